Source: an optimization exercise on an open RTL-to-GDS flow (aim: small area and a short achievable clock period). Production flows keep margins and buffers that such runs may drop. At most, simulation tests tie the RTL to the original design; equivalence was not proved. Order is by start time. A run may have started before the one above it ended, and the first run may already hold edits. The series may have gaps, and a smaller design here may also do less where the tests do not look. Only the layout flow was run in runs 1 to 9, 19, 31, 32, 41 to 43, 45 and 49; the RTL was not checked for function there.

File: flow/constraint.sdc
create_clock -name core_clock -period 5.5 [get_ports {clk}]
set_input_delay 1.1000 -clock core_clock [delete_from_list [all_inputs] [get_ports {clk}]]
set_output_delay 1.1000 -clock core_clock [all_outputs]
set_load 0.01 [all_outputs]
File: flow/config.mk
export PLATFORM = sky130hd
export DESIGN_NAME = sb_top
export DESIGN_NICKNAME = sb_top
export VERILOG_FILES = /design/flow/design.v
export SDC_FILE = /design/flow/constraint.sdc
export NUM_CORES = 4
export LEC_CHECK = 0
export CAP_MARGIN = 20
export CORE_MARGIN = 2
export CORE_UTILIZATION = 40
export SLEW_MARGIN = 20
File: flow/design.v
`timescale 1ns/1ps
module inst_decoder (
    input  logic [31:0] inst,
    output logic [3:0]  sel,
    output logic [4:0]  alu_op,
    output logic [4:0]  rd,
    output logic [4:0]  rs1,
    output logic [4:0]  rs2
);
    logic [6:0] opcode;
    logic [2:0] f3;
    logic [6:0] f7;
    logic       is_r, is_i, is_ld, is_st;
    logic       f7_zero, f7_alt, f7_one;
    logic       alu_r, alu_i, mem_ok;
    assign opcode  = inst[6:0];
    assign f3      = inst[14:12];
    assign f7      = inst[31:25];
    assign is_r    = (opcode == 7'b0110011);
    assign is_i    = (opcode == 7'b0010011);
    assign is_ld   = (opcode == 7'b0000011);
    assign is_st   = (opcode == 7'b0100011);
    assign f7_zero = (f7 == 7'h00);
    assign f7_alt  = (f7 == 7'h20);
    assign f7_one  = (f7 == 7'h01);
    assign alu_r  = is_r && (f7_zero || (f7_alt && (f3 == 3'h0 || f3 == 3'h5)));
    assign alu_i  = is_i && ((f3 == 3'h1) ? f7_zero :
                             (f3 == 3'h5) ? (f7_zero || f7_alt) : 1'b1);
    assign mem_ok = (is_ld && f3 != 3'h3 && f3 != 3'h6 && f3 != 3'h7) ||
                    (is_st && !f3[2] && f3[1:0] != 2'h3);
    assign sel[0] = alu_r || alu_i;
    assign sel[1] = mem_ok;
    assign sel[2] = is_r && f7_one && !f3[2];
    assign sel[3] = is_r && f7_one && f3[2];
    always_comb begin
        case (f3)
            3'h0: alu_op[3:0] = {3'b000, inst[30] & inst[5]};
            3'h1: alu_op[3:0] = 4'd2;
            3'h2: alu_op[3:0] = 4'd3;
            3'h3: alu_op[3:0] = 4'd4;
            3'h4: alu_op[3:0] = 4'd5;
            3'h5: alu_op[3:0] = {3'b011, inst[30]};
            3'h6: alu_op[3:0] = 4'd8;
            default: alu_op[3:0] = 4'd9;
        endcase
        alu_op[4] = !inst[5];
    end
    assign rd  = (inst[4] || !inst[5]) ? inst[11:7] : 5'd0;
    assign rs1 = inst[19:15];
    assign rs2 = inst[5] ? inst[24:20] : 5'd0;
endmodule
`timescale 1ns/1ps
`timescale 1ns/1ps
`timescale 1ns/1ps
`timescale 1ns/1ps
module sb_top (
    input  logic        clk,
    input  logic        rst,
    input  logic        inst_valid,
    input  logic [31:0] inst,
    input  logic [3:0]  fu_done,      
    output logic        issue_ok,
    output logic [18:0] read,
    output logic [8:0]  wb
);
    localparam int N = 4;
    logic [3:0] sel;
    logic [4:0] alu_op;
    logic [4:0] rd, rs1, rs2;
    inst_decoder decoder_i (
        .inst   (inst),
        .sel    (sel),
        .alu_op (alu_op),
        .rd     (rd),
        .rs1    (rs1),
        .rs2    (rs2)
    );
    logic [N-1:0]      busy_q;
    logic [N-1:0]      done_q;
    logic [N-1:0]      took_q;       
    logic [N-1:0]      w1_q;         
    logic [N-1:0]      w2_q;
    logic [N-1:0][4:0] dst_q;
    logic [N-1:0][4:0] s1_q;
    logic [N-1:0][4:0] s2_q;
    logic [N-1:0][N-1:0] m1_q;       
    logic [N-1:0][N-1:0] m2_q;
    logic [4:0]        op_alu_q;
    logic [3:0]        op_mem_q;
    logic [1:0]        op_mul_q;
    logic [1:0]        op_div_q;
    logic [N-1:0] dnz, e1, e2, f1, f2, waw_hit;
    logic [N-1:0] rdy1, rdy2, rreq, rg, war, wreq, wg, wake1, wake2;
    logic         waw, w1_new, w2_new, rdnz;
    assign rdnz = |rd;
    always_comb begin
        for (int u = 0; u < N; u++) begin
            dnz[u]     = |dst_q[u];
            waw_hit[u] = busy_q[u] && dnz[u] && (dst_q[u] == rd);
            e1[u]      = dnz[u] && (dst_q[u] == rs1);
            e2[u]      = dnz[u] && (dst_q[u] == rs2);
            f1[u]      = rdnz && (s1_q[u] == rd);
            f2[u]      = rdnz && (s2_q[u] == rd);
            rdy1[u]    = busy_q[u] && !took_q[u] && !w1_q[u];
            rdy2[u]    = busy_q[u] && !took_q[u] && !w2_q[u];
            rreq[u]    = rdy1[u] && rdy2[u];
        end
    end
    assign waw      = |waw_hit;
    assign issue_ok = |(sel & ~busy_q) && !waw;
    always_comb begin
        for (int u = 0; u < N; u++) begin
            war[u] = 1'b0;
            for (int j = 0; j < N; j++) begin
                if (j != u) war[u] = war[u] || (rdy1[j] && m1_q[j][u]) || (rdy2[j] && m2_q[j][u]);
            end
            wreq[u] = busy_q[u] && done_q[u] && !war[u];
        end
    end
    assign rg[0] = rreq[0];
    assign rg[1] = rreq[1] && !rreq[0];
    assign rg[2] = rreq[2] && !rreq[1] && !rreq[0];
    assign rg[3] = rreq[3] && !rreq[2] && !rreq[1] && !rreq[0];
    assign wg[0] = wreq[0];
    assign wg[1] = wreq[1] && !wreq[0];
    assign wg[2] = wreq[2] && !wreq[1] && !wreq[0];
    assign wg[3] = wreq[3] && !wreq[2] && !wreq[1] && !wreq[0];
    always_comb begin
        for (int j = 0; j < N; j++) begin
            wake1[j] = 1'b0;
            wake2[j] = 1'b0;
            for (int u = 0; u < N; u++) begin
                if (u != j) begin
                    wake1[j] = wake1[j] || (wg[u] && m1_q[j][u]);
                    wake2[j] = wake2[j] || (wg[u] && m2_q[j][u]);
                end
            end
        end
    end
    assign w1_new = |(busy_q & e1 & ~wg);
    assign w2_new = |(busy_q & e2 & ~wg);
    always_ff @(posedge clk or posedge rst) begin
        if (rst) begin
            busy_q <= '0;
        end else begin
            for (int j = 0; j < N; j++) begin
                busy_q[j] <= busy_q[j] ? !wg[j] : (inst_valid && sel[j] && !waw);
            end
        end
    end
    always_ff @(posedge clk) begin
        for (int j = 0; j < N; j++) begin
            if (busy_q[j]) begin
                done_q[j] <= done_q[j] || fu_done[j];
                took_q[j] <= took_q[j] || rg[j];
                w1_q[j]   <= w1_q[j] && !wake1[j];
                w2_q[j]   <= w2_q[j] && !wake2[j];
                for (int u = 0; u < N; u++) begin
                    if (u != j && !busy_q[u]) begin
                        m1_q[j][u] <= f1[j];
                        m2_q[j][u] <= f2[j];
                    end
                end
            end else begin
                done_q[j] <= 1'b0;
                took_q[j] <= 1'b0;
                w1_q[j]   <= w1_new;
                w2_q[j]   <= w2_new;
                dst_q[j]  <= rd;
                s1_q[j]   <= rs1;
                s2_q[j]   <= rs2;
                for (int u = 0; u < N; u++) begin
                    if (u != j) begin
                        m1_q[j][u] <= e1[u];
                        m2_q[j][u] <= e2[u];
                    end
                end
            end
        end
        if (!busy_q[0]) op_alu_q <= alu_op;
        if (!busy_q[1]) op_mem_q <= {inst[14:12], inst[5]};
        if (!busy_q[2]) op_mul_q <= inst[13:12];
        if (!busy_q[3]) op_div_q <= inst[13:12];
    end
    always_comb begin
        read = '0;
        if (rg[0])      read = {1'b1, 3'd1, op_alu_q,         s1_q[0], s2_q[0]};
        else if (rg[1]) read = {1'b1, 3'd2, 1'b0, op_mem_q,   s1_q[1], s2_q[1]};
        else if (rg[2]) read = {1'b1, 3'd3, 3'b000, op_mul_q, s1_q[2], s2_q[2]};
        else if (rg[3]) read = {1'b1, 3'd4, 3'b000, op_div_q, s1_q[3], s2_q[3]};
    end
    always_comb begin
        wb = '0;
        if (wg[0])      wb = {1'b1, 3'd1, dst_q[0]};
        else if (wg[1]) wb = {1'b1, 3'd2, dst_q[1]};
        else if (wg[2]) wb = {1'b1, 3'd3, dst_q[2]};
        else if (wg[3]) wb = {1'b1, 3'd4, dst_q[3]};
    end
endmodule
File: flow/run.sh
#!/bin/bash
# synth_recipe.tcl (not shown) runs the flow's synth.tcl, then flattens the netlist and writes it again
# the make line also repeats each setting of config.mk as NAME=value (left out here)
make -C /OpenROAD-flow-scripts/flow DESIGN_CONFIG=/design/flow/config.mk WORK_HOME=/design/flow/orfs CLKGATE_MAP_FILE= SYNTH_SCRIPT=/design/flow/synth_recipe.tcl finish
==> results of run 1 <==
## how the worst min path moves through the flow
stage                          from         to  slack (ps)  cells past startpoint
after CTS                 took_q[2]  took_q[2]         480                      2
after floorplan           took_q[2]  took_q[2]         430                      2
after global placement    took_q[2]  took_q[2]         450                      2
after global routing      done_q[2]  done_q[2]         500                      2
after detailed placement  took_q[2]  took_q[2]         450                      2
final                     took_q[2]  took_q[2]         470                      2
## final cells by class
cell class	count	area [um2]
Clock buffer	23	554.3
Clock inverter	9	72.57
Multi-Input combinational cell	484	3302
Timing Repair Buffer	84	798.3
Tap cell	225	281.5
Sequential cell	117	3333
Inverter	25	96.34
Fill cell	1554	8678
## synth_stat cells (3+ instances only)
| master | instances | share of area [%] |
|---|---|---|
| xnor2_1 | 50 | 6.3 |
| a31oi_1 | 6 | 0.54 |
| edfxtp_1 | 97 | 42 |
| or2_2 | 3 | 0.27 |
| nand2b_1 | 23 | 2.1 |
| nand3_1 | 20 | 1.4 |
| or3_1 | 9 | 0.81 |
| o221ai_1 | 3 | 0.38 |
| dfxtp_1 | 16 | 4.6 |
| o22ai_1 | 4 | 0.36 |
| mux2_2 | 4 | 0.65 |
| nor4_1 | 6 | 0.54 |
| a311oi_1 | 6 | 0.76 |
| nor4bb_1 | 9 | 1.3 |
| a221oi_1 | 15 | 1.9 |
| buf_1 | 4 | 0.22 |
| a21oi_1 | 26 | 1.9 |
| xor2_1 | 28 | 3.5 |
| nor3_1 | 19 | 1.4 |
| o32ai_1 | 4 | 0.51 |
| nand2_1 | 43 | 2.3 |
| or4_1 | 6 | 0.65 |
| o21ai_0 | 44 | 3.2 |
| nor2b_1 | 5 | 0.45 |
| nor4_4 | 3 | 0.92 |
| nor2_1 | 47 | 2.5 |
| o2bb2ai_1 | 13 | 1.6 |
| nand4b_1 | 3 | 0.38 |
| a21o_1 | 6 | 0.65 |
| nand4_1 | 16 | 1.4 |
| inv_1 | 22 | 1.2 |
| and2_1 | 11 | 0.99 |
| buf_2 | 13 | 0.94 |
| clkbuf_1 | 27 | 1.5 |
| a21boi_0 | 3 | 0.32 |
| a221o_1 | 3 | 0.43 |
| dfrtp_1 | 4 | 1.4 |
## sequential cells by signal, indices dropped and copies added, names as in the netlist
signal / count
m2_q: 12
s2_q: 20
done_q: 4
w1_q: 4
s1_q: 20
m1_q: 12
busy_q: 4
dst_q: 20
took_q: 4
op_mem_q: 4
op_alu_q: 5
w2_q: 4
op_div_q: 2
op_mul_q: 2
## cell families after synthesis
family	count (synthesis)
AND/OR/NAND/NOR	241
multiplexers	6
AO/OA/AOI/OAI	159
buffers and inverters	73
XOR/XNOR	78
flip-flops	117
## worst reg2reg max path, delay by kind of cell (launching register included)
kind / cells / cell delay [ps]
DFF: 1 / 770
buffers and inverters: 1 / 350
and+or+nand+nor: 2 / 1200
AOI/OAI and AO/OA: 3 / 680
## metal layers
metal | share of wire (%) | track usage (%)
met2 | 48 | 40.60
met4 | 2.4 | 9.086
met5 | 0 | 0
met3 | 6.5 | 5.911
met1 | 43 | 32.68
## per-stage QoR
stage | worst slack [ps] | std cells | hold slack [ps]
CTS | 713.6 | 967 | 479.0
finish | 692.2 | 967 | 473.6
global route | 524.1 | 967 | 501.9
detailed placement | 717.6 | 935 | 452.4
floorplan | 2015 | 674 | 428.0
global placement | 741.6 | 935 | 445.4
==> flow_summary_export.csv, run 1 <==
group,metric,value,unit
setup_path,path_class,"in -> out",
setup_path,path_buf_inv,3,
placement,dpl.hpwl,15980,um
clocking,cts_buffers,17,
global_routing,antenna_found_initial,0,
yosys,avgSynthCellArea,10.29,um2
timing,rsz0062_at_grt,"false",
setup_path,cp_cell_sequence,"clkdlybuf4s50_1 -> nand2b_1 -> nand2_1 -> buf_4 -> o211a_1 -> nand4b_1 -> nand4_1 -> a31oi_1 -> clkdlybuf4s50_1",
global_routing,grt_first_pass_wirelength,33550,um
global_routing,grt_max_degree,27,
clocking,cts-root-buf,"clkbuf_16",
setup_path,crit_end,"issue_ok",
hold_path,hold_path_class,"reg -> reg",
global_routing,overflow,0,
route,wl_per_cell,23.05,um
global_routing,grt_pass1_vias,5528,
yosys,async_flop_share,3.419,%
setup_path,cp_top_family,"buffers and inverters",
setup_path,critPathArrivalTime,3710,ps
route,firstDrtPassIters,8,
yosys,ys_seq_elements,117,
final_layout,utilization,49.30,%
status,outcome,"no timing/DRC/antenna violations",
timing,setup_violations,0,
floorplanning,die_x,135.7,um
timing,slew_headroom,22.70,%
clocking,clk_latency,430,ps
route,dr.first_iter.drc_count,515,
setup_path,worst-path-max-fanout,11,
yosys,synth_area,0.006933,mm2
timing,fin_crit_sh,87.41,%
placement,portBuffers,67,
final_layout,area_growth,21.71,%
yosys,synth-compound-area-share,16.28,%
placement,globalplace.congestion,0.9787,
setup_path,cp_slowest_cell,"clkdlybuf4s50_1",
yosys,synth_xor_area_share,9.854,%
final_layout,most-common-layout-cells,"edfxtp_1 (97), clkdlybuf4s50_1 (67), xnor2_1 (50)",
route,viasPerCell,5.933,
route,wl,22290,um
final_layout,insertedDiodeCount,0,
global_routing,grtUsageTotal,25.01,%
yosys,ys.flop_type,"edfxtp_1",
setup_path,r2r_end,"w1_q[0]",
clocking,hold_buffers,0,
yosys,synth_fp_nets,713,
final_layout,drive_gt1_share,11.32,%
timing,worstMarginPinSlew,1151,ps
clocking,h-tree-depth,4,
route,ant_nets,0,
clocking,cts_resized,0,
setup_path,rr_worst_depth,6,
placement,place_area,0.007811,mm2
clocking,clkTransAtPathRegs,60,ps
final_layout,nets,768,
route,vias,5737,
job,drv_cap,0,
floorplanning,coreArea,0.01712,mm2
floorplanning,die_area,0.01840,mm2
yosys,ys_types,76,
timing,timing.fmax,208.0,MHz
floorplanning,pin_count,68,
yosys,synth_edf_count,97,
setup_path,startpoint,"inst[4]",
setup_path,cpPeakStageDelay,570,ps
setup_path,regToRegSetupSlack,2420,ps
floorplanning,std_cell_rows,48,
yosys,synth_cells,674,
floorplanning,die_h,135.7,um
yosys,synth_simple_gate_area_share,20.30,%
setup_path,crit_path_start_kind,"input pin",
clocking,cts_tree,"built",
setup_path,crit_cells,9,
timing,slew_viol_final,0,
timing,tns,0,ps
route,drc,0,
timing,hold_viol_final,0,
yosys,seq_area_frac_synth,48.08,%
yosys,yosys.area_share.adder,0,%
timing,min_period,4808,ps
setup_path,cp-end-kind,"primary output",
setup_path,r2r_start,"busy_q[0]",
yosys,yosysWarnings,2,
yosys,synth.area.mux_share,0.9385,%
floorplanning,start_util,40.50,%
clocking,cts_sinks,117,
clocking,post_cts_buffers,0,
timing,skew,12.05,ps
setup_path,worstPathRequired,4400,ps
final_layout,final_common_cell,"edfxtp_1",
final_layout,design_area,0.008438,mm2
setup_path,cpMostUsedCell,"clkdlybuf4s50_1",
yosys,synth_comb_area_leader,"simple AND/OR/NAND/NOR gates",
clocking,clockBufferDepth,2,
Power of run 1 is not shown: the default activity estimate is doubtful for this run.
==> run 2: changes to the inputs <==
--- a/flow/config.mk
+++ b/flow/config.mk
@@ -9,3 +9,4 @@
 export CORE_MARGIN = 2
 export CORE_UTILIZATION = 40
+export SETUP_SLACK_MARGIN = 2.0
 export SLEW_MARGIN = 20
==> flow_summary_export.csv, run 2 <==
group,metric,value,unit
clocking,h-tree-depth,4,
yosys,ys_types,76,
yosys,yosysWarnings,2,
floorplanning,die_x,135.7,um
yosys,synth_area,0.006933,mm2
route,firstDrtPassIters,7,
global_routing,grtUsageTotal,26.43,%
floorplanning,die_h,135.7,um
floorplanning,coreArea,0.01712,mm2
clocking,clk_latency,430,ps
clocking,cts_sinks,117,
global_routing,grt_first_pass_wirelength,35470,um
yosys,ys_seq_elements,117,
yosys,yosysTopAreaCellShare,42.01,%
route,ant_nets,0,
global_routing,antenna_found_initial,0,
yosys,synthMostInstantiatedCell,"edfxtp_1",
final_layout,insertedDiodeCount,0,
global_routing,grt_pass1_vias,5881,
global_routing,grt_max_degree,27,
route,vias,6075,
setup_path,crit_path_start_kind,"input pin",
hold_path,hold_path_class,"reg -> reg",
timing,holdWs,484.1,ps
timing,slew_headroom,34.12,%
clocking,cts-root-buf,"clkbuf_16",
setup_path,worstPathRequired,4400,ps
clocking,cts_buffers,17,
timing,timing.fmax,271.3,MHz
setup_path,cp_cell_sequence,"buf_6 -> nor2b_4 -> buf_6 -> buf_12 -> nor2_1 -> o32ai_1 -> nand4_1 -> nand4_1 -> a31oi_4 -> buf_6",
yosys,avgSynthCellArea,10.29,um2
yosys,synth_cells,674,
global_routing,overflow,0,
yosys,yosysTopAreaCell,"edfxtp_1",
hold_path,holdPathStages,2,
yosys,synth_edf_count,97,
setup_path,cp_slowest_cell,"nand4_1",
yosys,netlist_top_cells_count,"edfxtp_1 (97), xnor2_1 (50), nor2_1 (47)",
yosys,synth_comb_area_leader,"simple AND/OR/NAND/NOR gates",
route,wl_per_cell,23.14,um
yosys,synth.area.mux_share,0.9385,%
timing,worstMarginPinSlew,979.1,ps
route,viasPerCell,5.864,
timing,setup_violations,0,
placement,globalplace.congestion,0.9787,
timing,skew,13.95,ps
setup_path,cpMostUsedCell,"buf_6",
yosys,seq_area_frac_synth,48.08,%
floorplanning,die_area,0.01840,mm2
job,drv_cap,0,
final_layout,reg.largest.list,"dst_q: 20 flops, s1_q: 20 flops, s2_q: 20 flops",
final_layout,design_area,0.009281,mm2
timing,rsz0062_at_grt,"true",
clocking,clkTransAtPathRegs,60,ps
setup_path,cp-end-kind,"primary output",
final_layout,drive_gt1_share,29.47,%
timing,fin_crit_sh,67.01,%
yosys,yosys.area_share.adder,0,%
final_layout,final_common_cell,"edfxtp_1",
yosys,synth_simple_gate_area_share,20.30,%
timing,min_period,3685,ps
route,dr.first_iter.drc_count,538,
route,wl,23970,um
placement,portBuffers,67,
timing,slew_viol_final,0,
placement,place_area,0.007811,mm2
clocking,clockBufferDepth,2,
yosys,synth_xor_area_share,9.854,%
setup_path,cpPeakStageDelay,240,ps
floorplanning,start_util,40.50,%
final_layout,area_growth,33.87,%
final_layout,nets,837,
setup_path,path_class,"in -> out",
clocking,cts_tree,"built",
yosys,synth_fp_nets,713,
setup_path,worst-path-max-fanout,6,
yosys,synthTopCellsByArea,"edfxtp_1 (42%), xnor2_1 (6.3%), dfxtp_1 (4.6%), xor2_1 (3.5%), o21ai_0 (3.2%)",
status,outcome,"no timing/DRC/antenna violations",
setup_path,critPathArrivalTime,2590,ps
route,drc,0,
yosys,synth-compound-area-share,16.28,%
timing,tns,0,ps
setup_path,rr_worst_depth,6,
floorplanning,std_cell_rows,48,
placement,dpl.hpwl,15980,um
timing,hold_viol_final,0,
yosys,ys.flop_type,"edfxtp_1",
floorplanning,pin_count,68,
final_layout,most-common-layout-cells,"edfxtp_1 (97), buf_4 (71), xnor2_1 (50)",
yosys,async_flop_share,3.419,%
-- run 2: cell counts after synthesis --
No cell type changed its count.
-- run 2: through the flow --
stage                     instances  setup WS [ps]  utilization [%]
after floorplan                 674           2015                -
after global placement          935          741.6            45.64
after detailed placement        935          717.6            45.64
after CTS                      1012           1635            52.58
after global routing           1036           1771            54.23
final                          1036           1815            54.23
-- run 2: kinds of logic after synthesis --
kind of cell / after synthesis
flip-flops: 117
buffers and inverters: 73
AO/OA/AOI/OAI: 159
AND/OR/NAND/NOR: 241
multiplexers: 6
XOR/XNOR: 78
-- run 2: final timing paths --
| check | startpoint | end | slack [ps] |
|---|---|---|---|
| min in group asynchronous | rst | busy_q[0] | 860 |
| setup reg to reg | dst_q[2] | w1_q[2] | 2920 |
| max in group asynchronous | rst | busy_q[0] | 4470 |
| hold reg to reg | done_q[0] | done_q[0] | 480 |
| setup / recovery | inst[5] | issue_ok | 1810 |
| hold / removal | done_q[0] | done_q[0] | 480 |
-- run 2: metal layers --
metal  up-vias  global-route usage (%)  wire (um)
met5         -                       0          0
met4         0                   11.75        791
met3        55                   6.734       1500
li1       2767                       -          -
met1      3005                   33.62      10170
met2       248                   42.56      11510
-- run 2: cell type report --
type	instances	area, um2
clock buffer	23	554.3
clock inverter	9	72.57
fill	1496	7835
inverter	25	100.1
multi-input combinational	484	3641
sequential	117	3347
tap	225	281.5
timing repair buffer	153	1285
-- run 2: what timing repair did --
action,in CTS,in global routing
pin swaps,23,16
cloned,1,0
gates resized for setup,125,102
setup buffers,44,24
hold buffers,0,0
endpoints found under the setup margin,29,22
-- run 2: worst max-delay path, delay by kind of cell --
family / cells / cell delay [ps]
compound gates: 2 / 370
simple gates: 4 / 640
buf+inv: 4 / 470
Power of run 2 is not shown: the default activity estimate is doubtful for this run.
==> run 3: changes to the inputs <==
--- a/flow/config.mk
+++ b/flow/config.mk
@@ -9,4 +9,4 @@
 export CORE_MARGIN = 2
 export CORE_UTILIZATION = 40
-export SETUP_SLACK_MARGIN = 2.0
+export SETUP_SLACK_MARGIN = 1.0
 export SLEW_MARGIN = 20
==> flow_summary_export.csv, run 3 <==
group,metric,value,unit
floorplanning,std_cell_rows,48,
hold_path,holdPathStages,2,
global_routing,grt_pass1_vias,5549,
yosys,synth_edf_count,97,
yosys,async_flop_share,3.419,%
clocking,hold_buffers,0,
final_layout,most-common-layout-cells,"edfxtp_1 (97), clkdlybuf4s50_1 (63), xnor2_1 (50)",
timing,hold_viol_final,0,
global_routing,met3_usage,5.911,%
final_layout,insertedDiodeCount,0,
timing,skew,12.51,ps
global_routing,antenna_found_initial,0,
timing,min_period,4289,ps
route,viasPerCell,5.940,
setup_path,rr_worst_depth,8,
placement,globalplace.congestion,0.9787,
route,drc,0,
yosys,synth_fp_nets,713,
global_routing,gr-usage-met1,32.80,%
route,wl,22390,um
timing,rsz0062_at_grt,"false",
setup_path,critPathArrivalTime,3190,ps
yosys,synth-compound-area-share,16.28,%
yosys,seq_area_frac_synth,48.08,%
timing,slew_headroom,24.20,%
setup_path,worst-path-max-fanout,20,
yosys,avgSynthCellArea,10.29,um2
yosys,ys_seq_elements,117,
clocking,clk_latency,430,ps
yosys,ys_types,76,
clocking,clockBufferDepth,2,
timing,slew_viol_final,0,
timing,tns,0,ps
route,ant_nets,0,
setup_path,crit_path_start_kind,"register",
status,outcome,"no timing/DRC/antenna violations",
yosys,synthTopCellsByArea,"edfxtp_1 (42%), xnor2_1 (6.3%), dfxtp_1 (4.6%), xor2_1 (3.5%), o21ai_0 (3.2%)",
global_routing,grt_max_degree,27,
yosys,ys.flop_type,"edfxtp_1",
final_layout,fin_cells,974,
floorplanning,start_util,40.50,%
floorplanning,pin_count,68,
route,vias,5786,
placement,dp.cells,935,
yosys,synth_area,0.006933,mm2
yosys,yosysTopAreaCellShare,42.01,%
clocking,cts_tree,"built",
global_routing,use_met2,40.68,%
setup_path,path_class,"reg -> out",
setup_path,worstPathRequired,4400,ps
global_routing,overflow,0,
final_layout,drive_gt1_share,12.95,%
yosys,synth.area.mux_share,0.9385,%
final_layout,nets,775,
yosys,synth_cells,674,
global_routing,grt.busiest_layer,"met2",
clocking,h-tree-depth,4,
yosys,yosys.area_share.adder,0,%
clocking,cts_buffers,17,
floorplanning,die_x,135.7,um
route,firstDrtPassIters,5,
floorplanning,coreArea,0.01712,mm2
yosys,synth_xor_area_share,9.854,%
route,dr.first_iter.drc_count,463,
floorplanning,die_h,135.7,um
placement,portBuffers,67,
yosys,synth_comb_area_leader,"simple AND/OR/NAND/NOR gates",
final_layout,area_growth,22.99,%
yosys,yosysTopAreaCell,"edfxtp_1",
route,wl_per_cell,22.99,um
yosys,yosysWarnings,2,
timing,setup_violations,0,
final_layout,final_common_cell,"edfxtp_1",
placement,dpl.hpwl,15980,um
yosys,synthMostInstantiatedCell,"edfxtp_1",
clocking,cts_sinks,117,
final_layout,reg.largest.list,"dst_q: 20 flops, s1_q: 20 flops, s2_q: 20 flops",
yosys,netlist_top_cells_count,"edfxtp_1 (97), xnor2_1 (50), nor2_1 (47)",
global_routing,grt_first_pass_wirelength,33640,um
setup_path,cp-end-kind,"primary output",
global_routing,grtUsageTotal,25.10,%
yosys,synth_simple_gate_area_share,20.30,%
clocking,clkTransAtPathRegs,60,ps
clocking,cts-root-buf,"clkbuf_16",
timing,worstMarginPinSlew,1129,ps
timing,timing.fmax,233.2,MHz
timing,fin_crit_sh,77.98,%
hold_path,hold_path_class,"reg -> reg",
job,drv_cap,0,
floorplanning,die_area,0.01840,mm2
==> run 3: kinds of logic after synthesis <==
logic type      after synthesis
xor+xnor                     78
mux                           6
buf+inv                      73
simple gates                241
compound gates              159
flops                       117
==> run 3: final cells by class <==
class                   count  area, um2
well taps                 225      281.5
clock buffers              23      554.3
repair buffers             91      864.6
multi-input cells         484       3323
flip-flops and latches    117       3334
inverters                  25      96.34
clock inverters             9      72.57
fillers                  1540       8589
==> run 3: metrics by stage <==
| step | utilization (%) | area, um2 | hold WS [ps] | setup slack (ps) |
|---|---|---|---|---|
| after floorplan | - | 6933 | 428.0 | 2015 |
| after global placement | 45.64 | 7811 | 445.4 | 741.6 |
| after detailed placement | 45.64 | 7811 | 452.4 | 717.6 |
| after CTS | 49.45 | 8464 | 479.0 | 940.3 |
| after global routing | 49.82 | 8527 | 501.9 | 1003 |
| final | 49.82 | 8527 | 476.3 | 1211 |
==> run 3: metal layers <==
layer  vias up  wire (um)  share of wire, %
met4         0        619               2.8
met5         -          0                 0
met1      2849       9482                42
met3        51       1454               6.5
li1       2638          -                 -
met2       248      10840                48
==> run 3: timing repair <==
| action | CTS | global route |
|---|---|---|
| gates resized for setup | 3 | 9 |
| setup buffers | 2 | 5 |
| pin swaps | 2 | 1 |
| setup endpoints to repair | 6 | 7 |
| gates cloned | 0 | 0 |
==> run 3: path summary, 6_finish.rpt <==
kind	from	endpoint	slack, ps
worst min register to register	took_q[2]	took_q[2]	480
worst max-delay path	busy_q[0]	wb[2]	1210
max in group asynchronous	rst	busy_q[0]	4470
worst min-delay path	took_q[2]	took_q[2]	480
worst max register to register	busy_q[2]	w1_q[0]	2630
min in group asynchronous	rst	busy_q[0]	870
==> run 3: critical path: stages, from the launching register on <==
cell,delay (ps)
dfrtp_2,610
nor4bb_1,480
nor4_4,90
nand2_2,310
nand3_1,120
a311oi_1,460
a21o_1,140
clkdlybuf4s50_1,540
Power of run 3 is not shown: the default activity estimate is doubtful for this run.
==> run 4: changes to the inputs <==
--- a/flow/config.mk
+++ b/flow/config.mk
@@ -9,4 +9,4 @@
 export CORE_MARGIN = 2
 export CORE_UTILIZATION = 40
-export SETUP_SLACK_MARGIN = 1.0
+export SETUP_SLACK_MARGIN = 3.0
 export SLEW_MARGIN = 20
==> flow_summary_export.csv, run 4 <==
group,metric,value,unit
status,outcome,"no timing/DRC/antenna violations",
timing,fin_crit_sh,66.07,%
clocking,cts_sinks,117,
placement,globalplace.congestion,0.9811,
setup_path,startpoint,"inst[27]",
yosys,yosysTopAreaCell,"edfxtp_1",
placement,dpl.hpwl,15830,um
floorplanning,std_cell_rows,48,
route,wl_per_cell,24.22,um
floorplanning,start_util,40.50,%
route,wl,26190,um
final_layout,drive_gt1_share,41.47,%
yosys,yosysWarnings,2,
yosys,synth_fp_nets,713,
clocking,cts-root-buf,"clkbuf_16",
yosys,ys_types,76,
global_routing,grtUsageTotal,28.27,%
hold_path,hold_path_class,"reg -> reg",
timing,min_period,3634,ps
yosys,synth_edf_count,97,
clocking,clk_latency,420,ps
clocking,cts_tree,"built",
floorplanning,die_area,0.01840,mm2
timing,skew,12.90,ps
route,viasPerCell,5.998,
yosys,yosysTopAreaCellShare,42.01,%
setup_path,rr_worst_depth,11,
global_routing,grt_pass1_vias,6436,
setup_path,cp_slowest_cell,"or4_4",
setup_path,cp-end-kind,"primary output",
final_layout,nets,883,
timing,setup_violations,0,
yosys,async_flop_share,3.419,%
setup_path,path_class,"in -> out",
yosys,synth_cells,674,
final_layout,utilization,60.29,%
job,drv_cap,0,
yosys,ys_seq_elements,117,
setup_path,r2r_start,"busy_q[3]",
route,ant_nets,0,
timing,slew_headroom,60.97,%
final_layout,fillerInstances,1351,
final_layout,fin_cells,1081,
timing,timing.fmax,275.2,MHz
setup_path,critPathArrivalTime,2530,ps
route,vias,6484,
yosys,synth_area,0.006933,mm2
global_routing,antenna_found_initial,0,
global_routing,grt_first_pass_wirelength,38140,um
route,firstDrtPassIters,5,
floorplanning,die_x,135.7,um
route,dr.first_iter.drc_count,705,
setup_path,worst-path-max-fanout,2,
timing,worstMarginPinSlew,580.1,ps
placement,portBuffers,67,
yosys,netlist_top_cells_count,"edfxtp_1 (97), xnor2_1 (50), nor2_1 (47)",
global_routing,met3_usage,6.435,%
final_layout,most-common-layout-cells,"edfxtp_1 (97), buf_4 (80), xnor2_1 (50), buf_6 (50)",
final_layout,reg.largest.list,"dst_q: 20 flops, s1_q: 20 flops, s2_q: 20 flops",
setup_path,cpMostUsedCell,"buf_6",
hold_path,holdPathStages,2,
global_routing,overflow,0,
final_layout,multi_input_area,0.004158,mm2
timing,rsz0062_at_grt,"true",
global_routing,gr-usage-met1,35.76,%
floorplanning,pin_count,68,
final_layout,area_growth,48.84,%
global_routing,grt_max_degree,27,
clocking,clkTransAtPathRegs,50,ps
final_layout,register_area,0.003356,mm2
setup_path,cpPeakStageDelay,450,ps
final_layout,final_common_cell,"edfxtp_1",
setup_path,worstPathRequired,4400,ps
yosys,seq_area_frac_synth,48.08,%
clocking,clockBufferDepth,2,
floorplanning,coreArea,0.01712,mm2
setup_path,crit_path_start_kind,"input pin",
yosys,ys.flop_type,"edfxtp_1",
clocking,cts_buffers,17,
placement,dp.cells,934,
global_routing,grt.busiest_layer,"met2",
setup_path,r2r_end,"w2_q[3]",
timing,hold_viol_final,0,
floorplanning,die_h,135.7,um
yosys,avgSynthCellArea,10.29,um2
route,drc,0,
global_routing,use_met2,45.96,%
final_layout,insertedDiodeCount,0,
yosys,synthTopCellsByArea,"edfxtp_1 (42%), xnor2_1 (6.3%), dfxtp_1 (4.6%), xor2_1 (3.5%), o21ai_0 (3.2%)",
yosys,synthMostInstantiatedCell,"edfxtp_1",
clocking,h-tree-depth,4,
setup_path,regToRegSetupSlack,2760,ps
timing,tns,0,ps
timing,slew_viol_final,0,
setup_path,crit_end,"issue_ok",
setup_path,cp_cell_sequence,"buf_6 -> or3_4 -> nor4_4 -> a21oi_1 -> or4_4 -> a31oi_4 -> buf_6",
[run 4: cell count changes in the layout (fill, tap and decap cells not counted), sizes merged]
cell,delta
dlygate4sd2,+2
clkdlybuf4s18,+1
clkinv,+4
clkdlybuf4s15,+6
buf,+146
inv,-4
bufinv,+4
clkbuf,+4
or4,+1
clkdlybuf4s50,-57
[run 4: kinds of logic after synthesis]
family          share of synthesized area (%)
buf+inv                                 4.548
flops                                   48.08
simple gates                            20.30
compound gates                          16.28
xor+xnor                                9.854
mux                                    0.9384
[run 4: final cells by class]
class | instances | share of cell area [%]
clock buffers | 18 | 4.159
multi-input cells | 485 | 40.29
repair buffers | 198 | 17.78
inverters | 25 | 0.9337
clock inverters | 13 | 1.588
well taps | 225 | 2.728
flip-flops and latches | 117 | 32.52
[run 4: critical path, delay by kind of cell]
kind	cells	cell delay (ps)
buffers and inverters	2	210
AND/OR/NAND/NOR	3	970
AO/OA/AOI/OAI	2	250
[run 4: worst min path at each step]
stage / slack (ps) / start / end
final: 480 / done_q[3] / done_q[3]
after global routing: 530 / took_q[2] / took_q[2]
after CTS: 480 / done_q[3] / done_q[3]
after detailed placement: 460 / done_q[3] / done_q[3]
after global placement: 460 / done_q[1] / done_q[1]
after floorplan: 440 / took_q[2] / took_q[2]
[run 4: per-stage QoR]
stage	setup slack (ps)	hold WS [ps]	cell area [um2]
finish	1866	484.5	10320
global route	1782	525.7	10320
CTS	1662	475.3	9757
detailed placement	464.3	461.9	8070
global placement	575.9	456.5	8070
floorplan	2090	437.5	7300
[run 4: what timing repair did]
item,4_1_cts,5_1_grt
resized for setup,314,104
cloned,2,0
hold buffers,0,0
endpoints found under the setup margin,78,56
setup buffers,73,41
pin swaps,36,37
[run 4: per-layer routing]
layer	wire length, um	share of wire (%)
met4	1118	4.3
met1	10460	40
met5	0	0
met2	12550	48
met3	2057	7.9
Power of run 4 is not shown: the default activity estimate is doubtful for this run.
==> run 5: changes to the inputs <==
--- a/flow/config.mk
+++ b/flow/config.mk
@@ -9,4 +9,4 @@
 export CORE_MARGIN = 2
 export CORE_UTILIZATION = 40
-export SETUP_SLACK_MARGIN = 3.0
+export SETUP_SLACK_MARGIN = 2.5
 export SLEW_MARGIN = 20
==> flow_summary_export.csv, run 5 <==
group,metric,value,unit
status,outcome,"no timing/DRC/antenna violations",
yosys,yosysWarnings,2,
placement,place_area,0.007820,mm2
setup_path,cp-end-kind,"primary output",
route,dr.first_iter.drc_count,654,
clocking,h-tree-depth,4,
final_layout,most-common-layout-cells,"edfxtp_1 (97), buf_4 (63), buf_6 (54)",
global_routing,overflow,0,
clocking,hold_buffers,0,
final_layout,reg.largest.list,"dst_q: 20 flops, s1_q: 20 flops, s2_q: 20 flops",
clocking,clkTransAtPathRegs,60,ps
timing,worstMarginPinSlew,1058,ps
global_routing,grt_first_pass_wirelength,37080,um
final_layout,design_area,0.009809,mm2
yosys,ys_seq_elements,117,
hold_path,hold_path_class,"reg -> reg",
yosys,seq_area_frac_synth,48.08,%
setup_path,worstPathRequired,4400,ps
clocking,clk_latency,430,ps
setup_path,rr_worst_depth,10,
global_routing,grt_pass1_vias,6278,
placement,globalplace.congestion,1.032,
yosys,synth_area,0.006933,mm2
job,drv_cap,0,
setup_path,cp_slowest_cell,"dfrtp_2",
route,firstDrtPassIters,7,
setup_path,path_class,"reg -> out",
global_routing,grtUsageTotal,27.45,%
clocking,clockBufferDepth,2,
final_layout,final_common_cell,"edfxtp_1",
final_layout,drive_gt1_share,35.44,%
timing,fin_crit_sh,67.84,%
setup_path,critPathArrivalTime,2630,ps
floorplanning,pin_count,68,
clocking,cts_buffers,17,
setup_path,startpoint,"busy_q[3]",
floorplanning,die_area,0.01840,mm2
floorplanning,start_util,40.50,%
route,wl_per_cell,23.73,um
final_layout,utilization,57.31,%
timing,hold_viol_final,0,
placement,portBuffers,67,
placement,dpl.hpwl,15610,um
yosys,netlist_top_cells_count,"edfxtp_1 (97), xnor2_1 (50), nor2_1 (47)",
timing,skew,9.828,ps
route,ant_nets,0,
floorplanning,die_x,135.7,um
clocking,cts_tree,"built",
timing,tns,0,ps
timing,rsz0062_at_grt,"true",
placement,dp.cells,935,
floorplanning,die_h,135.7,um
timing,slew_headroom,29.02,%
timing,setup_violations,0,
yosys,synth_fp_nets,713,
timing,timing.fmax,268.0,MHz
yosys,yosysTopAreaCell,"edfxtp_1",
timing,min_period,3731,ps
yosys,synthTopCellsByArea,"edfxtp_1 (42%), xnor2_1 (6.3%), dfxtp_1 (4.6%), xor2_1 (3.5%), o21ai_0 (3.2%)",
final_layout,insertedDiodeCount,0,
floorplanning,coreArea,0.01712,mm2
floorplanning,std_cell_rows,48,
clocking,cts-root-buf,"clkbuf_16",
yosys,synthMostInstantiatedCell,"edfxtp_1",
final_layout,fin_cells,1063,
global_routing,antenna_found_initial,0,
route,viasPerCell,6.040,
clocking,cts_sinks,117,
yosys,yosysTopAreaCellShare,42.01,%
global_routing,grt_max_degree,27,
yosys,avgSynthCellArea,10.29,um2
yosys,async_flop_share,3.419,%
final_layout,nets,864,
setup_path,cp_cell_sequence,"and4bb_2 -> nor4_4 -> and2_4 -> buf_6 -> buf_6 -> nand2_2 -> a311oi_2 -> a21o_1 -> buf_2",
setup_path,worst-path-max-fanout,4,
setup_path,cpMostUsedCell,"buf_6",
setup_path,cpPeakStageDelay,440,ps
route,drc,0,
timing,slew_viol_final,0,
yosys,synth_edf_count,97,
yosys,synth_cells,674,
final_layout,area_growth,41.49,%
yosys,ys.flop_type,"edfxtp_1",
setup_path,crit_path_start_kind,"register",
setup_path,r2r_start,"busy_q[3]",
hold_path,min_from,"done_q[2]",
route,vias,6420,
route,wl,25220,um
yosys,ys_types,76,
hold_path,holdPathStages,2,
run 5: changes by cell type in the layout (fill, tap and decap cells not counted), moves of 5 or more:
cell             previous run  this run
clkdlybuf4s50_1             6        12
a221oi_4                    9         0
a221oi_1                    3        14
buf_12                     10         5
nand2_1                    31        36
buf_4                      80        63
run 5: metal layers:
metal	wire length, um	vias up	track usage [%]
met3	2053	83	6.285
met2	11840	406	43.43
li1	-	2818	-
met5	0	-	0
met1	10230	3113	35.89
met4	1096	0	12.56
run 5: path summary, 6_finish.rpt:
path	endpoint	slack, ps
min in group asynchronous	busy_q[3]	860
worst min register to register	done_q[2]	480
max in group asynchronous	busy_q[2]	4460
worst max register to register	w2_q[3]	2700
worst max-delay path	wb[4]	1770
worst min-delay path	done_q[2]	480
run 5: worst max-delay path, delay by kind of cell (launching register included):
| kind | cells | cell delay (ps) |
|---|---|---|
| buffers and inverters | 3 | 340 |
| and+or+nand+nor | 4 | 980 |
| AOI/OAI and AO/OA | 2 | 450 |
| DFF | 1 | 440 |
run 5: logic make-up after synthesis:
kind of cell           share of synthesized area, %
AND/OR/NAND/NOR                               20.30
AO/OA/AOI/OAI                                 16.28
flip-flops                                    48.08
XOR/XNOR                                      9.854
buffers and inverters                         4.548
multiplexers                                 0.9384
run 5: timing repair:
item,CTS,global route
endpoints found under the setup margin,56,39
pin swaps,26,25
endpoints found under the hold margin,0,0
cloned,3,0
resized for setup,259,98
setup buffers,67,26
run 5: area by class of cell:
| class | count | area [um2] |
|---|---|---|
| Tap cell | 225 | 281.5 |
| Fill cell | 1429 | 7307 |
| Clock inverter | 15 | 148.9 |
| Clock buffer | 17 | 425.4 |
| Multi-Input combinational cell | 484 | 3832 |
| Sequential cell | 117 | 3349 |
| Inverter | 25 | 96.34 |
| Timing Repair Buffer | 180 | 1675 |
run 5: per-stage QoR:
step	hold slack, ps	setup WS [ps]
floorplan	428.0	2090
global placement	452.2	689.6
detailed placement	463.8	638.0
CTS	484.9	1675
global route	499.2	1717
finish	483.9	1769
Power of run 5 is not shown: the default activity estimate is doubtful for this run.
==> run 6: changes to the inputs <==
--- a/flow/config.mk
+++ b/flow/config.mk
@@ -8,5 +8,8 @@
 export CAP_MARGIN = 20
 export CORE_MARGIN = 2
-export CORE_UTILIZATION = 40
-export SETUP_SLACK_MARGIN = 2.5
+export CORE_UTILIZATION = 60
+export CTS_BUF_LIST = sky130_fd_sc_hd__clkbuf_4 sky130_fd_sc_hd__clkbuf_8
+export CTS_CLUSTER_DIAMETER = 100
+export CTS_CLUSTER_SIZE = 40
+export SETUP_SLACK_MARGIN = 2.0
 export SLEW_MARGIN = 20
==> flow_summary_export.csv, run 6 <==
group,metric,value,unit
floorplanning,die_h,111.5,um
placement,portBuffers,67,
clocking,h-tree-depth,4,
route,ant_nets,0,
global_routing,overflow,0,
setup_path,regToRegSetupSlack,2940,ps
route,firstDrtPassIters,7,
global_routing,antenna_found_initial,1,
clocking,clkTransAtPathRegs,70,ps
timing,timing.fmax,263.4,MHz
yosys,synth_cells,674,
timing,slew_viol_final,0,
floorplanning,std_cell_rows,39,
timing,fin_crit_sh,69.02,%
final_layout,multi_input_area,0.003737,mm2
timing,hold_viol_final,0,
final_layout,nets,839,
route,drc,0,
route,viasPerCell,6.906,
setup_path,worstPathRequired,4400,ps
clocking,clk_latency,460,ps
yosys,synth_fp_nets,713,
global_routing,grt_pass1_vias,6198,
timing,worstMarginPinSlew,757.3,ps
yosys,yosysTopAreaCellShare,42.01,%
clocking,cts-root-buf,"clkbuf_8",
final_layout,register_area,0.003344,mm2
setup_path,cp-end-kind,"primary output",
job,drv_cap,0,
setup_path,worst-path-max-fanout,5,
setup_path,path_class,"in -> out",
timing,tns,0,ps
timing,slew_headroom,48.98,%
final_layout,reg.largest.list,"dst_q: 20 flops, s1_q: 20 flops, s2_q: 20 flops",
route,vias,6602,
global_routing,grt_max_degree,28,
placement,dpl.hpwl,14480,um
yosys,synth_edf_count,97,
floorplanning,die_area,0.01243,mm2
yosys,avgSynthCellArea,10.29,um2
final_layout,drive_gt1_share,30.75,%
yosys,async_flop_share,3.419,%
timing,rsz0062_at_grt,"true",
placement,globalplace.congestion,1.009,
setup_path,critPathArrivalTime,2700,ps
clocking,cts_sinks,117,
floorplanning,die_x,111.5,um
yosys,yosysTopAreaCell,"edfxtp_1",
yosys,synth_area,0.006933,mm2
timing,min_period,3796,ps
yosys,ys_seq_elements,117,
floorplanning,pin_count,68,
final_layout,area_growth,33.51,%
final_layout,most-common-layout-cells,"edfxtp_1 (97), buf_4 (59), xnor2_1 (50)",
global_routing,grtUsageTotal,37.96,%
final_layout,insertedDiodeCount,0,
route,dr.first_iter.drc_count,996,
yosys,synthMostInstantiatedCell,"edfxtp_1",
yosys,ys_types,76,
final_layout,final_common_cell,"edfxtp_1",
yosys,ys.flop_type,"edfxtp_1",
status,outcome,"no timing/DRC/antenna violations",
route,wl,25490,um
yosys,netlist_top_cells_count,"edfxtp_1 (97), xnor2_1 (50), nor2_1 (47)",
yosys,yosysWarnings,2,
clocking,cts_tree,"built",
hold_path,holdPathStages,2,
setup_path,rr_worst_depth,6,
final_layout,fillerInstances,635,
setup_path,crit_path_start_kind,"input pin",
route,wl_per_cell,26.66,um
yosys,seq_area_frac_synth,48.08,%
floorplanning,coreArea,0.01137,mm2
timing,setup_violations,0,
timing,skew,10.58,ps
global_routing,grt_first_pass_wirelength,35380,um
clocking,cts_buffers,17,
hold_path,hold_path_class,"reg -> reg",
floorplanning,start_util,60.98,%
clocking,hold_buffers,0,
yosys,synthTopCellsByArea,"edfxtp_1 (42%), xnor2_1 (6.3%), dfxtp_1 (4.6%), xor2_1 (3.5%), o21ai_0 (3.2%)",
clocking,clockBufferDepth,2,
## run 6: cell counts after synthesis
No cell type changed its count.
## run 6: cells by family (layout without fill, tap and decap cells)
group                  Yosys count  count (layout)  share of synthesized area [%]
multiplexers                     6               6                         0.9384
AO/OA/AOI/OAI                  159             159                          16.28
buffers and inverters           73             211                          4.548
flip-flops                     117             117                          48.08
XOR/XNOR                        78              78                          9.854
AND/OR/NAND/NOR                241             242                          20.30
## run 6: worst paths after layout
kind                              to  startpoint
setup / recovery            issue_ok     inst[5]
hold / removal             done_q[3]   done_q[3]
setup reg to reg             w1_q[2]    dst_q[3]
hold reg to reg            done_q[3]   done_q[3]
max in group asynchronous  busy_q[2]         rst
min in group asynchronous  busy_q[0]         rst
## run 6: through the flow
step	setup WS, ps	area, um2	instances	hold WS (ps)	util, %
after CTS	1604	8708	920	475.7	76.59
after detailed placement	631.8	7695	852	450.2	67.68
final	1704	9256	956	487.4	81.41
after floorplan	2015	6933	674	428.0	-
after global routing	1693	9256	956	502.7	81.41
after global placement	689.6	7695	852	443.2	67.68
## run 6: repair_timing
action | in CTS | in global routing
setup endpoints to repair | 28 | 23
cloned | 3 | 2
pin swaps | 19 | 22
gates resized for setup | 151 | 108
setup buffers | 33 | 33
## run 6: metal layers
layer	vias to the layer above	share of wire, %	global-route usage (%)
met5	-	0.039	0
met4	2	7.5	20.33
met3	162	11	9.690
met2	537	47	61.46
met1	3132	34	47.08
li1	2769	-	-
## run 6: worst max-delay path, stage by stage
cell and delay, ps:
buf_8 110, nor2b_4 120, buf_6 120, buf_4 140
a311oi_2 230, a21oi_1 80, nand4_1 130, nand4_1 260
a31oi_1 250, buf_2 160
## run 6: final cells by class
type | instances | share of cell area (%)
Clock buffer | 20 | 2.974
Clock inverter | 12 | 1.892
Inverter | 25 | 1.041
Multi-Input combinational cell | 485 | 40.38
Sequential cell | 117 | 36.13
Tap cell | 143 | 1.933
Timing Repair Buffer | 154 | 15.65
Power of run 6 is not shown: the default activity estimate is doubtful for this run.
==> run 7: changes to the inputs <==
==> flow/config.mk (replaced) <==
export PLATFORM = sky130hd
export DESIGN_NAME = sb_top
export DESIGN_NICKNAME = sb_top
export VERILOG_FILES = /design/flow/design.v
export SDC_FILE = /design/flow/constraint.sdc
export NUM_CORES = 4
export LEC_CHECK = 0
export ABC_AREA = 1
export CAP_MARGIN = 20
export CORE_MARGIN = 2
export CORE_UTILIZATION = 40
export SETUP_SLACK_MARGIN = 2.0
export SLEW_MARGIN = 20
==> flow_summary_export.csv, run 7 <==
group,metric,value,unit
timing,rsz0062_at_grt,"true",
floorplanning,pin_count,68,
yosys,netlist_top_cells_count,"nand2_1 (197), inv_1 (106), edfxtp_1 (97)",
setup_path,cp_slowest_cell,"buf_4",
hold_path,holdPathStages,2,
setup_path,crit_path_start_kind,"input pin",
final_layout,reg.largest.list,"dst_q: 20 flops, s1_q: 20 flops, s2_q: 20 flops",
final_layout,nets,981,
setup_path,cp_top_family,"buffers and inverters",
clocking,cts_tree,"built",
final_layout,area_growth,31.43,%
setup_path,regToRegSetupSlack,3460,ps
hold_path,hold_path_class,"reg -> reg",
timing,setup_violations,0,
yosys,avgSynthCellArea,8.280,um2
yosys,synth_fp_nets,868,
floorplanning,die_area,0.01822,mm2
route,wl,24680,um
final_layout,final_common_cell,"nand2_1",
setup_path,path_class,"in -> out",
setup_path,rr_worst_depth,12,
setup_path,startpoint,"inst[5]",
floorplanning,die_h,135.0,um
global_routing,overflow,0,
route,dr.first_iter.drc_count,724,
hold_path,hold_end,"done_q[3]",
yosys,ys_types,40,
global_routing,antenna_found_initial,0,
final_layout,most-common-layout-cells,"nand2_1 (190), inv_1 (101), edfxtp_1 (97)",
floorplanning,coreArea,0.01670,mm2
yosys,yosysTopAreaCellShare,42.44,%
yosys,synthMostInstantiatedCell,"nand2_1",
timing,final.setup.worst_slack,1810,ps
setup_path,cp-end-kind,"primary output",
route,ant_nets,0,
global_routing,grt_max_degree,25,
hold_path,min_from,"done_q[3]",
clocking,cts_sinks,117,
route,drc,0,
yosys,synth_edf_count,97,
global_routing,grtUsageTotal,27.31,%
floorplanning,die_x,135.0,um
timing,holdWs,447.2,ps
yosys,ys.flop_type,"edfxtp_1",
yosys,async_flop_share,3.419,%
floorplanning,start_util,41.10,%
setup_path,path_buf_inv,5,
timing,slew_headroom,61.82,%
timing,worstMarginPinSlew,570.9,ps
timing,timing.fmax,271.0,MHz
yosys,seq_area_frac_synth,48.56,%
timing,hold_viol_final,0,
route,firstDrtPassIters,5,
route,vias,6574,
setup_path,worstPathRequired,4400,ps
status,outcome,"no timing/DRC/antenna violations",
yosys,synthTopCellsByArea,"edfxtp_1 (42%), nand2_1 (11%), inv_1 (5.8%), dfxtp_1 (4.7%), nand3_1 (3.9%)",
clocking,clockBufferDepth,2,
setup_path,critPathArrivalTime,2590,ps
placement,portBuffers,67,
yosys,synth_area,0.006864,mm2
timing,slew_viol_final,0,
route,viasPerCell,5.595,
yosys,synth_cells,829,
placement,globalplace.congestion,0.9595,
timing,min_period,3690,ps
final_layout,fillerInstances,1547,
clocking,clk_latency,420,ps
route,wl_per_cell,21.00,um
yosys,ys_seq_elements,117,
clocking,cts_buffers,17,
yosys,yosysWarnings,2,
floorplanning,std_cell_rows,47,
setup_path,cpMostUsedCell,"nor2_1",
placement,pre_cts_slack,503.3,ps
yosys,yosysTopAreaCell,"edfxtp_1",
setup_path,r2r_end,"w2_q[0]",
clocking,cts-root-buf,"clkbuf_16",
setup_path,cpPeakStageDelay,180,ps
clocking,clkTransAtPathRegs,60,ps
setup_path,worst-path-max-fanout,11,
clocking,hold_buffers,0,
global_routing,grt_first_pass_wirelength,36360,um
setup_path,cp_cell_sequence,"clkbuf_4 -> buf_8 -> inv_2 -> nor2_1 -> nor2_1 -> buf_4 -> o21ai_0 -> a21oi_1 -> nand3_1 -> nand2_1 -> nor2_4 -> o21a_1 -> buf_2",
timing,tns,0,ps
clocking,h-tree-depth,4,
timing,skew,6.272,ps
timing,fin_crit_sh,67.10,%
final_layout,insertedDiodeCount,0,
final_layout,drive_gt1_share,17.28,%
job,drv_cap,0,
setup_path,r2r_start,"busy_q[1]",
global_routing,grt_pass1_vias,6054,
placement,dpl.hpwl,16710,um
run 7: cell types whose count changed after synthesis, sizes merged, moves of 11 or more:
cell / delta
nand3: +37
nand2: +165
o22ai: +20
nor2: +28
inv: +94
clkbuf: -14
nand2b: -25
xnor2: -32
and2: -11
o2bb2ai: -13
nand4: +16
run 7: stage by stage:
step                      std cells  area (um2)  util, %
after floorplan                 829        6864        -
after global placement         1100        7752    46.42
after detailed placement       1100        7752    46.42
after CTS                      1163        8825    52.84
after global routing           1175        9021    54.02
final                          1175        9021    54.02
run 7: kinds of logic (layout without fill, tap and decap cells):
family | count (synthesis) | after routing | share of synthesized area (%)
AOI/OAI and AO/OA | 128 | 128 | 11.48
buffers and inverters | 150 | 275 | 9.059
xor gates and xnor gates | 37 | 37 | 4.721
DFF | 117 | 117 | 48.56
and+or+nand+nor | 397 | 398 | 26.18
run 7: per-layer routing:
metal,global-route usage [%],wire (um),up-vias
met1,36.86,10330,3114
met4,11.23,884,0
met2,43.57,11490,338
met5,0,0,-
met3,4.880,1972,67
li1,-,-,3055
run 7: layout make-up:
| type | count | area [um2] | area share (%) |
|---|---|---|---|
| repair inverters | 1 | 8.758 | 0.09709 |
| multi-input cells | 563 | 3164 | 35.08 |
| flip-flops and latches | 117 | 3341 | 37.03 |
| repair buffers | 123 | 1155 | 12.80 |
| clock buffers | 19 | 442.9 | 4.910 |
| clock inverters | 13 | 147.6 | 1.637 |
| inverters | 119 | 486.7 | 5.395 |
| well taps | 220 | 275.3 | 3.051 |
run 7: worst register-to-register path, stage by stage, from the launching register on:
cell and delay, ps:
dfrtp_4 480, buf_4 180, nand4_1 120, nand2_1 100, inv_1 60, nand2_1 50, nor2_2 340, nor2_1 150
buf_4 200, nand2_1 60, nand2_1 50, nand3b_1 150, nand2_1 60
run 7: how the worst max path moves through the flow:
stage               endpoint  slack, ps  cells after the start
floorplan           issue_ok       2240                     10
global placement    issue_ok        620                     12
detailed placement  issue_ok        500                     12
CTS                 issue_ok       1760                     12
global route        issue_ok       1750                     13
finish              issue_ok       1810                     13
run 7: timing repair:
item,CTS,global route
gates resized for setup,113,39
setup buffers,29,11
gates cloned,2,1
setup endpoints to repair,29,13
pin swaps,12,14
Power of run 7 is not shown: the default activity estimate is doubtful for this run.
==> run 8: changes to the inputs <==
--- a/flow/design.v
+++ b/flow/design.v
@@ -6,5 +6,7 @@
     output logic [4:0]  rd,
     output logic [4:0]  rs1,
-    output logic [4:0]  rs2
+    output logic [4:0]  rs2,
+    output logic        has_rd,
+    output logic        has_rs2
 );
     logic [6:0] opcode;
@@ -46,7 +48,9 @@
         alu_op[4] = !inst[5];
     end
-    assign rd  = (inst[4] || !inst[5]) ? inst[11:7] : 5'd0;
-    assign rs1 = inst[19:15];
-    assign rs2 = inst[5] ? inst[24:20] : 5'd0;
+    assign has_rd  = inst[4] || !inst[5];
+    assign has_rs2 = inst[5];
+    assign rd      = inst[11:7];
+    assign rs1     = inst[19:15];
+    assign rs2     = inst[24:20];
 endmodule
 `timescale 1ns/1ps
@@ -68,30 +72,34 @@
     logic [4:0] alu_op;
     logic [4:0] rd, rs1, rs2;
+    logic       has_rd, has_rs2;
     inst_decoder decoder_i (
-        .inst   (inst),
-        .sel    (sel),
-        .alu_op (alu_op),
-        .rd     (rd),
-        .rs1    (rs1),
-        .rs2    (rs2)
+        .inst    (inst),
+        .sel     (sel),
+        .alu_op  (alu_op),
+        .rd      (rd),
+        .rs1     (rs1),
+        .rs2     (rs2),
+        .has_rd  (has_rd),
+        .has_rs2 (has_rs2)
     );
-    logic [N-1:0]      busy_q;
-    logic [N-1:0]      done_q;
-    logic [N-1:0]      took_q;       
-    logic [N-1:0]      w1_q;         
-    logic [N-1:0]      w2_q;
-    logic [N-1:0][4:0] dst_q;
-    logic [N-1:0][4:0] s1_q;
-    logic [N-1:0][4:0] s2_q;
+    logic [N-1:0]        busy_q;
+    logic [N-1:0]        done_q;
+    logic [N-1:0]        r1_q;       
+    logic [N-1:0]        r2_q;
+    logic [N-1:0]        w1_q;       
+    logic [N-1:0]        w2_q;
+    logic [N-1:0][4:0]   dst_q;
+    logic [N-1:0][4:0]   s1_q;
+    logic [N-1:0][4:0]   s2_q;
     logic [N-1:0][N-1:0] m1_q;       
     logic [N-1:0][N-1:0] m2_q;
-    logic [4:0]        op_alu_q;
-    logic [3:0]        op_mem_q;
-    logic [1:0]        op_mul_q;
-    logic [1:0]        op_div_q;
-    logic [N-1:0] dnz, e1, e2, f1, f2, waw_hit;
-    logic [N-1:0] rdy1, rdy2, rreq, rg, war, wreq, wg, wake1, wake2;
+    logic [4:0]          op_alu_q;
+    logic [3:0]          op_mem_q;
+    logic [1:0]          op_mul_q;
+    logic [1:0]          op_div_q;
+    logic [N-1:0] dnz, e1, e2, f1, f2, waw_hit, fire;
+    logic [N-1:0] rreq, rg, war, wreq, wg, wake1, wake2;
     logic         waw, w1_new, w2_new, rdnz;
-    assign rdnz = |rd;
+    assign rdnz = has_rd && (|rd);
     always_comb begin
         for (int u = 0; u < N; u++) begin
@@ -99,21 +107,20 @@
             waw_hit[u] = busy_q[u] && dnz[u] && (dst_q[u] == rd);
             e1[u]      = dnz[u] && (dst_q[u] == rs1);
-            e2[u]      = dnz[u] && (dst_q[u] == rs2);
+            e2[u]      = dnz[u] && (dst_q[u] == rs2) && has_rs2;
             f1[u]      = rdnz && (s1_q[u] == rd);
             f2[u]      = rdnz && (s2_q[u] == rd);
-            rdy1[u]    = busy_q[u] && !took_q[u] && !w1_q[u];
-            rdy2[u]    = busy_q[u] && !took_q[u] && !w2_q[u];
-            rreq[u]    = rdy1[u] && rdy2[u];
-        end
-    end
-    assign waw      = |waw_hit;
+            rreq[u]    = r1_q[u] && r2_q[u];
+        end
+    end
+    assign waw      = has_rd && (|waw_hit);
     assign issue_ok = |(sel & ~busy_q) && !waw;
+    assign fire     = {N{inst_valid && !waw}} & sel & ~busy_q;
     always_comb begin
         for (int u = 0; u < N; u++) begin
             war[u] = 1'b0;
             for (int j = 0; j < N; j++) begin
-                if (j != u) war[u] = war[u] || (rdy1[j] && m1_q[j][u]) || (rdy2[j] && m2_q[j][u]);
-            end
-            wreq[u] = busy_q[u] && done_q[u] && !war[u];
+                if (j != u) war[u] = war[u] || (r1_q[j] && m1_q[j][u]) || (r2_q[j] && m2_q[j][u]);
+            end
+            wreq[u] = done_q[u] && !war[u];
         end
     end
@@ -136,4 +143,6 @@
                 end
             end
+            wake1[j] = wake1[j] && w1_q[j];
+            wake2[j] = wake2[j] && w2_q[j];
         end
     end
@@ -143,7 +152,20 @@
         if (rst) begin
             busy_q <= '0;
+            done_q <= '0;
+            r1_q   <= '0;
+            r2_q   <= '0;
         end else begin
             for (int j = 0; j < N; j++) begin
-                busy_q[j] <= busy_q[j] ? !wg[j] : (inst_valid && sel[j] && !waw);
+                if (busy_q[j]) begin
+                    busy_q[j] <= !wg[j];
+                    done_q[j] <= !wg[j] && (done_q[j] || fu_done[j]);
+                    r1_q[j]   <= !wg[j] && ((r1_q[j] && !rg[j]) || wake1[j]);
+                    r2_q[j]   <= !wg[j] && ((r2_q[j] && !rg[j]) || wake2[j]);
+                end else begin
+                    busy_q[j] <= fire[j];
+                    done_q[j] <= 1'b0;
+                    r1_q[j]   <= fire[j] && !w1_new;
+                    r2_q[j]   <= fire[j] && !w2_new;
+                end
             end
         end
@@ -152,6 +174,4 @@
         for (int j = 0; j < N; j++) begin
             if (busy_q[j]) begin
-                done_q[j] <= done_q[j] || fu_done[j];
-                took_q[j] <= took_q[j] || rg[j];
                 w1_q[j]   <= w1_q[j] && !wake1[j];
                 w2_q[j]   <= w2_q[j] && !wake2[j];
@@ -163,11 +183,9 @@
                 end
             end else begin
-                done_q[j] <= 1'b0;
-                took_q[j] <= 1'b0;
                 w1_q[j]   <= w1_new;
                 w2_q[j]   <= w2_new;
-                dst_q[j]  <= rd;
+                dst_q[j]  <= has_rd ? rd : 5'd0;
                 s1_q[j]   <= rs1;
-                s2_q[j]   <= rs2;
+                s2_q[j]   <= has_rs2 ? rs2 : 5'd0;
                 for (int u = 0; u < N; u++) begin
                     if (u != j) begin
--- a/flow/config.mk
+++ b/flow/config.mk
@@ -6,5 +6,4 @@
 export NUM_CORES = 4
 export LEC_CHECK = 0
-export ABC_AREA = 1
 export CAP_MARGIN = 20
 export CORE_MARGIN = 2
==> flow_summary_export.csv, run 8 <==
group,metric,value,unit
yosys,synthTopCellsByArea,"edfxtp_1 (44%), xor2_1 (7.1%), xnor2_1 (6.3%), dfrtp_1 (6.1%), o21ai_0 (3.2%)",
setup_path,cp_top_family,"simple AND/OR/NAND/NOR gates",
yosys,netlist_top_cells_count,"edfxtp_1 (97), xor2_1 (53), nor2_1 (47), xnor2_1 (47), o21ai_0 (42)",
timing,setup_violations,0,
clocking,cts_buffers,17,
status,outcome,"no timing/DRC/antenna violations",
route,firstDrtPassIters,7,
clocking,cts_tree,"built",
timing,tns,0,ps
route,ant_nets,0,
yosys,ys_seq_elements,121,
timing,slew_headroom,37.29,%
clocking,h-tree-depth,4,
route,viasPerCell,5.909,
global_routing,antenna_found_initial,0,
final_layout,final_common_cell,"edfxtp_1",
setup_path,cp_cell_sequence,"buf_6 -> or4_4 -> or4_4 -> a31o_4 -> a21boi_2 -> buf_2",
clocking,clkTransAtPathRegs,50,ps
final_layout,drive_gt1_share,19.64,%
setup_path,cp-end-kind,"primary output",
route,dr.first_iter.drc_count,675,
yosys,ys.flop_type,"edfxtp_1",
yosys,synthMostInstantiatedCell,"edfxtp_1",
final_layout,nets,749,
setup_path,path_class,"in -> out",
setup_path,path_buf_inv,2,
floorplanning,die_area,0.01749,mm2
yosys,seq_area_frac_synth,52.81,%
clocking,clk_latency,430,ps
final_layout,insertedDiodeCount,0,
placement,dpl.hpwl,14620,um
setup_path,worstPathRequired,4400,ps
floorplanning,die_h,132.2,um
floorplanning,std_cell_rows,46,
yosys,synth_area,0.006578,mm2
final_layout,fin_cells,939,
yosys,yosysWarnings,2,
yosys,yosysTopAreaCellShare,44.28,%
final_layout,most-common-layout-cells,"edfxtp_1 (97), xor2_1 (53), xnor2_1 (47)",
timing,hold_viol_final,0,
job,drv_cap,0,
setup_path,cp_slowest_cell,"or4_4",
route,drc,0,
yosys,synth_cells,613,
floorplanning,start_util,41.11,%
timing,min_period,3756,ps
timing,slew_viol_final,0,
clocking,clockBufferDepth,2,
clocking,cts_sinks,121,
clocking,hold_buffers,0,
global_routing,grt_pass1_vias,5520,
yosys,async_flop_share,13.22,%
global_routing,grt_first_pass_wirelength,32060,um
route,wl_per_cell,22.48,um
floorplanning,coreArea,0.01600,mm2
route,wl,21110,um
route,vias,5549,
setup_path,worst-path-max-fanout,3,
hold_path,hold_path_class,"reg -> reg",
placement,dp.cells,859,
setup_path,cpPeakStageDelay,530,ps
setup_path,critPathArrivalTime,2660,ps
yosys,avgSynthCellArea,10.73,um2
timing,timing.fmax,266.2,MHz
yosys,ys_types,58,
setup_path,crit_path_start_kind,"input pin",
yosys,synth_fp_nets,652,
timing,skew,10.89,ps
setup_path,cpMostUsedCell,"or4_4",
timing,rsz0062_at_grt,"true",
global_routing,overflow,0,
global_routing,grt_max_degree,26,
final_layout,area_growth,28.57,%
clocking,cts-root-buf,"clkbuf_16",
floorplanning,die_x,132.2,um
timing,fin_crit_sh,68.29,%
global_routing,grtUsageTotal,24.29,%
yosys,yosysTopAreaCell,"edfxtp_1",
placement,globalplace.congestion,0.9430,
yosys,synth_edf_count,97,
timing,worstMarginPinSlew,939.7,ps
final_layout,reg.largest.list,"dst_q: 20 flops, s1_q: 20 flops, s2_q: 20 flops",
floorplanning,pin_count,68,
placement,portBuffers,67,
-- run 8: area by class of cell --
| type | count | area [um2] |
|---|---|---|
| Sequential cell | 121 | 3478 |
| Multi-Input combinational cell | 431 | 2947 |
| Fill cell | 1432 | 7543 |
| Tap cell | 216 | 270.3 |
| Clock buffer | 17 | 425.4 |
| Timing Repair Buffer | 123 | 1055 |
| Inverter | 16 | 60.06 |
| Clock inverter | 15 | 221.5 |
-- run 8: path summary, 6_finish.rpt --
| check | to | slack [ps] | from | cells after the start |
|---|---|---|---|---|
| worst max-delay path | issue_ok | 1740 | inst[31] | 6 |
| worst min-delay path | w2_q[3] | 480 | w2_q[3] | 2 |
| worst max register to register | r2_q[1] | 2480 | r2_q[0] | 12 |
| worst min register to register | w2_q[3] | 480 | w2_q[3] | 2 |
| max in group asynchronous | r1_q[1] | 4010 | rst | 2 |
| min in group asynchronous | busy_q[0] | 1060 | rst | 2 |
-- run 8: logic make-up after synthesis --
family / after synthesis / share of synthesized area (%)
AO/OA/AOI/OAI: 134 / 13.91
XOR/XNOR: 100 / 13.32
buffers and inverters: 61 / 4.451
flip-flops: 121 / 52.81
AND/OR/NAND/NOR: 197 / 15.52
-- run 8: repair_timing --
item | 4_1_cts | 5_1_grt
setup endpoints to repair | 25 | 8
resized for setup | 137 | 8
setup buffers | 37 | 11
pin swaps | 25 | 13
-- run 8: worst register-to-register path, delay by kind of cell (launching register included) --
family	cells	cell delay (ps)
and+or+nand+nor	3	620
DFF	1	420
AOI/OAI and AO/OA	3	970
buffers and inverters	6	870
-- run 8: metrics by stage --
step | util [%] | hold slack, ps | worst slack, ps | cell area (um2)
after CTS | 52.15 | 472.1 | 1739 | 8344
after global placement | 45.96 | 455.5 | 740.2 | 7353
after floorplan | - | 444.9 | 1917 | 6585
after detailed placement | 45.96 | 464.7 | 657.9 | 7353
after global routing | 52.85 | 506.3 | 1650 | 8457
final | 52.85 | 475.5 | 1744 | 8457
-- run 8: routing by layer --
metal	global-route usage, %	wire [um]	up-vias
li1	-	-	2470
met1	31.79	8870	2740
met2	37.99	9860	293
met3	6.690	1762	46
met4	10.39	619	0
met5	0	0	-
Power of run 8 is not shown: the default activity estimate is doubtful for this run.
==> run 9: changes to the inputs <==
--- a/flow/config.mk
+++ b/flow/config.mk
@@ -6,4 +6,5 @@
 export NUM_CORES = 4
 export LEC_CHECK = 0
+export ABC_AREA = 1
 export CAP_MARGIN = 20
 export CORE_MARGIN = 2
==> flow_summary_export.csv, run 9 <==
group,metric,value,unit
status,outcome,"no timing/DRC/antenna violations",
yosys,async_flop_share,13.22,%
timing,setup_violations,0,
final_layout,most-common-layout-cells,"nand2_1 (342), edfxtp_1 (97), inv_1 (90)",
route,firstDrtPassIters,6,
hold_path,hold_path_class,"reg -> reg",
setup_path,path_class,"in -> reg",
floorplanning,die_h,138.7,um
global_routing,antenna_found_initial,0,
floorplanning,std_cell_rows,49,
yosys,yosysWarnings,2,
yosys,synth_area,0.007262,mm2
timing,tns,0,ps
yosys,yosysTopAreaCell,"edfxtp_1",
floorplanning,coreArea,0.01790,mm2
final_layout,nets,1100,
timing,rsz0062_at_grt,"true",
timing,slew_viol_final,0,
yosys,netlist_top_cells_count,"nand2_1 (346), inv_1 (99), edfxtp_1 (97)",
hold_path,min_from,"w1_q[0]",
setup_path,cp_top_family,"buffers and inverters",
yosys,synthMostInstantiatedCell,"nand2_1",
placement,portBuffers,67,
route,wl,26200,um
global_routing,grt_first_pass_wirelength,39120,um
yosys,synth_cells,940,
final_layout,multi_input_area,0.003334,mm2
clocking,clkTransAtPathRegs,60,ps
setup_path,regToRegSetupSlack,2550,ps
setup_path,crit_cells,21,
clocking,cts_buffers,17,
clocking,cts_sinks,121,
setup_path,cp-end-kind,"register",
route,viasPerCell,5.332,
yosys,ys_seq_elements,121,
setup_path,critPathArrivalTime,3740,ps
yosys,synthTopCellsByArea,"edfxtp_1 (40%), nand2_1 (18%), dfrtp_1 (5.5%), inv_1 (5.1%), nor2_1 (4.5%)",
route,ant_nets,0,
yosys,seq_area_frac_synth,47.83,%
global_routing,grt_max_degree,22,
setup_path,worst-path-max-fanout,8,
global_routing,grt_pass1_vias,6590,
yosys,avgSynthCellArea,7.725,um2
timing,skew,8.913,ps
setup_path,r2r_end,"r2_q[1]",
route,dr.first_iter.drc_count,720,
clocking,h-tree-depth,4,
placement,globalplace.congestion,0.9874,
timing,slew_headroom,28.84,%
floorplanning,die_area,0.01925,mm2
clocking,cts_tree,"built",
setup_path,cp_cell_sequence,"buf_6 -> buf_8 -> clkinvlp_4 -> buf_6 -> buf_4 -> buf_4 -> buf_4 -> buf_4 -> buf_6 -> buf_6 -> buf_6 -> buf_6 -> buf_4 -> buf_4 -> buf_4 -> buf_4 -> nand4_1 -> o21ai_2 -> inv_2 -> nand4_1 -> o21ai_1",
yosys,synth_fp_nets,979,
final_layout,register_area,0.003482,mm2
timing,hold_viol_final,0,
setup_path,rr_worst_depth,7,
floorplanning,start_util,40.56,%
global_routing,overflow,0,
hold_path,holdPathStages,2,
yosys,ys_types,45,
yosys,yosysTopAreaCellShare,40.11,%
setup_path,r2r_start,"busy_q[0]",
floorplanning,die_x,138.7,um
route,wl_per_cell,20.10,um
final_layout,reg.largest.list,"dst_q: 20 flops, s1_q: 20 flops, s2_q: 20 flops",
global_routing,grtUsageTotal,27.29,%
setup_path,crit_path_start_kind,"input pin",
timing,timing.fmax,288.2,MHz
timing,fin_crit_sh,63.09,%
clocking,hold_buffers,0,
placement,dpl.hpwl,18350,um
setup_path,cpPeakStageDelay,250,ps
timing,worstMarginPinSlew,1066,ps
setup_path,cpMostUsedCell,"buf_4",
yosys,synth_edf_count,97,
floorplanning,pin_count,68,
route,vias,6947,
final_layout,fillerInstances,1718,
setup_path,worstPathRequired,5770,ps
setup_path,path_buf_inv,17,
clocking,clockBufferDepth,2,
final_layout,insertedDiodeCount,0,
yosys,ys.flop_type,"edfxtp_1",
hold_path,hold_end,"w1_q[0]",
setup_path,cp_slowest_cell,"nand4_1",
final_layout,area_growth,28.55,%
final_layout,final_common_cell,"nand2_1",
clocking,cts-root-buf,"clkbuf_16",
timing,min_period,3470,ps
final_layout,drive_gt1_share,17.97,%
clocking,clk_latency,430,ps
job,drv_cap,0,
route,drc,0,
-- run 9: cell types whose count changed in the layout (fill, tap and decap cells not counted), sizes merged, moves of 9 or more --
cell | previous run | this run
a221oi | 11 | 1
a222oi | 16 | 0
and2 | 14 | 0
clkbuf | 18 | 29
inv | 19 | 111
nand2 | 40 | 354
nand3 | 19 | 63
nor2 | 49 | 100
o21ai | 48 | 39
or2 | 1 | 11
xnor2 | 47 | 25
xor2 | 53 | 9
-- run 9: through the flow --
stage	setup slack [ps]	util, %	cell area, um2	instances	hold slack, ps
2_1_floorplan	2323	-	7262	940	454.5
3_3_place_gp	944.9	45.39	8127	1214	463.3
3_5_place_dp	827.6	45.39	8127	1214	467.1
4_1_cts	1819	51.40	9203	1296	476.2
5_1_grt	1958	52.15	9335	1303	499.4
6_report	2030	52.15	9335	1303	478.7
-- run 9: how the worst max path moves through the flow --
stage	endpoint	slack (ps)	start
finish	m2_q[9]	2030	inst[9]
global route	issue_ok	1960	inst[31]
CTS	issue_ok	1820	inst[3]
detailed placement	issue_ok	830	inst[5]
global placement	issue_ok	940	inst[5]
floorplan	issue_ok	2320	inst[5]
-- run 9: worst min-delay path: stages, from the launching register on --
cell	delay [ps]
dfxtp_1	310
nand2_1	60
o22ai_1	60
-- run 9: layout make-up --
class	instances	area share [%]
Clock buffer	18	4.597
Clock inverter	14	1.984
Inverter	110	4.812
Multi-Input combinational cell	679	35.72
Sequential cell	121	37.30
Tap cell	229	3.069
Timing Repair Buffer	131	12.48
Timing Repair inverter	1	0.04021
-- run 9: metal layers --
| metal | GRT usage (%) | up-vias | part of all wire (%) |
|---|---|---|---|
| met4 | 10.47 | 0 | 3.4 |
| met2 | 44.40 | 322 | 47 |
| li1 | - | 3301 | - |
| met3 | 5.456 | 56 | 7.9 |
| met5 | 0 | - | 0 |
| met1 | 36.21 | 3268 | 42 |
-- run 9: cell families after synthesis --
group,after synthesis,synth area share [%]
AND/OR/NAND/NOR,565,33.56
buffers and inverters,140,7.891
flip-flops,121,47.83
AO/OA/AOI/OAI,80,6.616
XOR/XNOR,34,4.101
-- run 9: timing repair --
item / CTS / global route
endpoints found under the setup margin: 22 / 37
pin swaps: 11 / 27
cloned: 2 / 0
gates resized for setup: 87 / 79
setup buffers: 48 / 7
Power of run 9 is not shown: the default activity estimate is doubtful for this run.
==> run 10: changes to the inputs <==
==> flow/design.v (replaced) <==
`timescale 1ns/1ps
module inst_decoder (
    input  logic [31:0] inst,
    output logic [4:0]  alu_op,
    output logic [4:0]  rd,
    output logic [4:0]  rs1,
    output logic [4:0]  rs2,
    output logic        has_rd,
    output logic        has_rs2
);
    logic [2:0] f3;
    assign f3 = inst[14:12];
    always_comb begin
        case (f3)
            3'h0: alu_op[3:0] = {3'b000, inst[30] & inst[5]};
            3'h1: alu_op[3:0] = 4'd2;
            3'h2: alu_op[3:0] = 4'd3;
            3'h3: alu_op[3:0] = 4'd4;
            3'h4: alu_op[3:0] = 4'd5;
            3'h5: alu_op[3:0] = {3'b011, inst[30]};
            3'h6: alu_op[3:0] = 4'd8;
            default: alu_op[3:0] = 4'd9;
        endcase
        alu_op[4] = !inst[5];
    end
    assign has_rd  = inst[4] || !inst[5];
    assign has_rs2 = inst[5];
    assign rd      = inst[11:7];
    assign rs1     = inst[19:15];
    assign rs2     = inst[24:20];
endmodule
module issue_check (
    input  logic [31:0] inst,
    input  logic        inst_valid,
    input  logic [3:0]  busy,
    input  logic [19:0] dst,         
    output logic        issue_ok,
    output logic [3:0]  fire
);
    logic       opc_ok, f7_mid, a, b;
    logic [2:0] f3;
    logic [1:0] cls;
    logic [3:0] sel;
    logic [3:0] hit;
    logic       waw;
    assign opc_ok = inst[1] && inst[0] && !inst[2] && !inst[3] && !inst[6];
    assign cls    = inst[5:4];      
    assign f3     = inst[14:12];
    assign f7_mid = !(inst[31] || inst[29] || inst[28] || inst[27] || inst[26]);
    assign a      = inst[30];
    assign b      = inst[25];
    always_comb begin
        sel = '0;
        case (cls)
            2'b11: begin
                sel[0] = f7_mid && !b && (!a || f3 == 3'h0 || f3 == 3'h5);
                sel[2] = f7_mid && !a && b && !f3[2];
                sel[3] = f7_mid && !a && b && f3[2];
            end
            2'b01: begin
                sel[0] = (f3 == 3'h1) ? (f7_mid && !a && !b) :
                         (f3 == 3'h5) ? (f7_mid && !b) : 1'b1;
            end
            2'b00: sel[1] = !(f3 == 3'h3 || f3 == 3'h6 || f3 == 3'h7);
            default: sel[1] = !f3[2] && !(f3[1] && f3[0]);
        endcase
        sel = sel & {4{opc_ok}};
    end
    always_comb begin
        for (int u = 0; u < 4; u++) begin
            hit[u] = busy[u] && (|dst[5*u +: 5]) && (dst[5*u +: 5] == inst[11:7]);
        end
    end
    assign waw      = (inst[4] || !inst[5]) && (|hit);
    assign issue_ok = |(sel & ~busy) && !waw;
    assign fire     = {4{inst_valid && !waw}} & sel & ~busy;
endmodule
`timescale 1ns/1ps
`timescale 1ns/1ps
module read_dispatch (
    input  logic [3:0]   r1,
    input  logic [3:0]   r2,
    input  logic [4:0]   op_alu,
    input  logic [3:0]   op_mem,
    input  logic [1:0]   op_mul,
    input  logic [1:0]   op_div,
    input  logic [19:0]  s1,         
    input  logic [19:0]  s2,
    output logic [3:0]   rg,
    output logic [18:0]  read
);
    logic [3:0] rreq;
    assign rreq  = r1 & r2;
    assign rg[0] = rreq[0];
    assign rg[1] = rreq[1] && !rreq[0];
    assign rg[2] = rreq[2] && !rreq[1] && !rreq[0];
    assign rg[3] = rreq[3] && !rreq[2] && !rreq[1] && !rreq[0];
    assign read[18]    = |rreq;
    assign read[17]    = rg[3];
    assign read[16]    = rg[1] || rg[2];
    assign read[15]    = rg[0] || rg[2];
    assign read[14:10] = ({5{rg[0]}} & op_alu) | ({5{rg[1]}} & {1'b0, op_mem}) |
                         ({5{rg[2]}} & {3'b000, op_mul}) | ({5{rg[3]}} & {3'b000, op_div});
    assign read[9:5]   = ({5{rg[0]}} & s1[4:0])   | ({5{rg[1]}} & s1[9:5]) |
                         ({5{rg[2]}} & s1[14:10]) | ({5{rg[3]}} & s1[19:15]);
    assign read[4:0]   = ({5{rg[0]}} & s2[4:0])   | ({5{rg[1]}} & s2[9:5]) |
                         ({5{rg[2]}} & s2[14:10]) | ({5{rg[3]}} & s2[19:15]);
endmodule
`timescale 1ns/1ps
module writeback_select (
    input  logic [3:0]   done,
    input  logic [3:0]   r1,
    input  logic [3:0]   r2,
    input  logic [15:0]  m1,
    input  logic [15:0]  m2,
    input  logic [19:0]  dst,        
    output logic [3:0]   wg,
    output logic [8:0]   wb
);
    logic [3:0] war;
    logic [3:0] wreq;
    always_comb begin
        for (int u = 0; u < 4; u++) begin
            war[u] = 1'b0;
            for (int j = 0; j < 4; j++) begin
                if (j != u) war[u] = war[u] || (r1[j] && m1[4*j+u]) || (r2[j] && m2[4*j+u]);
            end
        end
    end
    assign wreq  = done & ~war;
    assign wg[0] = wreq[0];
    assign wg[1] = wreq[1] && !wreq[0];
    assign wg[2] = wreq[2] && !wreq[1] && !wreq[0];
    assign wg[3] = wreq[3] && !wreq[2] && !wreq[1] && !wreq[0];
    assign wb[8]   = |wreq;
    assign wb[7]   = wg[3];
    assign wb[6]   = wg[1] || wg[2];
    assign wb[5]   = wg[0] || wg[2];
    assign wb[4:0] = ({5{wg[0]}} & dst[4:0])   | ({5{wg[1]}} & dst[9:5]) |
                     ({5{wg[2]}} & dst[14:10]) | ({5{wg[3]}} & dst[19:15]);
endmodule
`timescale 1ns/1ps
module sb_top (
    input  logic        clk,
    input  logic        rst,
    input  logic        inst_valid,
    input  logic [31:0] inst,
    input  logic [3:0]  fu_done,      
    output logic        issue_ok,
    output logic [18:0] read,
    output logic [8:0]  wb
);
    localparam int N = 4;
    logic [4:0] alu_op;
    logic [4:0] rd, rs1, rs2;
    logic       has_rd, has_rs2;
    logic [N-1:0]        busy_q;
    logic [N-1:0]        done_q;
    logic [N-1:0]        r1_q;       
    logic [N-1:0]        r2_q;
    logic [N-1:0]        w1_q;       
    logic [N-1:0]        w2_q;
    logic [N-1:0][4:0]   dst_q;
    logic [N-1:0][4:0]   s1_q;
    logic [N-1:0][4:0]   s2_q;
    logic [N-1:0][N-1:0] m1_q;       
    logic [N-1:0][N-1:0] m2_q;
    logic [4:0]          op_alu_q;
    logic [3:0]          op_mem_q;
    logic [1:0]          op_mul_q;
    logic [1:0]          op_div_q;
    logic [N-1:0] dnz, e1, e2, f1, f2, fire;
    logic [N-1:0] rg, wg, wake1, wake2;
    logic         w1_new, w2_new, rdnz;
    inst_decoder decoder_i (
        .inst    (inst),
        .alu_op  (alu_op),
        .rd      (rd),
        .rs1     (rs1),
        .rs2     (rs2),
        .has_rd  (has_rd),
        .has_rs2 (has_rs2)
    );
    issue_check issue_i (
        .inst       (inst),
        .inst_valid (inst_valid),
        .busy       (busy_q),
        .dst        (dst_q),
        .issue_ok   (issue_ok),
        .fire       (fire)
    );
    read_dispatch read_i (
        .r1     (r1_q),
        .r2     (r2_q),
        .op_alu (op_alu_q),
        .op_mem (op_mem_q),
        .op_mul (op_mul_q),
        .op_div (op_div_q),
        .s1     (s1_q),
        .s2     (s2_q),
        .rg     (rg),
        .read   (read)
    );
    writeback_select wb_i (
        .done (done_q),
        .r1   (r1_q),
        .r2   (r2_q),
        .m1   (m1_q),
        .m2   (m2_q),
        .dst  (dst_q),
        .wg   (wg),
        .wb   (wb)
    );
    assign rdnz = has_rd && (|rd);
    always_comb begin
        for (int u = 0; u < N; u++) begin
            dnz[u] = |dst_q[u];
            e1[u]  = dnz[u] && (dst_q[u] == rs1);
            e2[u]  = dnz[u] && (dst_q[u] == rs2) && has_rs2;
            f1[u]  = rdnz && (s1_q[u] == rd);
            f2[u]  = rdnz && (s2_q[u] == rd);
        end
    end
    always_comb begin
        for (int j = 0; j < N; j++) begin
            wake1[j] = 1'b0;
            wake2[j] = 1'b0;
            for (int u = 0; u < N; u++) begin
                if (u != j) begin
                    wake1[j] = wake1[j] || (wg[u] && m1_q[j][u]);
                    wake2[j] = wake2[j] || (wg[u] && m2_q[j][u]);
                end
            end
            wake1[j] = wake1[j] && w1_q[j];
            wake2[j] = wake2[j] && w2_q[j];
        end
    end
    assign w1_new = |(busy_q & e1 & ~wg);
    assign w2_new = |(busy_q & e2 & ~wg);
    always_ff @(posedge clk or posedge rst) begin
        if (rst) begin
            busy_q <= '0;
            done_q <= '0;
            r1_q   <= '0;
            r2_q   <= '0;
        end else begin
            for (int j = 0; j < N; j++) begin
                if (busy_q[j]) begin
                    busy_q[j] <= !wg[j];
                    done_q[j] <= !wg[j] && (done_q[j] || fu_done[j]);
                    r1_q[j]   <= !wg[j] && ((r1_q[j] && !rg[j]) || wake1[j]);
                    r2_q[j]   <= !wg[j] && ((r2_q[j] && !rg[j]) || wake2[j]);
                end else begin
                    busy_q[j] <= fire[j];
                    done_q[j] <= 1'b0;
                    r1_q[j]   <= fire[j] && !w1_new;
                    r2_q[j]   <= fire[j] && !w2_new;
                end
            end
        end
    end
    always_ff @(posedge clk) begin
        for (int j = 0; j < N; j++) begin
            if (busy_q[j]) begin
                w1_q[j] <= w1_q[j] && !wake1[j];
                w2_q[j] <= w2_q[j] && !wake2[j];
                for (int u = 0; u < N; u++) begin
                    if (u != j && !busy_q[u]) begin
                        m1_q[j][u] <= f1[j];
                        m2_q[j][u] <= f2[j];
                    end
                end
            end else begin
                w1_q[j]  <= w1_new;
                w2_q[j]  <= w2_new;
                dst_q[j] <= has_rd ? rd : 5'd0;
                s1_q[j]  <= rs1;
                s2_q[j]  <= has_rs2 ? rs2 : 5'd0;
                for (int u = 0; u < N; u++) begin
                    if (u != j) begin
                        m1_q[j][u] <= e1[u];
                        m2_q[j][u] <= e2[u];
                    end
                end
            end
        end
        if (!busy_q[0]) op_alu_q <= alu_op;
        if (!busy_q[1]) op_mem_q <= {inst[14:12], inst[5]};
        if (!busy_q[2]) op_mul_q <= inst[13:12];
        if (!busy_q[3]) op_div_q <= inst[13:12];
    end
endmodule
--- a/flow/config.mk
+++ b/flow/config.mk
@@ -6,5 +6,4 @@
 export NUM_CORES = 4
 export LEC_CHECK = 0
-export ABC_AREA = 1
 export CAP_MARGIN = 20
 export CORE_MARGIN = 2
@@ -12,2 +11,3 @@
 export SETUP_SLACK_MARGIN = 2.0
 export SLEW_MARGIN = 20
+export SYNTH_HIERARCHICAL = 1
==> flow_summary_export.csv, run 10 <==
group,metric,value,unit
global_routing,grtUsageTotal,24.74,%
final_layout,multi_input_area,0.003214,mm2
route,ant_nets,0,
global_routing,antenna_found_initial,0,
floorplanning,die_area,0.01841,mm2
global_routing,grt_max_degree,22,
final_layout,register_area,0.003492,mm2
floorplanning,die_h,135.7,um
route,wl_per_cell,23.14,um
route,firstDrtPassIters,5,
timing,slew_viol_final,0,
final_layout,fillerInstances,1559,
clocking,clockBufferDepth,2,
floorplanning,start_util,40.53,%
global_routing,grt_first_pass_wirelength,33270,um
clocking,cts_sinks,121,
clocking,cts-root-buf,"clkbuf_16",
timing,setup_violations,0,
global_routing,grt_pass1_vias,5647,
timing,rsz0062_at_grt,"true",
timing,skew,8.459,ps
final_layout,area_growth,24.71,%
clocking,h-tree-depth,4,
setup_path,crit_path_start_kind,"input pin",
timing,tns,0,ps
route,vias,5745,
route,viasPerCell,5.960,
setup_path,cp-end-kind,"primary output",
clocking,cts_tree,"built",
route,drc,0,
timing,min_period,3712,ps
yosys,synth_area,0.006937,mm2
placement,portBuffers,67,
floorplanning,pin_count,68,
setup_path,worst-path-max-fanout,7,
route,wl,22300,um
setup_path,path_class,"in -> out",
placement,globalplace.congestion,0.9561,
yosys,synth_cells,647,
timing,hold_viol_final,0,
timing,timing.fmax,269.4,MHz
global_routing,overflow,0,
route,dr.first_iter.drc_count,542,
final_layout,drive_gt1_share,20.30,%
final_layout,most-common-layout-cells,"edfxtp_1 (97), xnor2_1 (64), o21ai_0 (45)",
floorplanning,std_cell_rows,48,
hold_path,hold_path_class,"reg -> reg",
floorplanning,die_x,135.7,um
setup_path,critPathArrivalTime,2610,ps
job,drv_cap,0,
setup_path,worstPathRequired,4400,ps
status,outcome,"no timing/DRC/antenna violations",
placement,dpl.hpwl,15570,um
floorplanning,coreArea,0.01712,mm2
clocking,cts_buffers,17,
clocking,clk_latency,430,ps
yosys,avgSynthCellArea,10.72,um2
timing,worstMarginPinSlew,1031,ps
yosys,yosysWarnings,10,
final_layout,reg.largest.list,"dst_q: 20 flops, s1_q: 20 flops, s2_q: 20 flops",
final_layout,final_common_cell,"edfxtp_1",
final_layout,nets,765,
clocking,clkTransAtPathRegs,60,ps
yosys,synth_fp_nets,686,
timing,slew_headroom,31.19,%
final_layout,insertedDiodeCount,0,
timing,fin_crit_sh,67.49,%
-- run 10: cell type report --
type                       instances  area share [%]
sequential                       121           40.37
multi-input combinational        449           37.16
timing repair buffer             106           11.21
clock buffer                      20           5.583
tap                              225           3.254
inverter                          31           1.432
clock inverter                    12          0.9980
-- run 10: worst max-delay path, stage by stage --
cell             delay, ps
clkdlybuf4s15_1        200
buf_6                  150
or2_2                  300
o21ai_2                150
nand4_1                100
a41o_1                 350
o21a_1                 130
buf_2                  130
-- run 10: routing by layer --
layer	track usage (%)	up-vias	routed length, um
met3	5.425	50	1723
met4	9.838	0	574
li1	-	2574	-
met1	31.93	2835	9340
met2	40.54	286	10670
met5	0	-	0
-- run 10: metrics by stage --
stage | hold slack (ps) | util [%] | setup slack [ps] | instances | instance area [um2]
finish | 468.9 | 50.54 | 1788 | 964 | 8651
global route | 503.8 | 50.54 | 1743 | 964 | 8651
CTS | 468.6 | 49.79 | 1811 | 955 | 8522
detailed placement | 459.8 | 44.81 | 866.9 | 899 | 7670
global placement | 459.3 | 44.81 | 875.0 | 899 | 7670
floorplan | 445.7 | - | 2013 | 647 | 6937
-- run 10: final timing paths --
kind | end | depth (start not counted) | startpoint | slack (ps)
min in group asynchronous | r2_q[1] | 2 | rst | 1040
setup reg to reg | r1_q[2] | 10 | r2_q[3] | 2310
setup / recovery | issue_ok | 8 | inst[11] | 1790
max in group asynchronous | r1_q[1] | 2 | rst | 4010
hold / removal | w2_q[1] | 2 | w2_q[1] | 470
hold reg to reg | w2_q[1] | 2 | w2_q[1] | 470
-- run 10: timing repair --
action	in CTS	in global routing
setup endpoints to repair	42	36
resized for setup	97	30
gates cloned	0	0
setup buffers	24	9
hold buffers	0	0
pin swaps	18	15
Power of run 10 is not shown: the default activity estimate is doubtful for this run.
==> run 11: changes to the inputs <==
--- a/flow/config.mk
+++ b/flow/config.mk
@@ -6,8 +6,8 @@
 export NUM_CORES = 4
 export LEC_CHECK = 0
+export ABC_AREA = 1
 export CAP_MARGIN = 20
 export CORE_MARGIN = 2
 export CORE_UTILIZATION = 40
-export SETUP_SLACK_MARGIN = 2.0
+export SETUP_SLACK_MARGIN = 2.5
 export SLEW_MARGIN = 20
-export SYNTH_HIERARCHICAL = 1
==> flow_summary_export.csv, run 11 <==
group,metric,value,unit
yosys,netlist_top_cells_count,"nand2_1 (317), edfxtp_1 (97), inv_1 (92)",
timing,rsz0062_at_grt,"true",
timing,slew_headroom,30.97,%
setup_path,cp_slowest_cell,"buf_2",
yosys,yosysWarnings,4,
timing,setup_violations,0,
hold_path,hold_end,"w2_q[0]",
setup_path,rr_worst_depth,17,
timing,tns,0,ps
final_layout,area_growth,37.07,%
status,outcome,"no timing/DRC/antenna violations",
timing,skew,8.657,ps
global_routing,grt_pass1_vias,6720,
placement,portBuffers,67,
setup_path,r2r_start,"busy_q[2]",
hold_path,holdPathStages,2,
setup_path,cpPeakStageDelay,140,ps
setup_path,worst-path-max-fanout,4,
global_routing,antenna_found_initial,0,
final_layout,reg.largest.list,"dst_q: 20 flops, s1_q: 20 flops, s2_q: 20 flops",
yosys,ys_types,42,
placement,dpl.hpwl,17410,um
clocking,clockBufferDepth,2,
route,drc,0,
setup_path,crit_path_start_kind,"input pin",
route,wl_per_cell,19.60,um
yosys,synth_area,0.007193,mm2
yosys,ys.flop_type,"edfxtp_1",
global_routing,grt_first_pass_wirelength,38140,um
timing,hold_viol_final,0,
yosys,seq_area_frac_synth,48.29,%
final_layout,final_common_cell,"nand2_1",
yosys,synth_edf_count,97,
final_layout,nets,1092,
yosys,yosysTopAreaCellShare,40.49,%
final_layout,drive_gt1_share,27.49,%
clocking,h-tree-depth,4,
yosys,ys_seq_elements,121,
clocking,hold_buffers,0,
global_routing,overflow,0,
route,wl,25390,um
yosys,synth_cells,909,
floorplanning,die_area,0.01907,mm2
setup_path,cpMostUsedCell,"nand2_1",
yosys,synthMostInstantiatedCell,"nand2_1",
clocking,cts-root-buf,"clkbuf_16",
floorplanning,die_x,138.1,um
final_layout,insertedDiodeCount,0,
floorplanning,pin_count,68,
clocking,clk_latency,430,ps
setup_path,critPathArrivalTime,2340,ps
setup_path,cp-end-kind,"primary output",
clocking,clkTransAtPathRegs,60,ps
floorplanning,std_cell_rows,49,
clocking,cts_sinks,121,
setup_path,path_class,"in -> out",
setup_path,r2r_end,"r1_q[2]",
route,vias,6936,
setup_path,worstPathRequired,4400,ps
floorplanning,die_h,138.1,um
floorplanning,start_util,40.46,%
timing,fin_crit_sh,62.46,%
timing,timing.fmax,291.1,MHz
clocking,cts_buffers,17,
yosys,async_flop_share,13.22,%
placement,dp.cells,1185,
global_routing,grt_max_degree,23,
yosys,synthTopCellsByArea,"edfxtp_1 (40%), nand2_1 (17%), dfrtp_1 (5.6%), inv_1 (4.8%), nor2_1 (4.4%)",
clocking,cts_tree,"built",
floorplanning,coreArea,0.01778,mm2
route,dr.first_iter.drc_count,835,
hold_path,hold_path_class,"reg -> reg",
final_layout,most-common-layout-cells,"nand2_1 (280), edfxtp_1 (97), inv_1 (83)",
timing,slew_viol_final,0,
route,ant_nets,0,
route,firstDrtPassIters,6,
setup_path,cp_cell_sequence,"buf_6 -> buf_6 -> buf_6 -> nand2_1 -> nand2_1 -> nor2_1 -> nand2_1 -> nor2_1 -> nor2_1 -> nand2_1 -> nand2_2 -> o21a_1 -> buf_2",
placement,globalplace.congestion,0.9947,
route,viasPerCell,5.356,
yosys,yosysTopAreaCell,"edfxtp_1",
hold_path,min_from,"w2_q[0]",
final_layout,fin_cells,1295,
yosys,avgSynthCellArea,7.913,um2
final_layout,fillerInstances,1649,
job,drv_cap,0,
yosys,synth_fp_nets,948,
timing,worstMarginPinSlew,1034,ps
setup_path,regToRegSetupSlack,2840,ps
timing,min_period,3436,ps
global_routing,grtUsageTotal,26.26,%
[run 11: logic make-up after synthesis]
logic type | synth area share (%)
AO/OA/AOI/OAI | 6.697
XOR/XNOR | 5.479
buffers and inverters | 7.584
flip-flops | 48.29
AND/OR/NAND/NOR | 31.95
[run 11: routing by layer]
metal	global-route usage [%]	up-vias	wire, um
met2	42.39	322	11910
met4	12.30	0	1195
met1	34.10	3261	10610
met3	5.334	93	1667
li1	-	3260	-
met5	0	-	0
[run 11: what timing repair did]
action                     CTS  global route
setup endpoints to repair   34            31
pin swaps                   53            36
setup buffers               61            17
resized for setup          210           133
[run 11: area by class of cell]
type,instances,area [um2],area share (%)
multi-input cells,655,3552,36.03
repair buffers,156,1428,14.48
flip-flops and latches,121,3481,35.30
clock buffers,17,425.4,4.315
clock inverters,15,260.3,2.640
inverters,102,426.7,4.327
well taps,229,286.5,2.906
[run 11: worst max path at each step]
stage | depth (start not counted) | startpoint | slack (ps) | end
after floorplan | 5 | inst[29] | 2420 | issue_ok
after global placement | 7 | inst[5] | 1110 | issue_ok
after detailed placement | 8 | inst[5] | 1010 | issue_ok
after CTS | 13 | inst[10] | 2110 | issue_ok
after global routing | 13 | inst[8] | 1960 | issue_ok
final | 13 | inst[10] | 2060 | issue_ok
[run 11: critical path, delay by kind of cell]
family | cells | cell delay, ps
simple gates | 8 | 630
buf+inv | 4 | 480
compound gates | 1 | 120
[run 11: per-stage QoR]
stage	setup slack [ps]	utilization (%)	hold slack, ps	instance area [um2]
6_report	2064	55.45	468.1	9859
4_1_cts	2110	52.91	468.9	9407
2_1_floorplan	2415	-	437.4	7193
3_3_place_gp	1107	45.40	448.4	8073
3_5_place_dp	1009	45.40	453.9	8073
5_1_grt	1959	55.45	498.1	9859
Power of run 11 is not shown: the default activity estimate is doubtful for this run.
==> run 12: changes to the inputs <==
--- a/flow/config.mk
+++ b/flow/config.mk
@@ -10,4 +10,4 @@
 export CORE_MARGIN = 2
 export CORE_UTILIZATION = 40
-export SETUP_SLACK_MARGIN = 2.5
+export SETUP_SLACK_MARGIN = 2.0
 export SLEW_MARGIN = 20
==> flow_summary_export.csv, run 12 <==
group,metric,value,unit
setup_path,regToRegSetupSlack,2840,ps
clocking,cts-root-buf,"clkbuf_16",
yosys,synthTopCellsByArea,"edfxtp_1 (40%), nand2_1 (17%), dfrtp_1 (5.6%), inv_1 (4.8%), nor2_1 (4.4%)",
route,wl,24120,um
yosys,synth_fp_nets,948,
yosys,synth_edf_count,97,
setup_path,r2r_start,"busy_q[1]",
placement,portBuffers,67,
yosys,seq_area_frac_synth,48.29,%
job,drv_cap,0,
floorplanning,die_x,138.1,um
clocking,cts_sinks,121,
route,dr.first_iter.drc_count,661,
yosys,ys_seq_elements,121,
timing,slew_viol_final,0,
setup_path,critPathArrivalTime,2410,ps
clocking,cts_tree,"built",
hold_path,min_from,"w2_q[1]",
final_layout,insertedDiodeCount,0,
timing,skew,7.610,ps
final_layout,utilization,51.46,%
yosys,yosysTopAreaCellShare,40.49,%
global_routing,overflow,0,
final_layout,register_area,0.003476,mm2
route,wl_per_cell,19.21,um
timing,worstMarginPinSlew,1053,ps
setup_path,crit_path_start_kind,"input pin",
status,outcome,"no timing/DRC/antenna violations",
final_layout,reg.largest.list,"dst_q: 20 flops, s1_q: 20 flops, s2_q: 20 flops",
yosys,ys_types,42,
timing,min_period,3514,ps
yosys,synthMostInstantiatedCell,"nand2_1",
hold_path,hold_path_class,"reg -> reg",
floorplanning,std_cell_rows,49,
floorplanning,start_util,40.46,%
route,vias,6696,
route,firstDrtPassIters,6,
placement,dp.cells,1187,
global_routing,grt_max_degree,24,
clocking,clockBufferDepth,2,
final_layout,fillerInstances,1712,
setup_path,path_class,"in -> out",
yosys,netlist_top_cells_count,"nand2_1 (317), edfxtp_1 (97), inv_1 (92)",
placement,globalplace.congestion,0.9555,
clocking,h-tree-depth,4,
clocking,hold_buffers,0,
setup_path,cpPeakStageDelay,190,ps
setup_path,worst-path-max-fanout,5,
final_layout,drive_gt1_share,15.68,%
final_layout,multi_input_area,0.003288,mm2
route,ant_nets,0,
yosys,synth_area,0.007193,mm2
clocking,clkTransAtPathRegs,60,ps
timing,tns,0,ps
setup_path,cp_slowest_cell,"clkdlybuf4s15_1",
final_layout,fin_cells,1256,
setup_path,cpMostUsedCell,"nand2_1",
yosys,async_flop_share,13.22,%
global_routing,grt_pass1_vias,6193,
route,drc,0,
yosys,avgSynthCellArea,7.913,um2
floorplanning,die_h,138.1,um
setup_path,cp-end-kind,"primary output",
timing,timing.fmax,284.6,MHz
timing,fin_crit_sh,63.89,%
final_layout,final_common_cell,"nand2_1",
yosys,yosysWarnings,4,
setup_path,cp_cell_sequence,"clkdlybuf4s15_1 -> buf_8 -> buf_4 -> nand2_1 -> nand2_1 -> nor2_1 -> nand2_1 -> nor2_1 -> nor2_1 -> nand2_1 -> nand2_2 -> o21a_1 -> buf_2",
final_layout,nets,1053,
setup_path,worstPathRequired,4400,ps
final_layout,area_growth,27.20,%
yosys,ys.flop_type,"edfxtp_1",
setup_path,r2r_end,"s2_q[5]",
placement,dpl.hpwl,17340,um
clocking,clk_latency,420,ps
route,viasPerCell,5.331,
floorplanning,coreArea,0.01778,mm2
global_routing,grtUsageTotal,25.10,%
setup_path,rr_worst_depth,1,
global_routing,antenna_found_initial,0,
timing,setup_violations,0,
timing,holdWs,461.2,ps
timing,rsz0062_at_grt,"true",
yosys,yosysTopAreaCell,"edfxtp_1",
yosys,synth_cells,909,
clocking,cts_buffers,17,
global_routing,grt_first_pass_wirelength,36340,um
floorplanning,pin_count,68,
timing,hold_viol_final,0,
floorplanning,die_area,0.01907,mm2
hold_path,holdPathStages,2,
hold_path,hold_end,"w2_q[1]",
timing,slew_headroom,29.35,%
final_layout,most-common-layout-cells,"nand2_1 (311), edfxtp_1 (97), inv_1 (85)",
-- run 12: cell counts after synthesis --
No cell type changed its count.
-- run 12: area by class of cell --
type	instances	area share, %
repair buffers	116	11.90
well taps	229	3.131
clock inverters	15	1.791
repair inverters	1	0.08205
flip-flops and latches	121	37.99
inverters	102	4.526
multi-input cells	655	35.94
clock buffers	17	4.649
-- run 12: critical path: cells and delay by family --
family / cells / cell delay, ps
simple gates: 8 / 590
compound gates: 1 / 120
buf+inv: 4 / 600
-- run 12: cells by family (layout without fill, tap and decap cells) --
logic type	after synthesis	after routing	share of synthesized area, %
AOI/OAI and AO/OA	84	84	6.697
buffers and inverters	133	251	7.584
DFF	121	121	48.29
xor gates and xnor gates	45	45	5.479
and+or+nand+nor	526	526	31.95
-- run 12: timing repair --
item | 4_1_cts | 5_1_grt
setup endpoints to repair | 22 | 12
resized for setup | 58 | 51
pin swaps | 14 | 28
hold endpoints to repair | 0 | 0
setup buffers | 26 | 10
gates cloned | 1 | 0
-- run 12: metal layers --
metal	track usage, %	vias up	share of wire [%]	wire, um
met2	40.78	335	47	11320
met3	4.780	61	7.3	1754
met5	0	-	0	0
li1	-	3173	-	-
met1	33.89	3127	43	10260
met4	8.647	0	3.3	789
-- run 12: worst max-delay path by stage --
| stage | endpoint | from | cells after the start |
|---|---|---|---|
| after global placement | issue_ok | inst[7] | 13 |
| final | issue_ok | inst[11] | 13 |
| after global routing | issue_ok | inst[28] | 7 |
| after detailed placement | issue_ok | inst[7] | 13 |
| after floorplan | issue_ok | inst[29] | 5 |
| after CTS | issue_ok | inst[5] | 9 |
-- run 12: metrics by stage --
step           cell area (um2)  worst slack (ps)
6_report                  9150              1986
5_1_grt                   9150              1903
3_3_place_gp              8088              1096
2_1_floorplan             7193              2415
3_5_place_dp              8088              1079
4_1_cts                   8970              1865
Power of run 12 is not shown: the default activity estimate is doubtful for this run.
==> run 13: changes to the inputs <==
--- a/flow/config.mk
+++ b/flow/config.mk
@@ -6,5 +6,4 @@
 export NUM_CORES = 4
 export LEC_CHECK = 0
-export ABC_AREA = 1
 export CAP_MARGIN = 20
 export CORE_MARGIN = 2
==> flow_summary_export.csv, run 13 <==
group,metric,value,unit
final_layout,drive_gt1_share,17.75,%
floorplanning,start_util,41.01,%
floorplanning,std_cell_rows,46,
clocking,hold_buffers,0,
timing,fin_crit_sh,68.17,%
route,dr.first_iter.drc_count,497,
setup_path,path_class,"in -> out",
clocking,cts_buffers,17,
global_routing,grt_first_pass_wirelength,31190,um
final_layout,final_common_cell,"edfxtp_1",
hold_path,holdPathStages,2,
hold_path,min_from,"w1_q[3]",
setup_path,critPathArrivalTime,2650,ps
yosys,ys_seq_elements,121,
yosys,synth_cells,593,
clocking,h-tree-depth,4,
placement,portBuffers,67,
yosys,ys.flop_type,"edfxtp_1",
global_routing,grt_max_degree,22,
yosys,synthMostInstantiatedCell,"edfxtp_1",
yosys,netlist_top_cells_count,"edfxtp_1 (97), xnor2_1 (69), o21ai_0 (55)",
timing,hold_viol_final,0,
setup_path,cp-end-kind,"primary output",
floorplanning,coreArea,0.01594,mm2
yosys,synth_area,0.006538,mm2
clocking,clk_latency,420,ps
placement,dpl.hpwl,13930,um
global_routing,overflow,0,
setup_path,regToRegSetupSlack,2510,ps
clocking,clkTransAtPathRegs,50,ps
route,ant_nets,0,
timing,skew,8.614,ps
setup_path,worstPathRequired,4400,ps
yosys,ys_types,55,
job,drv_cap,0,
global_routing,grtUsageTotal,23.68,%
final_layout,reg.largest.list,"dst_q: 20 flops, s1_q: 20 flops, s2_q: 20 flops",
floorplanning,die_area,0.01738,mm2
timing,min_period,3749,ps
route,drc,0,
yosys,yosysTopAreaCell,"edfxtp_1",
route,viasPerCell,5.770,
route,wl_met1,8341,um
setup_path,rr_worst_depth,8,
timing,tns,0,ps
final_layout,nets,719,
timing,slew_viol_final,0,
hold_path,hold_end,"w1_q[3]",
yosys,yosysTopAreaCellShare,44.56,%
final_layout,insertedDiodeCount,0,
yosys,synth_fp_nets,632,
yosys,avgSynthCellArea,11.02,um2
timing,worstMarginPinSlew,863.2,ps
floorplanning,pin_count,68,
clocking,cts_tree,"built",
timing,rsz0062_at_grt,"true",
final_layout,area_growth,27.08,%
clocking,cts_sinks,121,
route,wl,20100,um
route,firstDrtPassIters,6,
timing,slew_headroom,41.85,%
clocking,clockBufferDepth,2,
setup_path,worst-path-max-fanout,2,
yosys,synthTopCellsByArea,"edfxtp_1 (45%), xnor2_1 (9.2%), dfrtp_1 (6.1%), o21ai_0 (4.2%), xor2_1 (4.2%)",
route,vias,5245,
hold_path,hold_path_class,"reg -> reg",
setup_path,r2r_end,"w2_q[1]",
route,top_signal_layer_used,"met4",
setup_path,r2r_start,"r1_q[2]",
global_routing,grt_pass1_vias,5437,
timing,timing.fmax,266.7,MHz
route,wl_met2,9789,um
yosys,yosysWarnings,4,
clocking,cts-root-buf,"clkbuf_16",
floorplanning,die_h,131.8,um
route,wl_per_cell,22.11,um
timing,setup_violations,0,
setup_path,crit_path_start_kind,"input pin",
yosys,async_flop_share,13.22,%
global_routing,antenna_found_initial,0,
yosys,synth_edf_count,97,
final_layout,most-common-layout-cells,"edfxtp_1 (97), xnor2_1 (69), o21ai_0 (50)",
yosys,seq_area_frac_synth,53.13,%
status,outcome,"no timing/DRC/antenna violations",
placement,globalplace.congestion,0.9166,
floorplanning,die_x,131.8,um
route,wl_met3,1413,um
[run 13: cell count changes in the layout (fill, tap and decap cells not counted), sizes merged, moves of 10 or more]
| cell | change |
|---|---|
| and2 | +14 |
| xnor2 | +36 |
| a221oi | +12 |
| inv | -90 |
| xor2 | +19 |
| nor2 | -63 |
| or4 | +20 |
| nand3 | -35 |
| a222oi | +10 |
| dlymetal6s2s | -10 |
| o21ai | +13 |
| nand2 | -281 |
| a22oi | +13 |
[run 13: timing repair]
| item | in CTS | in global routing |
|---|---|---|
| setup buffers | 23 | 8 |
| cloned | 1 | 0 |
| resized for setup | 74 | 30 |
| pin swaps | 22 | 15 |
| setup endpoints to repair | 25 | 19 |
[run 13: layer usage]
metal	track usage [%]	up-vias
li1	-	2382
met1	30.22	2565
met2	38.71	255
met3	4.806	43
met4	11.29	0
met5	0	-
[run 13: logic make-up after synthesis]
family,synth area share (%)
compound gates,15.20
xor+xnor,13.40
buf+inv,3.770
flops,53.13
mux,0.1531
simple gates,14.35
[run 13: how the worst max path moves through the flow]
stage,from,to,cells after the start
floorplan,inst[31],issue_ok,5
global placement,inst[11],issue_ok,7
detailed placement,inst[11],issue_ok,7
CTS,inst[26],issue_ok,7
global route,inst[26],issue_ok,7
finish,inst[26],issue_ok,7
[run 13: final cells by class]
| type | count | area (um2) |
|---|---|---|
| clock buffers | 22 | 444.2 |
| clock inverters | 10 | 78.83 |
| fillers | 1412 | 7635 |
| inverters | 14 | 56.30 |
| multi-input cells | 417 | 2960 |
| flip-flops and latches | 121 | 3476 |
| well taps | 216 | 270.3 |
| repair buffers | 109 | 1022 |
[run 13: critical path: stages]
cell	delay [ps]
buf_6	90
or4_4	520
or3_4	390
a211oi_4	220
nand2_1	90
a21boi_2	110
buf_2	130
[run 13: per-stage QoR]
stage | cell area [um2] | cells | setup WS, ps | hold slack (ps) | utilization [%]
floorplan | 6553 | 593 | 1986 | 444.9 | -
global placement | 7367 | 844 | 761.7 | 457.1 | 46.21
detailed placement | 7367 | 844 | 726.4 | 467.9 | 46.21
CTS | 8178 | 900 | 1700 | 475.8 | 51.29
global route | 8308 | 909 | 1692 | 503.0 | 52.11
finish | 8308 | 909 | 1751 | 475.6 | 52.11
Power of run 13 is not shown: the default activity estimate is doubtful for this run.
==> run 14: changes to the inputs <==
--- a/flow/design.v
+++ b/flow/design.v
@@ -159,6 +159,5 @@
     logic [N-1:0]        r1_q;       
     logic [N-1:0]        r2_q;
-    logic [N-1:0]        w1_q;       
-    logic [N-1:0]        w2_q;
+    logic [N-1:0]        took_q;     
     logic [N-1:0][4:0]   dst_q;
     logic [N-1:0][4:0]   s1_q;
@@ -232,6 +231,6 @@
                 end
             end
-            wake1[j] = wake1[j] && w1_q[j];
-            wake2[j] = wake2[j] && w2_q[j];
+            wake1[j] = wake1[j] && !r1_q[j] && !took_q[j];
+            wake2[j] = wake2[j] && !r2_q[j] && !took_q[j];
         end
     end
@@ -263,6 +262,5 @@
         for (int j = 0; j < N; j++) begin
             if (busy_q[j]) begin
-                w1_q[j] <= w1_q[j] && !wake1[j];
-                w2_q[j] <= w2_q[j] && !wake2[j];
+                took_q[j] <= took_q[j] || rg[j];
                 for (int u = 0; u < N; u++) begin
                     if (u != j && !busy_q[u]) begin
@@ -272,6 +270,5 @@
                 end
             end else begin
-                w1_q[j]  <= w1_new;
-                w2_q[j]  <= w2_new;
+                took_q[j] <= 1'b0;
                 dst_q[j] <= has_rd ? rd : 5'd0;
                 s1_q[j]  <= rs1;
==> flow_summary_export.csv, run 14 <==
group,metric,value,unit
timing,hold_viol_final,0,
floorplanning,die_h,129.2,um
setup_path,path_buf_inv,2,
setup_path,worstPathRequired,4400,ps
yosys,ys_types,53,
global_routing,grt_pass1_vias,5210,
route,viasPerCell,5.879,
yosys,synth_area,0.006271,mm2
timing,min_period,3580,ps
final_layout,nets,717,
yosys,synthMostInstantiatedCell,"edfxtp_1",
placement,pre_cts_slack,770.1,ps
timing,final.setup.worst_slack,1920,ps
global_routing,grtUsageTotal,25.10,%
timing,holdWs,511.9,ps
yosys,netlist_top_cells_count,"edfxtp_1 (97), xnor2_1 (68), nand2_1 (56)",
setup_path,critPathArrivalTime,2480,ps
route,wl_met3,1616,um
yosys,ys.flop_type,"edfxtp_1",
clocking,cts-root-buf,"clkbuf_16",
global_routing,grt_max_degree,23,
placement,place_area,0.007149,mm2
job,drv_cap,0,
yosys,yosysWarnings,4,
route,wl_met2,10040,um
clocking,clkTransAtPathRegs,50,ps
clocking,h-tree-depth,4,
route,drc,0,
final_layout,drive_gt1_share,21.45,%
setup_path,path_class,"in -> out",
setup_path,cp-end-kind,"primary output",
clocking,hold_buffers,0,
yosys,ys_seq_elements,117,
timing,rsz0062_at_grt,"true",
setup_path,r2r_start,"r2_q[0]",
setup_path,cp_top_family,"buffers and inverters",
setup_path,crit_path_start_kind,"input pin",
route,vias,5297,
clocking,cts_tree,"built",
setup_path,startpoint,"inst[30]",
timing,tns,0,ps
clocking,clk_latency,430,ps
final_layout,area_growth,34.46,%
global_routing,antenna_found_initial,0,
hold_path,hold_path_class,"reg -> reg",
route,firstDrtPassIters,6,
setup_path,cp_cell_sequence,"clkdlybuf4s50_1 -> nand3b_1 -> nor3_4 -> a21oi_2 -> a21boi_2 -> buf_2",
yosys,synth_cells,561,
final_layout,most-common-layout-cells,"edfxtp_1 (97), xnor2_1 (66), nand2_1 (55)",
timing,slew_headroom,25.56,%
route,ant_nets,0,
floorplanning,die_area,0.01670,mm2
yosys,synthTopCellsByArea,"edfxtp_1 (46%), xnor2_1 (9.5%), dfrtp_1 (6.4%), xor2_1 (4.5%), nand2_1 (3.4%)",
route,dr.first_iter.drc_count,809,
yosys,yosysTopAreaCell,"edfxtp_1",
clocking,cts_buffers,17,
yosys,synth_edf_count,97,
placement,dpl.hpwl,13380,um
final_layout,final_common_cell,"edfxtp_1",
floorplanning,coreArea,0.01526,mm2
final_layout,design_area,0.008432,mm2
timing,setup_violations,0,
clocking,clockBufferDepth,2,
final_layout,insertedDiodeCount,0,
floorplanning,pin_count,68,
yosys,seq_area_frac_synth,54.11,%
route,wl_per_cell,22.95,um
clocking,cts_sinks,117,
timing,worstMarginPinSlew,1115,ps
route,wl,20680,um
yosys,yosysTopAreaCellShare,46.45,%
setup_path,worst-path-max-fanout,4,
global_routing,overflow,0,
timing,skew,7.235,ps
route,top_signal_layer_used,"met4",
floorplanning,std_cell_rows,45,
status,outcome,"no timing/DRC/antenna violations",
floorplanning,die_x,129.2,um
yosys,avgSynthCellArea,11.18,um2
yosys,synth_fp_nets,600,
final_layout,fillerInstances,1298,
hold_path,min_from,"took_q[2]",
timing,slew_viol_final,0,
setup_path,cpPeakStageDelay,460,ps
placement,globalplace.congestion,0.9596,
timing,timing.fmax,279.3,MHz
placement,portBuffers,67,
setup_path,cp_slowest_cell,"clkdlybuf4s50_1",
global_routing,grt_first_pass_wirelength,30600,um
yosys,async_flop_share,13.68,%
floorplanning,start_util,41.10,%
timing,fin_crit_sh,65.09,%
route,wl_met1,8409,um
final_layout,reg.largest.list,"dst_q: 20 flops, s1_q: 20 flops, s2_q: 20 flops",
## run 14: changes by cell type after synthesis, sizes merged, moves of 3 or more
cell    delta
a21oi      -3
a221oi    -10
a222oi    +10
clkbuf     -6
dfxtp      -4
nand2     +11
nand3      -3
o21a       -3
o21ai     -23
o22ai      -5
## run 14: path summary, 6_finish.rpt
path	to	cells after the start	slack, ps
setup / recovery	issue_ok	6	1920
hold / removal	took_q[2]	2	510
setup reg to reg	r1_q[2]	19	2030
hold reg to reg	took_q[2]	2	510
max in group asynchronous	r1_q[3]	2	3970
min in group asynchronous	done_q[0]	2	1070
## run 14: cell type report
class / instances / area [um2] / area share (%)
Clock inverter: 11 / 157.7 / 1.870
Multi-Input combinational cell: 394 / 2875 / 34.10
Sequential cell: 117 / 3397 / 40.29
Timing Repair Buffer: 135 / 1252 / 14.85
Inverter: 13 / 48.80 / 0.5787
Clock buffer: 20 / 436.7 / 5.179
Tap cell: 211 / 264.0 / 3.131
## run 14: kinds of logic (layout without fill, tap and decap cells)
family | after synthesis | count (layout) | share of synthesized area, %
compound gates | 112 | 112 | 13.41
xor+xnor | 100 | 100 | 13.97
buf+inv | 50 | 179 | 3.292
flops | 117 | 117 | 54.11
mux | 1 | 1 | 0.1596
simple gates | 181 | 181 | 15.06
## run 14: tightest hold or removal path: stages, from the launching register on
cell     delay [ps]
dfxtp_1         340
nor2_1           60
nor2_1           70
## run 14: timing repair
item                       4_1_cts  5_1_grt
hold endpoints to repair         0        0
setup buffers                   41       13
resized for setup               69       71
pin swaps                       17       32
setup endpoints to repair       24       23
gates cloned                     1        1
## run 14: through the flow
stage               util (%)  cells
detailed placement     46.86    814
global route           55.26    901
finish                 55.26    901
global placement       46.86    814
CTS                    53.55    887
floorplan                  -    561
## run 14: per-layer routing
metal | GRT usage (%) | vias up
met4 | 9.527 | 0
met3 | 5.739 | 57
met5 | 0 | -
met2 | 41.61 | 308
met1 | 32.13 | 2598
li1 | - | 2334
Power of run 14 is not shown: the default activity estimate is doubtful for this run.
==> run 15: changes to the inputs <==
--- a/flow/config.mk
+++ b/flow/config.mk
@@ -9,4 +9,6 @@
 export CORE_MARGIN = 2
 export CORE_UTILIZATION = 40
+export CTS_CLUSTER_DIAMETER = 200
+export CTS_CLUSTER_SIZE = 50
 export SETUP_SLACK_MARGIN = 2.0
 export SLEW_MARGIN = 20
==> flow_summary_export.csv, run 15 <==
group,metric,value,unit
clocking,cts-root-buf,"clkbuf_16",
yosys,netlist_top_cells_count,"edfxtp_1 (97), xnor2_1 (68), nand2_1 (56)",
setup_path,worstPathRequired,4400,ps
placement,dpl.hpwl,13380,um
route,drc,0,
clocking,clk_latency,430,ps
timing,slew_viol_final,0,
setup_path,cp_cell_sequence,"clkdlybuf4s50_1 -> nand3b_1 -> nor3_4 -> a21oi_2 -> a21boi_2 -> buf_2",
yosys,synth_area,0.006271,mm2
yosys,ys_types,53,
clocking,clkTransAtPathRegs,50,ps
clocking,cts_sinks,117,
job,drv_cap,0,
clocking,h-tree-depth,4,
timing,tns,0,ps
route,vias,5297,
setup_path,path_buf_inv,2,
yosys,yosysTopAreaCell,"edfxtp_1",
timing,setup_violations,0,
floorplanning,coreArea,0.01526,mm2
global_routing,antenna_found_initial,0,
hold_path,hold_path_class,"reg -> reg",
yosys,synthTopCellsByArea,"edfxtp_1 (46%), xnor2_1 (9.5%), dfrtp_1 (6.4%), xor2_1 (4.5%), nand2_1 (3.4%)",
floorplanning,std_cell_rows,45,
final_layout,register_area,0.003397,mm2
timing,skew,7.235,ps
setup_path,worst-path-max-fanout,4,
yosys,yosysWarnings,4,
yosys,seq_area_frac_synth,54.11,%
route,wl,20680,um
placement,place_area,0.007149,mm2
final_layout,multi_input_area,0.002875,mm2
placement,globalplace.congestion,0.9596,
global_routing,grt_max_degree,23,
timing,rsz0062_at_grt,"true",
floorplanning,start_util,41.10,%
clocking,clockBufferDepth,2,
timing,timing.fmax,279.3,MHz
yosys,avgSynthCellArea,11.18,um2
timing,fin_crit_sh,65.09,%
clocking,hold_buffers,0,
global_routing,grtUsageTotal,25.10,%
yosys,synth_fp_nets,600,
yosys,ys_seq_elements,117,
timing,slew_headroom,25.56,%
setup_path,cpPeakStageDelay,460,ps
yosys,yosysTopAreaCellShare,46.45,%
floorplanning,die_h,129.2,um
yosys,synthMostInstantiatedCell,"edfxtp_1",
setup_path,crit_path_start_kind,"input pin",
route,viasPerCell,5.879,
floorplanning,die_area,0.01670,mm2
final_layout,fillerInstances,1298,
setup_path,critPathArrivalTime,2480,ps
placement,portBuffers,67,
yosys,synth_edf_count,97,
route,ant_nets,0,
floorplanning,die_x,129.2,um
global_routing,overflow,0,
setup_path,path_class,"in -> out",
global_routing,grt_first_pass_wirelength,30600,um
final_layout,final_common_cell,"edfxtp_1",
setup_path,cp_top_family,"buffers and inverters",
final_layout,utilization,55.26,%
clocking,cts_tree,"built",
timing,worstMarginPinSlew,1115,ps
global_routing,grt_pass1_vias,5210,
setup_path,cp_slowest_cell,"clkdlybuf4s50_1",
yosys,ys.flop_type,"edfxtp_1",
timing,hold_viol_final,0,
final_layout,nets,717,
timing,min_period,3580,ps
route,firstDrtPassIters,6,
status,outcome,"no timing/DRC/antenna violations",
setup_path,cp-end-kind,"primary output",
final_layout,reg.largest.list,"dst_q: 20 flops, s1_q: 20 flops, s2_q: 20 flops",
final_layout,insertedDiodeCount,0,
final_layout,most-common-layout-cells,"edfxtp_1 (97), xnor2_1 (66), nand2_1 (55)",
final_layout,drive_gt1_share,21.45,%
route,wl_per_cell,22.95,um
floorplanning,pin_count,68,
final_layout,design_area,0.008432,mm2
final_layout,area_growth,34.46,%
timing,holdWs,511.9,ps
clocking,cts_buffers,17,
yosys,synth_cells,561,
yosys,async_flop_share,13.68,%
route,dr.first_iter.drc_count,809,
-- run 15: cell counts in the layout (fill, tap and decap cells not counted) --
Identical to the previous run, type by type.
-- run 15: timing repair --
| action | 4_1_cts | 5_1_grt |
|---|---|---|
| endpoints found under the setup margin | 24 | 23 |
| pin swaps | 17 | 32 |
| gates cloned | 1 | 1 |
| setup buffers | 41 | 13 |
| gates resized for setup | 69 | 71 |
-- run 15: worst reg2reg max path, stage by stage, from the launching register on --
cell	delay (ps)
dfrtp_2	440
a222oi_1	350
buf_4	180
nand4_1	130
buf_4	180
buf_6	110
buf_4	120
buf_4	120
buf_6	100
buf_6	100
buf_6	110
buf_4	120
buf_4	120
buf_4	120
buf_6	110
buf_6	130
a31o_4	260
or3b_1	370
o21ai_1	80
o21bai_1	120
-- run 15: worst paths after layout --
kind	startpoint	endpoint	slack [ps]	cells past startpoint
setup reg to reg	r2_q[0]	r1_q[2]	2030	19
hold / removal	took_q[2]	took_q[2]	510	2
max in group asynchronous	rst	r1_q[3]	3970	2
setup / recovery	inst[30]	issue_ok	1920	6
min in group asynchronous	rst	done_q[0]	1070	2
hold reg to reg	took_q[2]	took_q[2]	510	2
-- run 15: per-layer routing --
| layer | routed length (um) | track usage (%) |
|---|---|---|
| met5 | 0 | 0 |
| met4 | 612 | 9.527 |
| met3 | 1616 | 5.739 |
| met2 | 10040 | 41.61 |
| met1 | 8409 | 32.13 |
-- run 15: cell type report --
cell class | instances | share of cell area (%)
Clock inverter | 11 | 1.870
Inverter | 13 | 0.5787
Tap cell | 211 | 3.131
Timing Repair Buffer | 135 | 14.85
Multi-Input combinational cell | 394 | 34.10
Clock buffer | 20 | 5.179
Sequential cell | 117 | 40.29
-- run 15: kinds of logic after synthesis --
family / Yosys count / share of synthesized area, %
mux: 1 / 0.1596
flops: 117 / 54.11
buf+inv: 50 / 3.292
xor+xnor: 100 / 13.97
compound gates: 112 / 13.41
simple gates: 181 / 15.06
-- run 15: per-stage QoR --
stage               setup slack [ps]  cells
finish                          1920    901
global route                    1815    901
CTS                             1752    887
detailed placement             770.1    814
global placement               828.1    814
floorplan                       2040    561
Power of run 15 is not shown: the default activity estimate is doubtful for this run.
==> run 16: changes to the inputs <==
==> flow/flow/run.sh (new file) <==
#!/bin/bash
# The standard layout (standard.sh, unchanged synthesis and steps), except that
# the port buffers are plain buffers (buf_2) instead of the delay cells that
# buffer_ports picks by default; the resizer still sizes them as timing needs.
set -euo pipefail
export BUFFER_PORTS_ARGS="-buffer_cell sky130_fd_sc_hd__buf_2"
bash standard.sh BUFFER_PORTS_ARGS="$BUFFER_PORTS_ARGS" finish > standard.log 2>&1
==> flow/standard.sh (new file) <==
#!/bin/bash
# synth_recipe.tcl (not shown) runs the flow's synth.tcl, then flattens the netlist and writes it again
# the make line also repeats each setting of config.mk as NAME=value (left out here)
make -C /OpenROAD-flow-scripts/flow DESIGN_CONFIG=/design/flow/config.mk WORK_HOME=/design/flow/orfs CLKGATE_MAP_FILE= SYNTH_SCRIPT=/design/flow/synth_recipe.tcl "${@:-finish}"
--- a/flow/config.mk
+++ b/flow/config.mk
@@ -9,6 +9,4 @@
 export CORE_MARGIN = 2
 export CORE_UTILIZATION = 40
-export CTS_CLUSTER_DIAMETER = 200
-export CTS_CLUSTER_SIZE = 50
-export SETUP_SLACK_MARGIN = 2.0
+export SETUP_SLACK_MARGIN = 3.0
 export SLEW_MARGIN = 20
removed: flow/run.sh
==> flow_summary_export.csv, run 16 <==
group,metric,value,unit
yosys,ys_seq_elements,117,
route,wl,20880,um
floorplanning,std_cell_rows,45,
timing,slew_viol_final,0,
final_layout,insertedDiodeCount,0,
placement,globalplace.congestion,0.9603,
route,wl_per_cell,23.38,um
setup_path,worst-path-max-fanout,7,
floorplanning,die_h,129.2,um
job,drv_cap,0,
final_layout,fillerInstances,1321,
yosys,yosysTopAreaCell,"edfxtp_1",
placement,dpl.hpwl,13520,um
floorplanning,die_area,0.01670,mm2
status,outcome,"no timing/DRC/antenna violations",
setup_path,critPathArrivalTime,2300,ps
final_layout,utilization,53.78,%
route,viasPerCell,5.923,
global_routing,grt_first_pass_wirelength,31270,um
setup_path,cp_top_family,"compound AO/OA/AOI/OAI gates",
timing,worstMarginPinSlew,999.7,ps
final_layout,area_growth,30.85,%
timing,setup_violations,0,
placement,place_area,0.006817,mm2
global_routing,grt_max_degree,22,
yosys,ys.flop_type,"edfxtp_1",
route,ant_nets,0,
clocking,cts-root-buf,"clkbuf_16",
route,dr.first_iter.drc_count,785,
yosys,synth_edf_count,97,
timing,tns,0,ps
timing,skew,8.639,ps
yosys,seq_area_frac_synth,54.11,%
final_layout,reg.largest.list,"dst_q: 20 flops, s1_q: 20 flops, s2_q: 20 flops",
yosys,synthMostInstantiatedCell,"edfxtp_1",
clocking,clockBufferDepth,2,
yosys,synth_area,0.006271,mm2
final_layout,design_area,0.008205,mm2
clocking,cts_buffers,17,
yosys,synth_cells,561,
setup_path,path_class,"reg -> out",
setup_path,worstPathRequired,4400,ps
clocking,hold_buffers,0,
yosys,async_flop_share,13.68,%
global_routing,grtUsageTotal,25.79,%
timing,slew_headroom,33.28,%
setup_path,cp_slowest_cell,"dfrtp_2",
clocking,cts_tree,"built",
yosys,netlist_top_cells_count,"edfxtp_1 (97), xnor2_1 (68), nand2_1 (56)",
yosys,ys_types,53,
setup_path,crit_path_start_kind,"register",
route,drc,0,
clocking,clk_latency,420,ps
hold_path,hold_path_class,"reg -> reg",
yosys,yosysWarnings,4,
final_layout,most-common-layout-cells,"edfxtp_1 (97), xnor2_1 (65), buf_2 (58)",
global_routing,antenna_found_initial,0,
yosys,avgSynthCellArea,11.18,um2
clocking,cts_sinks,117,
placement,portBuffers,67,
timing,hold_viol_final,0,
clocking,clkTransAtPathRegs,50,ps
timing,min_period,3401,ps
timing,timing.fmax,294.0,MHz
final_layout,drive_gt1_share,30.79,%
route,firstDrtPassIters,6,
global_routing,grt_pass1_vias,5229,
floorplanning,die_x,129.2,um
yosys,synth_fp_nets,600,
global_routing,overflow,0,
floorplanning,start_util,41.10,%
clocking,h-tree-depth,4,
floorplanning,coreArea,0.01526,mm2
setup_path,cp-end-kind,"primary output",
setup_path,cpPeakStageDelay,440,ps
setup_path,cp_cell_sequence,"a222oi_1 -> nand4_1 -> nor4_4 -> buf_6 -> a22oi_1 -> o21ai_1 -> buf_2",
yosys,synthTopCellsByArea,"edfxtp_1 (46%), xnor2_1 (9.5%), dfrtp_1 (6.4%), xor2_1 (4.5%), nand2_1 (3.4%)",
yosys,yosysTopAreaCellShare,46.45,%
setup_path,path_buf_inv,2,
timing,rsz0062_at_grt,"true",
final_layout,nets,708,
floorplanning,pin_count,68,
timing,fin_crit_sh,61.84,%
final_layout,final_common_cell,"edfxtp_1",
route,vias,5289,
## run 16: cell count changes in the layout (fill, tap and decap cells not counted), moves of 4 or more
cell,previous run,this run
clkinvlp_4,0,5
or4_4,1,5
buf_2,5,58
or4_1,18,14
dlygate4sd2_1,11,0
buf_4,49,45
clkdlybuf4s50_1,32,0
dlymetal6s2s_1,7,0
clkbuf_2,9,0
## run 16: layer usage
layer | global-route usage [%] | vias to the layer above | part of all wire [%]
li1 | - | 2323 | -
met1 | 33.87 | 2580 | 41
met2 | 41.21 | 321 | 48
met3 | 4.748 | 65 | 7.1
met4 | 12.79 | 0 | 3.8
met5 | 0 | - | 0
## run 16: repair_timing
| action | in CTS | in global routing |
|---|---|---|
| setup endpoints to repair | 53 | 35 |
| pin swaps | 14 | 32 |
| gates cloned | 2 | 0 |
| setup buffers | 35 | 18 |
| gates resized for setup | 44 | 32 |
## run 16: layout make-up
| type | count | area (um2) | area share [%] |
|---|---|---|---|
| clock inverter | 15 | 211.5 | 2.577 |
| multi-input combinational | 396 | 2944 | 35.88 |
| clock buffer | 17 | 425.4 | 5.185 |
| tap | 211 | 264.0 | 3.217 |
| inverter | 13 | 52.55 | 0.6404 |
| timing repair buffer | 124 | 907.1 | 11.06 |
| sequential | 117 | 3401 | 41.45 |
## run 16: final timing paths
check	startpoint	endpoint	slack, ps	depth (start not counted)
max	r2_q[0]	wb[1]	2100	7
min	took_q[2]	took_q[2]	490	2
max reg2reg	r2_q[2]	r1_q[0]	3110	8
min reg2reg	took_q[2]	took_q[2]	490	2
max in group asynchronous	rst	r2_q[1]	4280	2
min in group asynchronous	rst	done_q[2]	760	2
## run 16: kinds of logic after synthesis
family,count (synthesis),share of synthesized area (%)
xor+xnor,100,13.97
mux,1,0.1596
compound gates,112,13.41
flops,117,54.11
buf+inv,50,3.292
simple gates,181,15.06
## run 16: worst reg2reg max path: cells and delay by family, from the launching register on
| family | cells | cell delay [ps] |
|---|---|---|
| AOI/OAI and AO/OA | 5 | 1140 |
| buffers and inverters | 2 | 300 |
| and+or+nand+nor | 1 | 340 |
| DFF | 1 | 480 |
## run 16: metrics by stage
stage,hold WS (ps),instances,setup slack [ps]
3_3_place_gp,473.0,806,1779
6_report,493.7,893,2099
2_1_floorplan,452.7,561,2180
3_5_place_dp,493.0,806,1756
5_1_grt,526.4,893,2016
4_1_cts,503.1,875,2040
Power of run 16 is not shown: the default activity estimate is doubtful for this run.
==> run 17: changes to the inputs <==
--- a/flow/config.mk
+++ b/flow/config.mk
@@ -9,4 +9,4 @@
 export CORE_MARGIN = 2
 export CORE_UTILIZATION = 40
-export SETUP_SLACK_MARGIN = 3.0
+export SETUP_SLACK_MARGIN = 2.5
 export SLEW_MARGIN = 20
==> flow_summary_export.csv, run 17 <==
group,metric,value,unit
timing,fin_crit_sh,62.47,%
job,drv_cap,0,
timing,setup_violations,0,
final_layout,most-common-layout-cells,"edfxtp_1 (97), xnor2_1 (61), buf_2 (58)",
setup_path,r2r_start,"r2_q[0]",
global_routing,grtUsageTotal,24.90,%
yosys,ys_seq_elements,117,
final_layout,area_growth,35.99,%
timing,slew_headroom,34.41,%
global_routing,grt_pass1_vias,5288,
hold_path,hold_path_class,"reg -> reg",
floorplanning,start_util,41.10,%
final_layout,insertedDiodeCount,0,
timing,timing.fmax,291.0,MHz
setup_path,path_buf_inv,3,
setup_path,cp_top_family,"compound AO/OA/AOI/OAI gates",
final_layout,nets,731,
setup_path,rr_worst_depth,15,
yosys,yosysTopAreaCellShare,46.45,%
yosys,synth_area,0.006271,mm2
yosys,ys.flop_type,"edfxtp_1",
yosys,avgSynthCellArea,11.18,um2
yosys,async_flop_share,13.68,%
yosys,synthMostInstantiatedCell,"edfxtp_1",
global_routing,antenna_found_initial,0,
yosys,yosysTopAreaCell,"edfxtp_1",
setup_path,regToRegSetupSlack,2390,ps
clocking,cts_buffers,17,
route,ant_nets,0,
setup_path,cp_slowest_cell,"a21boi_4",
floorplanning,coreArea,0.01526,mm2
setup_path,crit_end,"issue_ok",
timing,hold_viol_final,0,
global_routing,grt_first_pass_wirelength,30430,um
timing,rsz0062_at_grt,"true",
floorplanning,die_x,129.2,um
setup_path,critPathArrivalTime,2340,ps
floorplanning,die_area,0.01670,mm2
status,outcome,"no timing/DRC/antenna violations",
setup_path,worstPathRequired,4400,ps
clocking,clk_latency,420,ps
setup_path,r2r_end,"r1_q[2]",
placement,globalplace.congestion,0.9692,
final_layout,fillerInstances,1273,
yosys,synthTopCellsByArea,"edfxtp_1 (46%), xnor2_1 (9.5%), dfrtp_1 (6.4%), xor2_1 (4.5%), nand2_1 (3.4%)",
floorplanning,pin_count,68,
yosys,netlist_top_cells_count,"edfxtp_1 (97), xnor2_1 (68), nand2_1 (56)",
setup_path,worst-path-max-fanout,6,
placement,dpl.hpwl,13290,um
timing,tns,0,ps
yosys,yosysWarnings,4,
yosys,synth_cells,561,
final_layout,final_common_cell,"edfxtp_1",
route,wl_per_cell,22.62,um
clocking,hold_buffers,0,
setup_path,cp-end-kind,"primary output",
timing,min_period,3436,ps
timing,worstMarginPinSlew,982.8,ps
global_routing,overflow,0,
placement,portBuffers,67,
timing,final.setup.worst_slack,2064,ps
placement,pre_cts_slack,1758,ps
yosys,seq_area_frac_synth,54.11,%
yosys,ys_types,53,
global_routing,grt_max_degree,22,
final_layout,reg.largest.list,"dst_q: 20 flops, s1_q: 20 flops, s2_q: 20 flops",
clocking,cts_sinks,117,
clocking,cts-root-buf,"clkbuf_16",
setup_path,startpoint,"inst[8]",
route,dr.first_iter.drc_count,735,
setup_path,cpPeakStageDelay,250,ps
clocking,cts_tree,"built",
setup_path,crit_path_start_kind,"input pin",
route,drc,0,
floorplanning,std_cell_rows,45,
floorplanning,die_h,129.2,um
route,wl,20700,um
clocking,h-tree-depth,4,
clocking,clockBufferDepth,2,
timing,skew,6.432,ps
route,firstDrtPassIters,7,
clocking,clkTransAtPathRegs,50,ps
setup_path,path_class,"in -> out",
route,vias,5289,
setup_path,crit_cells,8,
yosys,synth_edf_count,97,
yosys,synth_fp_nets,600,
final_layout,drive_gt1_share,33.52,%
route,viasPerCell,5.780,
timing,slew_viol_final,0,
setup_path,cp_cell_sequence,"buf_16 -> buf_4 -> xnor2_1 -> nand4_1 -> o22ai_2 -> o31ai_4 -> a21boi_4 -> buf_6",
==> run 17: worst min path at each step <==
stage                     startpoint        end  slack (ps)  cells after the start
after detailed placement   took_q[2]  took_q[2]         480                      2
after global placement     took_q[2]  took_q[2]         470                      2
after global routing       took_q[1]  took_q[1]         510                      2
after floorplan            took_q[2]  took_q[2]         450                      2
after CTS                  took_q[2]  took_q[2]         490                      2
final                      took_q[2]  took_q[2]         500                      2
==> run 17: cells by family after synthesis <==
kind of cell,share of synthesized area (%)
flops,54.11
buf+inv,3.292
compound gates,13.41
mux,0.1596
simple gates,15.06
xor+xnor,13.97
==> run 17: final cells by class <==
type / instances / area, um2 / share of cell area (%)
clock buffers: 19 / 432.9 / 5.076
clock inverters: 12 / 161.4 / 1.893
inverters: 13 / 48.80 / 0.5722
multi-input cells: 395 / 3032 / 35.55
flip-flops and latches: 117 / 3401 / 39.88
well taps: 211 / 264.0 / 3.096
repair buffers: 148 / 1189 / 13.94
==> run 17: tightest hold or removal path: stages, from the launching register on <==
cell and delay, ps:
dfxtp_1 330, nor2_1 60, nor2_1 70
==> run 17: metal layers <==
layer | track usage (%) | up-vias | part of all wire, %
li1 | - | 2364 | -
met4 | 11.25 | 0 | 3.4
met1 | 30.58 | 2589 | 41
met2 | 40.90 | 259 | 49
met5 | 0 | - | 0
met3 | 7.060 | 77 | 7.0
==> run 17: repair_timing <==
| action | in CTS | in global routing |
|---|---|---|
| setup buffers | 50 | 23 |
| pin swaps | 20 | 24 |
| gates cloned | 3 | 0 |
| endpoints found under the setup margin | 25 | 35 |
| gates resized for setup | 57 | 69 |
==> run 17: stage by stage <==
step | instance area [um2] | utilization, % | instances | hold slack (ps)
after floorplan | 6379 | - | 561 | 452.7
after CTS | 8006 | 52.47 | 892 | 493.9
after global routing | 8528 | 55.89 | 915 | 511.6
final | 8528 | 55.89 | 915 | 500.9
after global placement | 6803 | 44.58 | 808 | 473.9
after detailed placement | 6809 | 44.62 | 808 | 481.0
Power of run 17 is not shown: the default activity estimate is doubtful for this run.
==> run 18: changes to the inputs <==
==> flow/flow/run.sh (replaced) <==
#!/bin/bash
# The standard layout (standard.sh, unchanged synthesis and steps), except that
# the port buffers are plain buffers (buf_2) instead of the delay cells that
# buffer_ports picks by default, and the clock tree is built from larger sink
# clusters with smaller buffers.
set -euo pipefail
export BUFFER_PORTS_ARGS="-buffer_cell sky130_fd_sc_hd__buf_2"
export CTS_ARGS="-sink_clustering_enable -repair_clock_nets -sink_clustering_size 30 -sink_clustering_max_diameter 80 -sink_clustering_buffer sky130_fd_sc_hd__clkbuf_8 -buf_list {sky130_fd_sc_hd__clkbuf_8 sky130_fd_sc_hd__clkbuf_16} -root_buf sky130_fd_sc_hd__clkbuf_16"
bash standard.sh BUFFER_PORTS_ARGS="$BUFFER_PORTS_ARGS" CTS_ARGS="$CTS_ARGS" finish > standard.log 2>&1
--- a/flow/config.mk
+++ b/flow/config.mk
@@ -9,4 +9,4 @@
 export CORE_MARGIN = 2
 export CORE_UTILIZATION = 40
-export SETUP_SLACK_MARGIN = 2.5
+export SETUP_SLACK_MARGIN = 2.0
 export SLEW_MARGIN = 20
==> flow_summary_export.csv, run 18 <==
group,metric,value,unit
status,outcome,"no timing/DRC/antenna violations",
floorplanning,die_h,129.2,um
clocking,cts_buffers,17,
final_layout,register_area,0.003396,mm2
yosys,yosysTopAreaCellShare,46.45,%
global_routing,antenna_found_initial,0,
floorplanning,pin_count,68,
global_routing,overflow,0,
final_layout,fin_cells,872,
clocking,cts_sinks,117,
floorplanning,start_util,41.10,%
timing,min_period,3502,ps
placement,portBuffers,67,
yosys,synthTopCellsByArea,"edfxtp_1 (46%), xnor2_1 (9.5%), dfrtp_1 (6.4%), xor2_1 (4.5%), nand2_1 (3.4%)",
final_layout,final_common_cell,"edfxtp_1",
timing,worstMarginPinSlew,1063,ps
yosys,synth_fp_nets,600,
route,wl_per_cell,22.59,um
final_layout,area_growth,24.66,%
global_routing,grt_max_degree,24,
route,vias,5114,
yosys,avgSynthCellArea,11.18,um2
timing,rsz0062_at_grt,"true",
clocking,cts_tree,"built",
yosys,async_flop_share,13.68,%
yosys,ys.flop_type,"edfxtp_1",
final_layout,insertedDiodeCount,0,
placement,place_area,0.006769,mm2
route,viasPerCell,5.865,
timing,slew_headroom,29.08,%
timing,setup_violations,0,
timing,fin_crit_sh,63.68,%
setup_path,crit_path_start_kind,"register",
final_layout,design_area,0.007818,mm2
clocking,h-tree-depth,4,
job,drv_cap,0,
global_routing,grtUsageTotal,24.01,%
final_layout,fillerInstances,1339,
clocking,cts-root-buf,"clkbuf_16",
placement,globalplace.congestion,0.9618,
yosys,seq_area_frac_synth,54.11,%
floorplanning,die_area,0.01670,mm2
final_layout,most-common-layout-cells,"edfxtp_1 (97), xnor2_1 (68), buf_2 (62)",
yosys,synthMostInstantiatedCell,"edfxtp_1",
route,dr.first_iter.drc_count,690,
timing,timing.fmax,285.5,MHz
route,wl,19700,um
placement,dp.cells,808,
yosys,ys_types,53,
yosys,netlist_top_cells_count,"edfxtp_1 (97), xnor2_1 (68), nand2_1 (56)",
timing,hold_viol_final,0,
timing,tns,0,ps
clocking,clockBufferDepth,2,
placement,dpl.hpwl,13480,um
yosys,yosysTopAreaCell,"edfxtp_1",
clocking,hold_buffers,0,
final_layout,drive_gt1_share,24.66,%
floorplanning,coreArea,0.01526,mm2
setup_path,path_class,"reg -> out",
final_layout,reg.largest.list,"dst_q: 20 flops, s1_q: 20 flops, s2_q: 20 flops",
setup_path,cp-end-kind,"primary output",
route,ant_nets,0,
setup_path,critPathArrivalTime,2400,ps
floorplanning,std_cell_rows,45,
global_routing,grt_first_pass_wirelength,29550,um
timing,slew_viol_final,0,
yosys,synth_edf_count,97,
final_layout,nets,687,
yosys,synth_cells,561,
yosys,ys_seq_elements,117,
hold_path,hold_path_class,"reg -> reg",
route,drc,0,
yosys,synth_area,0.006271,mm2
route,firstDrtPassIters,8,
yosys,yosysWarnings,4,
floorplanning,die_x,129.2,um
setup_path,worst-path-max-fanout,10,
clocking,clkTransAtPathRegs,50,ps
clocking,clk_latency,430,ps
setup_path,worstPathRequired,4400,ps
global_routing,grt_pass1_vias,5053,
timing,skew,15.73,ps
final_layout,multi_input_area,0.002793,mm2
## run 18: cell count changes in the layout (fill, tap and decap cells not counted), moves of 4 or more
cell / delta
dfrtp_2: -4
xnor2_1: +7
buf_6: -24
dfrtp_1: +4
buf_4: -18
o21ai_0: +4
nand2_1: +5
buf_2: +4
a22oi_2: -4
a22oi_1: +4
xnor2_2: -6
## run 18: final cells by class
class,count,area share (%)
well taps,211,3.377
multi-input cells,394,35.72
clock inverters,15,2.401
flip-flops and latches,117,43.44
inverters,13,0.6242
clock buffers,17,5.442
repair buffers,105,8.995
## run 18: metal layers
layer	share of wire (%)	GRT usage [%]	vias up
li1	-	-	2272
met1	41	31.23	2507
met2	49	39.16	293
met3	7.4	5.863	42
met4	2.3	8.696	0
met5	0	0	-
## run 18: cells by family after synthesis
group	after synthesis	synth area share, %
xor+xnor	100	13.97
simple gates	181	15.06
mux	1	0.1596
compound gates	112	13.41
buf+inv	50	3.292
flops	117	54.11
## run 18: repair_timing
action / in CTS / in global routing
endpoints found under the hold margin: 0 / 0
pin swaps: 9 / 11
setup endpoints to repair: 20 / 14
cloned: 0 / 1
setup buffers: 18 / 13
resized for setup: 28 / 13
## run 18: path summary, 6_finish.rpt
| kind | from | endpoint | slack (ps) | cells past startpoint |
|---|---|---|---|---|
| max | r1_q[3] | wb[3] | 2000 | 6 |
| min | took_q[3] | took_q[3] | 510 | 2 |
| max reg2reg | r1_q[3] | r1_q[0] | 2850 | 8 |
| min reg2reg | took_q[3] | took_q[3] | 510 | 2 |
| max in group asynchronous | rst | r2_q[1] | 4290 | 2 |
| min in group asynchronous | rst | r2_q[0] | 760 | 2 |
## run 18: worst max-delay path, stage by stage, from the launching register on
cell and delay (ps):
dfrtp_1 470, a222oi_1 480, nand4_1 280, and2_4 300, a22oi_1 180, o21ai_0 130, buf_2 160
## run 18: metrics by stage
stage	hold slack, ps	setup slack (ps)	util (%)
2_1_floorplan	452.7	2040	-
3_3_place_gp	473.2	1832	44.36
3_5_place_dp	505.2	1785	44.36
4_1_cts	516.3	2000	50.00
5_1_grt	549.7	1900	51.23
6_report	512.6	1998	51.23
Power of run 18 is not shown: the default activity estimate is doubtful for this run.
==> run 19: changes to the inputs <==
--- a/flow/design.v
+++ b/flow/design.v
@@ -34,4 +34,5 @@
     input  logic        inst_valid,
     input  logic [3:0]  busy,
+    input  logic [3:0]  pend,        
     input  logic [19:0] dst,         
     output logic        issue_ok,
@@ -69,5 +70,5 @@
     always_comb begin
         for (int u = 0; u < 4; u++) begin
-            hit[u] = busy[u] && (|dst[5*u +: 5]) && (dst[5*u +: 5] == inst[11:7]);
+            hit[u] = pend[u] && (dst[5*u +: 5] == inst[11:7]);
         end
     end
@@ -160,4 +161,5 @@
     logic [N-1:0]        r2_q;
     logic [N-1:0]        took_q;     
+    logic [N-1:0]        pend_q;     
     logic [N-1:0][4:0]   dst_q;
     logic [N-1:0][4:0]   s1_q;
@@ -169,5 +171,5 @@
     logic [1:0]          op_mul_q;
     logic [1:0]          op_div_q;
-    logic [N-1:0] dnz, e1, e2, f1, f2, fire;
+    logic [N-1:0] e1, e2, f1, f2, fire;
     logic [N-1:0] rg, wg, wake1, wake2;
     logic         w1_new, w2_new, rdnz;
@@ -185,4 +187,5 @@
         .inst_valid (inst_valid),
         .busy       (busy_q),
+        .pend       (pend_q),
         .dst        (dst_q),
         .issue_ok   (issue_ok),
@@ -214,7 +217,6 @@
     always_comb begin
         for (int u = 0; u < N; u++) begin
-            dnz[u] = |dst_q[u];
-            e1[u]  = dnz[u] && (dst_q[u] == rs1);
-            e2[u]  = dnz[u] && (dst_q[u] == rs2) && has_rs2;
+            e1[u]  = pend_q[u] && (dst_q[u] == rs1);
+            e2[u]  = pend_q[u] && (dst_q[u] == rs2) && has_rs2;
             f1[u]  = rdnz && (s1_q[u] == rd);
             f2[u]  = rdnz && (s2_q[u] == rd);
@@ -235,9 +237,10 @@
         end
     end
-    assign w1_new = |(busy_q & e1 & ~wg);
-    assign w2_new = |(busy_q & e2 & ~wg);
+    assign w1_new = |(e1 & ~wg);
+    assign w2_new = |(e2 & ~wg);
     always_ff @(posedge clk or posedge rst) begin
         if (rst) begin
             busy_q <= '0;
+            pend_q <= '0;
             done_q <= '0;
             r1_q   <= '0;
@@ -247,4 +250,5 @@
                 if (busy_q[j]) begin
                     busy_q[j] <= !wg[j];
+                    pend_q[j] <= pend_q[j] && !wg[j];
                     done_q[j] <= !wg[j] && (done_q[j] || fu_done[j]);
                     r1_q[j]   <= !wg[j] && ((r1_q[j] && !rg[j]) || wake1[j]);
@@ -252,4 +256,5 @@
                 end else begin
                     busy_q[j] <= fire[j];
+                    pend_q[j] <= fire[j] && rdnz;
                     done_q[j] <= 1'b0;
                     r1_q[j]   <= fire[j] && !w1_new;
==> flow/flow/run.sh (replaced) <==
#!/bin/bash
# The standard layout (standard.sh, unchanged synthesis and steps), except that
# the port buffers are plain buffers (buf_2) instead of the delay cells that
# buffer_ports picks by default; the resizer still sizes them as timing needs.
set -euo pipefail
export BUFFER_PORTS_ARGS="-buffer_cell sky130_fd_sc_hd__buf_2"
bash standard.sh BUFFER_PORTS_ARGS="$BUFFER_PORTS_ARGS" finish > standard.log 2>&1
==> flow_summary_export.csv, run 19 <==
group,metric,value,unit
setup_path,crit_path_start_kind,"input pin",
placement,portBuffers,67,
route,wl_per_cell,22.34,um
yosys,ys_types,56,
yosys,synth_simple_gate_area_share,15.00,%
yosys,seq_area_frac_synth,54.31,%
global_routing,grt_first_pass_wirelength,30330,um
floorplanning,die_area,0.01711,mm2
timing,setup_violations,0,
yosys,ys_seq_elements,121,
route,wl,20060,um
timing,min_period,3540,ps
timing,rsz0062_at_grt,"true",
clocking,clk_latency,420,ps
global_routing,grtUsageTotal,24.29,%
global_routing,use_met2,39.49,%
yosys,synth_xor_area_share,13.34,%
final_layout,fillerInstances,1427,
hold_path,hold_path_class,"reg -> reg",
final_layout,nets,708,
timing,slew_headroom,34.33,%
global_routing,grt.busiest_layer,"met2",
floorplanning,die_h,130.8,um
placement,globalplace.congestion,0.9023,
job,drv_cap,0,
timing,slew_viol_final,0,
yosys,synth_fp_nets,620,
final_layout,drive_gt1_share,23.31,%
final_layout,final_common_cell,"edfxtp_1",
clocking,h-tree-depth,4,
floorplanning,start_util,40.64,%
setup_path,critPathArrivalTime,2440,ps
route,drc,0,
yosys,ys.flop_type,"edfxtp_1",
setup_path,path_class,"in -> out",
yosys,avgSynthCellArea,11.07,um2
route,dr.first_iter.drc_count,672,
yosys,yosys.area_share.adder,0,%
yosys,synthMostInstantiatedCell,"edfxtp_1",
floorplanning,die_x,130.8,um
yosys,yosysTopAreaCellShare,45.28,%
setup_path,worst-path-max-fanout,5,
final_layout,insertedDiodeCount,0,
timing,tns,0,ps
timing,skew,6.993,ps
global_routing,met3_usage,7.044,%
yosys,synth_comb_area_leader,"simple AND/OR/NAND/NOR gates",
final_layout,reg.largest.list,"dst_q: 20 flops, s1_q: 20 flops, s2_q: 20 flops",
yosys,async_flop_share,16.53,%
timing,timing.fmax,282.5,MHz
global_routing,antenna_found_initial,0,
clocking,clkTransAtPathRegs,50,ps
global_routing,gr-usage-met1,31.11,%
timing,worstMarginPinSlew,983.9,ps
clocking,cts_buffers,17,
setup_path,worstPathRequired,4400,ps
yosys,synth-compound-area-share,13.97,%
yosys,netlist_top_cells_count,"edfxtp_1 (97), nand2_1 (59), xor2_1 (55)",
route,firstDrtPassIters,5,
clocking,cts_sinks,121,
route,vias,5248,
final_layout,most-common-layout-cells,"edfxtp_1 (97), buf_2 (62), nand2_1 (59)",
timing,fin_crit_sh,64.35,%
yosys,synth_area,0.006432,mm2
yosys,synth.area.mux_share,0.1556,%
route,ant_nets,0,
setup_path,cp-end-kind,"primary output",
clocking,cts-root-buf,"clkbuf_16",
floorplanning,std_cell_rows,46,
final_layout,area_growth,24.14,%
yosys,synthTopCellsByArea,"edfxtp_1 (45%), dfrtp_1 (7.8%), xor2_1 (7.5%), xnor2_1 (5.9%), nand2_1 (3.4%)",
yosys,yosysWarnings,4,
status,outcome,"no timing/DRC/antenna violations",
timing,hold_viol_final,0,
global_routing,grt_max_degree,24,
placement,dpl.hpwl,13790,um
global_routing,grt_pass1_vias,5189,
yosys,synth_cells,581,
global_routing,overflow,0,
yosys,yosysTopAreaCell,"edfxtp_1",
clocking,cts_tree,"built",
route,viasPerCell,5.844,
floorplanning,coreArea,0.01583,mm2
floorplanning,pin_count,68,
yosys,synth_edf_count,97,
clocking,clockBufferDepth,2,
-- run 19: layer usage --
layer,part of all wire (%),vias to the layer above
met5,0,-
met4,3.4,0
met3,8.5,53
met2,47,279
met1,41,2580
li1,-,2336
-- run 19: stage by stage --
stage / worst slack (ps) / area (um2) / hold slack (ps) / instances / util [%]
2_1_floorplan: 2023 / 6435 / 441.1 / 581 / -
3_3_place_gp: 1553 / 6903 / 461.8 / 834 / 43.61
3_5_place_dp: 1497 / 6903 / 469.2 / 834 / 43.61
4_1_cts: 1994 / 7861 / 481.6 / 888 / 49.67
5_1_grt: 1890 / 7985 / 548.8 / 898 / 50.45
6_report: 1960 / 7985 / 478.4 / 898 / 50.45
-- run 19: worst paths after layout --
check | from | to | slack (ps) | cells past startpoint
worst max-delay path | inst[10] | issue_ok | 1960 | 7
worst min-delay path | took_q[1] | took_q[1] | 480 | 2
worst max register to register | r2_q[1] | r1_q[2] | 2970 | 10
worst min register to register | took_q[1] | took_q[1] | 480 | 2
max in group asynchronous | rst | r1_q[0] | 4150 | 2
min in group asynchronous | rst | r2_q[1] | 820 | 2
-- run 19: cells by family (layout without fill, tap and decap cells) --
kind of cell    Yosys count  count (layout)
simple gates            192             192
compound gates          124             124
flops                   121             121
xor+xnor                 98              98
buf+inv                  45             146
mux                       1               1
-- run 19: worst max-delay path, cell delays in order --
cell and delay, ps:
buf_12 110, xor2_1 130, nor4_1 80, and3_1 210, o41ai_4 460, o21a_1 210, buf_2 140
-- run 19: what timing repair did --
action	in CTS	in global routing
hold buffers	0	0
setup buffers	22	8
setup endpoints to repair	24	19
pin swaps	9	3
gates resized for setup	40	12
-- run 19: cell type report --
cell class,instances,area (um2),share of cell area [%]
flip-flops and latches,121,3497,43.79
well taps,216,270.3,3.385
clock inverters,14,202.7,2.538
multi-input cells,415,2829,35.43
repair buffers,102,704.4,8.822
clock buffers,18,429.2,5.374
inverters,12,52.55,0.6581
Power of run 19 is not shown: the default activity estimate is doubtful for this run.
==> run 20: changes to the inputs <==
--- a/flow/design.v
+++ b/flow/design.v
@@ -34,5 +34,4 @@
     input  logic        inst_valid,
     input  logic [3:0]  busy,
-    input  logic [3:0]  pend,        
     input  logic [19:0] dst,         
     output logic        issue_ok,
@@ -70,5 +69,5 @@
     always_comb begin
         for (int u = 0; u < 4; u++) begin
-            hit[u] = pend[u] && (dst[5*u +: 5] == inst[11:7]);
+            hit[u] = busy[u] && (|dst[5*u +: 5]) && (dst[5*u +: 5] == inst[11:7]);
         end
     end
@@ -161,5 +160,4 @@
     logic [N-1:0]        r2_q;
     logic [N-1:0]        took_q;     
-    logic [N-1:0]        pend_q;     
     logic [N-1:0][4:0]   dst_q;
     logic [N-1:0][4:0]   s1_q;
@@ -171,5 +169,5 @@
     logic [1:0]          op_mul_q;
     logic [1:0]          op_div_q;
-    logic [N-1:0] e1, e2, f1, f2, fire;
+    logic [N-1:0] dnz, e1, e2, f1, f2, fire;
     logic [N-1:0] rg, wg, wake1, wake2;
     logic         w1_new, w2_new, rdnz;
@@ -187,5 +185,4 @@
         .inst_valid (inst_valid),
         .busy       (busy_q),
-        .pend       (pend_q),
         .dst        (dst_q),
         .issue_ok   (issue_ok),
@@ -217,6 +214,7 @@
     always_comb begin
         for (int u = 0; u < N; u++) begin
-            e1[u]  = pend_q[u] && (dst_q[u] == rs1);
-            e2[u]  = pend_q[u] && (dst_q[u] == rs2) && has_rs2;
+            dnz[u] = |dst_q[u];
+            e1[u]  = dnz[u] && (dst_q[u] == rs1);
+            e2[u]  = dnz[u] && (dst_q[u] == rs2) && has_rs2;
             f1[u]  = rdnz && (s1_q[u] == rd);
             f2[u]  = rdnz && (s2_q[u] == rd);
@@ -237,10 +235,9 @@
         end
     end
-    assign w1_new = |(e1 & ~wg);
-    assign w2_new = |(e2 & ~wg);
+    assign w1_new = |(busy_q & e1 & ~wg);
+    assign w2_new = |(busy_q & e2 & ~wg);
     always_ff @(posedge clk or posedge rst) begin
         if (rst) begin
             busy_q <= '0;
-            pend_q <= '0;
             done_q <= '0;
             r1_q   <= '0;
@@ -250,5 +247,4 @@
                 if (busy_q[j]) begin
                     busy_q[j] <= !wg[j];
-                    pend_q[j] <= pend_q[j] && !wg[j];
                     done_q[j] <= !wg[j] && (done_q[j] || fu_done[j]);
                     r1_q[j]   <= !wg[j] && ((r1_q[j] && !rg[j]) || wake1[j]);
@@ -256,5 +252,4 @@
                 end else begin
                     busy_q[j] <= fire[j];
-                    pend_q[j] <= fire[j] && rdnz;
                     done_q[j] <= 1'b0;
                     r1_q[j]   <= fire[j] && !w1_new;
==> flow/flow/run.sh (replaced) <==
#!/bin/bash
# The standard layout (standard.sh, unchanged synthesis and steps), except that
# the port buffers are plain buffers (buf_2) instead of the delay cells that
# buffer_ports picks by default, and the clock tree is built from larger sink
# clusters with smaller buffers.
set -euo pipefail
export BUFFER_PORTS_ARGS="-buffer_cell sky130_fd_sc_hd__buf_2"
export CTS_ARGS="-sink_clustering_enable -repair_clock_nets -sink_clustering_size 80 -sink_clustering_max_diameter 300 -sink_clustering_buffer sky130_fd_sc_hd__clkbuf_8 -buf_list {sky130_fd_sc_hd__clkbuf_8 sky130_fd_sc_hd__clkbuf_16} -root_buf sky130_fd_sc_hd__clkbuf_16"
bash standard.sh BUFFER_PORTS_ARGS="$BUFFER_PORTS_ARGS" CTS_ARGS="$CTS_ARGS" finish > standard.log 2>&1
==> flow_summary_export.csv, run 20 <==
group,metric,value,unit
floorplanning,std_cell_rows,45,
timing,skew,15.73,ps
clocking,clkTransAtPathRegs,50,ps
yosys,synth_fp_nets,600,
timing,tns,0,ps
yosys,async_flop_share,13.68,%
timing,final.setup.worst_slack,1998,ps
timing,min_period,3502,ps
yosys,yosysWarnings,4,
floorplanning,die_area,0.01670,mm2
yosys,synth_area,0.006271,mm2
setup_path,path_class,"reg -> out",
final_layout,register_area,0.003396,mm2
hold_path,hold_path_class,"reg -> reg",
route,drc,0,
yosys,yosysTopAreaCellShare,46.45,%
yosys,yosysTopAreaCell,"edfxtp_1",
global_routing,grt.busiest_layer,"met2",
yosys,synthTopCellsByArea,"edfxtp_1 (46%), xnor2_1 (9.5%), dfrtp_1 (6.4%), xor2_1 (4.5%), nand2_1 (3.4%)",
route,ant_nets,0,
timing,slew_viol_final,0,
timing,fin_crit_sh,63.68,%
setup_path,regToRegSetupSlack,2850,ps
yosys,ys.flop_type,"edfxtp_1",
route,wl,19700,um
floorplanning,die_x,129.2,um
global_routing,grt_pass1_vias,5053,
global_routing,grt_max_degree,24,
timing,slew_headroom,29.08,%
final_layout,drive_gt1_share,24.66,%
global_routing,grtUsageTotal,24.01,%
global_routing,use_met2,39.16,%
clocking,cts_buffers,17,
yosys,ys_types,53,
global_routing,antenna_found_initial,0,
hold_path,holdPathStages,2,
yosys,synth_cells,561,
timing,worstMarginPinSlew,1063,ps
route,firstDrtPassIters,8,
global_routing,met3_usage,5.863,%
setup_path,critPathArrivalTime,2400,ps
setup_path,rr_worst_depth,8,
global_routing,gr-usage-met1,31.23,%
timing,hold_viol_final,0,
route,viasPerCell,5.865,
yosys,ys_seq_elements,117,
final_layout,insertedDiodeCount,0,
final_layout,reg.largest.list,"dst_q: 20 flops, s1_q: 20 flops, s2_q: 20 flops",
final_layout,area_growth,24.66,%
final_layout,most-common-layout-cells,"edfxtp_1 (97), xnor2_1 (68), buf_2 (62)",
placement,pre_cts_slack,1785,ps
final_layout,nets,687,
floorplanning,die_h,129.2,um
clocking,cts-root-buf,"clkbuf_16",
final_layout,multi_input_area,0.002793,mm2
timing,holdWs,512.6,ps
floorplanning,pin_count,68,
clocking,h-tree-depth,4,
timing,rsz0062_at_grt,"true",
final_layout,final_common_cell,"edfxtp_1",
setup_path,cp-end-kind,"primary output",
placement,dpl.hpwl,13480,um
job,drv_cap,0,
final_layout,fillerInstances,1339,
yosys,netlist_top_cells_count,"edfxtp_1 (97), xnor2_1 (68), nand2_1 (56)",
timing,timing.fmax,285.5,MHz
global_routing,overflow,0,
clocking,clockBufferDepth,2,
route,wl_per_cell,22.59,um
route,dr.first_iter.drc_count,690,
floorplanning,start_util,41.10,%
clocking,cts_sinks,117,
status,outcome,"no timing/DRC/antenna violations",
clocking,cts_tree,"built",
setup_path,worstPathRequired,4400,ps
yosys,seq_area_frac_synth,54.11,%
clocking,clk_latency,430,ps
yosys,synth_edf_count,97,
setup_path,worst-path-max-fanout,10,
setup_path,crit_path_start_kind,"register",
placement,globalplace.congestion,0.9618,
yosys,avgSynthCellArea,11.18,um2
global_routing,grt_first_pass_wirelength,29550,um
placement,portBuffers,67,
yosys,synthMostInstantiatedCell,"edfxtp_1",
route,vias,5114,
timing,setup_violations,0,
floorplanning,coreArea,0.01526,mm2
==> run 20: changes by cell type in the layout (fill, tap and decap cells not counted), moves of 7 or more <==
cell     previous run  this run
xnor2_1            43        68
nor4_1              9         2
o31ai_1            10         2
xor2_1             53        31
nand4_1             7        15
==> run 20: kinds of logic (layout without fill, tap and decap cells) <==
logic type / count (synthesis) / after routing / synth area share (%)
AO/OA/AOI/OAI: 112 / 112 / 13.41
AND/OR/NAND/NOR: 181 / 181 / 15.06
XOR/XNOR: 100 / 100 / 13.97
flip-flops: 117 / 117 / 54.11
buffers and inverters: 50 / 150 / 3.292
multiplexers: 1 / 1 / 0.1596
==> run 20: area by class of cell <==
| type | count | share of cell area, % |
|---|---|---|
| clock buffer | 17 | 5.442 |
| clock inverter | 15 | 2.401 |
| inverter | 13 | 0.6242 |
| multi-input combinational | 394 | 35.72 |
| sequential | 117 | 43.44 |
| tap | 211 | 3.377 |
| timing repair buffer | 105 | 8.995 |
==> run 20: through the flow <==
| stage | util (%) | std cells | cell area [um2] |
|---|---|---|---|
| after global placement | 44.36 | 808 | 6769 |
| final | 51.23 | 872 | 7818 |
| after floorplan | - | 561 | 6277 |
| after detailed placement | 44.36 | 808 | 6769 |
| after global routing | 51.23 | 872 | 7818 |
| after CTS | 50.00 | 858 | 7629 |
==> run 20: routing by layer <==
layer,routed length [um],vias to the layer above
met4,451,0
met3,1467,42
met5,0,-
met1,8155,2507
li1,-,2272
met2,9624,293
==> run 20: worst max-delay path: stages (launching register included) <==
cell      delay [ps]
dfrtp_1          470
a222oi_1         480
nand4_1          280
and2_4           300
a22oi_1          180
o21ai_0          130
buf_2            160
==> run 20: timing repair <==
action,4_1_cts,5_1_grt
gates resized for setup,28,13
hold endpoints to repair,0,0
pin swaps,9,11
setup buffers,18,13
cloned,0,1
setup endpoints to repair,20,14
hold buffers,0,0
==> run 20: worst paths after layout <==
kind                                  end       from
worst min register to register  took_q[3]  took_q[3]
worst max register to register    r1_q[0]    r1_q[3]
worst min-delay path            took_q[3]  took_q[3]
worst max-delay path                wb[3]    r1_q[3]
max in group asynchronous         r2_q[1]        rst
min in group asynchronous         r2_q[0]        rst
Power of run 20 is not shown: the default activity estimate is doubtful for this run.
==> run 21: changes to the inputs <==
==> flow/flow/run.sh (replaced) <==
#!/bin/bash
# The standard layout (standard.sh, unchanged synthesis and steps), except that
# the port buffers are plain buffers (buf_2) instead of the delay cells that
# buffer_ports picks by default; the resizer still sizes them as timing needs.
set -euo pipefail
export BUFFER_PORTS_ARGS="-buffer_cell sky130_fd_sc_hd__buf_2"
bash standard.sh BUFFER_PORTS_ARGS="$BUFFER_PORTS_ARGS" finish > standard.log 2>&1
--- a/flow/config.mk
+++ b/flow/config.mk
@@ -9,4 +9,4 @@
 export CORE_MARGIN = 2
 export CORE_UTILIZATION = 40
-export SETUP_SLACK_MARGIN = 2.0
+export SETUP_SLACK_MARGIN = 1.5
 export SLEW_MARGIN = 20
==> flow_summary_export.csv, run 21 <==
group,metric,value,unit
final_layout,utilization,48.46,%
final_layout,reg.largest.list,"dst_q: 20 flops, s1_q: 20 flops, s2_q: 20 flops",
yosys,yosysTopAreaCell,"edfxtp_1",
timing,slew_viol_final,0,
timing,tns,0,ps
setup_path,cp_slowest_cell,"a222oi_1",
yosys,avgSynthCellArea,11.18,um2
floorplanning,coreArea,0.01526,mm2
clocking,cts_buffers,17,
clocking,hold_buffers,0,
final_layout,nets,655,
placement,globalplace.congestion,0.9952,
clocking,clockBufferDepth,2,
timing,holdWs,504.6,ps
yosys,synth_edf_count,97,
floorplanning,start_util,41.10,%
clocking,h-tree-depth,4,
final_layout,drive_gt1_share,18.12,%
clocking,cts_tree,"built",
clocking,post_cts_buffers,0,
final_layout,most-common-layout-cells,"edfxtp_1 (97), xnor2_1 (68), buf_2 (67)",
yosys,synthMostInstantiatedCell,"edfxtp_1",
timing,timing.fmax,256.8,MHz
yosys,yosysTopAreaCellShare,46.45,%
timing,rsz0062_at_grt,"false",
setup_path,regToRegSetupSlack,2670,ps
yosys,synth_cells,561,
global_routing,antenna_found_initial,0,
yosys,synthTopCellsByArea,"edfxtp_1 (46%), xnor2_1 (9.5%), dfrtp_1 (6.4%), xor2_1 (4.5%), nand2_1 (3.4%)",
placement,place_area,0.006763,mm2
yosys,netlist_top_cells_count,"edfxtp_1 (97), xnor2_1 (68), nand2_1 (56)",
global_routing,grtUsageTotal,23.05,%
timing,slew_headroom,30.02,%
setup_path,path_class,"reg -> out",
timing,worstMarginPinSlew,1049,ps
placement,portBuffers,67,
timing,skew,8.480,ps
final_layout,design_area,0.007395,mm2
placement,dpl.hpwl,13160,um
setup_path,r2r_start,"r2_q[0]",
setup_path,critPathArrivalTime,2790,ps
yosys,ys_seq_elements,117,
timing,fin_crit_sh,70.81,%
setup_path,cp_cell_sequence,"a222oi_1 -> and3_1 -> and2_1 -> a22oi_1 -> o21ai_0 -> buf_2",
timing,min_period,3895,ps
setup_path,worstPathRequired,4400,ps
route,drc,0,
global_routing,grt_first_pass_wirelength,28520,um
final_layout,area_growth,17.92,%
final_layout,insertedDiodeCount,0,
route,viasPerCell,5.876,
yosys,yosysWarnings,4,
yosys,synth_area,0.006271,mm2
route,firstDrtPassIters,9,
hold_path,min_from,"took_q[3]",
final_layout,final_common_cell,"edfxtp_1",
timing,hold_viol_final,0,
setup_path,cpPeakStageDelay,550,ps
setup_path,crit_path_start_kind,"register",
clocking,cts-root-buf,"clkbuf_16",
route,ant_nets,0,
clocking,cts_resized,1,
hold_path,hold_path_class,"reg -> reg",
yosys,synth_fp_nets,600,
yosys,async_flop_share,13.68,%
setup_path,path_buf_inv,1,
setup_path,cp-end-kind,"primary output",
clocking,clk_latency,420,ps
floorplanning,std_cell_rows,45,
status,outcome,"no timing/DRC/antenna violations",
floorplanning,die_area,0.01670,mm2
yosys,ys.flop_type,"edfxtp_1",
global_routing,overflow,0,
timing,setup_violations,0,
global_routing,grt_max_degree,24,
floorplanning,die_h,129.2,um
clocking,clkTransAtPathRegs,50,ps
route,vias,4936,
setup_path,worst-path-max-fanout,10,
floorplanning,die_x,129.2,um
clocking,cts_sinks,117,
yosys,ys_types,53,
floorplanning,pin_count,68,
yosys,seq_area_frac_synth,54.11,%
setup_path,startpoint,"r1_q[1]",
job,drv_cap,0,
route,dr.first_iter.drc_count,633,
setup_path,cp_top_family,"compound AO/OA/AOI/OAI gates",
route,wl,18690,um
route,wl_per_cell,22.25,um
global_routing,grt_pass1_vias,4876,
run 21: cell counts after synthesis:
No cell type changed its count.
run 21: worst min-delay path, cell delays in order, from the launching register on:
cell,delay (ps)
dfxtp_1,320
nor2_1,100
nor2_1,40
run 21: cell families after synthesis:
logic type / synth area share, %
muxes: 0.1596
and+or+nand+nor: 15.06
xor gates and xnor gates: 13.97
DFF: 54.11
AOI/OAI and AO/OA: 13.41
buffers and inverters: 3.292
run 21: final cells by class:
| type | instances | area [um2] |
|---|---|---|
| multi-input cells | 394 | 2691 |
| inverters | 13 | 48.80 |
| flip-flops and latches | 117 | 3393 |
| well taps | 211 | 264.0 |
| clock inverters | 9 | 148.9 |
| repair buffers | 73 | 380.4 |
| fillers | 1409 | 7864 |
| clock buffers | 23 | 467.9 |
run 21: routing by layer:
metal / track usage [%] / up-vias / part of all wire (%) / wire length [um]
met5: 0 / - / 0 / 0
met4: 6.650 / 0 / 1.7 / 317
met3: 5.698 / 36 / 7.5 / 1411
met2: 36.93 / 254 / 48 / 8912
met1: 31.23 / 2435 / 43 / 8047
li1: - / 2211 / - / -
run 21: path summary, 6_finish.rpt:
| path | to | cells past startpoint |
|---|---|---|
| max | wb[2] | 6 |
| min | took_q[3] | 2 |
| max reg2reg | r2_q[0] | 7 |
| min reg2reg | took_q[3] | 2 |
| max in group asynchronous | busy_q[3] | 2 |
| min in group asynchronous | busy_q[1] | 2 |
run 21: per-stage QoR:
stage / setup slack (ps) / std cells
floorplan: 1966 / 561
global placement: 1784 / 808
detailed placement: 1732 / 808
CTS: 1655 / 840
global route: 1519 / 840
finish: 1605 / 840
Power of run 21 is not shown: the default activity estimate is doubtful for this run.
==> run 22: changes to the inputs <==
--- a/flow/config.mk
+++ b/flow/config.mk
@@ -9,4 +9,4 @@
 export CORE_MARGIN = 2
 export CORE_UTILIZATION = 40
-export SETUP_SLACK_MARGIN = 1.5
+export SETUP_SLACK_MARGIN = 2.0
 export SLEW_MARGIN = 20
==> flow_summary_export.csv, run 22 <==
group,metric,value,unit
setup_path,cp-end-kind,"primary output",
timing,timing.fmax,286.3,MHz
route,dr.first_iter.drc_count,667,
yosys,ys.flop_type,"edfxtp_1",
placement,dp.cells,808,
timing,rsz0062_at_grt,"true",
placement,globalplace.congestion,0.9618,
global_routing,antenna_found_initial,0,
yosys,synthTopCellsByArea,"edfxtp_1 (46%), xnor2_1 (9.5%), dfrtp_1 (6.4%), xor2_1 (4.5%), nand2_1 (3.4%)",
placement,pre_cts_slack,1785,ps
setup_path,worstPathRequired,4400,ps
setup_path,rr_worst_depth,9,
floorplanning,die_x,129.2,um
setup_path,worst-path-max-fanout,3,
clocking,clk_latency,430,ps
timing,worstMarginPinSlew,1076,ps
clocking,cts_sinks,117,
route,viasPerCell,5.874,
yosys,netlist_top_cells_count,"edfxtp_1 (97), xnor2_1 (68), nand2_1 (56)",
route,wl_per_cell,22.54,um
global_routing,grt_first_pass_wirelength,29550,um
yosys,synthMostInstantiatedCell,"edfxtp_1",
final_layout,most-common-layout-cells,"edfxtp_1 (97), xnor2_1 (68), buf_2 (62)",
yosys,synth_fp_nets,600,
floorplanning,start_util,41.10,%
floorplanning,coreArea,0.01526,mm2
yosys,avgSynthCellArea,11.18,um2
hold_path,hold_path_class,"reg -> reg",
final_layout,drive_gt1_share,24.55,%
timing,min_period,3493,ps
final_layout,fin_cells,871,
setup_path,crit_end,"issue_ok",
yosys,synth_cells,561,
yosys,yosysWarnings,4,
timing,setup_violations,0,
setup_path,startpoint,"dst_q[13]",
timing,hold_viol_final,0,
floorplanning,die_h,129.2,um
clocking,cts_buffers,17,
floorplanning,std_cell_rows,45,
setup_path,r2r_end,"r1_q[0]",
setup_path,regToRegSetupSlack,2840,ps
setup_path,path_class,"reg -> out",
final_layout,reg.largest.list,"dst_q: 20 flops, s1_q: 20 flops, s2_q: 20 flops",
placement,dpl.hpwl,13480,um
final_layout,final_common_cell,"edfxtp_1",
global_routing,grtUsageTotal,24.01,%
route,firstDrtPassIters,6,
route,wl,19640,um
global_routing,overflow,0,
final_layout,area_growth,24.54,%
job,drv_cap,0,
setup_path,r2r_start,"r2_q[1]",
floorplanning,pin_count,68,
yosys,ys_seq_elements,117,
final_layout,insertedDiodeCount,0,
final_layout,nets,686,
timing,tns,0,ps
clocking,clockBufferDepth,2,
timing,fin_crit_sh,63.51,%
timing,slew_headroom,28.18,%
floorplanning,die_area,0.01670,mm2
clocking,cts-root-buf,"clkbuf_16",
global_routing,grt_pass1_vias,5053,
clocking,cts_tree,"built",
timing,skew,16.59,ps
setup_path,crit_path_start_kind,"register",
yosys,seq_area_frac_synth,54.11,%
yosys,yosysTopAreaCell,"edfxtp_1",
placement,portBuffers,67,
timing,slew_viol_final,0,
route,drc,0,
route,vias,5116,
status,outcome,"no timing/DRC/antenna violations",
route,ant_nets,0,
global_routing,grt_max_degree,24,
clocking,h-tree-depth,4,
clocking,clkTransAtPathRegs,50,ps
setup_path,critPathArrivalTime,2390,ps
yosys,ys_types,53,
yosys,async_flop_share,13.68,%
yosys,yosysTopAreaCellShare,46.45,%
yosys,synth_edf_count,97,
final_layout,fillerInstances,1339,
timing,final.setup.worst_slack,2007,ps
yosys,synth_area,0.006271,mm2
run 22: per-stage QoR:
step	utilization [%]	area [um2]	hold WS [ps]
3_5_place_dp	44.36	6769	505.2
6_report	51.18	7810	512.4
4_1_cts	50.00	7629	516.3
2_1_floorplan	-	6277	452.7
3_3_place_gp	44.36	6769	473.2
5_1_grt	51.18	7810	549.7
run 22: worst min-delay path by stage:
| stage | start | to | slack, ps | cells after the start |
|---|---|---|---|---|
| floorplan | took_q[2] | took_q[2] | 450 | 2 |
| global placement | took_q[2] | took_q[2] | 470 | 2 |
| detailed placement | took_q[3] | took_q[3] | 510 | 2 |
| CTS | took_q[3] | took_q[3] | 520 | 2 |
| global route | took_q[3] | took_q[3] | 550 | 2 |
| finish | took_q[3] | took_q[3] | 510 | 2 |
run 22: cell type report:
cell class	count	area, um2	share of cell area, %
tap	211	264.0	3.380
timing repair buffer	104	695.7	8.907
sequential	117	3396	43.48
clock inverter	14	183.9	2.355
inverter	13	48.80	0.6248
multi-input combinational	394	2793	35.76
clock buffer	18	429.2	5.495
run 22: critical path, stage by stage, from the launching register on:
cell	delay, ps
edfxtp_1	420
or4_4	570
o211ai_2	170
o22ai_2	110
o31ai_4	330
a21boi_2	230
buf_2	140
run 22: cells by family (layout without fill, tap and decap cells):
| family | Yosys count | count (layout) | synth area share [%] |
|---|---|---|---|
| simple gates | 181 | 181 | 15.06 |
| flops | 117 | 117 | 54.11 |
| compound gates | 112 | 112 | 13.41 |
| xor+xnor | 100 | 100 | 13.97 |
| buf+inv | 50 | 149 | 3.292 |
| mux | 1 | 1 | 0.1596 |
run 22: routing by layer:
metal / vias to the layer above / GRT usage [%] / wire length [um]
met1: 2495 / 31.23 / 7948
li1: 2276 / - / -
met3: 42 / 5.863 / 1587
met2: 303 / 39.16 / 9639
met5: - / 0 / 0
met4: 0 / 8.696 / 461
run 22: timing repair:
action	in CTS	in global routing
setup buffers	18	12
pin swaps	9	10
gates cloned	0	1
hold buffers	0	0
setup endpoints to repair	20	14
gates resized for setup	28	13
Power of run 22 is not shown: the default activity estimate is doubtful for this run.
==> run 23: changes to the inputs <==
--- a/flow/config.mk
+++ b/flow/config.mk
@@ -11,2 +11,3 @@
 export SETUP_SLACK_MARGIN = 2.0
 export SLEW_MARGIN = 20
+export TNS_END_PERCENT = 30
==> flow_summary_export.csv, run 23 <==
group,metric,value,unit
placement,globalplace.congestion,0.9618,
yosys,synthTopCellsByArea,"edfxtp_1 (46%), xnor2_1 (9.5%), dfrtp_1 (6.4%), xor2_1 (4.5%), nand2_1 (3.4%)",
timing,min_period,3548,ps
yosys,synthMostInstantiatedCell,"edfxtp_1",
route,dr.first_iter.drc_count,592,
yosys,ys_seq_elements,117,
clocking,cts_sinks,117,
global_routing,grt_first_pass_wirelength,29140,um
timing,timing.fmax,281.8,MHz
floorplanning,die_area,0.01670,mm2
setup_path,worst-path-max-fanout,4,
final_layout,nets,687,
setup_path,worstPathRequired,4400,ps
yosys,synth.area.mux_share,0.1596,%
yosys,yosysTopAreaCell,"edfxtp_1",
yosys,seq_area_frac_synth,54.11,%
setup_path,r2r_end,"r1_q[0]",
route,wl,19510,um
global_routing,grt_pass1_vias,4994,
yosys,synth_comb_area_leader,"simple AND/OR/NAND/NOR gates",
route,wl_per_cell,22.38,um
route,vias,5120,
yosys,synth_xor_area_share,13.97,%
setup_path,path_class,"reg -> out",
clocking,clockBufferDepth,2,
yosys,synth_cells,561,
route,ant_nets,0,
yosys,yosysWarnings,4,
global_routing,grtUsageTotal,23.65,%
setup_path,cp-end-kind,"primary output",
status,outcome,"no timing/DRC/antenna violations",
route,viasPerCell,5.872,
floorplanning,die_h,129.2,um
job,drv_cap,0,
yosys,ys.flop_type,"edfxtp_1",
yosys,async_flop_share,13.68,%
route,firstDrtPassIters,6,
final_layout,insertedDiodeCount,0,
placement,pre_cts_slack,1785,ps
setup_path,regToRegSetupSlack,2850,ps
placement,dpl.hpwl,13480,um
clocking,clk_latency,430,ps
timing,final.setup.worst_slack,1952,ps
setup_path,startpoint,"dst_q[2]",
final_layout,reg.largest.list,"dst_q: 20 flops, s1_q: 20 flops, s2_q: 20 flops",
yosys,ys_types,53,
setup_path,critPathArrivalTime,2450,ps
setup_path,r2r_start,"r2_q[1]",
timing,worstMarginPinSlew,1044,ps
global_routing,grt_max_degree,24,
final_layout,drive_gt1_share,24.66,%
final_layout,register_area,0.003397,mm2
setup_path,rr_worst_depth,9,
floorplanning,start_util,41.10,%
final_layout,area_growth,24.10,%
timing,fin_crit_sh,64.51,%
timing,slew_viol_final,0,
global_routing,antenna_found_initial,0,
final_layout,most-common-layout-cells,"edfxtp_1 (97), xnor2_1 (68), buf_2 (62)",
clocking,cts_buffers,17,
floorplanning,pin_count,68,
yosys,synth_simple_gate_area_share,15.06,%
timing,hold_viol_final,0,
placement,portBuffers,67,
clocking,hold_buffers,0,
final_layout,utilization,51.00,%
floorplanning,coreArea,0.01526,mm2
clocking,clkTransAtPathRegs,50,ps
floorplanning,std_cell_rows,45,
yosys,avgSynthCellArea,11.18,um2
floorplanning,die_x,129.2,um
final_layout,final_common_cell,"edfxtp_1",
timing,skew,18.41,ps
final_layout,multi_input_area,0.002771,mm2
route,drc,0,
setup_path,crit_end,"issue_ok",
yosys,yosys.area_share.adder,0,%
final_layout,fillerInstances,1343,
clocking,cts_tree,"built",
global_routing,overflow,0,
timing,setup_violations,0,
clocking,h-tree-depth,4,
yosys,synth-compound-area-share,13.41,%
yosys,synth_area,0.006271,mm2
timing,tns,0,ps
setup_path,crit_path_start_kind,"register",
yosys,yosysTopAreaCellShare,46.45,%
timing,slew_headroom,30.31,%
hold_path,hold_path_class,"reg -> reg",
yosys,synth_fp_nets,600,
yosys,netlist_top_cells_count,"edfxtp_1 (97), xnor2_1 (68), nand2_1 (56)",
yosys,synth_edf_count,97,
clocking,cts-root-buf,"clkbuf_16",
timing,rsz0062_at_grt,"true",
## run 23: cell count changes in the layout (fill, tap and decap cells not counted), moves of 2 or more
cell / previous run / this run
nor4_4: 4 / 2
nor4_2: 0 / 2
or4_4: 3 / 1
o21ai_0: 34 / 31
buf_6: 4 / 0
or4_1: 16 / 18
o21ai_1: 3 / 6
buf_4: 34 / 38
## run 23: timing repair
| item | in CTS | in global routing |
|---|---|---|
| cloned | 0 | 1 |
| setup buffers | 7 | 24 |
| setup endpoints to repair | 20 | 17 |
| gates resized for setup | 7 | 32 |
| pin swaps | 2 | 10 |
## run 23: worst min-delay path by stage
stage               from        end  cells after the start
2_1_floorplan  took_q[2]  took_q[2]                      2
3_3_place_gp   took_q[2]  took_q[2]                      2
3_5_place_dp   took_q[3]  took_q[3]                      2
4_1_cts        took_q[3]  took_q[3]                      2
5_1_grt        took_q[3]  took_q[3]                      2
6_report       took_q[3]  took_q[3]                      2
## run 23: critical path, stage by stage (launching register included)
cell and delay (ps):
edfxtp_1 450, or4_1 610, nor2_4 170, nor4_4 70, o31ai_4 340, a21boi_2 230, buf_2 150
## run 23: cell families after synthesis
logic type	after synthesis
xor+xnor	100
flops	117
buf+inv	50
simple gates	181
compound gates	112
mux	1
## run 23: stage by stage
| step | instance area [um2] | cells | hold WS [ps] |
|---|---|---|---|
| global route | 7782 | 872 | 549.7 |
| CTS | 7472 | 847 | 516.3 |
| finish | 7782 | 872 | 513.4 |
| global placement | 6769 | 808 | 473.2 |
| floorplan | 6277 | 561 | 452.7 |
| detailed placement | 6769 | 808 | 505.2 |
## run 23: layer usage
layer,global-route usage [%],vias to the layer above,wire [um]
met1,31.06,2499,8091
met5,0,-,0
met2,38.51,298,9536
met3,5.450,50,1385
met4,8.504,0,502
li1,-,2273,-
## run 23: final cells by class
type / instances / share of cell area (%)
Sequential cell: 117 / 43.65
Timing Repair Buffer: 105 / 8.842
Tap cell: 211 / 3.392
Inverter: 13 / 0.6270
Clock buffer: 18 / 5.514
Multi-Input combinational cell: 394 / 35.61
Clock inverter: 14 / 2.363
Power of run 23 is not shown: the default activity estimate is doubtful for this run.
==> run 24: changes to the inputs <==
--- a/flow/config.mk
+++ b/flow/config.mk
@@ -9,5 +9,5 @@
 export CORE_MARGIN = 2
 export CORE_UTILIZATION = 40
-export SETUP_SLACK_MARGIN = 2.0
+export SETUP_SLACK_MARGIN = 2.5
 export SLEW_MARGIN = 20
 export TNS_END_PERCENT = 30
==> flow_summary_export.csv, run 24 <==
group,metric,value,unit
timing,skew,6.190,ps
yosys,netlist_top_cells_count,"edfxtp_1 (97), xnor2_1 (68), nand2_1 (56)",
final_layout,drive_gt1_share,26.93,%
final_layout,area_growth,26.24,%
setup_path,startpoint,"r1_q[2]",
timing,rsz0062_at_grt,"true",
global_routing,overflow,0,
yosys,yosysWarnings,4,
yosys,yosysTopAreaCell,"edfxtp_1",
final_layout,register_area,0.003398,mm2
clocking,cts_sinks,117,
global_routing,grt_first_pass_wirelength,29510,um
global_routing,grtUsageTotal,24.12,%
route,ant_nets,0,
timing,min_period,3496,ps
setup_path,regToRegSetupSlack,2790,ps
setup_path,crit_path_start_kind,"register",
route,vias,5141,
floorplanning,die_x,129.2,um
yosys,avgSynthCellArea,11.18,um2
setup_path,cp-end-kind,"primary output",
timing,hold_viol_final,0,
clocking,clockBufferDepth,2,
setup_path,rr_worst_depth,13,
route,viasPerCell,5.822,
final_layout,utilization,51.88,%
route,wl_per_cell,22.39,um
floorplanning,coreArea,0.01526,mm2
final_layout,insertedDiodeCount,0,
clocking,h-tree-depth,4,
floorplanning,die_h,129.2,um
yosys,synth_edf_count,97,
setup_path,critPathArrivalTime,2400,ps
global_routing,grt_pass1_vias,5046,
final_layout,most-common-layout-cells,"edfxtp_1 (97), xnor2_1 (65), buf_2 (60)",
status,outcome,"no timing/DRC/antenna violations",
yosys,synth_area,0.006271,mm2
setup_path,worst-path-max-fanout,6,
route,dr.first_iter.drc_count,732,
final_layout,fillerInstances,1350,
hold_path,hold_end,"took_q[2]",
job,drv_cap,0,
yosys,synthMostInstantiatedCell,"edfxtp_1",
floorplanning,die_area,0.01670,mm2
floorplanning,std_cell_rows,45,
yosys,synth_fp_nets,600,
route,firstDrtPassIters,6,
clocking,hold_buffers,0,
yosys,seq_area_frac_synth,54.11,%
timing,timing.fmax,286.0,MHz
route,wl,19770,um
route,drc,0,
clocking,clk_latency,420,ps
clocking,cts_tree,"built",
placement,globalplace.congestion,0.9692,
global_routing,grt_max_degree,22,
clocking,cts_buffers,17,
hold_path,holdPathStages,2,
clocking,cts-root-buf,"clkbuf_16",
setup_path,r2r_start,"m2_q[8]",
timing,setup_violations,0,
yosys,synth_cells,561,
timing,worstMarginPinSlew,999.1,ps
yosys,ys_types,53,
yosys,ys.flop_type,"edfxtp_1",
placement,portBuffers,67,
final_layout,final_common_cell,"edfxtp_1",
yosys,async_flop_share,13.68,%
yosys,ys_seq_elements,117,
timing,holdWs,491.7,ps
timing,fin_crit_sh,63.57,%
setup_path,path_class,"reg -> out",
setup_path,r2r_end,"r1_q[1]",
clocking,clkTransAtPathRegs,50,ps
timing,slew_viol_final,0,
hold_path,min_from,"took_q[2]",
final_layout,reg.largest.list,"dst_q: 20 flops, s1_q: 20 flops, s2_q: 20 flops",
floorplanning,pin_count,68,
timing,slew_headroom,33.32,%
setup_path,worstPathRequired,4400,ps
final_layout,nets,699,
placement,dpl.hpwl,13290,um
final_layout,multi_input_area,0.002814,mm2
yosys,yosysTopAreaCellShare,46.45,%
timing,tns,0,ps
hold_path,hold_path_class,"reg -> reg",
yosys,synthTopCellsByArea,"edfxtp_1 (46%), xnor2_1 (9.5%), dfrtp_1 (6.4%), xor2_1 (4.5%), nand2_1 (3.4%)",
global_routing,antenna_found_initial,0,
floorplanning,start_util,41.10,%
## run 24: cells by family (layout without fill, tap and decap cells)
logic type	Yosys count	after routing	synth area share (%)
buffers and inverters	50	160	3.292
DFF	117	117	54.11
xor gates and xnor gates	100	100	13.97
and+or+nand+nor	181	182	15.06
muxes	1	1	0.1596
AOI/OAI and AO/OA	112	112	13.41
## run 24: per-stage QoR
step / cell area (um2) / std cells / setup slack (ps)
6_report: 7916 / 883 / 2004
5_1_grt: 7916 / 883 / 1896
4_1_cts: 7835 / 877 / 2033
3_5_place_dp: 6809 / 808 / 1758
3_3_place_gp: 6803 / 808 / 1806
2_1_floorplan: 6379 / 561 / 2180
## run 24: cell type report
type                       count  share of cell area, %
multi-input combinational    395                  35.55
timing repair buffer         116                  10.07
clock inverter                12                  2.039
inverter                      13                 0.6164
sequential                   117                  42.93
clock buffer                  19                  5.469
tap                          211                  3.335
## run 24: worst max-delay path by stage
stage	cells after the start	slack [ps]	end
floorplan	7	2180	issue_ok
global placement	7	1810	issue_ok
detailed placement	7	1760	issue_ok
CTS	6	2030	issue_ok
global route	7	1900	wb[0]
finish	7	2000	wb[1]
## run 24: worst max-delay path, cell delays in order (launching register included)
cell,delay [ps]
dfrtp_2,470
a222oi_1,450
nand4_1,260
nor4_4,300
buf_6,190
a22oi_2,50
o21ai_1,90
buf_2,150
## run 24: metal layers
layer	GRT usage [%]	part of all wire [%]
met1	30.55	41
met2	40.12	50
met3	5.945	6.8
met4	9.015	2.6
met5	0	0
## run 24: timing repair
action | CTS | global route
hold endpoints to repair | 0 | 0
setup buffers | 36 | 6
cloned | 2 | 0
resized for setup | 39 | 7
pin swaps | 14 | 5
setup endpoints to repair | 25 | 22
Power of run 24 is not shown: the default activity estimate is doubtful for this run.
==> run 25: changes to the inputs <==
==> flow/flow/run.sh (replaced) <==
#!/bin/bash
# The standard layout (standard.sh, unchanged synthesis and steps), except that
# the port buffers are plain buffers (buf_2) instead of the delay cells that
# buffer_ports picks by default, and the clock tree is built from larger sink
# clusters with smaller buffers.
set -euo pipefail
export BUFFER_PORTS_ARGS="-buffer_cell sky130_fd_sc_hd__buf_2"
export CTS_ARGS="-sink_clustering_enable -repair_clock_nets -tree_buf sky130_fd_sc_hd__clkbuf_8 -buf_list {sky130_fd_sc_hd__clkbuf_8} -root_buf sky130_fd_sc_hd__clkbuf_16 -sink_clustering_buffer sky130_fd_sc_hd__clkbuf_8"
bash standard.sh BUFFER_PORTS_ARGS="$BUFFER_PORTS_ARGS" CTS_ARGS="$CTS_ARGS" finish > standard.log 2>&1
--- a/flow/config.mk
+++ b/flow/config.mk
@@ -9,5 +9,4 @@
 export CORE_MARGIN = 2
 export CORE_UTILIZATION = 40
-export SETUP_SLACK_MARGIN = 2.5
+export SETUP_SLACK_MARGIN = 2.0
 export SLEW_MARGIN = 20
-export TNS_END_PERCENT = 30
==> flow_summary_export.csv, run 25 <==
group,metric,value,unit
status,outcome,"no timing/DRC/antenna violations",
final_layout,final_common_cell,"edfxtp_1",
yosys,yosysTopAreaCellShare,46.45,%
setup_path,r2r_end,"r1_q[0]",
final_layout,fillerInstances,1366,
hold_path,hold_path_class,"reg -> reg",
yosys,seq_area_frac_synth,54.11,%
route,wl_per_cell,22.32,um
final_layout,most-common-layout-cells,"edfxtp_1 (97), xnor2_1 (68), buf_2 (62)",
route,viasPerCell,5.883,
yosys,avgSynthCellArea,11.18,um2
floorplanning,die_x,129.2,um
setup_path,worst-path-max-fanout,14,
floorplanning,std_cell_rows,45,
yosys,synth_cells,561,
clocking,cts_buffers,17,
clocking,cts-root-buf,"clkbuf_16",
yosys,netlist_top_cells_count,"edfxtp_1 (97), xnor2_1 (68), nand2_1 (56)",
yosys,yosysTopAreaCell,"edfxtp_1",
timing,tns,0,ps
final_layout,multi_input_area,0.002784,mm2
route,ant_nets,0,
clocking,cts_tree,"built",
global_routing,overflow,0,
global_routing,grtUsageTotal,23.54,%
setup_path,cp_top_family,"compound AO/OA/AOI/OAI gates",
final_layout,drive_gt1_share,24.16,%
final_layout,nets,684,
clocking,cts_sinks,117,
placement,dpl.hpwl,13480,um
placement,dp.cells,808,
yosys,synth_area,0.006271,mm2
setup_path,regToRegSetupSlack,2840,ps
floorplanning,die_area,0.01670,mm2
setup_path,cpPeakStageDelay,330,ps
timing,worstMarginPinSlew,1078,ps
global_routing,grt_pass1_vias,5006,
timing,slew_viol_final,0,
timing,setup_violations,0,
floorplanning,die_h,129.2,um
setup_path,critPathArrivalTime,2400,ps
placement,portBuffers,67,
clocking,clockBufferDepth,2,
timing,slew_headroom,28.05,%
timing,skew,11.88,ps
yosys,synth_fp_nets,600,
setup_path,path_class,"in -> out",
route,vias,5112,
setup_path,cp-end-kind,"primary output",
clocking,hold_buffers,0,
route,drc,0,
yosys,async_flop_share,13.68,%
timing,hold_viol_final,0,
final_layout,reg.largest.list,"dst_q: 20 flops, s1_q: 20 flops, s2_q: 20 flops",
floorplanning,coreArea,0.01526,mm2
timing,timing.fmax,286.1,MHz
setup_path,worstPathRequired,4400,ps
clocking,clkTransAtPathRegs,70,ps
timing,final.setup.worst_slack,2005,ps
floorplanning,pin_count,68,
yosys,ys.flop_type,"edfxtp_1",
global_routing,antenna_found_initial,0,
setup_path,r2r_start,"r2_q[1]",
timing,min_period,3495,ps
yosys,synthMostInstantiatedCell,"edfxtp_1",
placement,globalplace.congestion,0.9618,
final_layout,fin_cells,869,
setup_path,crit_cells,7,
final_layout,area_growth,21.29,%
job,drv_cap,0,
yosys,ys_seq_elements,117,
yosys,ys_types,53,
final_layout,register_area,0.003396,mm2
global_routing,grt_max_degree,24,
yosys,yosysWarnings,4,
setup_path,rr_worst_depth,9,
global_routing,grt_first_pass_wirelength,29120,um
placement,pre_cts_slack,1785,ps
route,dr.first_iter.drc_count,659,
setup_path,startpoint,"inst[11]",
setup_path,cp_cell_sequence,"buf_4 -> xnor2_1 -> nand4_1 -> o22ai_2 -> o31ai_4 -> a21boi_2 -> buf_2",
setup_path,path_buf_inv,2,
setup_path,cp_slowest_cell,"o31ai_4",
floorplanning,start_util,41.10,%
route,wl,19390,um
clocking,clk_latency,370,ps
route,firstDrtPassIters,7,
timing,rsz0062_at_grt,"true",
yosys,synthTopCellsByArea,"edfxtp_1 (46%), xnor2_1 (9.5%), dfrtp_1 (6.4%), xor2_1 (4.5%), nand2_1 (3.4%)",
setup_path,crit_path_start_kind,"input pin",
setup_path,crit_end,"issue_ok",
clocking,h-tree-depth,4,
timing,fin_crit_sh,63.55,%
final_layout,insertedDiodeCount,0,
final_layout,utilization,49.85,%
yosys,synth_edf_count,97,
[run 25: kinds of logic after synthesis]
family	synth area share [%]
mux	0.1596
compound gates	13.41
flops	54.11
simple gates	15.06
buf+inv	3.292
xor+xnor	13.97
[run 25: worst min path at each step]
stage	start	end	slack, ps	depth (start not counted)
finish	took_q[3]	took_q[3]	520	2
global route	took_q[3]	took_q[3]	550	2
CTS	took_q[3]	took_q[3]	520	2
detailed placement	took_q[3]	took_q[3]	510	2
global placement	took_q[2]	took_q[2]	470	2
floorplan	took_q[2]	took_q[2]	450	2
[run 25: repair_timing]
item	in CTS	in global routing
cloned	0	1
setup buffers	17	11
pin swaps	8	10
gates resized for setup	24	15
setup endpoints to repair	20	9
[run 25: layout make-up]
cell class / instances / share of cell area (%)
Clock buffer: 17 / 3.224
Clock inverter: 15 / 2.468
Timing Repair Buffer: 102 / 8.949
Inverter: 13 / 0.6416
Multi-Input combinational cell: 394 / 36.60
Sequential cell: 117 / 44.65
Tap cell: 211 / 3.471
[run 25: metrics by stage]
step           instance area (um2)  hold slack (ps)
2_1_floorplan                 6277            452.7
3_3_place_gp                  6769            473.2
3_5_place_dp                  6769            505.2
4_1_cts                       7428            518.5
5_1_grt                       7606            552.1
6_report                      7606            519.2
[run 25: tightest hold or removal path: stages, from the launching register on]
cell	delay, ps
dfxtp_1	330
nor2_1	100
nor2_1	50
[run 25: metal layers]
layer / vias to the layer above / GRT usage (%) / wire length, um
li1: 2269 / - / -
met4: 0 / 7.545 / 510
met5: - / 0 / 0
met1: 2489 / 30.57 / 7982
met3: 49 / 6.317 / 1600
met2: 305 / 38.51 / 9299
Power of run 25 is not shown: the default activity estimate is doubtful for this run.
==> run 26: changes to the inputs <==
--- a/flow/design.v
+++ b/flow/design.v
@@ -160,7 +160,13 @@
     logic [N-1:0]        r2_q;
     logic [N-1:0]        took_q;     
-    logic [N-1:0][4:0]   dst_q;
+    logic [4:0]          dst0_q, dst2_q, dst3_q;
     logic [N-1:0][4:0]   s1_q;
-    logic [N-1:0][4:0]   s2_q;
+    logic [4:0]          s20_q, s22_q, s23_q;
+    logic [4:0]          mreg_q;     
+    logic [N-1:0][4:0]   dst_v;      
+    logic [N-1:0][4:0]   s2_v;
+    logic [N-1:0][4:0]   dcmp;       
+    logic [N-1:0][4:0]   s2cmp;      
+    logic [N-1:0]        s2ok;
     logic [N-1:0][N-1:0] m1_q;       
     logic [N-1:0][N-1:0] m2_q;
@@ -185,5 +191,5 @@
         .inst_valid (inst_valid),
         .busy       (busy_q),
-        .dst        (dst_q),
+        .dst        (dst_v),
         .issue_ok   (issue_ok),
         .fire       (fire)
@@ -197,5 +203,5 @@
         .op_div (op_div_q),
         .s1     (s1_q),
-        .s2     (s2_q),
+        .s2     (s2_v),
         .rg     (rg),
         .read   (read)
@@ -207,5 +213,5 @@
         .m1   (m1_q),
         .m2   (m2_q),
-        .dst  (dst_q),
+        .dst  (dst_v),
         .wg   (wg),
         .wb   (wb)
@@ -213,10 +219,27 @@
     assign rdnz = has_rd && (|rd);
     always_comb begin
+        dst_v[0] = dst0_q;
+        dst_v[1] = op_mem_q[0] ? 5'd0 : mreg_q;
+        dst_v[2] = dst2_q;
+        dst_v[3] = dst3_q;
+        s2_v[0]  = s20_q;
+        s2_v[1]  = op_mem_q[0] ? mreg_q : 5'd0;
+        s2_v[2]  = s22_q;
+        s2_v[3]  = s23_q;
         for (int u = 0; u < N; u++) begin
-            dnz[u] = |dst_q[u];
-            e1[u]  = dnz[u] && (dst_q[u] == rs1);
-            e2[u]  = dnz[u] && (dst_q[u] == rs2) && has_rs2;
+            dcmp[u]  = dst_v[u];
+            s2cmp[u] = s2_v[u];
+            dnz[u]   = |dst_v[u];
+            s2ok[u]  = 1'b1;
+        end
+        dcmp[1]  = mreg_q;
+        s2cmp[1] = mreg_q;
+        dnz[1]   = !op_mem_q[0] && (|mreg_q);
+        s2ok[1]  = op_mem_q[0];
+        for (int u = 0; u < N; u++) begin
+            e1[u]  = dnz[u] && (dcmp[u] == rs1);
+            e2[u]  = dnz[u] && (dcmp[u] == rs2) && has_rs2;
             f1[u]  = rdnz && (s1_q[u] == rd);
-            f2[u]  = rdnz && (s2_q[u] == rd);
+            f2[u]  = rdnz && s2ok[u] && (s2cmp[u] == rd);
         end
     end
@@ -271,7 +294,5 @@
             end else begin
                 took_q[j] <= 1'b0;
-                dst_q[j] <= has_rd ? rd : 5'd0;
                 s1_q[j]  <= rs1;
-                s2_q[j]  <= has_rs2 ? rs2 : 5'd0;
                 for (int u = 0; u < N; u++) begin
                     if (u != j) begin
@@ -284,4 +305,11 @@
         if (!busy_q[0]) op_alu_q <= alu_op;
         if (!busy_q[1]) op_mem_q <= {inst[14:12], inst[5]};
+        if (!busy_q[1]) mreg_q   <= inst[5] ? rs2 : rd;
+        if (!busy_q[0]) dst0_q   <= rd;      
+        if (!busy_q[2]) dst2_q   <= rd;      
+        if (!busy_q[3]) dst3_q   <= rd;
+        if (!busy_q[0]) s20_q    <= has_rs2 ? rs2 : 5'd0;
+        if (!busy_q[2]) s22_q    <= rs2;
+        if (!busy_q[3]) s23_q    <= rs2;
         if (!busy_q[2]) op_mul_q <= inst[13:12];
         if (!busy_q[3]) op_div_q <= inst[13:12];
==> flow/flow/run.sh (replaced) <==
#!/bin/bash
# The standard layout (standard.sh, unchanged synthesis and steps), except that
# the port buffers are plain buffers (buf_2) instead of the delay cells that
# buffer_ports picks by default; the resizer still sizes them as timing needs.
set -euo pipefail
export BUFFER_PORTS_ARGS="-buffer_cell sky130_fd_sc_hd__buf_2"
bash standard.sh BUFFER_PORTS_ARGS="$BUFFER_PORTS_ARGS" finish > standard.log 2>&1
==> flow_summary_export.csv, run 26 <==
group,metric,value,unit
yosys,yosysTopAreaCell,"edfxtp_1",
hold_path,hold_path_class,"reg -> reg",
yosys,ys.flop_type,"edfxtp_1",
route,drc,0,
route,dr.first_iter.drc_count,624,
final_layout,insertedDiodeCount,0,
timing,tns,0,ps
setup_path,r2r_end,"r2_q[1]",
setup_path,cp-end-kind,"primary output",
placement,portBuffers,67,
setup_path,path_class,"in -> out",
yosys,seq_area_frac_synth,52.53,%
clocking,clkTransAtPathRegs,70,ps
setup_path,critPathArrivalTime,2790,ps
yosys,ys_types,59,
setup_path,r2r_start,"m1_q[6]",
timing,min_period,3889,ps
timing,skew,8.094,ps
clocking,cts_buffers,9,
timing,setup_violations,0,
final_layout,area_growth,16.34,%
final_layout,multi_input_area,0.002785,mm2
setup_path,rr_worst_depth,9,
placement,place_area,0.006611,mm2
setup_path,worstPathRequired,4400,ps
floorplanning,die_x,128.2,um
route,ant_nets,0,
yosys,yosysTopAreaCellShare,44.75,%
final_layout,register_area,0.003246,mm2
clocking,cts-root-buf,"clkbuf_16",
placement,dpl.hpwl,13120,um
clocking,cts_tree,"built",
final_layout,largest_reg_flops,20,
final_layout,regMostFlops,"s1_q",
timing,slew_viol_final,0,
final_layout,reg.largest.list,"s1_q: 20 flops, m1_q: 12 flops, m2_q: 12 flops",
route,firstDrtPassIters,6,
yosys,avgSynthCellArea,10.91,um2
hold_path,hold_end,"took_q[0]",
route,wl_per_cell,22.64,um
yosys,synthTopCellsByArea,"edfxtp_1 (45%), xnor2_1 (8.7%), dfrtp_1 (6.5%), xor2_1 (4.5%), a222oi_1 (3.2%)",
timing,holdWs,491.6,ps
global_routing,grt_max_degree,24,
global_routing,overflow,0,
timing,timing.fmax,257.1,MHz
route,viasPerCell,6.083,
yosys,netlist_top_cells_count,"edfxtp_1 (92), xnor2_1 (61), nand2_1 (53)",
floorplanning,pin_count,68,
floorplanning,coreArea,0.01515,mm2
setup_path,worst-path-max-fanout,2,
hold_path,holdPathStages,2,
final_layout,final_common_cell,"edfxtp_1",
route,wl,18650,um
floorplanning,die_h,128.2,um
timing,hold_viol_final,0,
timing,worstMarginPinSlew,694.1,ps
route,vias,5012,
status,outcome,"no timing/DRC/antenna violations",
final_layout,nets,670,
yosys,async_flop_share,14.29,%
placement,globalplace.congestion,0.9251,
hold_path,min_from,"took_q[0]",
setup_path,crit_path_start_kind,"input pin",
final_layout,fillerInstances,1354,
clocking,hold_buffers,0,
clocking,cts_sinks,112,
floorplanning,std_cell_rows,45,
global_routing,grtUsageTotal,22.96,%
setup_path,regToRegSetupSlack,2680,ps
clocking,clk_latency,360,ps
timing,rsz0062_at_grt,"true",
floorplanning,die_area,0.01644,mm2
yosys,yosysWarnings,4,
clocking,h-tree-depth,3,
yosys,synth_fp_nets,605,
final_layout,design_area,0.007182,mm2
final_layout,drive_gt1_share,21.70,%
yosys,synthMostInstantiatedCell,"edfxtp_1",
yosys,synth_edf_count,92,
yosys,ys_seq_elements,112,
final_layout,most-common-layout-cells,"edfxtp_1 (92), xnor2_1 (61), buf_2 (61)",
global_routing,grt_pass1_vias,4803,
global_routing,grt_first_pass_wirelength,28300,um
global_routing,antenna_found_initial,0,
floorplanning,start_util,40.76,%
yosys,synth_cells,566,
clocking,clockBufferDepth,2,
timing,fin_crit_sh,70.71,%
timing,slew_headroom,53.67,%
job,drv_cap,0,
yosys,synth_area,0.006173,mm2
==> run 26: cell types whose count changed after synthesis, sizes merged, moves of 5 or more <==
cell | previous run | this run
clkbuf | 25 | 30
a21o | 0 | 7
a21oi | 7 | 13
nand3 | 18 | 28
and2 | 15 | 10
edfxtp | 97 | 92
a22oi | 14 | 9
xnor2 | 68 | 61
==> run 26: critical path, stage by stage <==
cell and delay [ps]:
buf_6 90, or4_4 530, nor2_4 100, and4b_1 250, nand3_4 90, a21o_1 190
a311oi_2 250, buf_2 190
==> run 26: cell type report <==
| class | count | area share, % |
|---|---|---|
| Tap cell | 188 | 3.275 |
| Multi-Input combinational cell | 400 | 38.78 |
| Clock buffer | 16 | 3.937 |
| Timing Repair Buffer | 97 | 8.240 |
| Sequential cell | 112 | 45.19 |
| Inverter | 11 | 0.5749 |
==> run 26: worst max path at each step <==
stage / start / end / slack [ps]
floorplan: inst[31] / issue_ok / 1910
global placement: inst[31] / issue_ok / 1520
detailed placement: inst[11] / issue_ok / 1520
CTS: inst[31] / issue_ok / 1630
global route: inst[31] / issue_ok / 1560
finish: inst[31] / issue_ok / 1610
==> run 26: what timing repair did <==
item | in CTS | in global routing
pin swaps | 5 | 12
gates resized for setup | 16 | 10
endpoints found under the setup margin | 19 | 17
setup buffers | 10 | 16
==> run 26: routing by layer <==
layer / routed length, um / vias to the layer above / share of wire [%] / track usage [%]
li1: - / 2238 / - / -
met1: 8072 / 2431 / 43 / 31.82
met2: 8562 / 302 / 46 / 35.51
met3: 1519 / 41 / 8.1 / 4.841
met4: 500 / 0 / 2.7 / 8.533
met5: 0 / - / 0 / 0
==> run 26: kinds of logic (layout without fill, tap and decap cells) <==
logic type | count (synthesis) | in the layout | share of synthesized area (%)
AOI/OAI and AO/OA | 118 | 118 | 14.25
xor gates and xnor gates | 93 | 93 | 13.19
buffers and inverters | 54 | 124 | 3.668
DFF | 112 | 112 | 52.53
muxes | 1 | 1 | 0.1621
and+or+nand+nor | 188 | 188 | 16.19
==> run 26: stage by stage <==
step                utilization (%)  std cells  setup WS [ps]
floorplan                         -        566           1907
global placement              43.61        782           1523
detailed placement            43.65        782           1519
CTS                           46.38        808           1635
global route                  47.42        824           1557
finish                        47.42        824           1611
Power of run 26 is not shown: the default activity estimate is doubtful for this run.
==> run 27: changes to the inputs <==
==> flow/design.v: back to that of run 14 <==
==> flow/flow/run.sh (replaced) <==
#!/bin/bash
# The standard layout (standard.sh, unchanged synthesis and steps), except that
# the port buffers are plain buffers (buf_2) instead of the delay cells that
# buffer_ports picks by default, and the clock tree is built from larger sink
# clusters with smaller buffers.
set -euo pipefail
export BUFFER_PORTS_ARGS="-buffer_cell sky130_fd_sc_hd__buf_2"
export CTS_ARGS="-sink_clustering_enable -repair_clock_nets -tree_buf sky130_fd_sc_hd__clkbuf_4 -buf_list {sky130_fd_sc_hd__clkbuf_4} -root_buf sky130_fd_sc_hd__clkbuf_8 -sink_clustering_buffer sky130_fd_sc_hd__clkbuf_4"
bash standard.sh BUFFER_PORTS_ARGS="$BUFFER_PORTS_ARGS" CTS_ARGS="$CTS_ARGS" finish > standard.log 2>&1
==> flow_summary_export.csv, run 27 <==
group,metric,value,unit
floorplanning,coreArea,0.01526,mm2
clocking,cts_sinks,117,
route,dr.first_iter.drc_count,578,
yosys,ys.flop_type,"edfxtp_1",
final_layout,fillerInstances,1375,
final_layout,register_area,0.003398,mm2
setup_path,cpPeakStageDelay,570,ps
final_layout,multi_input_area,0.002780,mm2
floorplanning,pin_count,68,
yosys,synth_fp_nets,600,
timing,min_period,3518,ps
yosys,netlist_top_cells_count,"edfxtp_1 (97), xnor2_1 (68), nand2_1 (56)",
setup_path,cp-end-kind,"primary output",
clocking,cts_buffers,17,
route,vias,5093,
floorplanning,die_h,129.2,um
timing,fin_crit_sh,63.96,%
yosys,synth_area,0.006271,mm2
timing,tns,0,ps
timing,timing.fmax,284.2,MHz
route,ant_nets,0,
final_layout,reg.largest.list,"dst_q: 20 flops, s1_q: 20 flops, s2_q: 20 flops",
timing,slew_viol_final,0,
global_routing,grt_pass1_vias,5050,
floorplanning,die_area,0.01670,mm2
setup_path,cp_slowest_cell,"or4_4",
yosys,yosysTopAreaCell,"edfxtp_1",
global_routing,overflow,0,
route,drc,0,
clocking,clkTransAtPathRegs,100,ps
clocking,hold_buffers,0,
placement,dpl.hpwl,13480,um
yosys,yosysWarnings,4,
yosys,yosysTopAreaCellShare,46.45,%
timing,hold_viol_final,0,
final_layout,area_growth,19.97,%
global_routing,grt_first_pass_wirelength,29370,um
yosys,avgSynthCellArea,11.18,um2
final_layout,nets,689,
setup_path,worst-path-max-fanout,3,
job,drv_cap,0,
clocking,clockBufferDepth,2,
timing,holdWs,525.7,ps
final_layout,drive_gt1_share,25.49,%
status,outcome,"no timing/DRC/antenna violations",
yosys,synthTopCellsByArea,"edfxtp_1 (46%), xnor2_1 (9.5%), dfrtp_1 (6.4%), xor2_1 (4.5%), nand2_1 (3.4%)",
yosys,synth_edf_count,97,
global_routing,antenna_found_initial,0,
yosys,seq_area_frac_synth,54.11,%
yosys,ys_seq_elements,117,
final_layout,most-common-layout-cells,"edfxtp_1 (97), xnor2_1 (68), buf_2 (62)",
timing,worstMarginPinSlew,1000,ps
final_layout,insertedDiodeCount,0,
floorplanning,die_x,129.2,um
route,viasPerCell,5.827,
setup_path,cp_cell_sequence,"or4_4 -> o211ai_2 -> o22ai_2 -> o31ai_4 -> a21boi_2 -> buf_2",
yosys,ys_types,53,
yosys,async_flop_share,13.68,%
setup_path,crit_path_start_kind,"register",
timing,setup_violations,0,
route,wl,19450,um
final_layout,final_common_cell,"edfxtp_1",
clocking,clk_latency,430,ps
route,firstDrtPassIters,6,
setup_path,critPathArrivalTime,2420,ps
placement,portBuffers,67,
hold_path,hold_path_class,"reg -> reg",
setup_path,worstPathRequired,4400,ps
clocking,cts-root-buf,"clkbuf_8",
placement,globalplace.congestion,0.9618,
timing,slew_headroom,33.23,%
floorplanning,start_util,41.10,%
timing,rsz0062_at_grt,"true",
yosys,synthMostInstantiatedCell,"edfxtp_1",
route,wl_per_cell,22.25,um
clocking,cts_tree,"built",
setup_path,path_class,"reg -> out",
clocking,h-tree-depth,4,
timing,skew,19.76,ps
global_routing,grtUsageTotal,23.76,%
yosys,synth_cells,561,
global_routing,grt_max_degree,24,
floorplanning,std_cell_rows,45,
-- run 27: cell types whose count changed after synthesis, sizes merged, moves of 5 or more --
cell    change
and2        +5
a21o        -7
clkbuf      -5
xnor2       +7
edfxtp      +5
a21oi       -6
a22oi       +5
nand3      -10
-- run 27: worst max-delay path: cells and delay by family, from the launching register on --
family          cells  cell delay, ps
simple gates        1             570
buf+inv             1             150
flops               1             440
compound gates      4             840
-- run 27: what timing repair did --
action | in CTS | in global routing
endpoints found under the setup margin | 20 | 18
cloned | 0 | 1
pin swaps | 9 | 10
gates resized for setup | 29 | 15
setup buffers | 22 | 11
-- run 27: layout make-up --
| class | instances | area share, % |
|---|---|---|
| flip-flops and latches | 117 | 45.17 |
| well taps | 211 | 3.509 |
| inverters | 13 | 0.6486 |
| clock buffers | 18 | 1.879 |
| multi-input cells | 394 | 36.95 |
| repair buffers | 107 | 9.396 |
| clock inverters | 14 | 2.445 |
-- run 27: stage by stage --
step | cell area (um2) | util, % | setup slack [ps] | cells
6_report | 7523 | 49.31 | 1982 | 874
3_5_place_dp | 6769 | 44.36 | 1785 | 808
4_1_cts | 7363 | 48.26 | 1980 | 862
5_1_grt | 7523 | 49.31 | 1835 | 874
2_1_floorplan | 6277 | - | 2040 | 561
3_3_place_gp | 6769 | 44.36 | 1832 | 808
-- run 27: layer usage --
metal	GRT usage, %	vias to the layer above	wire (um)
met1	30.79	2521	8063
met4	6.714	0	406
li1	-	2278	-
met2	39.04	261	9573
met5	0	-	0
met3	6.854	33	1401
-- run 27: cells by family (layout without fill, tap and decap cells) --
group	Yosys count	count (layout)	synth area share, %
flip-flops	117	117	54.11
multiplexers	1	1	0.1596
AO/OA/AOI/OAI	112	112	13.41
AND/OR/NAND/NOR	181	181	15.06
XOR/XNOR	100	100	13.97
buffers and inverters	50	152	3.292
-- run 27: final timing paths --
check                           from        end  slack [ps]  cells after the start
max                        dst_q[13]   issue_ok        1980                      6
min                        took_q[3]  took_q[3]         530                      2
max reg2reg                  r2_q[0]    r1_q[0]        2850                      8
min reg2reg                took_q[3]  took_q[3]         530                      2
max in group asynchronous        rst    r2_q[2]        4330                      2
min in group asynchronous        rst    r2_q[1]         730                      2
Power of run 27 is not shown: the default activity estimate is doubtful for this run.
==> run 28: changes to the inputs <==
==> flow/design.v: back to that of run 26 <==
==> flow/flow/run.sh (replaced) <==
#!/bin/bash
set -euo pipefail
SLOW=""
for c in or3_1 or3_2 or3_4 or3b_1 or3b_2 or3b_4 or4_1 or4_2 or4_4 or4b_1 or4b_2 or4b_4 \
         or4bb_1 or4bb_2 or4bb_4 o41a_1 o41a_2 o41a_4 o41ai_1 o41ai_2 o41ai_4 \
         a2111o_1 a2111o_2 a2111o_4 a2111oi_0 a2111oi_1 a2111oi_2 a2111oi_4 \
         o2111a_1 o2111a_2 o2111a_4 o2111ai_1 o2111ai_2 o2111ai_4 a41o_1 a41o_2 a41o_4; do
  SLOW="$SLOW sky130_fd_sc_hd__$c"
done
export DONT_USE_CELLS="${SLOW# }"
export BUFFER_PORTS_ARGS="-buffer_cell sky130_fd_sc_hd__buf_2"
export CTS_ARGS="-sink_clustering_enable -repair_clock_nets -tree_buf sky130_fd_sc_hd__clkbuf_8 -buf_list {sky130_fd_sc_hd__clkbuf_8} -root_buf sky130_fd_sc_hd__clkbuf_16 -sink_clustering_buffer sky130_fd_sc_hd__clkbuf_8"
bash standard.sh BUFFER_PORTS_ARGS="$BUFFER_PORTS_ARGS" CTS_ARGS="$CTS_ARGS" finish > standard.log 2>&1
==> flow_summary_export.csv, run 28 <==
group,metric,value,unit
hold_path,hold_path_class,"reg -> reg",
yosys,async_flop_share,14.29,%
placement,portBuffers,67,
clocking,cts_sinks,112,
yosys,avgSynthCellArea,10.91,um2
global_routing,use_met2,35.61,%
clocking,clkTransAtPathRegs,70,ps
floorplanning,die_area,0.01644,mm2
setup_path,cp_cell_sequence,"buf_6 -> or4_4 -> nor2_4 -> and4b_1 -> nand3_4 -> a21o_1 -> a311oi_2 -> buf_2",
clocking,cts_tree,"built",
clocking,cts_buffers,9,
placement,dpl.hpwl,13120,um
clocking,cts-root-buf,"clkbuf_16",
timing,hold_viol_final,0,
timing,rsz0062_at_grt,"true",
setup_path,crit_path_start_kind,"input pin",
final_layout,regMostFlops,"s1_q",
clocking,hold_buffers,0,
route,wl_per_cell,22.61,um
yosys,yosysTopAreaCell,"edfxtp_1",
final_layout,area_growth,16.42,%
setup_path,path_buf_inv,2,
hold_path,holdPathStages,2,
timing,fin_crit_sh,70.71,%
setup_path,worst-path-max-fanout,2,
timing,final.setup.worst_slack,1611,ps
setup_path,rr_worst_depth,9,
final_layout,utilization,47.45,%
setup_path,cp_top_family,"simple AND/OR/NAND/NOR gates",
final_layout,drive_gt1_share,21.70,%
status,outcome,"no timing/DRC/antenna violations",
floorplanning,die_h,128.2,um
final_layout,most-common-layout-cells,"edfxtp_1 (92), xnor2_1 (61), buf_2 (61)",
final_layout,multi_input_area,0.002785,mm2
setup_path,cp-end-kind,"primary output",
route,wl,18630,um
timing,slew_viol_final,0,
clocking,clockBufferDepth,2,
global_routing,grt_pass1_vias,4803,
final_layout,nets,670,
clocking,clk_latency,360,ps
floorplanning,start_util,40.76,%
clocking,h-tree-depth,3,
setup_path,worstPathRequired,4400,ps
yosys,netlist_top_cells_count,"edfxtp_1 (92), xnor2_1 (61), nand2_1 (53)",
global_routing,met3_usage,4.841,%
timing,min_period,3889,ps
floorplanning,coreArea,0.01515,mm2
final_layout,fillerInstances,1353,
route,vias,4988,
floorplanning,std_cell_rows,45,
yosys,synth_edf_count,92,
timing,holdWs,490.1,ps
final_layout,register_area,0.003246,mm2
global_routing,overflow,0,
timing,skew,7.266,ps
setup_path,cpPeakStageDelay,530,ps
final_layout,reg.largest.list,"s1_q: 20 flops, m1_q: 12 flops, m2_q: 12 flops",
final_layout,largest_reg_flops,20,
global_routing,gr-usage-met1,31.71,%
yosys,yosysTopAreaCellShare,44.75,%
route,viasPerCell,6.053,
route,firstDrtPassIters,6,
yosys,yosysWarnings,4,
global_routing,grtUsageTotal,22.95,%
yosys,seq_area_frac_synth,52.53,%
route,drc,0,
setup_path,path_class,"in -> out",
timing,timing.fmax,257.1,MHz
global_routing,grt.busiest_layer,"met2",
global_routing,grt_first_pass_wirelength,28280,um
yosys,ys_types,59,
floorplanning,pin_count,68,
route,ant_nets,0,
timing,worstMarginPinSlew,691.4,ps
yosys,synth_cells,566,
floorplanning,die_x,128.2,um
job,drv_cap,0,
yosys,synthTopCellsByArea,"edfxtp_1 (45%), xnor2_1 (8.7%), dfrtp_1 (6.5%), xor2_1 (4.5%), a222oi_1 (3.2%)",
placement,pre_cts_slack,1519,ps
final_layout,final_common_cell,"edfxtp_1",
yosys,synthMostInstantiatedCell,"edfxtp_1",
yosys,ys_seq_elements,112,
setup_path,crit_cells,8,
setup_path,regToRegSetupSlack,2700,ps
setup_path,critPathArrivalTime,2790,ps
timing,setup_violations,0,
global_routing,grt_max_degree,24,
final_layout,insertedDiodeCount,0,
setup_path,cp_slowest_cell,"or4_4",
placement,globalplace.congestion,0.9251,
yosys,synth_fp_nets,605,
timing,tns,0,ps
yosys,ys.flop_type,"edfxtp_1",
timing,slew_headroom,53.85,%
yosys,synth_area,0.006173,mm2
global_routing,antenna_found_initial,0,
route,dr.first_iter.drc_count,677,
[run 28: cell types whose count changed after synthesis, sizes merged, moves of 6 or more]
| cell | previous run | this run |
|---|---|---|
| xnor2 | 68 | 61 |
| nand3 | 18 | 28 |
| a21oi | 7 | 13 |
| a21o | 0 | 7 |
[run 28: tightest hold or removal path, cell delays in order (launching register included)]
cell and delay [ps]:
dfxtp_1 340, inv_1 60, a21oi_1 50
[run 28: final timing paths]
kind,start,end
min in group asynchronous,rst,r2_q[0]
worst max register to register,m1_q[6],r2_q[1]
max in group asynchronous,rst,r2_q[1]
worst min-delay path,took_q[0],took_q[0]
worst max-delay path,inst[31],issue_ok
worst min register to register,took_q[0],took_q[0]
[run 28: what timing repair did]
action / 4_1_cts / 5_1_grt
setup buffers: 10 / 16
resized for setup: 16 / 10
endpoints found under the setup margin: 19 / 17
pin swaps: 5 / 12
[run 28: cell families after synthesis]
| family | count (synthesis) | share of synthesized area (%) |
|---|---|---|
| simple gates | 188 | 16.19 |
| compound gates | 118 | 14.25 |
| flops | 112 | 52.53 |
| xor+xnor | 93 | 13.19 |
| buf+inv | 54 | 3.668 |
| mux | 1 | 0.1621 |
[run 28: metrics by stage]
stage	cell area, um2	instances
after floorplan	6185	566
after global placement	6605	782
after detailed placement	6611	782
after CTS	7029	808
after global routing	7187	824
final	7187	824
[run 28: layout make-up]
cell class | count | share of cell area (%)
Sequential cell | 112 | 45.16
Multi-Input combinational cell | 400 | 38.75
Timing Repair Buffer | 97 | 8.235
Clock buffer | 10 | 3.325
Tap cell | 188 | 3.273
Clock inverter | 6 | 0.6790
Inverter | 11 | 0.5745
[run 28: metal layers]
layer | vias up | wire length (um)
met4 | 0 | 490
met5 | - | 0
met1 | 2411 | 8012
li1 | 2240 | -
met2 | 301 | 8581
met3 | 36 | 1549
Power of run 28 is not shown: the default activity estimate is doubtful for this run.
==> run 29: changes to the inputs <==
==> flow/flow/run.sh (replaced) <==
#!/bin/bash
set -euo pipefail
P=sky130_fd_sc_hd__
DU=""
for c in probe_p_8 probec_p_8 lpflow_bleeder_1 \
         lpflow_clkbufkapwr_1 lpflow_clkbufkapwr_16 lpflow_clkbufkapwr_2 lpflow_clkbufkapwr_4 lpflow_clkbufkapwr_8 \
         lpflow_clkinvkapwr_1 lpflow_clkinvkapwr_16 lpflow_clkinvkapwr_2 lpflow_clkinvkapwr_4 lpflow_clkinvkapwr_8 \
         lpflow_decapkapwr_12 lpflow_decapkapwr_3 lpflow_decapkapwr_4 lpflow_decapkapwr_6 lpflow_decapkapwr_8 \
         lpflow_inputiso0n_1 lpflow_inputiso0p_1 lpflow_inputiso1n_1 lpflow_inputiso1p_1 lpflow_inputisolatch_1 \
         lpflow_isobufsrc_1 lpflow_isobufsrc_16 lpflow_isobufsrc_2 lpflow_isobufsrc_4 lpflow_isobufsrc_8 \
         lpflow_isobufsrckapwr_16 lpflow_lsbuf_lh_hl_isowell_tap_1 lpflow_lsbuf_lh_hl_isowell_tap_2 \
         lpflow_lsbuf_lh_hl_isowell_tap_4 lpflow_lsbuf_lh_isowell_4 lpflow_lsbuf_lh_isowell_tap_1 \
         lpflow_lsbuf_lh_isowell_tap_2 lpflow_lsbuf_lh_isowell_tap_4 \
         or3_1 or3_2 or3_4 or3b_1 or3b_2 or3b_4 or4_1 or4_2 or4_4 or4b_1 or4b_2 or4b_4 \
         or4bb_1 or4bb_2 or4bb_4 o41a_1 o41a_2 o41a_4 o41ai_1 o41ai_2 o41ai_4 \
         a2111o_1 a2111o_2 a2111o_4 a2111oi_0 a2111oi_1 a2111oi_2 a2111oi_4 \
         o2111a_1 o2111a_2 o2111a_4 o2111ai_1 o2111ai_2 o2111ai_4 a41o_1 a41o_2 a41o_4; do
  DU="$DU $P$c"
done
DU="${DU# }"
BP="-buffer_cell ${P}buf_2"
CTS="-sink_clustering_enable -repair_clock_nets -tree_buf ${P}clkbuf_8 -buf_list {${P}clkbuf_8} -root_buf ${P}clkbuf_16 -sink_clustering_buffer ${P}clkbuf_8"
bash standard.sh DONT_USE_CELLS="$DU" BUFFER_PORTS_ARGS="$BP" CTS_ARGS="$CTS" finish > standard.log 2>&1
--- a/flow/config.mk
+++ b/flow/config.mk
@@ -9,4 +9,4 @@
 export CORE_MARGIN = 2
 export CORE_UTILIZATION = 40
-export SETUP_SLACK_MARGIN = 2.0
+export SETUP_SLACK_MARGIN = 2.3
 export SLEW_MARGIN = 20
==> flow_summary_export.csv, run 29 <==
group,metric,value,unit
route,dr.first_iter.drc_count,508,
setup_path,crit_path_start_kind,"input pin",
floorplanning,start_util,40.88,%
setup_path,cp-end-kind,"primary output",
floorplanning,die_x,128.4,um
final_layout,fillerInstances,1357,
timing,timing.fmax,277.1,MHz
timing,rsz0062_at_grt,"true",
yosys,ys_seq_elements,112,
final_layout,most-common-layout-cells,"edfxtp_1 (92), xor2_1 (64), buf_2 (57)",
setup_path,path_buf_inv,2,
yosys,synthTopCellsByArea,"edfxtp_1 (45%), xor2_1 (9.1%), dfrtp_1 (6.5%), xnor2_1 (4.1%), a222oi_1 (2.9%)",
route,wl_met1,8192,um
setup_path,worstPathRequired,4400,ps
yosys,synthMostInstantiatedCell,"edfxtp_1",
yosys,seq_area_frac_synth,52.38,%
timing,slew_headroom,32.00,%
final_layout,reg.largest.list,"s1_q: 20 flops, m1_q: 12 flops, m2_q: 12 flops",
yosys,yosysTopAreaCellShare,44.62,%
global_routing,grt_max_degree,23,
floorplanning,die_area,0.01649,mm2
final_layout,nets,695,
clocking,cts_tree,"built",
route,wl,19610,um
final_layout,fin_cells,849,
clocking,clk_latency,360,ps
placement,dpl.hpwl,13560,um
route,wl_met3,1406,um
setup_path,cpPeakStageDelay,250,ps
yosys,synth_edf_count,92,
placement,portBuffers,67,
floorplanning,std_cell_rows,45,
final_layout,regMostFlops,"s1_q",
setup_path,worst-path-max-fanout,2,
global_routing,antenna_found_initial,1,
final_layout,drive_gt1_share,26.78,%
status,outcome,"no timing/DRC/antenna violations",
setup_path,path_class,"in -> out",
route,top_signal_layer_used,"met5",
yosys,yosysWarnings,4,
placement,globalplace.congestion,0.9223,
final_layout,insertedDiodeCount,0,
final_layout,largest_reg_flops,20,
yosys,ys_types,52,
timing,worstMarginPinSlew,1019,ps
timing,fin_crit_sh,65.62,%
yosys,synth_area,0.006191,mm2
placement,dp.cells,786,
timing,holdWs,473.1,ps
setup_path,cp_slowest_cell,"nor4b_4",
timing,setup_violations,0,
floorplanning,pin_count,68,
route,viasPerCell,6.112,
route,ant_nets,0,
route,drc,0,
final_layout,final_common_cell,"edfxtp_1",
timing,skew,8.284,ps
clocking,cts_buffers,9,
yosys,ys.flop_type,"edfxtp_1",
clocking,h-tree-depth,3,
yosys,async_flop_share,14.29,%
global_routing,grt_pass1_vias,5231,
hold_path,hold_path_class,"reg -> reg",
clocking,clockBufferDepth,2,
route,wl_per_cell,23.10,um
global_routing,overflow,0,
global_routing,grt_first_pass_wirelength,29830,um
floorplanning,die_h,128.4,um
route,wl_met2,9281,um
global_routing,grtUsageTotal,24.15,%
route,vias,5189,
clocking,cts-root-buf,"clkbuf_16",
yosys,netlist_top_cells_count,"edfxtp_1 (92), xor2_1 (64), nand2_1 (47)",
timing,tns,0,ps
floorplanning,coreArea,0.01515,mm2
setup_path,cp_cell_sequence,"buf_6 -> nor3_2 -> nor3b_4 -> nor4b_4 -> nand3_2 -> a211oi_2 -> o311a_1 -> buf_2",
clocking,clkTransAtPathRegs,70,ps
setup_path,critPathArrivalTime,2510,ps
yosys,avgSynthCellArea,10.66,um2
timing,min_period,3609,ps
final_layout,utilization,49.94,%
route,firstDrtPassIters,7,
timing,hold_viol_final,0,
setup_path,cp_top_family,"simple AND/OR/NAND/NOR gates",
yosys,synth_cells,581,
final_layout,area_growth,22.17,%
job,drv_cap,0,
timing,slew_viol_final,0,
yosys,yosysTopAreaCell,"edfxtp_1",
yosys,synth_fp_nets,620,
clocking,cts_sinks,112,
run 29: changes by cell type after synthesis, sizes merged, moves of 9 or more:
cell	change
or4	-18
xor2	+32
nor3	+18
nand3	-10
nand4	+9
xnor2	-32
run 29: kinds of logic (layout without fill, tap and decap cells):
kind of cell              after synthesis  count (layout)  synth area share (%)
buffers and inverters                  68             148                 4.386
AOI/OAI and AO/OA                     118             118                 14.17
and+or+nand+nor                       189             189                 15.74
DFF                                   112             112                 52.38
muxes                                   1               1                0.1617
xor gates and xnor gates               93              93                 13.16
run 29: worst reg2reg max path, cell delays in order (launching register included):
cell and delay [ps]:
edfxtp_1 440, a222oi_1 420, and4_4 390, nor4_4 70, buf_6 150, buf_6 120, buf_8 110, buf_4 120
buf_4 170, nand2b_1 280, o221a_2 410, a31o_2 260
run 29: final timing paths:
check | from | end | slack (ps) | cells after the start
worst max-delay path | inst[29] | issue_ok | 1890 | 8
worst min-delay path | took_q[2] | took_q[2] | 470 | 2
worst max register to register | m1_q[9] | r1_q[1] | 2460 | 11
worst min register to register | took_q[2] | took_q[2] | 470 | 2
max in group asynchronous | rst | r2_q[1] | 4200 | 2
min in group asynchronous | rst | done_q[3] | 820 | 2
run 29: per-layer routing:
layer | global-route usage (%) | vias up
met5 | 0 | -
met4 | 10.41 | 2
met3 | 6.029 | 61
met2 | 38.55 | 258
met1 | 31.39 | 2569
li1 | - | 2299
run 29: through the flow:
step | instance area, um2 | setup slack (ps)
after floorplan | 6230 | 2262
after global placement | 6599 | 1669
after detailed placement | 6599 | 1580
after CTS | 7387 | 1938
after global routing | 7564 | 1825
final | 7564 | 1891
run 29: timing repair:
action | in CTS | in global routing
pin swaps | 23 | 22
endpoints found under the setup margin | 30 | 21
cloned | 1 | 0
setup buffers | 37 | 9
hold buffers | 0 | 0
resized for setup | 44 | 26
run 29: cell type report:
class,count,area [um2],area share [%]
sequential,112,3251,42.98
multi-input combinational,401,2853,37.72
timing repair buffer,116,830.8,10.98
tap,188,235.2,3.110
clock buffer,9,225.2,2.978
clock inverter,7,95.09,1.257
inverter,15,68.82,0.9098
timing repair inverter,1,5.005,0.06617
Power of run 29 is not shown: the default activity estimate is doubtful for this run.
==> run 30: changes to the inputs <==
--- a/flow/config.mk
+++ b/flow/config.mk
@@ -9,4 +9,4 @@
 export CORE_MARGIN = 2
 export CORE_UTILIZATION = 40
-export SETUP_SLACK_MARGIN = 2.3
+export SETUP_SLACK_MARGIN = 2.6
 export SLEW_MARGIN = 20
==> flow_summary_export.csv, run 30 <==
group,metric,value,unit
setup_path,path_buf_inv,2,
placement,dp.cells,786,
final_layout,nets,714,
yosys,synth_edf_count,92,
floorplanning,die_area,0.01649,mm2
hold_path,min_from,"took_q[2]",
route,wl,20220,um
timing,holdWs,474.0,ps
clocking,h-tree-depth,3,
route,viasPerCell,6.074,
global_routing,overflow,0,
final_layout,regMostFlops,"s1_q",
timing,worstMarginPinSlew,1021,ps
status,outcome,"no timing/DRC/antenna violations",
yosys,netlist_top_cells_count,"edfxtp_1 (92), xor2_1 (64), nand2_1 (47)",
timing,skew,9.360,ps
global_routing,antenna_found_initial,1,
setup_path,worstPathRequired,4400,ps
route,vias,5272,
floorplanning,die_h,128.4,um
setup_path,cp_cell_sequence,"buf_6 -> nor3_2 -> nor3b_4 -> nor4b_4 -> nand3_2 -> a211oi_2 -> o311a_1 -> buf_2",
setup_path,cp_slowest_cell,"nor4b_4",
route,firstDrtPassIters,6,
floorplanning,pin_count,68,
placement,globalplace.congestion,0.9223,
timing,timing.fmax,276.2,MHz
placement,place_area,0.006599,mm2
yosys,ys_types,52,
global_routing,grtUsageTotal,24.43,%
setup_path,critPathArrivalTime,2520,ps
final_layout,insertedDiodeCount,0,
clocking,cts-root-buf,"clkbuf_16",
yosys,avgSynthCellArea,10.66,um2
yosys,synth_fp_nets,620,
setup_path,startpoint,"inst[29]",
timing,slew_viol_final,0,
setup_path,path_class,"in -> out",
placement,portBuffers,67,
floorplanning,std_cell_rows,45,
yosys,yosysWarnings,4,
hold_path,hold_path_class,"reg -> reg",
clocking,clkTransAtPathRegs,70,ps
final_layout,fillerInstances,1317,
clocking,clk_latency,360,ps
final_layout,fin_cells,868,
final_layout,area_growth,26.01,%
yosys,synth_area,0.006191,mm2
final_layout,design_area,0.007801,mm2
final_layout,most-common-layout-cells,"edfxtp_1 (92), xor2_1 (64), buf_2 (59)",
timing,hold_viol_final,0,
yosys,ys_seq_elements,112,
timing,tns,0,ps
placement,dpl.hpwl,13560,um
global_routing,grt_pass1_vias,5303,
setup_path,cpPeakStageDelay,250,ps
floorplanning,coreArea,0.01515,mm2
yosys,synthMostInstantiatedCell,"edfxtp_1",
timing,rsz0062_at_grt,"true",
setup_path,crit_path_start_kind,"input pin",
timing,min_period,3620,ps
clocking,cts_tree,"built",
route,wl_per_cell,23.29,um
route,dr.first_iter.drc_count,506,
setup_path,r2r_start,"r1_q[2]",
setup_path,cp-end-kind,"primary output",
yosys,synthTopCellsByArea,"edfxtp_1 (45%), xor2_1 (9.1%), dfrtp_1 (6.5%), xnor2_1 (4.1%), a222oi_1 (2.9%)",
clocking,cts_sinks,112,
global_routing,grt_first_pass_wirelength,30140,um
yosys,yosysTopAreaCell,"edfxtp_1",
final_layout,drive_gt1_share,30.59,%
clocking,clockBufferDepth,2,
yosys,seq_area_frac_synth,52.38,%
timing,setup_violations,0,
final_layout,largest_reg_flops,20,
setup_path,worst-path-max-fanout,2,
timing,fin_crit_sh,65.82,%
setup_path,cp_top_family,"simple AND/OR/NAND/NOR gates",
global_routing,grt_max_degree,23,
clocking,cts_buffers,9,
yosys,synth_cells,581,
final_layout,reg.largest.list,"s1_q: 20 flops, m1_q: 12 flops, m2_q: 12 flops",
floorplanning,start_util,40.88,%
yosys,ys.flop_type,"edfxtp_1",
route,drc,0,
route,ant_nets,0,
floorplanning,die_x,128.4,um
job,drv_cap,0,
yosys,yosysTopAreaCellShare,44.62,%
final_layout,final_common_cell,"edfxtp_1",
yosys,async_flop_share,14.29,%
timing,slew_headroom,31.85,%
[run 30: logic make-up (layout without fill, tap and decap cells)]
logic type             count (synthesis)  after routing  share of synthesized area, %
AND/OR/NAND/NOR                      189            189                         15.74
AO/OA/AOI/OAI                        118            118                         14.17
flip-flops                           112            112                         52.38
XOR/XNOR                              93             93                         13.16
buffers and inverters                 68            167                         4.386
multiplexers                           1              1                        0.1617
[run 30: path summary, 6_finish.rpt]
kind	slack, ps	endpoint	cells past startpoint
worst min register to register	470	took_q[2]	2
min in group asynchronous	810	done_q[3]	2
worst max-delay path	1880	issue_ok	8
max in group asynchronous	4230	r2_q[1]	2
worst max register to register	2500	r2_q[0]	11
worst min-delay path	470	took_q[2]	2
[run 30: layout make-up]
cell class	instances	area, um2	share of cell area (%)
Tap cell	188	235.2	3.015
Sequential cell	112	3252	41.68
Clock buffer	9	225.2	2.887
Timing Repair Buffer	135	1007	12.91
Inverter	15	68.82	0.8821
Timing Repair inverter	1	5.005	0.06415
Clock inverter	7	95.09	1.219
Multi-Input combinational cell	401	2913	37.34
[run 30: what timing repair did]
| action | CTS | global route |
|---|---|---|
| hold buffers | 0 | 0 |
| cloned | 1 | 1 |
| endpoints found under the setup margin | 34 | 34 |
| setup buffers | 45 | 19 |
| gates resized for setup | 65 | 29 |
| pin swaps | 31 | 27 |
[run 30: per-layer routing]
layer,track usage (%),vias up,share of wire [%]
met5,0,-,0.054
met4,10.86,2,3.3
met3,7.027,53,7.9
met2,38.61,286,47
met1,31.36,2589,42
li1,-,2342,-
[run 30: worst min-delay path: cells and delay by family, from the launching register on]
kind | cells | cell delay (ps)
AND/OR/NAND/NOR | 2 | 130
flip-flops | 1 | 310
[run 30: stage by stage]
step	worst slack (ps)	util, %
5_1_grt	1825	51.51
2_1_floorplan	2262	-
3_5_place_dp	1580	43.57
4_1_cts	1938	49.61
3_3_place_gp	1669	43.57
6_report	1880	51.51
Power of run 30 is not shown: the default activity estimate is doubtful for this run.
==> run 31: changes to the inputs <==
--- a/flow/design.v
+++ b/flow/design.v
@@ -110,22 +110,10 @@
 module writeback_select (
     input  logic [3:0]   done,
-    input  logic [3:0]   r1,
-    input  logic [3:0]   r2,
-    input  logic [15:0]  m1,
-    input  logic [15:0]  m2,
+    input  logic [3:0]   war,
     input  logic [19:0]  dst,        
     output logic [3:0]   wg,
     output logic [8:0]   wb
 );
-    logic [3:0] war;
     logic [3:0] wreq;
-    always_comb begin
-        for (int u = 0; u < 4; u++) begin
-            war[u] = 1'b0;
-            for (int j = 0; j < 4; j++) begin
-                if (j != u) war[u] = war[u] || (r1[j] && m1[4*j+u]) || (r2[j] && m2[4*j+u]);
-            end
-        end
-    end
     assign wreq  = done & ~war;
     assign wg[0] = wreq[0];
@@ -160,4 +148,5 @@
     logic [N-1:0]        r2_q;
     logic [N-1:0]        took_q;     
+    logic [N-1:0]        war_q;      
     logic [4:0]          dst0_q, dst2_q, dst3_q;
     logic [N-1:0][4:0]   s1_q;
@@ -176,5 +165,6 @@
     logic [1:0]          op_div_q;
     logic [N-1:0] dnz, e1, e2, f1, f2, fire;
-    logic [N-1:0] rg, wg, wake1, wake2;
+    logic [N-1:0] rg, wg, wake1, wake2, rk1, rk2, war_n;
+    logic         war_new;
     logic         w1_new, w2_new, rdnz;
     inst_decoder decoder_i (
@@ -209,8 +199,5 @@
     writeback_select wb_i (
         .done (done_q),
-        .r1   (r1_q),
-        .r2   (r2_q),
-        .m1   (m1_q),
-        .m2   (m2_q),
+        .war  (war_q),
         .dst  (dst_v),
         .wg   (wg),
@@ -258,4 +245,19 @@
         end
     end
+    assign rk1 = r1_q & ~rg & ~wg;
+    assign rk2 = r2_q & ~rg & ~wg;
+    assign war_new = |((rk1 & f1) | (rk2 & f2));
+    always_comb begin
+        for (int u = 0; u < N; u++) begin
+            war_n[u] = 1'b0;
+            for (int j = 0; j < N; j++) begin
+                if (j != u) war_n[u] = war_n[u] || (rk1[j] && m1_q[j][u]) || (rk2[j] && m2_q[j][u]);
+            end
+            if (!busy_q[u]) war_n[u] = war_new;
+        end
+    end
+    always_ff @(posedge clk) begin
+        war_q <= war_n;
+    end
     assign w1_new = |(busy_q & e1 & ~wg);
     assign w2_new = |(busy_q & e2 & ~wg);
--- a/flow/config.mk
+++ b/flow/config.mk
@@ -9,4 +9,4 @@
 export CORE_MARGIN = 2
 export CORE_UTILIZATION = 40
-export SETUP_SLACK_MARGIN = 2.6
+export SETUP_SLACK_MARGIN = 2.0
 export SLEW_MARGIN = 20
==> flow_summary_export.csv, run 31 <==
group,metric,value,unit
yosys,ys.flop_type,"edfxtp_1",
final_layout,most-common-layout-cells,"edfxtp_1 (92), buf_2 (62), xor2_1 (59)",
timing,skew,15.49,ps
floorplanning,die_h,131.0,um
yosys,yosysTopAreaCellShare,42.85,%
clocking,h-tree-depth,4,
clocking,cts-root-buf,"clkbuf_16",
global_routing,overflow,0,
setup_path,cp_top_family,"simple AND/OR/NAND/NOR gates",
clocking,clockBufferDepth,2,
route,wl,20700,um
final_layout,final_common_cell,"edfxtp_1",
job,drv_cap,0,
placement,dpl.hpwl,14640,um
clocking,cts_tree,"built",
clocking,cts_buffers,17,
floorplanning,die_x,131.0,um
setup_path,cpMostUsedCell,"buf_2",
global_routing,grt_max_degree,23,
timing,tns,0,ps
setup_path,cp_slowest_cell,"nor4_4",
floorplanning,coreArea,0.01583,mm2
timing,slew_viol_final,0,
final_layout,drive_gt1_share,19.05,%
timing,worstMarginPinSlew,834.8,ps
route,viasPerCell,5.916,
route,vias,5253,
final_layout,fillerInstances,1454,
timing,timing.fmax,278.3,MHz
yosys,synth_edf_count,92,
clocking,clkTransAtPathRegs,70,ps
final_layout,area_growth,16.81,%
status,outcome,"no timing/DRC/antenna violations",
yosys,netlist_top_cells_count,"edfxtp_1 (92), xor2_1 (59), nand2_1 (54)",
yosys,synth_fp_nets,648,
timing,hold_viol_final,0,
route,wl_met1,8614,um
global_routing,antenna_found_initial,0,
yosys,seq_area_frac_synth,51.54,%
final_layout,largest_reg_flops,20,
yosys,async_flop_share,13.79,%
global_routing,grt_first_pass_wirelength,31260,um
route,drc,0,
setup_path,path_class,"in -> out",
route,wl_met3,1376,um
placement,portBuffers,67,
route,firstDrtPassIters,6,
final_layout,reg.largest.list,"s1_q: 20 flops, m1_q: 12 flops, m2_q: 12 flops",
setup_path,cp_cell_sequence,"buf_2 -> nor4_2 -> nand2_1 -> nor4_4 -> a211oi_1 -> nor3b_1 -> buf_2",
timing,fin_crit_sh,65.34,%
yosys,synth_area,0.006447,mm2
timing,holdWs,502.7,ps
yosys,synthMostInstantiatedCell,"edfxtp_1",
yosys,yosysTopAreaCell,"edfxtp_1",
timing,slew_headroom,43.83,%
final_layout,nets,698,
floorplanning,start_util,40.74,%
floorplanning,std_cell_rows,46,
timing,min_period,3594,ps
timing,setup_violations,0,
yosys,avgSynthCellArea,10.59,um2
clocking,cts_sinks,116,
placement,globalplace.congestion,0.9482,
setup_path,crit_path_start_kind,"input pin",
floorplanning,pin_count,68,
global_routing,grt_pass1_vias,5292,
yosys,yosysWarnings,3,
route,wl_met2,10000,um
route,dr.first_iter.drc_count,607,
floorplanning,die_area,0.01715,mm2
clocking,clk_latency,380,ps
setup_path,cpPeakStageDelay,300,ps
timing,rsz0062_at_grt,"true",
setup_path,cp-end-kind,"primary output",
yosys,ys_types,52,
hold_path,hold_path_class,"reg -> reg",
setup_path,critPathArrivalTime,2490,ps
route,wl_per_cell,23.31,um
route,top_signal_layer_used,"met4",
yosys,ys_seq_elements,116,
final_layout,regMostFlops,"s1_q",
global_routing,grtUsageTotal,25.20,%
setup_path,worstPathRequired,4400,ps
setup_path,path_buf_inv,2,
yosys,synth_cells,609,
final_layout,insertedDiodeCount,0,
setup_path,worst-path-max-fanout,2,
route,ant_nets,0,
yosys,synthTopCellsByArea,"edfxtp_1 (43%), xor2_1 (8.0%), dfrtp_1 (6.2%), xnor2_1 (4.5%), nand2_1 (3.1%)",
## run 31: path summary, 6_finish.rpt
kind	startpoint	end	slack, ps	cells past startpoint
hold reg to reg	took_q[2]	took_q[2]	500	2
hold / removal	took_q[2]	took_q[2]	500	2
setup reg to reg	r1_q[2]	war_q[3]	2900	7
max in group asynchronous	rst	r1_q[1]	4290	2
min in group asynchronous	rst	done_q[3]	800	2
setup / recovery	inst[2]	issue_ok	1910	7
## run 31: per-stage QoR
step	std cells	utilization [%]	setup slack, ps	area [um2]
finish	888	47.58	1906	7531
global route	888	47.58	1875	7531
CTS	887	47.43	1950	7507
detailed placement	846	43.49	1567	6883
global placement	846	43.45	1582	6877
floorplan	609	-	2035	6447
## run 31: timing repair
action	in CTS	in global routing
pin swaps	7	2
setup endpoints to repair	19	13
setup buffers	9	1
resized for setup	19	4
hold buffers	0	0
## run 31: cells by family after synthesis
logic type / count (synthesis) / synth area share [%]
AOI/OAI and AO/OA: 137 / 15.52
DFF: 116 / 51.54
xor gates and xnor gates: 92 / 12.50
and+or+nand+nor: 197 / 15.85
buffers and inverters: 65 / 4.269
muxes: 2 / 0.3105
## run 31: worst reg2reg max path: stages (launching register included)
cell      delay, ps
dfrtp_1         530
a222oi_1        370
buf_4           180
and3_4          350
nor3b_1         190
a32o_1          270
nor4b_4         440
a22oi_1         140
## run 31: final cells by class
type | count | area, um2 | area share [%]
clock buffer | 20 | 286.5 | 3.805
tap | 216 | 270.3 | 3.589
clock inverter | 12 | 186.4 | 2.475
multi-input combinational | 428 | 2932 | 38.93
sequential | 116 | 3323 | 44.13
inverter | 13 | 52.55 | 0.6978
timing repair buffer | 83 | 480.5 | 6.380
## run 31: metal layers
metal	vias up	track usage, %
met5	-	0
li1	2358	-
met3	54	5.945
met4	0	11.39
met2	257	39.50
met1	2584	33.29
Power of run 31 is not shown: the default activity estimate is doubtful for this run.
==> run 32: changes to the inputs <==
--- a/flow/config.mk
+++ b/flow/config.mk
@@ -9,4 +9,4 @@
 export CORE_MARGIN = 2
 export CORE_UTILIZATION = 40
-export SETUP_SLACK_MARGIN = 2.0
+export SETUP_SLACK_MARGIN = 2.3
 export SLEW_MARGIN = 20
==> flow_summary_export.csv, run 32 <==
group,metric,value,unit
yosys,synth_fp_nets,648,
placement,globalplace.congestion,0.9704,
timing,rsz0062_at_grt,"true",
route,wl_per_cell,22.92,um
final_layout,final_common_cell,"edfxtp_1",
yosys,yosysTopAreaCell,"edfxtp_1",
timing,slew_viol_final,0,
yosys,synth_cells,609,
route,ant_nets,0,
yosys,avgSynthCellArea,10.59,um2
timing,tns,0,ps
job,drv_cap,0,
route,wl,20810,um
placement,dpl.hpwl,14340,um
global_routing,antenna_found_initial,1,
global_routing,use_met2,38.01,%
route,viasPerCell,6.024,
setup_path,path_class,"in -> out",
final_layout,area_growth,21.87,%
yosys,ys_seq_elements,116,
final_layout,drive_gt1_share,23.27,%
yosys,yosysWarnings,3,
setup_path,cpPeakStageDelay,290,ps
clocking,cts_sinks,116,
clocking,clk_latency,370,ps
timing,fin_crit_sh,62.95,%
global_routing,grtUsageTotal,24.38,%
timing,timing.fmax,288.8,MHz
floorplanning,pin_count,68,
timing,setup_violations,0,
global_routing,gr-usage-met1,31.19,%
setup_path,cp-end-kind,"primary output",
setup_path,cp_slowest_cell,"nor4_4",
floorplanning,die_area,0.01715,mm2
final_layout,reg.largest.list,"s1_q: 20 flops, m1_q: 12 flops, m2_q: 12 flops",
setup_path,worst-path-max-fanout,2,
setup_path,cp_cell_sequence,"buf_6 -> nor4_4 -> nand2_2 -> nor3_4 -> a211oi_2 -> nor3b_2 -> buf_2",
timing,skew,11.18,ps
global_routing,grt_first_pass_wirelength,30110,um
clocking,cts_buffers,17,
yosys,ys_types,52,
clocking,clkTransAtPathRegs,60,ps
route,dr.first_iter.drc_count,832,
floorplanning,die_h,131.0,um
yosys,netlist_top_cells_count,"edfxtp_1 (92), xor2_1 (59), nand2_1 (54)",
timing,worstMarginPinSlew,904.0,ps
floorplanning,start_util,40.74,%
setup_path,worstPathRequired,4400,ps
global_routing,grt_pass1_vias,5261,
final_layout,nets,718,
yosys,async_flop_share,13.79,%
setup_path,critPathArrivalTime,2360,ps
global_routing,met3_usage,6.596,%
final_layout,insertedDiodeCount,0,
clocking,clockBufferDepth,2,
yosys,synth_edf_count,92,
clocking,cts-root-buf,"clkbuf_16",
floorplanning,coreArea,0.01583,mm2
placement,portBuffers,67,
yosys,ys.flop_type,"edfxtp_1",
final_layout,largest_reg_flops,20,
timing,slew_headroom,39.18,%
floorplanning,std_cell_rows,46,
yosys,synthTopCellsByArea,"edfxtp_1 (43%), xor2_1 (8.0%), dfrtp_1 (6.2%), xnor2_1 (4.5%), nand2_1 (3.1%)",
timing,hold_viol_final,0,
floorplanning,die_x,131.0,um
yosys,seq_area_frac_synth,51.54,%
clocking,cts_tree,"built",
yosys,yosysTopAreaCellShare,42.85,%
setup_path,path_buf_inv,2,
global_routing,overflow,0,
yosys,synthMostInstantiatedCell,"edfxtp_1",
final_layout,regMostFlops,"s1_q",
yosys,synth_area,0.006447,mm2
route,drc,0,
route,firstDrtPassIters,8,
global_routing,grt_max_degree,23,
hold_path,hold_path_class,"reg -> reg",
global_routing,grt.busiest_layer,"met2",
final_layout,most-common-layout-cells,"edfxtp_1 (92), xor2_1 (57), buf_2 (57)",
clocking,h-tree-depth,4,
timing,min_period,3462,ps
clocking,hold_buffers,0,
final_layout,fillerInstances,1429,
status,outcome,"no timing/DRC/antenna violations",
setup_path,cp_top_family,"simple AND/OR/NAND/NOR gates",
setup_path,crit_path_start_kind,"input pin",
route,vias,5470,
[run 32: timing repair]
item / CTS / global route
setup buffers: 15 / 14
endpoints found under the setup margin: 23 / 18
resized for setup: 38 / 17
pin swaps: 17 / 8
gates cloned: 0 / 1
endpoints found under the hold margin: 0 / 0
[run 32: worst reg2reg max path, cell delays in order (launching register included)]
cell and delay [ps]:
dfrtp_2 480, a222oi_1 370, buf_4 200, and3_2 330, buf_4 160, nor3b_1 100
a31o_1 270, nor4b_4 440, a22oi_1 170
[run 32: path summary, 6_finish.rpt]
path / from / end / slack (ps) / depth (start not counted)
min in group asynchronous: rst / busy_q[0] / 800 / 2
min reg2reg: took_q[2] / took_q[2] / 510 / 2
max reg2reg: r2_q[2] / war_q[3] / 2840 / 8
min: took_q[2] / took_q[2] / 510 / 2
max in group asynchronous: rst / r1_q[2] / 4250 / 2
max: inst[6] / issue_ok / 2040 / 7
[run 32: final cells by class]
cell class | instances | area (um2) | share of cell area [%]
Tap cell | 216 | 270.3 | 3.439
Sequential cell | 116 | 3326 | 42.32
Clock inverter | 9 | 171.4 | 2.182
Clock buffer | 23 | 327.8 | 4.172
Inverter | 13 | 52.55 | 0.6688
Multi-Input combinational cell | 429 | 2995 | 38.12
Timing Repair Buffer | 102 | 714.4 | 9.092
[run 32: logic make-up after synthesis]
group	synth area share [%]
simple gates	15.85
compound gates	15.52
flops	51.54
xor+xnor	12.50
buf+inv	4.269
mux	0.3105
[run 32: stage by stage]
step / utilization, % / area [um2] / setup WS, ps / std cells / hold WS (ps)
after detailed placement: 43.54 / 6892 / 1698 / 846 / 496.2
after floorplan: - / 6492 / 2201 / 609 / 464.6
after CTS: 48.40 / 7660 / 2059 / 893 / 508.3
after global routing: 49.64 / 7858 / 1981 / 908 / 557.1
final: 49.64 / 7858 / 2038 / 908 / 512.7
after global placement: 43.54 / 6892 / 1711 / 846 / 478.2
[run 32: per-layer routing]
layer | vias up | share of wire [%]
li1 | 2401 | -
met1 | 2674 | 40
met2 | 318 | 47
met3 | 75 | 8.1
met4 | 2 | 4.1
met5 | - | 0.062
Power of run 32 is not shown: the default activity estimate is doubtful for this run.
==> run 33: changes to the inputs <==
--- a/flow/design.v
+++ b/flow/design.v
@@ -110,10 +110,22 @@
 module writeback_select (
     input  logic [3:0]   done,
-    input  logic [3:0]   war,
+    input  logic [3:0]   r1,
+    input  logic [3:0]   r2,
+    input  logic [15:0]  m1,
+    input  logic [15:0]  m2,
     input  logic [19:0]  dst,        
     output logic [3:0]   wg,
     output logic [8:0]   wb
 );
+    logic [3:0] war;
     logic [3:0] wreq;
+    always_comb begin
+        for (int u = 0; u < 4; u++) begin
+            war[u] = 1'b0;
+            for (int j = 0; j < 4; j++) begin
+                if (j != u) war[u] = war[u] || (r1[j] && m1[4*j+u]) || (r2[j] && m2[4*j+u]);
+            end
+        end
+    end
     assign wreq  = done & ~war;
     assign wg[0] = wreq[0];
@@ -148,5 +160,4 @@
     logic [N-1:0]        r2_q;
     logic [N-1:0]        took_q;     
-    logic [N-1:0]        war_q;      
     logic [4:0]          dst0_q, dst2_q, dst3_q;
     logic [N-1:0][4:0]   s1_q;
@@ -165,6 +176,5 @@
     logic [1:0]          op_div_q;
     logic [N-1:0] dnz, e1, e2, f1, f2, fire;
-    logic [N-1:0] rg, wg, wake1, wake2, rk1, rk2, war_n;
-    logic         war_new;
+    logic [N-1:0] rg, wg, wake1, wake2;
     logic         w1_new, w2_new, rdnz;
     inst_decoder decoder_i (
@@ -199,5 +209,8 @@
     writeback_select wb_i (
         .done (done_q),
-        .war  (war_q),
+        .r1   (r1_q),
+        .r2   (r2_q),
+        .m1   (m1_q),
+        .m2   (m2_q),
         .dst  (dst_v),
         .wg   (wg),
@@ -245,19 +258,4 @@
         end
     end
-    assign rk1 = r1_q & ~rg & ~wg;
-    assign rk2 = r2_q & ~rg & ~wg;
-    assign war_new = |((rk1 & f1) | (rk2 & f2));
-    always_comb begin
-        for (int u = 0; u < N; u++) begin
-            war_n[u] = 1'b0;
-            for (int j = 0; j < N; j++) begin
-                if (j != u) war_n[u] = war_n[u] || (rk1[j] && m1_q[j][u]) || (rk2[j] && m2_q[j][u]);
-            end
-            if (!busy_q[u]) war_n[u] = war_new;
-        end
-    end
-    always_ff @(posedge clk) begin
-        war_q <= war_n;
-    end
     assign w1_new = |(busy_q & e1 & ~wg);
     assign w2_new = |(busy_q & e2 & ~wg);
--- a/flow/config.mk
+++ b/flow/config.mk
@@ -9,4 +9,4 @@
 export CORE_MARGIN = 2
 export CORE_UTILIZATION = 40
-export SETUP_SLACK_MARGIN = 2.3
+export SETUP_SLACK_MARGIN = 2.0
 export SLEW_MARGIN = 20
==> flow_summary_export.csv, run 33 <==
group,metric,value,unit
yosys,synthTopCellsByArea,"edfxtp_1 (45%), xor2_1 (9.1%), dfrtp_1 (6.5%), xnor2_1 (4.1%), a222oi_1 (2.9%)",
clocking,clockBufferDepth,2,
global_routing,grt_max_degree,23,
clocking,cts-root-buf,"clkbuf_16",
timing,skew,10.32,ps
clocking,cts_sinks,112,
timing,fin_crit_sh,65.16,%
final_layout,regMostFlops,"s1_q",
route,wl,19060,um
global_routing,grt.busiest_layer,"met2",
timing,min_period,3584,ps
yosys,synth_cells,581,
global_routing,gr-usage-met1,32.44,%
timing,final.setup.worst_slack,1916,ps
yosys,ys_seq_elements,112,
timing,setup_violations,0,
clocking,clkTransAtPathRegs,70,ps
yosys,ys_types,52,
setup_path,rr_worst_depth,7,
global_routing,grt_first_pass_wirelength,29280,um
global_routing,overflow,0,
global_routing,use_met2,38.42,%
timing,tns,0,ps
placement,portBuffers,67,
yosys,yosysTopAreaCell,"edfxtp_1",
final_layout,reg.largest.list,"s1_q: 20 flops, m1_q: 12 flops, m2_q: 12 flops",
global_routing,grtUsageTotal,23.80,%
floorplanning,die_x,128.4,um
floorplanning,coreArea,0.01515,mm2
clocking,clk_latency,360,ps
hold_path,hold_end,"took_q[2]",
global_routing,grt_pass1_vias,4886,
yosys,yosysWarnings,4,
final_layout,nets,672,
setup_path,worstPathRequired,4400,ps
yosys,synth_area,0.006191,mm2
hold_path,hold_path_class,"reg -> reg",
yosys,synth_fp_nets,620,
route,firstDrtPassIters,6,
setup_path,r2r_end,"r1_q[1]",
final_layout,largest_reg_flops,20,
final_layout,area_growth,17.02,%
route,vias,5025,
yosys,seq_area_frac_synth,52.38,%
setup_path,crit_path_start_kind,"input pin",
yosys,async_flop_share,14.29,%
floorplanning,std_cell_rows,45,
global_routing,met3_usage,5.281,%
clocking,cts_tree,"built",
route,wl_per_cell,23.07,um
final_layout,drive_gt1_share,22.10,%
placement,globalplace.congestion,0.8886,
setup_path,path_class,"in -> out",
setup_path,cpPeakStageDelay,300,ps
final_layout,insertedDiodeCount,0,
setup_path,cp-end-kind,"primary output",
clocking,h-tree-depth,3,
route,dr.first_iter.drc_count,583,
job,drv_cap,0,
route,ant_nets,0,
setup_path,r2r_start,"r2_q[1]",
status,outcome,"no timing/DRC/antenna violations",
global_routing,antenna_found_initial,0,
yosys,avgSynthCellArea,10.66,um2
setup_path,critPathArrivalTime,2480,ps
setup_path,regToRegSetupSlack,2820,ps
yosys,netlist_top_cells_count,"edfxtp_1 (92), xor2_1 (64), nand2_1 (47)",
clocking,cts_buffers,9,
yosys,yosysTopAreaCellShare,44.62,%
timing,timing.fmax,279.1,MHz
floorplanning,die_h,128.4,um
yosys,ys.flop_type,"edfxtp_1",
floorplanning,pin_count,68,
yosys,synth_edf_count,92,
timing,slew_headroom,45.90,%
timing,slew_viol_final,0,
setup_path,worst-path-max-fanout,17,
route,viasPerCell,6.084,
timing,worstMarginPinSlew,800.3,ps
route,drc,0,
setup_path,cp_slowest_cell,"nor4_2",
floorplanning,die_area,0.01649,mm2
timing,rsz0062_at_grt,"true",
final_layout,most-common-layout-cells,"edfxtp_1 (92), xor2_1 (63), buf_2 (60)",
timing,hold_viol_final,0,
clocking,hold_buffers,0,
placement,pre_cts_slack,1538,ps
placement,dpl.hpwl,13340,um
yosys,synthMostInstantiatedCell,"edfxtp_1",
hold_path,min_from,"took_q[2]",
final_layout,final_common_cell,"edfxtp_1",
hold_path,holdPathStages,2,
setup_path,cp_cell_sequence,"buf_8 -> xor2_2 -> nor4_2 -> nand4_1 -> a21oi_2 -> nor2_1 -> o311a_1 -> buf_2",
floorplanning,start_util,40.88,%
==> run 33: how the worst max path moves through the flow <==
stage | start | endpoint | slack (ps) | depth (start not counted)
after floorplan | inst[29] | issue_ok | 2130 | 6
after global placement | inst[9] | issue_ok | 1570 | 8
after global routing | inst[11] | issue_ok | 1820 | 8
final | inst[11] | issue_ok | 1920 | 8
after detailed placement | inst[5] | issue_ok | 1540 | 7
after CTS | inst[28] | issue_ok | 1910 | 8
==> run 33: area by class of cell <==
type                            count  area (um2)
Multi-Input combinational cell    401        2788
Clock inverter                      7       70.07
Timing Repair inverter              1       5.005
Fill cell                        1371        7901
Clock buffer                        9       225.2
Timing Repair Buffer               93       610.6
Sequential cell                   112        3246
Inverter                           15       65.06
Tap cell                          188       235.2
==> run 33: critical path, delay by kind of cell <==
family / cells / cell delay, ps
simple gates: 3 / 500
xor+xnor: 1 / 190
buf+inv: 2 / 290
compound gates: 2 / 390
==> run 33: layer usage <==
metal  share of wire [%]  vias up
li1                    -     2249
met1                  43     2498
met2                  48      240
met3                 7.0       38
met4                 2.2        0
met5                   0        -
==> run 33: logic make-up after synthesis <==
group / share of synthesized area [%]
mux: 0.1617
flops: 52.38
xor+xnor: 13.16
buf+inv: 4.386
simple gates: 15.74
compound gates: 14.17
==> run 33: per-stage QoR <==
stage                     instances  cell area, um2  hold slack (ps)  util [%]
after global routing            826            7244            489.7     47.83
after global placement          785            6566            451.9     43.35
after detailed placement        785            6566            458.0     43.35
after floorplan                 581            6191            427.2         -
after CTS                       816            7091            474.6     46.82
final                           826            7244            464.9     47.83
==> run 33: what timing repair did <==
action / in CTS / in global routing
setup buffers: 14 / 9
endpoints found under the setup margin: 20 / 18
resized for setup: 32 / 15
gates cloned: 1 / 0
pin swaps: 14 / 15
Power of run 33 is not shown: the default activity estimate is doubtful for this run.
==> run 34: changes to the inputs <==
--- a/flow/flow/run.sh
+++ b/flow/flow/run.sh
@@ -19,5 +19,5 @@
 done
 DU="${DU# }"
-BP="-buffer_cell ${P}buf_2"
+BP="-buffer_cell ${P}buf_1"
 CTS="-sink_clustering_enable -repair_clock_nets -tree_buf ${P}clkbuf_8 -buf_list {${P}clkbuf_8} -root_buf ${P}clkbuf_16 -sink_clustering_buffer ${P}clkbuf_8"
 bash standard.sh DONT_USE_CELLS="$DU" BUFFER_PORTS_ARGS="$BP" CTS_ARGS="$CTS" finish > standard.log 2>&1
==> flow_summary_export.csv, run 34 <==
group,metric,value,unit
clocking,h-tree-depth,3,
yosys,yosysTopAreaCellShare,44.62,%
yosys,seq_area_frac_synth,52.38,%
setup_path,critPathArrivalTime,2530,ps
global_routing,overflow,0,
timing,setup_violations,0,
setup_path,crit_path_start_kind,"input pin",
clocking,cts_buffers,9,
floorplanning,die_h,128.4,um
clocking,clk_latency,360,ps
setup_path,worst-path-max-fanout,4,
final_layout,nets,688,
yosys,synth_cells,581,
yosys,ys.flop_type,"edfxtp_1",
final_layout,regMostFlops,"s1_q",
route,vias,5117,
timing,worstMarginPinSlew,1011,ps
clocking,cts_tree,"built",
final_layout,utilization,47.99,%
setup_path,startpoint,"inst[11]",
floorplanning,start_util,40.88,%
yosys,async_flop_share,14.29,%
global_routing,grt_pass1_vias,4995,
setup_path,cpMostUsedCell,"buf_6",
setup_path,cp-end-kind,"primary output",
final_layout,reg.largest.list,"s1_q: 20 flops, m1_q: 12 flops, m2_q: 12 flops",
yosys,avgSynthCellArea,10.66,um2
setup_path,cp_cell_sequence,"buf_6 -> buf_8 -> xor2_1 -> nor4_1 -> nand4_1 -> a21oi_2 -> nor2_1 -> o311a_1 -> buf_6",
floorplanning,die_area,0.01649,mm2
yosys,ys_types,52,
yosys,yosysWarnings,4,
setup_path,cp_top_family,"simple AND/OR/NAND/NOR gates",
yosys,yosysTopAreaCell,"edfxtp_1",
yosys,netlist_top_cells_count,"edfxtp_1 (92), xor2_1 (64), nand2_1 (47)",
floorplanning,pin_count,68,
hold_path,hold_path_class,"reg -> reg",
clocking,cts-root-buf,"clkbuf_16",
final_layout,fillerInstances,1398,
timing,slew_headroom,32.51,%
route,wl,19110,um
final_layout,most-common-layout-cells,"edfxtp_1 (92), xor2_1 (64), buf_1 (57)",
setup_path,crit_cells,9,
yosys,synthMostInstantiatedCell,"edfxtp_1",
setup_path,r2r_start,"r1_q[1]",
yosys,synth_area,0.006191,mm2
final_layout,area_growth,17.40,%
final_layout,drive_gt1_share,14.83,%
final_layout,largest_reg_flops,20,
timing,min_period,3629,ps
timing,slew_viol_final,0,
floorplanning,coreArea,0.01515,mm2
setup_path,worstPathRequired,4400,ps
route,dr.first_iter.drc_count,629,
placement,globalplace.congestion,0.9208,
timing,skew,6.280,ps
timing,rsz0062_at_grt,"true",
yosys,synthTopCellsByArea,"edfxtp_1 (45%), xor2_1 (9.1%), dfrtp_1 (6.5%), xnor2_1 (4.1%), a222oi_1 (2.9%)",
clocking,cts_sinks,112,
route,viasPerCell,6.077,
setup_path,rr_worst_depth,7,
clocking,clockBufferDepth,2,
setup_path,cp_slowest_cell,"nor4_1",
clocking,clkTransAtPathRegs,70,ps
timing,tns,0,ps
yosys,synth_edf_count,92,
hold_path,holdPathStages,2,
final_layout,final_common_cell,"edfxtp_1",
status,outcome,"no timing/DRC/antenna violations",
placement,portBuffers,67,
timing,hold_viol_final,0,
placement,dpl.hpwl,13320,um
timing,timing.fmax,275.5,MHz
global_routing,met3_usage,4.906,%
global_routing,gr-usage-met1,31.52,%
floorplanning,die_x,128.4,um
hold_path,min_from,"took_q[2]",
global_routing,grtUsageTotal,23.26,%
global_routing,grt_max_degree,23,
floorplanning,std_cell_rows,45,
route,wl_per_cell,22.69,um
route,ant_nets,0,
global_routing,grt_first_pass_wirelength,28810,um
route,firstDrtPassIters,7,
final_layout,insertedDiodeCount,0,
setup_path,path_class,"in -> out",
global_routing,use_met2,36.86,%
job,drv_cap,0,
route,drc,0,
global_routing,antenna_found_initial,0,
global_routing,grt.busiest_layer,"met2",
setup_path,cpPeakStageDelay,300,ps
setup_path,path_buf_inv,3,
timing,fin_crit_sh,65.99,%
yosys,synth_fp_nets,620,
yosys,ys_seq_elements,112,
==> run 34: area by class of cell <==
type                       count  area [um2]  share of cell area [%]
sequential                   112        3244                   44.64
multi-input combinational    401        2790                   38.39
timing repair buffer         110       640.6                   8.814
clock buffer                  10       239.0                   3.288
tap                          188       235.2                   3.236
inverter                      15       63.81                  0.8779
clock inverter                 6       55.05                  0.7574
==> run 34: worst min-delay path, cell delays in order (launching register included) <==
cell and delay, ps:
dfxtp_1 310, nor2_1 60, nor2_1 70
==> run 34: timing repair <==
action,4_1_cts,5_1_grt
pin swaps,13,19
setup buffers,20,16
setup endpoints to repair,19,18
resized for setup,27,24
hold buffers,0,0
hold endpoints to repair,0,0
==> run 34: per-layer routing <==
metal,share of wire [%],wire [um]
met1,43,8203
met2,47,8919
met3,7.9,1511
met4,2.5,472
met5,0,0
==> run 34: worst paths after layout <==
path / endpoint / slack, ps
min in group asynchronous: done_q[0] / 800
min: took_q[2] / 470
max: issue_ok / 1870
min reg2reg: took_q[2] / 470
max reg2reg: r2_q[3] / 2810
max in group asynchronous: r1_q[1] / 4220
==> run 34: stage by stage <==
stage / cells / cell area, um2 / setup slack [ps] / hold slack [ps]
2_1_floorplan: 581 / 6191 / 2132 / 427.2
3_3_place_gp: 790 / 6520 / 1251 / 453.8
3_5_place_dp: 790 / 6526 / 1170 / 455.8
4_1_cts: 826 / 7074 / 1844 / 472.1
5_1_grt: 842 / 7268 / 1765 / 492.7
6_report: 842 / 7268 / 1871 / 469.2
==> run 34: cells by family (layout without fill, tap and decap cells) <==
logic type	Yosys count	after routing	synth area share (%)
AOI/OAI and AO/OA	118	118	14.17
buffers and inverters	68	141	4.386
muxes	1	1	0.1617
and+or+nand+nor	189	189	15.74
xor gates and xnor gates	93	93	13.16
DFF	112	112	52.38
Power of run 34 is not shown: the default activity estimate is doubtful for this run.
==> run 35: changes to the inputs <==
--- a/flow/flow/run.sh
+++ b/flow/flow/run.sh
@@ -19,5 +19,5 @@
 done
 DU="${DU# }"
-BP="-buffer_cell ${P}buf_1"
-CTS="-sink_clustering_enable -repair_clock_nets -tree_buf ${P}clkbuf_8 -buf_list {${P}clkbuf_8} -root_buf ${P}clkbuf_16 -sink_clustering_buffer ${P}clkbuf_8"
+BP="-buffer_cell ${P}buf_2"
+CTS="-sink_clustering_enable -repair_clock_nets -tree_buf ${P}clkbuf_4 -buf_list {${P}clkbuf_4} -root_buf ${P}clkbuf_8 -sink_clustering_buffer ${P}clkbuf_4"
 bash standard.sh DONT_USE_CELLS="$DU" BUFFER_PORTS_ARGS="$BP" CTS_ARGS="$CTS" finish > standard.log 2>&1
==> flow_summary_export.csv, run 35 <==
group,metric,value,unit
clocking,clk_latency,400,ps
timing,worstMarginPinSlew,795.5,ps
timing,setup_violations,0,
final_layout,multi_input_area,0.002794,mm2
final_layout,reg.largest.list,"s1_q: 20 flops, m1_q: 12 flops, m2_q: 12 flops",
timing,slew_viol_final,0,
status,outcome,"no timing/DRC/antenna violations",
hold_path,hold_path_class,"reg -> reg",
yosys,synthTopCellsByArea,"edfxtp_1 (45%), xor2_1 (9.1%), dfrtp_1 (6.5%), xnor2_1 (4.1%), a222oi_1 (2.9%)",
global_routing,grt_first_pass_wirelength,29350,um
yosys,async_flop_share,14.29,%
yosys,synth_cells,581,
setup_path,crit_path_start_kind,"input pin",
timing,tns,0,ps
yosys,ys_seq_elements,112,
setup_path,r2r_start,"r1_q[1]",
setup_path,path_class,"in -> out",
final_layout,nets,674,
global_routing,grtUsageTotal,23.67,%
yosys,synth_edf_count,92,
final_layout,utilization,47.31,%
floorplanning,std_cell_rows,45,
clocking,cts_sinks,112,
setup_path,critPathArrivalTime,2460,ps
final_layout,final_common_cell,"edfxtp_1",
clocking,h-tree-depth,3,
setup_path,cpMostUsedCell,"buf_2",
yosys,ys_types,52,
floorplanning,die_area,0.01649,mm2
yosys,synthMostInstantiatedCell,"edfxtp_1",
setup_path,cp_cell_sequence,"buf_2 -> nor4_2 -> o21ai_0 -> nor3_2 -> o311a_1 -> buf_2",
setup_path,r2r_end,"r2_q[1]",
final_layout,fillerInstances,1393,
floorplanning,coreArea,0.01515,mm2
timing,skew,16.62,ps
yosys,ys.flop_type,"edfxtp_1",
yosys,yosysWarnings,4,
setup_path,regToRegSetupSlack,2800,ps
setup_path,cp_top_family,"simple AND/OR/NAND/NOR gates",
clocking,clockBufferDepth,2,
route,vias,5061,
hold_path,holdPathStages,2,
timing,min_period,3563,ps
floorplanning,start_util,40.88,%
clocking,cts-root-buf,"clkbuf_8",
final_layout,most-common-layout-cells,"edfxtp_1 (92), xor2_1 (64), buf_2 (59)",
setup_path,cp_slowest_cell,"nor4_2",
yosys,avgSynthCellArea,10.66,um2
setup_path,crit_cells,6,
route,ant_nets,0,
setup_path,cpPeakStageDelay,430,ps
setup_path,worst-path-max-fanout,3,
timing,timing.fmax,280.7,MHz
final_layout,register_area,0.003244,mm2
floorplanning,pin_count,68,
clocking,clkTransAtPathRegs,100,ps
timing,fin_crit_sh,64.77,%
route,wl,19030,um
clocking,hold_buffers,0,
setup_path,cp-end-kind,"primary output",
placement,portBuffers,67,
yosys,seq_area_frac_synth,52.38,%
final_layout,regMostFlops,"s1_q",
setup_path,worstPathRequired,4400,ps
route,viasPerCell,6.112,
global_routing,antenna_found_initial,0,
yosys,netlist_top_cells_count,"edfxtp_1 (92), xor2_1 (64), nand2_1 (47)",
placement,dpl.hpwl,13340,um
final_layout,insertedDiodeCount,0,
floorplanning,die_x,128.4,um
route,wl_per_cell,22.98,um
floorplanning,die_h,128.4,um
yosys,yosysTopAreaCellShare,44.62,%
setup_path,path_buf_inv,2,
yosys,yosysTopAreaCell,"edfxtp_1",
route,firstDrtPassIters,8,
clocking,cts_tree,"built",
final_layout,largest_reg_flops,20,
hold_path,min_from,"took_q[2]",
route,dr.first_iter.drc_count,538,
timing,rsz0062_at_grt,"true",
timing,hold_viol_final,0,
final_layout,area_growth,15.74,%
clocking,cts_buffers,9,
job,drv_cap,0,
global_routing,overflow,0,
timing,slew_headroom,46.22,%
hold_path,hold_end,"took_q[2]",
yosys,synth_area,0.006191,mm2
route,drc,0,
yosys,synth_fp_nets,620,
timing,holdWs,473.9,ps
final_layout,drive_gt1_share,22.66,%
placement,globalplace.congestion,0.8886,
setup_path,rr_worst_depth,7,
global_routing,grt_pass1_vias,4978,
global_routing,grt_max_degree,23,
==> run 35: cell families after synthesis <==
group | count (synthesis) | synth area share, %
xor gates and xnor gates | 93 | 13.16
AOI/OAI and AO/OA | 118 | 14.17
buffers and inverters | 68 | 4.386
and+or+nand+nor | 189 | 15.74
DFF | 112 | 52.38
muxes | 1 | 0.1617
==> run 35: metal layers <==
metal	part of all wire (%)	wire length (um)	up-vias	GRT usage [%]
li1	-	-	2253	-
met1	43	8181	2530	32.07
met2	48	9099	243	38.39
met3	6.9	1314	35	4.990
met4	2.3	434	0	7.240
met5	0	0	-	0
==> run 35: worst max path at each step <==
stage	start	to	slack [ps]
floorplan	inst[29]	issue_ok	2130
global placement	inst[9]	issue_ok	1570
detailed placement	inst[5]	issue_ok	1540
CTS	inst[28]	issue_ok	1910
global route	inst[8]	issue_ok	1840
finish	inst[2]	issue_ok	1940
==> run 35: layout make-up <==
class                      count  share of cell area [%]
multi-input combinational    401                   38.99
timing repair inverter         1                 0.06984
inverter                      15                  0.9080
clock buffer                  10                   1.833
sequential                   112                   45.28
clock inverter                 6                  0.9254
tap                          188                   3.283
timing repair buffer          95                   8.713
==> run 35: stage by stage <==
| stage | std cells | cell area (um2) | setup WS [ps] |
|---|---|---|---|
| 2_1_floorplan | 581 | 6191 | 2132 |
| 3_3_place_gp | 785 | 6566 | 1566 |
| 3_5_place_dp | 785 | 6566 | 1538 |
| 4_1_cts | 820 | 7009 | 1907 |
| 5_1_grt | 828 | 7166 | 1837 |
| 6_report | 828 | 7166 | 1937 |
==> run 35: worst min-delay path, delay by kind of cell, from the launching register on <==
family	cells	cell delay, ps
flip-flops	1	320
AND/OR/NAND/NOR	2	120
==> run 35: repair_timing <==
action                                  4_1_cts  5_1_grt
resized for setup                            30       17
endpoints found under the setup margin       20       18
setup buffers                                18        7
pin swaps                                    16       19
cloned                                        1        0
Power of run 35 is not shown: the default activity estimate is doubtful for this run.
==> run 36: changes to the inputs <==
--- a/flow/config.mk
+++ b/flow/config.mk
@@ -8,5 +8,6 @@
 export CAP_MARGIN = 20
 export CORE_MARGIN = 2
-export CORE_UTILIZATION = 40
+export CORE_UTILIZATION = 60
+export PLACE_DENSITY = 0.75
 export SETUP_SLACK_MARGIN = 2.0
 export SLEW_MARGIN = 20
==> flow_summary_export.csv, run 36 <==
group,metric,value,unit
status,outcome,"no timing/DRC/antenna violations",
timing,rsz0062_at_grt,"true",
yosys,ys_types,52,
yosys,yosysWarnings,4,
yosys,synth_cells,581,
clocking,cts_buffers,9,
floorplanning,std_cell_rows,37,
final_layout,nets,683,
route,viasPerCell,6.540,
setup_path,cp-end-kind,"primary output",
global_routing,grt_pass1_vias,4996,
setup_path,worstPathRequired,4400,ps
yosys,yosysTopAreaCell,"edfxtp_1",
clocking,hold_buffers,0,
yosys,avgSynthCellArea,10.66,um2
global_routing,grt_max_degree,23,
job,drv_cap,0,
yosys,synth_fp_nets,620,
final_layout,reg.largest.list,"s1_q: 20 flops, m1_q: 12 flops, m2_q: 12 flops",
floorplanning,coreArea,0.01018,mm2
global_routing,antenna_found_initial,0,
global_routing,grt_first_pass_wirelength,28730,um
route,ant_nets,0,
floorplanning,start_util,60.79,%
timing,skew,12.13,ps
yosys,ys_seq_elements,112,
clocking,clk_latency,390,ps
yosys,async_flop_share,14.29,%
timing,hold_viol_final,0,
yosys,seq_area_frac_synth,52.38,%
clocking,cts_sinks,112,
final_layout,insertedDiodeCount,0,
final_layout,fillerInstances,759,
route,wl,18670,um
final_layout,most-common-layout-cells,"edfxtp_1 (92), xor2_1 (64), buf_2 (60)",
clocking,h-tree-depth,3,
setup_path,critPathArrivalTime,2500,ps
timing,tns,0,ps
final_layout,drive_gt1_share,24.19,%
floorplanning,pin_count,68,
clocking,cts-root-buf,"clkbuf_8",
yosys,synth_edf_count,92,
route,wl_per_cell,23.78,um
placement,portBuffers,67,
clocking,cts_tree,"built",
global_routing,grtUsageTotal,34.33,%
timing,fin_crit_sh,65.45,%
yosys,synthMostInstantiatedCell,"edfxtp_1",
yosys,yosysTopAreaCellShare,44.62,%
route,vias,5134,
yosys,ys.flop_type,"edfxtp_1",
setup_path,crit_path_start_kind,"input pin",
setup_path,cp_top_family,"compound AO/OA/AOI/OAI gates",
timing,timing.fmax,277.8,MHz
final_layout,utilization,70.06,%
placement,globalplace.congestion,0.9605,
route,dr.first_iter.drc_count,549,
setup_path,cpPeakStageDelay,410,ps
hold_path,hold_path_class,"reg -> reg",
floorplanning,die_h,105.6,um
clocking,clkTransAtPathRegs,100,ps
yosys,synthTopCellsByArea,"edfxtp_1 (45%), xor2_1 (9.1%), dfrtp_1 (6.5%), xnor2_1 (4.1%), a222oi_1 (2.9%)",
setup_path,cp_slowest_cell,"a222oi_1",
timing,setup_violations,0,
route,firstDrtPassIters,7,
final_layout,area_growth,15.26,%
clocking,clockBufferDepth,2,
final_layout,final_common_cell,"edfxtp_1",
global_routing,overflow,0,
floorplanning,die_area,0.01115,mm2
setup_path,path_class,"in -> out",
timing,slew_viol_final,0,
yosys,netlist_top_cells_count,"edfxtp_1 (92), xor2_1 (64), nand2_1 (47)",
timing,slew_headroom,33.20,%
timing,holdWs,514.4,ps
yosys,synth_area,0.006191,mm2
final_layout,largest_reg_flops,20,
timing,min_period,3600,ps
route,drc,0,
setup_path,path_buf_inv,3,
floorplanning,die_x,105.6,um
placement,dpl.hpwl,12500,um
final_layout,regMostFlops,"s1_q",
setup_path,worst-path-max-fanout,16,
setup_path,cp_cell_sequence,"buf_8 -> inv_1 -> a222oi_1 -> a21oi_1 -> nor3_2 -> nor2_1 -> o311a_1 -> buf_2",
timing,worstMarginPinSlew,1001,ps
-- run 36: cell counts after synthesis --
No cell type changed its count.
-- run 36: kinds of logic (layout without fill, tap and decap cells) --
group / after synthesis / after routing / share of synthesized area [%]
DFF: 112 / 112 / 52.38
and+or+nand+nor: 189 / 189 / 15.74
AOI/OAI and AO/OA: 118 / 118 / 14.17
xor gates and xnor gates: 93 / 93 / 13.16
buffers and inverters: 68 / 136 / 4.386
muxes: 1 / 1 / 0.1617
-- run 36: what timing repair did --
action / in CTS / in global routing
hold endpoints to repair: 0 / 0
resized for setup: 33 / 14
gates cloned: 1 / 0
pin swaps: 18 / 15
setup buffers: 28 / 7
endpoints found under the setup margin: 19 / 21
-- run 36: layout make-up --
class / instances / area, um2 / area share (%)
repair buffers: 104 / 673.1 / 9.434
clock inverters: 7 / 70.07 / 0.9819
flip-flops and latches: 112 / 3249 / 45.54
multi-input cells: 401 / 2779 / 38.94
clock buffers: 9 / 123.9 / 1.736
repair inverters: 1 / 5.005 / 0.07014
well taps: 136 / 170.2 / 2.385
inverters: 15 / 65.06 / 0.9118
-- run 36: stage by stage --
stage	instance area [um2]	worst slack, ps	cells
after floorplan	6191	2132	581
after global placement	6501	1610	733
after detailed placement	6501	1574	733
after CTS	7043	1959	778
after global routing	7136	1813	785
final	7136	1900	785
-- run 36: worst paths after layout --
path / from / to / slack, ps / cells past startpoint
max: inst[9] / issue_ok / 1900 / 8
min: took_q[1] / took_q[1] / 510 / 2
max reg2reg: r2_q[1] / r1_q[1] / 2700 / 9
min reg2reg: took_q[1] / took_q[1] / 510 / 2
max in group asynchronous: rst / r2_q[1] / 4260 / 2
min in group asynchronous: rst / done_q[3] / 780 / 2
-- run 36: tightest hold or removal path, delay by kind of cell, from the launching register on --
family | cells | cell delay [ps]
DFF | 1 | 340
and+or+nand+nor | 2 | 140
-- run 36: routing by layer --
metal	routed length (um)	vias to the layer above	track usage [%]	part of all wire, %
met5	0	-	0	0
met2	8916	318	55.21	48
met1	7251	2484	45.44	39
li1	-	2273	-	-
met4	683	0	15.41	3.7
met3	1816	59	6.679	9.7
Power of run 36 is not shown: the default activity estimate is doubtful for this run.
==> run 37: changes to the inputs <==
--- a/flow/config.mk
+++ b/flow/config.mk
@@ -8,6 +8,5 @@
 export CAP_MARGIN = 20
 export CORE_MARGIN = 2
-export CORE_UTILIZATION = 60
-export PLACE_DENSITY = 0.75
-export SETUP_SLACK_MARGIN = 2.0
+export CORE_UTILIZATION = 40
+export SETUP_SLACK_MARGIN = 2.2
 export SLEW_MARGIN = 20
==> flow_summary_export.csv, run 37 <==
group,metric,value,unit
yosys,yosysWarnings,4,
placement,dpl.hpwl,13380,um
clocking,h-tree-depth,3,
clocking,cts_sinks,112,
final_layout,multi_input_area,0.002835,mm2
floorplanning,pin_count,68,
timing,timing.fmax,276.2,MHz
hold_path,min_from,"took_q[2]",
global_routing,overflow,0,
route,drc,0,
yosys,netlist_top_cells_count,"edfxtp_1 (92), xor2_1 (64), nand2_1 (47)",
setup_path,worst-path-max-fanout,2,
route,vias,5282,
setup_path,cp-end-kind,"primary output",
yosys,synth_fp_nets,620,
hold_path,hold_path_class,"reg -> reg",
final_layout,final_common_cell,"edfxtp_1",
global_routing,grt_first_pass_wirelength,29400,um
status,outcome,"no timing/DRC/antenna violations",
final_layout,nets,705,
setup_path,cp_slowest_cell,"nor3b_4",
setup_path,crit_path_start_kind,"input pin",
route,firstDrtPassIters,8,
floorplanning,std_cell_rows,45,
clocking,cts_buffers,9,
yosys,avgSynthCellArea,10.66,um2
final_layout,register_area,0.003248,mm2
global_routing,grtUsageTotal,23.88,%
yosys,synthTopCellsByArea,"edfxtp_1 (45%), xor2_1 (9.1%), dfrtp_1 (6.5%), xnor2_1 (4.1%), a222oi_1 (2.9%)",
clocking,cts-root-buf,"clkbuf_8",
final_layout,area_growth,20.80,%
timing,worstMarginPinSlew,1036,ps
job,drv_cap,0,
setup_path,critPathArrivalTime,2520,ps
final_layout,drive_gt1_share,26.83,%
placement,portBuffers,67,
final_layout,largest_reg_flops,20,
setup_path,cp_top_family,"simple AND/OR/NAND/NOR gates",
timing,slew_viol_final,0,
final_layout,regMostFlops,"s1_q",
yosys,synth_edf_count,92,
yosys,ys_types,52,
route,wl_per_cell,23.02,um
timing,skew,14.93,ps
route,wl,19780,um
route,viasPerCell,6.149,
floorplanning,coreArea,0.01515,mm2
timing,tns,0,ps
timing,setup_violations,0,
global_routing,grt_max_degree,23,
floorplanning,start_util,40.88,%
placement,globalplace.congestion,0.9113,
yosys,synthMostInstantiatedCell,"edfxtp_1",
route,ant_nets,0,
yosys,ys.flop_type,"edfxtp_1",
floorplanning,die_area,0.01649,mm2
timing,slew_headroom,30.88,%
timing,fin_crit_sh,65.83,%
timing,min_period,3621,ps
global_routing,antenna_found_initial,0,
setup_path,startpoint,"inst[28]",
clocking,cts_tree,"built",
setup_path,worstPathRequired,4400,ps
floorplanning,die_h,128.4,um
setup_path,cp_cell_sequence,"buf_6 -> nor3_4 -> nor3b_4 -> nor4b_4 -> nand3_2 -> a211oi_2 -> o311a_1 -> buf_2",
clocking,clkTransAtPathRegs,100,ps
timing,hold_viol_final,0,
setup_path,r2r_start,"r2_q[1]",
floorplanning,die_x,128.4,um
final_layout,insertedDiodeCount,0,
yosys,yosysTopAreaCell,"edfxtp_1",
yosys,async_flop_share,14.29,%
setup_path,cpPeakStageDelay,240,ps
setup_path,path_buf_inv,2,
clocking,clockBufferDepth,2,
yosys,ys_seq_elements,112,
clocking,clk_latency,410,ps
final_layout,most-common-layout-cells,"edfxtp_1 (92), xor2_1 (64), buf_2 (57)",
setup_path,path_class,"in -> out",
yosys,seq_area_frac_synth,52.38,%
yosys,yosysTopAreaCellShare,44.62,%
yosys,synth_area,0.006191,mm2
final_layout,fillerInstances,1350,
global_routing,grt_pass1_vias,5115,
route,dr.first_iter.drc_count,660,
final_layout,reg.largest.list,"s1_q: 20 flops, m1_q: 12 flops, m2_q: 12 flops",
yosys,synth_cells,581,
timing,rsz0062_at_grt,"true",
run 37: cell types whose count changed in the layout (fill, tap and decap cells not counted), sizes merged:
cell,delta
clkinvlp,+3
buf,+22
inv,-2
clkinv,-1
run 37: cell type report:
type	count	share of cell area (%)
Multi-Input combinational cell	401	37.91
Clock buffer	9	1.656
Sequential cell	112	43.43
Inverter	15	0.8700
Tap cell	188	3.145
Timing Repair Buffer	126	12.18
Timing Repair inverter	1	0.06692
Clock inverter	7	0.7362
run 37: cell families after synthesis:
| kind of cell | Yosys count | share of synthesized area (%) |
|---|---|---|
| compound gates | 118 | 14.17 |
| xor+xnor | 93 | 13.16 |
| buf+inv | 68 | 4.386 |
| flops | 112 | 52.38 |
| mux | 1 | 0.1617 |
| simple gates | 189 | 15.74 |
run 37: metal layers:
metal / global-route usage [%] / up-vias / share of wire [%]
li1: - / 2324 / -
met1: 31.72 / 2610 / 41
met2: 38.24 / 300 / 47
met3: 5.613 / 48 / 8.6
met4: 9.050 / 0 / 2.9
met5: 0 / - / 0
run 37: final timing paths:
kind	end	slack [ps]	depth (start not counted)
worst max-delay path	issue_ok	1880	8
worst min-delay path	took_q[2]	480	2
worst max register to register	r1_q[1]	2540	11
worst min register to register	took_q[2]	480	2
max in group asynchronous	busy_q[2]	4270	2
min in group asynchronous	done_q[0]	760	2
run 37: what timing repair did:
item                       in CTS  in global routing
cloned                          1                  0
setup buffers                  43                 13
resized for setup              36                 33
setup endpoints to repair      25                 27
pin swaps                      24                 20
hold buffers                    0                  0
run 37: through the flow:
step	hold slack, ps	worst slack, ps	instance area (um2)	cells	utilization [%]
after floorplan	427.2	2215	6212	581	-
after global placement	452.2	1673	6594	786	43.54
after detailed placement	460.2	1619	6594	786	43.54
after CTS	483.4	1898	7229	846	47.73
after global routing	502.0	1847	7478	859	49.38
final	480.4	1879	7478	859	49.38
run 37: worst min-delay path: stages (launching register included):
cell and delay (ps):
dfxtp_1 330, nor2_1 60, nor2_1 70
Power of run 37 is not shown: the default activity estimate is doubtful for this run.
==> run 38: changes to the inputs <==
--- a/flow/flow/run.sh
+++ b/flow/flow/run.sh
@@ -15,5 +15,6 @@
          or4bb_1 or4bb_2 or4bb_4 o41a_1 o41a_2 o41a_4 o41ai_1 o41ai_2 o41ai_4 \
          a2111o_1 a2111o_2 a2111o_4 a2111oi_0 a2111oi_1 a2111oi_2 a2111oi_4 \
-         o2111a_1 o2111a_2 o2111a_4 o2111ai_1 o2111ai_2 o2111ai_4 a41o_1 a41o_2 a41o_4; do
+         o2111a_1 o2111a_2 o2111a_4 o2111ai_1 o2111ai_2 o2111ai_4 a41o_1 a41o_2 a41o_4 \
+         nor4_1 nor4_2 nor4_4 nor4b_1 nor4b_2 nor4b_4 nor4bb_1 nor4bb_2 nor4bb_4 a222oi_1; do
   DU="$DU $P$c"
 done
--- a/flow/config.mk
+++ b/flow/config.mk
@@ -9,4 +9,4 @@
 export CORE_MARGIN = 2
 export CORE_UTILIZATION = 40
-export SETUP_SLACK_MARGIN = 2.2
+export SETUP_SLACK_MARGIN = 2.0
 export SLEW_MARGIN = 20
==> flow_summary_export.csv, run 38 <==
group,metric,value,unit
status,outcome,"no timing/DRC/antenna violations",
yosys,ys_types,61,
setup_path,worstPathRequired,4400,ps
final_layout,area_growth,12.54,%
floorplanning,die_area,0.01683,mm2
route,wl_per_cell,22.16,um
final_layout,insertedDiodeCount,0,
hold_path,holdPathStages,2,
timing,min_period,3559,ps
setup_path,rr_worst_depth,8,
yosys,synth_cells,594,
yosys,yosysTopAreaCellShare,43.68,%
placement,dp.cells,821,
global_routing,grt_pass1_vias,4897,
floorplanning,start_util,41.30,%
final_layout,most-common-layout-cells,"edfxtp_1 (92), buf_2 (61), xnor2_1 (50)",
setup_path,cp-end-kind,"primary output",
yosys,netlist_top_cells_count,"edfxtp_1 (92), xnor2_1 (50), nand2_1 (44)",
yosys,synthMostInstantiatedCell,"edfxtp_1",
global_routing,grt_max_degree,22,
setup_path,critPathArrivalTime,2460,ps
final_layout,reg.largest.list,"s1_q: 20 flops, m1_q: 12 flops, m2_q: 12 flops",
timing,slew_viol_final,0,
clocking,cts_tree,"built",
final_layout,drive_gt1_share,21.04,%
global_routing,grt.busiest_layer,"met2",
clocking,cts-root-buf,"clkbuf_8",
final_layout,final_common_cell,"edfxtp_1",
timing,skew,19.23,ps
global_routing,grtUsageTotal,22.99,%
clocking,hold_buffers,0,
yosys,synth_edf_count,92,
global_routing,overflow,0,
floorplanning,coreArea,0.01531,mm2
placement,globalplace.congestion,0.9721,
timing,worstMarginPinSlew,1012,ps
clocking,cts_sinks,112,
floorplanning,die_x,129.7,um
yosys,ys.flop_type,"edfxtp_1",
route,vias,4935,
timing,timing.fmax,281.0,MHz
yosys,avgSynthCellArea,10.65,um2
job,drv_cap,0,
setup_path,path_class,"in -> out",
yosys,async_flop_share,14.29,%
floorplanning,std_cell_rows,45,
setup_path,regToRegSetupSlack,3120,ps
yosys,synthTopCellsByArea,"edfxtp_1 (44%), xnor2_1 (6.9%), dfrtp_1 (6.3%), xor2_1 (6.0%), nand2_1 (2.6%)",
timing,fin_crit_sh,64.71,%
timing,tns,0,ps
hold_path,hold_path_class,"reg -> reg",
final_layout,largest_reg_flops,20,
floorplanning,pin_count,68,
yosys,ys_seq_elements,112,
timing,holdWs,481.8,ps
global_routing,met3_usage,5.125,%
yosys,synth_area,0.006325,mm2
final_layout,fin_cells,848,
setup_path,crit_path_start_kind,"input pin",
timing,slew_headroom,32.13,%
hold_path,hold_end,"took_q[2]",
route,drc,0,
route,ant_nets,0,
global_routing,antenna_found_initial,0,
clocking,clk_latency,400,ps
final_layout,nets,671,
yosys,seq_area_frac_synth,51.28,%
placement,dpl.hpwl,13440,um
yosys,synth_fp_nets,633,
yosys,yosysWarnings,4,
final_layout,utilization,46.48,%
final_layout,regMostFlops,"s1_q",
timing,hold_viol_final,0,
clocking,cts_buffers,9,
global_routing,gr-usage-met1,31.53,%
route,wl,18790,um
timing,setup_violations,0,
global_routing,grt_first_pass_wirelength,28680,um
route,dr.first_iter.drc_count,488,
yosys,yosysTopAreaCell,"edfxtp_1",
clocking,clkTransAtPathRegs,110,ps
global_routing,use_met2,36.99,%
route,firstDrtPassIters,5,
route,viasPerCell,5.820,
clocking,h-tree-depth,3,
clocking,clockBufferDepth,2,
setup_path,r2r_end,"r2_q[3]",
timing,rsz0062_at_grt,"true",
setup_path,r2r_start,"r1_q[2]",
floorplanning,die_h,129.7,um
placement,portBuffers,67,
setup_path,worst-path-max-fanout,17,
hold_path,min_from,"took_q[2]",
## run 38: cell count changes after synthesis, sizes merged, moves of 5 or more
cell	change
xnor2	+21
a222oi	-18
nor2	+5
xor2	-21
a31o	-6
nor3	+7
nor4	-11
a22oi	+7
a22o	+8
a221o	+11
## run 38: worst max-delay path by stage
stage / to / slack [ps] / depth (start not counted) / from
2_1_floorplan: issue_ok / 2110 / 7 / inst[14]
3_3_place_gp: issue_ok / 1670 / 8 / inst[8]
3_5_place_dp: issue_ok / 1640 / 8 / inst[11]
4_1_cts: issue_ok / 2000 / 8 / inst[11]
5_1_grt: issue_ok / 1860 / 9 / inst[29]
6_report: issue_ok / 1940 / 8 / inst[11]
## run 38: cell type report
type | count | area (um2)
clock buffers | 10 | 131.4
fillers | 1455 | 8197
repair buffers | 82 | 490.5
multi-input cells | 412 | 2834
inverters | 15 | 61.31
well taps | 211 | 264.0
flip-flops and latches | 112 | 3244
clock inverters | 6 | 92.59
## run 38: critical path, stage by stage
cell and delay, ps:
buf_6 150, xnor2_1 140, nand4_1 100, and4b_1 210, o22ai_2 140, nand2b_1 110, a311oi_2 290, buf_2 200
## run 38: metal layers
metal | vias up | part of all wire (%)
met5 | - | 0
met4 | 0 | 2.1
met3 | 32 | 6.6
met2 | 216 | 48
met1 | 2457 | 44
li1 | 2230 | -
## run 38: repair_timing
action | in CTS | in global routing
endpoints found under the setup margin | 18 | 9
pin swaps | 4 | 4
gates resized for setup | 24 | 5
setup buffers | 4 | 7
## run 38: kinds of logic (layout without fill, tap and decap cells)
group | after synthesis | count (layout) | synth area share, %
AOI/OAI and AO/OA | 124 | 124 | 14.92
xor gates and xnor gates | 93 | 93 | 12.88
buffers and inverters | 70 | 113 | 4.965
DFF | 112 | 112 | 51.28
muxes | 1 | 1 | 0.1583
and+or+nand+nor | 194 | 194 | 15.81
## run 38: metrics by stage
stage               cell area (um2)  worst slack, ps
floorplan                      6325             2111
global placement               6701             1668
detailed placement             6708             1645
CTS                            7046             2002
global route                   7118             1860
finish                         7118             1941
Power of run 38 is not shown: the default activity estimate is doubtful for this run.
==> run 39: changes to the inputs <==
--- a/flow/flow/run.sh
+++ b/flow/flow/run.sh
@@ -15,6 +15,5 @@
          or4bb_1 or4bb_2 or4bb_4 o41a_1 o41a_2 o41a_4 o41ai_1 o41ai_2 o41ai_4 \
          a2111o_1 a2111o_2 a2111o_4 a2111oi_0 a2111oi_1 a2111oi_2 a2111oi_4 \
-         o2111a_1 o2111a_2 o2111a_4 o2111ai_1 o2111ai_2 o2111ai_4 a41o_1 a41o_2 a41o_4 \
-         nor4_1 nor4_2 nor4_4 nor4b_1 nor4b_2 nor4b_4 nor4bb_1 nor4bb_2 nor4bb_4 a222oi_1; do
+         o2111a_1 o2111a_2 o2111a_4 o2111ai_1 o2111ai_2 o2111ai_4 a41o_1 a41o_2 a41o_4; do
   DU="$DU $P$c"
 done
--- a/flow/config.mk
+++ b/flow/config.mk
@@ -6,4 +6,5 @@
 export NUM_CORES = 4
 export LEC_CHECK = 0
+export ABC_AREA = 1
 export CAP_MARGIN = 20
 export CORE_MARGIN = 2
==> flow_summary_export.csv, run 39 <==
group,metric,value,unit
setup_path,cp_top_family,"simple AND/OR/NAND/NOR gates",
setup_path,cp-end-kind,"primary output",
final_layout,fillerInstances,1692,
clocking,clockBufferDepth,2,
timing,hold_viol_final,0,
yosys,yosysTopAreaCellShare,40.82,%
yosys,synth_area,0.006768,mm2
placement,portBuffers,67,
setup_path,rr_worst_depth,7,
hold_path,hold_path_class,"reg -> reg",
floorplanning,pin_count,68,
yosys,ys_types,46,
floorplanning,die_area,0.01798,mm2
clocking,cts_buffers,9,
global_routing,overflow,0,
clocking,cts_sinks,112,
yosys,netlist_top_cells_count,"nand2_1 (289), inv_1 (95), edfxtp_1 (92)",
route,viasPerCell,5.344,
final_layout,drive_gt1_share,17.02,%
setup_path,path_class,"in -> out",
yosys,ys.flop_type,"edfxtp_1",
route,firstDrtPassIters,5,
route,ant_nets,0,
global_routing,grtUsageTotal,25.84,%
yosys,synth_fp_nets,896,
timing,min_period,3435,ps
clocking,cts-root-buf,"clkbuf_8",
placement,globalplace.congestion,0.9691,
timing,worstMarginPinSlew,987.6,ps
route,wl_per_cell,19.60,um
clocking,h-tree-depth,3,
job,drv_cap,0,
yosys,avgSynthCellArea,7.897,um2
yosys,ys_seq_elements,112,
setup_path,r2r_start,"busy_q[3]",
floorplanning,die_x,134.1,um
setup_path,critPathArrivalTime,2340,ps
hold_path,min_from,"took_q[2]",
yosys,async_flop_share,14.29,%
floorplanning,coreArea,0.01658,mm2
final_layout,nets,974,
setup_path,worst-path-max-fanout,4,
yosys,yosysTopAreaCell,"edfxtp_1",
setup_path,crit_path_start_kind,"input pin",
timing,rsz0062_at_grt,"true",
global_routing,grt_pass1_vias,5816,
timing,slew_headroom,34.09,%
yosys,seq_area_frac_synth,47.92,%
final_layout,most-common-layout-cells,"nand2_1 (286), edfxtp_1 (92), inv_1 (90)",
global_routing,grt_first_pass_wirelength,34360,um
yosys,synthMostInstantiatedCell,"nand2_1",
route,drc,0,
setup_path,r2r_end,"r1_q[2]",
floorplanning,die_h,134.1,um
hold_path,holdPathStages,2,
setup_path,path_buf_inv,2,
route,vias,6199,
floorplanning,start_util,40.81,%
clocking,hold_buffers,0,
yosys,synth_edf_count,92,
status,outcome,"no timing/DRC/antenna violations",
global_routing,grt_max_degree,25,
setup_path,regToRegSetupSlack,3200,ps
final_layout,reg.largest.list,"s1_q: 20 flops, m1_q: 12 flops, m2_q: 12 flops",
timing,slew_viol_final,0,
placement,dpl.hpwl,16810,um
clocking,clkTransAtPathRegs,110,ps
final_layout,final_common_cell,"nand2_1",
timing,setup_violations,0,
route,dr.first_iter.drc_count,532,
final_layout,insertedDiodeCount,0,
clocking,cts_tree,"built",
final_layout,largest_reg_flops,20,
clocking,clk_latency,400,ps
setup_path,cp_slowest_cell,"nor4_4",
final_layout,regMostFlops,"s1_q",
timing,tns,0,ps
setup_path,worstPathRequired,4400,ps
hold_path,hold_end,"took_q[2]",
yosys,synthTopCellsByArea,"edfxtp_1 (41%), nand2_1 (16%), dfrtp_1 (5.9%), inv_1 (5.3%), nor2_1 (4.1%)",
timing,skew,18.45,ps
timing,timing.fmax,291.1,MHz
setup_path,cp_cell_sequence,"buf_2 -> nor4_4 -> nand3_1 -> nor2_1 -> nor2_1 -> nand2_1 -> o21a_1 -> buf_2",
route,wl,22740,um
floorplanning,std_cell_rows,47,
yosys,synth_cells,857,
timing,fin_crit_sh,62.46,%
final_layout,area_growth,15.47,%
yosys,yosysWarnings,4,
global_routing,antenna_found_initial,0,
setup_path,cpPeakStageDelay,390,ps
## run 39: per-layer routing
metal,track usage (%),wire [um]
met5,0,0
met4,10.99,853
met3,4.762,1536
met2,40.34,10340
met1,35.46,10000
## run 39: worst max-delay path by stage
stage,endpoint,slack [ps],start,depth (start not counted)
after detailed placement,issue_ok,1600,inst[8],12
after CTS,issue_ok,2000,inst[2],6
after global routing,issue_ok,1960,inst[2],8
final,issue_ok,2060,inst[2],8
after global placement,issue_ok,1610,inst[8],12
after floorplan,issue_ok,2310,inst[2],6
## run 39: kinds of logic (layout without fill, tap and decap cells)
| group | count (synthesis) | after routing | share of synthesized area (%) |
|---|---|---|---|
| AND/OR/NAND/NOR | 470 | 470 | 30.23 |
| buffers and inverters | 128 | 211 | 7.469 |
| flip-flops | 112 | 112 | 47.92 |
| XOR/XNOR | 40 | 40 | 5.176 |
| AO/OA/AOI/OAI | 107 | 107 | 9.207 |
## run 39: timing repair
item,in CTS,in global routing
pin swaps,3,6
endpoints found under the setup margin,11,5
gates resized for setup,22,23
setup buffers,7,13
## run 39: area by class of cell
class / count / area (um2) / share of cell area [%]
clock buffer: 10 / 131.4 / 1.681
timing repair buffer: 90 / 591.8 / 7.573
tap: 220 / 275.3 / 3.522
sequential: 112 / 3251 / 41.59
inverter: 105 / 421.7 / 5.395
multi-input combinational: 617 / 3072 / 39.31
clock inverter: 6 / 72.57 / 0.9286
## run 39: stage by stage
step                util, %  instances  area, um2  hold slack, ps  setup slack (ps)
floorplan                 -        857       6768           443.9              2306
global placement      43.97       1124       7292           466.0              1608
detailed placement    43.97       1124       7292           478.6              1597
CTS                   46.05       1147       7637           495.5              2003
global route          47.13       1160       7815           517.8              1964
finish                47.13       1160       7815           491.5              2065
## run 39: worst reg2reg max path, stage by stage, from the launching register on
cell	delay, ps
dfrtp_1	760
inv_1	640
nor3_1	390
nand2_2	90
nand2_2	80
nor2_4	50
nand4_1	130
nand2_1	60
Power of run 39 is not shown: the default activity estimate is doubtful for this run.
==> run 40: changes to the inputs <==
--- a/flow/flow/run.sh
+++ b/flow/flow/run.sh
@@ -15,9 +15,10 @@
          or4bb_1 or4bb_2 or4bb_4 o41a_1 o41a_2 o41a_4 o41ai_1 o41ai_2 o41ai_4 \
          a2111o_1 a2111o_2 a2111o_4 a2111oi_0 a2111oi_1 a2111oi_2 a2111oi_4 \
-         o2111a_1 o2111a_2 o2111a_4 o2111ai_1 o2111ai_2 o2111ai_4 a41o_1 a41o_2 a41o_4; do
+         o2111a_1 o2111a_2 o2111a_4 o2111ai_1 o2111ai_2 o2111ai_4 a41o_1 a41o_2 a41o_4 \
+         nor4_1 nor4_2 nor4_4 nor4b_1 nor4b_2 nor4b_4 nor4bb_1 nor4bb_2 nor4bb_4 a222oi_1; do
   DU="$DU $P$c"
 done
 DU="${DU# }"
 BP="-buffer_cell ${P}buf_2"
-CTS="-sink_clustering_enable -repair_clock_nets -tree_buf ${P}clkbuf_4 -buf_list {${P}clkbuf_4} -root_buf ${P}clkbuf_8 -sink_clustering_buffer ${P}clkbuf_4"
+CTS="-sink_clustering_enable -repair_clock_nets -tree_buf ${P}clkbuf_8 -buf_list {${P}clkbuf_8} -root_buf ${P}clkbuf_8 -sink_clustering_buffer ${P}clkbuf_8"
 bash standard.sh DONT_USE_CELLS="$DU" BUFFER_PORTS_ARGS="$BP" CTS_ARGS="$CTS" finish > standard.log 2>&1
--- a/flow/config.mk
+++ b/flow/config.mk
@@ -6,5 +6,4 @@
 export NUM_CORES = 4
 export LEC_CHECK = 0
-export ABC_AREA = 1
 export CAP_MARGIN = 20
 export CORE_MARGIN = 2
==> flow_summary_export.csv, run 40 <==
group,metric,value,unit
status,outcome,"no timing/DRC/antenna violations",
global_routing,grt.busiest_layer,"met2",
route,wl_per_cell,22.17,um
clocking,clkTransAtPathRegs,110,ps
yosys,synthTopCellsByArea,"edfxtp_1 (44%), xnor2_1 (6.9%), dfrtp_1 (6.3%), xor2_1 (6.0%), nand2_1 (2.6%)",
timing,tns,0,ps
floorplanning,pin_count,68,
route,vias,4937,
clocking,hold_buffers,0,
global_routing,grt_first_pass_wirelength,28680,um
final_layout,area_growth,12.48,%
route,dr.first_iter.drc_count,488,
yosys,synthMostInstantiatedCell,"edfxtp_1",
setup_path,critPathArrivalTime,2460,ps
yosys,ys_types,61,
placement,globalplace.congestion,0.9721,
final_layout,most-common-layout-cells,"edfxtp_1 (92), buf_2 (61), xnor2_1 (50)",
final_layout,insertedDiodeCount,0,
setup_path,cp-end-kind,"primary output",
final_layout,fillerInstances,1454,
final_layout,register_area,0.003244,mm2
placement,dpl.hpwl,13440,um
floorplanning,std_cell_rows,45,
setup_path,cp_top_family,"compound AO/OA/AOI/OAI gates",
clocking,h-tree-depth,3,
setup_path,path_class,"in -> out",
final_layout,final_common_cell,"edfxtp_1",
global_routing,gr-usage-met1,31.53,%
setup_path,crit_path_start_kind,"input pin",
setup_path,cp_cell_sequence,"buf_6 -> xnor2_1 -> nand4_1 -> and4b_1 -> o22ai_2 -> nand2b_1 -> a311oi_2 -> buf_2",
yosys,synth_simple_gate_area_share,15.81,%
timing,timing.fmax,281.0,MHz
final_layout,multi_input_area,0.002834,mm2
timing,hold_viol_final,0,
clocking,clockBufferDepth,2,
setup_path,worstPathRequired,4400,ps
yosys,synth-compound-area-share,14.92,%
clocking,cts-root-buf,"clkbuf_8",
route,firstDrtPassIters,5,
floorplanning,coreArea,0.01531,mm2
clocking,cts_buffers,9,
timing,rsz0062_at_grt,"true",
setup_path,path_buf_inv,2,
final_layout,largest_reg_flops,20,
setup_path,worst-path-max-fanout,17,
global_routing,overflow,0,
job,drv_cap,0,
floorplanning,die_h,129.7,um
global_routing,grt_max_degree,22,
yosys,yosysTopAreaCell,"edfxtp_1",
timing,slew_headroom,32.20,%
yosys,synth_fp_nets,633,
setup_path,cpPeakStageDelay,290,ps
yosys,synth_comb_area_leader,"simple AND/OR/NAND/NOR gates",
final_layout,nets,671,
final_layout,regMostFlops,"s1_q",
yosys,yosysWarnings,4,
yosys,ys_seq_elements,112,
yosys,synth_edf_count,92,
yosys,yosys.area_share.adder,0,%
timing,skew,19.90,ps
route,viasPerCell,5.822,
setup_path,cp_slowest_cell,"a311oi_2",
global_routing,use_met2,36.99,%
floorplanning,die_x,129.7,um
global_routing,antenna_found_initial,0,
placement,portBuffers,67,
yosys,yosysTopAreaCellShare,43.68,%
yosys,avgSynthCellArea,10.65,um2
global_routing,grt_pass1_vias,4897,
route,ant_nets,0,
yosys,synth_area,0.006325,mm2
final_layout,reg.largest.list,"s1_q: 20 flops, m1_q: 12 flops, m2_q: 12 flops",
clocking,cts_sinks,112,
hold_path,hold_path_class,"reg -> reg",
final_layout,drive_gt1_share,20.88,%
route,wl,18800,um
global_routing,grtUsageTotal,22.99,%
yosys,seq_area_frac_synth,51.28,%
yosys,synth.area.mux_share,0.1583,%
yosys,netlist_top_cells_count,"edfxtp_1 (92), xnor2_1 (50), nand2_1 (44)",
route,drc,0,
yosys,async_flop_share,14.29,%
floorplanning,start_util,41.30,%
yosys,ys.flop_type,"edfxtp_1",
global_routing,met3_usage,5.125,%
timing,fin_crit_sh,64.71,%
timing,setup_violations,0,
clocking,cts_tree,"built",
yosys,synth_cells,594,
timing,min_period,3559,ps
timing,worstMarginPinSlew,1011,ps
floorplanning,die_area,0.01683,mm2
yosys,synth_xor_area_share,12.88,%
timing,slew_viol_final,0,
clocking,clk_latency,410,ps
run 40: changes by cell type after synthesis, sizes merged, moves of 9 or more:
cell    before  now
a221o        2   16
a22oi        3   16
and2         0   14
buf         12   21
clkbuf      11   34
inv        104   14
nand2      301   44
nand3       47   21
nor2        82   38
nor3         9   30
o21ai       55   33
xnor2       16   50
xor2        24   43
run 40: kinds of logic (layout without fill, tap and decap cells):
kind of cell           count (synthesis)  count (layout)
multiplexers                           1               1
AO/OA/AOI/OAI                        124             124
XOR/XNOR                              93              93
flip-flops                           112             112
AND/OR/NAND/NOR                      194             194
buffers and inverters                 70             113
run 40: repair_timing:
item,CTS,global route
setup buffers,4,7
gates resized for setup,24,5
setup endpoints to repair,18,9
pin swaps,4,4
run 40: final timing paths:
path | startpoint | endpoint | slack [ps] | cells past startpoint
setup / recovery | inst[11] | issue_ok | 1940 | 8
hold / removal | took_q[2] | took_q[2] | 480 | 2
setup reg to reg | r1_q[2] | r2_q[3] | 3110 | 8
hold reg to reg | took_q[2] | took_q[2] | 480 | 2
max in group asynchronous | rst | busy_q[1] | 4260 | 2
min in group asynchronous | rst | done_q[3] | 780 | 2
run 40: metal layers:
| metal | wire length, um | vias to the layer above |
|---|---|---|
| met5 | 0 | - |
| met4 | 391 | 0 |
| met3 | 1142 | 30 |
| met2 | 8978 | 208 |
| met1 | 8288 | 2469 |
| li1 | - | 2230 |
run 40: worst min-delay path, cell delays in order (launching register included):
cell     delay (ps)
dfxtp_1         340
nor2_1           50
nor2_1           60
run 40: cell type report:
cell class	count	share of cell area, %
timing repair buffer	82	6.894
multi-input combinational	412	39.83
sequential	112	45.60
tap	211	3.711
clock buffer	9	1.741
inverter	15	0.8618
clock inverter	7	1.354
run 40: metrics by stage:
step | instance area, um2 | hold slack, ps | utilization (%) | setup slack, ps | instances
4_1_cts | 7042 | 486.2 | 45.98 | 2002 | 841
2_1_floorplan | 6325 | 440.3 | - | 2111 | 594
3_5_place_dp | 6708 | 462.0 | 43.80 | 1645 | 821
6_report | 7114 | 481.8 | 46.45 | 1941 | 848
3_3_place_gp | 6701 | 453.6 | 43.76 | 1668 | 821
5_1_grt | 7114 | 542.7 | 46.45 | 1860 | 848
Power of run 40 is not shown: the default activity estimate is doubtful for this run.
==> run 41: changes to the inputs <==
--- a/flow/design.v
+++ b/flow/design.v
@@ -34,4 +34,5 @@
     input  logic        inst_valid,
     input  logic [3:0]  busy,
+    input  logic [3:0]  pend,        
     input  logic [19:0] dst,         
     output logic        issue_ok,
@@ -69,5 +70,5 @@
     always_comb begin
         for (int u = 0; u < 4; u++) begin
-            hit[u] = busy[u] && (|dst[5*u +: 5]) && (dst[5*u +: 5] == inst[11:7]);
+            hit[u] = pend[u] && (dst[5*u +: 5] == inst[11:7]);
         end
     end
@@ -160,4 +161,5 @@
     logic [N-1:0]        r2_q;
     logic [N-1:0]        took_q;     
+    logic [N-1:0]        pend_q;     
     logic [4:0]          dst0_q, dst2_q, dst3_q;
     logic [N-1:0][4:0]   s1_q;
@@ -175,5 +177,5 @@
     logic [1:0]          op_mul_q;
     logic [1:0]          op_div_q;
-    logic [N-1:0] dnz, e1, e2, f1, f2, fire;
+    logic [N-1:0] e1, e2, f1, f2, fire;
     logic [N-1:0] rg, wg, wake1, wake2;
     logic         w1_new, w2_new, rdnz;
@@ -191,4 +193,5 @@
         .inst_valid (inst_valid),
         .busy       (busy_q),
+        .pend       (pend_q),
         .dst        (dst_v),
         .issue_ok   (issue_ok),
@@ -230,14 +233,12 @@
             dcmp[u]  = dst_v[u];
             s2cmp[u] = s2_v[u];
-            dnz[u]   = |dst_v[u];
             s2ok[u]  = 1'b1;
         end
         dcmp[1]  = mreg_q;
         s2cmp[1] = mreg_q;
-        dnz[1]   = !op_mem_q[0] && (|mreg_q);
         s2ok[1]  = op_mem_q[0];
         for (int u = 0; u < N; u++) begin
-            e1[u]  = dnz[u] && (dcmp[u] == rs1);
-            e2[u]  = dnz[u] && (dcmp[u] == rs2) && has_rs2;
+            e1[u]  = pend_q[u] && (dcmp[u] == rs1);
+            e2[u]  = pend_q[u] && (dcmp[u] == rs2) && has_rs2;
             f1[u]  = rdnz && (s1_q[u] == rd);
             f2[u]  = rdnz && s2ok[u] && (s2cmp[u] == rd);
@@ -258,9 +259,10 @@
         end
     end
-    assign w1_new = |(busy_q & e1 & ~wg);
-    assign w2_new = |(busy_q & e2 & ~wg);
+    assign w1_new = |(e1 & ~wg);
+    assign w2_new = |(e2 & ~wg);
     always_ff @(posedge clk or posedge rst) begin
         if (rst) begin
             busy_q <= '0;
+            pend_q <= '0;
             done_q <= '0;
             r1_q   <= '0;
@@ -270,4 +272,5 @@
                 if (busy_q[j]) begin
                     busy_q[j] <= !wg[j];
+                    pend_q[j] <= pend_q[j] && !wg[j];
                     done_q[j] <= !wg[j] && (done_q[j] || fu_done[j]);
                     r1_q[j]   <= !wg[j] && ((r1_q[j] && !rg[j]) || wake1[j]);
@@ -275,4 +278,5 @@
                 end else begin
                     busy_q[j] <= fire[j];
+                    pend_q[j] <= fire[j] && rdnz;
                     done_q[j] <= 1'b0;
                     r1_q[j]   <= fire[j] && !w1_new;
--- a/flow/flow/run.sh
+++ b/flow/flow/run.sh
@@ -21,4 +21,4 @@
 DU="${DU# }"
 BP="-buffer_cell ${P}buf_2"
-CTS="-sink_clustering_enable -repair_clock_nets -tree_buf ${P}clkbuf_8 -buf_list {${P}clkbuf_8} -root_buf ${P}clkbuf_8 -sink_clustering_buffer ${P}clkbuf_8"
+CTS="-sink_clustering_enable -repair_clock_nets -tree_buf ${P}clkbuf_8 -buf_list {${P}clkbuf_8} -root_buf ${P}clkbuf_16 -sink_clustering_buffer ${P}clkbuf_8"
 bash standard.sh DONT_USE_CELLS="$DU" BUFFER_PORTS_ARGS="$BP" CTS_ARGS="$CTS" finish > standard.log 2>&1
==> flow_summary_export.csv, run 41 <==
group,metric,value,unit
hold_path,hold_path_class,"reg -> reg",
placement,globalplace.congestion,0.9310,
placement,dpl.hpwl,13410,um
final_layout,fillerInstances,1477,
setup_path,r2r_end,"r2_q[0]",
global_routing,grtUsageTotal,23.23,%
global_routing,antenna_found_initial,0,
timing,hold_viol_final,0,
setup_path,worst-path-max-fanout,8,
clocking,hold_buffers,0,
route,dr.first_iter.drc_count,532,
final_layout,largest_reg_flops,20,
clocking,clockBufferDepth,2,
floorplanning,die_area,0.01699,mm2
timing,min_period,3454,ps
clocking,clk_latency,370,ps
yosys,synthMostInstantiatedCell,"edfxtp_1",
setup_path,cp_top_family,"simple AND/OR/NAND/NOR gates",
setup_path,cpMostUsedCell,"a22oi_1",
timing,slew_headroom,29.35,%
setup_path,crit_path_start_kind,"register",
yosys,ys.flop_type,"edfxtp_1",
job,drv_cap,0,
final_layout,fin_cells,875,
yosys,synth_fp_nets,635,
hold_path,min_from,"done_q[2]",
route,viasPerCell,5.958,
hold_path,holdPathStages,2,
final_layout,final_common_cell,"edfxtp_1",
setup_path,rr_worst_depth,9,
route,wl_per_cell,22.05,um
setup_path,cp_slowest_cell,"dfrtp_1",
final_layout,regMostFlops,"s1_q",
global_routing,overflow,0,
setup_path,r2r_start,"r1_q[3]",
timing,setup_violations,0,
final_layout,nets,685,
timing,rsz0062_at_grt,"true",
yosys,avgSynthCellArea,10.71,um2
yosys,async_flop_share,17.24,%
status,outcome,"no timing/DRC/antenna violations",
setup_path,regToRegSetupSlack,3240,ps
route,ant_nets,0,
floorplanning,std_cell_rows,46,
setup_path,cpPeakStageDelay,480,ps
yosys,synth_area,0.006384,mm2
floorplanning,coreArea,0.01571,mm2
timing,fin_crit_sh,62.80,%
timing,timing.fmax,289.5,MHz
setup_path,critPathArrivalTime,2350,ps
timing,tns,0,ps
timing,worstMarginPinSlew,1059,ps
placement,dp.cells,837,
yosys,yosysTopAreaCellShare,43.28,%
clocking,cts_tree,"built",
floorplanning,die_h,130.3,um
yosys,ys_types,56,
route,firstDrtPassIters,5,
floorplanning,die_x,130.3,um
floorplanning,start_util,40.63,%
setup_path,cp-end-kind,"primary output",
final_layout,insertedDiodeCount,0,
timing,skew,17.07,ps
setup_path,worstPathRequired,4400,ps
final_layout,area_growth,14.27,%
final_layout,most-common-layout-cells,"edfxtp_1 (92), xnor2_1 (63), buf_2 (61)",
global_routing,grt_first_pass_wirelength,29010,um
clocking,cts_sinks,116,
setup_path,cp_cell_sequence,"a22oi_1 -> and4_4 -> nand2_1 -> nor2_1 -> a22oi_1 -> o211ai_1 -> buf_2",
yosys,yosysTopAreaCell,"edfxtp_1",
placement,portBuffers,67,
global_routing,grt_max_degree,23,
yosys,ys_seq_elements,116,
hold_path,hold_end,"done_q[2]",
timing,holdWs,501.0,ps
final_layout,drive_gt1_share,18.82,%
yosys,netlist_top_cells_count,"edfxtp_1 (92), xnor2_1 (63), nand2_1 (49)",
global_routing,grt_pass1_vias,5032,
clocking,cts-root-buf,"clkbuf_16",
route,wl,19300,um
clocking,h-tree-depth,4,
yosys,seq_area_frac_synth,52.37,%
timing,slew_viol_final,0,
setup_path,path_buf_inv,1,
clocking,cts_buffers,17,
route,vias,5213,
route,drc,0,
yosys,synth_edf_count,92,
yosys,synthTopCellsByArea,"edfxtp_1 (43%), xnor2_1 (8.6%), dfrtp_1 (7.8%), xor2_1 (3.3%), nand2_1 (2.9%)",
clocking,clkTransAtPathRegs,80,ps
yosys,synth_cells,596,
setup_path,path_class,"reg -> out",
yosys,yosysWarnings,4,
final_layout,reg.largest.list,"s1_q: 20 flops, m1_q: 12 flops, m2_q: 12 flops",
floorplanning,pin_count,68,
-- run 41: changes by cell type in the layout (fill, tap and decap cells not counted), moves of 5 or more --
cell | before | now
xor2_1 | 43 | 24
buf_4 | 16 | 7
o211ai_1 | 1 | 8
nand4_1 | 19 | 11
xnor2_1 | 50 | 63
o21ai_1 | 1 | 9
and4_1 | 1 | 7
and2_1 | 12 | 7
nand3_1 | 20 | 29
dfrtp_1 | 15 | 20
clkbuf_8 | 9 | 16
nand2_1 | 44 | 49
-- run 41: worst max path at each step --
stage | startpoint | to | slack, ps | cells past startpoint
final | r1_q[0] | wb[4] | 2050 | 7
after global routing | inst[10] | issue_ok | 1920 | 7
after CTS | r1_q[0] | read[0] | 2000 | 5
after detailed placement | inst[8] | issue_ok | 1680 | 8
after global placement | inst[8] | issue_ok | 1720 | 8
after floorplan | inst[8] | issue_ok | 2120 | 7
-- run 41: through the flow --
step / area (um2) / util, % / worst slack [ps]
finish: 7295 / 46.42 / 2046
global route: 7295 / 46.42 / 1918
CTS: 7242 / 46.09 / 2002
detailed placement: 6789 / 43.21 / 1682
global placement: 6789 / 43.21 / 1718
floorplan: 6384 / - / 2122
-- run 41: layer usage --
metal,vias to the layer above,GRT usage [%],routed length (um)
li1,2295,-,-
met1,2588,31.26,8079
met2,286,36.65,9107
met3,44,4.920,1571
met4,0,9.762,538
met5,-,0,0
-- run 41: kinds of logic (layout without fill, tap and decap cells) --
| group | after synthesis | after routing | synth area share (%) |
|---|---|---|---|
| simple gates | 196 | 197 | 15.68 |
| compound gates | 140 | 140 | 15.80 |
| flops | 116 | 116 | 52.37 |
| xor+xnor | 87 | 87 | 11.94 |
| buf+inv | 56 | 118 | 4.057 |
| mux | 1 | 1 | 0.1568 |
-- run 41: cell type report --
class	count	area (um2)	area share, %
clock buffer	17	245.2	3.362
clock inverter	15	153.9	2.110
inverter	13	48.80	0.6690
multi-input combinational	425	2810	38.52
sequential	116	3343	45.83
tap	216	270.3	3.705
timing repair buffer	73	422.9	5.798
-- run 41: worst min-delay path, cell delays in order, from the launching register on --
cell and delay, ps:
dfrtp_1 350, nor2_1 50, nor2_1 70
-- run 41: repair_timing --
action | in CTS | in global routing
setup buffers | 2 | 3
endpoints found under the setup margin | 21 | 18
pin swaps | 2 | 2
resized for setup | 14 | 4
gates cloned | 0 | 1
Power of run 41 is not shown: the default activity estimate is doubtful for this run.
==> run 42: changes to the inputs <==
--- a/flow/flow/run.sh
+++ b/flow/flow/run.sh
@@ -16,5 +16,7 @@
          a2111o_1 a2111o_2 a2111o_4 a2111oi_0 a2111oi_1 a2111oi_2 a2111oi_4 \
          o2111a_1 o2111a_2 o2111a_4 o2111ai_1 o2111ai_2 o2111ai_4 a41o_1 a41o_2 a41o_4 \
-         nor4_1 nor4_2 nor4_4 nor4b_1 nor4b_2 nor4b_4 nor4bb_1 nor4bb_2 nor4bb_4 a222oi_1; do
+         nor4_1 nor4_2 nor4_4 nor4b_1 nor4b_2 nor4b_4 nor4bb_1 nor4bb_2 nor4bb_4 a222oi_1 \
+         a311o_1 a311o_2 a311o_4 a311oi_1 a311oi_2 a311oi_4 o311a_1 o311a_2 o311a_4 \
+         o311ai_0 o311ai_1 o311ai_2 o311ai_4 and4b_1 and4b_2 and4b_4 and4bb_1 and4bb_2 and4bb_4; do
   DU="$DU $P$c"
 done
==> flow_summary_export.csv, run 42 <==
group,metric,value,unit
yosys,yosysTopAreaCell,"edfxtp_1",
yosys,synth_cells,597,
final_layout,reg.largest.list,"s1_q: 20 flops, m1_q: 12 flops, m2_q: 12 flops",
yosys,ys.flop_type,"edfxtp_1",
global_routing,grt_pass1_vias,4991,
route,vias,5148,
route,drc,0,
timing,min_period,3473,ps
placement,portBuffers,67,
clocking,cts_buffers,17,
floorplanning,coreArea,0.01577,mm2
final_layout,final_common_cell,"edfxtp_1",
setup_path,cp_top_family,"compound AO/OA/AOI/OAI gates",
clocking,clk_latency,390,ps
setup_path,worstPathRequired,4400,ps
global_routing,overflow,0,
timing,rsz0062_at_grt,"true",
floorplanning,std_cell_rows,46,
timing,slew_headroom,31.37,%
route,firstDrtPassIters,5,
route,dr.first_iter.drc_count,579,
yosys,avgSynthCellArea,10.72,um2
setup_path,cpPeakStageDelay,260,ps
setup_path,cp-end-kind,"primary output",
timing,fin_crit_sh,63.15,%
floorplanning,die_x,130.5,um
yosys,synth_edf_count,92,
floorplanning,die_area,0.01703,mm2
global_routing,grt_first_pass_wirelength,29360,um
setup_path,worst-path-max-fanout,17,
hold_path,hold_path_class,"reg -> reg",
setup_path,critPathArrivalTime,2370,ps
yosys,ys_seq_elements,116,
final_layout,insertedDiodeCount,0,
clocking,h-tree-depth,4,
yosys,netlist_top_cells_count,"edfxtp_1 (92), xnor2_1 (63), nor2_1 (44)",
final_layout,regMostFlops,"s1_q",
timing,skew,12.78,ps
setup_path,path_buf_inv,2,
floorplanning,start_util,40.59,%
yosys,ys_types,56,
timing,timing.fmax,287.9,MHz
route,ant_nets,0,
clocking,cts-root-buf,"clkbuf_16",
job,drv_cap,0,
floorplanning,die_h,130.5,um
global_routing,grtUsageTotal,23.52,%
timing,holdWs,500.1,ps
floorplanning,pin_count,68,
final_layout,largest_reg_flops,20,
clocking,cts_sinks,116,
final_layout,drive_gt1_share,22.07,%
timing,setup_violations,0,
placement,dpl.hpwl,13530,um
timing,worstMarginPinSlew,1028,ps
setup_path,crit_path_start_kind,"input pin",
final_layout,area_growth,18.06,%
route,wl,19490,um
setup_path,path_class,"in -> out",
route,viasPerCell,5.778,
yosys,yosysTopAreaCellShare,43.16,%
yosys,seq_area_frac_synth,52.23,%
yosys,synthTopCellsByArea,"edfxtp_1 (43%), xnor2_1 (8.6%), dfrtp_1 (7.8%), xor2_1 (3.3%), nand3_1 (2.6%)",
setup_path,cp_cell_sequence,"buf_12 -> xnor2_1 -> and4_1 -> nand4_1 -> o21ai_2 -> a211oi_4 -> o21a_1 -> buf_2",
timing,slew_viol_final,0,
status,outcome,"no timing/DRC/antenna violations",
yosys,yosysWarnings,4,
final_layout,nets,701,
yosys,synth_area,0.006401,mm2
setup_path,cp_slowest_cell,"a211oi_4",
placement,globalplace.congestion,0.9231,
final_layout,fillerInstances,1454,
timing,hold_viol_final,0,
clocking,clkTransAtPathRegs,80,ps
yosys,synthMostInstantiatedCell,"edfxtp_1",
yosys,synth_fp_nets,636,
yosys,async_flop_share,17.24,%
final_layout,utilization,47.92,%
global_routing,antenna_found_initial,0,
timing,tns,0,ps
global_routing,grt_max_degree,22,
clocking,clockBufferDepth,2,
route,wl_per_cell,21.88,um
clocking,cts_tree,"built",
final_layout,most-common-layout-cells,"edfxtp_1 (92), xnor2_1 (63), buf_2 (61)",
==> run 42: area by class of cell <==
class | instances | area [um2] | share of cell area (%)
inverters | 15 | 61.31 | 0.8113
well taps | 216 | 270.3 | 3.576
clock buffers | 17 | 245.2 | 3.245
repair buffers | 87 | 576.8 | 7.632
flip-flops and latches | 116 | 3344 | 44.25
multi-input cells | 425 | 2853 | 37.75
clock inverters | 15 | 206.4 | 2.732
==> run 42: through the flow <==
step / cell area [um2] / instances / setup WS (ps)
after floorplan: 6401 / 597 / 2218
after global placement: 6805 / 841 / 1726
after detailed placement: 6805 / 841 / 1711
after CTS: 7331 / 874 / 2012
after global routing: 7557 / 891 / 1961
final: 7557 / 891 / 2027
==> run 42: path summary, 6_finish.rpt <==
kind | depth (start not counted) | slack (ps) | start | end
worst min-delay path | 2 | 500 | done_q[2] | done_q[2]
min in group asynchronous | 2 | 860 | rst | r2_q[2]
worst min register to register | 2 | 500 | done_q[2] | done_q[2]
max in group asynchronous | 2 | 4090 | rst | r2_q[1]
worst max register to register | 7 | 3330 | op_mem_q[0] | r1_q[2]
worst max-delay path | 8 | 2030 | inst[11] | issue_ok
==> run 42: routing by layer <==
| metal | share of wire, % | global-route usage, % |
|---|---|---|
| met1 | 43 | 31.13 |
| met2 | 49 | 38.54 |
| met3 | 5.7 | 4.520 |
| met4 | 2.5 | 8.949 |
| met5 | 0 | 0 |
==> run 42: cell families (layout without fill, tap and decap cells) <==
kind of cell	Yosys count	in the layout	synth area share, %
AOI/OAI and AO/OA	146	146	16.05
xor gates and xnor gates	87	87	11.90
buffers and inverters	56	134	4.339
DFF	116	116	52.23
muxes	1	1	0.1564
and+or+nand+nor	191	191	15.32
==> run 42: repair_timing <==
action,4_1_cts,5_1_grt
pin swaps,1,7
resized for setup,21,20
setup endpoints to repair,20,18
hold buffers,0,0
setup buffers,1,17
hold endpoints to repair,0,0
==> run 42: tightest hold or removal path: cells and delay by family (launching register included) <==
kind             cells  cell delay, ps
and+or+nand+nor      2             120
DFF                  1             350
Power of run 42 is not shown: the default activity estimate is doubtful for this run.
==> run 43: changes to the inputs <==
--- a/flow/flow/run.sh
+++ b/flow/flow/run.sh
@@ -16,7 +16,5 @@
          a2111o_1 a2111o_2 a2111o_4 a2111oi_0 a2111oi_1 a2111oi_2 a2111oi_4 \
          o2111a_1 o2111a_2 o2111a_4 o2111ai_1 o2111ai_2 o2111ai_4 a41o_1 a41o_2 a41o_4 \
-         nor4_1 nor4_2 nor4_4 nor4b_1 nor4b_2 nor4b_4 nor4bb_1 nor4bb_2 nor4bb_4 a222oi_1 \
-         a311o_1 a311o_2 a311o_4 a311oi_1 a311oi_2 a311oi_4 o311a_1 o311a_2 o311a_4 \
-         o311ai_0 o311ai_1 o311ai_2 o311ai_4 and4b_1 and4b_2 and4b_4 and4bb_1 and4bb_2 and4bb_4; do
+         nor4_1 nor4_2 nor4_4 nor4b_1 nor4b_2 nor4b_4 nor4bb_1 nor4bb_2 nor4bb_4 a222oi_1; do
   DU="$DU $P$c"
 done
--- a/flow/config.mk
+++ b/flow/config.mk
@@ -9,4 +9,4 @@
 export CORE_MARGIN = 2
 export CORE_UTILIZATION = 40
-export SETUP_SLACK_MARGIN = 2.0
+export SETUP_SLACK_MARGIN = 2.2
 export SLEW_MARGIN = 20
==> flow_summary_export.csv, run 43 <==
group,metric,value,unit
status,outcome,"no timing/DRC/antenna violations",
setup_path,cp_slowest_cell,"a211oi_2",
route,wl_per_cell,21.50,um
route,wl,19400,um
floorplanning,pin_count,68,
final_layout,largest_reg_flops,20,
final_layout,fillerInstances,1452,
final_layout,insertedDiodeCount,0,
timing,hold_viol_final,0,
final_layout,fin_cells,902,
timing,setup_violations,0,
yosys,ys_seq_elements,116,
global_routing,overflow,0,
timing,skew,12.47,ps
timing,slew_headroom,31.80,%
setup_path,worstPathRequired,4400,ps
timing,fin_crit_sh,60.93,%
route,firstDrtPassIters,5,
yosys,seq_area_frac_synth,52.37,%
floorplanning,die_area,0.01699,mm2
floorplanning,start_util,40.63,%
yosys,ys_types,56,
yosys,synthMostInstantiatedCell,"edfxtp_1",
clocking,cts-root-buf,"clkbuf_16",
clocking,cts_sinks,116,
floorplanning,std_cell_rows,46,
final_layout,reg.largest.list,"s1_q: 20 flops, m1_q: 12 flops, m2_q: 12 flops",
yosys,avgSynthCellArea,10.71,um2
job,drv_cap,0,
final_layout,drive_gt1_share,25.80,%
yosys,ys.flop_type,"edfxtp_1",
final_layout,area_growth,20.72,%
yosys,synth_area,0.006384,mm2
final_layout,regMostFlops,"s1_q",
floorplanning,coreArea,0.01571,mm2
timing,tns,0,ps
clocking,h-tree-depth,4,
final_layout,final_common_cell,"edfxtp_1",
clocking,cts_tree,"built",
placement,place_area,0.006798,mm2
placement,dp.cells,838,
setup_path,crit_path_start_kind,"input pin",
route,vias,5265,
timing,slew_viol_final,0,
hold_path,min_from,"done_q[2]",
setup_path,cp_cell_sequence,"buf_16 -> buf_4 -> a21oi_1 -> nand4_1 -> a211oi_2 -> nor3_2 -> a21boi_2 -> buf_2",
placement,globalplace.congestion,0.9470,
final_layout,nets,712,
route,viasPerCell,5.837,
global_routing,grtUsageTotal,23.19,%
route,ant_nets,0,
final_layout,design_area,0.007706,mm2
setup_path,startpoint,"inst[8]",
floorplanning,die_x,130.3,um
setup_path,worst-path-max-fanout,6,
timing,rsz0062_at_grt,"true",
placement,dpl.hpwl,13470,um
final_layout,most-common-layout-cells,"edfxtp_1 (92), xnor2_1 (61), buf_2 (61)",
setup_path,r2r_start,"r1_q[3]",
global_routing,grt_pass1_vias,4961,
yosys,async_flop_share,17.24,%
yosys,yosysTopAreaCell,"edfxtp_1",
yosys,yosysTopAreaCellShare,43.28,%
yosys,synthTopCellsByArea,"edfxtp_1 (43%), xnor2_1 (8.6%), dfrtp_1 (7.8%), xor2_1 (3.3%), nand2_1 (2.9%)",
clocking,hold_buffers,0,
global_routing,antenna_found_initial,0,
clocking,clockBufferDepth,2,
route,drc,0,
setup_path,cp-end-kind,"primary output",
clocking,clk_latency,380,ps
timing,worstMarginPinSlew,1022,ps
floorplanning,die_h,130.3,um
clocking,cts_buffers,17,
timing,min_period,3351,ps
clocking,clkTransAtPathRegs,70,ps
yosys,netlist_top_cells_count,"edfxtp_1 (92), xnor2_1 (63), nand2_1 (49)",
yosys,yosysWarnings,4,
yosys,synth_fp_nets,635,
placement,portBuffers,67,
global_routing,grt_first_pass_wirelength,28520,um
route,dr.first_iter.drc_count,499,
setup_path,cpPeakStageDelay,270,ps
hold_path,hold_path_class,"reg -> reg",
yosys,synth_edf_count,92,
timing,timing.fmax,298.4,MHz
global_routing,grt_max_degree,22,
setup_path,critPathArrivalTime,2250,ps
setup_path,path_class,"in -> out",
yosys,synth_cells,596,
[run 43: cell count changes in the layout (fill, tap and decap cells not counted), sizes merged, moves of 3 or more]
cell      before  now
o2bb2ai        0    4
clkinvlp       5    1
nor2          44   40
o21ai         51   36
nand3         33   29
o21bai         0    4
and2           7   10
buf           87   99
nand2         41   49
o211ai         2    8
[run 43: per-stage QoR]
step	setup WS [ps]	utilization (%)	hold slack [ps]
global placement	1742	43.26	485.6
CTS	2106	47.11	517.3
finish	2149	49.04	515.6
global route	2080	49.04	530.0
floorplan	2211	-	457.4
detailed placement	1638	43.26	498.9
[run 43: kinds of logic (layout without fill, tap and decap cells)]
| logic type | after synthesis | count (layout) | share of synthesized area, % |
|---|---|---|---|
| xor+xnor | 87 | 87 | 11.94 |
| buf+inv | 56 | 144 | 4.057 |
| mux | 1 | 1 | 0.1568 |
| flops | 116 | 116 | 52.37 |
| compound gates | 140 | 140 | 15.80 |
| simple gates | 196 | 198 | 15.68 |
[run 43: path summary, 6_finish.rpt]
| check | end | slack (ps) | cells past startpoint |
|---|---|---|---|
| max in group asynchronous | r1_q[3] | 4080 | 2 |
| min | done_q[2] | 520 | 2 |
| max | issue_ok | 2150 | 8 |
| min reg2reg | done_q[2] | 520 | 2 |
| max reg2reg | r1_q[3] | 3320 | 7 |
| min in group asynchronous | done_q[2] | 860 | 2 |
[run 43: final cells by class]
| class | instances | area [um2] | share of cell area [%] |
|---|---|---|---|
| well taps | 216 | 270.3 | 3.507 |
| flip-flops and latches | 116 | 3349 | 43.46 |
| inverters | 13 | 48.80 | 0.6332 |
| multi-input cells | 426 | 2952 | 38.30 |
| clock buffers | 17 | 245.2 | 3.182 |
| repair buffers | 99 | 690.7 | 8.962 |
| clock inverters | 15 | 150.1 | 1.948 |
[run 43: what timing repair did]
item	CTS	global route
setup buffers	10	20
endpoints found under the setup margin	25	10
gates resized for setup	32	36
gates cloned	1	1
pin swaps	6	12
[run 43: layer usage]
layer | track usage [%] | routed length [um] | vias up
li1 | - | - | 2349
met1 | 31.12 | 8369 | 2610
met2 | 35.91 | 9084 | 248
met3 | 5.494 | 1268 | 58
met4 | 10.45 | 672 | 0
met5 | 0 | 0 | -
[run 43: critical path: cells and delay by family]
family,cells,cell delay [ps]
compound gates,3,540
buf+inv,3,410
simple gates,2,200
Power of run 43 is not shown: the default activity estimate is doubtful for this run.
==> run 44: changes to the inputs <==
==> flow/design.v: back to that of run 26 <==
--- a/flow/config.mk
+++ b/flow/config.mk
@@ -9,4 +9,4 @@
 export CORE_MARGIN = 2
 export CORE_UTILIZATION = 40
-export SETUP_SLACK_MARGIN = 2.2
+export SETUP_SLACK_MARGIN = 2.0
 export SLEW_MARGIN = 20
==> flow_summary_export.csv, run 44 <==
group,metric,value,unit
route,ant_nets,0,
route,wl,18830,um
final_layout,drive_gt1_share,20.22,%
route,vias,4933,
clocking,cts_tree,"built",
global_routing,grt_max_degree,22,
timing,worstMarginPinSlew,1015,ps
clocking,clk_latency,370,ps
clocking,clkTransAtPathRegs,70,ps
floorplanning,coreArea,0.01531,mm2
floorplanning,die_area,0.01683,mm2
global_routing,grt_first_pass_wirelength,28810,um
yosys,yosysTopAreaCellShare,43.68,%
route,drc,0,
final_layout,reg.largest.list,"s1_q: 20 flops, m1_q: 12 flops, m2_q: 12 flops",
timing,slew_viol_final,0,
yosys,synth_edf_count,92,
global_routing,antenna_found_initial,0,
clocking,cts_buffers,9,
yosys,synthMostInstantiatedCell,"edfxtp_1",
timing,tns,0,ps
setup_path,path_class,"in -> out",
timing,hold_viol_final,0,
yosys,ys_seq_elements,112,
yosys,avgSynthCellArea,10.65,um2
placement,portBuffers,67,
setup_path,worstPathRequired,4400,ps
timing,fin_crit_sh,64.39,%
floorplanning,start_util,41.30,%
setup_path,path_buf_inv,2,
clocking,cts-root-buf,"clkbuf_16",
timing,skew,12.06,ps
yosys,ys.flop_type,"edfxtp_1",
final_layout,largest_reg_flops,20,
yosys,seq_area_frac_synth,51.28,%
yosys,netlist_top_cells_count,"edfxtp_1 (92), xnor2_1 (50), nand2_1 (44)",
yosys,synthTopCellsByArea,"edfxtp_1 (44%), xnor2_1 (6.9%), dfrtp_1 (6.3%), xor2_1 (6.0%), nand2_1 (2.6%)",
timing,min_period,3541,ps
timing,slew_headroom,31.92,%
yosys,async_flop_share,14.29,%
final_layout,area_growth,13.51,%
yosys,yosysWarnings,4,
floorplanning,die_h,129.7,um
final_layout,regMostFlops,"s1_q",
global_routing,overflow,0,
floorplanning,std_cell_rows,45,
job,drv_cap,0,
floorplanning,die_x,129.7,um
final_layout,nets,667,
hold_path,hold_path_class,"reg -> reg",
final_layout,insertedDiodeCount,0,
timing,timing.fmax,282.4,MHz
yosys,synth_area,0.006325,mm2
placement,globalplace.congestion,0.9721,
status,outcome,"no timing/DRC/antenna violations",
placement,dpl.hpwl,13440,um
placement,place_area,0.006708,mm2
final_layout,most-common-layout-cells,"edfxtp_1 (92), buf_2 (61), xnor2_1 (50)",
route,viasPerCell,5.845,
setup_path,cpPeakStageDelay,290,ps
clocking,cts_sinks,112,
route,dr.first_iter.drc_count,582,
route,wl_per_cell,22.30,um
global_routing,grtUsageTotal,23.09,%
setup_path,cp_top_family,"compound AO/OA/AOI/OAI gates",
floorplanning,pin_count,68,
setup_path,cp_slowest_cell,"a311oi_2",
final_layout,final_common_cell,"edfxtp_1",
final_layout,design_area,0.007179,mm2
yosys,yosysTopAreaCell,"edfxtp_1",
route,firstDrtPassIters,7,
yosys,synth_fp_nets,633,
setup_path,cp_cell_sequence,"buf_6 -> nand2b_1 -> o221a_2 -> a21oi_2 -> nor3_2 -> nand2b_1 -> a311oi_2 -> buf_2",
clocking,h-tree-depth,3,
global_routing,grt_pass1_vias,4875,
setup_path,crit_path_start_kind,"input pin",
setup_path,worst-path-max-fanout,17,
yosys,ys_types,61,
clocking,clockBufferDepth,2,
setup_path,cp-end-kind,"primary output",
timing,rsz0062_at_grt,"true",
yosys,synth_cells,594,
setup_path,critPathArrivalTime,2440,ps
setup_path,cpMostUsedCell,"nand2b_1",
timing,setup_violations,0,
==> run 44: area by class of cell <==
class	count	area, um2
fill	1442	8135
sequential	112	3243
multi-input combinational	412	2829
timing repair buffer	78	460.4
tap	211	264.0
clock buffer	9	225.2
clock inverter	7	96.34
inverter	15	61.31
==> run 44: cells by family (layout without fill, tap and decap cells) <==
kind of cell	count (synthesis)	in the layout	synth area share (%)
buffers and inverters	70	109	4.965
AOI/OAI and AO/OA	124	124	14.92
xor gates and xnor gates	93	93	12.88
DFF	112	112	51.28
muxes	1	1	0.1583
and+or+nand+nor	194	194	15.81
==> run 44: through the flow <==
stage	std cells	setup slack (ps)	util [%]	hold WS, ps
2_1_floorplan	594	2111	-	440.3
3_3_place_gp	821	1668	43.76	453.6
3_5_place_dp	821	1645	43.80	462.0
4_1_cts	841	2002	46.63	479.0
5_1_grt	844	1860	46.88	535.1
6_report	844	1959	46.88	475.0
==> run 44: worst paths after layout <==
check | startpoint | to | slack (ps) | cells past startpoint
max in group asynchronous | rst | r2_q[1] | 4260 | 2
worst max register to register | r1_q[2] | r2_q[3] | 3140 | 8
worst min register to register | took_q[2] | took_q[2] | 470 | 2
worst min-delay path | took_q[2] | took_q[2] | 470 | 2
min in group asynchronous | rst | done_q[3] | 810 | 2
worst max-delay path | inst[8] | issue_ok | 1960 | 8
==> run 44: layer usage <==
layer,up-vias,share of wire [%],GRT usage (%)
li1,2226,-,-
met1,2467,44,32.05
met2,203,48,37.14
met3,37,5.5,4.018
met4,0,2.3,7.211
met5,-,0,0
==> run 44: worst reg2reg max path, cell delays in order (launching register included) <==
cell	delay, ps
dfrtp_1	460
a22oi_2	300
nand4_4	170
o21ai_2	150
nor3_2	110
buf_4	190
nand2b_2	300
o221ai_2	390
o32ai_1	160
==> run 44: repair_timing <==
item | 4_1_cts | 5_1_grt
setup buffers | 4 | 3
endpoints found under the setup margin | 15 | 6
gates resized for setup | 23 | 4
hold buffers | 0 | 0
pin swaps | 4 | 3
Power of run 44 is not shown: the default activity estimate is doubtful for this run.
==> run 45: changes to the inputs <==
--- a/flow/design.v
+++ b/flow/design.v
@@ -34,4 +34,5 @@
     input  logic        inst_valid,
     input  logic [3:0]  busy,
+    input  logic [3:0]  pend,        
     input  logic [19:0] dst,         
     output logic        issue_ok,
@@ -69,5 +70,5 @@
     always_comb begin
         for (int u = 0; u < 4; u++) begin
-            hit[u] = busy[u] && (|dst[5*u +: 5]) && (dst[5*u +: 5] == inst[11:7]);
+            hit[u] = pend[u] && (dst[5*u +: 5] == inst[11:7]);
         end
     end
@@ -110,22 +111,10 @@
 module writeback_select (
     input  logic [3:0]   done,
-    input  logic [3:0]   r1,
-    input  logic [3:0]   r2,
-    input  logic [15:0]  m1,
-    input  logic [15:0]  m2,
+    input  logic [3:0]   war,
     input  logic [19:0]  dst,        
     output logic [3:0]   wg,
     output logic [8:0]   wb
 );
-    logic [3:0] war;
     logic [3:0] wreq;
-    always_comb begin
-        for (int u = 0; u < 4; u++) begin
-            war[u] = 1'b0;
-            for (int j = 0; j < 4; j++) begin
-                if (j != u) war[u] = war[u] || (r1[j] && m1[4*j+u]) || (r2[j] && m2[4*j+u]);
-            end
-        end
-    end
     assign wreq  = done & ~war;
     assign wg[0] = wreq[0];
@@ -160,4 +149,6 @@
     logic [N-1:0]        r2_q;
     logic [N-1:0]        took_q;     
+    logic [N-1:0]        pend_q;     
+    logic [N-1:0]        war_q;      
     logic [4:0]          dst0_q, dst2_q, dst3_q;
     logic [N-1:0][4:0]   s1_q;
@@ -175,6 +166,7 @@
     logic [1:0]          op_mul_q;
     logic [1:0]          op_div_q;
-    logic [N-1:0] dnz, e1, e2, f1, f2, fire;
-    logic [N-1:0] rg, wg, wake1, wake2;
+    logic [N-1:0] e1, e2, f1, f2, fire;
+    logic [N-1:0] rg, wg, wake1, wake2, rk1, rk2, war_n;
+    logic         war_new;
     logic         w1_new, w2_new, rdnz;
     inst_decoder decoder_i (
@@ -191,4 +183,5 @@
         .inst_valid (inst_valid),
         .busy       (busy_q),
+        .pend       (pend_q),
         .dst        (dst_v),
         .issue_ok   (issue_ok),
@@ -209,8 +202,5 @@
     writeback_select wb_i (
         .done (done_q),
-        .r1   (r1_q),
-        .r2   (r2_q),
-        .m1   (m1_q),
-        .m2   (m2_q),
+        .war  (war_q),
         .dst  (dst_v),
         .wg   (wg),
@@ -230,14 +220,12 @@
             dcmp[u]  = dst_v[u];
             s2cmp[u] = s2_v[u];
-            dnz[u]   = |dst_v[u];
             s2ok[u]  = 1'b1;
         end
         dcmp[1]  = mreg_q;
         s2cmp[1] = mreg_q;
-        dnz[1]   = !op_mem_q[0] && (|mreg_q);
         s2ok[1]  = op_mem_q[0];
         for (int u = 0; u < N; u++) begin
-            e1[u]  = dnz[u] && (dcmp[u] == rs1);
-            e2[u]  = dnz[u] && (dcmp[u] == rs2) && has_rs2;
+            e1[u]  = pend_q[u] && (dcmp[u] == rs1);
+            e2[u]  = pend_q[u] && (dcmp[u] == rs2) && has_rs2;
             f1[u]  = rdnz && (s1_q[u] == rd);
             f2[u]  = rdnz && s2ok[u] && (s2cmp[u] == rd);
@@ -258,9 +246,25 @@
         end
     end
-    assign w1_new = |(busy_q & e1 & ~wg);
-    assign w2_new = |(busy_q & e2 & ~wg);
+    assign rk1 = r1_q & ~rg & ~wg;
+    assign rk2 = r2_q & ~rg & ~wg;
+    assign war_new = |((rk1 & f1) | (rk2 & f2));
+    always_comb begin
+        for (int u = 0; u < N; u++) begin
+            war_n[u] = 1'b0;
+            for (int j = 0; j < N; j++) begin
+                if (j != u) war_n[u] = war_n[u] || (rk1[j] && m1_q[j][u]) || (rk2[j] && m2_q[j][u]);
+            end
+            if (!busy_q[u]) war_n[u] = war_new;
+        end
+    end
+    always_ff @(posedge clk) begin
+        war_q <= war_n;
+    end
+    assign w1_new = |(e1 & ~wg);
+    assign w2_new = |(e2 & ~wg);
     always_ff @(posedge clk or posedge rst) begin
         if (rst) begin
             busy_q <= '0;
+            pend_q <= '0;
             done_q <= '0;
             r1_q   <= '0;
@@ -270,4 +274,5 @@
                 if (busy_q[j]) begin
                     busy_q[j] <= !wg[j];
+                    pend_q[j] <= pend_q[j] && !wg[j];
                     done_q[j] <= !wg[j] && (done_q[j] || fu_done[j]);
                     r1_q[j]   <= !wg[j] && ((r1_q[j] && !rg[j]) || wake1[j]);
@@ -275,4 +280,5 @@
                 end else begin
                     busy_q[j] <= fire[j];
+                    pend_q[j] <= fire[j] && rdnz;
                     done_q[j] <= 1'b0;
                     r1_q[j]   <= fire[j] && !w1_new;
==> flow_summary_export.csv, run 45 <==
group,metric,value,unit
status,outcome,"no timing/DRC/antenna violations",
clocking,cts_sinks,120,
yosys,synthTopCellsByArea,"edfxtp_1 (41%), xnor2_1 (8.0%), dfrtp_1 (7.4%), xor2_1 (3.9%), a22o_1 (2.7%)",
clocking,cts_tree,"built",
final_layout,nets,716,
yosys,yosysTopAreaCellShare,40.64,%
yosys,ys.flop_type,"edfxtp_1",
floorplanning,std_cell_rows,47,
route,ant_nets,0,
floorplanning,die_h,134.4,um
setup_path,cp-end-kind,"primary output",
final_layout,most-common-layout-cells,"edfxtp_1 (92), xnor2_1 (62), buf_2 (59)",
global_routing,grt_pass1_vias,5480,
placement,place_area,0.007163,mm2
route,firstDrtPassIters,6,
placement,portBuffers,67,
yosys,synth_edf_count,92,
yosys,synth.area.mux_share,0.2945,%
timing,holdWs,492.0,ps
clocking,clockBufferDepth,2,
yosys,synth_fp_nets,660,
route,dr.first_iter.drc_count,668,
clocking,h-tree-depth,4,
setup_path,worst-path-max-fanout,3,
clocking,cts_buffers,17,
final_layout,final_common_cell,"edfxtp_1",
yosys,ys_types,63,
floorplanning,die_area,0.01805,mm2
timing,final.setup.worst_slack,1915,ps
timing,slew_viol_final,0,
yosys,synth_simple_gate_area_share,14.91,%
yosys,avgSynthCellArea,10.95,um2
floorplanning,die_x,134.4,um
yosys,ys_seq_elements,120,
global_routing,grt_max_degree,27,
placement,globalplace.congestion,0.8990,
floorplanning,pin_count,68,
clocking,cts-root-buf,"clkbuf_16",
yosys,synth_xor_area_share,11.85,%
timing,rsz0062_at_grt,"true",
floorplanning,start_util,40.99,%
yosys,synthMostInstantiatedCell,"edfxtp_1",
clocking,hold_buffers,0,
hold_path,hold_path_class,"reg -> reg",
hold_path,min_from,"done_q[3]",
final_layout,area_growth,13.92,%
timing,timing.fmax,279.0,MHz
setup_path,critPathArrivalTime,2480,ps
global_routing,overflow,0,
global_routing,grt_first_pass_wirelength,32230,um
yosys,synth-compound-area-share,17.43,%
job,drv_cap,0,
final_layout,drive_gt1_share,20.29,%
placement,pre_cts_slack,1300,ps
yosys,yosysWarnings,3,
route,viasPerCell,6.019,
timing,slew_headroom,33.05,%
route,drc,0,
setup_path,r2r_start,"dst3_q[4]",
final_layout,design_area,0.007744,mm2
setup_path,worstPathRequired,4400,ps
placement,dpl.hpwl,15230,um
yosys,synth_cells,621,
timing,fin_crit_sh,65.18,%
timing,setup_violations,0,
timing,min_period,3585,ps
timing,tns,0,ps
timing,skew,13.47,ps
yosys,netlist_top_cells_count,"edfxtp_1 (92), xnor2_1 (62), nand2_1 (44)",
yosys,synth_comb_area_leader,"compound AO/OA/AOI/OAI gates",
global_routing,grtUsageTotal,23.87,%
route,wl_per_cell,22.81,um
timing,hold_viol_final,0,
final_layout,regMostFlops,"s1_q",
timing,worstMarginPinSlew,1003,ps
yosys,async_flop_share,16.67,%
yosys,synth_area,0.006798,mm2
route,wl,20760,um
yosys,yosys.area_share.adder,0,%
final_layout,reg.largest.list,"s1_q: 20 flops, m1_q: 12 flops, m2_q: 12 flops",
yosys,yosysTopAreaCell,"edfxtp_1",
yosys,seq_area_frac_synth,50.36,%
final_layout,fillerInstances,1561,
route,vias,5477,
clocking,clk_latency,380,ps
setup_path,path_class,"in -> out",
final_layout,largest_reg_flops,20,
floorplanning,coreArea,0.01658,mm2
final_layout,insertedDiodeCount,0,
setup_path,crit_path_start_kind,"input pin",
clocking,clkTransAtPathRegs,70,ps
global_routing,antenna_found_initial,0,
setup_path,startpoint,"inst[6]",
run 45: changes by cell type after synthesis, sizes merged, moves of 11 or more:
cell    change
xor2       -13
xnor2      +12
a22o       +11
clkbuf     -19
nor3       -14
run 45: cell type report:
cell class                 instances  area, um2  area share [%]
inverter                          18      67.56          0.8725
clock buffer                      22      314.1           4.056
tap                              220      275.3           3.555
timing repair buffer              80      480.5           6.205
sequential                       120       3423           44.21
clock inverter                    10      101.3           1.309
multi-input combinational        440       3082           39.80
run 45: path summary, 6_finish.rpt:
kind                             endpoint  slack, ps  cells after the start
max in group asynchronous       pend_q[0]       4100                      2
worst max-delay path             issue_ok       1920                      8
worst max register to register    r2_q[3]       3230                      6
worst min register to register  done_q[3]        490                      1
worst min-delay path            done_q[3]        490                      1
min in group asynchronous       done_q[1]        880                      2
run 45: cells by family (layout without fill, tap and decap cells):
kind of cell / count (synthesis) / after routing
and+or+nand+nor: 188 / 188
buffers and inverters: 61 / 130
muxes: 2 / 2
DFF: 120 / 120
xor gates and xnor gates: 92 / 92
AOI/OAI and AO/OA: 158 / 158
run 45: layer usage:
metal  global-route usage [%]  wire length (um)
met2                    39.82             10240
met3                    5.178              1532
met4                    8.480               491
met5                        0                 0
met1                    30.67              8494
run 45: worst max-delay path, cell delays in order:
cell and delay (ps):
buf_6 90, nor3_4 170, and4_1 250, nand4_1 170, nor3_2 260, inv_1 100
a41oi_2 190, buf_2 160
run 45: repair_timing:
action	in CTS	in global routing
resized for setup	9	18
endpoints found under the setup margin	22	18
setup buffers	1	7
pin swaps	1	8
run 45: through the flow:
stage                     utilization (%)  instances
after floorplan                         -        621
after global placement              43.19        870
after detailed placement            43.19        870
after CTS                           45.96        903
after global routing                46.70        910
final                               46.70        910
Power of run 45 is not shown: the default activity estimate is doubtful for this run.
==> run 46: changes to the inputs <==
==> flow/design.v: back to that of run 26 <==
--- a/flow/config.mk
+++ b/flow/config.mk
@@ -8,5 +8,5 @@
 export CAP_MARGIN = 20
 export CORE_MARGIN = 2
-export CORE_UTILIZATION = 40
+export CORE_UTILIZATION = 50
 export SETUP_SLACK_MARGIN = 2.0
 export SLEW_MARGIN = 20
==> flow_summary_export.csv, run 46 <==
group,metric,value,unit
status,outcome,"no timing/DRC/antenna violations",
setup_path,regToRegSetupSlack,3010,ps
clocking,h-tree-depth,3,
timing,setup_violations,0,
final_layout,reg.largest.list,"s1_q: 20 flops, m1_q: 12 flops, m2_q: 12 flops",
floorplanning,coreArea,0.01247,mm2
timing,slew_headroom,27.56,%
yosys,ys_seq_elements,112,
route,ant_nets,0,
global_routing,grtUsageTotal,27.71,%
yosys,synth_simple_gate_area_share,15.81,%
clocking,clkTransAtPathRegs,70,ps
clocking,clk_latency,360,ps
placement,globalplace.congestion,0.8846,
yosys,yosysTopAreaCellShare,43.68,%
route,wl_met3,1246,um
yosys,ys_types,61,
global_routing,antenna_found_initial,0,
yosys,synth_fp_nets,633,
final_layout,nets,675,
yosys,seq_area_frac_synth,51.28,%
timing,hold_viol_final,0,
setup_path,cp-end-kind,"primary output",
yosys,synth.area.mux_share,0.1583,%
yosys,synthMostInstantiatedCell,"edfxtp_1",
hold_path,hold_path_class,"reg -> reg",
yosys,yosysWarnings,4,
global_routing,grt_pass1_vias,4684,
yosys,netlist_top_cells_count,"edfxtp_1 (92), xnor2_1 (50), nand2_1 (44)",
route,wl_met1,7863,um
setup_path,crit_path_start_kind,"input pin",
yosys,synthTopCellsByArea,"edfxtp_1 (44%), xnor2_1 (6.9%), dfrtp_1 (6.3%), xor2_1 (6.0%), nand2_1 (2.6%)",
timing,tns,0,ps
clocking,clockBufferDepth,2,
route,drc,0,
timing,worstMarginPinSlew,1080,ps
route,wl_met2,8685,um
route,wl,18320,um
route,viasPerCell,5.989,
route,top_signal_layer_used,"met4",
floorplanning,start_util,50.74,%
placement,dpl.hpwl,12880,um
clocking,cts_tree,"built",
setup_path,critPathArrivalTime,2400,ps
final_layout,most-common-layout-cells,"edfxtp_1 (92), buf_2 (59), xnor2_1 (47)",
final_layout,largest_reg_flops,20,
yosys,ys.flop_type,"edfxtp_1",
route,dr.first_iter.drc_count,439,
final_layout,multi_input_area,0.002874,mm2
floorplanning,pin_count,68,
yosys,synth_cells,594,
yosys,synth-compound-area-share,14.92,%
global_routing,grt_max_degree,22,
final_layout,drive_gt1_share,21.84,%
global_routing,overflow,0,
timing,timing.fmax,285.8,MHz
setup_path,path_class,"in -> out",
timing,skew,10.98,ps
yosys,yosysTopAreaCell,"edfxtp_1",
route,vias,4869,
clocking,cts_buffers,9,
final_layout,fillerInstances,1081,
placement,portBuffers,67,
timing,rsz0062_at_grt,"true",
yosys,synth_comb_area_leader,"simple AND/OR/NAND/NOR gates",
floorplanning,die_x,116.5,um
yosys,yosys.area_share.adder,0,%
final_layout,final_common_cell,"edfxtp_1",
route,wl_per_cell,22.54,um
yosys,avgSynthCellArea,10.65,um2
floorplanning,std_cell_rows,41,
final_layout,register_area,0.003244,mm2
yosys,synth_edf_count,92,
timing,min_period,3499,ps
setup_path,worstPathRequired,4400,ps
job,drv_cap,0,
clocking,cts-root-buf,"clkbuf_16",
setup_path,worst-path-max-fanout,17,
route,firstDrtPassIters,5,
floorplanning,die_h,116.5,um
floorplanning,die_area,0.01357,mm2
global_routing,grt_first_pass_wirelength,27330,um
clocking,cts_sinks,112,
yosys,async_flop_share,14.29,%
yosys,synth_xor_area_share,12.88,%
final_layout,insertedDiodeCount,0,
final_layout,area_growth,14.86,%
final_layout,regMostFlops,"s1_q",
timing,fin_crit_sh,63.63,%
timing,slew_viol_final,0,
yosys,synth_area,0.006325,mm2
==> run 46: worst paths after layout <==
| kind | cells past startpoint | end | startpoint |
|---|---|---|---|
| worst max-delay path | 8 | issue_ok | inst[11] |
| worst min-delay path | 2 | took_q[2] | took_q[2] |
| worst max register to register | 8 | r2_q[3] | r2_q[1] |
| worst min register to register | 2 | took_q[2] | took_q[2] |
| max in group asynchronous | 2 | busy_q[1] | rst |
| min in group asynchronous | 2 | done_q[2] | rst |
==> run 46: metrics by stage <==
step,area [um2],utilization (%),hold WS (ps),std cells,setup slack [ps]
after detailed placement,6648,53.33,481.3,781,1679
after CTS,7099,56.95,496.6,799,2002
after global routing,7264,58.28,529.8,813,1946
final,7264,58.28,502.7,813,2001
after global placement,6648,53.33,459.6,781,1705
after floorplan,6325,-,440.3,594,2111
==> run 46: metal layers <==
layer  GRT usage [%]  vias up
met3           4.619       32
met5               0        -
met4           11.27        0
li1                -     2235
met2           43.88      213
met1           38.16     2389
==> run 46: area by class of cell <==
cell class	count	share of cell area, %
well taps	172	2.962
inverters	15	0.8440
clock buffers	10	3.290
clock inverters	6	0.8267
repair buffers	86	7.854
multi-input cells	412	39.56
flip-flops and latches	112	44.66
==> run 46: cell families after synthesis <==
logic type	count (synthesis)
AOI/OAI and AO/OA	124
xor gates and xnor gates	93
buffers and inverters	70
DFF	112
muxes	1
and+or+nand+nor	194
==> run 46: critical path, stage by stage <==
cell and delay, ps:
buf_12 140, xnor2_1 120, nand4_1 80, and4b_1 220, o22ai_2 190, nand2b_4 80
a311oi_2 280, buf_2 190
==> run 46: timing repair <==
action / in CTS / in global routing
gates cloned: 0 / 0
hold buffers: 0 / 0
pin swaps: 8 / 8
setup endpoints to repair: 21 / 9
resized for setup: 35 / 13
setup buffers: 2 / 14
Power of run 46 is not shown: the default activity estimate is doubtful for this run.
==> run 47: changes to the inputs <==
--- a/flow/config.mk
+++ b/flow/config.mk
@@ -8,5 +8,6 @@
 export CAP_MARGIN = 20
 export CORE_MARGIN = 2
-export CORE_UTILIZATION = 50
+export CORE_UTILIZATION = 40
+export GPL_ROUTABILITY_DRIVEN = 0
 export SETUP_SLACK_MARGIN = 2.0
 export SLEW_MARGIN = 20
==> flow_summary_export.csv, run 47 <==
group,metric,value,unit
status,outcome,"no timing/DRC/antenna violations",
yosys,ys.flop_type,"edfxtp_1",
setup_path,critPathArrivalTime,2450,ps
timing,slew_headroom,27.67,%
final_layout,largest_reg_flops,20,
timing,min_period,3553,ps
route,drc,0,
global_routing,overflow,0,
timing,worstMarginPinSlew,1078,ps
yosys,ys_seq_elements,112,
route,wl_met2,8888,um
yosys,seq_area_frac_synth,51.28,%
timing,holdWs,481.6,ps
final_layout,most-common-layout-cells,"edfxtp_1 (92), buf_2 (58), xnor2_1 (48)",
clocking,cts_tree,"built",
final_layout,reg.largest.list,"s1_q: 20 flops, m1_q: 12 flops, m2_q: 12 flops",
setup_path,r2r_start,"r2_q[2]",
route,wl_met1,8099,um
global_routing,grt_first_pass_wirelength,29100,um
yosys,synth_fp_nets,633,
global_routing,grt_max_degree,22,
setup_path,crit_path_start_kind,"input pin",
setup_path,r2r_end,"r2_q[3]",
final_layout,nets,673,
route,wl_per_cell,22.33,um
hold_path,holdPathStages,2,
route,dr.first_iter.drc_count,443,
yosys,netlist_top_cells_count,"edfxtp_1 (92), xnor2_1 (50), nand2_1 (44)",
timing,timing.fmax,281.5,MHz
floorplanning,start_util,41.30,%
floorplanning,coreArea,0.01531,mm2
setup_path,regToRegSetupSlack,2840,ps
global_routing,grt_pass1_vias,5067,
placement,pre_cts_slack,1629,ps
yosys,synth_edf_count,92,
final_layout,fillerInstances,1460,
final_layout,area_growth,15.89,%
hold_path,hold_end,"took_q[2]",
final_layout,design_area,0.007330,mm2
final_layout,regMostFlops,"s1_q",
route,top_signal_layer_used,"met4",
clocking,cts_sinks,112,
floorplanning,pin_count,68,
placement,dpl.hpwl,13540,um
setup_path,rr_worst_depth,10,
global_routing,grtUsageTotal,23.36,%
floorplanning,die_h,129.7,um
yosys,synth_cells,594,
hold_path,min_from,"took_q[2]",
job,drv_cap,0,
floorplanning,std_cell_rows,45,
final_layout,drive_gt1_share,22.07,%
yosys,yosysTopAreaCell,"edfxtp_1",
placement,portBuffers,67,
clocking,clockBufferDepth,2,
route,wl_met3,1281,um
setup_path,path_class,"in -> out",
floorplanning,die_area,0.01683,mm2
final_layout,multi_input_area,0.002900,mm2
setup_path,cp-end-kind,"primary output",
final_layout,final_common_cell,"edfxtp_1",
yosys,avgSynthCellArea,10.65,um2
route,vias,4939,
clocking,cts-root-buf,"clkbuf_16",
yosys,yosysTopAreaCellShare,43.68,%
timing,fin_crit_sh,64.60,%
timing,tns,0,ps
yosys,async_flop_share,14.29,%
timing,setup_violations,0,
yosys,yosysWarnings,4,
yosys,synthMostInstantiatedCell,"edfxtp_1",
route,viasPerCell,5.811,
final_layout,insertedDiodeCount,0,
clocking,hold_buffers,0,
clocking,h-tree-depth,3,
timing,skew,8.995,ps
timing,hold_viol_final,0,
clocking,clkTransAtPathRegs,70,ps
setup_path,worstPathRequired,4400,ps
setup_path,worst-path-max-fanout,2,
global_routing,antenna_found_initial,0,
route,wl,18980,um
timing,rsz0062_at_grt,"true",
placement,place_area,0.006700,mm2
timing,final.setup.worst_slack,1947,ps
yosys,synthTopCellsByArea,"edfxtp_1 (44%), xnor2_1 (6.9%), dfrtp_1 (6.3%), xor2_1 (6.0%), nand2_1 (2.6%)",
route,ant_nets,0,
clocking,clk_latency,370,ps
clocking,cts_buffers,9,
yosys,ys_types,61,
final_layout,register_area,0.003243,mm2
yosys,synth_area,0.006325,mm2
floorplanning,die_x,129.7,um
route,firstDrtPassIters,5,
hold_path,hold_path_class,"reg -> reg",
timing,slew_viol_final,0,
[run 47: cell counts after synthesis]
Identical to the previous run, type by type.
[run 47: timing repair]
| item | in CTS | in global routing |
|---|---|---|
| setup buffers | 13 | 1 |
| setup endpoints to repair | 19 | 19 |
| gates resized for setup | 46 | 7 |
| pin swaps | 16 | 4 |
[run 47: cells by family (layout without fill, tap and decap cells)]
group | count (synthesis) | after routing | share of synthesized area, %
xor gates and xnor gates | 93 | 93 | 12.88
and+or+nand+nor | 194 | 194 | 15.81
AOI/OAI and AO/OA | 124 | 124 | 14.92
DFF | 112 | 112 | 51.28
muxes | 1 | 1 | 0.1583
buffers and inverters | 70 | 115 | 4.965
[run 47: how the worst max path moves through the flow]
| stage | startpoint | end | slack [ps] | depth (start not counted) |
|---|---|---|---|---|
| final | inst[28] | issue_ok | 1950 | 9 |
| after global routing | inst[28] | issue_ok | 1870 | 9 |
| after CTS | inst[3] | issue_ok | 2000 | 9 |
| after detailed placement | inst[11] | issue_ok | 1630 | 8 |
| after global placement | inst[8] | issue_ok | 1650 | 8 |
| after floorplan | inst[14] | issue_ok | 2110 | 7 |
[run 47: metrics by stage]
| step | instances | utilization (%) |
|---|---|---|
| after global routing | 850 | 47.86 |
| after global placement | 820 | 43.71 |
| after CTS | 849 | 47.62 |
| after floorplan | 594 | - |
| after detailed placement | 820 | 43.75 |
| final | 850 | 47.86 |
[run 47: per-layer routing]
metal | vias to the layer above | global-route usage, %
met5 | - | 0
met4 | 0 | 10.12
met3 | 53 | 4.264
met2 | 238 | 37.76
met1 | 2407 | 30.97
li1 | 2241 | -
[run 47: final cells by class]
cell class | count | share of cell area, %
Inverter | 15 | 0.8365
Clock buffer | 9 | 3.073
Clock inverter | 7 | 0.6316
Timing Repair Buffer | 84 | 8.040
Tap cell | 211 | 3.602
Multi-Input combinational cell | 412 | 39.57
Sequential cell | 112 | 44.25
[run 47: worst max-delay path, cell delays in order]
cell      delay [ps]
buf_6             90
nor3_2           190
nand2_2          110
nor2_2           130
a22oi_2           70
nor3_2           220
inv_1            100
a311oi_4         260
buf_2            190
Power of run 47 is not shown: the default activity estimate is doubtful for this run.
==> run 48: changes to the inputs <==
--- a/flow/flow/run.sh
+++ b/flow/flow/run.sh
@@ -21,4 +21,4 @@
 DU="${DU# }"
 BP="-buffer_cell ${P}buf_2"
-CTS="-sink_clustering_enable -repair_clock_nets -tree_buf ${P}clkbuf_8 -buf_list {${P}clkbuf_8} -root_buf ${P}clkbuf_16 -sink_clustering_buffer ${P}clkbuf_8"
+CTS="-sink_clustering_enable -repair_clock_nets -tree_buf ${P}clkbuf_4 -buf_list {${P}clkbuf_4} -root_buf ${P}clkbuf_16 -sink_clustering_buffer ${P}clkbuf_4"
 bash standard.sh DONT_USE_CELLS="$DU" BUFFER_PORTS_ARGS="$BP" CTS_ARGS="$CTS" finish > standard.log 2>&1
--- a/flow/config.mk
+++ b/flow/config.mk
@@ -9,5 +9,4 @@
 export CORE_MARGIN = 2
 export CORE_UTILIZATION = 40
-export GPL_ROUTABILITY_DRIVEN = 0
 export SETUP_SLACK_MARGIN = 2.0
 export SLEW_MARGIN = 20
==> flow_summary_export.csv, run 48 <==
group,metric,value,unit
status,outcome,"no timing/DRC/antenna violations",
clocking,clockBufferDepth,2,
floorplanning,coreArea,0.01531,mm2
route,firstDrtPassIters,7,
timing,timing.fmax,282.2,MHz
placement,portBuffers,67,
clocking,clkTransAtPathRegs,70,ps
final_layout,regMostFlops,"s1_q",
floorplanning,std_cell_rows,45,
placement,dpl.hpwl,13440,um
floorplanning,pin_count,68,
placement,globalplace.congestion,0.9721,
clocking,cts_tree,"built",
route,wl_per_cell,22.34,um
clocking,cts-root-buf,"clkbuf_16",
setup_path,cp-end-kind,"primary output",
clocking,hold_buffers,0,
yosys,synth_area,0.006325,mm2
timing,hold_viol_final,0,
final_layout,fillerInstances,1443,
final_layout,area_growth,13.57,%
route,vias,4958,
final_layout,reg.largest.list,"s1_q: 20 flops, m1_q: 12 flops, m2_q: 12 flops",
setup_path,path_buf_inv,2,
yosys,avgSynthCellArea,10.65,um2
clocking,clk_latency,370,ps
yosys,synth_cells,594,
timing,slew_headroom,32.10,%
clocking,cts_sinks,112,
setup_path,cp_top_family,"simple AND/OR/NAND/NOR gates",
clocking,cts_buffers,9,
timing,slew_viol_final,0,
timing,min_period,3544,ps
setup_path,cpPeakStageDelay,280,ps
floorplanning,die_x,129.7,um
job,drv_cap,0,
route,dr.first_iter.drc_count,582,
yosys,yosysWarnings,4,
global_routing,overflow,0,
yosys,async_flop_share,14.29,%
floorplanning,die_h,129.7,um
setup_path,path_class,"in -> out",
setup_path,cp_cell_sequence,"buf_4 -> nor2b_2 -> nor3_1 -> nand4_1 -> nor3_2 -> nand2b_1 -> a311oi_2 -> buf_2",
setup_path,crit_path_start_kind,"input pin",
yosys,ys_types,61,
yosys,netlist_top_cells_count,"edfxtp_1 (92), xnor2_1 (50), nand2_1 (44)",
route,ant_nets,0,
yosys,yosysTopAreaCell,"edfxtp_1",
yosys,synth_edf_count,92,
route,drc,0,
yosys,ys.flop_type,"edfxtp_1",
setup_path,worstPathRequired,4400,ps
yosys,synthTopCellsByArea,"edfxtp_1 (44%), xnor2_1 (6.9%), dfrtp_1 (6.3%), xor2_1 (6.0%), nand2_1 (2.6%)",
route,wl,18850,um
final_layout,insertedDiodeCount,0,
setup_path,worst-path-max-fanout,15,
yosys,yosysTopAreaCellShare,43.68,%
setup_path,cp_slowest_cell,"a311oi_2",
timing,rsz0062_at_grt,"true",
timing,skew,11.66,ps
global_routing,grt_pass1_vias,4875,
floorplanning,start_util,41.30,%
yosys,seq_area_frac_synth,51.28,%
floorplanning,die_area,0.01683,mm2
final_layout,largest_reg_flops,20,
clocking,h-tree-depth,3,
global_routing,grt_max_degree,22,
final_layout,most-common-layout-cells,"edfxtp_1 (92), buf_2 (61), xnor2_1 (50)",
final_layout,drive_gt1_share,20.38,%
yosys,synthMostInstantiatedCell,"edfxtp_1",
setup_path,critPathArrivalTime,2440,ps
route,viasPerCell,5.874,
timing,tns,0,ps
final_layout,nets,667,
timing,worstMarginPinSlew,1012,ps
yosys,ys_seq_elements,112,
timing,setup_violations,0,
timing,fin_crit_sh,64.43,%
hold_path,hold_path_class,"reg -> reg",
final_layout,final_common_cell,"edfxtp_1",
global_routing,grtUsageTotal,23.09,%
global_routing,antenna_found_initial,0,
yosys,synth_fp_nets,633,
global_routing,grt_first_pass_wirelength,28810,um
-- run 48: cell counts after synthesis --
No cell type changed its count.
-- run 48: through the flow --
| stage | area [um2] | hold WS (ps) | utilization (%) | worst slack (ps) | instances |
|---|---|---|---|---|---|
| global route | 7183 | 535.1 | 46.90 | 1860 | 844 |
| floorplan | 6325 | 440.3 | - | 2111 | 594 |
| global placement | 6701 | 453.6 | 43.76 | 1668 | 821 |
| CTS | 7144 | 479.0 | 46.65 | 2002 | 841 |
| detailed placement | 6708 | 462.0 | 43.80 | 1645 | 821 |
| finish | 7183 | 475.0 | 46.90 | 1956 | 844 |
-- run 48: kinds of logic (layout without fill, tap and decap cells) --
logic type	Yosys count	count (layout)	synth area share, %
AND/OR/NAND/NOR	194	194	15.81
AO/OA/AOI/OAI	124	124	14.92
flip-flops	112	112	51.28
XOR/XNOR	93	93	12.88
buffers and inverters	70	109	4.965
multiplexers	1	1	0.1583
-- run 48: path summary, 6_finish.rpt --
kind                       cells past startpoint         to  startpoint  slack (ps)
max                                            8   issue_ok     inst[5]        1960
min reg2reg                                    2  took_q[2]   took_q[2]         480
max reg2reg                                    8    r2_q[3]     r1_q[2]        3140
min in group asynchronous                      2  done_q[3]         rst         810
min                                            2  took_q[2]   took_q[2]         480
max in group asynchronous                      2    r2_q[1]         rst        4260
-- run 48: final cells by class --
| cell class | instances | area [um2] | area share, % |
|---|---|---|---|
| clock inverters | 6 | 92.59 | 1.289 |
| repair buffers | 78 | 460.4 | 6.410 |
| inverters | 15 | 61.31 | 0.8535 |
| clock buffers | 10 | 232.7 | 3.240 |
| multi-input cells | 412 | 2829 | 39.38 |
| flip-flops and latches | 112 | 3243 | 45.15 |
| well taps | 211 | 264.0 | 3.675 |
-- run 48: repair_timing --
action	in CTS	in global routing
gates resized for setup	23	4
pin swaps	4	3
setup buffers	4	3
endpoints found under the setup margin	15	6
endpoints found under the hold margin	0	0
-- run 48: tightest hold or removal path: cells and delay by family, from the launching register on --
kind | cells | cell delay [ps]
AND/OR/NAND/NOR | 2 | 110
flip-flops | 1 | 330
-- run 48: layer usage --
layer	GRT usage (%)	routed length [um]	vias up
li1	-	-	2227
met1	32.05	8374	2490
met2	37.14	9037	209
met3	4.018	1042	32
met4	7.211	400	0
met5	0	0	-
Power of run 48 is not shown: the default activity estimate is doubtful for this run.
==> run 49: changes to the inputs <==
==> flow/design.v: back to that of run 41 <==
--- a/flow/flow/run.sh
+++ b/flow/flow/run.sh
@@ -21,4 +21,4 @@
 DU="${DU# }"
 BP="-buffer_cell ${P}buf_2"
-CTS="-sink_clustering_enable -repair_clock_nets -tree_buf ${P}clkbuf_4 -buf_list {${P}clkbuf_4} -root_buf ${P}clkbuf_16 -sink_clustering_buffer ${P}clkbuf_4"
+CTS="-sink_clustering_enable -repair_clock_nets -tree_buf ${P}clkbuf_8 -buf_list {${P}clkbuf_8} -root_buf ${P}clkbuf_16 -sink_clustering_buffer ${P}clkbuf_8"
 bash standard.sh DONT_USE_CELLS="$DU" BUFFER_PORTS_ARGS="$BP" CTS_ARGS="$CTS" finish > standard.log 2>&1
--- a/flow/config.mk
+++ b/flow/config.mk
@@ -9,4 +9,4 @@
 export CORE_MARGIN = 2
 export CORE_UTILIZATION = 40
-export SETUP_SLACK_MARGIN = 2.0
+export SETUP_SLACK_MARGIN = 2.1
 export SLEW_MARGIN = 20
==> flow_summary_export.csv, run 49 <==
group,metric,value,unit
status,outcome,"no timing/DRC/antenna violations",
route,vias,5244,
setup_path,path_buf_inv,3,
floorplanning,start_util,40.63,%
final_layout,final_common_cell,"edfxtp_1",
placement,globalplace.congestion,0.9310,
yosys,synth_area,0.006384,mm2
placement,pre_cts_slack,1682,ps
yosys,synthTopCellsByArea,"edfxtp_1 (43%), xnor2_1 (8.6%), dfrtp_1 (7.8%), xor2_1 (3.3%), nand2_1 (2.9%)",
timing,tns,0,ps
clocking,h-tree-depth,4,
final_layout,reg.largest.list,"s1_q: 20 flops, m1_q: 12 flops, m2_q: 12 flops",
yosys,netlist_top_cells_count,"edfxtp_1 (92), xnor2_1 (63), nand2_1 (49)",
yosys,ys.flop_type,"edfxtp_1",
timing,worstMarginPinSlew,1059,ps
clocking,clkTransAtPathRegs,80,ps
floorplanning,die_h,130.3,um
yosys,synth_cells,596,
final_layout,design_area,0.007600,mm2
route,firstDrtPassIters,5,
timing,holdWs,500.4,ps
timing,setup_violations,0,
clocking,clockBufferDepth,2,
setup_path,rr_worst_depth,8,
yosys,synthMostInstantiatedCell,"edfxtp_1",
clocking,cts-root-buf,"clkbuf_16",
setup_path,cp_cell_sequence,"buf_16 -> buf_4 -> nor3_4 -> a21oi_2 -> a211oi_2 -> nor3_4 -> a21boi_2 -> buf_2",
setup_path,worstPathRequired,4400,ps
global_routing,grt_max_degree,22,
global_routing,grt.busiest_layer,"met2",
yosys,seq_area_frac_synth,52.37,%
floorplanning,die_x,130.3,um
global_routing,antenna_found_initial,0,
setup_path,path_class,"in -> out",
yosys,ys_types,56,
floorplanning,coreArea,0.01571,mm2
yosys,synth_fp_nets,635,
route,wl,19650,um
global_routing,grt_pass1_vias,5130,
final_layout,regMostFlops,"s1_q",
hold_path,holdPathStages,2,
yosys,yosysWarnings,4,
clocking,cts_buffers,17,
hold_path,hold_path_class,"reg -> reg",
clocking,cts_sinks,116,
floorplanning,die_area,0.01699,mm2
global_routing,grt_first_pass_wirelength,29750,um
setup_path,critPathArrivalTime,2260,ps
timing,timing.fmax,297.5,MHz
route,wl_per_cell,22.13,um
yosys,ys_seq_elements,116,
yosys,yosysTopAreaCell,"edfxtp_1",
placement,portBuffers,67,
setup_path,regToRegSetupSlack,3120,ps
route,ant_nets,0,
final_layout,nets,697,
route,viasPerCell,5.905,
timing,final.setup.worst_slack,2139,ps
final_layout,area_growth,19.05,%
timing,fin_crit_sh,61.11,%
clocking,clk_latency,380,ps
yosys,synth_edf_count,92,
timing,rsz0062_at_grt,"false",
final_layout,most-common-layout-cells,"edfxtp_1 (92), xnor2_1 (62), buf_2 (61)",
placement,dpl.hpwl,13410,um
setup_path,cpPeakStageDelay,230,ps
yosys,avgSynthCellArea,10.71,um2
global_routing,grtUsageTotal,23.91,%
timing,min_period,3361,ps
floorplanning,pin_count,68,
setup_path,crit_cells,8,
job,drv_cap,0,
setup_path,cp-end-kind,"primary output",
global_routing,use_met2,37.85,%
route,dr.first_iter.drc_count,620,
final_layout,largest_reg_flops,20,
clocking,hold_buffers,0,
placement,place_area,0.006789,mm2
route,drc,0,
floorplanning,std_cell_rows,46,
yosys,async_flop_share,17.24,%
timing,slew_viol_final,0,
final_layout,drive_gt1_share,24.29,%
global_routing,met3_usage,5.740,%
setup_path,cp_slowest_cell,"a211oi_2",
timing,skew,22.28,ps
timing,hold_viol_final,0,
global_routing,gr-usage-met1,31.84,%
global_routing,overflow,0,
setup_path,crit_path_start_kind,"input pin",
setup_path,cp_top_family,"compound AO/OA/AOI/OAI gates",
timing,slew_headroom,29.34,%
final_layout,fillerInstances,1443,
clocking,cts_tree,"built",
yosys,yosysTopAreaCellShare,43.28,%
setup_path,worst-path-max-fanout,5,
setup_path,cpMostUsedCell,"nor3_4",
## run 49: changes by cell type after synthesis, moves of 7 or more
cell,before,now
and4_1,1,8
clkbuf_1,31,19
nand3_1,20,29
nand4_1,19,11
nor3_1,29,22
o211ai_1,1,8
o21ai_1,0,9
xnor2_1,50,63
xor2_1,43,24
## run 49: kinds of logic (layout without fill, tap and decap cells)
logic type	count (synthesis)	count (layout)	share of synthesized area, %
muxes	1	1	0.1568
and+or+nand+nor	196	197	15.68
xor gates and xnor gates	87	87	11.94
buffers and inverters	56	130	4.057
AOI/OAI and AO/OA	140	140	15.80
DFF	116	116	52.37
other	0	1	0
## run 49: timing repair
action	CTS	global route
pin swaps	5	8
setup endpoints to repair	22	6
gates resized for setup	36	31
hold endpoints to repair	0	0
setup buffers	12	5
gates cloned	1	0
## run 49: worst paths after layout
kind,start,end
worst max-delay path,inst[9],issue_ok
worst min-delay path,done_q[2],done_q[2]
worst max register to register,r1_q[3],r2_q[0]
worst min register to register,done_q[2],done_q[2]
max in group asynchronous,rst,r1_q[0]
min in group asynchronous,rst,done_q[2]
## run 49: worst min-delay path, delay by kind of cell, from the launching register on
family	cells	cell delay [ps]
simple gates	2	120
flops	1	350
## run 49: final cells by class
| class | instances | area (um2) | area share, % |
|---|---|---|---|
| flip-flops and latches | 116 | 3344 | 44.01 |
| multi-input cells | 425 | 2964 | 39.00 |
| clock inverters | 15 | 153.9 | 2.025 |
| repair buffers | 85 | 570.5 | 7.507 |
| diodes | 1 | 2.502 | 0.03293 |
| inverters | 13 | 48.80 | 0.6421 |
| clock buffers | 17 | 245.2 | 3.227 |
| well taps | 216 | 270.3 | 3.556 |
## run 49: routing by layer
metal | routed length [um] | vias up
li1 | - | 2332
met1 | 8439 | 2596
met2 | 9325 | 273
met3 | 1344 | 43
met4 | 544 | 0
met5 | 0 | -
## run 49: stage by stage
stage | cells | util, %
after floorplan | 596 | -
after global placement | 837 | 43.21
after detailed placement | 837 | 43.21
after CTS | 882 | 47.25
after global routing | 887 | 48.35
final | 888 | 48.37
Power of run 49 is not shown: the default activity estimate is doubtful for this run.
==> run 50: changes to the inputs <==
==> flow/design.v: back to that of run 26 <==
==> flow_summary_export.csv, run 50 <==
group,metric,value,unit
floorplanning,die_area,0.01683,mm2
final_layout,fillerInstances,1422,
timing,setup_violations,0,
route,firstDrtPassIters,5,
global_routing,grt_pass1_vias,4921,
setup_path,critPathArrivalTime,2420,ps
route,wl_met3,1112,um
final_layout,nets,677,
timing,slew_headroom,32.25,%
floorplanning,pin_count,68,
setup_path,worstPathRequired,4400,ps
yosys,ys.flop_type,"edfxtp_1",
yosys,async_flop_share,14.29,%
final_layout,largest_reg_flops,20,
timing,min_period,3518,ps
placement,globalplace.congestion,0.9721,
setup_path,worst-path-max-fanout,2,
job,drv_cap,0,
route,ant_nets,0,
timing,rsz0062_at_grt,"true",
yosys,yosysWarnings,4,
hold_path,holdPathStages,2,
timing,fin_crit_sh,63.96,%
global_routing,grt_max_degree,22,
timing,holdWs,474.6,ps
timing,skew,12.12,ps
yosys,synthTopCellsByArea,"edfxtp_1 (44%), xnor2_1 (6.9%), dfrtp_1 (6.3%), xor2_1 (6.0%), nand2_1 (2.6%)",
clocking,clkTransAtPathRegs,70,ps
timing,tns,0,ps
clocking,cts_tree,"built",
route,wl_met2,9098,um
final_layout,area_growth,16.18,%
yosys,synth_edf_count,92,
global_routing,antenna_found_initial,0,
route,viasPerCell,5.877,
final_layout,final_common_cell,"edfxtp_1",
setup_path,crit_path_start_kind,"input pin",
clocking,cts_buffers,9,
yosys,netlist_top_cells_count,"edfxtp_1 (92), xnor2_1 (50), nand2_1 (44)",
setup_path,path_class,"in -> out",
global_routing,overflow,0,
setup_path,cp_top_family,"simple AND/OR/NAND/NOR gates",
final_layout,insertedDiodeCount,0,
global_routing,grtUsageTotal,23.29,%
yosys,synth_cells,594,
route,vias,5019,
yosys,yosysTopAreaCellShare,43.68,%
floorplanning,start_util,41.30,%
final_layout,register_area,0.003246,mm2
route,dr.first_iter.drc_count,563,
final_layout,multi_input_area,0.002849,mm2
yosys,ys_seq_elements,112,
route,drc,0,
setup_path,rr_worst_depth,8,
placement,dpl.hpwl,13440,um
floorplanning,coreArea,0.01531,mm2
yosys,synth_area,0.006325,mm2
route,wl,19000,um
final_layout,regMostFlops,"s1_q",
yosys,ys_types,61,
status,outcome,"no timing/DRC/antenna violations",
floorplanning,std_cell_rows,45,
setup_path,path_buf_inv,2,
timing,worstMarginPinSlew,1010,ps
global_routing,grt_first_pass_wirelength,29070,um
setup_path,cp_cell_sequence,"buf_6 -> nor2_1 -> nand3_1 -> nor2_2 -> nand2_2 -> nor3_2 -> o21ai_1 -> a311oi_2 -> buf_2",
route,wl_met1,8355,um
timing,hold_viol_final,0,
setup_path,regToRegSetupSlack,3170,ps
clocking,cts-root-buf,"clkbuf_16",
timing,slew_viol_final,0,
setup_path,cp_slowest_cell,"a311oi_2",
setup_path,crit_cells,9,
timing,timing.fmax,284.3,MHz
yosys,avgSynthCellArea,10.65,um2
floorplanning,die_h,129.7,um
floorplanning,die_x,129.7,um
clocking,cts_sinks,112,
clocking,h-tree-depth,3,
clocking,clockBufferDepth,2,
placement,portBuffers,67,
route,top_signal_layer_used,"met4",
yosys,seq_area_frac_synth,51.28,%
yosys,synthMostInstantiatedCell,"edfxtp_1",
yosys,yosysTopAreaCell,"edfxtp_1",
yosys,synth_fp_nets,633,
clocking,clk_latency,370,ps
setup_path,cpPeakStageDelay,350,ps
final_layout,most-common-layout-cells,"edfxtp_1 (92), buf_2 (60), xnor2_1 (49)",
setup_path,cp-end-kind,"primary output",
final_layout,reg.largest.list,"s1_q: 20 flops, m1_q: 12 flops, m2_q: 12 flops",
final_layout,drive_gt1_share,22.40,%
hold_path,hold_path_class,"reg -> reg",
route,wl_per_cell,22.25,um
[run 50: logic make-up after synthesis]
kind of cell	Yosys count	share of synthesized area (%)
flip-flops	112	51.28
buffers and inverters	70	4.965
multiplexers	1	0.1583
XOR/XNOR	93	12.88
AND/OR/NAND/NOR	194	15.81
AO/OA/AOI/OAI	124	14.92
[run 50: tightest hold or removal path, stage by stage (launching register included)]
cell	delay, ps
dfxtp_1	330
nor2_1	50
nor2_1	60
[run 50: what timing repair did]
item,in CTS,in global routing
hold buffers,0,0
setup buffers,14,3
endpoints found under the setup margin,20,10
pin swaps,12,3
gates resized for setup,41,8
[run 50: cell type report]
class,count,share of cell area [%]
clock buffer,9,3.065
clock inverter,7,1.311
inverter,15,0.8343
multi-input combinational,412,38.77
sequential,112,44.17
tap,211,3.593
timing repair buffer,88,8.258
[run 50: per-layer routing]
metal,global-route usage [%],vias to the layer above
met5,0,-
met4,7.211,0
met3,3.895,35
met2,37.82,210
met1,32.16,2529
li1,-,2245
[run 50: through the flow]
step / instances / area, um2 / utilization [%] / worst slack [ps]
floorplan: 594 / 6325 / - / 2111
global placement: 821 / 6701 / 43.76 / 1668
detailed placement: 821 / 6708 / 43.80 / 1645
CTS: 851 / 7303 / 47.69 / 2039
global route: 854 / 7348 / 47.98 / 1835
finish: 854 / 7348 / 47.98 / 1982
[run 50: worst paths after layout]
kind,from,end
min in group asynchronous,rst,done_q[3]
max in group asynchronous,rst,r2_q[2]
worst max-delay path,inst[3],issue_ok
worst max register to register,r1_q[2],r2_q[3]
worst min-delay path,took_q[2],took_q[2]
worst min register to register,took_q[2],took_q[2]
Power of run 50 is not shown: the default activity estimate is doubtful for this run.
==> run 51: changes to the inputs <==
--- a/flow/flow/run.sh
+++ b/flow/flow/run.sh
@@ -16,5 +16,7 @@
          a2111o_1 a2111o_2 a2111o_4 a2111oi_0 a2111oi_1 a2111oi_2 a2111oi_4 \
          o2111a_1 o2111a_2 o2111a_4 o2111ai_1 o2111ai_2 o2111ai_4 a41o_1 a41o_2 a41o_4 \
-         nor4_1 nor4_2 nor4_4 nor4b_1 nor4b_2 nor4b_4 nor4bb_1 nor4bb_2 nor4bb_4 a222oi_1; do
+         nor4_1 nor4_2 nor4_4 nor4b_1 nor4b_2 nor4b_4 nor4bb_1 nor4bb_2 nor4bb_4 a222oi_1 \
+         a311o_1 a311o_2 a311o_4 a311oi_1 a311oi_2 a311oi_4 o311a_1 o311a_2 o311a_4 \
+         o311ai_0 o311ai_1 o311ai_2 o311ai_4 and4b_1 and4b_2 and4b_4 and4bb_1 and4bb_2 and4bb_4; do
   DU="$DU $P$c"
 done
--- a/flow/config.mk
+++ b/flow/config.mk
@@ -9,4 +9,4 @@
 export CORE_MARGIN = 2
 export CORE_UTILIZATION = 40
-export SETUP_SLACK_MARGIN = 2.1
+export SETUP_SLACK_MARGIN = 2.0
 export SLEW_MARGIN = 20
==> flow_summary_export.csv, run 51 <==
group,metric,value,unit
hold_path,hold_end,"took_q[2]",
yosys,synth_cells,591,
global_routing,grt_first_pass_wirelength,27720,um
setup_path,path_class,"in -> out",
setup_path,worst-path-max-fanout,17,
global_routing,grt_max_degree,22,
yosys,ys_types,63,
clocking,clockBufferDepth,2,
yosys,synth_fp_nets,630,
final_layout,multi_input_area,0.002799,mm2
hold_path,min_from,"took_q[2]",
clocking,clkTransAtPathRegs,70,ps
hold_path,holdPathStages,2,
placement,dpl.hpwl,13300,um
final_layout,register_area,0.003246,mm2
setup_path,worstPathRequired,4400,ps
clocking,cts-root-buf,"clkbuf_16",
yosys,synth_edf_count,92,
yosys,synth_xor_area_share,12.92,%
global_routing,antenna_found_initial,0,
job,drv_cap,0,
clocking,cts_sinks,112,
floorplanning,std_cell_rows,45,
clocking,cts_tree,"built",
status,outcome,"no timing/DRC/antenna violations",
route,viasPerCell,5.728,
yosys,ys_seq_elements,112,
timing,skew,9.707,ps
route,wl,18330,um
route,wl_per_cell,21.87,um
route,firstDrtPassIters,8,
yosys,synthTopCellsByArea,"edfxtp_1 (44%), xnor2_1 (6.8%), dfrtp_1 (6.3%), xor2_1 (6.1%), a221o_1 (3.0%)",
setup_path,r2r_start,"r2_q[1]",
floorplanning,die_area,0.01679,mm2
route,ant_nets,0,
clocking,clk_latency,360,ps
timing,fin_crit_sh,63.78,%
timing,min_period,3508,ps
yosys,yosysTopAreaCellShare,43.81,%
floorplanning,coreArea,0.01531,mm2
final_layout,utilization,46.05,%
setup_path,crit_path_start_kind,"input pin",
placement,place_area,0.006701,mm2
global_routing,overflow,0,
timing,setup_violations,0,
floorplanning,start_util,41.18,%
clocking,cts_buffers,9,
yosys,netlist_top_cells_count,"edfxtp_1 (92), xnor2_1 (49), nand2_1 (47)",
setup_path,cp_cell_sequence,"buf_4 -> nand2b_1 -> a41oi_1 -> a21oi_1 -> nand2_1 -> nand2_1 -> a211oi_2 -> buf_2",
timing,slew_headroom,28.05,%
timing,slew_viol_final,0,
setup_path,regToRegSetupSlack,3160,ps
hold_path,hold_path_class,"reg -> reg",
yosys,synth.area.mux_share,0.1587,%
setup_path,cp_slowest_cell,"a41oi_1",
yosys,synthMostInstantiatedCell,"edfxtp_1",
setup_path,r2r_end,"r1_q[1]",
setup_path,cpPeakStageDelay,240,ps
yosys,yosysTopAreaCell,"edfxtp_1",
global_routing,grtUsageTotal,22.31,%
yosys,async_flop_share,14.29,%
route,vias,4800,
final_layout,most-common-layout-cells,"edfxtp_1 (92), buf_2 (62), xnor2_1 (49)",
global_routing,grt_pass1_vias,4826,
floorplanning,die_h,129.6,um
final_layout,fillerInstances,1490,
timing,hold_viol_final,0,
timing,timing.fmax,285.1,MHz
clocking,h-tree-depth,3,
yosys,yosysWarnings,4,
final_layout,nets,661,
timing,rsz0062_at_grt,"true",
route,drc,0,
floorplanning,pin_count,68,
yosys,synth-compound-area-share,15.56,%
yosys,synth_simple_gate_area_share,15.04,%
yosys,yosys.area_share.adder,0,%
final_layout,final_common_cell,"edfxtp_1",
final_layout,regMostFlops,"s1_q",
placement,globalplace.congestion,0.9057,
final_layout,largest_reg_flops,20,
setup_path,critPathArrivalTime,2410,ps
setup_path,cp-end-kind,"primary output",
route,dr.first_iter.drc_count,371,
yosys,seq_area_frac_synth,51.43,%
final_layout,area_growth,11.85,%
yosys,synth_area,0.006306,mm2
timing,worstMarginPinSlew,1078,ps
setup_path,rr_worst_depth,8,
placement,portBuffers,67,
timing,tns,0,ps
floorplanning,die_x,129.6,um
yosys,avgSynthCellArea,10.67,um2
final_layout,design_area,0.007053,mm2
yosys,ys.flop_type,"edfxtp_1",
final_layout,drive_gt1_share,18.66,%
final_layout,insertedDiodeCount,0,
final_layout,reg.largest.list,"s1_q: 20 flops, m1_q: 12 flops, m2_q: 12 flops",
setup_path,cpMostUsedCell,"nand2_1",
yosys,synth_comb_area_leader,"compound AO/OA/AOI/OAI gates",
[run 51: worst max path at each step]
stage / start / end / slack [ps] / cells after the start
floorplan: inst[14] / issue_ok / 2200 / 6
global placement: inst[8] / issue_ok / 1830 / 8
detailed placement: inst[11] / issue_ok / 1830 / 8
CTS: r2_q[0] / read[2] / 1980 / 7
global route: inst[2] / issue_ok / 1900 / 9
finish: inst[9] / issue_ok / 1990 / 8
[run 51: kinds of logic (layout without fill, tap and decap cells)]
| kind of cell | Yosys count | in the layout |
|---|---|---|
| flip-flops | 112 | 112 |
| AND/OR/NAND/NOR | 185 | 185 |
| multiplexers | 1 | 1 |
| AO/OA/AOI/OAI | 128 | 128 |
| buffers and inverters | 72 | 108 |
| XOR/XNOR | 93 | 93 |
[run 51: per-layer routing]
layer / GRT usage [%] / wire length (um) / share of wire (%) / up-vias
li1: - / - / - / 2204
met1: 30.83 / 8337 / 45 / 2387
met2: 35.76 / 8686 / 47 / 180
met3: 3.881 / 897 / 4.9 / 29
met4: 7.400 / 403 / 2.2 / 0
met5: 0 / 0 / 0 / -
[run 51: area by class of cell]
cell class / count / share of cell area [%]
Clock inverter: 6 / 0.5145
Tap cell: 211 / 3.743
Sequential cell: 112 / 46.02
Multi-Input combinational cell: 407 / 39.68
Clock buffer: 10 / 3.388
Timing Repair Buffer: 74 / 5.677
Inverter: 18 / 0.9757
[run 51: what timing repair did]
| action | CTS | global route |
|---|---|---|
| gates cloned | 0 | 0 |
| resized for setup | 13 | 8 |
| endpoints found under the hold margin | 0 | 0 |
| hold buffers | 0 | 0 |
| pin swaps | 0 | 3 |
| endpoints found under the setup margin | 21 | 18 |
| setup buffers | 0 | 2 |
[run 51: worst max-delay path: cells and delay by family]
kind | cells | cell delay (ps)
compound gates | 3 | 550
simple gates | 3 | 390
buf+inv | 2 | 370
[run 51: stage by stage]
stage,instances,setup WS (ps),hold slack [ps]
finish,838,1992,496.9
global route,838,1901,531.8
CTS,836,1977,503.8
detailed placement,820,1834,487.3
global placement,820,1826,462.5
floorplan,591,2204,440.3
Power of run 51 is not shown: the default activity estimate is doubtful for this run.
==> run 52: changes to the inputs <==
--- a/flow/flow/run.sh
+++ b/flow/flow/run.sh
@@ -18,5 +18,7 @@
          nor4_1 nor4_2 nor4_4 nor4b_1 nor4b_2 nor4b_4 nor4bb_1 nor4bb_2 nor4bb_4 a222oi_1 \
          a311o_1 a311o_2 a311o_4 a311oi_1 a311oi_2 a311oi_4 o311a_1 o311a_2 o311a_4 \
-         o311ai_0 o311ai_1 o311ai_2 o311ai_4 and4b_1 and4b_2 and4b_4 and4bb_1 and4bb_2 and4bb_4; do
+         o311ai_0 o311ai_1 o311ai_2 o311ai_4 and4b_1 and4b_2 and4b_4 and4bb_1 and4bb_2 and4bb_4 \
+         and4_1 and4_2 and4_4 a221o_1 a221o_2 a221o_4 o221a_1 o221a_2 o221a_4 a31o_1 a31o_2 a31o_4 \
+         a32o_1 a32o_2 a32o_4 o31a_1 o31a_2 o31a_4 o32a_1 o32a_2 o32a_4; do
   DU="$DU $P$c"
 done
==> flow_summary_export.csv, run 52 <==
group,metric,value,unit
yosys,ys_seq_elements,112,
global_routing,grt_first_pass_wirelength,28130,um
setup_path,critPathArrivalTime,2430,ps
setup_path,cp-end-kind,"primary output",
clocking,clockBufferDepth,2,
final_layout,drive_gt1_share,18.31,%
floorplanning,std_cell_rows,45,
final_layout,fin_cells,861,
setup_path,crit_path_start_kind,"input pin",
clocking,clk_latency,360,ps
clocking,cts_tree,"built",
final_layout,insertedDiodeCount,0,
global_routing,grtUsageTotal,22.56,%
yosys,yosysWarnings,4,
floorplanning,coreArea,0.01526,mm2
route,ant_nets,0,
route,wl,18580,um
yosys,synth_edf_count,92,
setup_path,cp_slowest_cell,"a211oi_2",
timing,hold_viol_final,0,
setup_path,worstPathRequired,4400,ps
yosys,synth_fp_nets,648,
yosys,synthMostInstantiatedCell,"edfxtp_1",
clocking,h-tree-depth,3,
hold_path,hold_end,"took_q[3]",
hold_path,holdPathStages,2,
floorplanning,pin_count,68,
route,dr.first_iter.drc_count,426,
clocking,clkTransAtPathRegs,70,ps
yosys,synth_area,0.006277,mm2
clocking,cts-root-buf,"clkbuf_16",
final_layout,most-common-layout-cells,"edfxtp_1 (92), nand2_1 (69), buf_2 (59)",
timing,rsz0062_at_grt,"true",
timing,fin_crit_sh,64.16,%
timing,timing.fmax,283.4,MHz
status,outcome,"no timing/DRC/antenna violations",
setup_path,worst-path-max-fanout,2,
job,drv_cap,0,
route,viasPerCell,5.754,
yosys,ys_types,56,
setup_path,cp_top_family,"simple AND/OR/NAND/NOR gates",
timing,slew_viol_final,0,
route,wl_per_cell,21.58,um
final_layout,regMostFlops,"s1_q",
yosys,async_flop_share,14.29,%
setup_path,r2r_end,"r1_q[1]",
hold_path,hold_path_class,"reg -> reg",
yosys,netlist_top_cells_count,"edfxtp_1 (92), nand2_1 (69), xnor2_1 (50)",
setup_path,regToRegSetupSlack,2940,ps
placement,dp.cells,838,
placement,portBuffers,67,
placement,globalplace.congestion,0.9156,
setup_path,path_buf_inv,2,
final_layout,reg.largest.list,"s1_q: 20 flops, m1_q: 12 flops, m2_q: 12 flops",
global_routing,grt_max_degree,22,
timing,slew_headroom,29.94,%
setup_path,rr_worst_depth,10,
route,firstDrtPassIters,5,
yosys,synth_cells,609,
hold_path,min_from,"took_q[3]",
final_layout,fillerInstances,1406,
global_routing,grt_pass1_vias,4877,
clocking,cts_buffers,9,
timing,min_period,3529,ps
timing,skew,12.49,ps
floorplanning,die_area,0.01671,mm2
route,drc,0,
timing,setup_violations,0,
setup_path,cpPeakStageDelay,270,ps
timing,worstMarginPinSlew,1050,ps
yosys,ys.flop_type,"edfxtp_1",
final_layout,nets,684,
route,vias,4954,
setup_path,r2r_start,"r2_q[0]",
timing,tns,0,ps
setup_path,cp_cell_sequence,"buf_6 -> nor3_4 -> nor3b_4 -> nand2_1 -> o21ai_1 -> nand4_1 -> a211oi_2 -> buf_2",
yosys,avgSynthCellArea,10.31,um2
floorplanning,die_h,129.3,um
floorplanning,start_util,41.14,%
yosys,synthTopCellsByArea,"edfxtp_1 (44%), xnor2_1 (7.0%), dfrtp_1 (6.4%), xor2_1 (6.0%), nand2_1 (4.1%)",
final_layout,area_growth,13.47,%
yosys,yosysTopAreaCellShare,44.01,%
yosys,seq_area_frac_synth,51.66,%
final_layout,final_common_cell,"edfxtp_1",
global_routing,overflow,0,
yosys,yosysTopAreaCell,"edfxtp_1",
placement,dpl.hpwl,13510,um
timing,holdWs,506.6,ps
global_routing,antenna_found_initial,0,
floorplanning,die_x,129.3,um
setup_path,path_class,"in -> out",
clocking,cts_sinks,112,
final_layout,largest_reg_flops,20,
[run 52: changes by cell type in the layout (fill, tap and decap cells not counted), sizes merged, moves of 4 or more]
cell / before / now
nand2: 48 / 69
a22o: 11 / 7
nand3: 9 / 26
a32o: 5 / 0
inv: 22 / 16
a21oi: 14 / 10
nor2: 42 / 35
a32oi: 0 / 5
a22oi: 8 / 17
a221o: 19 / 0
and2: 11 / 15
[run 52: kinds of logic (layout without fill, tap and decap cells)]
group,after synthesis,count (layout),share of synthesized area (%)
and+or+nand+nor,220,220,17.48
DFF,112,112,51.66
buffers and inverters,67,108,4.325
AOI/OAI and AO/OA,117,117,13.55
xor gates and xnor gates,93,93,12.98
[run 52: what timing repair did]
action                                 in CTS  in global routing
cloned                                      0                  0
setup endpoints to repair                  20                 17
pin swaps                                   1                  8
endpoints found under the hold margin       0                  0
hold buffers                                0                  0
resized for setup                           5                 25
setup buffers                               2                  5
[run 52: cell type report]
class | instances | area [um2] | share of cell area (%)
clock inverters | 7 | 37.54 | 0.5270
clock buffers | 9 | 225.2 | 3.162
inverters | 14 | 55.05 | 0.7729
multi-input cells | 430 | 2825 | 39.66
flip-flops and latches | 112 | 3246 | 45.56
well taps | 211 | 264.0 | 3.706
repair buffers | 78 | 470.5 | 6.605
[run 52: metrics by stage]
stage | setup slack (ps) | cell area (um2) | util, %
6_report | 1971 | 7123 | 46.68
3_3_place_gp | 1680 | 6693 | 43.86
5_1_grt | 1840 | 7123 | 46.68
4_1_cts | 1827 | 6984 | 45.77
3_5_place_dp | 1581 | 6693 | 43.86
2_1_floorplan | 2155 | 6277 | -
[run 52: routing by layer]
layer	global-route usage (%)	up-vias	part of all wire [%]
li1	-	2259	-
met4	6.138	0	1.7
met2	38.17	221	49
met1	29.66	2451	43
met5	0	-	0
met3	4.459	23	6.3
[run 52: worst max path at each step]
stage / start / slack (ps) / cells after the start / to
floorplan: inst[14] / 2150 / 7 / issue_ok
global placement: inst[5] / 1680 / 7 / issue_ok
detailed placement: inst[5] / 1580 / 7 / issue_ok
CTS: inst[9] / 1830 / 8 / issue_ok
global route: inst[28] / 1840 / 8 / issue_ok
finish: inst[28] / 1970 / 8 / issue_ok
[run 52: worst reg2reg max path: cells and delay by family, from the launching register on]
family	cells	cell delay [ps]
buffers and inverters	3	470
DFF	1	460
and+or+nand+nor	2	190
AOI/OAI and AO/OA	5	1270
Power of run 52 is not shown: the default activity estimate is doubtful for this run.
==> run 53: changes to the inputs <==
--- a/flow/flow/run.sh
+++ b/flow/flow/run.sh
@@ -18,7 +18,5 @@
          nor4_1 nor4_2 nor4_4 nor4b_1 nor4b_2 nor4b_4 nor4bb_1 nor4bb_2 nor4bb_4 a222oi_1 \
          a311o_1 a311o_2 a311o_4 a311oi_1 a311oi_2 a311oi_4 o311a_1 o311a_2 o311a_4 \
-         o311ai_0 o311ai_1 o311ai_2 o311ai_4 and4b_1 and4b_2 and4b_4 and4bb_1 and4bb_2 and4bb_4 \
-         and4_1 and4_2 and4_4 a221o_1 a221o_2 a221o_4 o221a_1 o221a_2 o221a_4 a31o_1 a31o_2 a31o_4 \
-         a32o_1 a32o_2 a32o_4 o31a_1 o31a_2 o31a_4 o32a_1 o32a_2 o32a_4; do
+         o311ai_0 o311ai_1 o311ai_2 o311ai_4 and4b_1 and4b_2 and4b_4 and4bb_1 and4bb_2 and4bb_4; do
   DU="$DU $P$c"
 done
--- a/flow/config.mk
+++ b/flow/config.mk
@@ -9,4 +9,4 @@
 export CORE_MARGIN = 2
 export CORE_UTILIZATION = 40
-export SETUP_SLACK_MARGIN = 2.0
+export SETUP_SLACK_MARGIN = 2.1
 export SLEW_MARGIN = 20
==> flow_summary_export.csv, run 53 <==
group,metric,value,unit
placement,dp.cells,820,
placement,portBuffers,67,
clocking,clkTransAtPathRegs,70,ps
global_routing,grt_pass1_vias,4842,
setup_path,cp-end-kind,"primary output",
route,drc,0,
placement,globalplace.congestion,0.9057,
status,outcome,"no timing/DRC/antenna violations",
clocking,cts_buffers,9,
final_layout,final_common_cell,"edfxtp_1",
global_routing,antenna_found_initial,0,
timing,tns,0,ps
timing,slew_headroom,27.86,%
clocking,cts_sinks,112,
timing,slew_viol_final,0,
floorplanning,die_h,129.6,um
timing,min_period,3507,ps
clocking,cts-root-buf,"clkbuf_16",
global_routing,overflow,0,
setup_path,worst-path-max-fanout,9,
floorplanning,pin_count,68,
route,vias,4866,
timing,worstMarginPinSlew,1081,ps
route,dr.first_iter.drc_count,402,
route,firstDrtPassIters,5,
global_routing,grt_max_degree,22,
clocking,clockBufferDepth,2,
yosys,seq_area_frac_synth,51.43,%
final_layout,drive_gt1_share,20.44,%
yosys,avgSynthCellArea,10.67,um2
placement,dpl.hpwl,13300,um
global_routing,grtUsageTotal,22.36,%
yosys,synth_edf_count,92,
yosys,ys_types,63,
global_routing,grt_first_pass_wirelength,27810,um
final_layout,fin_cells,842,
yosys,netlist_top_cells_count,"edfxtp_1 (92), xnor2_1 (49), nand2_1 (47)",
floorplanning,die_x,129.6,um
hold_path,hold_path_class,"reg -> reg",
clocking,hold_buffers,0,
final_layout,insertedDiodeCount,0,
route,viasPerCell,5.779,
timing,fin_crit_sh,63.76,%
timing,hold_viol_final,0,
timing,skew,12.24,ps
yosys,async_flop_share,14.29,%
yosys,synth_area,0.006306,mm2
final_layout,most-common-layout-cells,"edfxtp_1 (92), buf_2 (60), xnor2_1 (49)",
yosys,synth_cells,591,
yosys,synthMostInstantiatedCell,"edfxtp_1",
floorplanning,start_util,41.18,%
yosys,synthTopCellsByArea,"edfxtp_1 (44%), xnor2_1 (6.8%), dfrtp_1 (6.3%), xor2_1 (6.1%), a221o_1 (3.0%)",
yosys,yosysWarnings,4,
timing,setup_violations,0,
floorplanning,die_area,0.01679,mm2
final_layout,design_area,0.007149,mm2
placement,place_area,0.006701,mm2
final_layout,regMostFlops,"s1_q",
route,wl,18400,um
route,wl_per_cell,21.85,um
yosys,ys.flop_type,"edfxtp_1",
clocking,cts_tree,"built",
clocking,clk_latency,360,ps
final_layout,nets,665,
yosys,yosysTopAreaCellShare,43.81,%
timing,timing.fmax,285.2,MHz
final_layout,largest_reg_flops,20,
setup_path,critPathArrivalTime,2410,ps
clocking,h-tree-depth,3,
route,ant_nets,0,
setup_path,crit_path_start_kind,"input pin",
final_layout,reg.largest.list,"s1_q: 20 flops, m1_q: 12 flops, m2_q: 12 flops",
timing,rsz0062_at_grt,"true",
floorplanning,coreArea,0.01531,mm2
setup_path,path_class,"in -> out",
job,drv_cap,0,
yosys,synth_fp_nets,630,
floorplanning,std_cell_rows,45,
final_layout,area_growth,13.37,%
setup_path,worstPathRequired,4400,ps
yosys,ys_seq_elements,112,
yosys,yosysTopAreaCell,"edfxtp_1",
## run 53: changes by cell type in the layout (fill, tap and decap cells not counted), sizes merged, moves of 6 or more
cell / change
a221o: +19
a22oi: -9
inv: +6
nand2: -21
nand3: -17
nor2: +7
## run 53: routing by layer
metal	part of all wire, %	GRT usage (%)
met1	44	30.65
met2	47	36.16
met3	6.3	3.881
met4	2.3	7.400
met5	0	0
## run 53: cell families (layout without fill, tap and decap cells)
family	Yosys count	in the layout	share of synthesized area [%]
xor+xnor	93	93	12.92
compound gates	128	128	15.56
flops	112	112	51.43
buf+inv	72	112	4.901
mux	1	1	0.1587
simple gates	185	185	15.04
## run 53: per-stage QoR
step                      hold WS, ps  utilization, %  setup WS, ps
after floorplan                 440.3               -          2204
after global placement          462.5           43.76          1826
after detailed placement        487.3           43.76          1834
after CTS                       503.8           46.27          2103
after global routing            531.8           46.68          1913
final                           496.7           46.68          1993
## run 53: final cells by class
cell class / count / area [um2]
clock inverter: 6 / 36.28
tap: 211 / 264.0
clock buffer: 10 / 239.0
sequential: 112 / 3249
inverter: 18 / 72.57
fill: 1484 / 8165
multi-input combinational: 407 / 2838
timing repair buffer: 78 / 450.4
## run 53: path summary, 6_finish.rpt
path | startpoint | endpoint | slack [ps] | cells after the start
setup / recovery | inst[14] | issue_ok | 1990 | 7
hold / removal | took_q[2] | took_q[2] | 500 | 2
setup reg to reg | r1_q[2] | r1_q[1] | 3200 | 8
hold reg to reg | took_q[2] | took_q[2] | 500 | 2
max in group asynchronous | rst | r1_q[0] | 4230 | 2
min in group asynchronous | rst | done_q[2] | 820 | 2
## run 53: repair_timing
action | CTS | global route
setup buffers | 3 | 3
cloned | 0 | 0
setup endpoints to repair | 21 | 14
resized for setup | 25 | 12
pin swaps | 3 | 10
## run 53: worst max-delay path, stage by stage
cell      delay [ps]
buf_2            160
xor2_1           170
o21ai_1          140
nand2_1           70
a211o_1          330
a211oi_2         270
buf_2            170
Power of run 53 is not shown: the default activity estimate is doubtful for this run.
==> run 54: changes to the inputs <==
--- a/flow/config.mk
+++ b/flow/config.mk
@@ -9,4 +9,4 @@
 export CORE_MARGIN = 2
 export CORE_UTILIZATION = 40
-export SETUP_SLACK_MARGIN = 2.1
+export SETUP_SLACK_MARGIN = 1.9
 export SLEW_MARGIN = 20
==> flow_summary_export.csv, run 54 <==
group,metric,value,unit
clocking,cts_tree,"built",
final_layout,fillerInstances,1490,
final_layout,final_common_cell,"edfxtp_1",
yosys,synth_fp_nets,630,
yosys,synthTopCellsByArea,"edfxtp_1 (44%), xnor2_1 (6.8%), dfrtp_1 (6.3%), xor2_1 (6.1%), a221o_1 (3.0%)",
floorplanning,die_x,129.6,um
yosys,avgSynthCellArea,10.67,um2
yosys,synthMostInstantiatedCell,"edfxtp_1",
yosys,async_flop_share,14.29,%
clocking,hold_buffers,0,
route,vias,4764,
job,drv_cap,0,
global_routing,grt_pass1_vias,4831,
timing,slew_headroom,27.69,%
yosys,synth_edf_count,92,
route,wl,18260,um
route,viasPerCell,5.692,
timing,min_period,3521,ps
clocking,clk_latency,360,ps
timing,skew,11.62,ps
final_layout,insertedDiodeCount,0,
clocking,cts_sinks,112,
global_routing,grt_max_degree,22,
floorplanning,coreArea,0.01531,mm2
yosys,synth_area,0.006306,mm2
status,outcome,"no timing/DRC/antenna violations",
clocking,clockBufferDepth,2,
route,wl_per_cell,21.82,um
global_routing,overflow,0,
route,ant_nets,0,
final_layout,reg.largest.list,"s1_q: 20 flops, m1_q: 12 flops, m2_q: 12 flops",
floorplanning,pin_count,68,
timing,timing.fmax,284.0,MHz
timing,tns,0,ps
yosys,ys_types,63,
global_routing,grtUsageTotal,22.31,%
final_layout,largest_reg_flops,20,
timing,worstMarginPinSlew,1083,ps
route,dr.first_iter.drc_count,445,
timing,rsz0062_at_grt,"false",
clocking,cts-root-buf,"clkbuf_16",
yosys,netlist_top_cells_count,"edfxtp_1 (92), xnor2_1 (49), nand2_1 (47)",
hold_path,hold_path_class,"reg -> reg",
yosys,ys_seq_elements,112,
global_routing,grt_first_pass_wirelength,27730,um
clocking,h-tree-depth,3,
yosys,yosysTopAreaCell,"edfxtp_1",
floorplanning,die_h,129.6,um
setup_path,worst-path-max-fanout,17,
clocking,cts_buffers,9,
final_layout,nets,660,
final_layout,area_growth,11.47,%
global_routing,antenna_found_initial,0,
final_layout,drive_gt1_share,18.05,%
hold_path,holdPathStages,2,
timing,slew_viol_final,0,
floorplanning,die_area,0.01679,mm2
route,drc,0,
setup_path,path_class,"in -> out",
yosys,seq_area_frac_synth,51.43,%
floorplanning,start_util,41.18,%
timing,fin_crit_sh,64.01,%
timing,hold_viol_final,0,
final_layout,most-common-layout-cells,"edfxtp_1 (92), buf_2 (62), xnor2_1 (49)",
floorplanning,std_cell_rows,45,
setup_path,worstPathRequired,4400,ps
clocking,clkTransAtPathRegs,70,ps
yosys,ys.flop_type,"edfxtp_1",
setup_path,rr_worst_depth,7,
placement,globalplace.congestion,0.9057,
yosys,synth_cells,591,
placement,portBuffers,67,
yosys,yosysWarnings,4,
setup_path,cp-end-kind,"primary output",
timing,setup_violations,0,
route,firstDrtPassIters,5,
placement,dpl.hpwl,13300,um
yosys,yosysTopAreaCellShare,43.81,%
final_layout,regMostFlops,"s1_q",
setup_path,critPathArrivalTime,2420,ps
setup_path,crit_path_start_kind,"input pin",
==> run 54: cell counts after synthesis <==
Identical to the previous run, type by type.
==> run 54: critical path: stages <==
cell and delay, ps:
buf_4 200, nand2b_1 200, a41oi_1 240, a21oi_1 70, nand2_1 110, nand2_1 80, a211oi_2 250, buf_2 180
==> run 54: layout make-up <==
cell class              instances  area [um2]  share of cell area, %
clock buffers                  10       239.0                  3.400
clock inverters                 6       36.28                 0.5162
inverters                      18       68.82                 0.9790
multi-input cells             407        2785                  39.62
flip-flops and latches        112        3243                  46.14
well taps                     211       264.0                  3.756
repair buffers                 73       392.9                  5.589
==> run 54: cells by family (layout without fill, tap and decap cells) <==
kind of cell | Yosys count | in the layout | synth area share (%)
compound gates | 128 | 128 | 15.56
xor+xnor | 93 | 93 | 12.92
flops | 112 | 112 | 51.43
mux | 1 | 1 | 0.1587
simple gates | 185 | 185 | 15.04
buf+inv | 72 | 107 | 4.901
==> run 54: path summary, 6_finish.rpt <==
check,startpoint,end,slack [ps]
min in group asynchronous,rst,done_q[2],820
worst min register to register,took_q[2],took_q[2],500
max in group asynchronous,rst,done_q[0],4260
worst max-delay path,inst[9],issue_ok,1980
worst min-delay path,took_q[2],took_q[2],500
worst max register to register,r2_q[0],r1_q[1],3170
==> run 54: metrics by stage <==
step	cells	worst slack (ps)	util (%)	area [um2]	hold slack (ps)
final	837	1979	45.90	7029	498.0
after global routing	837	1900	45.90	7029	531.8
after CTS	836	1908	45.71	7000	503.8
after detailed placement	820	1834	43.76	6701	487.3
after global placement	820	1826	43.76	6701	462.5
after floorplan	591	2204	-	6306	440.3
==> run 54: timing repair <==
item                                    CTS  global route
pin swaps                                 0             3
setup buffers                             0             1
endpoints found under the hold margin     0             0
resized for setup                         8            10
endpoints found under the setup margin   16            14
==> run 54: metal layers <==
layer  vias to the layer above  wire, um  GRT usage (%)
li1                       2196         -              -
met1                      2357      8270          30.83
met2                       185      8637          35.76
met3                        26       968          3.881
met4                         0       384          7.400
met5                         -         0              0
Power of run 54 is not shown: the default activity estimate is doubtful for this run.

-- static timing again, ports no longer ideal --
The flow's constraints put no driver on any port. The routed layouts listed below were extracted and timed again, unchanged, in two steps.
Step 1 sets driving cells, clkbuf_16 on the clock port and buf_2 on the other inputs (assumed; they add their load-dependent delay and slew).
Step 2 adds t to the input delays and takes it off the output delays; t is the mean of the earliest and latest rising clock arrival at the registers after step 1. Input paths then give back, and output paths get back, about the clock's delay inside the block.
Slacks: ideal / step 1 / step 2; pairs: ideal / step 1.
run | t, ns | setup slack, ns | worst hold slack (ns) | worst data-port slew with drivers (ns)
run 1 | 0.469 | 0.692 / 0.666 / 0.666 | 0.474 / 0.474 / 0.474 | 0.04
run 2 | 0.469 | 1.815 / 1.778 / 1.779 | 0.484 / 0.484 / 0.484 | 0.05
run 3 | 0.465 | 1.211 / 1.168 / 1.215 | 0.476 / 0.476 / 0.476 | 0.05
run 4 | 0.462 | 1.866 / 1.824 / 1.832 | 0.484 / 0.484 / 0.484 | 0.04
run 5 | 0.468 | 1.769 / 1.728 / 1.761 | 0.484 / 0.484 / 0.484 | 0.05
run 6 | 0.489 | 1.704 / 1.665 / 1.665 | 0.487 / 0.487 / 0.487 | 0.05
run 7 | 0.460 | 1.810 / 1.788 / 1.788 | 0.447 / 0.447 / 0.447 | 0.04
run 8 | 0.464 | 1.744 / 1.700 / 1.705 | 0.475 / 0.475 / 0.475 | 0.05
run 9 | 0.467 | 2.030 / 2.007 / 1.564 | 0.479 / 0.479 / 0.479 | 0.06
run 10 | 0.468 | 1.788 / 1.765 / 1.765 | 0.469 / 0.469 / 0.469 | 0.04
run 11 | 0.471 | 2.064 / 2.034 / 2.034 | 0.468 / 0.468 / 0.468 | 0.04
run 12 | 0.465 | 1.986 / 1.963 / 1.963 | 0.461 / 0.461 / 0.461 | 0.03
run 13 | 0.460 | 1.751 / 1.712 / 1.712 | 0.476 / 0.476 / 0.476 | 0.05
run 14 | 0.467 | 1.920 / 1.880 / 1.896 | 0.512 / 0.512 / 0.512 | 0.04
run 15 | 0.467 | 1.920 / 1.880 / 1.896 | 0.512 / 0.512 / 0.512 | 0.04
run 16 | 0.454 | 2.099 / 2.060 / 2.103 | 0.494 / 0.494 / 0.494 | 0.05
run 17 | 0.455 | 2.064 / 2.004 / 2.004 | 0.501 / 0.501 / 0.501 | 0.08
run 18 | 0.463 | 1.998 / 1.956 / 1.983 | 0.513 / 0.513 / 0.513 | 0.04
run 19 | 0.465 | 1.960 / 1.900 / 1.900 | 0.478 / 0.478 / 0.478 | 0.08
run 20 | 0.463 | 1.998 / 1.956 / 1.983 | 0.513 / 0.513 / 0.513 | 0.04
run 21 | 0.460 | 1.605 / 1.563 / 1.684 | 0.505 / 0.505 / 0.505 | 0.03
run 22 | 0.464 | 2.007 / 1.964 / 1.996 | 0.512 / 0.512 / 0.512 | 0.04
run 23 | 0.463 | 1.952 / 1.909 / 1.955 | 0.513 / 0.513 / 0.513 | 0.03
run 24 | 0.454 | 2.004 / 1.965 / 2.012 | 0.492 / 0.492 / 0.492 | 0.04
run 25 | 0.408 | 2.005 / 1.983 / 1.983 | 0.519 / 0.519 / 0.519 | 0.04
run 26 | 0.400 | 1.611 / 1.580 / 1.580 | 0.492 / 0.492 / 0.492 | 0.04
run 27 | 0.461 | 1.982 / 1.945 / 1.969 | 0.526 / 0.526 / 0.526 | 0.03
run 28 | 0.399 | 1.611 / 1.580 / 1.580 | 0.490 / 0.490 / 0.490 | 0.04
run 29 | 0.400 | 1.891 / 1.848 / 1.644 | 0.473 / 0.473 / 0.473 | 0.06
run 30 | 0.402 | 1.880 / 1.845 / 1.637 | 0.474 / 0.474 / 0.474 | 0.06
run 31 | 0.412 | 1.906 / 1.883 / 1.883 | 0.503 / 0.503 / 0.503 | 0.03
run 32 | 0.409 | 2.038 / 1.992 / 1.935 | 0.513 / 0.513 / 0.513 | 0.08
run 33 | 0.404 | 1.916 / 1.877 / 1.877 | 0.465 / 0.465 / 0.465 | 0.06
run 34 | 0.396 | 1.871 / 1.836 / 1.836 | 0.469 / 0.469 / 0.469 | 0.04
run 35 | 0.423 | 1.937 / 1.896 / 1.896 | 0.474 / 0.474 / 0.474 | 0.06
run 36 | 0.419 | 1.900 / 1.847 / 1.493 | 0.514 / 0.514 / 0.514 | 0.05
run 37 | 0.436 | 1.879 / 1.841 / 1.547 | 0.480 / 0.480 / 0.480 | 0.06
run 38 | 0.432 | 1.941 / 1.903 / 1.903 | 0.482 / 0.482 / 0.482 | 0.05
run 39 | 0.424 | 2.065 / 1.978 / 1.978 | 0.492 / 0.492 / 0.492 | 0.09
run 40 | 0.432 | 1.941 / 1.903 / 1.903 | 0.482 / 0.482 / 0.482 | 0.05
run 41 | 0.406 | 2.046 / 2.005 / 2.020 | 0.501 / 0.501 / 0.501 | 0.04
run 42 | 0.419 | 2.027 / 1.952 / 1.952 | 0.500 / 0.500 / 0.500 | 0.09
run 43 | 0.413 | 2.149 / 2.087 / 2.087 | 0.516 / 0.516 / 0.516 | 0.09
run 44 | 0.404 | 1.959 / 1.925 / 1.925 | 0.475 / 0.475 / 0.475 | 0.05
run 45 | 0.412 | 1.915 / 1.884 / 1.884 | 0.492 / 0.492 / 0.492 | 0.04
run 46 | 0.398 | 2.001 / 1.941 / 1.941 | 0.503 / 0.503 / 0.503 | 0.08
run 47 | 0.403 | 1.947 / 1.911 / 1.911 | 0.482 / 0.482 / 0.482 | 0.09
run 48 | 0.406 | 1.956 / 1.928 / 1.928 | 0.475 / 0.475 / 0.475 | 0.05
run 49 | 0.410 | 2.139 / 2.078 / 2.078 | 0.500 / 0.500 / 0.500 | 0.08
run 50 | 0.404 | 1.982 / 1.945 / 1.945 | 0.475 / 0.475 / 0.475 | 0.09
run 51 | 0.393 | 1.992 / 1.972 / 1.972 | 0.497 / 0.497 / 0.497 | 0.03
run 52 | 0.398 | 1.971 / 1.938 / 1.938 | 0.507 / 0.507 / 0.507 | 0.04
run 53 | 0.397 | 1.993 / 1.972 / 1.972 | 0.497 / 0.497 / 0.497 | 0.04
run 54 | 0.396 | 1.979 / 1.959 / 1.959 | 0.498 / 0.498 / 0.498 | 0.03
After both steps every run listed still meets setup and hold. For run 9, which loses most, drivers alone change the setup slack by -0.023 ns; drivers and shift together by -0.466 ns.
